From an optimization exercise on the open Yosys and OpenROAD flow, aimed at small area and a short achievable clock period; shortcuts taken in it are not production practice. At most, simulation tests tie the RTL to the original design; equivalence was not proved. The runs stand in the order in which they began. Some may have run side by side, so a run need not build on the results above it, and the first need not be the original design. Some runs may be left out. An edit can pass the tests and still lose a function that they never use. For runs 1, 2, 4, 8, 10 to 16, 19 and 20, only the layout was checked, not whether the RTL still works. Power is estimated from default activity; no workload was simulated.

$ cat flow/design.v
package la_isa_pkg;
   localparam int xlen = 32;
   localparam int reg_idx_w = 5;
   localparam int bru_op_w = 4;
   typedef enum logic [bru_op_w-1:0] {
      op_eqz,
      op_nez,
      op_eq,
      op_ne,
      op_lt,
      op_ge,
      op_ltu,
      op_geu,
      op_jr,
      op_bl
   } bru_op_e;
endpackage
package bru_pipe_pkg;
   localparam int xlen      = 32;
   localparam int reg_idx_w = 5;
   localparam int bru_op_w  = 4;
   localparam int num_lanes = 4;
   localparam int lane_idx_w = $clog2(num_lanes);
   typedef struct packed {
      logic                 valid;
      logic [bru_op_w-1:0]  op;
      logic [xlen-1:0]      a;
      logic [xlen-1:0]      b;
      logic [xlen-1:0]      pc;
      logic [xlen-1:0]      offset;
      logic [reg_idx_w-1:0] rd;
   } bru_uop_t;
   typedef struct packed {
      logic                 valid;
      logic                 taken;
      logic [xlen-1:0]      target;
      logic [xlen-1:0]      link_pc;
      logic                 link_wen;
      logic [reg_idx_w-1:0] rd;
   } bru_res_t;
   typedef struct packed {
      logic                 wen;
      logic [reg_idx_w-1:0] rd;
      logic [xlen-1:0]      data;
   } link_wb_t;
   typedef struct packed {
      logic                  valid;
      logic [lane_idx_w-1:0] lane;
      logic [xlen-1:0]       pc;
   } redirect_t;
   localparam int uop_w      = 1 + bru_op_w + 4*xlen + reg_idx_w;
   localparam int res_w      = 1 + 1 + 2*xlen + 1 + reg_idx_w;
   localparam int link_wb_w  = 1 + reg_idx_w + xlen;
   localparam int redirect_w = 1 + lane_idx_w + xlen;
endpackage
module bru_issue_stage (
   input  logic                                                clk,
   input  logic                                                rst_n,
   input  logic [bru_pipe_pkg::num_lanes*bru_pipe_pkg::uop_w-1:0] issue,
   output logic                                                s_found,
   output logic                                                s_link,
   output logic                                                s_jr,
   output logic [bru_pipe_pkg::lane_idx_w-1:0]                 s_lane,
   output logic [bru_pipe_pkg::xlen-1:0]                       s_a,
   output logic [bru_pipe_pkg::xlen-3:0]                       s_pc,
   output logic [bru_pipe_pkg::xlen-1:0]                       s_offset,
   output logic [bru_pipe_pkg::reg_idx_w-1:0]                  s_rd
);
   localparam int num_lanes = bru_pipe_pkg::num_lanes;
   localparam int xlen      = bru_pipe_pkg::xlen;
   localparam int reg_idx_w = bru_pipe_pkg::reg_idx_w;
   logic [num_lanes-1:0] taken;
   logic [num_lanes-1:0] is_link;
   logic [num_lanes-1:0] is_jr;
   logic [num_lanes-1:0] first;
   bru_pipe_pkg::bru_uop_t [num_lanes-1:0] uop;
   for (genvar i = 0; i < num_lanes; i++) begin : g_lane
      assign uop[i] = issue[i*bru_pipe_pkg::uop_w +: bru_pipe_pkg::uop_w];
      branch_unit branch_unit_i (
         .uop     (uop[i]),
         .taken   (taken[i]),
         .is_link (is_link[i]),
         .is_jr   (is_jr[i])
      );
   end
   assign first[0] = taken[0];
   assign first[1] = taken[1] & ~taken[0];
   assign first[2] = taken[2] & ~|taken[1:0];
   assign first[3] = taken[3] & ~|taken[2:0];
   logic                  found_d;
   logic                  link_d;
   logic                  jr_d;
   logic [1:0]            lane_d;
   logic [xlen-1:0]       a_d;
   logic [xlen-3:0]       pc_d;
   logic [xlen-1:0]       offset_d;
   logic [reg_idx_w-1:0]  rd_d;
   assign found_d = |taken;
   assign lane_d  = {first[2] | first[3], first[1] | first[3]};
   always_comb begin
      link_d   = 1'b0;
      jr_d     = 1'b0;
      a_d      = '0;
      pc_d     = '0;
      offset_d = '0;
      rd_d     = '0;
      for (int i = 0; i < num_lanes; i++) begin
         link_d   = link_d   | (first[i] & is_link[i]);
         jr_d     = jr_d     | (first[i] & is_jr[i]);
         a_d      = a_d      | ({xlen{first[i]}} & uop[i].a);
         pc_d     = pc_d     | ({(xlen-2){first[i]}} & uop[i].pc[xlen-1:2]);
         offset_d = offset_d | ({xlen{first[i]}} & uop[i].offset);
         rd_d     = rd_d     | ({reg_idx_w{first[i]}} & uop[i].rd);
      end
   end
   always_ff @(posedge clk) begin
      s_found  <= rst_n & found_d;
      s_link   <= rst_n & link_d;
      s_jr     <= jr_d;
      s_lane   <= lane_d;
      s_a      <= a_d;
      s_pc     <= pc_d;
      s_offset <= offset_d;
      s_rd     <= rd_d;
   end
endmodule
module branch_unit (
   input  bru_pipe_pkg::bru_uop_t uop,
   output logic                   taken,
   output logic                   is_link,
   output logic                   is_jr
);
   localparam int xlen = bru_pipe_pkg::xlen;
   logic cond_eqz;
   logic cond_eq;
   logic cond_lt;
   logic sgn;
   logic base;
   assign cond_eqz = ~|uop.a;
   assign cond_eq  = (uop.a == uop.b);
   assign sgn     = ~uop.op[1];
   assign cond_lt = {uop.a[xlen-1] ^ sgn, uop.a[xlen-2:0]} < {uop.b[xlen-1] ^ sgn, uop.b[xlen-2:0]};
   assign base    = uop.op[2] ? cond_lt : (uop.op[1] ? cond_eq : cond_eqz);
   assign taken   = uop.valid & (uop.op[3] | (uop.op[0] ^ base));
   assign is_link = uop.op[3:1] == 3'b100;
   assign is_jr   = uop.op == 4'b1000;
endmodule
module bru_redirect_select (
   input  logic                                                    clk,
   input  logic                                                    rst_n,
   input  logic                                                    s_found,
   input  logic                                                    s_link,
   input  logic                                                    s_jr,
   input  logic [bru_pipe_pkg::lane_idx_w-1:0]                     s_lane,
   input  logic [bru_pipe_pkg::xlen-1:0]                           s_a,
   input  logic [bru_pipe_pkg::xlen-3:0]                           s_pc,
   input  logic [bru_pipe_pkg::xlen-1:0]                           s_offset,
   input  logic [bru_pipe_pkg::reg_idx_w-1:0]                      s_rd,
   output logic [bru_pipe_pkg::redirect_w-1:0]                        redirect,
   output logic [bru_pipe_pkg::num_lanes*bru_pipe_pkg::link_wb_w-1:0] link_wb
);
   localparam int num_lanes = bru_pipe_pkg::num_lanes;
   localparam int xlen      = bru_pipe_pkg::xlen;
   localparam int link_wb_w = bru_pipe_pkg::link_wb_w;
   logic [xlen-1:0] base;
   logic [xlen-1:0] target;
   logic [xlen-3:0] link_pc;
   logic            red_en;
   logic            link_en;
   assign base    = s_jr ? s_a : {s_pc, 2'b00};
   assign target  = base + s_offset;
   assign link_pc = s_pc + (xlen-2)'(1);
   assign red_en  = rst_n & s_found;
   assign link_en = rst_n & s_link;
   always_ff @(posedge clk) begin
      redirect <= red_en ? {1'b1, s_lane, target} : '0;
      for (int i = 0; i < num_lanes; i++) begin
         link_wb[i*link_wb_w +: link_wb_w] <= (link_en && s_lane == i)
                                              ? {1'b1, s_rd, link_pc, 2'b00} : '0;
      end
   end
endmodule
module bru_cluster (
   input  logic                                                    clk,
   input  logic                                                    rst_n,
   input  logic [bru_pipe_pkg::num_lanes*bru_pipe_pkg::uop_w-1:0]     issue,
   output logic [bru_pipe_pkg::redirect_w-1:0]                        redirect,
   output logic [bru_pipe_pkg::num_lanes*bru_pipe_pkg::link_wb_w-1:0] link_wb
);
   logic                                   s_found;
   logic                                   s_link;
   logic                                   s_jr;
   logic [bru_pipe_pkg::lane_idx_w-1:0]    s_lane;
   logic [bru_pipe_pkg::xlen-1:0]          s_a;
   logic [bru_pipe_pkg::xlen-3:0]          s_pc;
   logic [bru_pipe_pkg::xlen-1:0]          s_offset;
   logic [bru_pipe_pkg::reg_idx_w-1:0]     s_rd;
   bru_issue_stage bru_issue_stage_i (
      .clk      (clk),
      .rst_n    (rst_n),
      .issue    (issue),
      .s_found  (s_found),
      .s_link   (s_link),
      .s_jr     (s_jr),
      .s_lane   (s_lane),
      .s_a      (s_a),
      .s_pc     (s_pc),
      .s_offset (s_offset),
      .s_rd     (s_rd)
   );
   bru_redirect_select bru_redirect_select_i (
      .clk      (clk),
      .rst_n    (rst_n),
      .s_found  (s_found),
      .s_link   (s_link),
      .s_jr     (s_jr),
      .s_lane   (s_lane),
      .s_a      (s_a),
      .s_pc     (s_pc),
      .s_offset (s_offset),
      .s_rd     (s_rd),
      .redirect (redirect),
      .link_wb  (link_wb)
   );
endmodule
$ cat flow/run.sh
#!/bin/bash
# synth_recipe.tcl (not shown) runs the flow's synth.tcl, then flattens the netlist and writes it again
# the make line also repeats each setting of config.mk as NAME=value (left out here)
make -C /OpenROAD-flow-scripts/flow DESIGN_CONFIG=/design/flow/config.mk WORK_HOME=/design/flow/orfs CLKGATE_MAP_FILE= SYNTH_SCRIPT=/design/flow/synth_recipe.tcl finish
$ cat flow/config.mk
export PLATFORM = sky130hd
export DESIGN_NAME = bru_cluster
export DESIGN_NICKNAME = bru_cluster
export VERILOG_FILES = /design/flow/design.v
export SDC_FILE = /design/flow/constraint.sdc
export NUM_CORES = 4
export LEC_CHECK = 0
export CAP_MARGIN = 20
export CORE_MARGIN = 2
export CORE_UTILIZATION = 40
export SLEW_MARGIN = 20
$ cat flow/constraint.sdc
create_clock -name core_clock -period 5.0 [get_ports {clk}]
set_input_delay 1.0000 -clock core_clock [delete_from_list [all_inputs] [get_ports {clk}]]
set_output_delay 1.0000 -clock core_clock [all_outputs]
set_load 0.01 [all_outputs]
==> flow_metrics.py, run 1 <==
metrics = {
    "synthesis": {
        "synth_top_area_cell": "buf_4",
        "synthCells": 188,
        "syn_avg_cell_area_um2": 7.49,
        "syn-cell-area_mm2": 0.00141,
        "synth_top_cell_area_share_pct": 99.7,
        "synthMostInstantiatedCell": "buf_4",
        "synth-seq-area-share_pct": 0,
        "yosysWarnings": 26,
        "ys_types": 2,
        "yosys-top-cells-area": "buf_4 (100%), conb_1 (0.27%)",
        "yosys-top-cells-count": "buf_4 (187), conb_1 (1)",
    },
    "floorplanning": {
        "start_util_pct": 41.9,
        "die_x_um": 63.3,
        "die_y_um": 63.3,
        "rows": 21,
    },
    "outcome": {
        "error_line": "[ERROR PPL-0024] Number of IO pins (741) exceeds maximum number of available positions (220). Increase the die perimeter from 253.28um to 1007.76um.",
        "status": "stopped before the end",
        "haltStage": "3_2_place_iop",
    },
}
==> cells by family after synthesis <==
| group | Yosys count | synth area share (%) |
|---|---|---|
| buffers and inverters | 187 | 99.7 |
| other | 1 | 0.266 |
==> run 2, diff against run 1 <==
--- a/flow/design.v
+++ b/flow/design.v
@@ -73,11 +73,19 @@
    logic [num_lanes-1:0] is_link;
    logic [num_lanes-1:0] is_jr;
    logic [num_lanes-1:0] first;
-   bru_pipe_pkg::bru_uop_t [num_lanes-1:0] uop;
+   logic [num_lanes-1:0][xlen-1:0]      u_a;
+   logic [num_lanes-1:0][xlen-3:0]      u_pc;
+   logic [num_lanes-1:0][xlen-1:0]      u_offset;
+   logic [num_lanes-1:0][reg_idx_w-1:0] u_rd;
    for (genvar i = 0; i < num_lanes; i++) begin : g_lane
-      assign uop[i] = issue[i*bru_pipe_pkg::uop_w +: bru_pipe_pkg::uop_w];
+      bru_pipe_pkg::bru_uop_t uop;
+      assign uop         = issue[i*bru_pipe_pkg::uop_w +: bru_pipe_pkg::uop_w];
+      assign u_a[i]      = uop.a;
+      assign u_pc[i]     = uop.pc[xlen-1:2];
+      assign u_offset[i] = uop.offset;
+      assign u_rd[i]     = uop.rd;
       branch_unit branch_unit_i (
-         .uop     (uop[i]),
+         .uop     (uop),
          .taken   (taken[i]),
          .is_link (is_link[i]),
          .is_jr   (is_jr[i])
@@ -107,10 +115,10 @@
       for (int i = 0; i < num_lanes; i++) begin
          link_d   = link_d   | (first[i] & is_link[i]);
          jr_d     = jr_d     | (first[i] & is_jr[i]);
-         a_d      = a_d      | ({xlen{first[i]}} & uop[i].a);
-         pc_d     = pc_d     | ({(xlen-2){first[i]}} & uop[i].pc[xlen-1:2]);
-         offset_d = offset_d | ({xlen{first[i]}} & uop[i].offset);
-         rd_d     = rd_d     | ({reg_idx_w{first[i]}} & uop[i].rd);
+         a_d      = a_d      | ({xlen{first[i]}} & u_a[i]);
+         pc_d     = pc_d     | ({(xlen-2){first[i]}} & u_pc[i]);
+         offset_d = offset_d | ({xlen{first[i]}} & u_offset[i]);
+         rd_d     = rd_d     | ({reg_idx_w{first[i]}} & u_rd[i]);
       end
    end
    always_ff @(posedge clk) begin
--- a/flow/config.mk
+++ b/flow/config.mk
@@ -6,6 +6,7 @@
 export NUM_CORES = 4
 export LEC_CHECK = 0
 export CAP_MARGIN = 20
-export CORE_MARGIN = 2
-export CORE_UTILIZATION = 40
+export CORE_AREA = 5 5 265 265
+export DIE_AREA = 0 0 270 270
+export SETUP_SLACK_MARGIN = 2.5
 export SLEW_MARGIN = 20
==> flow_metrics.py, run 2 <==
metrics = {
    "outcome": {
        "status": "timing/DRC/antenna clean",
    },
    "global_routing": {
        "first_global_vias": 18900,
        "use_met2_pct": 43.2,
        "grt_pass1_wl_um": 129000,
        "grt-ovfl-total": 0,
        "grt_max_degree": 61,
        "grt_usage_pct": 23.7,
        "met3_usage_pct": 5.17,
        "grt.busiest_layer": "met2",
        "grt_use_met1_pct": 27.7,
        "antenna_found_initial": 21,
    },
    "clock_network": {
        "clkTransAtPathRegs_ns": 0.06,
        "clock_path_buffers": 3,
        "clkSinkCount": 283,
        "htreeDepth": 2,
        "cts_root_buf": "clkbuf_16",
        "insertion_delay_ns": 0.54,
        "cts_made_buffers": 34,
        "cts_tree": "done",
        "ctsHoldBuffers": 0,
    },
    "setup_path": {
        "path_max_fanout": 5,
        "cp.arrival_ns": 3.95,
        "critPathRequiredTime_ns": 5.40,
        "reg2reg_depth": 15,
        "reg2reg_slack_ns": 1.85,
        "r2r_end": "bru_redirect_select_i.redirect[28]",
        "cp-start-kind": "input pin",
        "critPathCaptureType": "register",
        "r2r-start": "bru_issue_stage_i.s_jr",
        "criticalPathCategory": "input pin to register",
    },
    "detailed_routing": {
        "drt_iter0_drc": 1140,
        "vias": 18000,
        "ant_nets": 0,
        "wire_per_inst_um": 26.5,
        "drc": 0,
        "first_pass_iters": 5,
        "wl_um": 94700,
        "via_per_inst": 5.04,
    },
    "synthesis": {
        "synth-seq-cells": 283,
        "ys_types": 65,
        "yosys-top-cells-count": "dfxtp_1 (283), nor2_1 (186), ha_1 (160)",
        "synth-seq-area-share_pct": 36.9,
        "synth_edf_count": 0,
        "yosysWarnings": 2,
        "synth_top_cell_area_share_pct": 36.9,
        "syn-cell-area_mm2": 0.0154,
        "synth_top_area_cell": "dfxtp_1",
        "synth_ff_type": "dfxtp_1",
        "synthMostInstantiatedCell": "dfxtp_1",
        "yosys-top-cells-area": "dfxtp_1 (37%), ha_1 (13%), nor2_1 (4.5%)",
        "syn_avg_cell_area_um2": 8.50,
        "synthCells": 1806,
        "synthArstFlopShare_pct": 0,
    },
    "layout": {
        "largest_register_ffs": 144,
        "layout_common_cells": "clkdlybuf4s50_1 (466), dfxtp_1 (275), nor2_1 (178), dlygate4sd2_1 (118)",
        "drive_gt1_share_pct": 31.9,
        "area_growth_pct": 94.4,
        "design_area_mm2": 0.0299,
        "nets": 3376,
        "top_register": "bru_redirect_select_i.link_wb",
        "final_cells": 3573,
        "final_common_cell": "clkdlybuf4s50_1",
        "top_regs": "bru_redirect_select_i.link_wb (144), bru_redirect_select_i.redirect (35)",
    },
    "pwr": {
        "p_int_mw": 5.52,
        "switchingPower_mw": 2.62,
        "ir_worst_vdd_v": 0.000184,
        "power_mw": 8.14,
        "p_comb_share_pct": 35.6,
        "seqPwrFrac_pct": 31.9,
        "p_per_area_mw_per_mm2": 273,
        "switching_share_pct": 32.2,
        "leakage_nw": 11.8,
        "p_clk_share_pct": 32.5,
    },
    "sta": {
        "finalHoldViolations": 0,
        "fmax_ghz": 0.281,
        "slew_violations": 0,
        "worstMarginPinSlew_ns": 0.730,
        "setup_tns_ns": 0,
        "fin_crit_sh_pct": 71.1,
        "finalCriticalPeriod_ns": 3.55,
        "finalClockSkew_ns": 0.0206,
        "finalSetupViolCount": 0,
        "max-slew-margin-rel_pct": 51.1,
        "grt_setup_unrepaired": "true",
        "worst_slack_ns": 1.45,
    },
    "worst_hold_path": {
        "hp-class": "register to register",
        "hp-start": "bru_issue_stage_i.s_rd[4]",
        "min_to": "bru_redirect_select_i.link_wb[36]",
        "hold_path_depth": 1,
    },
    "floorplanning": {
        "dieArea_mm2": 0.0729,
        "start_util_pct": 22.9,
        "fp.coreArea_mm2": 0.0672,
        "rows": 95,
        "die_x_um": 270,
        "boundaryPins": 741,
        "die_y_um": 270,
    },
    "run": {
        "maxCapViolations": 0,
    },
    "placement": {
        "post_dp_cell_area_mm2": 0.0241,
        "port_buffers": 724,
        "place_congestion": 0.955,
        "place_inst": 3348,
        "place_ws_ns": 0.236,
        "dpl.hpwl_um": 68400,
    },
}
==> run 2: layer usage <==
| metal | share of wire [%] | up-vias |
|---|---|---|
| met4 | 3.8 | 6 |
| met3 | 7.4 | 194 |
| li1 | - | 8225 |
| met1 | 39 | 8663 |
| met5 | 0.048 | - |
| met2 | 50 | 910 |
==> run 2: cell families (layout without fill, tap and decap cells) <==
kind of cell / after synthesis / after routing / share of synthesized area (%)
XOR/XNOR: 61 / 61 / 3.48
AO/OA/AOI/OAI: 432 / 432 / 19.4
AND/OR/NAND/NOR: 599 / 599 / 18.4
other: 1 / 21 / 0.0244
multiplexers: 32 / 32 / 2.32
buffers and inverters: 237 / 1111 / 6.35
flip-flops: 283 / 283 / 36.9
adder cells (fa/ha/maj): 161 / 161 / 13.2
==> run 2: final cells by class <==
| type | instances | area (µm²) |
|---|---|---|
| Fill cell | 6278 | 37300 |
| Multi-Input combinational cell | 1293 | 11800 |
| Timing Repair Buffer | 903 | 9450 |
| Sequential cell | 283 | 5680 |
| Tap cell | 873 | 1090 |
| Clock buffer | 44 | 958 |
| Inverter | 146 | 563 |
| Clock inverter | 18 | 248 |
| Antenna cell | 13 | 32.5 |
==> run 2: critical path, cell delays in order <==
cell	delay (ns)
clkdlybuf4s15_2	0.22
xor2_1	0.17
ha_1	0.31
o2111ai_2	0.10
a21oi_2	0.07
or3b_4	0.40
or4b_4	0.55
nand3_4	0.11
nor4_4	0.06
buf_4	0.15
buf_12	0.13
buf_12	0.14
buf_12	0.13
a22oi_2	0.27
o21ai_1	0.12
==> run 2: metrics by stage <==
stage	hold WS, ns	util, %
floorplan	0.451	-
global placement	0.491	35.8
detailed placement	0.489	35.8
CTS	0.497	43.0
global route	0.512	44.4
finish	0.491	44.5
==> run 2: timing repair <==
action                                  in CTS  in global routing
setup buffers                               81                 34
resized for setup                          989                237
endpoints found under the setup margin     175                148
pin swaps                                  250                117
gates cloned                                24                 11
==> run 2: how the worst max path moves through the flow <==
stage                from                          to  slack (ns)  depth (start not counted)
3_3_place_gp   issue[252]    bru_issue_stage_i.s_link        0.24                         12
2_1_floorplan  issue[114]  bru_issue_stage_i.s_pc[22]        1.53                         11
5_1_grt         issue[84]   bru_issue_stage_i.s_a[12]        1.34                         17
4_1_cts        issue[523]   bru_issue_stage_i.s_a[12]        1.51                         16
3_5_place_dp   issue[254]  bru_issue_stage_i.s_pc[20]        0.24                         12
6_report       issue[514]   bru_issue_stage_i.s_a[13]        1.45                         15
==> run 2: power by group through the flow <==
| stage | Sequential (mW) | Clock [mW] | Combinational (mW) |
|---|---|---|---|
| finish | 2.59 | 2.64 | 2.90 |
| global route | 2.61 | 2.80 | 3.08 |
| CTS | 2.59 | 2.71 | 2.66 |
| detailed placement | 2.64 | 0 | 2.10 |
| global placement | 2.64 | 0 | 2.07 |
| floorplan | 2.56 | 0 | 1.10 |
==> run 3, diff against run 2 <==
--- a/flow/design.v
+++ b/flow/design.v
@@ -144,10 +144,40 @@
    logic cond_lt;
    logic sgn;
    logic base;
+   logic [xlen-1:0] lt_l0;
+   logic [xlen-1:0] eq_l0;
+   logic [15:0]     lt_l1;
+   logic [15:0]     eq_l1;
+   logic [7:0]      lt_l2;
+   logic [7:0]      eq_l2;
+   logic [3:0]      lt_l3;
+   logic [3:0]      eq_l3;
+   logic [1:0]      lt_l4;
+   logic [1:0]      eq_l4;
    assign cond_eqz = ~|uop.a;
-   assign cond_eq  = (uop.a == uop.b);
-   assign sgn     = ~uop.op[1];
-   assign cond_lt = {uop.a[xlen-1] ^ sgn, uop.a[xlen-2:0]} < {uop.b[xlen-1] ^ sgn, uop.b[xlen-2:0]};
+   assign sgn   = ~uop.op[1];
+   assign lt_l0 = {~(uop.a[xlen-1] ^ sgn) & (uop.b[xlen-1] ^ sgn), ~uop.a[xlen-2:0] & uop.b[xlen-2:0]};
+   assign eq_l0 = ~(uop.a ^ uop.b);
+   always_comb begin
+      for (int j = 0; j < 16; j++) begin
+         lt_l1[j] = lt_l0[2*j+1] | (eq_l0[2*j+1] & lt_l0[2*j]);
+         eq_l1[j] = eq_l0[2*j+1] & eq_l0[2*j];
+      end
+      for (int j = 0; j < 8; j++) begin
+         lt_l2[j] = lt_l1[2*j+1] | (eq_l1[2*j+1] & lt_l1[2*j]);
+         eq_l2[j] = eq_l1[2*j+1] & eq_l1[2*j];
+      end
+      for (int j = 0; j < 4; j++) begin
+         lt_l3[j] = lt_l2[2*j+1] | (eq_l2[2*j+1] & lt_l2[2*j]);
+         eq_l3[j] = eq_l2[2*j+1] & eq_l2[2*j];
+      end
+      for (int j = 0; j < 2; j++) begin
+         lt_l4[j] = lt_l3[2*j+1] | (eq_l3[2*j+1] & lt_l3[2*j]);
+         eq_l4[j] = eq_l3[2*j+1] & eq_l3[2*j];
+      end
+   end
+   assign cond_lt = lt_l4[1] | (eq_l4[1] & lt_l4[0]);
+   assign cond_eq = eq_l4[1] & eq_l4[0];
    assign base    = uop.op[2] ? cond_lt : (uop.op[1] ? cond_eq : cond_eqz);
    assign taken   = uop.valid & (uop.op[3] | (uop.op[0] ^ base));
    assign is_link = uop.op[3:1] == 3'b100;
--- a/flow/config.mk
+++ b/flow/config.mk
@@ -5,6 +5,7 @@
 export SDC_FILE = /design/flow/constraint.sdc
 export NUM_CORES = 4
 export LEC_CHECK = 0
+export ABC_AREA = 1
 export CAP_MARGIN = 20
 export CORE_AREA = 5 5 265 265
 export DIE_AREA = 0 0 270 270
==> flow_metrics.py, run 3 <==
metrics = {
    "placement": {
        "port_buffers": 724,
        "post_dp_cell_area_mm2": 0.0248,
        "dpl.hpwl_um": 72400,
        "place_congestion": 0.936,
        "place_inst": 3858,
    },
    "detailed_routing": {
        "drc": 0,
        "ant_nets": 0,
        "via_per_inst": 4.85,
        "first_pass_iters": 5,
        "wl_um": 105000,
        "drt_iter0_drc": 1207,
        "vias": 20300,
        "wire_per_inst_um": 25.2,
    },
    "floorplanning": {
        "start_util_pct": 24.0,
        "fp.coreArea_mm2": 0.0672,
        "die_y_um": 270,
        "dieArea_mm2": 0.0729,
        "die_x_um": 270,
        "rows": 95,
        "boundaryPins": 741,
    },
    "clock_network": {
        "ctsHoldBuffers": 0,
        "clkTransAtPathRegs_ns": 0.06,
        "cts_made_buffers": 31,
        "htreeDepth": 1,
        "insertion_delay_ns": 0.59,
        "cts_root_buf": "clkbuf_16",
        "clkSinkCount": 283,
        "clock_path_buffers": 3,
        "cts_tree": "done",
    },
    "worst_hold_path": {
        "min_to": "bru_redirect_select_i.link_wb[113]",
        "hp-start": "bru_issue_stage_i.s_lane[0]",
        "hold_path_depth": 1,
        "hp-class": "register to register",
    },
    "setup_path": {
        "critPathRequiredTime_ns": 5.48,
        "criticalPathCategory": "input pin to register",
        "cp.arrival_ns": 3.46,
        "reg2reg_slack_ns": 2.29,
        "r2r_end": "bru_redirect_select_i.redirect[30]",
        "reg2reg_depth": 16,
        "path_max_fanout": 8,
        "cp-start-kind": "input pin",
        "r2r-start": "bru_issue_stage_i.s_jr",
        "critPathCaptureType": "register",
    },
    "layout": {
        "final_cells": 4178,
        "largest_register_ffs": 144,
        "top_register": "bru_redirect_select_i.link_wb",
        "design_area_mm2": 0.0330,
        "nets": 3972,
        "final_common_cell": "clkdlybuf4s50_1",
        "fillers": 6315,
        "register_area_mm2": 0.00568,
        "drive_gt1_share_pct": 42.7,
        "multi_input_area_mm2": 0.0137,
        "top_regs": "bru_redirect_select_i.link_wb (144), bru_redirect_select_i.redirect (35)",
        "layout_common_cells": "clkdlybuf4s50_1 (386), nand2_1 (292), dfxtp_1 (278), nor2_1 (209), nand2_2 (170)",
        "area_growth_pct": 105,
    },
    "global_routing": {
        "first_global_vias": 20200,
        "grt_pass1_wl_um": 142000,
        "antenna_found_initial": 33,
        "grt_usage_pct": 26.5,
        "grt_max_degree": 45,
        "grt-ovfl-total": 0,
    },
    "synthesis": {
        "synth-seq-area-share_pct": 35.1,
        "yosys-top-cells-area": "dfxtp_1 (35%), nand2_1 (12%), ha_1 (12%)",
        "yosysWarnings": 3,
        "ys_types": 47,
        "yosys-top-cells-count": "nand2_1 (537), inv_1 (285), dfxtp_1 (283)",
        "syn_avg_cell_area_um2": 6.96,
        "synthCells": 2319,
        "synth_edf_count": 0,
        "synthMostInstantiatedCell": "nand2_1",
        "synth_top_cell_area_share_pct": 35.1,
        "synthArstFlopShare_pct": 0,
        "synth_ff_type": "dfxtp_1",
        "synth_top_area_cell": "dfxtp_1",
        "synth-seq-cells": 283,
        "syn-cell-area_mm2": 0.0161,
    },
    "sta": {
        "finalCriticalPeriod_ns": 2.99,
        "finalHoldViolations": 0,
        "grt_setup_unrepaired": "true",
        "setup_tns_ns": 0,
        "worstMarginPinSlew_ns": 0.869,
        "fmax_ghz": 0.335,
        "fin_crit_sh_pct": 59.8,
        "slew_violations": 0,
        "finalClockSkew_ns": 0.0124,
        "finalSetupViolCount": 0,
        "holdWs_ns": 0.519,
        "max-slew-margin-rel_pct": 41.4,
    },
    "pwr": {
        "power_mw": 8.13,
        "leakage_nw": 14.7,
        "p_per_area_mw_per_mm2": 246,
        "ir_worst_vdd_v": 0.000246,
    },
    "outcome": {
        "status": "timing/DRC/antenna clean",
    },
    "run": {
        "maxCapViolations": 0,
    },
}
## run 3: changes by cell type in the layout (fill, tap and decap cells not counted), moves of 72 or more
cell             delta
buf_4              +72
nand2_4            +72
nand2_2           +157
inv_1              +91
nand2_1           +179
clkdlybuf4s50_1    -80
## run 3: power breakdown
group          leakage (nW)  total (mW)  internal, mW  switching, mW
logic                  11.9        3.27          1.54           1.73
clock network         0.501        2.34          1.32           1.01
registers              2.32        2.52          2.41          0.115
total                  14.7        8.13          5.26           2.86
## run 3: area by class of cell
class,instances,area share (%)
multi-input cells,1661,41.3
repair buffers,985,30.9
flip-flops and latches,283,17.2
inverters,297,3.84
well taps,873,3.31
clock buffers,40,2.57
clock inverters,18,0.579
diodes,19,0.144
repair inverters,2,0.114
## run 3: worst max path at each step
stage          depth (start not counted)                             end  startpoint  slack (ns)
2_1_floorplan                         19      bru_issue_stage_i.s_pc[20]  issue[526]        2.20
3_5_place_dp                          18       bru_issue_stage_i.s_a[16]  issue[125]        0.53
4_1_cts                               22       bru_issue_stage_i.s_pc[4]  issue[246]        2.10
3_3_place_gp                          18       bru_issue_stage_i.s_a[15]  issue[125]        0.59
6_report                              21  bru_issue_stage_i.s_offset[20]  issue[536]        2.01
5_1_grt                               24       bru_issue_stage_i.s_a[10]  issue[109]        1.93
## run 3: worst max-delay path, cell delays in order
cell,delay [ns]
buf_6,0.09
inv_2,0.07
nand4_1,0.37
nor2_1,0.23
nand3_1,0.16
nor2_1,0.12
nand2_1,0.09
nand3b_1,0.13
nand2_1,0.06
nand2_1,0.07
nand3_2,0.08
nand2_2,0.08
inv_2,0.05
nand2_4,0.10
clkinv_8,0.09
buf_6,0.12
buf_12,0.14
buf_12,0.12
buf_16,0.15
nand2_2,0.05
nand2_1,0.05
## run 3: layer usage
metal,vias to the layer above,track usage [%],routed length [µm]
li1,9490,-,-
met1,9598,32.4,41800
met2,937,46.0,51300
met3,241,5.27,7720
met4,12,9.85,4410
met5,-,0,102
## run 3: cell families (layout without fill, tap and decap cells)
kind of cell             count (synthesis)  in the layout  share of synthesized area, %
flip-flops                             283            283                          35.1
adder cells (fa/ha/maj)                157            157                          12.2
buffers and inverters                  382           1342                          9.56
multiplexers                             4              4                         0.279
XOR/XNOR                                25             25                          1.36
other                                    1             27                        0.0232
AND/OR/NAND/NOR                       1132           1132                          30.3
AO/OA/AOI/OAI                          335            335                          11.2
## run 3: through the flow
stage | worst slack [ns] | utilization (%)
6_report | 2.01 | 49.2
5_1_grt | 1.93 | 49.2
4_1_cts | 2.10 | 45.5
3_5_place_dp | 0.529 | 36.9
3_3_place_gp | 0.588 | 36.9
2_1_floorplan | 2.20 | -
## run 3: what timing repair did
item / CTS / global route
setup endpoints to repair: 243 / 190
setup buffers: 147 / 49
pin swaps: 356 / 269
resized for setup: 1635 / 573
gates cloned: 44 / 3
==> run 4, diff against run 3 <==
--- a/flow/design.v
+++ b/flow/design.v
@@ -144,40 +144,10 @@
    logic cond_lt;
    logic sgn;
    logic base;
-   logic [xlen-1:0] lt_l0;
-   logic [xlen-1:0] eq_l0;
-   logic [15:0]     lt_l1;
-   logic [15:0]     eq_l1;
-   logic [7:0]      lt_l2;
-   logic [7:0]      eq_l2;
-   logic [3:0]      lt_l3;
-   logic [3:0]      eq_l3;
-   logic [1:0]      lt_l4;
-   logic [1:0]      eq_l4;
    assign cond_eqz = ~|uop.a;
-   assign sgn   = ~uop.op[1];
-   assign lt_l0 = {~(uop.a[xlen-1] ^ sgn) & (uop.b[xlen-1] ^ sgn), ~uop.a[xlen-2:0] & uop.b[xlen-2:0]};
-   assign eq_l0 = ~(uop.a ^ uop.b);
-   always_comb begin
-      for (int j = 0; j < 16; j++) begin
-         lt_l1[j] = lt_l0[2*j+1] | (eq_l0[2*j+1] & lt_l0[2*j]);
-         eq_l1[j] = eq_l0[2*j+1] & eq_l0[2*j];
-      end
-      for (int j = 0; j < 8; j++) begin
-         lt_l2[j] = lt_l1[2*j+1] | (eq_l1[2*j+1] & lt_l1[2*j]);
-         eq_l2[j] = eq_l1[2*j+1] & eq_l1[2*j];
-      end
-      for (int j = 0; j < 4; j++) begin
-         lt_l3[j] = lt_l2[2*j+1] | (eq_l2[2*j+1] & lt_l2[2*j]);
-         eq_l3[j] = eq_l2[2*j+1] & eq_l2[2*j];
-      end
-      for (int j = 0; j < 2; j++) begin
-         lt_l4[j] = lt_l3[2*j+1] | (eq_l3[2*j+1] & lt_l3[2*j]);
-         eq_l4[j] = eq_l3[2*j+1] & eq_l3[2*j];
-      end
-   end
-   assign cond_lt = lt_l4[1] | (eq_l4[1] & lt_l4[0]);
-   assign cond_eq = eq_l4[1] & eq_l4[0];
+   assign cond_eq  = (uop.a == uop.b);
+   assign sgn     = ~uop.op[1];
+   assign cond_lt = {uop.a[xlen-1] ^ sgn, uop.a[xlen-2:0]} < {uop.b[xlen-1] ^ sgn, uop.b[xlen-2:0]};
    assign base    = uop.op[2] ? cond_lt : (uop.op[1] ? cond_eq : cond_eqz);
    assign taken   = uop.valid & (uop.op[3] | (uop.op[0] ^ base));
    assign is_link = uop.op[3:1] == 3'b100;
==> flow/flow/run.sh (new file) <==
#!/bin/bash
# Standard layout, with the port buffers made from the smallest buffer cell
# instead of the resizer's default pick; every tool's output goes to a log here.
bash standard.sh 'BUFFER_PORTS_ARGS=-buffer_cell sky130_fd_sc_hd__buf_1' finish > standard_run.log 2>&1
==> flow/standard.sh (new file) <==
#!/bin/bash
# synth_recipe.tcl (not shown) runs the flow's synth.tcl, then flattens the netlist and writes it again
# the make line also repeats each setting of config.mk as NAME=value (left out here)
make -C /OpenROAD-flow-scripts/flow DESIGN_CONFIG=/design/flow/config.mk WORK_HOME=/design/flow/orfs CLKGATE_MAP_FILE= SYNTH_SCRIPT=/design/flow/synth_recipe.tcl "${@:-finish}"
--- a/flow/config.mk
+++ b/flow/config.mk
@@ -5,7 +5,6 @@
 export SDC_FILE = /design/flow/constraint.sdc
 export NUM_CORES = 4
 export LEC_CHECK = 0
-export ABC_AREA = 1
 export CAP_MARGIN = 20
 export CORE_AREA = 5 5 265 265
 export DIE_AREA = 0 0 270 270
removed: flow/run.sh
==> flow_metrics.py, run 4 <==
metrics = {
    "outcome": {
        "status": "timing/DRC/antenna clean",
    },
    "pwr": {
        "ir_worst_vdd_v": 0.000231,
        "leakage_nw": 9.46,
        "power_mw": 7.35,
        "p_per_area_mw_per_mm2": 310,
    },
    "detailed_routing": {
        "drt_iter0_drc": 984,
        "via_per_inst": 4.84,
        "ant_nets": 0,
        "vias": 17100,
        "first_pass_iters": 5,
        "drc": 0,
        "wl_um": 87200,
        "wire_per_inst_um": 24.7,
    },
    "synthesis": {
        "synthCells": 1806,
        "yosys-top-cells-area": "dfxtp_1 (37%), ha_1 (13%), nor2_1 (4.5%)",
        "synth_top_area_cell": "dfxtp_1",
        "yosysWarnings": 2,
        "syn_avg_cell_area_um2": 8.50,
        "synth-seq-cells": 283,
        "yosys-top-cells-count": "dfxtp_1 (283), nor2_1 (186), ha_1 (160)",
        "ys_types": 65,
        "synth_ff_type": "dfxtp_1",
        "synth_edf_count": 0,
        "synthArstFlopShare_pct": 0,
        "synth_top_cell_area_share_pct": 36.9,
        "synthMostInstantiatedCell": "dfxtp_1",
        "synth-seq-area-share_pct": 36.9,
        "syn-cell-area_mm2": 0.0154,
    },
    "sta": {
        "grt_setup_unrepaired": "true",
        "setup_tns_ns": 0,
        "max-slew-margin-rel_pct": 52.2,
        "finalClockSkew_ns": 0.0106,
        "worst_slack_ns": 1.37,
        "slew_violations": 0,
        "fin_crit_sh_pct": 72.5,
        "finalHoldViolations": 0,
        "worstMarginPinSlew_ns": 0.717,
        "finalSetupViolCount": 0,
        "fmax_ghz": 0.276,
        "finalCriticalPeriod_ns": 3.63,
    },
    "worst_hold_path": {
        "hp-start": "bru_issue_stage_i.s_rd[2]",
        "hp-class": "register to register",
    },
    "setup_path": {
        "cpPeakStageDelay_ns": 0.39,
        "cp-start-kind": "input pin",
        "criticalPathCategory": "input pin to register",
        "reg2reg_slack_ns": 1.97,
        "startpoint": "issue[114]",
        "cp_slowest_cell": "o31a_4",
        "critPathRequiredTime_ns": 5.51,
        "r2r-start": "bru_issue_stage_i.s_jr",
        "path_cells": "buf_8 -> ha_4 -> a21o_1 -> a21o_1 -> a211o_1 -> o31a_1 -> o31a_4 -> o31a_4 -> nor4_4 -> buf_6 -> buf_12 -> nand3_4 -> a41oi_2 -> buf_4",
        "path_max_fanout": 7,
        "cp.arrival_ns": 4.14,
        "critPathCaptureType": "register",
    },
    "floorplanning": {
        "start_util_pct": 22.9,
        "die_y_um": 270,
        "dieArea_mm2": 0.0729,
        "die_x_um": 270,
        "rows": 95,
        "fp.coreArea_mm2": 0.0672,
        "boundaryPins": 741,
    },
    "global_routing": {
        "grt_max_degree": 69,
        "grt_pass1_wl_um": 118000,
        "grt-ovfl-total": 0,
        "grt_usage_pct": 21.9,
        "first_global_vias": 17100,
        "antenna_found_initial": 11,
    },
    "layout": {
        "largest_register_ffs": 144,
        "register_area_mm2": 0.00568,
        "final_common_cell": "buf_1",
        "top_register": "bru_redirect_select_i.link_wb",
        "top_regs": "bru_redirect_select_i.link_wb (144), bru_redirect_select_i.redirect (35)",
        "drive_gt1_share_pct": 19.6,
        "multi_input_area_mm2": 0.0104,
        "fillers": 6951,
        "area_growth_pct": 54.6,
        "design_area_mm2": 0.0237,
        "layout_common_cells": "buf_1 (677), dfxtp_1 (277), nor2_1 (178), inv_1 (134), nand2_1 (124)",
        "nets": 3347,
    },
    "placement": {
        "place_congestion": 0.939,
        "place_ws_ns": 0.565,
        "port_buffers": 724,
        "post_dp_cell_area_mm2": 0.0196,
        "dpl.hpwl_um": 63800,
    },
    "clock_network": {
        "cts_tree": "done",
        "ctsHoldBuffers": 0,
        "cts_made_buffers": 31,
        "clock_path_buffers": 3,
        "htreeDepth": 1,
        "insertion_delay_ns": 0.58,
        "clkSinkCount": 283,
        "cts_root_buf": "clkbuf_16",
        "clkTransAtPathRegs_ns": 0.06,
    },
    "run": {
        "maxCapViolations": 0,
    },
}
## run 4: cell types whose count changed after synthesis, moves of 23 or more
cell      previous run  this run
a21oi_1            198       128
a221o_1              0        68
a22oi_1              0        66
inv_1              285       146
mux2_2               4        29
nand2_1            537       131
nand3_1            211       104
nand3b_1            35         1
nor2_1             251       186
nor4_1               9        40
o22ai_1             32         0
xnor2_1              2        25
## run 4: cell type report
cell class / instances / share of cell area, %
repair buffers: 876 / 20.7
inverters: 146 / 2.34
clock inverters: 17 / 0.912
diodes: 3 / 0.0316
clock buffers: 38 / 3.55
multi-input cells: 1294 / 44.0
flip-flops and latches: 283 / 23.9
well taps: 873 / 4.60
## run 4: per-stage QoR
step                hold slack [ns]  std cells  utilization [%]
global route                  0.519       3527             35.3
finish                        0.499       3530             35.4
global placement              0.500       3359             29.1
floorplan                     0.451       1813                -
CTS                           0.503       3496             33.9
detailed placement            0.497       3359             29.1
## run 4: logic make-up after synthesis
group / Yosys count / share of synthesized area (%)
mux: 32 / 2.32
buf+inv: 237 / 6.35
other cells: 1 / 0.0244
xor+xnor: 61 / 3.48
simple gates: 599 / 18.4
flops: 283 / 36.9
compound gates: 432 / 19.4
fa+ha+maj: 161 / 13.2
## run 4: critical path, delay by kind of cell
| family | cells | cell delay [ns] |
|---|---|---|
| AOI/OAI and AO/OA | 7 | 1.83 |
| buffers and inverters | 4 | 0.61 |
| and+or+nand+nor | 2 | 0.44 |
| adders and majority gates | 1 | 0.23 |
## run 4: power breakdown
part           internal, mW  switching, mW  leakage (nW)
Clock                  1.41          0.981         0.527
Sequential             2.42          0.169          2.32
Combinational          1.07           1.31          6.61
Total                  4.90           2.46          9.46
## run 4: what timing repair did
action	4_1_cts	5_1_grt
endpoints found under the setup margin	179	150
cloned	22	7
setup buffers	60	24
gates resized for setup	221	154
pin swaps	79	89
## run 4: final timing paths
kind / end / cells past startpoint
worst max-delay path: bru_issue_stage_i.s_link / 14
worst min register to register: bru_redirect_select_i.link_wb[148] / 1
worst min-delay path: bru_redirect_select_i.link_wb[148] / 1
worst max register to register: bru_redirect_select_i.redirect[20] / 12
## run 4: per-layer routing
metal	up-vias	GRT usage [%]	routed length, µm
met3	157	3.92	5770
met5	-	0	34
met2	794	39.3	43000
met4	6	7.30	3590
li1	8148	-	-
met1	7982	26.4	34800
==> run 5, diff against run 4 <==
--- a/flow/design.v
+++ b/flow/design.v
@@ -144,10 +144,40 @@
    logic cond_lt;
    logic sgn;
    logic base;
+   logic [xlen-1:0] lt_l0;
+   logic [xlen-1:0] eq_l0;
+   logic [15:0]     lt_l1;
+   logic [15:0]     eq_l1;
+   logic [7:0]      lt_l2;
+   logic [7:0]      eq_l2;
+   logic [3:0]      lt_l3;
+   logic [3:0]      eq_l3;
+   logic [1:0]      lt_l4;
+   logic [1:0]      eq_l4;
    assign cond_eqz = ~|uop.a;
-   assign cond_eq  = (uop.a == uop.b);
-   assign sgn     = ~uop.op[1];
-   assign cond_lt = {uop.a[xlen-1] ^ sgn, uop.a[xlen-2:0]} < {uop.b[xlen-1] ^ sgn, uop.b[xlen-2:0]};
+   assign sgn   = ~uop.op[1];
+   assign lt_l0 = {~(uop.a[xlen-1] ^ sgn) & (uop.b[xlen-1] ^ sgn), ~uop.a[xlen-2:0] & uop.b[xlen-2:0]};
+   assign eq_l0 = ~(uop.a ^ uop.b);
+   always_comb begin
+      for (int j = 0; j < 16; j++) begin
+         lt_l1[j] = lt_l0[2*j+1] | (eq_l0[2*j+1] & lt_l0[2*j]);
+         eq_l1[j] = eq_l0[2*j+1] & eq_l0[2*j];
+      end
+      for (int j = 0; j < 8; j++) begin
+         lt_l2[j] = lt_l1[2*j+1] | (eq_l1[2*j+1] & lt_l1[2*j]);
+         eq_l2[j] = eq_l1[2*j+1] & eq_l1[2*j];
+      end
+      for (int j = 0; j < 4; j++) begin
+         lt_l3[j] = lt_l2[2*j+1] | (eq_l2[2*j+1] & lt_l2[2*j]);
+         eq_l3[j] = eq_l2[2*j+1] & eq_l2[2*j];
+      end
+      for (int j = 0; j < 2; j++) begin
+         lt_l4[j] = lt_l3[2*j+1] | (eq_l3[2*j+1] & lt_l3[2*j]);
+         eq_l4[j] = eq_l3[2*j+1] & eq_l3[2*j];
+      end
+   end
+   assign cond_lt = lt_l4[1] | (eq_l4[1] & lt_l4[0]);
+   assign cond_eq = eq_l4[1] & eq_l4[0];
    assign base    = uop.op[2] ? cond_lt : (uop.op[1] ? cond_eq : cond_eqz);
    assign taken   = uop.valid & (uop.op[3] | (uop.op[0] ^ base));
    assign is_link = uop.op[3:1] == 3'b100;
--- a/flow/config.mk
+++ b/flow/config.mk
@@ -5,8 +5,9 @@
 export SDC_FILE = /design/flow/constraint.sdc
 export NUM_CORES = 4
 export LEC_CHECK = 0
+export ABC_AREA = 1
 export CAP_MARGIN = 20
 export CORE_AREA = 5 5 265 265
 export DIE_AREA = 0 0 270 270
-export SETUP_SLACK_MARGIN = 2.5
+export SETUP_SLACK_MARGIN = 1.5
 export SLEW_MARGIN = 20
==> flow_metrics.py, run 5 <==
metrics = {
    "floorplanning": {
        "rows": 95,
        "fp.coreArea_mm2": 0.0672,
        "die_x_um": 270,
        "boundaryPins": 741,
        "dieArea_mm2": 0.0729,
        "start_util_pct": 24.0,
        "die_y_um": 270,
    },
    "clock_network": {
        "clkSinkCount": 283,
        "cts_tree": "done",
        "cts_made_buffers": 30,
        "htreeDepth": 1,
        "ctsHoldBuffers": 0,
        "clock_path_buffers": 3,
        "clkTransAtPathRegs_ns": 0.06,
        "cts_root_buf": "clkbuf_16",
        "insertion_delay_ns": 0.59,
    },
    "layout": {
        "design_area_mm2": 0.0209,
        "largest_register_ffs": 144,
        "top_regs": "bru_redirect_select_i.link_wb (144), bru_redirect_select_i.redirect (35)",
        "layout_common_cells": "buf_1 (723), nand2_1 (537), inv_1 (285), dfxtp_1 (281), nor2_1 (251)",
        "fillers": 7545,
        "final_common_cell": "buf_1",
        "finish.utilization_pct": 31.1,
        "nets": 3735,
        "final_cells": 3924,
        "top_register": "bru_redirect_select_i.link_wb",
        "area_growth_pct": 29.5,
        "drive_gt1_share_pct": 3.54,
    },
    "run": {
        "maxCapViolations": 0,
    },
    "worst_hold_path": {
        "hp-start": "bru_issue_stage_i.s_lane[0]",
        "hp-class": "register to register",
    },
    "synthesis": {
        "syn_avg_cell_area_um2": 6.96,
        "yosys-top-cells-count": "nand2_1 (537), inv_1 (285), dfxtp_1 (283)",
        "synth_ff_type": "dfxtp_1",
        "synth-seq-area-share_pct": 35.1,
        "synthCells": 2319,
        "synth_top_cell_area_share_pct": 35.1,
        "ys_types": 47,
        "synth_edf_count": 0,
        "syn-cell-area_mm2": 0.0161,
        "yosysWarnings": 3,
        "synth-seq-cells": 283,
        "synth_top_area_cell": "dfxtp_1",
        "synthMostInstantiatedCell": "nand2_1",
        "synthArstFlopShare_pct": 0,
        "yosys-top-cells-area": "dfxtp_1 (35%), nand2_1 (12%), ha_1 (12%)",
    },
    "pwr": {
        "leakage_nw": 9.41,
        "p_per_area_mw_per_mm2": 301,
        "ir_worst_vdd_v": 0.000232,
        "power_mw": 6.29,
    },
    "global_routing": {
        "grt_max_degree": 102,
        "grt_usage_pct": 20.8,
        "grt_pass1_wl_um": 114000,
        "first_global_vias": 17500,
        "antenna_found_initial": 9,
        "grt-ovfl-total": 0,
    },
    "placement": {
        "port_buffers": 724,
        "place_inst": 3859,
        "place_congestion": 0.943,
        "post_dp_cell_area_mm2": 0.0198,
        "dpl.hpwl_um": 68300,
    },
    "setup_path": {
        "critPathRequiredTime_ns": 5.51,
        "criticalPathCategory": "input pin to register",
        "r2r-start": "bru_issue_stage_i.s_jr",
        "cp.arrival_ns": 3.88,
        "critPathCaptureType": "register",
        "cp-start-kind": "input pin",
        "path_max_fanout": 26,
        "startpoint": "issue[131]",
    },
    "detailed_routing": {
        "drc": 0,
        "vias": 18100,
        "drt_iter0_drc": 1268,
        "first_pass_iters": 8,
        "wire_per_inst_um": 21.0,
        "ant_nets": 0,
        "via_per_inst": 4.61,
        "wl_um": 82500,
    },
    "sta": {
        "finalSetupViolCount": 0,
        "fin_crit_sh_pct": 67.4,
        "slew_violations": 0,
        "finalHoldViolations": 0,
        "finalClockSkew_ns": 0.0107,
        "setup_tns_ns": 0,
        "fmax_ghz": 0.297,
        "max-slew-margin-rel_pct": 33.2,
        "grt_setup_unrepaired": "true",
        "finalCriticalPeriod_ns": 3.37,
        "worstMarginPinSlew_ns": 1.00,
    },
    "outcome": {
        "status": "timing/DRC/antenna clean",
    },
}
## run 5: cell types whose count changed after synthesis, sizes merged, moves of 34 or more
cell,delta
nand3,+108
a221o,-68
a22oi,-66
nor2,+69
nand2,+411
a21oi,+70
nand3b,+34
inv,+146
## run 5: logic make-up after synthesis
| group | count (synthesis) | share of synthesized area (%) |
|---|---|---|
| compound gates | 335 | 11.2 |
| xor+xnor | 25 | 1.36 |
| fa+ha+maj | 157 | 12.2 |
| buf+inv | 382 | 9.56 |
| flops | 283 | 35.1 |
| mux | 4 | 0.279 |
| other cells | 1 | 0.0232 |
| simple gates | 1132 | 30.3 |
## run 5: final timing paths
kind | cells past startpoint | slack (ns) | to
setup / recovery | 18 | 1.63 | bru_issue_stage_i.s_a[18]
hold / removal | 1 | 0.50 | bru_redirect_select_i.link_wb[37]
setup reg to reg | 12 | 1.82 | bru_redirect_select_i.redirect[21]
hold reg to reg | 1 | 0.50 | bru_redirect_select_i.link_wb[37]
## run 5: repair_timing
item,in CTS,in global routing
setup endpoints to repair,36,74
cloned,0,3
hold endpoints to repair,0,0
setup buffers,0,3
pin swaps,0,1
resized for setup,1,10
## run 5: per-stage QoR
stage / hold WS [ns] / worst slack (ns)
final: 0.496 / 1.63
after global routing: 0.518 / 1.43
after CTS: 0.496 / 1.53
after detailed placement: 0.483 / 0.762
after global placement: 0.479 / 0.787
after floorplan: 0.438 / 2.03
## run 5: final cells by class
class	count	area (µm²)	share of cell area, %
antenna	3	7.51	0.0359
clock buffer	40	828	3.96
clock inverter	16	139	0.665
inverter	297	1140	5.47
multi-input combinational	1661	8960	42.9
sequential	283	5670	27.1
tap	873	1090	5.23
timing repair buffer	750	3040	14.6
timing repair inverter	1	11.3	0.0539
## run 5: report_power, final
part           internal (mW)  switching (mW)
registers               2.41          0.0908
clock network           1.18           0.981
logic                  0.532            1.10
## run 5: layer usage
layer	GRT usage, %	wire length, µm	vias to the layer above
met5	0	46	-
li1	-	-	8954
met3	3.43	5600	99
met1	26.6	35000	8304
met2	36.8	40000	726
met4	4.54	1850	6
## run 5: critical path: stages
cell      delay [ns]
buf_1           0.12
inv_1           0.15
ha_1            0.33
inv_1           0.04
nor2_1          0.13
nand3_1         0.18
nor2_2          0.17
nand2_1         0.06
nand3_1         0.10
nand2_1         0.08
nand2_2         0.07
nand3_4         0.08
nand2_4         0.18
buf_16          0.24
nand2_1         0.10
buf_4           0.25
o22ai_1         0.36
nand3b_1        0.21
==> run 6, diff against run 5 <==
--- a/flow/config.mk
+++ b/flow/config.mk
@@ -9,5 +9,5 @@
 export CAP_MARGIN = 20
 export CORE_AREA = 5 5 265 265
 export DIE_AREA = 0 0 270 270
-export SETUP_SLACK_MARGIN = 1.5
+export SETUP_SLACK_MARGIN = 2.0
 export SLEW_MARGIN = 20
==> flow_metrics.py, run 6 <==
metrics = {
    "pwr": {
        "leakage_nw": 9.84,
        "p_clk_share_pct": 33.5,
        "p_per_area_mw_per_mm2": 292,
        "seqPwrFrac_pct": 38.5,
        "p_int_mw": 4.22,
        "ir_worst_vdd_v": 0.000233,
        "switching_share_pct": 35.0,
        "p_comb_share_pct": 28.0,
        "switchingPower_mw": 2.27,
    },
    "layout": {
        "drive_gt1_share_pct": 9.89,
        "fillers": 7432,
        "top_register": "bru_redirect_select_i.link_wb",
        "final_common_cell": "buf_1",
        "finish.utilization_pct": 33.1,
        "area_growth_pct": 37.6,
        "top_regs": "bru_redirect_select_i.link_wb (144), bru_redirect_select_i.redirect (35)",
        "largest_register_ffs": 144,
        "nets": 3761,
        "layout_common_cells": "buf_1 (693), nand2_1 (525), dfxtp_1 (281), inv_1 (269), nor2_1 (230)",
        "final_cells": 3951,
    },
    "floorplanning": {
        "boundaryPins": 741,
        "die_x_um": 270,
        "dieArea_mm2": 0.0729,
        "rows": 95,
        "fp.coreArea_mm2": 0.0672,
        "start_util_pct": 24.0,
        "die_y_um": 270,
    },
    "detailed_routing": {
        "first_pass_iters": 5,
        "via_per_inst": 4.65,
        "wire_per_inst_um": 21.9,
        "drc": 0,
        "vias": 18400,
        "drt_iter0_drc": 1370,
        "wl_um": 86700,
        "ant_nets": 0,
    },
    "setup_path": {
        "critPathCaptureType": "register",
        "path_max_fanout": 14,
        "critPathRequiredTime_ns": 5.51,
        "cp-start-kind": "input pin",
        "cp.arrival_ns": 3.47,
        "criticalPathCategory": "input pin to register",
    },
    "synthesis": {
        "synth_top_area_cell": "dfxtp_1",
        "ys_types": 47,
        "yosys-top-cells-area": "dfxtp_1 (35%), nand2_1 (12%), ha_1 (12%)",
        "synth_compound_area_share_pct": 11.2,
        "synthMostInstantiatedCell": "nand2_1",
        "synthMuxAreaShare_pct": 0.279,
        "synthAdderAreaFrac_pct": 12.2,
        "synthArstFlopShare_pct": 0,
        "synth-seq-area-share_pct": 35.1,
        "yosysWarnings": 3,
        "synth_comb_area_leader": "simple AND/OR/NAND/NOR gates",
        "synth_ff_type": "dfxtp_1",
        "synth-simple-area-share_pct": 30.3,
        "synth-seq-cells": 283,
        "yosys-top-cells-count": "nand2_1 (537), inv_1 (285), dfxtp_1 (283)",
        "synth_top_cell_area_share_pct": 35.1,
        "synth_edf_count": 0,
        "syn_avg_cell_area_um2": 6.96,
        "synthXorXnorAreaFrac_pct": 1.36,
        "synthCells": 2319,
        "syn-cell-area_mm2": 0.0161,
    },
    "clock_network": {
        "cts_made_buffers": 30,
        "htreeDepth": 1,
        "clkSinkCount": 283,
        "clkTransAtPathRegs_ns": 0.06,
        "cts_tree": "done",
        "insertion_delay_ns": 0.59,
        "cts_root_buf": "clkbuf_16",
        "ctsHoldBuffers": 0,
        "clock_path_buffers": 3,
    },
    "sta": {
        "setup_tns_ns": 0,
        "finalHoldViolations": 0,
        "fin_crit_sh_pct": 59.3,
        "max-slew-margin-rel_pct": 33.6,
        "slew_violations": 0,
        "finalSetupViolCount": 0,
        "worstMarginPinSlew_ns": 0.995,
        "fmax_ghz": 0.337,
        "finalClockSkew_ns": 0.0114,
        "grt_setup_unrepaired": "true",
        "finalCriticalPeriod_ns": 2.96,
    },
    "run": {
        "maxCapViolations": 0,
    },
    "placement": {
        "place_congestion": 0.943,
        "place_inst": 3859,
        "port_buffers": 724,
        "dpl.hpwl_um": 68300,
    },
    "global_routing": {
        "grt-ovfl-total": 0,
        "grt_max_degree": 69,
        "first_global_vias": 17700,
        "grt_usage_pct": 21.5,
        "antenna_found_initial": 11,
        "grt_pass1_wl_um": 117000,
    },
    "outcome": {
        "status": "timing/DRC/antenna clean",
    },
    "worst_hold_path": {
        "hp-class": "register to register",
    },
}
==> run 6: cell counts after synthesis <==
Identical to the previous run, type by type.
==> run 6: cell families (layout without fill, tap and decap cells) <==
logic type	count (synthesis)	count (layout)
muxes	4	4
DFF	283	283
xor gates and xnor gates	25	25
adders and majority gates	157	157
buffers and inverters	382	1130
AOI/OAI and AO/OA	335	335
and+or+nand+nor	1132	1132
other	1	12
==> run 6: power groups by stage <==
stage	registers, mW	logic, mW	clock network, mW
finish	2.50	1.82	2.17
CTS	2.50	1.68	2.24
floorplan	2.52	0.915	0
global placement	2.55	1.59	0
detailed placement	2.55	1.60	0
global route	2.51	2.02	2.33
==> run 6: through the flow <==
stage	worst slack, ns	instance area [µm²]	power (mW)	hold WS, ns
4_1_cts	1.97	21100	6.42	0.496
5_1_grt	1.86	22200	6.87	0.518
6_report	2.04	22200	6.49	0.502
3_3_place_gp	0.787	19800	4.14	0.479
2_1_floorplan	2.03	16200	3.44	0.438
3_5_place_dp	0.762	19800	4.15	0.483
==> run 6: path summary, 6_finish.rpt <==
check / from / to / slack [ns] / depth (start not counted)
min reg2reg: bru_issue_stage_i.s_lane[0] / bru_redirect_select_i.link_wb[37] / 0.50 / 1
max: issue[131] / bru_issue_stage_i.s_a[7] / 2.04 / 18
max reg2reg: bru_issue_stage_i.s_jr / bru_redirect_select_i.redirect[21] / 2.05 / 13
min: bru_issue_stage_i.s_lane[0] / bru_redirect_select_i.link_wb[37] / 0.50 / 1
==> run 6: what timing repair did <==
action / CTS / global route
endpoints found under the setup margin: 114 / 120
setup buffers: 6 / 13
pin swaps: 4 / 39
gates cloned: 4 / 9
resized for setup: 54 / 195
==> run 6: final cells by class <==
type	count	area, µm²	area share (%)
clock inverters	16	139	0.626
multi-input cells	1661	9770	44.0
repair buffers	773	3480	15.7
repair inverters	4	58.8	0.265
flip-flops and latches	283	5670	25.5
clock buffers	40	828	3.73
inverters	297	1150	5.17
diodes	4	10.0	0.0451
well taps	873	1090	4.92
==> run 6: per-layer routing <==
metal / track usage, % / wire [µm]
met4: 4.85 / 2360
met2: 37.8 / 41700
met5: 0 / 59
met3: 3.37 / 5990
met1: 27.8 / 36600
==> run 6: critical path: stages <==
cell and delay (ns):
buf_1 0.13, inv_2 0.11, ha_4 0.28, inv_1 0.05, nor2_4 0.11, nand3_4 0.13, nor2_4 0.14, nand2_1 0.07
nand3_2 0.09, nand2_1 0.07, nand2_2 0.07, nand3_4 0.10, nand2_8 0.15, buf_16 0.21, nand2_2 0.12, buf_8 0.18
o22ai_1 0.23, nand3b_1 0.20
==> run 7, diff against run 6 <==
--- a/flow/config.mk
+++ b/flow/config.mk
@@ -9,5 +9,5 @@
 export CAP_MARGIN = 20
 export CORE_AREA = 5 5 265 265
 export DIE_AREA = 0 0 270 270
-export SETUP_SLACK_MARGIN = 2.0
+export SETUP_SLACK_MARGIN = 2.3
 export SLEW_MARGIN = 20
==> flow_metrics.py, run 7 <==
metrics = {
    "setup_path": {
        "cp.arrival_ns": 3.37,
        "cp-start-kind": "input pin",
        "reg2reg_slack_ns": 2.22,
        "r2r-start": "bru_issue_stage_i.s_jr",
        "critPathCaptureType": "register",
        "reg2reg_depth": 16,
        "criticalPathCategory": "input pin to register",
        "startpoint": "issue[548]",
        "path_max_fanout": 6,
        "critPathRequiredTime_ns": 5.46,
        "r2r_end": "bru_redirect_select_i.redirect[29]",
    },
    "detailed_routing": {
        "wire_per_inst_um": 23.4,
        "wl_um": 95100,
        "via_per_inst": 4.75,
        "vias": 19300,
        "first_pass_iters": 5,
        "drc": 0,
        "drt_iter0_drc": 1347,
        "ant_nets": 0,
    },
    "placement": {
        "port_buffers": 724,
        "dpl.hpwl_um": 69600,
        "post_dp_cell_area_mm2": 0.0203,
        "place_congestion": 0.950,
    },
    "global_routing": {
        "use_met2_pct": 40.3,
        "grt_pass1_wl_um": 126000,
        "grt_usage_pct": 23.3,
        "met3_usage_pct": 3.65,
        "antenna_found_initial": 10,
        "grt-ovfl-total": 0,
        "grt_max_degree": 68,
        "grt_use_met1_pct": 29.5,
        "grt.busiest_layer": "met2",
        "first_global_vias": 18400,
    },
    "layout": {
        "design_area_mm2": 0.0264,
        "multi_input_area_mm2": 0.0120,
        "layout_common_cells": "buf_1 (639), nand2_1 (353), dfxtp_1 (277), nor2_1 (215), inv_1 (196)",
        "final_common_cell": "buf_1",
        "largest_register_ffs": 144,
        "drive_gt1_share_pct": 28.3,
        "fillers": 7000,
        "top_regs": "bru_redirect_select_i.link_wb (144), bru_redirect_select_i.redirect (35)",
        "nets": 3875,
        "area_growth_pct": 63.6,
        "register_area_mm2": 0.00568,
        "top_register": "bru_redirect_select_i.link_wb",
    },
    "synthesis": {
        "synthCells": 2319,
        "synth_edf_count": 0,
        "synthArstFlopShare_pct": 0,
        "ys_types": 47,
        "synth-seq-cells": 283,
        "synth_top_area_cell": "dfxtp_1",
        "yosysWarnings": 3,
        "yosys-top-cells-area": "dfxtp_1 (35%), nand2_1 (12%), ha_1 (12%)",
        "syn-cell-area_mm2": 0.0161,
        "synth_top_cell_area_share_pct": 35.1,
        "syn_avg_cell_area_um2": 6.96,
        "synth_ff_type": "dfxtp_1",
        "synthMostInstantiatedCell": "nand2_1",
        "yosys-top-cells-count": "nand2_1 (537), inv_1 (285), dfxtp_1 (283)",
        "synth-seq-area-share_pct": 35.1,
    },
    "sta": {
        "setup_tns_ns": 0,
        "fmax_ghz": 0.344,
        "finalClockSkew_ns": 0.0159,
        "finalHoldViolations": 0,
        "max-slew-margin-rel_pct": 39.7,
        "finalSetupViolCount": 0,
        "worstMarginPinSlew_ns": 0.903,
        "finalCriticalPeriod_ns": 2.91,
        "holdWs_ns": 0.521,
        "fin_crit_sh_pct": 58.2,
        "slew_violations": 0,
        "grt_setup_unrepaired": "true",
    },
    "floorplanning": {
        "boundaryPins": 741,
        "die_y_um": 270,
        "start_util_pct": 24.0,
        "die_x_um": 270,
        "rows": 95,
        "dieArea_mm2": 0.0729,
        "fp.coreArea_mm2": 0.0672,
    },
    "pwr": {
        "p_int_mw": 5.04,
        "switching_share_pct": 34.3,
        "ir_worst_vdd_v": 0.000281,
        "p_comb_share_pct": 32.5,
        "p_clk_share_pct": 34.7,
        "switchingPower_mw": 2.63,
        "leakage_nw": 11.5,
        "seqPwrFrac_pct": 32.8,
        "p_per_area_mw_per_mm2": 291,
    },
    "clock_network": {
        "ctsHoldBuffers": 0,
        "cts_tree": "done",
        "cts_made_buffers": 31,
        "insertion_delay_ns": 0.60,
        "cts_root_buf": "clkbuf_16",
        "clkSinkCount": 283,
        "clkTransAtPathRegs_ns": 0.07,
        "htreeDepth": 1,
        "clock_path_buffers": 3,
    },
    "worst_hold_path": {
        "hp-class": "register to register",
        "hold_path_depth": 1,
        "hp-start": "bru_issue_stage_i.s_lane[1]",
        "min_to": "bru_redirect_select_i.link_wb[37]",
    },
    "run": {
        "maxCapViolations": 0,
    },
    "outcome": {
        "status": "timing/DRC/antenna clean",
    },
}
==> run 7: cell count changes in the layout (fill, tap and decap cells not counted), moves of 20 or more <==
cell and change:
inv_1 -73, nand2_2 +106, a21oi_1 -52, ha_1 -57, inv_2 +50, a21oi_2 +41, nand3_1 -24, buf_4 +69
nand2_4 +64, nand2_1 -172, ha_4 +54, buf_1 -54, nand3_2 +20
==> run 7: cell type report <==
| type | instances | share of cell area [%] |
|---|---|---|
| Clock buffer | 37 | 3.21 |
| Inverter | 297 | 4.63 |
| Sequential cell | 283 | 21.5 |
| Antenna cell | 3 | 0.0284 |
| Multi-Input combinational cell | 1661 | 45.3 |
| Timing Repair inverter | 5 | 0.394 |
| Clock inverter | 19 | 1.24 |
| Timing Repair Buffer | 885 | 19.5 |
| Tap cell | 873 | 4.14 |
==> run 7: metrics by stage <==
step / utilization (%) / total power, mW / worst slack [ns] / instances
after floorplan: - / 3.48 / 2.20 / 2326
after global placement: 30.2 / 4.19 / 0.773 / 3855
after detailed placement: 30.2 / 4.20 / 0.739 / 3855
final: 39.3 / 7.67 / 2.09 / 4063
after CTS: 35.5 / 7.28 / 2.12 / 3994
after global routing: 39.3 / 8.03 / 1.96 / 4063
==> run 7: cell families after synthesis <==
group	count (synthesis)	share of synthesized area [%]
AO/OA/AOI/OAI	335	11.2
XOR/XNOR	25	1.36
adder cells (fa/ha/maj)	157	12.2
buffers and inverters	382	9.56
flip-flops	283	35.1
multiplexers	4	0.279
other	1	0.0232
AND/OR/NAND/NOR	1132	30.3
==> run 7: how the worst max path moves through the flow <==
stage | to | slack, ns | cells past startpoint
after floorplan | bru_issue_stage_i.s_pc[20] | 2.20 | 19
after global placement | bru_issue_stage_i.s_a[0] | 0.77 | 19
after detailed placement | bru_issue_stage_i.s_a[15] | 0.74 | 19
after CTS | bru_issue_stage_i.s_a[24] | 2.12 | 20
after global routing | bru_issue_stage_i.s_offset[29] | 1.96 | 22
final | bru_issue_stage_i.s_a[24] | 2.09 | 16
==> run 7: critical path, stage by stage <==
cell and delay [ns]:
buf_1 0.46, nor3_1 0.11, nor3_1 0.27, nand3_1 0.22
nor2_1 0.17, nand2_1 0.09, nand3_1 0.08, nand3_2 0.08
nand2_2 0.08, inv_2 0.05, nand2_4 0.10, buf_6 0.12
buf_16 0.19, clkinv_16 0.13, nand2_4 0.07, nand3b_1 0.11
==> run 7: what timing repair did <==
action,in CTS,in global routing
endpoints found under the setup margin,148,157
gates cloned,22,11
resized for setup,349,501
pin swaps,74,160
setup buffers,61,55
==> run 7: per-layer routing <==
layer	vias up	wire length, µm
met4	8	4140
met2	878	45500
met1	8963	39200
met3	181	6270
met5	-	43
li1	9274	-
==> run 7: power by group through the flow <==
stage               clock, mW  sequential (mW)  combinational [mW]
floorplan                   0             2.52               0.953
global placement            0             2.56                1.63
detailed placement          0             2.56                1.64
CTS                      2.72             2.51                2.05
global route             2.81             2.53                2.70
finish                   2.66             2.52                2.49
==> run 8, diff against run 7 <==
--- a/flow/design.v
+++ b/flow/design.v
@@ -139,50 +139,140 @@
    output logic                   is_jr
 );
    localparam int xlen = bru_pipe_pkg::xlen;
-   logic cond_eqz;
-   logic cond_eq;
-   logic cond_lt;
-   logic sgn;
-   logic base;
-   logic [xlen-1:0] lt_l0;
-   logic [xlen-1:0] eq_l0;
-   logic [15:0]     lt_l1;
-   logic [15:0]     eq_l1;
-   logic [7:0]      lt_l2;
-   logic [7:0]      eq_l2;
-   logic [3:0]      lt_l3;
-   logic [3:0]      eq_l3;
-   logic [1:0]      lt_l4;
-   logic [1:0]      eq_l4;
-   assign cond_eqz = ~|uop.a;
-   assign sgn   = ~uop.op[1];
-   assign lt_l0 = {~(uop.a[xlen-1] ^ sgn) & (uop.b[xlen-1] ^ sgn), ~uop.a[xlen-2:0] & uop.b[xlen-2:0]};
-   assign eq_l0 = ~(uop.a ^ uop.b);
-   always_comb begin
-      for (int j = 0; j < 16; j++) begin
-         lt_l1[j] = lt_l0[2*j+1] | (eq_l0[2*j+1] & lt_l0[2*j]);
-         eq_l1[j] = eq_l0[2*j+1] & eq_l0[2*j];
-      end
-      for (int j = 0; j < 8; j++) begin
-         lt_l2[j] = lt_l1[2*j+1] | (eq_l1[2*j+1] & lt_l1[2*j]);
-         eq_l2[j] = eq_l1[2*j+1] & eq_l1[2*j];
-      end
-      for (int j = 0; j < 4; j++) begin
-         lt_l3[j] = lt_l2[2*j+1] | (eq_l2[2*j+1] & lt_l2[2*j]);
-         eq_l3[j] = eq_l2[2*j+1] & eq_l2[2*j];
-      end
-      for (int j = 0; j < 2; j++) begin
-         lt_l4[j] = lt_l3[2*j+1] | (eq_l3[2*j+1] & lt_l3[2*j]);
-         eq_l4[j] = eq_l3[2*j+1] & eq_l3[2*j];
-      end
+   logic [15:0] n_lt_1;
+   logic [15:0] n_eq_1;
+   logic [7:0]  lt_2;
+   logic [7:0]  eq_2;
+   logic [3:0]  n_lt_3;
+   logic [3:0]  n_eq_3;
+   logic [1:0]  lt_4;
+   logic [1:0]  eq_4;
+   logic        n_ult;
+   logic        n_eq;
+   for (genvar j = 0; j < 16; j++) begin : g_l1
+      bru_cmp_leaf bru_cmp_leaf_i (
+         .a    (uop.a[2*j +: 2]),
+         .b    (uop.b[2*j +: 2]),
+         .n_lt (n_lt_1[j]),
+         .n_eq (n_eq_1[j])
+      );
+   end
+   for (genvar j = 0; j < 8; j++) begin : g_l2
+      bru_cmp_merge_n bru_cmp_merge_n_i (
+         .n_lt_hi (n_lt_1[2*j+1]),
+         .n_eq_hi (n_eq_1[2*j+1]),
+         .n_lt_lo (n_lt_1[2*j]),
+         .n_eq_lo (n_eq_1[2*j]),
+         .lt      (lt_2[j]),
+         .eq      (eq_2[j])
+      );
+   end
+   for (genvar j = 0; j < 4; j++) begin : g_l3
+      bru_cmp_merge_p bru_cmp_merge_p_i (
+         .lt_hi (lt_2[2*j+1]),
+         .eq_hi (eq_2[2*j+1]),
+         .lt_lo (lt_2[2*j]),
+         .eq_lo (eq_2[2*j]),
+         .n_lt  (n_lt_3[j]),
+         .n_eq  (n_eq_3[j])
+      );
+   end
+   for (genvar j = 0; j < 2; j++) begin : g_l4
+      bru_cmp_merge_n bru_cmp_merge_n_i (
+         .n_lt_hi (n_lt_3[2*j+1]),
+         .n_eq_hi (n_eq_3[2*j+1]),
+         .n_lt_lo (n_lt_3[2*j]),
+         .n_eq_lo (n_eq_3[2*j]),
+         .lt      (lt_4[j]),
+         .eq      (eq_4[j])
+      );
    end
-   assign cond_lt = lt_l4[1] | (eq_l4[1] & lt_l4[0]);
-   assign cond_eq = eq_l4[1] & eq_l4[0];
-   assign base    = uop.op[2] ? cond_lt : (uop.op[1] ? cond_eq : cond_eqz);
-   assign taken   = uop.valid & (uop.op[3] | (uop.op[0] ^ base));
+   bru_cmp_merge_p bru_cmp_merge_p_top (
+      .lt_hi (lt_4[1]),
+      .eq_hi (eq_4[1]),
+      .lt_lo (lt_4[0]),
+      .eq_lo (eq_4[0]),
+      .n_lt  (n_ult),
+      .n_eq  (n_eq)
+   );
+   logic cond_eqz;
+   logic sign_split;
+   logic k_early;
+   logic p_eq;
+   logic p_ne;
+   logic p_lt;
+   logic p_ge;
+   assign cond_eqz   = ~|uop.a;
+   assign sign_split = ~uop.op[1] & (uop.a[xlen-1] ^ uop.b[xlen-1]);
+   assign k_early = uop.valid & (uop.op[3]
+                  | (~uop.op[2] & ~uop.op[1] & (uop.op[0] ^ cond_eqz))
+                  | (uop.op[2] & sign_split & (uop.op[0] ^ uop.a[xlen-1])));
+   assign p_eq    = uop.valid & ~uop.op[3] & ~uop.op[2] & uop.op[1] & ~uop.op[0];
+   assign p_ne    = uop.valid & ~uop.op[3] & ~uop.op[2] & uop.op[1] & uop.op[0];
+   assign p_lt    = uop.valid & ~uop.op[3] & uop.op[2] & ~sign_split & ~uop.op[0];
+   assign p_ge    = uop.valid & ~uop.op[3] & uop.op[2] & ~sign_split & uop.op[0];
+   bru_taken bru_taken_i (
+      .k_early (k_early),
+      .p_eq    (p_eq),
+      .p_ne    (p_ne),
+      .p_lt    (p_lt),
+      .p_ge    (p_ge),
+      .n_ult   (n_ult),
+      .n_eq    (n_eq),
+      .taken   (taken)
+   );
    assign is_link = uop.op[3:1] == 3'b100;
    assign is_jr   = uop.op == 4'b1000;
 endmodule
+module bru_cmp_leaf (
+   input  logic [1:0] a,
+   input  logic [1:0] b,
+   output logic       n_lt,
+   output logic       n_eq
+);
+   logic [1:0] lt;
+   logic [1:0] eq;
+   assign lt   = ~a & b;
+   assign eq   = ~(a ^ b);
+   assign n_lt = ~(lt[1] | (eq[1] & lt[0]));
+   assign n_eq = ~(eq[1] & eq[0]);
+endmodule
+module bru_cmp_merge_n (
+   input  logic n_lt_hi,
+   input  logic n_eq_hi,
+   input  logic n_lt_lo,
+   input  logic n_eq_lo,
+   output logic lt,
+   output logic eq
+);
+   assign lt = ~(n_lt_hi & (n_eq_hi | n_lt_lo));
+   assign eq = ~(n_eq_hi | n_eq_lo);
+endmodule
+module bru_cmp_merge_p (
+   input  logic lt_hi,
+   input  logic eq_hi,
+   input  logic lt_lo,
+   input  logic eq_lo,
+   output logic n_lt,
+   output logic n_eq
+);
+   assign n_lt = ~(lt_hi | (eq_hi & lt_lo));
+   assign n_eq = ~(eq_hi & eq_lo);
+endmodule
+module bru_taken (
+   input  logic k_early,
+   input  logic p_eq,
+   input  logic p_ne,
+   input  logic p_lt,
+   input  logic p_ge,
+   input  logic n_ult,
+   input  logic n_eq,
+   output logic taken
+);
+   assign taken = k_early
+                | (p_eq & ~n_eq) | (p_ne & n_eq)
+                | (p_lt & ~n_ult) | (p_ge & n_ult);
+endmodule
 module bru_redirect_select (
    input  logic                                                    clk,
    input  logic                                                    rst_n,
--- a/flow/config.mk
+++ b/flow/config.mk
@@ -9,5 +9,6 @@
 export CAP_MARGIN = 20
 export CORE_AREA = 5 5 265 265
 export DIE_AREA = 0 0 270 270
-export SETUP_SLACK_MARGIN = 2.3
+export SETUP_SLACK_MARGIN = 2.0
 export SLEW_MARGIN = 20
+export SYNTH_HIERARCHICAL = 1
==> flow_metrics.py, run 8 <==
metrics = {
    "outcome": {
        "status": "timing/DRC/antenna clean",
    },
    "synthesis": {
        "syn_avg_cell_area_um2": 6.77,
        "yosysWarnings": 8,
        "synth-seq-cells": 283,
        "synth_top_cell_area_share_pct": 32.7,
        "yosys-top-cells-count": "nand2_1 (836), nor2_1 (331), inv_1 (320)",
        "synth-seq-area-share_pct": 32.7,
        "syn-cell-area_mm2": 0.0174,
        "synth_ff_type": "dfxtp_1",
        "synth_top_area_cell": "dfxtp_1",
        "synthMostInstantiatedCell": "nand2_1",
        "yosys-top-cells-area": "dfxtp_1 (33%), nand2_1 (18%), ha_1 (12%)",
        "synthArstFlopShare_pct": 0,
        "synthCells": 2562,
        "ys_types": 40,
        "synth_edf_count": 0,
    },
    "setup_path": {
        "cp.arrival_ns": 3.46,
        "path_max_fanout": 10,
        "cp-start-kind": "input pin",
        "criticalPathCategory": "input pin to register",
        "critPathRequiredTime_ns": 5.52,
        "critPathCaptureType": "register",
    },
    "pwr": {
        "power_mw": 7.00,
        "ir_worst_vdd_v": 0.000188,
        "leakage_nw": 9.96,
        "p_per_area_mw_per_mm2": 310,
    },
    "placement": {
        "port_buffers": 724,
        "dpl.hpwl_um": 68000,
        "place_inst": 4105,
        "place_congestion": 0.965,
    },
    "global_routing": {
        "grt_usage_pct": 21.1,
        "grt-ovfl-total": 0,
        "first_global_vias": 18400,
        "antenna_found_initial": 6,
        "grt_max_degree": 101,
        "grt_pass1_wl_um": 117000,
    },
    "run": {
        "maxCapViolations": 0,
    },
    "worst_hold_path": {
        "hp-class": "register to register",
    },
    "floorplanning": {
        "boundaryPins": 741,
        "die_x_um": 270,
        "dieArea_mm2": 0.0729,
        "fp.coreArea_mm2": 0.0672,
        "start_util_pct": 25.8,
        "rows": 95,
        "die_y_um": 270,
    },
    "layout": {
        "drive_gt1_share_pct": 9.70,
        "area_growth_pct": 30.1,
        "final_cells": 4185,
        "layout_common_cells": "nand2_1 (830), buf_1 (701), inv_1 (319), nor2_1 (312), dfxtp_1 (281)",
        "final_common_cell": "nand2_1",
        "top_register": "bru_redirect_select_i.link_wb",
        "largest_register_ffs": 144,
        "nets": 3999,
        "top_regs": "bru_redirect_select_i.link_wb (144), bru_redirect_select_i.redirect (35)",
    },
    "detailed_routing": {
        "drt_iter0_drc": 1347,
        "vias": 19000,
        "ant_nets": 0,
        "via_per_inst": 4.54,
        "drc": 0,
        "wire_per_inst_um": 20.0,
        "wl_um": 83800,
        "first_pass_iters": 6,
    },
    "clock_network": {
        "clkSinkCount": 283,
        "cts_made_buffers": 31,
        "cts_tree": "done",
        "htreeDepth": 1,
        "insertion_delay_ns": 0.59,
        "clock_path_buffers": 3,
        "cts_root_buf": "clkbuf_16",
        "clkTransAtPathRegs_ns": 0.06,
    },
    "sta": {
        "fmax_ghz": 0.341,
        "finalHoldViolations": 0,
        "finalClockSkew_ns": 0.0108,
        "holdWs_ns": 0.488,
        "max-slew-margin-rel_pct": 42.0,
        "setup_tns_ns": 0,
        "fin_crit_sh_pct": 58.7,
        "grt_setup_unrepaired": "true",
        "slew_violations": 0,
        "finalCriticalPeriod_ns": 2.93,
        "finalSetupViolCount": 0,
        "worstMarginPinSlew_ns": 0.870,
    },
}
[run 8: cell types whose count changed after synthesis, moves of 76 or more]
cell	previous run	this run
nand4_1	37	113
a21oi_1	198	100
a21oi_2	0	88
nand2_1	537	836
nor2_1	251	331
nand3_1	211	53
[run 8: power by group]
group,switching (mW),leakage [nW],internal [mW]
sequential,0.177,2.32,2.43
combinational,1.33,7.11,0.678
clock,0.991,0.524,1.39
total,2.50,9.96,4.50
[run 8: path summary, 6_finish.rpt]
check / from / endpoint / slack, ns / cells after the start
setup / recovery: issue[240] / bru_issue_stage_i.s_a[3] / 2.07 / 16
hold / removal: bru_issue_stage_i.s_lane[1] / bru_redirect_select_i.link_wb[37] / 0.49 / 1
setup reg to reg: bru_issue_stage_i.s_jr / bru_redirect_select_i.redirect[31] / 2.20 / 13
hold reg to reg: bru_issue_stage_i.s_lane[1] / bru_redirect_select_i.link_wb[37] / 0.49 / 1
[run 8: per-layer routing]
metal  vias to the layer above  wire length (µm)  part of all wire [%]  GRT usage [%]
met1                      8493             34000                    41           25.8
met5                         -                 9                 0.011              0
met2                       785             40500                    48           37.6
met3                       128              6700                   8.0           4.54
li1                       9571                 -                     -              -
met4                         2              2610                   3.1           5.92
[run 8: logic make-up (layout without fill, tap and decap cells)]
family	Yosys count	in the layout	share of synthesized area, %
flops	283	283	32.7
other cells	1	12	0.0216
compound gates	286	286	11.2
fa+ha+maj	161	161	11.7
mux	4	4	0.260
buf+inv	404	1143	9.32
simple gates	1402	1402	33.8
xor+xnor	21	21	1.10
[run 8: modules after synthesis (local to each module, per instance), a selection]
module / flops+latches / times used / cells inside / cell area (µm²)
branch_unit: 0 / 4 / 55 / 235
bru_cmp_leaf: 0 / 64 / 6 / 45.0
bru_cmp_merge_n: 0 / 40 / 2 / 12.5
bru_cmp_merge_p: 0 / 20 / 2 / 12.5
bru_issue_stage: 104 / 1 / 669 / 4540
bru_redirect_select: 179 / 1 / 1129 / 8080
bru_taken: 0 / 4 / 10 / 38.8
[run 8: what timing repair did]
action / 4_1_cts / 5_1_grt
setup buffers: 4 / 6
hold buffers: 0 / 0
cloned: 4 / 5
resized for setup: 30 / 47
hold endpoints to repair: 0 / 0
pin swaps: 3 / 10
setup endpoints to repair: 122 / 117
[run 8: worst max-delay path, cell delays in order]
cell and delay, ns:
buf_1 0.19, inv_1 0.08, ha_1 0.32, a21oi_2 0.17
o21ai_2 0.08, a21oi_2 0.16, o21ai_2 0.10, a21oi_2 0.14
nor2_1 0.06, nor2_1 0.12, nand2_2 0.12, nor3_4 0.31
buf_4 0.23, buf_16 0.18, nand2_1 0.09, nand4_1 0.10
[run 8: final cells by class]
cell class	count	area, µm²
Clock inverter	13	145
Antenna cell	4	10.0
Timing Repair Buffer	753	3240
Clock buffer	44	925
Fill cell	7423	44600
Timing Repair inverter	1	8.76
Sequential cell	283	5670
Multi-Input combinational cell	1882	10200
Tap cell	873	1090
Inverter	332	1260
[run 8: stage by stage]
stage / utilization [%] / worst slack [ns] / area (µm²)
2_1_floorplan: - / 2.08 / 17400
3_3_place_gp: 31.2 / 0.907 / 21000
3_5_place_dp: 31.2 / 0.836 / 21000
4_1_cts: 33.1 / 2.00 / 22300
5_1_grt: 33.6 / 1.95 / 22600
6_report: 33.6 / 2.07 / 22600
==> run 9, diff against run 8 <==
==> flow/design.v: back to that of run 3 <==
==> flow/flow/run.sh (replaced) <==
#!/bin/bash
# Standard layout, with the port buffers made from the smallest buffer cell
# instead of the resizer's default pick, and downsizing of gates off the
# critical paths after global routing; every tool's output goes to a log here.
bash standard.sh 'BUFFER_PORTS_ARGS=-buffer_cell sky130_fd_sc_hd__buf_1' RECOVER_POWER=100 finish > standard_run.log 2>&1
--- a/flow/config.mk
+++ b/flow/config.mk
@@ -11,4 +11,3 @@
 export DIE_AREA = 0 0 270 270
 export SETUP_SLACK_MARGIN = 2.0
 export SLEW_MARGIN = 20
-export SYNTH_HIERARCHICAL = 1
==> flow_metrics.py, run 9 <==
metrics = {
    "clock_network": {
        "clock_path_buffers": 3,
        "cts_tree": "done",
        "cts_root_buf": "clkbuf_16",
        "htreeDepth": 1,
        "ctsHoldBuffers": 0,
        "clkSinkCount": 283,
        "clkTransAtPathRegs_ns": 0.06,
        "insertion_delay_ns": 0.59,
        "cts_made_buffers": 30,
    },
    "pwr": {
        "leakage_nw": 9.78,
        "p_per_area_mw_per_mm2": 293,
        "ir_worst_vdd_v": 0.000233,
        "power_mw": 6.46,
    },
    "layout": {
        "layout_common_cells": "buf_1 (693), nand2_1 (531), dfxtp_1 (283), inv_1 (271), nor2_1 (231)",
        "top_register": "bru_redirect_select_i.link_wb",
        "fillers": 7458,
        "largest_register_ffs": 144,
        "drive_gt1_share_pct": 8.69,
        "top_regs": "bru_redirect_select_i.link_wb (144), bru_redirect_select_i.redirect (35)",
        "area_growth_pct": 36.5,
        "final_common_cell": "buf_1",
        "nets": 3761,
        "design_area_mm2": 0.0220,
        "finish.utilization_pct": 32.8,
    },
    "setup_path": {
        "critPathRequiredTime_ns": 5.50,
        "r2r-start": "bru_issue_stage_i.s_jr",
        "crit_buf_inv": 4,
        "cp_slowest_cell": "nor2_1",
        "cp.arrival_ns": 4.26,
        "critical-path-top-delay-family": "simple AND/OR/NAND/NOR gates",
        "critPathCaptureType": "register",
        "cpPeakStageDelay_ns": 0.41,
        "cp-start-kind": "input pin",
        "criticalPathCategory": "input pin to register",
        "cpMostUsedCell": "nand2_1",
        "reg2reg_slack_ns": 1.31,
        "path_max_fanout": 6,
        "path_cells": "buf_1 -> inv_1 -> ha_1 -> nand2_1 -> nor2_2 -> nand2_1 -> nand2_2 -> nand2_1 -> nand2_1 -> nand2_1 -> nand2_1 -> nand2_1 -> nand2_1 -> nand3_4 -> nand2_1 -> nand2_1 -> nor2_1 -> nand2_8 -> clkinv_16 -> clkbuf_1 -> nand2_1 -> nand3b_1",
        "reg2reg_depth": 13,
        "r2r_end": "bru_redirect_select_i.redirect[21]",
    },
    "global_routing": {
        "grt_max_degree": 69,
        "grt.busiest_layer": "met2",
        "grt_usage_pct": 21.5,
        "grt-ovfl-total": 0,
        "grt_pass1_wl_um": 117000,
        "antenna_found_initial": 11,
        "met3_usage_pct": 3.37,
        "grt_use_met1_pct": 27.8,
        "first_global_vias": 17700,
        "use_met2_pct": 37.8,
    },
    "synthesis": {
        "synth-seq-area-share_pct": 35.1,
        "synthAdderAreaFrac_pct": 12.2,
        "syn-cell-area_mm2": 0.0161,
        "syn_avg_cell_area_um2": 6.96,
        "synth_compound_area_share_pct": 11.2,
        "synth_ff_type": "dfxtp_1",
        "synthMuxAreaShare_pct": 0.279,
        "synth_edf_count": 0,
        "synthMostInstantiatedCell": "nand2_1",
        "yosys-top-cells-count": "nand2_1 (537), inv_1 (285), dfxtp_1 (283)",
        "synth_top_area_cell": "dfxtp_1",
        "synth_comb_area_leader": "simple AND/OR/NAND/NOR gates",
        "synthXorXnorAreaFrac_pct": 1.36,
        "ys_types": 47,
        "synthArstFlopShare_pct": 0,
        "yosys-top-cells-area": "dfxtp_1 (35%), nand2_1 (12%), ha_1 (12%)",
        "synth_top_cell_area_share_pct": 35.1,
        "synth-seq-cells": 283,
        "yosysWarnings": 3,
        "synth-simple-area-share_pct": 30.3,
        "synthCells": 2319,
    },
    "floorplanning": {
        "fp.coreArea_mm2": 0.0672,
        "dieArea_mm2": 0.0729,
        "die_x_um": 270,
        "rows": 95,
        "boundaryPins": 741,
        "start_util_pct": 24.0,
        "die_y_um": 270,
    },
    "sta": {
        "worstMarginPinSlew_ns": 2.06,
        "max-slew-margin-rel_pct": -37.1,
        "finalHoldViolations": 0,
        "grt_setup_unrepaired": "true",
        "finalCriticalPeriod_ns": 3.76,
        "slew_violations": 108,
        "fmax_ghz": 0.266,
        "finalClockSkew_ns": 0.0111,
        "finalSetupViolCount": 0,
        "setup_tns_ns": 0,
        "fin_crit_sh_pct": 75.1,
    },
    "run": {
        "maxCapViolations": 3,
    },
    "detailed_routing": {
        "via_per_inst": 4.67,
        "first_pass_iters": 7,
        "wl_um": 86800,
        "ant_nets": 0,
        "vias": 18400,
        "drc": 0,
        "drt_iter0_drc": 1287,
        "wire_per_inst_um": 22.0,
    },
    "worst_hold_path": {
        "hp-start": "bru_issue_stage_i.s_lane[0]",
        "hold_path_depth": 1,
        "hp-class": "register to register",
        "min_to": "bru_redirect_select_i.link_wb[37]",
    },
    "placement": {
        "place_congestion": 0.943,
        "dpl.hpwl_um": 68300,
        "port_buffers": 724,
        "post_dp_cell_area_mm2": 0.0198,
    },
    "outcome": {
        "status": "failed layout checks",
        "so_faults": "capacitance limit, slew limit",
    },
}
run 9: changes by cell type after synthesis, moves of 44 or more:
cell and change:
nand2_1 -299, nand3_1 +158, a21oi_2 -88, o21ai_2 -44
nor2_1 -80, a21oi_1 +98, nand4_1 -76
run 9: final cells by class:
class	count	area (µm²)	share of cell area, %
multi-input combinational	1661	9630	43.7
antenna	3	7.51	0.0341
inverter	297	1150	5.22
timing repair inverter	4	58.8	0.267
sequential	283	5670	25.7
tap	873	1090	4.96
clock inverter	16	139	0.631
timing repair buffer	773	3450	15.7
clock buffer	40	828	3.76
run 9: through the flow:
step	worst slack, ns	instances	hold slack (ns)
2_1_floorplan	2.03	2326	0.438
3_3_place_gp	0.787	3859	0.479
3_5_place_dp	0.762	3859	0.483
4_1_cts	1.97	3925	0.496
5_1_grt	0.995	3949	0.518
6_report	1.24	3950	0.501
run 9: what timing repair did:
| action | CTS | global route |
|---|---|---|
| resized for setup | 54 | 195 |
| endpoints found under the setup margin | 114 | 120 |
| cloned | 4 | 9 |
| pin swaps | 4 | 39 |
| setup buffers | 6 | 13 |
run 9: worst max path at each step:
stage | from | end | slack (ns) | depth (start not counted)
after floorplan | bru_issue_stage_i.s_jr | bru_redirect_select_i.redirect[22] | 2.03 | 17
after global placement | issue[539] | bru_issue_stage_i.s_offset[11] | 0.79 | 19
after detailed placement | issue[539] | bru_issue_stage_i.s_offset[11] | 0.76 | 19
after CTS | issue[126] | bru_issue_stage_i.s_a[8] | 1.97 | 19
after global routing | issue[112] | bru_issue_stage_i.s_pc[9] | 0.99 | 22
final | issue[108] | bru_issue_stage_i.s_a[10] | 1.24 | 22
run 9: kinds of logic after synthesis:
kind of cell,after synthesis
AND/OR/NAND/NOR,1132
buffers and inverters,382
AO/OA/AOI/OAI,335
flip-flops,283
adder cells (fa/ha/maj),157
XOR/XNOR,25
multiplexers,4
other,1
run 9: per-layer routing:
layer  vias to the layer above  part of all wire (%)
met4                         8                   2.5
met1                      8509                    42
met3                       119                   6.9
met5                         -                 0.068
met2                       782                    48
li1                       9012                     -
run 9: where the power goes:
| group | internal [mW] | switching, mW |
|---|---|---|
| sequential | 2.41 | 0.0931 |
| combinational | 0.614 | 1.18 |
| clock | 1.18 | 0.986 |
==> run 10, diff against run 9 <==
==> flow/design.v: back to that of run 8 <==
==> flow/flow/run.sh (replaced) <==
#!/bin/bash
# Standard layout, with the port buffers made from the smallest buffer cell
# instead of the resizer's default pick; every tool's output goes to a log here.
bash standard.sh 'BUFFER_PORTS_ARGS=-buffer_cell sky130_fd_sc_hd__buf_1' finish > standard_run.log 2>&1
--- a/flow/config.mk
+++ b/flow/config.mk
@@ -9,5 +9,6 @@
 export CAP_MARGIN = 20
 export CORE_AREA = 5 5 265 265
 export DIE_AREA = 0 0 270 270
-export SETUP_SLACK_MARGIN = 2.0
+export SETUP_SLACK_MARGIN = 2.3
 export SLEW_MARGIN = 20
+export SYNTH_HIERARCHICAL = 1
==> flow_metrics.py, run 10 <==
metrics = {
    "clock_network": {
        "cts_root_buf": "clkbuf_16",
        "ctsHoldBuffers": 0,
        "insertion_delay_ns": 0.59,
        "htreeDepth": 1,
        "clock_path_buffers": 3,
        "cts_made_buffers": 31,
        "clkSinkCount": 283,
        "clkTransAtPathRegs_ns": 0.06,
        "cts_tree": "done",
    },
    "setup_path": {
        "crit_buf_inv": 6,
        "cpPeakStageDelay_ns": 0.22,
        "critPathCaptureType": "register",
        "cp.arrival_ns": 3.41,
        "criticalPathCategory": "input pin to register",
        "cp-start-kind": "input pin",
        "path_max_fanout": 7,
        "cp_slowest_cell": "ha_4",
        "cpMostUsedCell": "nand2_1",
        "reg2reg_slack_ns": 2.48,
        "critPathRequiredTime_ns": 5.50,
        "critical-path-top-delay-family": "buffers and inverters",
        "path_cells": "buf_2 -> inv_2 -> ha_4 -> a21oi_4 -> o21ai_2 -> a21oi_2 -> o21ai_2 -> a21oi_2 -> nand2_1 -> nand2_1 -> nor2_1 -> nand2_1 -> inv_2 -> nor3_4 -> buf_8 -> buf_8 -> buf_12 -> nand2_1 -> nand4_1",
    },
    "layout": {
        "largest_register_ffs": 144,
        "top_register": "bru_redirect_select_i.link_wb",
        "top_regs": "bru_redirect_select_i.link_wb (144), bru_redirect_select_i.redirect (35)",
        "finish.utilization_pct": 37.4,
        "drive_gt1_share_pct": 19.6,
        "final_cells": 4238,
        "nets": 4049,
        "design_area_mm2": 0.0251,
        "layout_common_cells": "nand2_1 (745), buf_1 (610), nor2_1 (298), inv_1 (290), dfxtp_1 (279)",
        "area_growth_pct": 44.7,
        "final_common_cell": "nand2_1",
    },
    "synthesis": {
        "synth-seq-cells": 283,
        "yosys-top-cells-count": "nand2_1 (836), nor2_1 (331), inv_1 (320)",
        "synthCells": 2562,
        "syn-cell-area_mm2": 0.0174,
        "syn_avg_cell_area_um2": 6.77,
        "yosys-top-cells-area": "dfxtp_1 (33%), nand2_1 (18%), ha_1 (12%)",
        "synth_top_cell_area_share_pct": 32.7,
        "ys_types": 40,
        "synth_top_area_cell": "dfxtp_1",
        "synthMostInstantiatedCell": "nand2_1",
        "synthArstFlopShare_pct": 0,
        "synth-seq-area-share_pct": 32.7,
        "synth_edf_count": 0,
        "yosysWarnings": 8,
        "synth_ff_type": "dfxtp_1",
    },
    "floorplanning": {
        "die_x_um": 270,
        "fp.coreArea_mm2": 0.0672,
        "start_util_pct": 25.8,
        "die_y_um": 270,
        "rows": 95,
        "boundaryPins": 741,
        "dieArea_mm2": 0.0729,
    },
    "pwr": {
        "leakage_nw": 11.0,
        "p_per_area_mw_per_mm2": 296,
        "ir_worst_vdd_v": 0.000208,
        "power_mw": 7.43,
    },
    "sta": {
        "worstMarginPinSlew_ns": 1.18,
        "max-slew-margin-rel_pct": 20.3,
        "holdWs_ns": 0.493,
        "slew_violations": 0,
        "worst_slack_ns": 2.09,
        "fmax_ghz": 0.343,
        "finalSetupViolCount": 0,
        "setup_tns_ns": 0,
        "finalHoldViolations": 0,
        "finalClockSkew_ns": 0.0169,
        "fin_crit_sh_pct": 58.3,
        "grt_setup_unrepaired": "true",
        "finalCriticalPeriod_ns": 2.91,
    },
    "outcome": {
        "status": "timing/DRC/antenna clean",
    },
    "placement": {
        "dpl.hpwl_um": 72900,
        "place_congestion": 0.979,
        "place_ws_ns": 0.851,
        "port_buffers": 724,
        "post_dp_cell_area_mm2": 0.0219,
        "place_inst": 4109,
    },
    "global_routing": {
        "antenna_found_initial": 8,
        "grt_max_degree": 81,
        "grt_pass1_wl_um": 131000,
        "grt_usage_pct": 24.2,
        "grt-ovfl-total": 0,
        "first_global_vias": 19300,
    },
    "worst_hold_path": {
        "hp-class": "register to register",
    },
    "detailed_routing": {
        "ant_nets": 0,
        "drt_iter0_drc": 1389,
        "drc": 0,
        "via_per_inst": 4.63,
        "wl_um": 95200,
        "vias": 19600,
        "first_pass_iters": 5,
        "wire_per_inst_um": 22.5,
    },
    "run": {
        "maxCapViolations": 0,
    },
}
## run 10: cell types whose count changed in the layout (fill, tap and decap cells not counted), sizes merged, moves of 37 or more
| cell | previous run | this run |
|---|---|---|
| nand3 | 212 | 59 |
| buf | 725 | 762 |
| nand4 | 37 | 113 |
| inv | 298 | 338 |
| nor2 | 255 | 341 |
| nand2 | 542 | 844 |
## run 10: cells by family after synthesis
| logic type | after synthesis | share of synthesized area (%) |
|---|---|---|
| AND/OR/NAND/NOR | 1402 | 33.8 |
| buffers and inverters | 404 | 9.32 |
| AO/OA/AOI/OAI | 286 | 11.2 |
| flip-flops | 283 | 32.7 |
| adder cells (fa/ha/maj) | 161 | 11.7 |
| XOR/XNOR | 21 | 1.10 |
| multiplexers | 4 | 0.260 |
| other | 1 | 0.0216 |
## run 10: per-module statistics from Yosys (local to each module, per instance), a selection
module	cell area, µm²	cells inside	copies in the design	flip-flops and latches
bru_cmp_merge_n	12.5	2	40	0
bru_issue_stage	4540	669	1	104
bru_cmp_leaf	45.0	6	64	0
branch_unit	235	55	4	0
bru_redirect_select	8080	1129	1	179
bru_cmp_merge_p	12.5	2	20	0
bru_taken	38.8	10	4	0
## run 10: layer usage
layer / track usage, % / share of wire, %
met5: 0 / 0.026
met3: 4.49 / 7.1
met2: 42.9 / 49
met4: 6.53 / 3.1
met1: 30.1 / 41
## run 10: layout make-up
| class | instances | area (µm²) |
|---|---|---|
| inverter | 332 | 1290 |
| clock inverter | 23 | 241 |
| fill | 7213 | 42000 |
| tap | 873 | 1090 |
| antenna | 6 | 15.0 |
| multi-input combinational | 1882 | 11600 |
| timing repair inverter | 4 | 85.1 |
| clock buffer | 35 | 821 |
| sequential | 283 | 5670 |
| timing repair buffer | 800 | 4300 |
## run 10: path summary, 6_finish.rpt
kind | start | depth (start not counted) | end
min reg2reg | bru_issue_stage_i.s_lane[1] | 1 | bru_redirect_select_i.link_wb[37]
min | bru_issue_stage_i.s_lane[1] | 1 | bru_redirect_select_i.link_wb[37]
max | issue[380] | 19 | bru_issue_stage_i.s_a[7]
max reg2reg | bru_issue_stage_i.s_pc[27] | 11 | bru_redirect_select_i.redirect[30]
## run 10: timing repair
action / in CTS / in global routing
cloned: 18 / 10
endpoints found under the hold margin: 0 / 0
setup endpoints to repair: 128 / 123
pin swaps: 66 / 64
resized for setup: 231 / 148
setup buffers: 28 / 9
## run 10: report_power, final
part	switching, mW	internal (mW)	total [mW]
logic	1.56	0.896	2.46
clock network	1.02	1.36	2.38
registers	0.159	2.43	2.59
==> run 11, diff against run 10 <==
--- a/flow/design.v
+++ b/flow/design.v
@@ -59,9 +59,8 @@
    input  logic [bru_pipe_pkg::num_lanes*bru_pipe_pkg::uop_w-1:0] issue,
    output logic                                                s_found,
    output logic                                                s_link,
-   output logic                                                s_jr,
    output logic [bru_pipe_pkg::lane_idx_w-1:0]                 s_lane,
-   output logic [bru_pipe_pkg::xlen-1:0]                       s_a,
+   output logic [bru_pipe_pkg::xlen-1:0]                       s_base,
    output logic [bru_pipe_pkg::xlen-3:0]                       s_pc,
    output logic [bru_pipe_pkg::xlen-1:0]                       s_offset,
    output logic [bru_pipe_pkg::reg_idx_w-1:0]                  s_rd
@@ -73,14 +72,14 @@
    logic [num_lanes-1:0] is_link;
    logic [num_lanes-1:0] is_jr;
    logic [num_lanes-1:0] first;
-   logic [num_lanes-1:0][xlen-1:0]      u_a;
+   logic [num_lanes-1:0][xlen-1:0]      u_base;
    logic [num_lanes-1:0][xlen-3:0]      u_pc;
    logic [num_lanes-1:0][xlen-1:0]      u_offset;
    logic [num_lanes-1:0][reg_idx_w-1:0] u_rd;
    for (genvar i = 0; i < num_lanes; i++) begin : g_lane
       bru_pipe_pkg::bru_uop_t uop;
       assign uop         = issue[i*bru_pipe_pkg::uop_w +: bru_pipe_pkg::uop_w];
-      assign u_a[i]      = uop.a;
+      assign u_base[i]      = is_jr[i] ? uop.a : {uop.pc[xlen-1:2], 2'b00};
       assign u_pc[i]     = uop.pc[xlen-1:2];
       assign u_offset[i] = uop.offset;
       assign u_rd[i]     = uop.rd;
@@ -97,9 +96,8 @@
    assign first[3] = taken[3] & ~|taken[2:0];
    logic                  found_d;
    logic                  link_d;
-   logic                  jr_d;
    logic [1:0]            lane_d;
-   logic [xlen-1:0]       a_d;
+   logic [xlen-1:0]       base_d;
    logic [xlen-3:0]       pc_d;
    logic [xlen-1:0]       offset_d;
    logic [reg_idx_w-1:0]  rd_d;
@@ -107,15 +105,13 @@
    assign lane_d  = {first[2] | first[3], first[1] | first[3]};
    always_comb begin
       link_d   = 1'b0;
-      jr_d     = 1'b0;
-      a_d      = '0;
+      base_d      = '0;
       pc_d     = '0;
       offset_d = '0;
       rd_d     = '0;
       for (int i = 0; i < num_lanes; i++) begin
          link_d   = link_d   | (first[i] & is_link[i]);
-         jr_d     = jr_d     | (first[i] & is_jr[i]);
-         a_d      = a_d      | ({xlen{first[i]}} & u_a[i]);
+         base_d      = base_d      | ({xlen{first[i]}} & u_base[i]);
          pc_d     = pc_d     | ({(xlen-2){first[i]}} & u_pc[i]);
          offset_d = offset_d | ({xlen{first[i]}} & u_offset[i]);
          rd_d     = rd_d     | ({reg_idx_w{first[i]}} & u_rd[i]);
@@ -124,9 +120,8 @@
    always_ff @(posedge clk) begin
       s_found  <= rst_n & found_d;
       s_link   <= rst_n & link_d;
-      s_jr     <= jr_d;
       s_lane   <= lane_d;
-      s_a      <= a_d;
+      s_base      <= base_d;
       s_pc     <= pc_d;
       s_offset <= offset_d;
       s_rd     <= rd_d;
@@ -149,12 +144,26 @@
    logic [1:0]  eq_4;
    logic        n_ult;
    logic        n_eq;
+   logic [xlen-1:0] lt_0;
+   logic [xlen-1:0] eq_0;
+   bru_bit_lt bru_bit_lt_i (
+      .a  (uop.a),
+      .b  (uop.b),
+      .lt (lt_0)
+   );
+   bru_bit_eq bru_bit_eq_i (
+      .a  (uop.a),
+      .b  (uop.b),
+      .eq (eq_0)
+   );
    for (genvar j = 0; j < 16; j++) begin : g_l1
-      bru_cmp_leaf bru_cmp_leaf_i (
-         .a    (uop.a[2*j +: 2]),
-         .b    (uop.b[2*j +: 2]),
-         .n_lt (n_lt_1[j]),
-         .n_eq (n_eq_1[j])
+      bru_cmp_merge_p bru_cmp_merge_p_i (
+         .lt_hi (lt_0[2*j+1]),
+         .eq_hi (eq_0[2*j+1]),
+         .lt_lo (lt_0[2*j]),
+         .eq_lo (eq_0[2*j]),
+         .n_lt  (n_lt_1[j]),
+         .n_eq  (n_eq_1[j])
       );
    end
    for (genvar j = 0; j < 8; j++) begin : g_l2
@@ -224,18 +233,19 @@
    assign is_link = uop.op[3:1] == 3'b100;
    assign is_jr   = uop.op == 4'b1000;
 endmodule
-module bru_cmp_leaf (
-   input  logic [1:0] a,
-   input  logic [1:0] b,
-   output logic       n_lt,
-   output logic       n_eq
+module bru_bit_lt (
+   input  logic [bru_pipe_pkg::xlen-1:0] a,
+   input  logic [bru_pipe_pkg::xlen-1:0] b,
+   output logic [bru_pipe_pkg::xlen-1:0] lt
+);
+   assign lt = ~a & b;
+endmodule
+module bru_bit_eq (
+   input  logic [bru_pipe_pkg::xlen-1:0] a,
+   input  logic [bru_pipe_pkg::xlen-1:0] b,
+   output logic [bru_pipe_pkg::xlen-1:0] eq
 );
-   logic [1:0] lt;
-   logic [1:0] eq;
-   assign lt   = ~a & b;
-   assign eq   = ~(a ^ b);
-   assign n_lt = ~(lt[1] | (eq[1] & lt[0]));
-   assign n_eq = ~(eq[1] & eq[0]);
+   assign eq = ~(a ^ b);
 endmodule
 module bru_cmp_merge_n (
    input  logic n_lt_hi,
@@ -278,9 +288,8 @@
    input  logic                                                    rst_n,
    input  logic                                                    s_found,
    input  logic                                                    s_link,
-   input  logic                                                    s_jr,
    input  logic [bru_pipe_pkg::lane_idx_w-1:0]                     s_lane,
-   input  logic [bru_pipe_pkg::xlen-1:0]                           s_a,
+   input  logic [bru_pipe_pkg::xlen-1:0]                           s_base,
    input  logic [bru_pipe_pkg::xlen-3:0]                           s_pc,
    input  logic [bru_pipe_pkg::xlen-1:0]                           s_offset,
    input  logic [bru_pipe_pkg::reg_idx_w-1:0]                      s_rd,
@@ -295,7 +304,7 @@
    logic [xlen-3:0] link_pc;
    logic            red_en;
    logic            link_en;
-   assign base    = s_jr ? s_a : {s_pc, 2'b00};
+   assign base    = s_base;
    assign target  = base + s_offset;
    assign link_pc = s_pc + (xlen-2)'(1);
    assign red_en  = rst_n & s_found;
@@ -317,9 +326,8 @@
 );
    logic                                   s_found;
    logic                                   s_link;
-   logic                                   s_jr;
    logic [bru_pipe_pkg::lane_idx_w-1:0]    s_lane;
-   logic [bru_pipe_pkg::xlen-1:0]          s_a;
+   logic [bru_pipe_pkg::xlen-1:0]          s_base;
    logic [bru_pipe_pkg::xlen-3:0]          s_pc;
    logic [bru_pipe_pkg::xlen-1:0]          s_offset;
    logic [bru_pipe_pkg::reg_idx_w-1:0]     s_rd;
@@ -329,9 +337,8 @@
       .issue    (issue),
       .s_found  (s_found),
       .s_link   (s_link),
-      .s_jr     (s_jr),
       .s_lane   (s_lane),
-      .s_a      (s_a),
+      .s_base      (s_base),
       .s_pc     (s_pc),
       .s_offset (s_offset),
       .s_rd     (s_rd)
@@ -341,9 +348,8 @@
       .rst_n    (rst_n),
       .s_found  (s_found),
       .s_link   (s_link),
-      .s_jr     (s_jr),
       .s_lane   (s_lane),
-      .s_a      (s_a),
+      .s_base      (s_base),
       .s_pc     (s_pc),
       .s_offset (s_offset),
       .s_rd     (s_rd),
--- a/flow/config.mk
+++ b/flow/config.mk
@@ -5,7 +5,6 @@
 export SDC_FILE = /design/flow/constraint.sdc
 export NUM_CORES = 4
 export LEC_CHECK = 0
-export ABC_AREA = 1
 export CAP_MARGIN = 20
 export CORE_AREA = 5 5 265 265
 export DIE_AREA = 0 0 270 270
==> flow_metrics.py, run 11 <==
metrics = {
    "sta": {
        "finalCriticalPeriod_ns": 3.02,
        "setup_tns_ns": 0,
        "slew_violations": 0,
        "finalClockSkew_ns": 0.0197,
        "finalSetupViolCount": 0,
        "grt_setup_unrepaired": "true",
        "worstMarginPinSlew_ns": 1.07,
        "max-slew-margin-rel_pct": 29.0,
        "fmax_ghz": 0.331,
        "fin_crit_sh_pct": 60.4,
        "finalHoldViolations": 0,
        "worst_slack_ns": 1.98,
    },
    "placement": {
        "port_buffers": 724,
        "dpl.hpwl_um": 75400,
        "place_congestion": 0.951,
        "place_ws_ns": 0.554,
    },
    "pwr": {
        "seqPwrFrac_pct": 33.3,
        "ir_worst_vdd_v": 0.000244,
        "switching_share_pct": 35.4,
        "leakage_nw": 9.94,
        "p_clk_share_pct": 31.6,
        "p_per_area_mw_per_mm2": 297,
        "switchingPower_mw": 2.82,
        "p_int_mw": 5.14,
        "p_comb_share_pct": 35.1,
    },
    "floorplanning": {
        "boundaryPins": 741,
        "fp.coreArea_mm2": 0.0672,
        "die_x_um": 270,
        "start_util_pct": 26.7,
        "die_y_um": 270,
        "rows": 95,
        "dieArea_mm2": 0.0729,
    },
    "setup_path": {
        "cp-start-kind": "input pin",
        "critPathRequiredTime_ns": 5.45,
        "cp.arrival_ns": 3.47,
        "criticalPathCategory": "input pin to register",
        "critPathCaptureType": "register",
        "path_max_fanout": 50,
    },
    "layout": {
        "fillers": 6740,
        "multi_input_area_mm2": 0.0138,
        "nets": 3325,
        "largest_register_ffs": 144,
        "area_growth_pct": 49.5,
        "top_regs": "bru_redirect_select_i.link_wb (144), bru_redirect_select_i.redirect (35)",
        "final_common_cell": "buf_1",
        "register_area_mm2": 0.00565,
        "layout_common_cells": "buf_1 (563), dfxtp_1 (282), nor2_1 (187), nor2b_4 (130), nand2_1 (97)",
        "top_register": "bru_redirect_select_i.link_wb",
        "finish.utilization_pct": 40.0,
        "drive_gt1_share_pct": 34.3,
    },
    "synthesis": {
        "synth-seq-area-share_pct": 31.5,
        "synth_top_area_cell": "dfxtp_1",
        "synth_ff_type": "dfxtp_1",
        "syn-cell-area_mm2": 0.0179,
        "synth_top_cell_area_share_pct": 31.5,
        "syn_avg_cell_area_um2": 9.22,
        "yosysWarnings": 8,
        "synthArstFlopShare_pct": 0,
        "synth_edf_count": 0,
        "synthCells": 1947,
        "yosys-top-cells-count": "dfxtp_1 (282), nor2_1 (217), a22oi_1 (165)",
        "synthMostInstantiatedCell": "dfxtp_1",
        "yosys-top-cells-area": "dfxtp_1 (31%), nor2b_4 (9.8%), xnor2_1 (7.8%)",
        "ys_types": 64,
        "synth-seq-cells": 282,
    },
    "global_routing": {
        "first_global_vias": 18300,
        "grt_usage_pct": 24.7,
        "grt_pass1_wl_um": 132000,
        "antenna_found_initial": 9,
        "grt-ovfl-total": 0,
        "grt_max_degree": 51,
    },
    "detailed_routing": {
        "wire_per_inst_um": 27.0,
        "via_per_inst": 5.20,
        "drc": 0,
        "first_pass_iters": 5,
        "drt_iter0_drc": 1732,
        "wl_um": 98200,
        "vias": 18900,
        "ant_nets": 0,
    },
    "clock_network": {
        "clock_path_buffers": 3,
        "clkTransAtPathRegs_ns": 0.07,
        "insertion_delay_ns": 0.60,
        "htreeDepth": 1,
        "cts_root_buf": "clkbuf_16",
        "cts_made_buffers": 31,
        "cts_tree": "done",
        "clkSinkCount": 282,
        "ctsHoldBuffers": 0,
    },
    "worst_hold_path": {
        "hp-class": "register to register",
    },
    "run": {
        "maxCapViolations": 0,
    },
    "outcome": {
        "status": "timing/DRC/antenna clean",
    },
}
==> run 11: changes by cell type after synthesis, sizes merged, moves of 128 or more <==
cell and delta:
nand2 -725, inv -310, a22oi +165, xnor2 +155, nor2b +134, ha -128
==> run 11: repair_timing <==
item | CTS | global route
pin swaps | 79 | 109
setup buffers | 52 | 14
resized for setup | 447 | 245
gates cloned | 15 | 7
endpoints found under the setup margin | 115 | 108
==> run 11: routing by layer <==
metal	vias up	wire length (µm)	global-route usage, %
met3	188	9820	6.78
met1	9016	38500	30.6
met4	6	3340	6.86
li1	8620	-	-
met2	1083	46500	42.1
met5	-	41	0
==> run 11: final timing paths <==
path	from	endpoint	slack (ns)	cells past startpoint
min	bru_issue_stage_i.s_rd[4]	bru_redirect_select_i.link_wb[112]	0.55	1
min reg2reg	bru_issue_stage_i.s_rd[4]	bru_redirect_select_i.link_wb[112]	0.55	1
max	issue[112]	bru_issue_stage_i.s_base[0]	1.98	12
max reg2reg	bru_issue_stage_i.s_pc[7]	bru_redirect_select_i.link_wb[97]	2.42	5
==> run 11: power groups by stage <==
stage,sequential (mW),clock (mW),combinational [mW]
2_1_floorplan,2.59,0,1.34
5_1_grt,2.67,2.67,2.98
3_3_place_gp,2.71,0,2.16
3_5_place_dp,2.71,0,2.18
4_1_cts,2.66,2.58,2.56
6_report,2.65,2.52,2.80
==> run 11: cells by family (layout without fill, tap and decap cells) <==
kind of cell,after synthesis,in the layout,synth area share [%]
DFF,282,282,31.5
buffers and inverters,124,932,3.37
xor gates and xnor gates,184,184,8.98
AOI/OAI and AO/OA,517,517,21.0
adders and majority gates,33,33,2.34
muxes,129,129,7.61
other,1,12,0.0209
and+or+nand+nor,677,677,25.2
==> run 11: per-module statistics from Yosys, one instance, submodules excluded, excerpt <==
module | flip-flops and latches | times used | cells inside | cell area (µm²)
bru_redirect_select | 179 | 1 | 735 | 6850
bru_taken | 0 | 4 | 3 | 27.5
bru_cmp_merge_n | 0 | 40 | 2 | 12.5
bru_issue_stage | 103 | 1 | 576 | 5690
bru_bit_lt | 0 | 4 | 32 | 440
branch_unit | 0 | 4 | 30 | 215
bru_cmp_merge_p | 0 | 84 | 2 | 12.5
bru_bit_eq | 0 | 4 | 32 | 280
==> run 11: through the flow <==
stage,instances,area [µm²],hold WS (ns),power [mW]
final,3639,26800,0.545,7.96
after global routing,3638,26800,0.573,8.32
after CTS,3614,25400,0.556,7.80
after detailed placement,3490,21900,0.550,4.89
after global placement,3490,21900,0.545,4.88
after floorplan,1954,18200,0.450,3.93
==> run 11: area by class of cell <==
type                            count  share of cell area [%]
Antenna cell                        4                  0.0373
Clock buffer                       38                    3.21
Clock inverter                     19                   0.993
Inverter                           20                   0.280
Multi-Input combinational cell   1548                    51.6
Sequential cell                   282                    21.0
Tap cell                          873                    4.07
Timing Repair Buffer              855                    18.8
==> run 11: worst max-delay path: stages <==
cell	delay, ns
clkbuf_4	0.17
nor4_2	0.32
nand4_1	0.22
o2111ai_1	0.24
nand3_1	0.09
nand3b_1	0.17
buf_6	0.15
buf_4	0.14
buf_16	0.20
and3_1	0.19
a41oi_1	0.36
nand3_2	0.17
==> run 12, diff against run 11 <==
==> flow/design.v (replaced) <==
package la_isa_pkg;
   localparam int xlen = 32;
   localparam int reg_idx_w = 5;
   localparam int bru_op_w = 4;
   typedef enum logic [bru_op_w-1:0] {
      op_eqz,
      op_nez,
      op_eq,
      op_ne,
      op_lt,
      op_ge,
      op_ltu,
      op_geu,
      op_jr,
      op_bl
   } bru_op_e;
endpackage
package bru_pipe_pkg;
   localparam int xlen      = 32;
   localparam int reg_idx_w = 5;
   localparam int bru_op_w  = 4;
   localparam int num_lanes = 4;
   localparam int lane_idx_w = $clog2(num_lanes);
   typedef struct packed {
      logic                 valid;
      logic [bru_op_w-1:0]  op;
      logic [xlen-1:0]      a;
      logic [xlen-1:0]      b;
      logic [xlen-1:0]      pc;
      logic [xlen-1:0]      offset;
      logic [reg_idx_w-1:0] rd;
   } bru_uop_t;
   typedef struct packed {
      logic                 valid;
      logic                 taken;
      logic [xlen-1:0]      target;
      logic [xlen-1:0]      link_pc;
      logic                 link_wen;
      logic [reg_idx_w-1:0] rd;
   } bru_res_t;
   typedef struct packed {
      logic                 wen;
      logic [reg_idx_w-1:0] rd;
      logic [xlen-1:0]      data;
   } link_wb_t;
   typedef struct packed {
      logic                  valid;
      logic [lane_idx_w-1:0] lane;
      logic [xlen-1:0]       pc;
   } redirect_t;
   localparam int uop_w      = 1 + bru_op_w + 4*xlen + reg_idx_w;
   localparam int res_w      = 1 + 1 + 2*xlen + 1 + reg_idx_w;
   localparam int link_wb_w  = 1 + reg_idx_w + xlen;
   localparam int redirect_w = 1 + lane_idx_w + xlen;
endpackage
module bru_issue_stage (
   input  logic                                                clk,
   input  logic                                                rst_n,
   input  logic [bru_pipe_pkg::num_lanes*bru_pipe_pkg::uop_w-1:0] issue,
   output logic                                                s_found,
   output logic                                                s_link,
   output logic                                                s_jr,
   output logic [bru_pipe_pkg::lane_idx_w-1:0]                 s_lane,
   output logic [bru_pipe_pkg::xlen-1:0]                       s_a,
   output logic [bru_pipe_pkg::xlen-3:0]                       s_pc,
   output logic [bru_pipe_pkg::xlen-1:0]                       s_offset,
   output logic [bru_pipe_pkg::reg_idx_w-1:0]                  s_rd
);
   localparam int num_lanes = bru_pipe_pkg::num_lanes;
   localparam int xlen      = bru_pipe_pkg::xlen;
   localparam int reg_idx_w = bru_pipe_pkg::reg_idx_w;
   logic [num_lanes-1:0] taken;
   logic [num_lanes-1:0] is_link;
   logic [num_lanes-1:0] is_jr;
   logic [num_lanes-1:0] first;
   logic [num_lanes-1:0][xlen-1:0]      u_a;
   logic [num_lanes-1:0][xlen-3:0]      u_pc;
   logic [num_lanes-1:0][xlen-1:0]      u_offset;
   logic [num_lanes-1:0][reg_idx_w-1:0] u_rd;
   for (genvar i = 0; i < num_lanes; i++) begin : g_lane
      bru_pipe_pkg::bru_uop_t uop;
      assign uop         = issue[i*bru_pipe_pkg::uop_w +: bru_pipe_pkg::uop_w];
      assign u_a[i]      = uop.a;
      assign u_pc[i]     = uop.pc[xlen-1:2];
      assign u_offset[i] = uop.offset;
      assign u_rd[i]     = uop.rd;
      branch_unit branch_unit_i (
         .uop     (uop),
         .taken   (taken[i]),
         .is_link (is_link[i]),
         .is_jr   (is_jr[i])
      );
   end
   assign first[0] = taken[0];
   assign first[1] = taken[1] & ~taken[0];
   assign first[2] = taken[2] & ~|taken[1:0];
   assign first[3] = taken[3] & ~|taken[2:0];
   logic                  found_d;
   logic                  link_d;
   logic                  jr_d;
   logic [1:0]            lane_d;
   logic [xlen-1:0]       a_d;
   logic [xlen-3:0]       pc_d;
   logic [xlen-1:0]       offset_d;
   logic [reg_idx_w-1:0]  rd_d;
   assign found_d = |taken;
   assign lane_d  = {first[2] | first[3], first[1] | first[3]};
   always_comb begin
      link_d   = 1'b0;
      jr_d     = 1'b0;
      a_d      = '0;
      pc_d     = '0;
      offset_d = '0;
      rd_d     = '0;
      for (int i = 0; i < num_lanes; i++) begin
         link_d   = link_d   | (first[i] & is_link[i]);
         jr_d     = jr_d     | (first[i] & is_jr[i]);
         a_d      = a_d      | ({xlen{first[i]}} & u_a[i]);
         pc_d     = pc_d     | ({(xlen-2){first[i]}} & u_pc[i]);
         offset_d = offset_d | ({xlen{first[i]}} & u_offset[i]);
         rd_d     = rd_d     | ({reg_idx_w{first[i]}} & u_rd[i]);
      end
   end
   always_ff @(posedge clk) begin
      s_found  <= rst_n & found_d;
      s_link   <= rst_n & link_d;
      s_jr     <= jr_d;
      s_lane   <= lane_d;
      s_a      <= a_d;
      s_pc     <= pc_d;
      s_offset <= offset_d;
      s_rd     <= rd_d;
   end
endmodule
module branch_unit (
   input  bru_pipe_pkg::bru_uop_t uop,
   output logic                   taken,
   output logic                   is_link,
   output logic                   is_jr
);
   localparam int xlen = bru_pipe_pkg::xlen;
   logic cond_eqz;
   logic cond_eq;
   logic cond_lt;
   logic sgn;
   logic base;
   logic [xlen-1:0] lt_l0;
   logic [xlen-1:0] eq_l0;
   logic [15:0]     lt_l1;
   logic [15:0]     eq_l1;
   logic [7:0]      lt_l2;
   logic [7:0]      eq_l2;
   logic [3:0]      lt_l3;
   logic [3:0]      eq_l3;
   logic [1:0]      lt_l4;
   logic [1:0]      eq_l4;
   assign cond_eqz = ~|uop.a;
   assign sgn   = ~uop.op[1];
   assign lt_l0 = {~(uop.a[xlen-1] ^ sgn) & (uop.b[xlen-1] ^ sgn), ~uop.a[xlen-2:0] & uop.b[xlen-2:0]};
   assign eq_l0 = ~(uop.a ^ uop.b);
   always_comb begin
      for (int j = 0; j < 16; j++) begin
         lt_l1[j] = lt_l0[2*j+1] | (eq_l0[2*j+1] & lt_l0[2*j]);
         eq_l1[j] = eq_l0[2*j+1] & eq_l0[2*j];
      end
      for (int j = 0; j < 8; j++) begin
         lt_l2[j] = lt_l1[2*j+1] | (eq_l1[2*j+1] & lt_l1[2*j]);
         eq_l2[j] = eq_l1[2*j+1] & eq_l1[2*j];
      end
      for (int j = 0; j < 4; j++) begin
         lt_l3[j] = lt_l2[2*j+1] | (eq_l2[2*j+1] & lt_l2[2*j]);
         eq_l3[j] = eq_l2[2*j+1] & eq_l2[2*j];
      end
      for (int j = 0; j < 2; j++) begin
         lt_l4[j] = lt_l3[2*j+1] | (eq_l3[2*j+1] & lt_l3[2*j]);
         eq_l4[j] = eq_l3[2*j+1] & eq_l3[2*j];
      end
   end
   assign cond_lt = lt_l4[1] | (eq_l4[1] & lt_l4[0]);
   assign cond_eq = eq_l4[1] & eq_l4[0];
   assign base    = uop.op[2] ? cond_lt : (uop.op[1] ? cond_eq : cond_eqz);
   assign taken   = uop.valid & (uop.op[3] | (uop.op[0] ^ base));
   assign is_link = uop.op[3:1] == 3'b100;
   assign is_jr   = uop.op == 4'b1000;
endmodule
module bru_redirect_select (
   input  logic                                                    clk,
   input  logic                                                    rst_n,
   input  logic                                                    s_found,
   input  logic                                                    s_link,
   input  logic                                                    s_jr,
   input  logic [bru_pipe_pkg::lane_idx_w-1:0]                     s_lane,
   input  logic [bru_pipe_pkg::xlen-1:0]                           s_a,
   input  logic [bru_pipe_pkg::xlen-3:0]                           s_pc,
   input  logic [bru_pipe_pkg::xlen-1:0]                           s_offset,
   input  logic [bru_pipe_pkg::reg_idx_w-1:0]                      s_rd,
   output logic [bru_pipe_pkg::redirect_w-1:0]                        redirect,
   output logic [bru_pipe_pkg::num_lanes*bru_pipe_pkg::link_wb_w-1:0] link_wb
);
   localparam int num_lanes = bru_pipe_pkg::num_lanes;
   localparam int xlen      = bru_pipe_pkg::xlen;
   localparam int link_wb_w = bru_pipe_pkg::link_wb_w;
   logic [xlen-1:0] base;
   logic [xlen-1:0] target;
   logic [xlen-3:0] link_pc;
   logic            red_en;
   logic            link_en;
   assign base    = s_jr ? s_a : {s_pc, 2'b00};
   logic [xlen-1:0] gen;
   logic [xlen-1:0] prop;
   logic [xlen-1:0] half;
   always_comb begin
      half = base ^ s_offset;
      gen  = base & s_offset;
      prop = half;
      for (int l = 0; l < 5; l++) begin
         for (int i = (2 << l) - 1; i < xlen; i += (2 << l)) begin
            gen[i]  = gen[i] | (prop[i] & gen[i - (1 << l)]);
            prop[i] = prop[i] & prop[i - (1 << l)];
         end
      end
      for (int l = 3; l >= 0; l--) begin
         for (int i = (3 << l) - 1; i < xlen; i += (2 << l)) begin
            gen[i]  = gen[i] | (prop[i] & gen[i - (1 << l)]);
            prop[i] = prop[i] & prop[i - (1 << l)];
         end
      end
   end
   assign target = half ^ {gen[xlen-2:0], 1'b0};
   logic [xlen-3:0] all_set;
   always_comb begin
      all_set = s_pc;
      for (int l = 0; l < 5; l++) begin
         for (int i = (2 << l) - 1; i < xlen-2; i += (2 << l)) begin
            all_set[i] = all_set[i] & all_set[i - (1 << l)];
         end
      end
      for (int l = 3; l >= 0; l--) begin
         for (int i = (3 << l) - 1; i < xlen-2; i += (2 << l)) begin
            all_set[i] = all_set[i] & all_set[i - (1 << l)];
         end
      end
   end
   assign link_pc = s_pc ^ {all_set[xlen-4:0], 1'b1};
   assign red_en  = rst_n & s_found;
   assign link_en = rst_n & s_link;
   always_ff @(posedge clk) begin
      redirect <= red_en ? {1'b1, s_lane, target} : '0;
      for (int i = 0; i < num_lanes; i++) begin
         link_wb[i*link_wb_w +: link_wb_w] <= (link_en && s_lane == i)
                                              ? {1'b1, s_rd, link_pc, 2'b00} : '0;
      end
   end
endmodule
module bru_cluster (
   input  logic                                                    clk,
   input  logic                                                    rst_n,
   input  logic [bru_pipe_pkg::num_lanes*bru_pipe_pkg::uop_w-1:0]     issue,
   output logic [bru_pipe_pkg::redirect_w-1:0]                        redirect,
   output logic [bru_pipe_pkg::num_lanes*bru_pipe_pkg::link_wb_w-1:0] link_wb
);
   logic                                   s_found;
   logic                                   s_link;
   logic                                   s_jr;
   logic [bru_pipe_pkg::lane_idx_w-1:0]    s_lane;
   logic [bru_pipe_pkg::xlen-1:0]          s_a;
   logic [bru_pipe_pkg::xlen-3:0]          s_pc;
   logic [bru_pipe_pkg::xlen-1:0]          s_offset;
   logic [bru_pipe_pkg::reg_idx_w-1:0]     s_rd;
   bru_issue_stage bru_issue_stage_i (
      .clk      (clk),
      .rst_n    (rst_n),
      .issue    (issue),
      .s_found  (s_found),
      .s_link   (s_link),
      .s_jr     (s_jr),
      .s_lane   (s_lane),
      .s_a      (s_a),
      .s_pc     (s_pc),
      .s_offset (s_offset),
      .s_rd     (s_rd)
   );
   bru_redirect_select bru_redirect_select_i (
      .clk      (clk),
      .rst_n    (rst_n),
      .s_found  (s_found),
      .s_link   (s_link),
      .s_jr     (s_jr),
      .s_lane   (s_lane),
      .s_a      (s_a),
      .s_pc     (s_pc),
      .s_offset (s_offset),
      .s_rd     (s_rd),
      .redirect (redirect),
      .link_wb  (link_wb)
   );
endmodule
--- a/flow/config.mk
+++ b/flow/config.mk
@@ -5,9 +5,9 @@
 export SDC_FILE = /design/flow/constraint.sdc
 export NUM_CORES = 4
 export LEC_CHECK = 0
+export ABC_AREA = 1
 export CAP_MARGIN = 20
 export CORE_AREA = 5 5 265 265
 export DIE_AREA = 0 0 270 270
-export SETUP_SLACK_MARGIN = 2.3
+export SETUP_SLACK_MARGIN = 2.0
 export SLEW_MARGIN = 20
-export SYNTH_HIERARCHICAL = 1
==> flow_metrics.py, run 12 <==
metrics = {
    "placement": {
        "port_buffers": 724,
        "place_congestion": 0.929,
        "dpl.hpwl_um": 59000,
        "post_dp_cell_area_mm2": 0.0191,
        "place_inst": 3663,
    },
    "sta": {
        "holdWs_ns": 0.517,
        "fmax_ghz": 0.303,
        "grt_setup_unrepaired": "true",
        "slew_violations": 0,
        "setup_tns_ns": 0,
        "fin_crit_sh_pct": 66.0,
        "worstMarginPinSlew_ns": 0.645,
        "finalSetupViolCount": 0,
        "max-slew-margin-rel_pct": 56.7,
        "finalClockSkew_ns": 0.0296,
        "finalCriticalPeriod_ns": 3.30,
        "finalHoldViolations": 0,
    },
    "floorplanning": {
        "die_y_um": 270,
        "start_util_pct": 22.9,
        "boundaryPins": 741,
        "fp.coreArea_mm2": 0.0672,
        "rows": 95,
        "die_x_um": 270,
        "dieArea_mm2": 0.0729,
    },
    "detailed_routing": {
        "ant_nets": 0,
        "wire_per_inst_um": 21.8,
        "drc": 0,
        "vias": 16900,
        "drt_iter0_drc": 1049,
        "via_per_inst": 4.43,
        "first_pass_iters": 5,
        "wl_um": 83300,
    },
    "synthesis": {
        "synthArstFlopShare_pct": 0,
        "synthMostInstantiatedCell": "nand2_1",
        "yosys-top-cells-count": "nand2_1 (617), dfxtp_1 (283), nor2_1 (272)",
        "synth_top_cell_area_share_pct": 36.9,
        "synth_edf_count": 0,
        "yosys-top-cells-area": "dfxtp_1 (37%), nand2_1 (15%), ha_1 (14%)",
        "synth_top_area_cell": "dfxtp_1",
        "ys_types": 41,
        "synthCells": 2111,
        "synth_ff_type": "dfxtp_1",
        "synth-seq-area-share_pct": 36.9,
        "synth-seq-cells": 283,
        "syn_avg_cell_area_um2": 7.27,
        "yosysWarnings": 3,
        "syn-cell-area_mm2": 0.0153,
    },
    "clock_network": {
        "cts_root_buf": "clkbuf_16",
        "insertion_delay_ns": 0.59,
        "clkTransAtPathRegs_ns": 0.07,
        "htreeDepth": 1,
        "clock_path_buffers": 3,
        "cts_made_buffers": 30,
        "clkSinkCount": 283,
        "cts_tree": "done",
    },
    "layout": {
        "layout_common_cells": "buf_1 (693), nand2_1 (566), dfxtp_1 (281), inv_1 (240), nor2_1 (236)",
        "top_register": "bru_redirect_select_i.link_wb",
        "final_common_cell": "buf_1",
        "final_cells": 3815,
        "drive_gt1_share_pct": 15.0,
        "largest_register_ffs": 144,
        "top_regs": "bru_redirect_select_i.link_wb (144), bru_redirect_select_i.redirect (35)",
        "design_area_mm2": 0.0226,
        "area_growth_pct": 47.3,
        "nets": 3652,
        "finish.utilization_pct": 33.7,
    },
    "setup_path": {
        "cp_slowest_cell": "dfxtp_4",
        "criticalPathCategory": "register to register",
        "crit_buf_inv": 4,
        "critical-path-top-delay-family": "compound AO/OA/AOI/OAI gates",
        "cp-start-kind": "register",
        "path_max_fanout": 14,
        "path_cells": "buf_12 -> buf_16 -> mux2_4 -> ha_1 -> a21oi_4 -> inv_1 -> a31oi_1 -> nand2_1 -> inv_1 -> o221ai_1 -> a21o_4 -> nand2_4 -> nand2_4 -> nand3_2 -> nand2_2 -> fa_2 -> xor2_1 -> xor2_1 -> nor2_1",
        "critPathRequiredTime_ns": 5.44,
        "critPathCaptureType": "register",
        "cp.arrival_ns": 3.74,
        "cpPeakStageDelay_ns": 0.39,
    },
    "pwr": {
        "ir_worst_vdd_v": 0.000223,
        "leakage_nw": 10.3,
        "p_per_area_mw_per_mm2": 294,
    },
    "global_routing": {
        "first_global_vias": 16200,
        "grt-ovfl-total": 0,
        "grt_max_degree": 70,
        "antenna_found_initial": 12,
        "grt_usage_pct": 20.1,
        "grt_pass1_wl_um": 108000,
    },
    "worst_hold_path": {
        "hp-class": "register to register",
    },
    "outcome": {
        "status": "timing/DRC/antenna clean",
    },
    "run": {
        "maxCapViolations": 0,
    },
}
run 12: report_power, final:
part           total, mW  switching [mW]  internal (mW)
clock               2.28           0.996           1.28
sequential          2.56           0.146           2.41
combinational       1.81            1.05          0.752
total               6.64            2.20           4.44
run 12: cell type report:
| class | count | area [µm²] |
|---|---|---|
| clock buffer | 40 | 870 |
| clock inverter | 16 | 139 |
| timing repair buffer | 832 | 4340 |
| multi-input combinational | 1491 | 9440 |
| antenna | 4 | 10.0 |
| sequential | 283 | 5670 |
| inverter | 276 | 1050 |
| tap | 873 | 1090 |
| fill | 7147 | 44500 |
run 12: through the flow:
| step | setup WS, ns | power, mW |
|---|---|---|
| 2_1_floorplan | 1.89 | 3.35 |
| 3_3_place_gp | 0.873 | 3.95 |
| 3_5_place_dp | 0.882 | 3.96 |
| 4_1_cts | 1.62 | 6.48 |
| 5_1_grt | 1.55 | 7.00 |
| 6_report | 1.70 | 6.64 |
run 12: metal layers:
metal / vias to the layer above / track usage (%) / share of wire [%]
li1: 8265 / - / -
met1: 7694 / 24.2 / 40
met2: 761 / 34.4 / 48
met3: 166 / 4.88 / 7.8
met4: 6 / 8.06 / 4.4
met5: - / 0 / 0.056
run 12: what timing repair did:
item,4_1_cts,5_1_grt
setup buffers,48,19
gates resized for setup,134,211
pin swaps,42,61
endpoints found under the setup margin,163,149
hold buffers,0,0
cloned,11,14
run 12: kinds of logic (layout without fill, tap and decap cells):
logic type | after synthesis | count (layout) | synth area share (%)
adder cells (fa/ha/maj) | 184 | 184 | 15.8
XOR/XNOR | 31 | 31 | 1.77
buffers and inverters | 344 | 1164 | 9.02
AND/OR/NAND/NOR | 1049 | 1049 | 28.0
AO/OA/AOI/OAI | 198 | 198 | 6.91
flip-flops | 283 | 283 | 36.9
other | 1 | 12 | 0.0244
multiplexers | 21 | 21 | 1.53
run 12: tightest hold or removal path, stage by stage, from the launching register on:
cell     delay, ns
dfxtp_1       0.31
inv_1         0.08
nor2_1        0.10
run 12: final timing paths:
kind,startpoint,to,slack (ns),cells after the start
hold / removal,bru_issue_stage_i.s_rd[2],bru_redirect_select_i.link_wb[34],0.52,2
setup reg to reg,bru_issue_stage_i.s_jr,bru_redirect_select_i.redirect[31],1.70,19
hold reg to reg,bru_issue_stage_i.s_rd[2],bru_redirect_select_i.link_wb[34],0.52,2
setup / recovery,bru_issue_stage_i.s_jr,bru_redirect_select_i.redirect[31],1.70,19
==> run 13, diff against run 12 <==
==> flow/design.v: back to that of run 11 <==
--- a/flow/config.mk
+++ b/flow/config.mk
@@ -5,9 +5,9 @@
 export SDC_FILE = /design/flow/constraint.sdc
 export NUM_CORES = 4
 export LEC_CHECK = 0
-export ABC_AREA = 1
 export CAP_MARGIN = 20
 export CORE_AREA = 5 5 265 265
 export DIE_AREA = 0 0 270 270
 export SETUP_SLACK_MARGIN = 2.0
 export SLEW_MARGIN = 20
+export SYNTH_HIERARCHICAL = 1
==> flow_metrics.py, run 13 <==
metrics = {
    "sta": {
        "finalHoldViolations": 0,
        "worst_slack_ns": 1.80,
        "worstMarginPinSlew_ns": 0.975,
        "finalSetupViolCount": 0,
        "finalClockSkew_ns": 0.0282,
        "finalCriticalPeriod_ns": 3.20,
        "fin_crit_sh_pct": 64.0,
        "max-slew-margin-rel_pct": 34.6,
        "slew_violations": 0,
        "setup_tns_ns": 0,
        "fmax_ghz": 0.312,
        "grt_setup_unrepaired": "true",
    },
    "worst_hold_path": {
        "hp-start": "bru_issue_stage_i.s_lane[0]",
        "hp-class": "register to register",
    },
    "clock_network": {
        "clkTransAtPathRegs_ns": 0.07,
        "cts_made_buffers": 35,
        "clock_path_buffers": 3,
        "cts_root_buf": "clkbuf_16",
        "insertion_delay_ns": 0.55,
        "htreeDepth": 2,
        "clkSinkCount": 282,
        "cts_tree": "done",
    },
    "detailed_routing": {
        "wl_um": 94600,
        "wire_per_inst_um": 26.2,
        "drt_iter0_drc": 1388,
        "first_pass_iters": 5,
        "vias": 18500,
        "drc": 0,
        "ant_nets": 0,
        "via_per_inst": 5.14,
    },
    "synthesis": {
        "synth_compound_area_share_pct": 21.0,
        "synth_top_area_cell": "dfxtp_1",
        "yosys-top-cells-area": "dfxtp_1 (31%), nor2b_4 (9.8%), xnor2_1 (7.8%)",
        "synthMostInstantiatedCell": "dfxtp_1",
        "synth_ff_type": "dfxtp_1",
        "synthArstFlopShare_pct": 0,
        "synth_top_cell_area_share_pct": 31.5,
        "synth-seq-cells": 282,
        "ys_types": 64,
        "syn-cell-area_mm2": 0.0179,
        "synth_comb_area_leader": "simple AND/OR/NAND/NOR gates",
        "synth_edf_count": 0,
        "synthMuxAreaShare_pct": 7.61,
        "synth-seq-area-share_pct": 31.5,
        "synthXorXnorAreaFrac_pct": 8.98,
        "yosysWarnings": 8,
        "synth-simple-area-share_pct": 25.2,
        "syn_avg_cell_area_um2": 9.22,
        "synthCells": 1947,
        "synthAdderAreaFrac_pct": 2.34,
        "yosys-top-cells-count": "dfxtp_1 (282), nor2_1 (217), a22oi_1 (165)",
    },
    "setup_path": {
        "path_cells": "buf_6 -> buf_8 -> xnor2_4 -> a21oi_4 -> o21ai_2 -> a21oi_2 -> o21ai_4 -> a21oi_2 -> mux2i_1 -> nand3b_1 -> nor4b_4 -> buf_4 -> buf_6 -> buf_6 -> buf_16 -> a22oi_2 -> o21ai_1",
        "critPathCaptureType": "register",
        "cp-start-kind": "input pin",
        "critPathRequiredTime_ns": 5.39,
        "cp.arrival_ns": 3.59,
        "critical-path-top-delay-family": "compound AO/OA/AOI/OAI gates",
        "crit_buf_inv": 6,
        "criticalPathCategory": "input pin to register",
        "path_max_fanout": 6,
        "cpPeakStageDelay_ns": 0.25,
        "cpMostUsedCell": "buf_6",
        "r2r-start": "bru_issue_stage_i.s_base[0]",
        "cp_slowest_cell": "a21oi_4",
        "startpoint": "issue[516]",
    },
    "pwr": {
        "p_per_area_mw_per_mm2": 306,
        "seqPwrFrac_pct": 34.5,
        "switchingPower_mw": 2.77,
        "switching_share_pct": 36.0,
        "ir_worst_vdd_v": 0.000190,
        "power_mw": 7.69,
        "p_comb_share_pct": 32.8,
        "p_clk_share_pct": 32.7,
        "p_int_mw": 4.92,
        "leakage_nw": 9.20,
    },
    "floorplanning": {
        "die_y_um": 270,
        "start_util_pct": 26.7,
        "dieArea_mm2": 0.0729,
        "boundaryPins": 741,
        "die_x_um": 270,
        "rows": 95,
        "fp.coreArea_mm2": 0.0672,
    },
    "global_routing": {
        "grt_pass1_wl_um": 127000,
        "antenna_found_initial": 11,
        "grt_max_degree": 62,
        "grt-ovfl-total": 0,
        "grt_usage_pct": 23.7,
        "first_global_vias": 17700,
    },
    "layout": {
        "top_regs": "bru_redirect_select_i.link_wb (144), bru_redirect_select_i.redirect (35)",
        "design_area_mm2": 0.0252,
        "layout_common_cells": "buf_1 (600), dfxtp_1 (282), nor2_1 (196), nor2b_4 (130), xnor2_1 (118)",
        "drive_gt1_share_pct": 28.8,
        "finish.utilization_pct": 37.5,
        "fillers": 6940,
        "top_register": "bru_redirect_select_i.link_wb",
        "nets": 3285,
        "largest_register_ffs": 144,
        "register_area_mm2": 0.00565,
        "area_growth_pct": 40.2,
        "final_common_cell": "buf_1",
        "multi_input_area_mm2": 0.0131,
    },
    "outcome": {
        "status": "timing/DRC/antenna clean",
    },
    "placement": {
        "place_congestion": 0.968,
        "place_ws_ns": 0.714,
        "port_buffers": 724,
        "post_dp_cell_area_mm2": 0.0218,
        "dpl.hpwl_um": 75500,
    },
    "run": {
        "maxCapViolations": 0,
    },
}
[run 13: changes by cell type in the layout (fill, tap and decap cells not counted), sizes merged, moves of 103 or more]
cell,before,now
nand2,621,119
inv,274,23
xnor2,23,159
o21ai,26,129
a22oi,0,165
nor2b,0,134
ha,168,32
[run 13: area by class of cell]
| cell class | instances | area share, % |
|---|---|---|
| clock buffers | 51 | 4.04 |
| diodes | 8 | 0.0796 |
| well taps | 873 | 4.34 |
| flip-flops and latches | 282 | 22.4 |
| multi-input cells | 1548 | 52.0 |
| repair buffers | 811 | 16.4 |
| inverters | 20 | 0.298 |
| clock inverters | 13 | 0.423 |
[run 13: worst register-to-register path: stages (launching register included)]
cell      delay [ns]
dfxtp_1         0.33
ha_1            0.26
fa_1            0.42
a21o_1          0.23
a221oi_2        0.36
a21oi_1         0.26
a31oi_1         0.37
o21ai_0         0.18
xnor2_1         0.20
nor2_1          0.05
[run 13: power by group through the flow]
stage                     registers [mW]  clock network (mW)  logic [mW]
final                               2.65                2.51        2.52
after floorplan                     2.59                   0        1.33
after global placement              2.71                   0        2.14
after CTS                           2.66                2.58        2.28
after detailed placement            2.71                   0        2.15
after global routing                2.67                2.67        2.71
[run 13: worst paths after layout]
kind                                             end  slack [ns]  cells after the start
setup / recovery          bru_issue_stage_i.s_pc[24]        1.80                     17
hold / removal    bru_redirect_select_i.redirect[32]        0.54                      2
setup reg to reg  bru_redirect_select_i.redirect[24]        2.22                      9
hold reg to reg   bru_redirect_select_i.redirect[32]        0.54                      2
[run 13: Yosys stat by module (local to each module, per instance), excerpt]
| module | area [µm²] | times used | flip-flops and latches | cells inside |
|---|---|---|---|---|
| bru_bit_eq | 280 | 4 | 0 | 32 |
| bru_issue_stage | 5690 | 1 | 103 | 576 |
| bru_cmp_merge_p | 12.5 | 84 | 0 | 2 |
| bru_cmp_merge_n | 12.5 | 40 | 0 | 2 |
| bru_taken | 27.5 | 4 | 0 | 3 |
| bru_redirect_select | 6850 | 1 | 179 | 735 |
| bru_bit_lt | 440 | 4 | 0 | 32 |
[run 13: timing repair]
item,4_1_cts,5_1_grt
gates cloned,6,9
endpoints found under the setup margin,103,101
resized for setup,168,299
hold buffers,0,0
setup buffers,16,17
pin swaps,15,123
[run 13: routing by layer]
layer	GRT usage [%]	part of all wire, %	wire length (µm)
met5	0	0.027	26
met4	7.49	3.8	3600
met3	6.33	9.4	8860
met2	40.3	47	44600
met1	29.4	40	37400
[run 13: kinds of logic (layout without fill, tap and decap cells)]
logic type	Yosys count	after routing
adders and majority gates	33	33
AOI/OAI and AO/OA	517	517
buffers and inverters	124	895
DFF	282	282
xor gates and xnor gates	184	184
and+or+nand+nor	677	677
other	1	16
muxes	129	129
[run 13: per-stage QoR]
step	cells	hold WS, ns
2_1_floorplan	1954	0.450
3_3_place_gp	3486	0.543
3_5_place_dp	3486	0.549
4_1_cts	3572	0.564
5_1_grt	3600	0.577
6_report	3606	0.543
==> run 14, diff against run 13 <==
--- a/flow/design.v
+++ b/flow/design.v
@@ -71,15 +71,14 @@
    logic [num_lanes-1:0] taken;
    logic [num_lanes-1:0] is_link;
    logic [num_lanes-1:0] is_jr;
-   logic [num_lanes-1:0] first;
-   logic [num_lanes-1:0][xlen-1:0]      u_base;
+   logic [num_lanes-1:0][xlen-1:0]      u_a;
    logic [num_lanes-1:0][xlen-3:0]      u_pc;
    logic [num_lanes-1:0][xlen-1:0]      u_offset;
    logic [num_lanes-1:0][reg_idx_w-1:0] u_rd;
    for (genvar i = 0; i < num_lanes; i++) begin : g_lane
       bru_pipe_pkg::bru_uop_t uop;
       assign uop         = issue[i*bru_pipe_pkg::uop_w +: bru_pipe_pkg::uop_w];
-      assign u_base[i]      = is_jr[i] ? uop.a : {uop.pc[xlen-1:2], 2'b00};
+      assign u_a[i]      = uop.a;
       assign u_pc[i]     = uop.pc[xlen-1:2];
       assign u_offset[i] = uop.offset;
       assign u_rd[i]     = uop.rd;
@@ -90,10 +89,15 @@
          .is_jr   (is_jr[i])
       );
    end
+   logic [num_lanes-1:0] first;
+   logic [num_lanes-1:0] first_a;
+   logic [num_lanes-1:0] first_pc;
    assign first[0] = taken[0];
-   assign first[1] = taken[1] & ~taken[0];
-   assign first[2] = taken[2] & ~|taken[1:0];
-   assign first[3] = taken[3] & ~|taken[2:0];
+   assign first[1] = ~taken[0] & taken[1];
+   assign first[2] = ~taken[0] & ~taken[1] & taken[2];
+   assign first[3] = ~taken[0] & ~taken[1] & ~taken[2];
+   assign first_a  = first & is_jr;
+   assign first_pc = first & ~is_jr;
    logic                  found_d;
    logic                  link_d;
    logic [1:0]            lane_d;
@@ -103,30 +107,71 @@
    logic [reg_idx_w-1:0]  rd_d;
    assign found_d = |taken;
    assign lane_d  = {first[2] | first[3], first[1] | first[3]};
-   always_comb begin
-      link_d   = 1'b0;
-      base_d      = '0;
-      pc_d     = '0;
-      offset_d = '0;
-      rd_d     = '0;
-      for (int i = 0; i < num_lanes; i++) begin
-         link_d   = link_d   | (first[i] & is_link[i]);
-         base_d      = base_d      | ({xlen{first[i]}} & u_base[i]);
-         pc_d     = pc_d     | ({(xlen-2){first[i]}} & u_pc[i]);
-         offset_d = offset_d | ({xlen{first[i]}} & u_offset[i]);
-         rd_d     = rd_d     | ({reg_idx_w{first[i]}} & u_rd[i]);
-      end
+   bru_pick4 bru_pick4_link (
+      .sel (first),
+      .d   (is_link),
+      .q   (link_d)
+   );
+   for (genvar j = 0; j < 2; j++) begin : g_base_lo
+      bru_pick4 bru_pick4_i (
+         .sel (first_a),
+         .d   ({u_a[3][j], u_a[2][j], u_a[1][j], u_a[0][j]}),
+         .q   (base_d[j])
+      );
+   end
+   for (genvar j = 2; j < xlen; j++) begin : g_base_hi
+      bru_pick8 bru_pick8_i (
+         .sel ({first_pc, first_a}),
+         .d   ({u_pc[3][j-2], u_pc[2][j-2], u_pc[1][j-2], u_pc[0][j-2],
+                u_a[3][j], u_a[2][j], u_a[1][j], u_a[0][j]}),
+         .q   (base_d[j])
+      );
+   end
+   for (genvar j = 0; j < xlen-2; j++) begin : g_pc
+      bru_pick4 bru_pick4_i (
+         .sel (first),
+         .d   ({u_pc[3][j], u_pc[2][j], u_pc[1][j], u_pc[0][j]}),
+         .q   (pc_d[j])
+      );
+   end
+   for (genvar j = 0; j < xlen; j++) begin : g_offset
+      bru_pick4 bru_pick4_i (
+         .sel (first),
+         .d   ({u_offset[3][j], u_offset[2][j], u_offset[1][j], u_offset[0][j]}),
+         .q   (offset_d[j])
+      );
+   end
+   for (genvar j = 0; j < reg_idx_w; j++) begin : g_rd
+      bru_pick4 bru_pick4_i (
+         .sel (first),
+         .d   ({u_rd[3][j], u_rd[2][j], u_rd[1][j], u_rd[0][j]}),
+         .q   (rd_d[j])
+      );
    end
    always_ff @(posedge clk) begin
       s_found  <= rst_n & found_d;
       s_link   <= rst_n & link_d;
       s_lane   <= lane_d;
-      s_base      <= base_d;
+      s_base   <= base_d;
       s_pc     <= pc_d;
       s_offset <= offset_d;
       s_rd     <= rd_d;
    end
 endmodule
+module bru_pick4 (
+   input  logic [3:0] sel,
+   input  logic [3:0] d,
+   output logic       q
+);
+   assign q = |(sel & d);
+endmodule
+module bru_pick8 (
+   input  logic [7:0] sel,
+   input  logic [7:0] d,
+   output logic       q
+);
+   assign q = |(sel & d);
+endmodule
 module branch_unit (
    input  bru_pipe_pkg::bru_uop_t uop,
    output logic                   taken,
@@ -134,75 +179,75 @@
    output logic                   is_jr
 );
    localparam int xlen = bru_pipe_pkg::xlen;
-   logic [15:0] n_lt_1;
-   logic [15:0] n_eq_1;
-   logic [7:0]  lt_2;
-   logic [7:0]  eq_2;
-   logic [3:0]  n_lt_3;
-   logic [3:0]  n_eq_3;
-   logic [1:0]  lt_4;
-   logic [1:0]  eq_4;
-   logic        n_ult;
-   logic        n_eq;
-   logic [xlen-1:0] lt_0;
-   logic [xlen-1:0] eq_0;
-   bru_bit_lt bru_bit_lt_i (
-      .a  (uop.a),
-      .b  (uop.b),
-      .lt (lt_0)
+   logic [xlen-1:0] n_lt_0;
+   logic [xlen-1:0] n_eq_0;
+   logic [15:0]     lt_1;
+   logic [15:0]     eq_1;
+   logic [7:0]      n_lt_2;
+   logic [7:0]      n_eq_2;
+   logic [3:0]      lt_3;
+   logic [3:0]      eq_3;
+   logic [1:0]      n_lt_4;
+   logic [1:0]      n_eq_4;
+   logic            ult;
+   logic            eq;
+   bru_bit_nlt bru_bit_nlt_i (
+      .a    (uop.a),
+      .b    (uop.b),
+      .n_lt (n_lt_0)
    );
-   bru_bit_eq bru_bit_eq_i (
-      .a  (uop.a),
-      .b  (uop.b),
-      .eq (eq_0)
+   bru_bit_neq bru_bit_neq_i (
+      .a    (uop.a),
+      .b    (uop.b),
+      .n_eq (n_eq_0)
    );
    for (genvar j = 0; j < 16; j++) begin : g_l1
-      bru_cmp_merge_p bru_cmp_merge_p_i (
-         .lt_hi (lt_0[2*j+1]),
-         .eq_hi (eq_0[2*j+1]),
-         .lt_lo (lt_0[2*j]),
-         .eq_lo (eq_0[2*j]),
-         .n_lt  (n_lt_1[j]),
-         .n_eq  (n_eq_1[j])
+      bru_cmp_merge_n bru_cmp_merge_n_i (
+         .n_lt_hi (n_lt_0[2*j+1]),
+         .n_eq_hi (n_eq_0[2*j+1]),
+         .n_lt_lo (n_lt_0[2*j]),
+         .n_eq_lo (n_eq_0[2*j]),
+         .lt      (lt_1[j]),
+         .eq      (eq_1[j])
       );
    end
    for (genvar j = 0; j < 8; j++) begin : g_l2
-      bru_cmp_merge_n bru_cmp_merge_n_i (
-         .n_lt_hi (n_lt_1[2*j+1]),
-         .n_eq_hi (n_eq_1[2*j+1]),
-         .n_lt_lo (n_lt_1[2*j]),
-         .n_eq_lo (n_eq_1[2*j]),
-         .lt      (lt_2[j]),
-         .eq      (eq_2[j])
+      bru_cmp_merge_p bru_cmp_merge_p_i (
+         .lt_hi (lt_1[2*j+1]),
+         .eq_hi (eq_1[2*j+1]),
+         .lt_lo (lt_1[2*j]),
+         .eq_lo (eq_1[2*j]),
+         .n_lt  (n_lt_2[j]),
+         .n_eq  (n_eq_2[j])
       );
    end
    for (genvar j = 0; j < 4; j++) begin : g_l3
-      bru_cmp_merge_p bru_cmp_merge_p_i (
-         .lt_hi (lt_2[2*j+1]),
-         .eq_hi (eq_2[2*j+1]),
-         .lt_lo (lt_2[2*j]),
-         .eq_lo (eq_2[2*j]),
-         .n_lt  (n_lt_3[j]),
-         .n_eq  (n_eq_3[j])
+      bru_cmp_merge_n bru_cmp_merge_n_i (
+         .n_lt_hi (n_lt_2[2*j+1]),
+         .n_eq_hi (n_eq_2[2*j+1]),
+         .n_lt_lo (n_lt_2[2*j]),
+         .n_eq_lo (n_eq_2[2*j]),
+         .lt      (lt_3[j]),
+         .eq      (eq_3[j])
       );
    end
    for (genvar j = 0; j < 2; j++) begin : g_l4
-      bru_cmp_merge_n bru_cmp_merge_n_i (
-         .n_lt_hi (n_lt_3[2*j+1]),
-         .n_eq_hi (n_eq_3[2*j+1]),
-         .n_lt_lo (n_lt_3[2*j]),
-         .n_eq_lo (n_eq_3[2*j]),
-         .lt      (lt_4[j]),
-         .eq      (eq_4[j])
+      bru_cmp_merge_p bru_cmp_merge_p_i (
+         .lt_hi (lt_3[2*j+1]),
+         .eq_hi (eq_3[2*j+1]),
+         .lt_lo (lt_3[2*j]),
+         .eq_lo (eq_3[2*j]),
+         .n_lt  (n_lt_4[j]),
+         .n_eq  (n_eq_4[j])
       );
    end
-   bru_cmp_merge_p bru_cmp_merge_p_top (
-      .lt_hi (lt_4[1]),
-      .eq_hi (eq_4[1]),
-      .lt_lo (lt_4[0]),
-      .eq_lo (eq_4[0]),
-      .n_lt  (n_ult),
-      .n_eq  (n_eq)
+   bru_cmp_merge_n bru_cmp_merge_n_top (
+      .n_lt_hi (n_lt_4[1]),
+      .n_eq_hi (n_eq_4[1]),
+      .n_lt_lo (n_lt_4[0]),
+      .n_eq_lo (n_eq_4[0]),
+      .lt      (ult),
+      .eq      (eq)
    );
    logic cond_eqz;
    logic sign_split;
@@ -226,26 +271,26 @@
       .p_ne    (p_ne),
       .p_lt    (p_lt),
       .p_ge    (p_ge),
-      .n_ult   (n_ult),
-      .n_eq    (n_eq),
+      .ult     (ult),
+      .eq      (eq),
       .taken   (taken)
    );
-   assign is_link = uop.op[3:1] == 3'b100;
+   assign is_link = uop.valid & (uop.op[3:1] == 3'b100);
    assign is_jr   = uop.op == 4'b1000;
 endmodule
-module bru_bit_lt (
+module bru_bit_nlt (
    input  logic [bru_pipe_pkg::xlen-1:0] a,
    input  logic [bru_pipe_pkg::xlen-1:0] b,
-   output logic [bru_pipe_pkg::xlen-1:0] lt
+   output logic [bru_pipe_pkg::xlen-1:0] n_lt
 );
-   assign lt = ~a & b;
+   assign n_lt = a | ~b;
 endmodule
-module bru_bit_eq (
+module bru_bit_neq (
    input  logic [bru_pipe_pkg::xlen-1:0] a,
    input  logic [bru_pipe_pkg::xlen-1:0] b,
-   output logic [bru_pipe_pkg::xlen-1:0] eq
+   output logic [bru_pipe_pkg::xlen-1:0] n_eq
 );
-   assign eq = ~(a ^ b);
+   assign n_eq = a ^ b;
 endmodule
 module bru_cmp_merge_n (
    input  logic n_lt_hi,
@@ -275,13 +320,13 @@
    input  logic p_ne,
    input  logic p_lt,
    input  logic p_ge,
-   input  logic n_ult,
-   input  logic n_eq,
+   input  logic ult,
+   input  logic eq,
    output logic taken
 );
    assign taken = k_early
-                | (p_eq & ~n_eq) | (p_ne & n_eq)
-                | (p_lt & ~n_ult) | (p_ge & n_ult);
+                | (p_eq & eq) | (p_ne & ~eq)
+                | (p_lt & ult) | (p_ge & ~ult);
 endmodule
 module bru_redirect_select (
    input  logic                                                    clk,
@@ -299,14 +344,46 @@
    localparam int num_lanes = bru_pipe_pkg::num_lanes;
    localparam int xlen      = bru_pipe_pkg::xlen;
    localparam int link_wb_w = bru_pipe_pkg::link_wb_w;
-   logic [xlen-1:0] base;
    logic [xlen-1:0] target;
    logic [xlen-3:0] link_pc;
    logic            red_en;
    logic            link_en;
-   assign base    = s_base;
-   assign target  = base + s_offset;
-   assign link_pc = s_pc + (xlen-2)'(1);
+   logic [xlen-1:0] gen;
+   logic [xlen-1:0] prop;
+   logic [xlen-1:0] half;
+   always_comb begin
+      half = s_base ^ s_offset;
+      gen  = s_base & s_offset;
+      prop = half;
+      for (int l = 0; l < 5; l++) begin
+         for (int i = (2 << l) - 1; i < xlen; i += (2 << l)) begin
+            gen[i]  = gen[i] | (prop[i] & gen[i - (1 << l)]);
+            prop[i] = prop[i] & prop[i - (1 << l)];
+         end
+      end
+      for (int l = 3; l >= 0; l--) begin
+         for (int i = (3 << l) - 1; i < xlen; i += (2 << l)) begin
+            gen[i]  = gen[i] | (prop[i] & gen[i - (1 << l)]);
+            prop[i] = prop[i] & prop[i - (1 << l)];
+         end
+      end
+   end
+   assign target = half ^ {gen[xlen-2:0], 1'b0};
+   logic [xlen-3:0] all_set;
+   always_comb begin
+      all_set = s_pc;
+      for (int l = 0; l < 5; l++) begin
+         for (int i = (2 << l) - 1; i < xlen-2; i += (2 << l)) begin
+            all_set[i] = all_set[i] & all_set[i - (1 << l)];
+         end
+      end
+      for (int l = 3; l >= 0; l--) begin
+         for (int i = (3 << l) - 1; i < xlen-2; i += (2 << l)) begin
+            all_set[i] = all_set[i] & all_set[i - (1 << l)];
+         end
+      end
+   end
+   assign link_pc = s_pc ^ {all_set[xlen-4:0], 1'b1};
    assign red_en  = rst_n & s_found;
    assign link_en = rst_n & s_link;
    always_ff @(posedge clk) begin
@@ -338,7 +415,7 @@
       .s_found  (s_found),
       .s_link   (s_link),
       .s_lane   (s_lane),
-      .s_base      (s_base),
+      .s_base   (s_base),
       .s_pc     (s_pc),
       .s_offset (s_offset),
       .s_rd     (s_rd)
@@ -349,7 +426,7 @@
       .s_found  (s_found),
       .s_link   (s_link),
       .s_lane   (s_lane),
-      .s_base      (s_base),
+      .s_base   (s_base),
       .s_pc     (s_pc),
       .s_offset (s_offset),
       .s_rd     (s_rd),
--- a/flow/config.mk
+++ b/flow/config.mk
@@ -8,6 +8,6 @@
 export CAP_MARGIN = 20
 export CORE_AREA = 5 5 265 265
 export DIE_AREA = 0 0 270 270
-export SETUP_SLACK_MARGIN = 2.0
+export SETUP_SLACK_MARGIN = 2.3
 export SLEW_MARGIN = 20
 export SYNTH_HIERARCHICAL = 1
==> flow_metrics.py, run 14 <==
metrics = {
    "sta": {
        "finalSetupViolCount": 0,
        "max-slew-margin-rel_pct": 29.8,
        "fmax_ghz": 0.316,
        "slew_violations": 0,
        "setup_tns_ns": 0,
        "grt_setup_unrepaired": "true",
        "finalCriticalPeriod_ns": 3.16,
        "finalClockSkew_ns": 0.0175,
        "worstMarginPinSlew_ns": 1.05,
        "finalHoldViolations": 0,
        "fin_crit_sh_pct": 63.3,
    },
    "global_routing": {
        "grt_max_degree": 50,
        "antenna_found_initial": 6,
        "grt-ovfl-total": 0,
        "grt_pass1_wl_um": 127000,
        "first_global_vias": 17100,
        "grt_usage_pct": 23.9,
    },
    "detailed_routing": {
        "drt_iter0_drc": 1500,
        "vias": 17400,
        "first_pass_iters": 6,
        "via_per_inst": 5.02,
        "ant_nets": 0,
        "drc": 0,
        "wl_um": 94800,
        "wire_per_inst_um": 27.3,
    },
    "layout": {
        "largest_register_ffs": 144,
        "fillers": 6976,
        "area_growth_pct": 57.2,
        "top_register": "bru_redirect_select_i.link_wb",
        "layout_common_cells": "buf_1 (615), dfxtp_1 (275), nor2_1 (142), a22oi_1 (136), nand2b_1 (134)",
        "drive_gt1_share_pct": 27.2,
        "top_regs": "bru_redirect_select_i.link_wb (144), bru_redirect_select_i.redirect (35)",
        "final_common_cell": "buf_1",
        "finish.utilization_pct": 36.0,
        "nets": 3184,
    },
    "pwr": {
        "p_per_area_mw_per_mm2": 314,
        "ir_worst_vdd_v": 0.000166,
        "leakage_nw": 9.08,
    },
    "setup_path": {
        "critPathCaptureType": "register",
        "path_cells": "buf_8 -> nor4_4 -> buf_4 -> nand4_1 -> buf_6 -> or3_1 -> nand3_1 -> nand3b_1 -> buf_6 -> nor2_4 -> and2_4 -> buf_4 -> buf_12 -> buf_16 -> a22oi_1 -> nand2_1",
        "cp-start-kind": "input pin",
        "cpPeakStageDelay_ns": 0.30,
        "crit_buf_inv": 7,
        "path_max_fanout": 6,
        "critPathRequiredTime_ns": 5.41,
        "cp.arrival_ns": 3.57,
        "criticalPathCategory": "input pin to register",
        "critical-path-top-delay-family": "simple AND/OR/NAND/NOR gates",
        "cp_slowest_cell": "or3_1",
    },
    "synthesis": {
        "synthMostInstantiatedCell": "dfxtp_1",
        "ys_types": 47,
        "syn_avg_cell_area_um2": 8.98,
        "synth_comb_area_leader": "simple AND/OR/NAND/NOR gates",
        "syn-cell-area_mm2": 0.0154,
        "synth-simple-area-share_pct": 23.8,
        "synthMuxAreaShare_pct": 0.521,
        "synth_ff_type": "dfxtp_1",
        "synthXorXnorAreaFrac_pct": 9.24,
        "synth-seq-area-share_pct": 36.8,
        "synth-seq-cells": 282,
        "yosysWarnings": 8,
        "synth_top_area_cell": "dfxtp_1",
        "synthCells": 1710,
        "synthArstFlopShare_pct": 0,
        "synth_top_cell_area_share_pct": 36.8,
        "yosys-top-cells-area": "dfxtp_1 (37%), a22oi_1 (13%), xor2_1 (7.9%)",
        "yosys-top-cells-count": "dfxtp_1 (282), a22oi_1 (261), nor2_1 (187)",
        "synth_edf_count": 0,
        "synth_compound_area_share_pct": 22.2,
        "synthAdderAreaFrac_pct": 5.67,
    },
    "clock_network": {
        "insertion_delay_ns": 0.53,
        "clock_path_buffers": 3,
        "clkTransAtPathRegs_ns": 0.06,
        "cts_root_buf": "clkbuf_16",
        "clkSinkCount": 282,
        "cts_tree": "done",
        "ctsHoldBuffers": 0,
        "cts_made_buffers": 34,
        "htreeDepth": 2,
    },
    "placement": {
        "port_buffers": 724,
        "place_congestion": 1.00,
        "dpl.hpwl_um": 71400,
    },
    "floorplanning": {
        "boundaryPins": 741,
        "fp.coreArea_mm2": 0.0672,
        "start_util_pct": 22.9,
        "die_y_um": 270,
        "die_x_um": 270,
        "rows": 95,
        "dieArea_mm2": 0.0729,
    },
    "run": {
        "maxCapViolations": 0,
    },
    "worst_hold_path": {
        "hp-class": "register to register",
    },
    "outcome": {
        "status": "timing/DRC/antenna clean",
    },
}
[run 14: path summary, 6_finish.rpt]
path	endpoint	from	depth (start not counted)	slack, ns
worst min register to register	bru_redirect_select_i.link_wb[148]	bru_issue_stage_i.s_rd[2]	1	0.49
worst min-delay path	bru_redirect_select_i.link_wb[148]	bru_issue_stage_i.s_rd[2]	1	0.49
worst max-delay path	bru_issue_stage_i.s_offset[2]	issue[249]	16	1.84
worst max register to register	bru_redirect_select_i.redirect[30]	bru_issue_stage_i.s_base[9]	10	2.33
[run 14: per-module statistics from Yosys, one instance, submodules excluded, a selection]
module	flip-flops and latches	cell area [µm²]
bru_bit_neq	0	280
bru_taken	0	27.5
bru_issue_stage	103	2180
branch_unit	0	203
bru_redirect_select	179	6380
bru_bit_nlt	0	200
bru_cmp_merge_p	0	12.5
bru_cmp_merge_n	0	12.5
bru_pick4	0	18.8
[run 14: logic make-up (layout without fill, tap and decap cells)]
group           Yosys count  count (layout)
xor+xnor                162             162
fa+ha+maj                60              60
mux                       8               8
compound gates          443             443
flops                   282             282
buf+inv                  63             940
simple gates            691             691
other cells               1              15
[run 14: report_power, final]
| group | leakage [nW] | switching [mW] | internal [mW] |
|---|---|---|---|
| logic | 6.20 | 1.41 | 1.01 |
| clock network | 0.557 | 1.03 | 1.48 |
| registers | 2.31 | 0.193 | 2.46 |
[run 14: per-stage QoR]
stage	total power [mW]	instances	hold WS (ns)	setup WS [ns]	instance area, µm²
after floorplan	3.60	1717	0.442	-0.772	15400
after global placement	4.49	3328	0.474	0.566	19500
after detailed placement	4.50	3328	0.477	0.497	19500
final	7.58	3474	0.493	1.84	24100
after CTS	7.44	3451	0.493	1.94	22800
after global routing	7.94	3470	0.513	1.76	24100
[run 14: repair_timing]
| item | CTS | global route |
|---|---|---|
| setup buffers | 46 | 11 |
| pin swaps | 88 | 163 |
| setup endpoints to repair | 150 | 146 |
| gates resized for setup | 344 | 278 |
| cloned | 17 | 5 |
[run 14: area by class of cell]
| type | count | area (µm²) | share of cell area [%] |
|---|---|---|---|
| Multi-Input combinational cell | 1372 | 11300 | 46.9 |
| Sequential cell | 282 | 5660 | 23.4 |
| Timing Repair Buffer | 845 | 4790 | 19.8 |
| Tap cell | 873 | 1090 | 4.52 |
| Clock buffer | 43 | 926 | 3.83 |
| Clock inverter | 17 | 198 | 0.819 |
| Inverter | 35 | 131 | 0.544 |
| Antenna cell | 7 | 17.5 | 0.0725 |
[run 14: per-layer routing]
layer,up-vias,track usage (%),wire [µm]
li1,7847,-,-
met4,0,11.7,5570
met1,8312,28.2,36500
met3,245,4.97,6650
met5,-,0,0
met2,1040,41.5,46000
==> run 15, diff against run 14 <==
--- a/flow/config.mk
+++ b/flow/config.mk
@@ -8,6 +8,6 @@
 export CAP_MARGIN = 20
 export CORE_AREA = 5 5 265 265
 export DIE_AREA = 0 0 270 270
-export SETUP_SLACK_MARGIN = 2.3
+export SETUP_SLACK_MARGIN = 2.0
 export SLEW_MARGIN = 20
 export SYNTH_HIERARCHICAL = 1
==> flow_metrics.py, run 15 <==
metrics = {
    "floorplanning": {
        "fp.coreArea_mm2": 0.0672,
        "dieArea_mm2": 0.0729,
        "rows": 95,
        "start_util_pct": 22.9,
        "boundaryPins": 741,
        "die_x_um": 270,
        "die_y_um": 270,
    },
    "layout": {
        "finish.utilization_pct": 34.7,
        "drive_gt1_share_pct": 23.1,
        "top_register": "bru_redirect_select_i.link_wb",
        "fillers": 7058,
        "final_common_cell": "buf_1",
        "design_area_mm2": 0.0233,
        "top_regs": "bru_redirect_select_i.link_wb (144), bru_redirect_select_i.redirect (35)",
        "area_growth_pct": 51.5,
        "nets": 3163,
        "largest_register_ffs": 144,
        "layout_common_cells": "buf_1 (633), dfxtp_1 (281), a22oi_1 (164), nor2_1 (150), nand2b_1 (135)",
    },
    "detailed_routing": {
        "drt_iter0_drc": 1375,
        "vias": 17200,
        "first_pass_iters": 5,
        "wire_per_inst_um": 27.0,
        "wl_um": 93300,
        "drc": 0,
        "via_per_inst": 4.99,
        "ant_nets": 0,
    },
    "synthesis": {
        "ys_types": 47,
        "synth-seq-cells": 282,
        "synth_top_cell_area_share_pct": 36.8,
        "synthAdderAreaFrac_pct": 5.67,
        "synth_compound_area_share_pct": 22.2,
        "synthArstFlopShare_pct": 0,
        "synth_comb_area_leader": "simple AND/OR/NAND/NOR gates",
        "synth_ff_type": "dfxtp_1",
        "yosysWarnings": 8,
        "synth-simple-area-share_pct": 23.8,
        "yosys-top-cells-count": "dfxtp_1 (282), a22oi_1 (261), nor2_1 (187)",
        "synthMostInstantiatedCell": "dfxtp_1",
        "synth_edf_count": 0,
        "syn_avg_cell_area_um2": 8.98,
        "synthCells": 1710,
        "synthMuxAreaShare_pct": 0.521,
        "yosys-top-cells-area": "dfxtp_1 (37%), a22oi_1 (13%), xor2_1 (7.9%)",
        "synth-seq-area-share_pct": 36.8,
        "synthXorXnorAreaFrac_pct": 9.24,
        "syn-cell-area_mm2": 0.0154,
        "synth_top_area_cell": "dfxtp_1",
    },
    "placement": {
        "post_dp_cell_area_mm2": 0.0195,
        "dpl.hpwl_um": 71400,
        "place_ws_ns": 0.497,
        "port_buffers": 724,
        "place_congestion": 1.00,
    },
    "pwr": {
        "leakage_nw": 8.80,
        "p_per_area_mw_per_mm2": 316,
        "ir_worst_vdd_v": 0.000171,
    },
    "sta": {
        "finalClockSkew_ns": 0.0183,
        "grt_setup_unrepaired": "true",
        "fmax_ghz": 0.315,
        "finalSetupViolCount": 0,
        "finalCriticalPeriod_ns": 3.17,
        "setup_tns_ns": 0,
        "fin_crit_sh_pct": 63.5,
        "slew_violations": 0,
        "worst_slack_ns": 1.83,
        "max-slew-margin-rel_pct": 29.4,
        "worstMarginPinSlew_ns": 1.06,
        "finalHoldViolations": 0,
    },
    "global_routing": {
        "grt-ovfl-total": 0,
        "grt_usage_pct": 23.3,
        "grt_pass1_wl_um": 124000,
        "first_global_vias": 17000,
        "antenna_found_initial": 6,
        "grt_max_degree": 50,
    },
    "clock_network": {
        "clkTransAtPathRegs_ns": 0.06,
        "cts_made_buffers": 34,
        "cts_tree": "done",
        "htreeDepth": 2,
        "clkSinkCount": 282,
        "insertion_delay_ns": 0.53,
        "clock_path_buffers": 3,
        "cts_root_buf": "clkbuf_16",
    },
    "outcome": {
        "status": "timing/DRC/antenna clean",
    },
    "setup_path": {
        "critPathRequiredTime_ns": 5.41,
        "r2r-start": "bru_issue_stage_i.s_base[15]",
        "criticalPathCategory": "input pin to register",
        "startpoint": "issue[386]",
        "cp.arrival_ns": 3.58,
        "path_max_fanout": 8,
        "cp-start-kind": "input pin",
        "reg2reg_depth": 10,
        "critPathCaptureType": "register",
    },
    "run": {
        "maxCapViolations": 0,
    },
    "worst_hold_path": {
        "hold_path_depth": 1,
        "hp-class": "register to register",
        "hp-start": "bru_issue_stage_i.s_rd[2]",
    },
}
[run 15: cell counts after synthesis]
Identical to the previous run, type by type.
[run 15: path summary, 6_finish.rpt]
path / slack, ns / end
max reg2reg: 2.15 / bru_redirect_select_i.redirect[30]
min: 0.50 / bru_redirect_select_i.link_wb[72]
min reg2reg: 0.50 / bru_redirect_select_i.link_wb[72]
max: 1.83 / bru_issue_stage_i.s_base[1]
[run 15: cell families after synthesis]
kind of cell               count (synthesis)
AOI/OAI and AO/OA                        443
xor gates and xnor gates                 162
adders and majority gates                 60
buffers and inverters                     63
DFF                                      282
muxes                                      8
other                                      1
and+or+nand+nor                          691
[run 15: per-layer routing]
layer | share of wire [%] | global-route usage, % | wire (µm)
met4 | 6.5 | 11.5 | 6020
met5 | 0 | 0 | 0
met2 | 48 | 40.3 | 44700
met3 | 7.0 | 4.87 | 6540
met1 | 39 | 27.3 | 36100
[run 15: per-module statistics from Yosys, one instance, submodules excluded, excerpt]
module | times used | cells | flip-flops and latches
bru_redirect_select | 1 | 594 | 179
bru_issue_stage | 1 | 120 | 103
bru_bit_neq | 4 | 32 | 0
branch_unit | 4 | 30 | 0
bru_bit_nlt | 4 | 32 | 0
bru_pick8 | 30 | 5 | 0
bru_pick4 | 70 | 3 | 0
bru_cmp_merge_p | 40 | 2 | 0
bru_cmp_merge_n | 84 | 2 | 0
[run 15: where the power goes]
group | internal, mW | switching [mW]
registers | 2.45 | 0.188
logic | 0.891 | 1.34
clock network | 1.48 | 1.02
[run 15: cell type report]
type | count | area (µm²) | share of cell area, %
antenna | 7 | 17.5 | 0.0753
clock buffer | 43 | 926 | 3.98
clock inverter | 17 | 198 | 0.849
inverter | 35 | 131 | 0.564
multi-input combinational | 1372 | 10900 | 46.7
sequential | 282 | 5650 | 24.3
tap | 873 | 1090 | 4.69
timing repair buffer | 824 | 4400 | 18.9
[run 15: repair_timing]
item | 4_1_cts | 5_1_grt
hold buffers | 0 | 0
cloned | 11 | 8
endpoints found under the hold margin | 0 | 0
gates resized for setup | 291 | 180
pin swaps | 62 | 129
setup buffers | 31 | 8
endpoints found under the setup margin | 123 | 115
[run 15: through the flow]
| step | std cells | hold slack (ns) | total power, mW |
|---|---|---|---|
| 4_1_cts | 3430 | 0.493 | 7.28 |
| 2_1_floorplan | 1717 | 0.442 | 3.60 |
| 3_3_place_gp | 3328 | 0.474 | 4.49 |
| 6_report | 3453 | 0.495 | 7.36 |
| 5_1_grt | 3450 | 0.513 | 7.74 |
| 3_5_place_dp | 3328 | 0.477 | 4.50 |
[run 15: critical path, stage by stage]
cell      delay (ns)
buf_1           0.14
nor4_1          0.45
nand4_1         0.17
buf_4           0.19
or3_1           0.34
nand3_1         0.08
nand3b_1        0.12
buf_6           0.16
nor3_4          0.06
and2_4          0.21
buf_12          0.15
buf_16          0.15
a22oi_2         0.26
nand2_1         0.08
==> run 16, diff against run 15 <==
--- a/flow/design.v
+++ b/flow/design.v
@@ -249,28 +249,37 @@
       .lt      (ult),
       .eq      (eq)
    );
-   logic cond_eqz;
+   logic eqz;
+   bru_zero32 bru_zero32_i (
+      .a   (uop.a),
+      .eqz (eqz)
+   );
    logic sign_split;
    logic k_early;
+   logic p_z;
+   logic p_nz;
    logic p_eq;
    logic p_ne;
    logic p_lt;
    logic p_ge;
-   assign cond_eqz   = ~|uop.a;
    assign sign_split = ~uop.op[1] & (uop.a[xlen-1] ^ uop.b[xlen-1]);
    assign k_early = uop.valid & (uop.op[3]
-                  | (~uop.op[2] & ~uop.op[1] & (uop.op[0] ^ cond_eqz))
                   | (uop.op[2] & sign_split & (uop.op[0] ^ uop.a[xlen-1])));
-   assign p_eq    = uop.valid & ~uop.op[3] & ~uop.op[2] & uop.op[1] & ~uop.op[0];
-   assign p_ne    = uop.valid & ~uop.op[3] & ~uop.op[2] & uop.op[1] & uop.op[0];
+   assign p_z     = uop.valid & (uop.op == 4'd0);
+   assign p_nz    = uop.valid & (uop.op == 4'd1);
+   assign p_eq    = uop.valid & (uop.op == 4'd2);
+   assign p_ne    = uop.valid & (uop.op == 4'd3);
    assign p_lt    = uop.valid & ~uop.op[3] & uop.op[2] & ~sign_split & ~uop.op[0];
    assign p_ge    = uop.valid & ~uop.op[3] & uop.op[2] & ~sign_split & uop.op[0];
    bru_taken bru_taken_i (
       .k_early (k_early),
+      .p_z     (p_z),
+      .p_nz    (p_nz),
       .p_eq    (p_eq),
       .p_ne    (p_ne),
       .p_lt    (p_lt),
       .p_ge    (p_ge),
+      .eqz     (eqz),
       .ult     (ult),
       .eq      (eq),
       .taken   (taken)
@@ -316,18 +325,58 @@
 endmodule
 module bru_taken (
    input  logic k_early,
+   input  logic p_z,
+   input  logic p_nz,
    input  logic p_eq,
    input  logic p_ne,
    input  logic p_lt,
    input  logic p_ge,
+   input  logic eqz,
    input  logic ult,
    input  logic eq,
    output logic taken
 );
    assign taken = k_early
+                | (p_z & eqz) | (p_nz & ~eqz)
                 | (p_eq & eq) | (p_ne & ~eq)
                 | (p_lt & ult) | (p_ge & ~ult);
 endmodule
+module bru_zero32 (
+   input  logic [bru_pipe_pkg::xlen-1:0] a,
+   output logic                          eqz
+);
+   logic [15:0] z1;
+   logic [7:0]  n2;
+   logic [3:0]  z3;
+   logic [1:0]  n4;
+   for (genvar j = 0; j < 16; j++) begin : g_1
+      bru_nor2 bru_nor2_i (.a (a[2*j]), .b (a[2*j+1]), .y (z1[j]));
+   end
+   for (genvar j = 0; j < 8; j++) begin : g_2
+      bru_nand2 bru_nand2_i (.a (z1[2*j]), .b (z1[2*j+1]), .y (n2[j]));
+   end
+   for (genvar j = 0; j < 4; j++) begin : g_3
+      bru_nor2 bru_nor2_i (.a (n2[2*j]), .b (n2[2*j+1]), .y (z3[j]));
+   end
+   for (genvar j = 0; j < 2; j++) begin : g_4
+      bru_nand2 bru_nand2_i (.a (z3[2*j]), .b (z3[2*j+1]), .y (n4[j]));
+   end
+   bru_nor2 bru_nor2_top (.a (n4[0]), .b (n4[1]), .y (eqz));
+endmodule
+module bru_nor2 (
+   input  logic a,
+   input  logic b,
+   output logic y
+);
+   assign y = ~(a | b);
+endmodule
+module bru_nand2 (
+   input  logic a,
+   input  logic b,
+   output logic y
+);
+   assign y = ~(a & b);
+endmodule
 module bru_redirect_select (
    input  logic                                                    clk,
    input  logic                                                    rst_n,
==> flow_metrics.py, run 16 <==
metrics = {
    "placement": {
        "dpl.hpwl_um": 66900,
        "port_buffers": 724,
        "place_congestion": 0.967,
        "place_ws_ns": 0.679,
        "post_dp_cell_area_mm2": 0.0196,
    },
    "layout": {
        "top_register": "bru_redirect_select_i.link_wb",
        "area_growth_pct": 46.3,
        "final_common_cell": "buf_1",
        "layout_common_cells": "buf_1 (664), dfxtp_1 (281), nor2_1 (240), a22oi_1 (178), nand2_1 (160)",
        "largest_register_ffs": 144,
        "top_regs": "bru_redirect_select_i.link_wb (144), bru_redirect_select_i.redirect (35)",
        "drive_gt1_share_pct": 18.8,
        "nets": 3231,
        "finish.utilization_pct": 33.8,
        "design_area_mm2": 0.0227,
    },
    "floorplanning": {
        "die_x_um": 270,
        "boundaryPins": 741,
        "rows": 95,
        "die_y_um": 270,
        "start_util_pct": 23.1,
        "fp.coreArea_mm2": 0.0672,
        "dieArea_mm2": 0.0729,
    },
    "detailed_routing": {
        "via_per_inst": 4.89,
        "drt_iter0_drc": 1477,
        "drc": 0,
        "wire_per_inst_um": 25.9,
        "first_pass_iters": 6,
        "wl_um": 90900,
        "ant_nets": 0,
        "vias": 17200,
    },
    "clock_network": {
        "clkTransAtPathRegs_ns": 0.06,
        "clock_path_buffers": 3,
        "htreeDepth": 1,
        "ctsHoldBuffers": 0,
        "insertion_delay_ns": 0.61,
        "cts_root_buf": "clkbuf_16",
        "cts_tree": "done",
        "clkSinkCount": 282,
        "cts_made_buffers": 31,
    },
    "synthesis": {
        "synth-seq-cells": 282,
        "yosys-top-cells-count": "dfxtp_1 (282), nor2_1 (271), a22oi_1 (261)",
        "synthCells": 1798,
        "synthArstFlopShare_pct": 0,
        "synth_ff_type": "dfxtp_1",
        "ys_types": 45,
        "synth-seq-area-share_pct": 36.4,
        "syn-cell-area_mm2": 0.0155,
        "yosys-top-cells-area": "dfxtp_1 (36%), a22oi_1 (13%), xor2_1 (8.0%)",
        "synth_top_area_cell": "dfxtp_1",
        "synth_edf_count": 0,
        "synth_top_cell_area_share_pct": 36.4,
        "yosysWarnings": 8,
        "synthMostInstantiatedCell": "dfxtp_1",
        "syn_avg_cell_area_um2": 8.63,
    },
    "setup_path": {
        "critPathCaptureType": "register",
        "cp.arrival_ns": 3.67,
        "criticalPathCategory": "input pin to register",
        "reg2reg_slack_ns": 2.11,
        "critPathRequiredTime_ns": 5.52,
        "reg2reg_depth": 10,
        "cp-start-kind": "input pin",
        "r2r_end": "bru_redirect_select_i.redirect[26]",
        "r2r-start": "bru_issue_stage_i.s_base[0]",
        "path_max_fanout": 7,
    },
    "sta": {
        "max-slew-margin-rel_pct": 33.2,
        "finalClockSkew_ns": 0.0210,
        "finalHoldViolations": 0,
        "slew_violations": 0,
        "worst_slack_ns": 1.85,
        "fin_crit_sh_pct": 63.0,
        "finalSetupViolCount": 0,
        "setup_tns_ns": 0,
        "fmax_ghz": 0.318,
        "holdWs_ns": 0.486,
        "worstMarginPinSlew_ns": 1.00,
        "finalCriticalPeriod_ns": 3.15,
        "grt_setup_unrepaired": "true",
    },
    "global_routing": {
        "grt.busiest_layer": "met2",
        "met3_usage_pct": 5.31,
        "grt_max_degree": 69,
        "first_global_vias": 16600,
        "grt_pass1_wl_um": 116000,
        "grt_usage_pct": 21.7,
        "grt_use_met1_pct": 29.1,
        "antenna_found_initial": 16,
        "use_met2_pct": 35.2,
        "grt-ovfl-total": 0,
    },
    "pwr": {
        "p_int_mw": 4.66,
        "leakage_nw": 8.57,
        "p_per_area_mw_per_mm2": 316,
        "ir_worst_vdd_v": 0.000202,
        "p_comb_share_pct": 31.0,
        "switching_share_pct": 35.0,
        "p_clk_share_pct": 32.2,
        "switchingPower_mw": 2.51,
        "seqPwrFrac_pct": 36.8,
    },
    "worst_hold_path": {
        "hp-class": "register to register",
        "hold_path_depth": 1,
        "hp-start": "bru_issue_stage_i.s_rd[0]",
        "min_to": "bru_redirect_select_i.link_wb[70]",
    },
    "run": {
        "maxCapViolations": 0,
    },
    "outcome": {
        "status": "timing/DRC/antenna clean",
    },
}
-- run 16: cell count changes in the layout (fill, tap and decap cells not counted), sizes merged, moves of 16 or more --
cell and change:
nor4 -16, buf -24, nor2 +84, nand2 +52
-- run 16: per-stage QoR --
stage | cells | total power [mW]
global placement | 3402 | 4.48
detailed placement | 3402 | 4.50
finish | 3514 | 7.16
global route | 3510 | 7.51
floorplan | 1805 | 3.62
CTS | 3473 | 6.94
-- run 16: repair_timing --
item | 4_1_cts | 5_1_grt
cloned | 4 | 18
gates resized for setup | 133 | 196
setup endpoints to repair | 135 | 121
endpoints found under the hold margin | 0 | 0
setup buffers | 17 | 16
pin swaps | 28 | 108
-- run 16: per-module statistics from Yosys (local to each module, per instance), a selection --
module               cells inside  cell area, µm²
bru_cmp_merge_n                 2            12.5
branch_unit                    20             113
bru_cmp_merge_p                 2            12.5
bru_taken                       4            38.8
bru_bit_nlt                    32             200
bru_pick8                       5            36.3
bru_pick4                       3            18.8
bru_bit_neq                    32             280
bru_nand2                       1            3.75
bru_redirect_select           594            6380
-- run 16: cell type report --
class,count,area (µm²)
Fill cell,7091,44500
Multi-Input combinational cell,1456,10700
Sequential cell,282,5650
Timing Repair Buffer,807,4130
Tap cell,873,1090
Clock buffer,39,826
Clock inverter,11,163
Inverter,39,146
Antenna cell,7,17.5
-- run 16: how the worst max path moves through the flow --
stage          cells after the start  slack [ns]  startpoint                            to
3_3_place_gp                      15        0.70  issue[123]   bru_issue_stage_i.s_base[6]
5_1_grt                           16        1.80  issue[116]  bru_issue_stage_i.s_base[28]
6_report                          17        1.85  issue[116]  bru_issue_stage_i.s_base[11]
2_1_floorplan                     13       -1.14   issue[99]  bru_issue_stage_i.s_base[10]
3_5_place_dp                      15        0.68  issue[123]   bru_issue_stage_i.s_base[6]
4_1_cts                           16        1.98  issue[115]  bru_issue_stage_i.s_base[11]
-- run 16: routing by layer --
| layer | wire (µm) | part of all wire, % | up-vias |
|---|---|---|---|
| met5 | 79 | 0.087 | - |
| met4 | 3130 | 3.4 | 14 |
| met2 | 41400 | 46 | 942 |
| met3 | 7790 | 8.6 | 171 |
| li1 | - | - | 7940 |
| met1 | 38600 | 42 | 8116 |
-- run 16: cell families (layout without fill, tap and decap cells) --
group / count (synthesis) / in the layout / synth area share [%]
other: 1 / 15 / 0.0242
adders and majority gates: 60 / 60 / 5.62
and+or+nand+nor: 775 / 775 / 24.2
muxes: 12 / 12 / 0.775
DFF: 282 / 282 / 36.4
xor gates and xnor gates: 162 / 162 / 9.15
buffers and inverters: 67 / 896 / 1.86
AOI/OAI and AO/OA: 439 / 439 / 22.0
-- run 16: power by group through the flow --
stage	Combinational, mW	Sequential, mW	Clock (mW)
3_3_place_gp	1.80	2.68	0
6_report	2.22	2.63	2.31
2_1_floorplan	1.02	2.60	0
4_1_cts	1.94	2.63	2.37
3_5_place_dp	1.82	2.68	0
5_1_grt	2.40	2.65	2.46
-- run 16: critical path: stages --
cell      delay, ns
buf_8          0.11
xor2_2         0.18
nor2_2         0.15
nand2_2        0.10
nor2_4         0.25
a21oi_4        0.13
o21ai_2        0.14
mux2i_1        0.19
nand4b_1       0.16
buf_6          0.19
buf_12         0.13
nor4_4         0.32
buf_6          0.18
buf_6          0.10
buf_12         0.13
a22oi_2        0.07
nand4_1        0.10
==> run 17, diff against run 16 <==
==> flow/design.v: back to that of run 3 <==
==> flow/config.mk (replaced) <==
export PLATFORM = sky130hd
export DESIGN_NAME = bru_cluster
export DESIGN_NICKNAME = bru_cluster
export VERILOG_FILES = /design/flow/design.v
export SDC_FILE = /design/flow/constraint.sdc
export NUM_CORES = 4
export LEC_CHECK = 0
export ABC_AREA = 1
export CAP_MARGIN = 20
export CORE_AREA = 5 5 251 251
export DIE_AREA = 0 0 256 256
export SETUP_SLACK_MARGIN = 2.0
export SLEW_MARGIN = 20
==> flow_metrics.py, run 17 <==
metrics = {
    "pwr": {
        "switching_share_pct": 33.8,
        "ir_worst_vdd_v": 0.000230,
        "leakage_nw": 9.75,
        "p_comb_share_pct": 26.6,
        "p_per_area_mw_per_mm2": 301,
        "p_clk_share_pct": 35.2,
        "switchingPower_mw": 2.21,
        "power_mw": 6.54,
        "seqPwrFrac_pct": 38.2,
        "p_int_mw": 4.33,
    },
    "sta": {
        "worst_slack_ns": 2.02,
        "max-slew-margin-rel_pct": 41.9,
        "finalClockSkew_ns": 0.0256,
        "fmax_ghz": 0.335,
        "slew_violations": 0,
        "fin_crit_sh_pct": 59.6,
        "finalSetupViolCount": 0,
        "grt_setup_unrepaired": "true",
        "finalHoldViolations": 0,
        "finalCriticalPeriod_ns": 2.98,
        "holdWs_ns": 0.485,
        "setup_tns_ns": 0,
        "worstMarginPinSlew_ns": 0.865,
    },
    "layout": {
        "layout_common_cells": "buf_1 (708), nand2_1 (531), dfxtp_1 (281), inv_1 (279), nor2_1 (235)",
        "area_growth_pct": 34.5,
        "nets": 3754,
        "final_cells": 3849,
        "fillers": 6674,
        "largest_register_ffs": 144,
        "top_regs": "bru_redirect_select_i.link_wb (144), bru_redirect_select_i.redirect (35)",
        "drive_gt1_share_pct": 7.21,
        "design_area_mm2": 0.0217,
        "top_register": "bru_redirect_select_i.link_wb",
        "final_common_cell": "buf_1",
        "finish.utilization_pct": 36.1,
    },
    "clock_network": {
        "clock_path_buffers": 3,
        "cts_tree": "done",
        "cts_root_buf": "clkbuf_16",
        "htreeDepth": 1,
        "clkSinkCount": 283,
        "cts_made_buffers": 30,
        "clkTransAtPathRegs_ns": 0.07,
        "insertion_delay_ns": 0.59,
    },
    "synthesis": {
        "ys_types": 47,
        "synthMostInstantiatedCell": "nand2_1",
        "yosys-top-cells-count": "nand2_1 (537), inv_1 (285), dfxtp_1 (283)",
        "synth-seq-cells": 283,
        "synthCells": 2319,
        "synthMuxAreaShare_pct": 0.279,
        "synth_top_area_cell": "dfxtp_1",
        "synth_edf_count": 0,
        "syn_avg_cell_area_um2": 6.96,
        "synthArstFlopShare_pct": 0,
        "yosysWarnings": 3,
        "synth-seq-area-share_pct": 35.1,
        "synthAdderAreaFrac_pct": 12.2,
        "synth_ff_type": "dfxtp_1",
        "synth-simple-area-share_pct": 30.3,
        "synth_top_cell_area_share_pct": 35.1,
        "synth_compound_area_share_pct": 11.2,
        "syn-cell-area_mm2": 0.0161,
        "synth_comb_area_leader": "simple AND/OR/NAND/NOR gates",
        "synthXorXnorAreaFrac_pct": 1.36,
        "yosys-top-cells-area": "dfxtp_1 (35%), nand2_1 (12%), ha_1 (12%)",
    },
    "run": {
        "maxCapViolations": 0,
    },
    "placement": {
        "place_ws_ns": 0.574,
        "place_congestion": 0.961,
        "dpl.hpwl_um": 67600,
        "port_buffers": 724,
        "post_dp_cell_area_mm2": 0.0196,
        "place_inst": 3768,
    },
    "setup_path": {
        "criticalPathCategory": "input pin to register",
        "cp-start-kind": "input pin",
        "path_max_fanout": 23,
        "cp.arrival_ns": 3.49,
        "cp_slowest_cell": "ha_1",
        "cpPeakStageDelay_ns": 0.29,
        "path_cells": "buf_1 -> inv_1 -> ha_1 -> nand2_1 -> nor2_2 -> nand3_4 -> a21oi_2 -> nor2_4 -> nand2_1 -> nand2_1 -> nand2_2 -> nand3_4 -> nand2_8 -> buf_16 -> nand2_8 -> buf_12 -> o22ai_1 -> nand3b_1",
        "critPathCaptureType": "register",
        "cpMostUsedCell": "nand2_1",
        "critPathRequiredTime_ns": 5.51,
    },
    "detailed_routing": {
        "wl_um": 82700,
        "drt_iter0_drc": 1309,
        "wire_per_inst_um": 21.5,
        "first_pass_iters": 6,
        "via_per_inst": 4.73,
        "ant_nets": 0,
        "drc": 0,
        "vias": 18200,
    },
    "global_routing": {
        "grt-ovfl-total": 0,
        "first_global_vias": 17400,
        "grt_max_degree": 69,
        "antenna_found_initial": 4,
        "grt_usage_pct": 23.2,
        "grt_pass1_wl_um": 114000,
    },
    "floorplanning": {
        "rows": 90,
        "fp.coreArea_mm2": 0.0601,
        "start_util_pct": 26.8,
        "die_x_um": 256,
        "boundaryPins": 741,
        "dieArea_mm2": 0.0655,
        "die_y_um": 256,
    },
    "outcome": {
        "status": "timing/DRC/antenna clean",
    },
    "worst_hold_path": {
        "hp-class": "register to register",
    },
}
[run 17: logic make-up (layout without fill, tap and decap cells)]
| group | count (synthesis) | count (layout) |
|---|---|---|
| xor+xnor | 25 | 25 |
| compound gates | 335 | 335 |
| buf+inv | 382 | 1120 |
| other cells | 1 | 11 |
| fa+ha+maj | 157 | 157 |
| flops | 283 | 283 |
| simple gates | 1132 | 1132 |
| mux | 4 | 4 |
[run 17: path summary, 6_finish.rpt]
kind / start / to / slack (ns) / depth (start not counted)
worst max-delay path: issue[126] / bru_issue_stage_i.s_a[11] / 2.02 / 18
worst min-delay path: bru_issue_stage_i.s_pc[0] / bru_redirect_select_i.link_wb[40] / 0.48 / 1
worst max register to register: bru_issue_stage_i.s_pc[1] / bru_redirect_select_i.redirect[22] / 2.17 / 14
worst min register to register: bru_issue_stage_i.s_pc[0] / bru_redirect_select_i.link_wb[40] / 0.48 / 1
[run 17: what timing repair did]
action	CTS	global route
pin swaps	3	22
cloned	5	6
resized for setup	55	119
endpoints found under the setup margin	116	123
hold buffers	0	0
setup buffers	5	9
[run 17: critical path: cells and delay by family]
family / cells / cell delay, ns
simple gates: 11 / 1.15
buf+inv: 4 / 0.59
compound gates: 2 / 0.44
fa+ha+maj: 1 / 0.29
[run 17: area by class of cell]
type / count / area, µm² / area share (%)
clock buffers: 37 / 807 / 3.72
clock inverters: 16 / 219 / 1.01
well taps: 782 / 978 / 4.51
inverters: 297 / 1150 / 5.29
flip-flops and latches: 283 / 5670 / 26.1
repair buffers: 768 / 3420 / 15.8
repair inverters: 2 / 50.0 / 0.231
multi-input cells: 1661 / 9400 / 43.3
diodes: 3 / 7.51 / 0.0346
[run 17: power by group through the flow]
stage	clock (mW)	combinational [mW]	sequential, mW
after detailed placement	0	1.59	2.55
after global routing	2.46	1.94	2.51
after floorplan	0	0.915	2.52
after CTS	2.36	1.65	2.50
after global placement	0	1.58	2.55
final	2.30	1.74	2.50
[run 17: metal layers]
layer  wire, µm  vias to the layer above  part of all wire (%)  global-route usage, %
met3       5280                       89                   6.4                   3.49
met4       1800                        0                   2.2                   4.74
met2      40700                      765                    49                   41.4
met5          0                        -                     0                      0
li1           -                     9004                     -                      -
met1      34900                     8355                    42                   29.8
==> run 18, diff against run 17 <==
--- a/flow/design.v
+++ b/flow/design.v
@@ -207,7 +207,21 @@
    logic            link_en;
    assign base    = s_jr ? s_a : {s_pc, 2'b00};
    assign target  = base + s_offset;
-   assign link_pc = s_pc + (xlen-2)'(1);
+   logic [xlen-3:0] all_set;
+   always_comb begin
+      all_set = s_pc;
+      for (int l = 0; l < 5; l++) begin
+         for (int i = (2 << l) - 1; i < xlen-2; i += (2 << l)) begin
+            all_set[i] = all_set[i] & all_set[i - (1 << l)];
+         end
+      end
+      for (int l = 3; l >= 0; l--) begin
+         for (int i = (3 << l) - 1; i < xlen-2; i += (2 << l)) begin
+            all_set[i] = all_set[i] & all_set[i - (1 << l)];
+         end
+      end
+   end
+   assign link_pc = s_pc ^ {all_set[xlen-4:0], 1'b1};
    assign red_en  = rst_n & s_found;
    assign link_en = rst_n & s_link;
    always_ff @(posedge clk) begin
==> flow_metrics.py, run 18 <==
metrics = {
    "floorplanning": {
        "die_x_um": 256,
        "boundaryPins": 741,
        "die_y_um": 256,
        "fp.coreArea_mm2": 0.0601,
        "start_util_pct": 26.2,
        "dieArea_mm2": 0.0655,
        "rows": 90,
    },
    "clock_network": {
        "htreeDepth": 1,
        "cts_root_buf": "clkbuf_16",
        "insertion_delay_ns": 0.58,
        "clock_path_buffers": 3,
        "cts_made_buffers": 30,
        "clkTransAtPathRegs_ns": 0.06,
        "clkSinkCount": 283,
        "ctsHoldBuffers": 0,
        "cts_tree": "done",
    },
    "synthesis": {
        "synth-simple-area-share_pct": 28.1,
        "yosys-top-cells-count": "nand2_1 (622), dfxtp_1 (283), inv_1 (269)",
        "synth_compound_area_share_pct": 10.8,
        "synthAdderAreaFrac_pct": 13.6,
        "yosys-top-cells-area": "dfxtp_1 (36%), nand2_1 (15%), ha_1 (13%)",
        "synthMostInstantiatedCell": "nand2_1",
        "synthCells": 2214,
        "synthArstFlopShare_pct": 0,
        "synth-seq-cells": 283,
        "yosysWarnings": 3,
        "ys_types": 45,
        "synth_top_area_cell": "dfxtp_1",
        "synth_comb_area_leader": "simple AND/OR/NAND/NOR gates",
        "syn_avg_cell_area_um2": 7.12,
        "synth_ff_type": "dfxtp_1",
        "synth_top_cell_area_share_pct": 35.9,
        "syn-cell-area_mm2": 0.0158,
        "synthMuxAreaShare_pct": 1.71,
        "synth_edf_count": 0,
        "synth-seq-area-share_pct": 35.9,
        "synthXorXnorAreaFrac_pct": 0.945,
    },
    "setup_path": {
        "cp.arrival_ns": 3.47,
        "path_depth": 20,
        "path_max_fanout": 27,
        "crit_buf_inv": 6,
        "critPathRequiredTime_ns": 5.48,
        "reg2reg_depth": 11,
        "cp_slowest_cell": "ha_1",
        "path_cells": "buf_1 -> inv_1 -> ha_1 -> nand2_1 -> inv_1 -> nand4_1 -> nor2_2 -> nand2_1 -> nand3_2 -> nand2_1 -> nand2_2 -> nand3_4 -> nand2_8 -> nand2_8 -> buf_12 -> nor2_4 -> buf_12 -> buf_16 -> nand2_1 -> nand3b_1",
        "cpMostUsedCell": "nand2_1",
        "cpPeakStageDelay_ns": 0.28,
        "cp-start-kind": "input pin",
        "critical-path-top-delay-family": "simple AND/OR/NAND/NOR gates",
        "critPathCaptureType": "register",
        "criticalPathCategory": "input pin to register",
    },
    "sta": {
        "finalClockSkew_ns": 0.0252,
        "fmax_ghz": 0.334,
        "holdWs_ns": 0.503,
        "fin_crit_sh_pct": 59.9,
        "max-slew-margin-rel_pct": 49.8,
        "setup_tns_ns": 0,
        "slew_violations": 0,
        "finalCriticalPeriod_ns": 3.00,
        "worstMarginPinSlew_ns": 0.753,
        "worst_slack_ns": 2.00,
        "grt_setup_unrepaired": "true",
        "finalSetupViolCount": 0,
        "finalHoldViolations": 0,
    },
    "global_routing": {
        "grt_usage_pct": 22.5,
        "grt_max_degree": 54,
        "grt_pass1_wl_um": 111000,
        "antenna_found_initial": 8,
        "grt-ovfl-total": 0,
        "first_global_vias": 17100,
    },
    "pwr": {
        "leakage_nw": 10.1,
        "power_mw": 6.45,
        "ir_worst_vdd_v": 0.000216,
        "p_per_area_mw_per_mm2": 295,
    },
    "layout": {
        "drive_gt1_share_pct": 11.4,
        "diodes": 0,
        "nets": 3705,
        "area_growth_pct": 38.8,
        "layout_common_cells": "buf_1 (685), nand2_1 (595), dfxtp_1 (280), inv_1 (258), nor2_1 (231)",
        "top_register": "bru_redirect_select_i.link_wb",
        "largest_register_ffs": 144,
        "final_common_cell": "buf_1",
        "top_regs": "bru_redirect_select_i.link_wb (144), bru_redirect_select_i.redirect (35)",
    },
    "placement": {
        "dpl.hpwl_um": 63700,
        "place_congestion": 0.980,
        "place_ws_ns": 0.947,
        "port_buffers": 724,
    },
    "detailed_routing": {
        "drt_iter0_drc": 1281,
        "wire_per_inst_um": 21.9,
        "vias": 17700,
        "ant_nets": 0,
        "wl_um": 82800,
        "via_per_inst": 4.68,
        "drc": 0,
        "first_pass_iters": 6,
    },
    "outcome": {
        "status": "timing/DRC/antenna clean",
    },
    "run": {
        "maxCapViolations": 0,
    },
    "worst_hold_path": {
        "hp-class": "register to register",
        "hold_path_depth": 2,
    },
}
==> run 18: cell count changes after synthesis, moves of 12 or more <==
cell / delta
nand2_1: +85
nand3_1: -142
ha_1: +14
inv_1: -16
xnor2_1: +12
nor3_1: -13
mux2_2: +19
xor2_1: -20
o21ai_0: -21
==> run 18: area by class of cell <==
cell class	count	area, µm²
Fill cell	6538	38300
Multi-Input combinational cell	1593	9400
Sequential cell	283	5670
Timing Repair Buffer	792	3790
Inverter	279	1080
Tap cell	782	978
Clock buffer	42	817
Clock inverter	14	123
Timing Repair inverter	1	16.3
==> run 18: metrics by stage <==
stage	area (µm²)	cells	util, %
detailed placement	19300	3677	32.1
finish	21900	3786	36.4
global route	21900	3786	36.4
global placement	19300	3677	32.1
floorplan	15800	2221	-
CTS	20800	3758	34.6
==> run 18: metal layers <==
metal	vias to the layer above	global-route usage, %	wire, µm	part of all wire (%)
met2	800	39.3	39600	48
met1	8112	28.3	34000	41
met3	146	4.21	6180	7.5
li1	8654	-	-	-
met4	2	6.70	2960	3.6
met5	-	0	13	0.016
==> run 18: path summary, 6_finish.rpt <==
kind	slack [ns]	startpoint	end
max	2.00	issue[115]	bru_issue_stage_i.s_a[0]
min	0.50	bru_issue_stage_i.s_rd[1]	bru_redirect_select_i.link_wb[33]
max reg2reg	2.16	bru_issue_stage_i.s_jr	bru_redirect_select_i.redirect[26]
min reg2reg	0.50	bru_issue_stage_i.s_rd[1]	bru_redirect_select_i.link_wb[33]
==> run 18: cells by family after synthesis <==
| logic type | count (synthesis) |
|---|---|
| simple gates | 1062 |
| mux | 24 |
| xor+xnor | 17 |
| flops | 283 |
| other cells | 1 |
| compound gates | 310 |
| buf+inv | 346 |
| fa+ha+maj | 171 |
==> run 18: tightest hold or removal path, stage by stage (launching register included) <==
cell	delay (ns)
dfxtp_1	0.30
inv_1	0.07
nor2_1	0.10
==> run 18: timing repair <==
action | in CTS | in global routing
resized for setup | 70 | 168
pin swaps | 15 | 44
setup buffers | 18 | 16
setup endpoints to repair | 155 | 144
endpoints found under the hold margin | 0 | 0
cloned | 7 | 12
==> run 18: power by group <==
group	switching, mW	internal [mW]
registers	0.113	2.41
clock network	0.962	1.20
logic	1.12	0.645
==> run 19, diff against run 18 <==
==> flow/design.v (replaced) <==
package la_isa_pkg;
   localparam int xlen = 32;
   localparam int reg_idx_w = 5;
   localparam int bru_op_w = 4;
   typedef enum logic [bru_op_w-1:0] {
      op_eqz,
      op_nez,
      op_eq,
      op_ne,
      op_lt,
      op_ge,
      op_ltu,
      op_geu,
      op_jr,
      op_bl
   } bru_op_e;
endpackage
package bru_pipe_pkg;
   localparam int xlen      = 32;
   localparam int reg_idx_w = 5;
   localparam int bru_op_w  = 4;
   localparam int num_lanes = 4;
   localparam int lane_idx_w = $clog2(num_lanes);
   typedef struct packed {
      logic                 valid;
      logic [bru_op_w-1:0]  op;
      logic [xlen-1:0]      a;
      logic [xlen-1:0]      b;
      logic [xlen-1:0]      pc;
      logic [xlen-1:0]      offset;
      logic [reg_idx_w-1:0] rd;
   } bru_uop_t;
   typedef struct packed {
      logic                 valid;
      logic                 taken;
      logic [xlen-1:0]      target;
      logic [xlen-1:0]      link_pc;
      logic                 link_wen;
      logic [reg_idx_w-1:0] rd;
   } bru_res_t;
   typedef struct packed {
      logic                 wen;
      logic [reg_idx_w-1:0] rd;
      logic [xlen-1:0]      data;
   } link_wb_t;
   typedef struct packed {
      logic                  valid;
      logic [lane_idx_w-1:0] lane;
      logic [xlen-1:0]       pc;
   } redirect_t;
   localparam int uop_w      = 1 + bru_op_w + 4*xlen + reg_idx_w;
   localparam int res_w      = 1 + 1 + 2*xlen + 1 + reg_idx_w;
   localparam int link_wb_w  = 1 + reg_idx_w + xlen;
   localparam int redirect_w = 1 + lane_idx_w + xlen;
endpackage
module bru_issue_stage (
   input  logic                                                clk,
   input  logic                                                rst_n,
   input  logic [bru_pipe_pkg::num_lanes*bru_pipe_pkg::uop_w-1:0] issue,
   output logic                                                s_found,
   output logic                                                s_link,
   output logic [bru_pipe_pkg::lane_idx_w-1:0]                 s_lane,
   output logic [bru_pipe_pkg::xlen-1:0]                       s_base,
   output logic [bru_pipe_pkg::xlen-3:0]                       s_pc,
   output logic [bru_pipe_pkg::xlen-1:0]                       s_offset,
   output logic [bru_pipe_pkg::reg_idx_w-1:0]                  s_rd
);
   localparam int num_lanes = bru_pipe_pkg::num_lanes;
   localparam int xlen      = bru_pipe_pkg::xlen;
   localparam int reg_idx_w = bru_pipe_pkg::reg_idx_w;
   localparam int n_grp = 4;
   localparam int grp_w = xlen / n_grp;
   logic [num_lanes-1:0][n_grp:0]       taken;
   logic [num_lanes-1:0]                is_link;
   logic [num_lanes-1:0]                is_jr;
   logic [num_lanes-1:0][xlen-1:0]      u_a;
   logic [num_lanes-1:0][xlen-3:0]      u_pc;
   logic [num_lanes-1:0][xlen-1:0]      u_offset;
   logic [num_lanes-1:0][reg_idx_w-1:0] u_rd;
   for (genvar i = 0; i < num_lanes; i++) begin : g_lane
      bru_pipe_pkg::bru_uop_t uop;
      assign uop         = issue[i*bru_pipe_pkg::uop_w +: bru_pipe_pkg::uop_w];
      assign u_a[i]      = uop.a;
      assign u_pc[i]     = uop.pc[xlen-1:2];
      assign u_offset[i] = uop.offset;
      assign u_rd[i]     = uop.rd;
      branch_unit #(
         .n_taken (n_grp + 1)
      ) branch_unit_i (
         .uop     (uop),
         .taken   (taken[i]),
         .is_link (is_link[i]),
         .is_jr   (is_jr[i])
      );
   end
   logic                  found_d;
   logic                  link_d;
   logic [1:0]            lane_d;
   logic [xlen-1:0]       base_d;
   logic [xlen-3:0]       pc_d;
   logic [xlen-1:0]       offset_d;
   logic [reg_idx_w-1:0]  rd_d;
   logic [num_lanes-1:0] t_last;
   logic [num_lanes-1:0] first_last;
   logic [num_lanes-1:0] first_a_last;
   logic [num_lanes-1:0] first_pc_last;
   for (genvar i = 0; i < num_lanes; i++) begin : g_t_last
      assign t_last[i] = taken[i][n_grp];
   end
   bru_first bru_first_last (
      .taken    (t_last[2:0]),
      .is_jr    (is_jr),
      .first    (first_last),
      .first_a  (first_a_last),
      .first_pc (first_pc_last)
   );
   assign found_d = |t_last;
   assign lane_d  = {first_last[2] | first_last[3], first_last[1] | first_last[3]};
   bru_pick4 bru_pick4_link (
      .sel (first_last),
      .d   (is_link),
      .q   (link_d)
   );
   for (genvar j = 0; j < reg_idx_w; j++) begin : g_rd
      bru_pick4 bru_pick4_i (
         .sel (first_last),
         .d   ({u_rd[3][j], u_rd[2][j], u_rd[1][j], u_rd[0][j]}),
         .q   (rd_d[j])
      );
   end
   for (genvar g = 0; g < n_grp; g++) begin : g_grp
      logic [num_lanes-1:0] t_g;
      logic [num_lanes-1:0] first;
      logic [num_lanes-1:0] first_a;
      logic [num_lanes-1:0] first_pc;
      for (genvar i = 0; i < num_lanes; i++) begin : g_t
         assign t_g[i] = taken[i][g];
      end
      bru_first bru_first_i (
         .taken    (t_g[2:0]),
         .is_jr    (is_jr),
         .first    (first),
         .first_a  (first_a),
         .first_pc (first_pc)
      );
      for (genvar j = g*grp_w; j < (g+1)*grp_w; j++) begin : g_bit
         if (j < 2) begin : g_base_lo
            bru_pick4 bru_pick4_base (
               .sel (first_a),
               .d   ({u_a[3][j], u_a[2][j], u_a[1][j], u_a[0][j]}),
               .q   (base_d[j])
            );
         end else begin : g_base_hi
            bru_pick8 bru_pick8_base (
               .sel ({first_pc, first_a}),
               .d   ({u_pc[3][j-2], u_pc[2][j-2], u_pc[1][j-2], u_pc[0][j-2],
                      u_a[3][j], u_a[2][j], u_a[1][j], u_a[0][j]}),
               .q   (base_d[j])
            );
            bru_pick4 bru_pick4_pc (
               .sel (first),
               .d   ({u_pc[3][j-2], u_pc[2][j-2], u_pc[1][j-2], u_pc[0][j-2]}),
               .q   (pc_d[j-2])
            );
         end
         bru_pick4 bru_pick4_offset (
            .sel (first),
            .d   ({u_offset[3][j], u_offset[2][j], u_offset[1][j], u_offset[0][j]}),
            .q   (offset_d[j])
         );
      end
   end
   always_ff @(posedge clk) begin
      s_found  <= rst_n & found_d;
      s_link   <= rst_n & link_d;
      s_lane   <= lane_d;
      s_base   <= base_d;
      s_pc     <= pc_d;
      s_offset <= offset_d;
      s_rd     <= rd_d;
   end
endmodule
module bru_first (
   input  logic [2:0] taken,
   input  logic [3:0] is_jr,
   output logic [3:0] first,
   output logic [3:0] first_a,
   output logic [3:0] first_pc
);
   assign first[0] = taken[0];
   assign first[1] = ~taken[0] & taken[1];
   assign first[2] = ~taken[0] & ~taken[1] & taken[2];
   assign first[3] = ~taken[0] & ~taken[1] & ~taken[2];
   assign first_a  = first & is_jr;
   assign first_pc = first & ~is_jr;
endmodule
module bru_pick4 (
   input  logic [3:0] sel,
   input  logic [3:0] d,
   output logic       q
);
   assign q = |(sel & d);
endmodule
module bru_pick8 (
   input  logic [7:0] sel,
   input  logic [7:0] d,
   output logic       q
);
   assign q = |(sel & d);
endmodule
module branch_unit #(
   parameter int n_taken = 1
) (
   input  bru_pipe_pkg::bru_uop_t uop,
   output logic [n_taken-1:0]     taken,
   output logic                   is_link,
   output logic                   is_jr
);
   localparam int xlen = bru_pipe_pkg::xlen;
   logic [xlen-1:0] n_lt_0;
   logic [xlen-1:0] n_eq_0;
   logic [15:0]     lt_1;
   logic [15:0]     eq_1;
   logic [7:0]      n_lt_2;
   logic [7:0]      n_eq_2;
   logic [3:0]      lt_3;
   logic [3:0]      eq_3;
   logic [1:0]      n_lt_4;
   logic [1:0]      n_eq_4;
   logic            ult;
   logic            eq;
   bru_bit_nlt bru_bit_nlt_i (
      .a    (uop.a),
      .b    (uop.b),
      .n_lt (n_lt_0)
   );
   bru_bit_neq bru_bit_neq_i (
      .a    (uop.a),
      .b    (uop.b),
      .n_eq (n_eq_0)
   );
   for (genvar j = 0; j < 16; j++) begin : g_l1
      bru_cmp_merge_n bru_cmp_merge_n_i (
         .n_lt_hi (n_lt_0[2*j+1]),
         .n_eq_hi (n_eq_0[2*j+1]),
         .n_lt_lo (n_lt_0[2*j]),
         .n_eq_lo (n_eq_0[2*j]),
         .lt      (lt_1[j]),
         .eq      (eq_1[j])
      );
   end
   for (genvar j = 0; j < 8; j++) begin : g_l2
      bru_cmp_merge_p bru_cmp_merge_p_i (
         .lt_hi (lt_1[2*j+1]),
         .eq_hi (eq_1[2*j+1]),
         .lt_lo (lt_1[2*j]),
         .eq_lo (eq_1[2*j]),
         .n_lt  (n_lt_2[j]),
         .n_eq  (n_eq_2[j])
      );
   end
   for (genvar j = 0; j < 4; j++) begin : g_l3
      bru_cmp_merge_n bru_cmp_merge_n_i (
         .n_lt_hi (n_lt_2[2*j+1]),
         .n_eq_hi (n_eq_2[2*j+1]),
         .n_lt_lo (n_lt_2[2*j]),
         .n_eq_lo (n_eq_2[2*j]),
         .lt      (lt_3[j]),
         .eq      (eq_3[j])
      );
   end
   for (genvar j = 0; j < 2; j++) begin : g_l4
      bru_cmp_merge_p bru_cmp_merge_p_i (
         .lt_hi (lt_3[2*j+1]),
         .eq_hi (eq_3[2*j+1]),
         .lt_lo (lt_3[2*j]),
         .eq_lo (eq_3[2*j]),
         .n_lt  (n_lt_4[j]),
         .n_eq  (n_eq_4[j])
      );
   end
   bru_cmp_merge_n bru_cmp_merge_n_top (
      .n_lt_hi (n_lt_4[1]),
      .n_eq_hi (n_eq_4[1]),
      .n_lt_lo (n_lt_4[0]),
      .n_eq_lo (n_eq_4[0]),
      .lt      (ult),
      .eq      (eq)
   );
   logic eqz;
   bru_zero32 bru_zero32_i (
      .a   (uop.a),
      .eqz (eqz)
   );
   logic sign_split;
   logic k_early;
   logic p_z;
   logic p_nz;
   logic p_eq;
   logic p_ne;
   logic p_lt;
   logic p_ge;
   assign sign_split = ~uop.op[1] & (uop.a[xlen-1] ^ uop.b[xlen-1]);
   assign k_early = uop.valid & (uop.op[3]
                  | (uop.op[2] & sign_split & (uop.op[0] ^ uop.a[xlen-1])));
   assign p_z     = uop.valid & (uop.op == 4'd0);
   assign p_nz    = uop.valid & (uop.op == 4'd1);
   assign p_eq    = uop.valid & (uop.op == 4'd2);
   assign p_ne    = uop.valid & (uop.op == 4'd3);
   assign p_lt    = uop.valid & ~uop.op[3] & uop.op[2] & ~sign_split & ~uop.op[0];
   assign p_ge    = uop.valid & ~uop.op[3] & uop.op[2] & ~sign_split & uop.op[0];
   for (genvar c = 0; c < n_taken; c++) begin : g_taken
      bru_taken bru_taken_i (
         .k_early (k_early),
         .p_z     (p_z),
         .p_nz    (p_nz),
         .p_eq    (p_eq),
         .p_ne    (p_ne),
         .p_lt    (p_lt),
         .p_ge    (p_ge),
         .eqz     (eqz),
         .ult     (ult),
         .eq      (eq),
         .taken   (taken[c])
      );
   end
   assign is_link = uop.valid & (uop.op[3:1] == 3'b100);
   assign is_jr   = uop.op == 4'b1000;
endmodule
module bru_bit_nlt (
   input  logic [bru_pipe_pkg::xlen-1:0] a,
   input  logic [bru_pipe_pkg::xlen-1:0] b,
   output logic [bru_pipe_pkg::xlen-1:0] n_lt
);
   assign n_lt = a | ~b;
endmodule
module bru_bit_neq (
   input  logic [bru_pipe_pkg::xlen-1:0] a,
   input  logic [bru_pipe_pkg::xlen-1:0] b,
   output logic [bru_pipe_pkg::xlen-1:0] n_eq
);
   assign n_eq = a ^ b;
endmodule
module bru_cmp_merge_n (
   input  logic n_lt_hi,
   input  logic n_eq_hi,
   input  logic n_lt_lo,
   input  logic n_eq_lo,
   output logic lt,
   output logic eq
);
   assign lt = ~(n_lt_hi & (n_eq_hi | n_lt_lo));
   assign eq = ~(n_eq_hi | n_eq_lo);
endmodule
module bru_cmp_merge_p (
   input  logic lt_hi,
   input  logic eq_hi,
   input  logic lt_lo,
   input  logic eq_lo,
   output logic n_lt,
   output logic n_eq
);
   assign n_lt = ~(lt_hi | (eq_hi & lt_lo));
   assign n_eq = ~(eq_hi & eq_lo);
endmodule
module bru_taken (
   input  logic k_early,
   input  logic p_z,
   input  logic p_nz,
   input  logic p_eq,
   input  logic p_ne,
   input  logic p_lt,
   input  logic p_ge,
   input  logic eqz,
   input  logic ult,
   input  logic eq,
   output logic taken
);
   assign taken = k_early
                | (p_z & eqz) | (p_nz & ~eqz)
                | (p_eq & eq) | (p_ne & ~eq)
                | (p_lt & ult) | (p_ge & ~ult);
endmodule
module bru_zero32 (
   input  logic [bru_pipe_pkg::xlen-1:0] a,
   output logic                          eqz
);
   logic [15:0] z1;
   logic [7:0]  n2;
   logic [3:0]  z3;
   logic [1:0]  n4;
   for (genvar j = 0; j < 16; j++) begin : g_1
      bru_nor2 bru_nor2_i (.a (a[2*j]), .b (a[2*j+1]), .y (z1[j]));
   end
   for (genvar j = 0; j < 8; j++) begin : g_2
      bru_nand2 bru_nand2_i (.a (z1[2*j]), .b (z1[2*j+1]), .y (n2[j]));
   end
   for (genvar j = 0; j < 4; j++) begin : g_3
      bru_nor2 bru_nor2_i (.a (n2[2*j]), .b (n2[2*j+1]), .y (z3[j]));
   end
   for (genvar j = 0; j < 2; j++) begin : g_4
      bru_nand2 bru_nand2_i (.a (z3[2*j]), .b (z3[2*j+1]), .y (n4[j]));
   end
   bru_nor2 bru_nor2_top (.a (n4[0]), .b (n4[1]), .y (eqz));
endmodule
module bru_nor2 (
   input  logic a,
   input  logic b,
   output logic y
);
   assign y = ~(a | b);
endmodule
module bru_nand2 (
   input  logic a,
   input  logic b,
   output logic y
);
   assign y = ~(a & b);
endmodule
module bru_redirect_select (
   input  logic                                                    clk,
   input  logic                                                    rst_n,
   input  logic                                                    s_found,
   input  logic                                                    s_link,
   input  logic [bru_pipe_pkg::lane_idx_w-1:0]                     s_lane,
   input  logic [bru_pipe_pkg::xlen-1:0]                           s_base,
   input  logic [bru_pipe_pkg::xlen-3:0]                           s_pc,
   input  logic [bru_pipe_pkg::xlen-1:0]                           s_offset,
   input  logic [bru_pipe_pkg::reg_idx_w-1:0]                      s_rd,
   output logic [bru_pipe_pkg::redirect_w-1:0]                        redirect,
   output logic [bru_pipe_pkg::num_lanes*bru_pipe_pkg::link_wb_w-1:0] link_wb
);
   localparam int num_lanes = bru_pipe_pkg::num_lanes;
   localparam int xlen      = bru_pipe_pkg::xlen;
   localparam int link_wb_w = bru_pipe_pkg::link_wb_w;
   logic [xlen-1:0] target;
   logic [xlen-3:0] link_pc;
   logic            red_en;
   logic            link_en;
   logic [xlen-1:0] gen;
   logic [xlen-1:0] prop;
   logic [xlen-1:0] half;
   always_comb begin
      half = s_base ^ s_offset;
      gen  = s_base & s_offset;
      prop = half;
      for (int l = 0; l < 5; l++) begin
         for (int i = (2 << l) - 1; i < xlen; i += (2 << l)) begin
            gen[i]  = gen[i] | (prop[i] & gen[i - (1 << l)]);
            prop[i] = prop[i] & prop[i - (1 << l)];
         end
      end
      for (int l = 3; l >= 0; l--) begin
         for (int i = (3 << l) - 1; i < xlen; i += (2 << l)) begin
            gen[i]  = gen[i] | (prop[i] & gen[i - (1 << l)]);
            prop[i] = prop[i] & prop[i - (1 << l)];
         end
      end
   end
   assign target = half ^ {gen[xlen-2:0], 1'b0};
   logic [xlen-3:0] all_set;
   always_comb begin
      all_set = s_pc;
      for (int l = 0; l < 5; l++) begin
         for (int i = (2 << l) - 1; i < xlen-2; i += (2 << l)) begin
            all_set[i] = all_set[i] & all_set[i - (1 << l)];
         end
      end
      for (int l = 3; l >= 0; l--) begin
         for (int i = (3 << l) - 1; i < xlen-2; i += (2 << l)) begin
            all_set[i] = all_set[i] & all_set[i - (1 << l)];
         end
      end
   end
   assign link_pc = s_pc ^ {all_set[xlen-4:0], 1'b1};
   assign red_en  = rst_n & s_found;
   assign link_en = rst_n & s_link;
   always_ff @(posedge clk) begin
      redirect <= red_en ? {1'b1, s_lane, target} : '0;
      for (int i = 0; i < num_lanes; i++) begin
         link_wb[i*link_wb_w +: link_wb_w] <= (link_en && s_lane == i)
                                              ? {1'b1, s_rd, link_pc, 2'b00} : '0;
      end
   end
endmodule
module bru_cluster (
   input  logic                                                    clk,
   input  logic                                                    rst_n,
   input  logic [bru_pipe_pkg::num_lanes*bru_pipe_pkg::uop_w-1:0]     issue,
   output logic [bru_pipe_pkg::redirect_w-1:0]                        redirect,
   output logic [bru_pipe_pkg::num_lanes*bru_pipe_pkg::link_wb_w-1:0] link_wb
);
   logic                                   s_found;
   logic                                   s_link;
   logic [bru_pipe_pkg::lane_idx_w-1:0]    s_lane;
   logic [bru_pipe_pkg::xlen-1:0]          s_base;
   logic [bru_pipe_pkg::xlen-3:0]          s_pc;
   logic [bru_pipe_pkg::xlen-1:0]          s_offset;
   logic [bru_pipe_pkg::reg_idx_w-1:0]     s_rd;
   bru_issue_stage bru_issue_stage_i (
      .clk      (clk),
      .rst_n    (rst_n),
      .issue    (issue),
      .s_found  (s_found),
      .s_link   (s_link),
      .s_lane   (s_lane),
      .s_base   (s_base),
      .s_pc     (s_pc),
      .s_offset (s_offset),
      .s_rd     (s_rd)
   );
   bru_redirect_select bru_redirect_select_i (
      .clk      (clk),
      .rst_n    (rst_n),
      .s_found  (s_found),
      .s_link   (s_link),
      .s_lane   (s_lane),
      .s_base   (s_base),
      .s_pc     (s_pc),
      .s_offset (s_offset),
      .s_rd     (s_rd),
      .redirect (redirect),
      .link_wb  (link_wb)
   );
endmodule
--- a/flow/config.mk
+++ b/flow/config.mk
@@ -5,9 +5,9 @@
 export SDC_FILE = /design/flow/constraint.sdc
 export NUM_CORES = 4
 export LEC_CHECK = 0
-export ABC_AREA = 1
 export CAP_MARGIN = 20
 export CORE_AREA = 5 5 251 251
 export DIE_AREA = 0 0 256 256
-export SETUP_SLACK_MARGIN = 2.0
+export SETUP_SLACK_MARGIN = 2.3
 export SLEW_MARGIN = 20
+export SYNTH_HIERARCHICAL = 1
==> flow_metrics.py, run 19 <==
metrics = {
    "outcome": {
        "status": "timing/DRC/antenna clean",
    },
    "worst_hold_path": {
        "hp-class": "register to register",
        "hold_path_depth": 1,
    },
    "global_routing": {
        "grt_pass1_wl_um": 121000,
        "grt_max_degree": 22,
        "antenna_found_initial": 23,
        "grt-ovfl-total": 0,
        "grt_usage_pct": 24.8,
        "first_global_vias": 17400,
    },
    "sta": {
        "finalCriticalPeriod_ns": 3.12,
        "setup_tns_ns": 0,
        "fin_crit_sh_pct": 62.5,
        "worst_slack_ns": 1.88,
        "finalClockSkew_ns": 0.0288,
        "finalHoldViolations": 0,
        "max-slew-margin-rel_pct": 21.7,
        "slew_violations": 0,
        "finalSetupViolCount": 0,
        "worstMarginPinSlew_ns": 1.17,
        "fmax_ghz": 0.320,
        "grt_setup_unrepaired": "true",
    },
    "detailed_routing": {
        "via_per_inst": 5.11,
        "drc": 0,
        "ant_nets": 0,
        "wl_um": 88100,
        "drt_iter0_drc": 1539,
        "first_pass_iters": 5,
        "vias": 18400,
        "wire_per_inst_um": 24.5,
    },
    "placement": {
        "place_inst": 3396,
        "place_congestion": 0.947,
        "dpl.hpwl_um": 70900,
        "port_buffers": 724,
        "place_ws_ns": 0.587,
        "post_dp_cell_area_mm2": 0.0206,
    },
    "layout": {
        "top_register": "bru_redirect_select_i.link_wb",
        "final_cells": 3599,
        "design_area_mm2": 0.0260,
        "largest_register_ffs": 144,
        "layout_common_cells": "buf_1 (607), dfxtp_1 (271), nor2_1 (224), a22oi_2 (149), nand2_1 (139)",
        "drive_gt1_share_pct": 30.3,
        "top_regs": "bru_redirect_select_i.link_wb (144), bru_redirect_select_i.redirect (35)",
        "area_growth_pct": 57.8,
        "final_common_cell": "buf_1",
        "nets": 3402,
    },
    "synthesis": {
        "synthCells": 1895,
        "syn_avg_cell_area_um2": 8.69,
        "yosysWarnings": 8,
        "syn-cell-area_mm2": 0.0165,
    },
    "pwr": {
        "ir_worst_vdd_v": 0.000239,
        "leakage_nw": 9.75,
        "power_mw": 7.54,
        "p_per_area_mw_per_mm2": 290,
    },
    "floorplanning": {
        "die_x_um": 256,
        "start_util_pct": 27.4,
        "die_y_um": 256,
        "fp.coreArea_mm2": 0.0601,
        "dieArea_mm2": 0.0655,
        "boundaryPins": 741,
        "rows": 90,
    },
    "setup_path": {
        "cp-start-kind": "input pin",
        "critPathCaptureType": "register",
        "criticalPathCategory": "input pin to register",
        "reg2reg_depth": 10,
        "critPathRequiredTime_ns": 5.48,
        "path_max_fanout": 8,
        "cp.arrival_ns": 3.61,
    },
    "run": {
        "maxCapViolations": 0,
    },
    "clock_network": {
        "cts_made_buffers": 31,
        "insertion_delay_ns": 0.59,
        "cts_tree": "done",
        "clkTransAtPathRegs_ns": 0.06,
        "htreeDepth": 1,
        "cts_root_buf": "clkbuf_16",
        "clkSinkCount": 282,
        "clock_path_buffers": 3,
    },
}
run 19: routing by layer:
metal  routed length (µm)  track usage (%)
met5                  124                0
met4                 1880             4.57
met3                 7590             5.93
met2                40700             40.2
met1                37800             34.0
run 19: power by group:
part	leakage [nW]	switching [mW]	internal, mW	total [mW]
combinational	6.95	1.48	1.18	2.66
clock	0.478	0.963	1.27	2.24
sequential	2.31	0.187	2.46	2.65
run 19: path summary, 6_finish.rpt:
| path | start | endpoint | slack, ns |
|---|---|---|---|
| hold reg to reg | bru_issue_stage_i.s_rd[0] | bru_redirect_select_i.link_wb[70] | 0.49 |
| setup reg to reg | bru_issue_stage_i.s_base[13] | bru_redirect_select_i.redirect[30] | 2.25 |
| hold / removal | bru_issue_stage_i.s_rd[0] | bru_redirect_select_i.link_wb[70] | 0.49 |
| setup / recovery | issue[96] | bru_issue_stage_i.s_base[12] | 1.88 |
run 19: stage by stage:
step | util, % | hold slack (ns)
CTS | 41.4 | 0.486
floorplan | - | 0.442
global placement | 34.2 | 0.474
global route | 43.2 | 0.515
detailed placement | 34.2 | 0.472
finish | 43.2 | 0.487
run 19: critical path, stage by stage:
cell,delay (ns)
buf_4,0.14
xor2_4,0.18
nor2_2,0.14
nand2_2,0.08
nor2_4,0.17
nand2_4,0.09
o21ai_4,0.18
mux2i_1,0.21
nand4b_1,0.21
buf_12,0.20
buf_12,0.13
buf_6,0.11
and4bb_2,0.45
a22oi_2,0.12
nand4_1,0.19
run 19: layout make-up:
| cell class | instances | area, µm² |
|---|---|---|
| clock inverters | 12 | 131 |
| fillers | 5976 | 34100 |
| flip-flops and latches | 282 | 5660 |
| multi-input cells | 1540 | 12800 |
| clock buffers | 41 | 833 |
| repair buffers | 892 | 5340 |
| inverters | 38 | 154 |
| repair inverters | 3 | 20.0 |
| diodes | 9 | 22.5 |
| well taps | 782 | 978 |
run 19: repair_timing:
item	4_1_cts	5_1_grt
hold buffers	0	0
setup buffers	107	19
cloned	12	3
endpoints found under the setup margin	145	186
pin swaps	212	148
gates resized for setup	533	209
==> run 20, diff against run 19 <==
--- a/flow/config.mk
+++ b/flow/config.mk
@@ -8,6 +8,6 @@
 export CAP_MARGIN = 20
 export CORE_AREA = 5 5 251 251
 export DIE_AREA = 0 0 256 256
-export SETUP_SLACK_MARGIN = 2.3
+export SETUP_SLACK_MARGIN = 2.0
 export SLEW_MARGIN = 20
 export SYNTH_HIERARCHICAL = 1
==> flow_metrics.py, run 20 <==
metrics = {
    "sta": {
        "finalHoldViolations": 0,
        "max-slew-margin-rel_pct": 25.1,
        "finalClockSkew_ns": 0.0129,
        "holdWs_ns": 0.489,
        "worstMarginPinSlew_ns": 1.12,
        "grt_setup_unrepaired": "true",
        "slew_violations": 0,
        "fmax_ghz": 0.329,
        "setup_tns_ns": 0,
        "fin_crit_sh_pct": 60.8,
        "finalCriticalPeriod_ns": 3.04,
        "finalSetupViolCount": 0,
    },
    "floorplanning": {
        "boundaryPins": 741,
        "die_x_um": 256,
        "die_y_um": 256,
        "dieArea_mm2": 0.0655,
        "fp.coreArea_mm2": 0.0601,
        "rows": 90,
        "start_util_pct": 27.4,
    },
    "layout": {
        "largest_register_ffs": 144,
        "nets": 3357,
        "final_cells": 3557,
        "drive_gt1_share_pct": 22.8,
        "area_growth_pct": 47.3,
        "top_register": "bru_redirect_select_i.link_wb",
        "final_common_cell": "buf_1",
        "top_regs": "bru_redirect_select_i.link_wb (144), bru_redirect_select_i.redirect (35)",
        "fillers": 6168,
        "design_area_mm2": 0.0243,
        "layout_common_cells": "buf_1 (633), dfxtp_1 (280), nor2_1 (227), a22oi_1 (200), nand2_1 (149)",
    },
    "setup_path": {
        "path_max_fanout": 8,
        "cp-start-kind": "input pin",
        "criticalPathCategory": "input pin to register",
        "reg2reg_slack_ns": 2.12,
        "cp.arrival_ns": 3.47,
        "critPathCaptureType": "register",
        "critPathRequiredTime_ns": 5.43,
    },
    "global_routing": {
        "antenna_found_initial": 21,
        "grt_max_degree": 28,
        "first_global_vias": 16900,
        "grt-ovfl-total": 0,
        "grt_usage_pct": 23.6,
        "grt_pass1_wl_um": 116000,
    },
    "detailed_routing": {
        "drt-met1-wl_um": 37700,
        "via_per_inst": 5.05,
        "wl_um": 85200,
        "first_pass_iters": 6,
        "drt_iter0_drc": 1465,
        "route.top_layer_used": "met5",
        "vias": 18000,
        "wl_met3_um": 6450,
        "ant_nets": 0,
        "drc": 0,
        "wire_per_inst_um": 24.0,
        "wl_met2_um": 39400,
    },
    "pwr": {
        "switchingPower_mw": 2.51,
        "p_comb_share_pct": 31.3,
        "switching_share_pct": 33.7,
        "leakage_nw": 9.27,
        "p_clk_share_pct": 33.2,
        "seqPwrFrac_pct": 35.5,
        "ir_worst_vdd_v": 0.000172,
        "power_mw": 7.44,
        "p_int_mw": 4.93,
        "p_per_area_mw_per_mm2": 307,
    },
    "run": {
        "maxCapViolations": 0,
    },
    "clock_network": {
        "htreeDepth": 1,
        "clkSinkCount": 282,
        "clock_path_buffers": 3,
        "cts_root_buf": "clkbuf_16",
        "insertion_delay_ns": 0.57,
        "clkTransAtPathRegs_ns": 0.06,
        "cts_made_buffers": 31,
        "cts_tree": "done",
    },
    "worst_hold_path": {
        "hp-class": "register to register",
    },
    "synthesis": {
        "syn-cell-area_mm2": 0.0165,
        "syn_avg_cell_area_um2": 8.69,
        "synthCells": 1895,
        "yosysWarnings": 8,
    },
    "placement": {
        "place_inst": 3391,
        "post_dp_cell_area_mm2": 0.0205,
        "port_buffers": 724,
        "place_congestion": 0.950,
        "dpl.hpwl_um": 70700,
    },
    "outcome": {
        "status": "timing/DRC/antenna clean",
    },
}
-- run 20: metal layers --
metal / vias to the layer above / GRT usage, %
met4: 16 / 3.88
li1: 8384 / -
met1: 8601 / 33.2
met3: 127 / 4.69
met2: 826 / 38.3
met5: - / 0
-- run 20: power groups by stage --
stage          Clock [mW]  Sequential [mW]  Combinational [mW]
6_report             2.47             2.64                2.33
5_1_grt              2.61             2.65                2.52
4_1_cts              2.52             2.64                2.10
3_5_place_dp            0             2.68                1.91
3_3_place_gp            0             2.68                1.91
2_1_floorplan           0             2.61                1.13
-- run 20: path summary, 6_finish.rpt --
check	end	start	cells after the start
worst max-delay path	bru_issue_stage_i.s_base[18]	issue[222]	16
worst max register to register	bru_redirect_select_i.redirect[18]	bru_issue_stage_i.s_base[0]	10
worst min-delay path	bru_redirect_select_i.redirect[32]	bru_issue_stage_i.s_lane[0]	2
worst min register to register	bru_redirect_select_i.redirect[32]	bru_issue_stage_i.s_lane[0]	2
-- run 20: layout make-up --
cell class	instances	area [µm²]	area share (%)
clock inverters	15	229	0.944
well taps	782	978	4.03
repair buffers	850	4390	18.1
flip-flops and latches	282	5650	23.3
diodes	10	25.0	0.103
clock buffers	40	880	3.63
inverters	38	143	0.588
multi-input cells	1540	12000	49.3
-- run 20: repair_timing --
| item | CTS | global route |
|---|---|---|
| endpoints found under the setup margin | 123 | 115 |
| gates resized for setup | 123 | 319 |
| gates cloned | 3 | 6 |
| hold buffers | 0 | 0 |
| pin swaps | 57 | 148 |
| setup buffers | 45 | 47 |
-- run 20: per-stage QoR --
stage,worst slack [ns],utilization (%)
after global placement,0.621,34.1
after floorplan,1.81,-
after detailed placement,0.564,34.1
final,1.96,40.3
after global routing,1.87,40.3
after CTS,1.94,37.6
-- run 20: critical path, cell delays in order --
cell,delay (ns)
buf_2,0.15
xor2_4,0.22
nor2_4,0.08
buf_4,0.14
a21oi_4,0.16
o21ai_4,0.10
a21oi_4,0.17
o21ai_4,0.09
buf_6,0.12
mux2i_1,0.13
nand4b_1,0.13
buf_6,0.16
nor3b_4,0.15
buf_6,0.19
a22oi_2,0.34
nand4_1,0.12
==> run 21, diff against run 20 <==
==> flow/design.v: back to that of run 18 <==
--- a/flow/config.mk
+++ b/flow/config.mk
@@ -5,9 +5,9 @@
 export SDC_FILE = /design/flow/constraint.sdc
 export NUM_CORES = 4
 export LEC_CHECK = 0
+export ABC_AREA = 1
 export CAP_MARGIN = 20
 export CORE_AREA = 5 5 251 251
 export DIE_AREA = 0 0 256 256
-export SETUP_SLACK_MARGIN = 2.0
+export SETUP_SLACK_MARGIN = 1.8
 export SLEW_MARGIN = 20
-export SYNTH_HIERARCHICAL = 1
==> flow_metrics.py, run 21 <==
metrics = {
    "outcome": {
        "status": "timing/DRC/antenna clean",
    },
    "synthesis": {
        "synthArstFlopShare_pct": 0,
        "synth-seq-cells": 283,
        "yosys-top-cells-count": "nand2_1 (622), dfxtp_1 (283), inv_1 (269)",
        "synth_edf_count": 0,
        "syn-cell-area_mm2": 0.0158,
        "synth-seq-area-share_pct": 35.9,
        "synth_ff_type": "dfxtp_1",
        "synthCells": 2214,
        "yosysWarnings": 3,
        "synth_top_cell_area_share_pct": 35.9,
        "syn_avg_cell_area_um2": 7.12,
        "synth_top_area_cell": "dfxtp_1",
        "synthMostInstantiatedCell": "nand2_1",
        "yosys-top-cells-area": "dfxtp_1 (36%), nand2_1 (15%), ha_1 (13%)",
        "ys_types": 45,
    },
    "detailed_routing": {
        "wl_um": 78700,
        "wire_per_inst_um": 20.8,
        "wl_met2_um": 37800,
        "drc": 0,
        "ant_nets": 0,
        "route.top_layer_used": "met5",
        "drt-met1-wl_um": 33200,
        "via_per_inst": 4.59,
        "drt_iter0_drc": 1073,
        "wl_met3_um": 4990,
        "vias": 17300,
        "first_pass_iters": 5,
    },
    "global_routing": {
        "grt_pass1_wl_um": 108000,
        "antenna_found_initial": 16,
        "grt_usage_pct": 21.9,
        "grt-ovfl-total": 0,
        "grt_max_degree": 54,
        "first_global_vias": 17000,
    },
    "sta": {
        "fin_crit_sh_pct": 63.3,
        "holdWs_ns": 0.501,
        "finalCriticalPeriod_ns": 3.17,
        "max-slew-margin-rel_pct": 52.6,
        "finalHoldViolations": 0,
        "grt_setup_unrepaired": "false",
        "fmax_ghz": 0.316,
        "slew_violations": 0,
        "worstMarginPinSlew_ns": 0.710,
        "finalSetupViolCount": 0,
        "finalClockSkew_ns": 0.0171,
        "setup_tns_ns": 0,
    },
    "clock_network": {
        "cts_tree": "done",
        "cts_made_buffers": 34,
        "htreeDepth": 2,
        "cts_root_buf": "clkbuf_16",
        "insertion_delay_ns": 0.52,
        "ctsHoldBuffers": 0,
        "clkTransAtPathRegs_ns": 0.06,
        "clock_path_buffers": 3,
        "clkSinkCount": 283,
    },
    "worst_hold_path": {
        "hp-class": "register to register",
    },
    "pwr": {
        "leakage_nw": 9.83,
        "ir_worst_vdd_v": 0.000182,
        "p_per_area_mw_per_mm2": 317,
    },
    "floorplanning": {
        "fp.coreArea_mm2": 0.0601,
        "dieArea_mm2": 0.0655,
        "die_y_um": 256,
        "start_util_pct": 26.2,
        "boundaryPins": 741,
        "die_x_um": 256,
        "rows": 90,
    },
    "layout": {
        "final_common_cell": "buf_1",
        "fillers": 6658,
        "top_regs": "bru_redirect_select_i.link_wb (144), bru_redirect_select_i.redirect (35)",
        "largest_register_ffs": 144,
        "drive_gt1_share_pct": 7.57,
        "top_register": "bru_redirect_select_i.link_wb",
        "layout_common_cells": "buf_1 (716), nand2_1 (611), dfxtp_1 (280), inv_1 (265), nor2_1 (244)",
        "area_growth_pct": 35.0,
        "nets": 3687,
    },
    "setup_path": {
        "cp.arrival_ns": 3.56,
        "critPathCaptureType": "register",
        "criticalPathCategory": "input pin to register",
        "critPathRequiredTime_ns": 5.40,
        "cp-start-kind": "input pin",
        "path_max_fanout": 23,
    },
    "placement": {
        "port_buffers": 724,
        "place_congestion": 0.974,
        "dpl.hpwl_um": 64100,
    },
    "run": {
        "maxCapViolations": 0,
    },
}
[run 21: worst paths after layout]
check,endpoint,cells after the start,slack [ns],startpoint
worst min-delay path,bru_redirect_select_i.link_wb[110],2,0.50,bru_issue_stage_i.s_rd[2]
worst max register to register,bru_redirect_select_i.link_wb[105],16,2.02,bru_issue_stage_i.s_pc[1]
worst min register to register,bru_redirect_select_i.link_wb[110],2,0.50,bru_issue_stage_i.s_rd[2]
worst max-delay path,bru_issue_stage_i.s_offset[6],20,1.83,issue[265]
[run 21: logic make-up after synthesis]
group                      Yosys count  share of synthesized area, %
muxes                               24                          1.71
xor gates and xnor gates            17                         0.945
DFF                                283                          35.9
buffers and inverters              346                          8.92
and+or+nand+nor                   1062                          28.1
adders and majority gates          171                          13.6
other                                1                        0.0238
AOI/OAI and AO/OA                  310                          10.8
[run 21: layout make-up]
class	instances	area, µm²	share of cell area, %
clock buffers	43	946	4.45
diodes	7	17.5	0.0824
well taps	782	978	4.60
clock inverters	16	221	1.04
flip-flops and latches	283	5670	26.7
multi-input cells	1593	9030	42.5
inverters	279	1060	4.99
repair buffers	771	3340	15.7
[run 21: metal layers]
layer	up-vias	global-route usage (%)
li1	8617	-
met1	7914	27.2
met2	680	38.7
met3	120	4.09
met4	10	6.57
met5	-	0
[run 21: stage by stage]
stage / total power [mW] / instances / utilization [%] / worst slack (ns) / area, µm²
after floorplan: 3.40 / 2221 / - / 1.92 / 15800
after global placement: 4.07 / 3678 / 32.1 / 0.885 / 19300
after detailed placement: 4.08 / 3678 / 32.1 / 0.815 / 19300
after CTS: 6.74 / 3748 / 34.5 / 1.77 / 20800
after global routing: 7.10 / 3771 / 35.4 / 1.79 / 21300
final: 6.74 / 3774 / 35.4 / 1.83 / 21300
[run 21: repair_timing]
action                     4_1_cts  5_1_grt
gates cloned                     3        5
resized for setup               31       79
setup endpoints to repair      143      124
pin swaps                        3       21
setup buffers                    8       14
[run 21: critical path, stage by stage]
cell	delay, ns
clkbuf_2	0.13
inv_1	0.06
ha_1	0.26
nand2_1	0.06
nor2_1	0.13
nand4_1	0.26
nor2_2	0.25
nand2_1	0.07
nand3_1	0.10
nand2_1	0.07
nand2_1	0.06
nand3_1	0.08
nand2_2	0.16
nor2_4	0.07
buf_4	0.15
buf_8	0.16
nand2_1	0.07
nand2_1	0.06
a21oi_1	0.25
nand2_1	0.10
[run 21: report_power, final]
part	internal, mW	switching [mW]
registers	2.41	0.116
clock network	1.57	1.02
logic	0.578	1.05
==> run 22, diff against run 21 <==
==> flow/flow/run.sh (replaced) <==
#!/bin/bash
# Standard layout, with the port buffers made from the smallest buffer cell
# instead of the resizer's default pick, and the pins one track apart so that
# they fit on a smaller die; every tool's output goes to a log here.
bash standard.sh 'BUFFER_PORTS_ARGS=-buffer_cell sky130_fd_sc_hd__buf_1' \
  'PLACE_PINS_ARGS=-min_distance 1 -min_distance_in_tracks' finish > standard_run.log 2>&1
--- a/flow/config.mk
+++ b/flow/config.mk
@@ -7,7 +7,8 @@
 export LEC_CHECK = 0
 export ABC_AREA = 1
 export CAP_MARGIN = 20
-export CORE_AREA = 5 5 251 251
-export DIE_AREA = 0 0 256 256
-export SETUP_SLACK_MARGIN = 1.8
+export CORE_AREA = 5 5 175 175
+export DIE_AREA = 0 0 180 180
+export PLACE_DENSITY = 0.75
+export SETUP_SLACK_MARGIN = 2.0
 export SLEW_MARGIN = 20
==> flow_metrics.py, run 22 <==
metrics = {
    "synthesis": {
        "synth_edf_count": 0,
        "synth_top_area_cell": "dfxtp_1",
        "syn_avg_cell_area_um2": 7.12,
        "yosys-top-cells-area": "dfxtp_1 (36%), nand2_1 (15%), ha_1 (13%)",
        "synthCells": 2214,
        "synth-seq-area-share_pct": 35.9,
        "syn-cell-area_mm2": 0.0158,
        "synth_top_cell_area_share_pct": 35.9,
        "synthMostInstantiatedCell": "nand2_1",
        "ys_types": 45,
        "synth-seq-cells": 283,
        "yosys-top-cells-count": "nand2_1 (622), dfxtp_1 (283), inv_1 (269)",
        "yosysWarnings": 3,
        "synthArstFlopShare_pct": 0,
        "synth_ff_type": "dfxtp_1",
    },
    "sta": {
        "finalCriticalPeriod_ns": 2.99,
        "grt_setup_unrepaired": "true",
        "max-slew-margin-rel_pct": 53.6,
        "fmax_ghz": 0.335,
        "fin_crit_sh_pct": 59.7,
        "slew_violations": 0,
        "worstMarginPinSlew_ns": 0.695,
        "finalClockSkew_ns": 0.0132,
        "setup_tns_ns": 0,
        "finalSetupViolCount": 0,
        "finalHoldViolations": 0,
    },
    "layout": {
        "layout_common_cells": "buf_1 (707), nand2_1 (613), dfxtp_1 (280), inv_1 (255), nor2_1 (234)",
        "design_area_mm2": 0.0210,
        "top_register": "bru_redirect_select_i.link_wb",
        "area_growth_pct": 33.3,
        "top_regs": "bru_redirect_select_i.link_wb (144), bru_redirect_select_i.redirect (35)",
        "largest_register_ffs": 144,
        "fillers": 2309,
        "final_common_cell": "buf_1",
        "drive_gt1_share_pct": 9.36,
        "finish.utilization_pct": 73.4,
        "nets": 3686,
    },
    "pwr": {
        "ir_worst_vdd_v": 0.000249,
        "leakage_nw": 9.88,
        "p_per_area_mw_per_mm2": 306,
    },
    "clock_network": {
        "htreeDepth": 1,
        "cts_root_buf": "clkbuf_16",
        "clkTransAtPathRegs_ns": 0.06,
        "ctsHoldBuffers": 0,
        "clock_path_buffers": 3,
        "insertion_delay_ns": 0.54,
        "clkSinkCount": 283,
        "cts_tree": "done",
        "cts_made_buffers": 27,
    },
    "global_routing": {
        "first_global_vias": 18200,
        "grt_pass1_wl_um": 97700,
        "antenna_found_initial": 25,
        "grt-ovfl-total": 0,
        "grt_usage_pct": 37.9,
        "grt_max_degree": 41,
    },
    "floorplanning": {
        "die_x_um": 180,
        "die_y_um": 180,
        "fp.coreArea_mm2": 0.0286,
        "dieArea_mm2": 0.0324,
        "start_util_pct": 55.1,
        "rows": 62,
        "boundaryPins": 741,
    },
    "outcome": {
        "status": "timing/DRC/antenna clean",
    },
    "placement": {
        "post_dp_cell_area_mm2": 0.0188,
        "place_congestion": 1.09,
        "port_buffers": 724,
        "dpl.hpwl_um": 52700,
    },
    "setup_path": {
        "cp.arrival_ns": 3.44,
        "critPathCaptureType": "register",
        "cp-start-kind": "register",
        "criticalPathCategory": "register to register",
        "critPathRequiredTime_ns": 5.46,
        "path_max_fanout": 5,
    },
    "detailed_routing": {
        "drt_iter0_drc": 1801,
        "ant_nets": 0,
        "first_pass_iters": 7,
        "wl_um": 68800,
        "vias": 18800,
        "via_per_inst": 5.57,
        "drc": 0,
        "wire_per_inst_um": 20.4,
    },
    "run": {
        "maxCapViolations": 0,
    },
    "worst_hold_path": {
        "hp-class": "register to register",
    },
}
## run 22: cell count changes in the layout (fill, tap and decap cells not counted), moves of 10 or more
cell,previous run,this run
o22ai_1,32,16
inv_2,8,19
nor2_1,244,234
o22ai_2,0,16
inv_1,265,255
## run 22: worst paths after layout
check,startpoint,end,slack [ns],depth (start not counted)
worst max-delay path,bru_issue_stage_i.s_pc[0],bru_redirect_select_i.redirect[21],2.01,14
worst min register to register,bru_issue_stage_i.s_rd[3],bru_redirect_select_i.link_wb[149],0.50,2
worst min-delay path,bru_issue_stage_i.s_rd[3],bru_redirect_select_i.link_wb[149],0.50,2
worst max register to register,bru_issue_stage_i.s_pc[0],bru_redirect_select_i.redirect[21],2.01,14
## run 22: repair_timing
item | in CTS | in global routing
setup buffers | 11 | 13
gates cloned | 4 | 9
gates resized for setup | 43 | 140
pin swaps | 12 | 34
endpoints found under the setup margin | 140 | 137
## run 22: cell families (layout without fill, tap and decap cells)
kind of cell | after synthesis | after routing | synth area share, %
xor gates and xnor gates | 17 | 17 | 0.945
adders and majority gates | 171 | 171 | 13.6
muxes | 24 | 24 | 1.71
other | 1 | 20 | 0.0238
buffers and inverters | 346 | 1106 | 8.92
and+or+nand+nor | 1062 | 1062 | 28.1
DFF | 283 | 283 | 35.9
AOI/OAI and AO/OA | 310 | 310 | 10.8
## run 22: metrics by stage
step | total power, mW | instances | setup slack (ns) | hold WS [ns]
6_report | 6.44 | 3377 | 2.01 | 0.497
5_1_grt | 6.69 | 3371 | 1.88 | 0.518
4_1_cts | 6.25 | 3343 | 1.95 | 0.489
3_5_place_dp | 3.95 | 3279 | 0.873 | 0.475
3_3_place_gp | 3.91 | 3279 | 0.894 | 0.464
2_1_floorplan | 3.40 | 2221 | 2.02 | 0.438
## run 22: cell type report
| class | count | area, µm² | share of cell area, % |
|---|---|---|---|
| antenna | 12 | 30.0 | 0.143 |
| clock buffer | 35 | 746 | 3.55 |
| clock inverter | 14 | 255 | 1.21 |
| multi-input combinational | 1592 | 9300 | 44.3 |
| sequential | 283 | 5670 | 27.0 |
| tap | 384 | 480 | 2.29 |
| timing repair buffer | 775 | 3430 | 16.3 |
| timing repair inverter | 3 | 36.3 | 0.173 |
| inverter | 279 | 1060 | 5.04 |
## run 22: power by group
group	total, mW	switching [mW]	internal [mW]
clock network	2.29	0.871	1.42
registers	2.49	0.0883	2.40
logic	1.66	1.05	0.604
total	6.44	2.01	4.42
## run 22: worst max-delay path: stages (launching register included)
cell and delay [ns]:
dfxtp_4 0.36, buf_4 0.17, mux2_2 0.27, ha_1 0.34
nand3_1 0.11, nand3_1 0.16, a31oi_1 0.27, inv_1 0.13
nand2_1 0.08, nand2_1 0.16, a21oi_2 0.25, o21bai_1 0.15
a21oi_1 0.20, o21ai_0 0.09, a21oi_1 0.18
## run 22: metal layers
layer	up-vias	track usage, %	wire length [µm]
met4	34	19.9	4850
met3	389	13.0	8840
li1	8617	-	-
met2	1396	62.0	30900
met1	8363	43.9	23900
met5	-	0	243
==> run 23, diff against run 22 <==
--- a/flow/config.mk
+++ b/flow/config.mk
@@ -7,8 +7,7 @@
 export LEC_CHECK = 0
 export ABC_AREA = 1
 export CAP_MARGIN = 20
-export CORE_AREA = 5 5 175 175
-export DIE_AREA = 0 0 180 180
-export PLACE_DENSITY = 0.75
-export SETUP_SLACK_MARGIN = 2.0
+export CORE_AREA = 5 5 195 195
+export DIE_AREA = 0 0 200 200
+export SETUP_SLACK_MARGIN = 2.2
 export SLEW_MARGIN = 20
==> flow_metrics.py, run 23 <==
metrics = {
    "outcome": {
        "status": "timing/DRC/antenna clean",
    },
    "global_routing": {
        "grt_use_met1_pct": 37.0,
        "grt-ovfl-total": 0,
        "first_global_vias": 17300,
        "grt_max_degree": 70,
        "grt_usage_pct": 30.9,
        "grt.busiest_layer": "met2",
        "met3_usage_pct": 9.65,
        "antenna_found_initial": 31,
        "use_met2_pct": 52.5,
        "grt_pass1_wl_um": 95500,
    },
    "sta": {
        "finalClockSkew_ns": 0.0171,
        "worstMarginPinSlew_ns": 0.720,
        "finalSetupViolCount": 0,
        "fmax_ghz": 0.344,
        "finalCriticalPeriod_ns": 2.91,
        "worst_slack_ns": 2.09,
        "slew_violations": 0,
        "setup_tns_ns": 0,
        "finalHoldViolations": 0,
        "fin_crit_sh_pct": 58.2,
        "grt_setup_unrepaired": "true",
        "max-slew-margin-rel_pct": 51.9,
    },
    "setup_path": {
        "cp.arrival_ns": 3.33,
        "crit_buf_inv": 5,
        "reg2reg_slack_ns": 2.18,
        "cpPeakStageDelay_ns": 0.27,
        "path_max_fanout": 8,
        "critPathCaptureType": "register",
        "cp-start-kind": "input pin",
        "path_cells": "clkbuf_2 -> inv_2 -> ha_4 -> nand2_4 -> nor2_4 -> nand4_1 -> nor2_2 -> nand2_1 -> nand2_1 -> nand2_1 -> nand2_1 -> nand3_2 -> nand2_4 -> nor2_4 -> buf_12 -> buf_12 -> clkbuf_16 -> nand2_2 -> nand2_1 -> a21oi_2 -> nand2_1",
        "cpMostUsedCell": "nand2_1",
        "critical-path-top-delay-family": "simple AND/OR/NAND/NOR gates",
        "r2r_end": "bru_redirect_select_i.redirect[31]",
        "r2r-start": "bru_issue_stage_i.s_jr",
        "criticalPathCategory": "input pin to register",
        "cp_slowest_cell": "ha_4",
        "reg2reg_depth": 12,
        "critPathRequiredTime_ns": 5.42,
    },
    "synthesis": {
        "synth_ff_type": "dfxtp_1",
        "synthArstFlopShare_pct": 0,
        "synth_top_area_cell": "dfxtp_1",
        "ys_types": 45,
        "synthCells": 2214,
        "yosysWarnings": 3,
        "synth-seq-cells": 283,
        "yosys-top-cells-count": "nand2_1 (622), dfxtp_1 (283), inv_1 (269)",
        "yosys-top-cells-area": "dfxtp_1 (36%), nand2_1 (15%), ha_1 (13%)",
        "synthMostInstantiatedCell": "nand2_1",
        "syn_avg_cell_area_um2": 7.12,
        "synth_top_cell_area_share_pct": 35.9,
        "synth-seq-area-share_pct": 35.9,
        "synth_edf_count": 0,
        "syn-cell-area_mm2": 0.0158,
    },
    "floorplanning": {
        "start_util_pct": 44.3,
        "die_x_um": 200,
        "die_y_um": 200,
        "dieArea_mm2": 0.0400,
        "rows": 69,
        "boundaryPins": 741,
        "fp.coreArea_mm2": 0.0356,
    },
    "clock_network": {
        "cts_tree": "done",
        "cts_root_buf": "clkbuf_16",
        "htreeDepth": 1,
        "cts_made_buffers": 27,
        "clkTransAtPathRegs_ns": 0.06,
        "clkSinkCount": 283,
        "clock_path_buffers": 3,
        "insertion_delay_ns": 0.54,
    },
    "detailed_routing": {
        "ant_nets": 0,
        "via_per_inst": 5.22,
        "wl_um": 72100,
        "wire_per_inst_um": 20.6,
        "vias": 18300,
        "first_pass_iters": 5,
        "drt_iter0_drc": 1003,
        "drc": 0,
    },
    "layout": {
        "top_regs": "bru_redirect_select_i.link_wb (144), bru_redirect_select_i.redirect (35)",
        "nets": 3733,
        "top_register": "bru_redirect_select_i.link_wb",
        "largest_register_ffs": 144,
        "design_area_mm2": 0.0231,
        "layout_common_cells": "buf_1 (680), nand2_1 (483), dfxtp_1 (278), nor2_1 (227), inv_1 (217)",
        "area_growth_pct": 46.7,
        "drive_gt1_share_pct": 20.1,
        "fillers": 3270,
        "final_common_cell": "buf_1",
        "finish.utilization_pct": 65.0,
    },
    "placement": {
        "post_dp_cell_area_mm2": 0.0193,
        "place_congestion": 0.977,
        "dpl.hpwl_um": 52300,
        "port_buffers": 724,
        "place_ws_ns": 0.665,
    },
    "pwr": {
        "p_int_mw": 4.39,
        "switchingPower_mw": 2.11,
        "seqPwrFrac_pct": 38.4,
        "p_clk_share_pct": 32.4,
        "leakage_nw": 10.7,
        "switching_share_pct": 32.5,
        "p_per_area_mw_per_mm2": 281,
        "p_comb_share_pct": 29.2,
        "ir_worst_vdd_v": 0.000345,
        "power_mw": 6.51,
    },
    "worst_hold_path": {
        "hp-start": "bru_issue_stage_i.s_rd[3]",
        "min_to": "bru_redirect_select_i.link_wb[111]",
        "hp-class": "register to register",
        "hold_path_depth": 2,
    },
    "run": {
        "maxCapViolations": 0,
    },
}
run 23: cells by family after synthesis:
group,Yosys count,synth area share (%)
adders and majority gates,171,13.6
buffers and inverters,346,8.92
muxes,24,1.71
AOI/OAI and AO/OA,310,10.8
other,1,0.0238
DFF,283,35.9
and+or+nand+nor,1062,28.1
xor gates and xnor gates,17,0.945
run 23: worst min-delay path: cells and delay by family, from the launching register on:
family,cells,cell delay (ns)
buffers and inverters,1,0.09
AND/OR/NAND/NOR,1,0.05
flip-flops,1,0.30
run 23: cell type report:
type	count	area, µm²	area share, %
clock inverter	12	166	0.720
tap	461	577	2.50
clock buffer	37	753	3.26
antenna	16	40.0	0.173
multi-input combinational	1593	10500	45.5
timing repair buffer	810	3970	17.2
timing repair inverter	14	280	1.21
sequential	283	5680	24.6
inverter	279	1140	4.93
run 23: per-layer routing:
metal	up-vias	part of all wire [%]
met2	936	47
met1	8352	37
met4	38	4.6
met3	230	11
li1	8733	-
met5	-	0.33
run 23: worst max path at each step:
stage / depth (start not counted) / slack (ns) / start / endpoint
finish: 21 / 2.09 / issue[264] / bru_issue_stage_i.s_pc[27]
global route: 23 / 2.02 / issue[111] / bru_issue_stage_i.s_pc[27]
CTS: 20 / 2.10 / bru_issue_stage_i.s_pc[1] / bru_redirect_select_i.link_wb[57]
detailed placement: 19 / 0.67 / issue[126] / bru_issue_stage_i.s_offset[12]
global placement: 19 / 0.68 / issue[126] / bru_issue_stage_i.s_offset[13]
floorplan: 15 / 2.15 / bru_issue_stage_i.s_jr / bru_redirect_select_i.redirect[24]
run 23: repair_timing:
item / CTS / global route
gates cloned: 13 / 16
pin swaps: 52 / 106
setup buffers: 43 / 17
gates resized for setup: 146 / 356
hold buffers: 0 / 0
setup endpoints to repair: 153 / 163
run 23: stage by stage:
stage,cells,hold slack [ns]
finish,3505,0.489
global placement,3351,0.473
floorplan,2221,0.438
global route,3497,0.511
detailed placement,3351,0.477
CTS,3456,0.487
run 23: power by group through the flow:
| stage | logic (mW) | registers, mW | clock network, mW |
|---|---|---|---|
| floorplan | 0.915 | 2.52 | 0 |
| global placement | 1.43 | 2.54 | 0 |
| detailed placement | 1.45 | 2.54 | 0 |
| CTS | 1.60 | 2.50 | 2.13 |
| global route | 2.06 | 2.51 | 2.22 |
| finish | 1.90 | 2.50 | 2.11 |
==> run 24, diff against run 23 <==
--- a/flow/config.mk
+++ b/flow/config.mk
@@ -9,5 +9,5 @@
 export CAP_MARGIN = 20
 export CORE_AREA = 5 5 195 195
 export DIE_AREA = 0 0 200 200
-export SETUP_SLACK_MARGIN = 2.2
+export SETUP_SLACK_MARGIN = 2.0
 export SLEW_MARGIN = 20
==> flow_metrics.py, run 24 <==
metrics = {
    "global_routing": {
        "grt-ovfl-total": 0,
        "grt_max_degree": 46,
        "grt_usage_pct": 29.3,
        "grt_pass1_wl_um": 91400,
        "first_global_vias": 17100,
        "antenna_found_initial": 32,
    },
    "clock_network": {
        "ctsHoldBuffers": 0,
        "clock_path_buffers": 3,
        "cts_made_buffers": 27,
        "clkSinkCount": 283,
        "cts_root_buf": "clkbuf_16",
        "htreeDepth": 1,
        "clkTransAtPathRegs_ns": 0.06,
        "insertion_delay_ns": 0.54,
        "cts_tree": "done",
    },
    "setup_path": {
        "critPathCaptureType": "register",
        "reg2reg_slack_ns": 2.14,
        "path_max_fanout": 5,
        "cp-start-kind": "input pin",
        "cp.arrival_ns": 3.40,
        "cpPeakStageDelay_ns": 0.31,
        "r2r_end": "bru_redirect_select_i.link_wb[93]",
        "r2r-start": "bru_issue_stage_i.s_pc[0]",
        "path_cells": "buf_1 -> inv_1 -> ha_1 -> nand2_1 -> nor2_2 -> nand3_2 -> a21oi_1 -> nor2_2 -> nand2_1 -> nand2_1 -> nand2_2 -> nand3_4 -> nand2_8 -> clkinv_8 -> nor2_4 -> buf_6 -> clkbuf_16 -> nand2_1 -> nand2_1 -> a21oi_2 -> nand2_1",
        "critPathRequiredTime_ns": 5.45,
        "cpMostUsedCell": "nand2_1",
        "reg2reg_depth": 19,
        "criticalPathCategory": "input pin to register",
        "cp_slowest_cell": "ha_1",
    },
    "synthesis": {
        "yosysWarnings": 3,
        "synth_ff_type": "dfxtp_1",
        "synth_top_cell_area_share_pct": 35.9,
        "synth-seq-cells": 283,
        "yosys-top-cells-area": "dfxtp_1 (36%), nand2_1 (15%), ha_1 (13%)",
        "syn_avg_cell_area_um2": 7.12,
        "synth_top_area_cell": "dfxtp_1",
        "synthMostInstantiatedCell": "nand2_1",
        "synthArstFlopShare_pct": 0,
        "synthCells": 2214,
        "synth_edf_count": 0,
        "ys_types": 45,
        "yosys-top-cells-count": "nand2_1 (622), dfxtp_1 (283), inv_1 (269)",
        "synth-seq-area-share_pct": 35.9,
        "syn-cell-area_mm2": 0.0158,
    },
    "pwr": {
        "ir_worst_vdd_v": 0.000359,
        "leakage_nw": 9.82,
        "p_per_area_mw_per_mm2": 292,
    },
    "sta": {
        "finalSetupViolCount": 0,
        "fmax_ghz": 0.338,
        "finalCriticalPeriod_ns": 2.96,
        "setup_tns_ns": 0,
        "max-slew-margin-rel_pct": 51.2,
        "fin_crit_sh_pct": 59.1,
        "finalHoldViolations": 0,
        "slew_violations": 0,
        "grt_setup_unrepaired": "true",
        "finalClockSkew_ns": 0.0257,
        "worstMarginPinSlew_ns": 0.730,
        "holdWs_ns": 0.481,
        "worst_slack_ns": 2.04,
    },
    "run": {
        "maxCapViolations": 0,
    },
    "detailed_routing": {
        "drc": 0,
        "ant_nets": 0,
        "via_per_inst": 5.05,
        "drt_iter0_drc": 931,
        "first_pass_iters": 5,
        "wire_per_inst_um": 18.7,
        "vias": 17500,
        "wl_um": 64800,
    },
    "placement": {
        "dpl.hpwl_um": 53100,
        "place_ws_ns": 0.906,
        "place_congestion": 0.985,
        "port_buffers": 724,
    },
    "worst_hold_path": {
        "hold_path_depth": 2,
        "min_to": "bru_redirect_select_i.link_wb[146]",
        "hp-class": "register to register",
        "hp-start": "bru_issue_stage_i.s_rd[0]",
    },
    "floorplanning": {
        "die_y_um": 200,
        "start_util_pct": 44.3,
        "dieArea_mm2": 0.0400,
        "rows": 69,
        "die_x_um": 200,
        "fp.coreArea_mm2": 0.0356,
        "boundaryPins": 741,
    },
    "outcome": {
        "status": "timing/DRC/antenna clean",
    },
    "layout": {
        "top_regs": "bru_redirect_select_i.link_wb (144), bru_redirect_select_i.redirect (35)",
        "area_growth_pct": 32.1,
        "largest_register_ffs": 144,
        "final_common_cell": "buf_1",
        "fillers": 3508,
        "nets": 3697,
        "drive_gt1_share_pct": 8.09,
        "layout_common_cells": "buf_1 (707), nand2_1 (612), dfxtp_1 (278), inv_1 (262), nor2_1 (243)",
        "top_register": "bru_redirect_select_i.link_wb",
    },
}
-- run 24: stage by stage --
step	utilization (%)	std cells	cell area, µm²	power (mW)
2_1_floorplan	-	2221	15800	3.40
3_3_place_gp	53.0	3355	18900	3.94
3_5_place_dp	53.0	3355	18900	3.96
4_1_cts	56.8	3435	20200	5.99
5_1_grt	58.5	3462	20800	6.40
6_report	58.5	3472	20800	6.07
-- run 24: worst max-delay path by stage --
stage / from / end / slack, ns / depth (start not counted)
3_3_place_gp: issue[392] / bru_issue_stage_i.s_a[7] / 0.88 / 19
3_5_place_dp: issue[128] / bru_issue_stage_i.s_a[7] / 0.91 / 20
4_1_cts: issue[128] / bru_issue_stage_i.s_jr / 1.99 / 19
6_report: issue[128] / bru_issue_stage_i.s_offset[16] / 2.04 / 21
5_1_grt: issue[131] / bru_issue_stage_i.s_offset[16] / 1.93 / 21
2_1_floorplan: bru_issue_stage_i.s_jr / bru_redirect_select_i.redirect[24] / 2.02 / 17
-- run 24: area by class of cell --
class | instances | area [µm²] | share of cell area (%)
Antenna cell | 19 | 47.5 | 0.228
Tap cell | 461 | 577 | 2.77
Timing Repair Buffer | 787 | 3500 | 16.8
Clock inverter | 10 | 113 | 0.541
Multi-Input combinational cell | 1593 | 9060 | 43.5
Clock buffer | 39 | 771 | 3.70
Sequential cell | 283 | 5680 | 27.3
Inverter | 279 | 1070 | 5.15
Timing Repair inverter | 1 | 8.76 | 0.0421
-- run 24: metal layers --
metal  vias up  track usage (%)  share of wire, %
met2       826             48.9                45
met3       186             9.32                11
met4        30             10.6               4.2
met5         -                0              0.30
met1      7813             35.7                39
li1       8668                -                 -
-- run 24: cell families after synthesis --
group	synth area share, %
muxes	1.71
AOI/OAI and AO/OA	10.8
DFF	35.9
other	0.0238
and+or+nand+nor	28.1
xor gates and xnor gates	0.945
adders and majority gates	13.6
buffers and inverters	8.92
-- run 24: what timing repair did --
item                                    in CTS  in global routing
cloned                                       4                  6
resized for setup                           48                 90
pin swaps                                   18                 33
setup buffers                               27                 12
endpoints found under the setup margin     113                157
-- run 24: power breakdown --
group	total, mW	switching (mW)	leakage (nW)	internal (mW)
logic	1.57	0.982	7.07	0.587
clock network	2.01	0.835	0.430	1.17
registers	2.49	0.0871	2.32	2.41
-- run 24: critical path: cells and delay by family --
family | cells | cell delay (ns)
and+or+nand+nor | 13 | 1.26
buffers and inverters | 5 | 0.57
adders and majority gates | 1 | 0.31
AOI/OAI and AO/OA | 2 | 0.24
==> run 25, diff against run 24 <==
--- a/flow/config.mk
+++ b/flow/config.mk
@@ -11,3 +11,4 @@
 export DIE_AREA = 0 0 200 200
 export SETUP_SLACK_MARGIN = 2.0
 export SLEW_MARGIN = 20
+export TNS_END_PERCENT = 0
==> flow_metrics.py, run 25 <==
metrics = {
    "setup_path": {
        "cp-start-kind": "input pin",
        "path_cells": "buf_1 -> inv_1 -> ha_1 -> nand2_1 -> nand2_1 -> nand3_1 -> nand2_1 -> nand2_1 -> nand3_1 -> nor2_1 -> nand2_1 -> nand2_1 -> nand2_1 -> nand3_4 -> nand2_8 -> inv_8 -> nor2_4 -> buf_8 -> nand2_1 -> nand2_1 -> a21oi_1 -> nand2_1",
        "critPathCaptureType": "register",
        "criticalPathCategory": "input pin to register",
        "critical-path-top-delay-family": "simple AND/OR/NAND/NOR gates",
        "cp_slowest_cell": "ha_1",
        "crit_buf_inv": 4,
        "critPathRequiredTime_ns": 5.38,
        "cpMostUsedCell": "nand2_1",
        "cpPeakStageDelay_ns": 0.29,
        "path_max_fanout": 41,
        "cp.arrival_ns": 3.43,
    },
    "floorplanning": {
        "rows": 69,
        "die_y_um": 200,
        "fp.coreArea_mm2": 0.0356,
        "boundaryPins": 741,
        "start_util_pct": 44.3,
        "die_x_um": 200,
        "dieArea_mm2": 0.0400,
    },
    "synthesis": {
        "yosys-top-cells-area": "dfxtp_1 (36%), nand2_1 (15%), ha_1 (13%)",
        "synthAdderAreaFrac_pct": 13.6,
        "synthMuxAreaShare_pct": 1.71,
        "synthCells": 2214,
        "yosysWarnings": 3,
        "synthMostInstantiatedCell": "nand2_1",
        "yosys-top-cells-count": "nand2_1 (622), dfxtp_1 (283), inv_1 (269)",
        "syn_avg_cell_area_um2": 7.12,
        "syn-cell-area_mm2": 0.0158,
        "synth-seq-cells": 283,
        "synth-seq-area-share_pct": 35.9,
        "synth_comb_area_leader": "simple AND/OR/NAND/NOR gates",
        "synth_top_cell_area_share_pct": 35.9,
        "synthXorXnorAreaFrac_pct": 0.945,
        "synth_ff_type": "dfxtp_1",
        "synth-simple-area-share_pct": 28.1,
        "ys_types": 45,
        "synth_compound_area_share_pct": 10.8,
        "synth_top_area_cell": "dfxtp_1",
        "synthArstFlopShare_pct": 0,
        "synth_edf_count": 0,
    },
    "sta": {
        "slew_violations": 0,
        "fin_crit_sh_pct": 60.9,
        "setup_tns_ns": 0,
        "fmax_ghz": 0.328,
        "finalHoldViolations": 0,
        "grt_setup_unrepaired": "true",
        "worstMarginPinSlew_ns": 0.708,
        "finalClockSkew_ns": 0.0227,
        "finalCriticalPeriod_ns": 3.05,
        "finalSetupViolCount": 0,
        "max-slew-margin-rel_pct": 52.7,
    },
    "layout": {
        "largest_register_ffs": 144,
        "drive_gt1_share_pct": 5.47,
        "multi_input_area_mm2": 0.00889,
        "design_area_mm2": 0.0203,
        "area_growth_pct": 28.5,
        "nets": 3668,
        "register_area_mm2": 0.00567,
        "layout_common_cells": "buf_1 (721), nand2_1 (617), dfxtp_1 (280), inv_1 (267), nor2_1 (251)",
        "final_common_cell": "buf_1",
        "top_regs": "bru_redirect_select_i.link_wb (144), bru_redirect_select_i.redirect (35)",
        "top_register": "bru_redirect_select_i.link_wb",
        "fillers": 3595,
    },
    "detailed_routing": {
        "wire_per_inst_um": 18.3,
        "wl_um": 62900,
        "first_pass_iters": 5,
        "ant_nets": 0,
        "drc": 0,
        "drt_iter0_drc": 866,
        "vias": 17200,
        "via_per_inst": 5.00,
    },
    "clock_network": {
        "cts_made_buffers": 27,
        "clock_path_buffers": 3,
        "cts_tree": "done",
        "htreeDepth": 1,
        "insertion_delay_ns": 0.54,
        "clkSinkCount": 283,
        "cts_root_buf": "clkbuf_16",
        "clkTransAtPathRegs_ns": 0.06,
    },
    "worst_hold_path": {
        "hp-class": "register to register",
    },
    "global_routing": {
        "grt_usage_pct": 29.1,
        "antenna_found_initial": 32,
        "first_global_vias": 16900,
        "grt-ovfl-total": 0,
        "grt_pass1_wl_um": 90700,
        "grt_max_degree": 46,
    },
    "pwr": {
        "leakage_nw": 9.56,
        "p_per_area_mw_per_mm2": 296,
        "power_mw": 6.00,
        "ir_worst_vdd_v": 0.000359,
    },
    "placement": {
        "dpl.hpwl_um": 53100,
        "place_congestion": 0.985,
        "post_dp_cell_area_mm2": 0.0189,
        "port_buffers": 724,
    },
    "run": {
        "maxCapViolations": 0,
    },
    "outcome": {
        "status": "timing/DRC/antenna clean",
    },
}
## run 25: power by group
| part | switching, mW | leakage (nW) | total (mW) | internal [mW] |
|---|---|---|---|---|
| sequential | 0.0866 | 2.32 | 2.49 | 2.41 |
| clock | 0.828 | 0.430 | 2.00 | 1.17 |
| combinational | 0.953 | 6.81 | 1.50 | 0.550 |
## run 25: stage by stage
| stage | cells | hold slack [ns] | util (%) | worst slack, ns |
|---|---|---|---|---|
| after floorplan | 2221 | 0.438 | - | 2.02 |
| after global placement | 3355 | 0.471 | 53.0 | 0.879 |
| after detailed placement | 3355 | 0.473 | 53.0 | 0.906 |
| after CTS | 3411 | 0.484 | 56.0 | 1.90 |
| after global routing | 3433 | 0.505 | 56.9 | 1.82 |
| final | 3440 | 0.480 | 57.0 | 1.95 |
## run 25: cell families (layout without fill, tap and decap cells)
logic type,Yosys count,count (layout)
other,1,24
muxes,24,24
DFF,283,283
and+or+nand+nor,1062,1063
xor gates and xnor gates,17,17
buffers and inverters,346,1087
AOI/OAI and AO/OA,310,310
adders and majority gates,171,171
## run 25: layer usage
layer	GRT usage [%]	up-vias	part of all wire, %
met2	48.5	783	45
met1	35.4	7625	40
met5	0	-	0.34
li1	-	8594	-
met3	9.37	177	10
met4	10.6	34	4.2
## run 25: layout make-up
class                   count  area share [%]
diodes                     16           0.198
clock buffers              39            3.80
clock inverters            10           0.556
inverters                 279            5.27
multi-input cells        1593            43.9
flip-flops and latches    283            28.0
well taps                 461            2.85
repair buffers            758            15.4
repair inverters            1          0.0432
## run 25: worst min-delay path, stage by stage (launching register included)
cell and delay [ns]:
dfxtp_1 0.29, inv_1 0.09, nor2_1 0.05
## run 25: worst paths after layout
kind / cells after the start / from / slack, ns / to
setup / recovery: 22 / issue[126] / 1.95 / bru_issue_stage_i.s_offset[13]
hold / removal: 2 / bru_issue_stage_i.s_rd[0] / 0.48 / bru_redirect_select_i.link_wb[146]
setup reg to reg: 16 / bru_issue_stage_i.s_pc[1] / 2.09 / bru_redirect_select_i.link_wb[107]
hold reg to reg: 2 / bru_issue_stage_i.s_rd[0] / 0.48 / bru_redirect_select_i.link_wb[146]
## run 25: repair_timing
action / CTS / global route
hold buffers: 0 / 0
pin swaps: 2 / 14
endpoints found under the setup margin: 113 / 139
setup buffers: 4 / 11
resized for setup: 22 / 49
gates cloned: 3 / 2
endpoints found under the hold margin: 0 / 0
==> run 26, diff against run 25 <==
==> flow/flow/run.sh (replaced) <==
#!/bin/bash
# Standard layout, with the port buffers made from the smallest buffer cell
# instead of the resizer's default pick, the pins one track apart so that
# they fit on a smaller die, and no gate cloning in timing repair; every
# tool's output goes to a log here.
bash standard.sh 'BUFFER_PORTS_ARGS=-buffer_cell sky130_fd_sc_hd__buf_1' \
  'PLACE_PINS_ARGS=-min_distance 1 -min_distance_in_tracks' \
  SKIP_GATE_CLONING=1 finish > standard_run.log 2>&1
--- a/flow/config.mk
+++ b/flow/config.mk
@@ -11,4 +11,4 @@
 export DIE_AREA = 0 0 200 200
 export SETUP_SLACK_MARGIN = 2.0
 export SLEW_MARGIN = 20
-export TNS_END_PERCENT = 0
+export TNS_END_PERCENT = 10
==> flow_metrics.py, run 26 <==
metrics = {
    "sta": {
        "grt_setup_unrepaired": "true",
        "holdWs_ns": 0.482,
        "fmax_ghz": 0.326,
        "fin_crit_sh_pct": 61.4,
        "finalCriticalPeriod_ns": 3.07,
        "setup_tns_ns": 0,
        "max-slew-margin-rel_pct": 52.9,
        "worstMarginPinSlew_ns": 0.704,
        "slew_violations": 0,
        "finalSetupViolCount": 0,
        "finalHoldViolations": 0,
        "finalClockSkew_ns": 0.0227,
    },
    "detailed_routing": {
        "ant_nets": 0,
        "vias": 17300,
        "drt_iter0_drc": 872,
        "wire_per_inst_um": 18.4,
        "via_per_inst": 5.01,
        "first_pass_iters": 5,
        "drc": 0,
        "wl_um": 63600,
    },
    "layout": {
        "nets": 3686,
        "layout_common_cells": "buf_1 (708), nand2_1 (617), dfxtp_1 (280), inv_1 (264), nor2_1 (242)",
        "final_common_cell": "buf_1",
        "top_regs": "bru_redirect_select_i.link_wb (144), bru_redirect_select_i.redirect (35)",
        "finish.utilization_pct": 57.7,
        "final_cells": 3457,
        "drive_gt1_share_pct": 7.31,
        "largest_register_ffs": 144,
        "area_growth_pct": 30.3,
        "top_register": "bru_redirect_select_i.link_wb",
    },
    "synthesis": {
        "syn_avg_cell_area_um2": 7.12,
        "synthAdderAreaFrac_pct": 13.6,
        "synthCells": 2214,
        "yosys-top-cells-area": "dfxtp_1 (36%), nand2_1 (15%), ha_1 (13%)",
        "synthMuxAreaShare_pct": 1.71,
        "synth_comb_area_leader": "simple AND/OR/NAND/NOR gates",
        "synth_compound_area_share_pct": 10.8,
        "yosys-top-cells-count": "nand2_1 (622), dfxtp_1 (283), inv_1 (269)",
        "yosysWarnings": 3,
        "synthXorXnorAreaFrac_pct": 0.945,
        "synth_ff_type": "dfxtp_1",
        "synth-simple-area-share_pct": 28.1,
        "syn-cell-area_mm2": 0.0158,
        "ys_types": 45,
        "synth-seq-area-share_pct": 35.9,
        "synth_top_cell_area_share_pct": 35.9,
        "synth-seq-cells": 283,
        "synthArstFlopShare_pct": 0,
        "synth_edf_count": 0,
        "synthMostInstantiatedCell": "nand2_1",
        "synth_top_area_cell": "dfxtp_1",
    },
    "clock_network": {
        "clkSinkCount": 283,
        "clkTransAtPathRegs_ns": 0.06,
        "clock_path_buffers": 3,
        "ctsHoldBuffers": 0,
        "cts_made_buffers": 27,
        "htreeDepth": 1,
        "cts_root_buf": "clkbuf_16",
        "cts_tree": "done",
        "insertion_delay_ns": 0.54,
    },
    "global_routing": {
        "grt-ovfl-total": 0,
        "antenna_found_initial": 34,
        "grt_usage_pct": 29.3,
        "first_global_vias": 17000,
        "grt_pass1_wl_um": 91300,
        "grt_max_degree": 46,
    },
    "setup_path": {
        "path_max_fanout": 6,
        "cpPeakStageDelay_ns": 0.27,
        "critPathRequiredTime_ns": 5.48,
        "crit_buf_inv": 7,
        "cp_slowest_cell": "ha_1",
        "r2r-start": "bru_issue_stage_i.s_pc[1]",
        "path_cells": "clkbuf_2 -> inv_1 -> ha_1 -> nand2_1 -> nor2_2 -> nand4_1 -> nor2_2 -> nand2_1 -> nand3_2 -> nand2_1 -> nand2_1 -> nand3_2 -> nand2_2 -> nand2_8 -> nor2_4 -> nand2_4 -> clkinv_8 -> buf_16 -> buf_16 -> buf_12 -> buf_8 -> nand2_1 -> nand2_1",
        "cp.arrival_ns": 3.55,
        "startpoint": "issue[263]",
        "critPathCaptureType": "register",
        "cpMostUsedCell": "nand2_1",
        "cp-start-kind": "input pin",
        "criticalPathCategory": "input pin to register",
        "critical-path-top-delay-family": "simple AND/OR/NAND/NOR gates",
    },
    "floorplanning": {
        "die_y_um": 200,
        "start_util_pct": 44.3,
        "dieArea_mm2": 0.0400,
        "fp.coreArea_mm2": 0.0356,
        "rows": 69,
        "die_x_um": 200,
        "boundaryPins": 741,
    },
    "pwr": {
        "ir_worst_vdd_v": 0.000359,
        "power_mw": 6.02,
        "p_per_area_mw_per_mm2": 293,
        "leakage_nw": 9.69,
    },
    "placement": {
        "dpl.hpwl_um": 53100,
        "place_congestion": 0.985,
        "place_inst": 3355,
        "port_buffers": 724,
    },
    "worst_hold_path": {
        "hp-class": "register to register",
        "hp-start": "bru_issue_stage_i.s_rd[0]",
    },
    "outcome": {
        "status": "timing/DRC/antenna clean",
    },
    "run": {
        "maxCapViolations": 0,
    },
}
[run 26: metal layers]
metal	up-vias	GRT usage [%]	part of all wire, %
li1	8633	-	-
met1	7687	35.5	39
met2	801	49.3	46
met3	176	9.68	11
met4	38	9.91	3.9
met5	-	0	0.37
[run 26: timing repair]
action | in CTS | in global routing
pin swaps | 13 | 27
resized for setup | 39 | 76
setup buffers | 27 | 11
setup endpoints to repair | 113 | 154
[run 26: kinds of logic after synthesis]
group / count (synthesis)
adder cells (fa/ha/maj): 171
XOR/XNOR: 17
flip-flops: 283
AND/OR/NAND/NOR: 1062
AO/OA/AOI/OAI: 310
buffers and inverters: 346
other: 1
multiplexers: 24
[run 26: metrics by stage]
stage | setup WS (ns) | instance area (µm²)
4_1_cts | 1.94 | 20100
6_report | 1.93 | 20500
3_5_place_dp | 0.906 | 18900
5_1_grt | 1.83 | 20500
2_1_floorplan | 2.02 | 15800
3_3_place_gp | 0.879 | 18900
[run 26: final cells by class]
type / instances / area, µm²
Antenna cell: 15 / 37.5
Sequential cell: 283 / 5680
Tap cell: 461 / 577
Clock buffer: 39 / 771
Fill cell: 3571 / 15000
Inverter: 279 / 1060
Multi-Input combinational cell: 1592 / 9000
Clock inverter: 10 / 113
Timing Repair Buffer: 778 / 3300
[run 26: power breakdown]
group,internal [mW],switching [mW]
Clock,1.17,0.830
Sequential,2.41,0.0862
Combinational,0.562,0.963
[run 26: path summary, 6_finish.rpt]
path,end,depth (start not counted),slack [ns]
max,bru_issue_stage_i.s_offset[23],23,1.93
min,bru_redirect_select_i.link_wb[146],2,0.48
max reg2reg,bru_redirect_select_i.link_wb[92],19,2.09
min reg2reg,bru_redirect_select_i.link_wb[146],2,0.48
[run 26: worst reg2reg max path, delay by kind of cell (launching register included)]
kind	cells	cell delay [ns]
fa+ha+maj	2	0.40
simple gates	6	0.76
buf+inv	11	1.26
flops	1	0.36
==> run 27, diff against run 26 <==
==> flow/flow/run.sh (replaced) <==
#!/bin/bash
# Standard layout, with the port buffers made from the smallest buffer cell
# instead of the resizer's default pick, and the pins one track apart so that
# they fit on a smaller die; every tool's output goes to a log here.
bash standard.sh 'BUFFER_PORTS_ARGS=-buffer_cell sky130_fd_sc_hd__buf_1' \
  'PLACE_PINS_ARGS=-min_distance 1 -min_distance_in_tracks' finish > standard_run.log 2>&1
==> flow_metrics.py, run 27 <==
metrics = {
    "setup_path": {
        "cp.arrival_ns": 3.43,
        "criticalPathCategory": "input pin to register",
        "critPathCaptureType": "register",
        "path_max_fanout": 22,
        "critPathRequiredTime_ns": 5.47,
        "cp-start-kind": "input pin",
    },
    "clock_network": {
        "cts_root_buf": "clkbuf_16",
        "clock_path_buffers": 3,
        "htreeDepth": 1,
        "cts_made_buffers": 27,
        "clkTransAtPathRegs_ns": 0.06,
        "clkSinkCount": 283,
        "ctsHoldBuffers": 0,
        "cts_tree": "done",
        "insertion_delay_ns": 0.54,
    },
    "synthesis": {
        "syn-cell-area_mm2": 0.0158,
        "ys_types": 45,
        "yosysWarnings": 3,
        "synthArstFlopShare_pct": 0,
        "syn_avg_cell_area_um2": 7.12,
        "yosys-top-cells-area": "dfxtp_1 (36%), nand2_1 (15%), ha_1 (13%)",
        "synth_top_cell_area_share_pct": 35.9,
        "synth-seq-area-share_pct": 35.9,
        "synth_edf_count": 0,
        "synth_top_area_cell": "dfxtp_1",
        "yosys-top-cells-count": "nand2_1 (622), dfxtp_1 (283), inv_1 (269)",
        "synth_ff_type": "dfxtp_1",
        "synthMostInstantiatedCell": "nand2_1",
        "synthCells": 2214,
        "synth-seq-cells": 283,
    },
    "floorplanning": {
        "fp.coreArea_mm2": 0.0356,
        "boundaryPins": 741,
        "dieArea_mm2": 0.0400,
        "die_x_um": 200,
        "rows": 69,
        "start_util_pct": 44.3,
        "die_y_um": 200,
    },
    "placement": {
        "dpl.hpwl_um": 53100,
        "place_congestion": 0.985,
        "place_inst": 3355,
        "port_buffers": 724,
        "place_ws_ns": 0.906,
        "post_dp_cell_area_mm2": 0.0189,
    },
    "detailed_routing": {
        "first_pass_iters": 5,
        "ant_nets": 0,
        "wire_per_inst_um": 18.6,
        "drc": 0,
        "via_per_inst": 5.03,
        "vias": 17400,
        "wl_um": 64000,
        "drt_iter0_drc": 966,
    },
    "global_routing": {
        "first_global_vias": 16900,
        "antenna_found_initial": 32,
        "grt_use_met1_pct": 35.6,
        "met3_usage_pct": 9.33,
        "grt_max_degree": 46,
        "grt.busiest_layer": "met2",
        "grt_pass1_wl_um": 90900,
        "grt-ovfl-total": 0,
        "grt_usage_pct": 29.2,
        "use_met2_pct": 48.5,
    },
    "sta": {
        "setup_tns_ns": 0,
        "max-slew-margin-rel_pct": 51.6,
        "grt_setup_unrepaired": "true",
        "finalCriticalPeriod_ns": 2.96,
        "fin_crit_sh_pct": 59.1,
        "finalClockSkew_ns": 0.0256,
        "worstMarginPinSlew_ns": 0.724,
        "finalHoldViolations": 0,
        "worst_slack_ns": 2.04,
        "fmax_ghz": 0.338,
        "finalSetupViolCount": 0,
        "slew_violations": 0,
    },
    "layout": {
        "fillers": 3561,
        "top_register": "bru_redirect_select_i.link_wb",
        "final_common_cell": "buf_1",
        "design_area_mm2": 0.0205,
        "multi_input_area_mm2": 0.00897,
        "largest_register_ffs": 144,
        "final_cells": 3451,
        "layout_common_cells": "buf_1 (716), nand2_1 (619), dfxtp_1 (280), inv_1 (265), nor2_1 (246)",
        "area_growth_pct": 30.2,
        "nets": 3680,
        "top_regs": "bru_redirect_select_i.link_wb (144), bru_redirect_select_i.redirect (35)",
        "register_area_mm2": 0.00568,
        "drive_gt1_share_pct": 6.39,
    },
    "outcome": {
        "status": "timing/DRC/antenna clean",
    },
    "pwr": {
        "p_per_area_mw_per_mm2": 295,
        "ir_worst_vdd_v": 0.000359,
        "power_mw": 6.05,
        "leakage_nw": 9.70,
    },
    "run": {
        "maxCapViolations": 0,
    },
    "worst_hold_path": {
        "hp-class": "register to register",
    },
}
## run 27: per-layer routing
layer / wire [µm] / up-vias
met1: 25300 / 7719
met2: 29100 / 819
met4: 2720 / 34
met5: 212 / -
met3: 6700 / 185
li1: - / 8617
## run 27: worst paths after layout
path                             start                            endpoint  slack, ns  cells after the start
max reg2reg  bru_issue_stage_i.s_pc[1]  bru_redirect_select_i.link_wb[143]       2.15                     16
max                         issue[131]           bru_issue_stage_i.s_a[23]       2.04                     21
min          bru_issue_stage_i.s_rd[0]  bru_redirect_select_i.link_wb[146]       0.48                      2
min reg2reg  bru_issue_stage_i.s_rd[0]  bru_redirect_select_i.link_wb[146]       0.48                      2
## run 27: final cells by class
| type | count | share of cell area (%) |
|---|---|---|
| Timing Repair inverter | 1 | 0.0427 |
| Tap cell | 461 | 2.81 |
| Clock buffer | 39 | 3.76 |
| Antenna cell | 15 | 0.183 |
| Timing Repair Buffer | 770 | 16.0 |
| Clock inverter | 10 | 0.549 |
| Multi-Input combinational cell | 1593 | 43.7 |
| Sequential cell | 283 | 27.7 |
| Inverter | 279 | 5.23 |
## run 27: power by group
part / switching (mW) / internal [mW] / leakage, nW / total [mW]
registers: 0.0878 / 2.41 / 2.32 / 2.49
clock network: 0.834 / 1.17 / 0.430 / 2.01
logic: 0.971 / 0.574 / 6.95 / 1.55
## run 27: cell families (layout without fill, tap and decap cells)
kind of cell             count (synthesis)  count (layout)  share of synthesized area (%)
XOR/XNOR                                17              17                          0.945
AO/OA/AOI/OAI                          310             310                           10.8
flip-flops                             283             283                           35.9
other                                    1              23                         0.0238
adder cells (fa/ha/maj)                171             171                           13.6
multiplexers                            24              24                           1.71
buffers and inverters                  346            1099                           8.92
AND/OR/NAND/NOR                       1062            1063                           28.1
## run 27: per-stage QoR
stage | hold WS, ns | util [%]
after CTS | 0.484 | 56.1
after floorplan | 0.438 | -
final | 0.481 | 57.7
after global placement | 0.471 | 53.0
after detailed placement | 0.473 | 53.0
after global routing | 0.505 | 57.6
## run 27: what timing repair did
item,4_1_cts,5_1_grt
setup buffers,5,20
setup endpoints to repair,113,139
pin swaps,6,29
resized for setup,29,68
cloned,4,3
## run 27: critical path: stages
cell and delay (ns):
buf_1 0.09, inv_1 0.08, ha_1 0.29, inv_1 0.04
nor2_1 0.15, nand3_2 0.15, a21oi_1 0.20, nor2_2 0.08
nand2_1 0.09, nand2_1 0.05, nand2_1 0.09, nand3_4 0.11
nand2_8 0.11, nand2_4 0.09, nor2_4 0.16, nand2_4 0.09
clkinv_8 0.10, buf_12 0.11, buf_16 0.17, nand2_1 0.06
nand3b_1 0.09
==> run 28, diff against run 27 <==
--- a/flow/config.mk
+++ b/flow/config.mk
@@ -11,4 +11,4 @@
 export DIE_AREA = 0 0 200 200
 export SETUP_SLACK_MARGIN = 2.0
 export SLEW_MARGIN = 20
-export TNS_END_PERCENT = 10
+export TNS_END_PERCENT = 25
==> flow_metrics.py, run 28 <==
metrics = {
    "clock_network": {
        "cts_tree": "done",
        "insertion_delay_ns": 0.54,
        "htreeDepth": 1,
        "clkSinkCount": 283,
        "cts_root_buf": "clkbuf_16",
        "cts_made_buffers": 27,
        "clock_path_buffers": 3,
        "clkTransAtPathRegs_ns": 0.06,
        "ctsHoldBuffers": 0,
    },
    "sta": {
        "finalHoldViolations": 0,
        "setup_tns_ns": 0,
        "max-slew-margin-rel_pct": 51.4,
        "worstMarginPinSlew_ns": 0.728,
        "finalCriticalPeriod_ns": 2.97,
        "finalSetupViolCount": 0,
        "fmax_ghz": 0.337,
        "fin_crit_sh_pct": 59.4,
        "finalClockSkew_ns": 0.0252,
        "slew_violations": 0,
        "grt_setup_unrepaired": "true",
    },
    "synthesis": {
        "synth_top_cell_area_share_pct": 35.9,
        "yosys-top-cells-area": "dfxtp_1 (36%), nand2_1 (15%), ha_1 (13%)",
        "syn_avg_cell_area_um2": 7.12,
        "synth-seq-cells": 283,
        "synth-seq-area-share_pct": 35.9,
        "synthArstFlopShare_pct": 0,
        "syn-cell-area_mm2": 0.0158,
        "yosys-top-cells-count": "nand2_1 (622), dfxtp_1 (283), inv_1 (269)",
        "synth_ff_type": "dfxtp_1",
        "synthCells": 2214,
        "synth_edf_count": 0,
        "yosysWarnings": 3,
        "synth_top_area_cell": "dfxtp_1",
        "ys_types": 45,
        "synthMostInstantiatedCell": "nand2_1",
    },
    "pwr": {
        "ir_worst_vdd_v": 0.000359,
        "p_per_area_mw_per_mm2": 293,
        "leakage_nw": 9.76,
    },
    "detailed_routing": {
        "first_pass_iters": 5,
        "drt_iter0_drc": 930,
        "drc": 0,
        "ant_nets": 0,
        "via_per_inst": 5.03,
        "wl_um": 64500,
        "wire_per_inst_um": 18.7,
        "vias": 17400,
    },
    "global_routing": {
        "grt_usage_pct": 29.2,
        "grt_max_degree": 46,
        "grt_pass1_wl_um": 91000,
        "grt-ovfl-total": 0,
        "first_global_vias": 17000,
        "antenna_found_initial": 32,
    },
    "setup_path": {
        "cpMostUsedCell": "nand2_1",
        "critPathCaptureType": "register",
        "r2r-start": "bru_issue_stage_i.s_pc[1]",
        "crit_buf_inv": 5,
        "cpPeakStageDelay_ns": 0.31,
        "cp.arrival_ns": 3.42,
        "critical-path-top-delay-family": "simple AND/OR/NAND/NOR gates",
        "path_cells": "buf_1 -> inv_1 -> ha_1 -> nand2_1 -> nor2_2 -> nand3_2 -> a21oi_1 -> nor2_2 -> nand2_1 -> nand2_1 -> nand2_2 -> nand3_4 -> nand2_8 -> clkinv_8 -> nor2_4 -> buf_6 -> clkbuf_16 -> nand2_1 -> nand2_1 -> a21oi_2 -> nand2_1",
        "criticalPathCategory": "input pin to register",
        "critPathRequiredTime_ns": 5.45,
        "cp-start-kind": "input pin",
        "cp_slowest_cell": "ha_1",
        "startpoint": "issue[128]",
        "path_max_fanout": 5,
    },
    "layout": {
        "register_area_mm2": 0.00568,
        "largest_register_ffs": 144,
        "nets": 3685,
        "drive_gt1_share_pct": 7.55,
        "layout_common_cells": "buf_1 (710), nand2_1 (614), dfxtp_1 (280), inv_1 (261), nor2_1 (242)",
        "fillers": 3515,
        "top_regs": "bru_redirect_select_i.link_wb (144), bru_redirect_select_i.redirect (35)",
        "area_growth_pct": 31.5,
        "finish.utilization_pct": 58.3,
        "final_common_cell": "buf_1",
        "top_register": "bru_redirect_select_i.link_wb",
        "multi_input_area_mm2": 0.00908,
    },
    "floorplanning": {
        "die_y_um": 200,
        "rows": 69,
        "boundaryPins": 741,
        "fp.coreArea_mm2": 0.0356,
        "start_util_pct": 44.3,
        "die_x_um": 200,
        "dieArea_mm2": 0.0400,
    },
    "worst_hold_path": {
        "hp-start": "bru_issue_stage_i.s_rd[0]",
        "hp-class": "register to register",
    },
    "placement": {
        "port_buffers": 724,
        "dpl.hpwl_um": 53100,
        "place_congestion": 0.985,
    },
    "outcome": {
        "status": "timing/DRC/antenna clean",
    },
    "run": {
        "maxCapViolations": 0,
    },
}
==> run 28: cell counts after synthesis <==
Identical to the previous run, type by type.
==> run 28: final cells by class <==
type                    count  share of cell area (%)
multi-input cells        1593                    43.8
flip-flops and latches    283                    27.4
repair buffers            775                    16.4
inverters                 279                    5.17
clock buffers              39                    3.72
well taps                 461                    2.78
clock inverters            10                   0.543
diodes                     16                   0.193
repair inverters            1                  0.0423
==> run 28: worst register-to-register path: stages (launching register included) <==
cell,delay [ns]
dfxtp_4,0.36
ha_4,0.15
nand3_4,0.09
nor3_4,0.21
nand3_2,0.14
nor3_4,0.23
nand3_2,0.13
nor3_4,0.23
nand3_2,0.12
nor3_4,0.21
nand2_1,0.09
inv_2,0.08
nand2_4,0.07
nor2_1,0.14
ha_1,0.21
xnor2_1,0.22
nor2_1,0.11
==> run 28: repair_timing <==
item	4_1_cts	5_1_grt
setup buffers	6	21
cloned	4	6
pin swaps	7	38
setup endpoints to repair	113	139
endpoints found under the hold margin	0	0
resized for setup	32	102
==> run 28: routing by layer <==
layer,vias up,share of wire (%),GRT usage [%]
met3,183,11,9.38
met1,7735,40,35.6
met2,793,45,48.6
li1,8629,-,-
met5,-,0.34,0
met4,36,4.1,10.6
==> run 28: report_power, final <==
group          leakage (nW)  switching, mW  internal [mW]
Combinational          7.01          0.983          0.588
Sequential             2.32         0.0872           2.41
Clock                 0.430          0.836           1.17
==> run 28: through the flow <==
stage | hold WS, ns | power (mW) | setup WS (ns) | cell area [µm²] | std cells
floorplan | 0.438 | 3.40 | 2.02 | 15800 | 2221
global placement | 0.471 | 3.94 | 0.879 | 18900 | 3355
detailed placement | 0.473 | 3.96 | 0.906 | 18900 | 3355
CTS | 0.484 | 5.98 | 1.90 | 20000 | 3414
global route | 0.505 | 6.40 | 1.89 | 20700 | 3450
finish | 0.479 | 6.07 | 2.03 | 20700 | 3457
==> run 28: logic make-up (layout without fill, tap and decap cells) <==
logic type | Yosys count | count (layout) | share of synthesized area (%)
AOI/OAI and AO/OA | 310 | 310 | 10.8
xor gates and xnor gates | 17 | 17 | 0.945
adders and majority gates | 171 | 171 | 13.6
buffers and inverters | 346 | 1104 | 8.92
DFF | 283 | 283 | 35.9
muxes | 24 | 24 | 1.71
other | 1 | 24 | 0.0238
and+or+nand+nor | 1062 | 1063 | 28.1
==> run 28: worst paths after layout <==
| check | endpoint | slack, ns | cells after the start |
|---|---|---|---|
| setup / recovery | bru_issue_stage_i.s_offset[16] | 2.03 | 21 |
| hold / removal | bru_redirect_select_i.link_wb[146] | 0.48 | 2 |
| setup reg to reg | bru_redirect_select_i.link_wb[105] | 2.09 | 16 |
| hold reg to reg | bru_redirect_select_i.link_wb[146] | 0.48 | 2 |
==> run 29, diff against run 28 <==
--- a/flow/config.mk
+++ b/flow/config.mk
@@ -7,8 +7,8 @@
 export LEC_CHECK = 0
 export ABC_AREA = 1
 export CAP_MARGIN = 20
-export CORE_AREA = 5 5 195 195
-export DIE_AREA = 0 0 200 200
+export CORE_AREA = 5 5 210 210
+export DIE_AREA = 0 0 215 215
 export SETUP_SLACK_MARGIN = 2.0
 export SLEW_MARGIN = 20
-export TNS_END_PERCENT = 25
+export TNS_END_PERCENT = 10
==> flow_metrics.py, run 29 <==
metrics = {
    "outcome": {
        "status": "timing/DRC/antenna clean",
    },
    "floorplanning": {
        "boundaryPins": 741,
        "die_x_um": 215,
        "rows": 75,
        "dieArea_mm2": 0.0462,
        "die_y_um": 215,
        "fp.coreArea_mm2": 0.0418,
        "start_util_pct": 37.7,
    },
    "layout": {
        "final_common_cell": "buf_1",
        "design_area_mm2": 0.0211,
        "drive_gt1_share_pct": 8.52,
        "top_register": "bru_redirect_select_i.link_wb",
        "nets": 3697,
        "largest_register_ffs": 144,
        "finish.utilization_pct": 50.6,
        "fillers": 4310,
        "top_regs": "bru_redirect_select_i.link_wb (144), bru_redirect_select_i.redirect (35)",
        "area_growth_pct": 34.0,
        "layout_common_cells": "buf_1 (697), nand2_1 (609), dfxtp_1 (280), inv_1 (263), nor2_1 (243)",
    },
    "detailed_routing": {
        "first_pass_iters": 5,
        "via_per_inst": 4.97,
        "drt_iter0_drc": 1171,
        "wl_um": 67100,
        "wire_per_inst_um": 18.9,
        "vias": 17700,
        "drc": 0,
        "ant_nets": 0,
    },
    "synthesis": {
        "synth_ff_type": "dfxtp_1",
        "ys_types": 45,
        "synth-seq-cells": 283,
        "yosysWarnings": 3,
        "syn_avg_cell_area_um2": 7.12,
        "synth-seq-area-share_pct": 35.9,
        "synth_top_cell_area_share_pct": 35.9,
        "synth_top_area_cell": "dfxtp_1",
        "synthArstFlopShare_pct": 0,
        "synthMostInstantiatedCell": "nand2_1",
        "synth_edf_count": 0,
        "syn-cell-area_mm2": 0.0158,
        "yosys-top-cells-area": "dfxtp_1 (36%), nand2_1 (15%), ha_1 (13%)",
        "yosys-top-cells-count": "nand2_1 (622), dfxtp_1 (283), inv_1 (269)",
        "synthCells": 2214,
    },
    "run": {
        "maxCapViolations": 0,
    },
    "sta": {
        "worst_slack_ns": 2.05,
        "slew_violations": 0,
        "worstMarginPinSlew_ns": 0.684,
        "setup_tns_ns": 0,
        "holdWs_ns": 0.482,
        "max-slew-margin-rel_pct": 54.3,
        "grt_setup_unrepaired": "true",
        "finalClockSkew_ns": 0.00789,
        "fin_crit_sh_pct": 58.9,
        "fmax_ghz": 0.339,
        "finalHoldViolations": 0,
        "finalSetupViolCount": 0,
        "finalCriticalPeriod_ns": 2.95,
    },
    "pwr": {
        "switchingPower_mw": 1.98,
        "leakage_nw": 9.94,
        "seqPwrFrac_pct": 38.9,
        "p_clk_share_pct": 36.8,
        "switching_share_pct": 30.8,
        "p_comb_share_pct": 24.3,
        "p_int_mw": 4.45,
        "ir_worst_vdd_v": 0.000252,
        "p_per_area_mw_per_mm2": 304,
    },
    "setup_path": {
        "cp.arrival_ns": 3.43,
        "critical-path-top-delay-family": "compound AO/OA/AOI/OAI gates",
        "cp-start-kind": "register",
        "critPathRequiredTime_ns": 5.48,
        "path_max_fanout": 11,
        "cpMostUsedCell": "a21oi_1",
        "cp_slowest_cell": "dfxtp_4",
        "path_cells": "mux2_2 -> ha_1 -> a21oi_1 -> o21ai_0 -> a21oi_1 -> inv_1 -> nand2_1 -> nand2_1 -> a21boi_0 -> o21ai_0 -> a21oi_1 -> o21ai_0 -> a21oi_1",
        "criticalPathCategory": "register to register",
        "crit_buf_inv": 1,
        "critPathCaptureType": "register",
        "cpPeakStageDelay_ns": 0.46,
    },
    "placement": {
        "port_buffers": 724,
        "dpl.hpwl_um": 54600,
        "post_dp_cell_area_mm2": 0.0190,
        "place_ws_ns": 0.770,
        "place_congestion": 0.996,
    },
    "clock_network": {
        "ctsHoldBuffers": 0,
        "clkSinkCount": 283,
        "clkTransAtPathRegs_ns": 0.06,
        "cts_made_buffers": 28,
        "clock_path_buffers": 3,
        "cts_root_buf": "clkbuf_16",
        "insertion_delay_ns": 0.55,
        "htreeDepth": 1,
        "cts_tree": "done",
    },
    "worst_hold_path": {
        "hp-class": "register to register",
    },
    "global_routing": {
        "first_global_vias": 17300,
        "antenna_found_initial": 18,
        "grt-ovfl-total": 0,
        "grt_max_degree": 70,
        "grt_pass1_wl_um": 96800,
        "grt_usage_pct": 26.6,
    },
}
==> run 29: cell types whose count changed in the layout (fill, tap and decap cells not counted), sizes merged <==
cell,before,now
inv,274,276
clkbuf,54,66
buf,760,757
clkinvlp,2,1
diode,16,20
clkinv,12,10
bufinv,2,7
==> run 29: metal layers <==
metal / up-vias / GRT usage, % / part of all wire (%)
met5: - / 0 / 0.064
met4: 6 / 15.3 / 6.4
met3: 208 / 5.59 / 7.2
met2: 825 / 44.4 / 46
met1: 7980 / 31.8 / 41
li1: 8647 / - / -
==> run 29: cell families (layout without fill, tap and decap cells) <==
group                    after synthesis  after routing  share of synthesized area [%]
flip-flops                           283            283                           35.9
AND/OR/NAND/NOR                     1062           1063                           28.1
buffers and inverters                346           1117                           8.92
XOR/XNOR                              17             17                          0.945
multiplexers                          24             24                           1.71
other                                  1             28                         0.0238
adder cells (fa/ha/maj)              171            171                           13.6
AO/OA/AOI/OAI                        310            310                           10.8
==> run 29: worst paths after layout <==
check | from | end | slack, ns | cells after the start
min reg2reg | bru_issue_stage_i.s_lane[0] | bru_redirect_select_i.link_wb[113] | 0.48 | 1
max | bru_issue_stage_i.s_jr | bru_redirect_select_i.redirect[23] | 2.05 | 13
max reg2reg | bru_issue_stage_i.s_jr | bru_redirect_select_i.redirect[23] | 2.05 | 13
min | bru_issue_stage_i.s_lane[0] | bru_redirect_select_i.link_wb[113] | 0.48 | 1
==> run 29: through the flow <==
stage | cells | total power, mW
after floorplan | 2221 | 3.40
after global placement | 3432 | 3.95
after detailed placement | 3432 | 3.97
after CTS | 3514 | 6.38
after global routing | 3545 | 6.75
final | 3552 | 6.42
==> run 29: cell type report <==
class                   count  area (µm²)  share of cell area [%]
flip-flops and latches    283        5670                    26.9
multi-input cells        1593        9060                    42.9
diodes                     20        50.0                   0.237
well taps                 539         674                    3.19
inverters                 279        1060                    5.02
repair buffers            787        3550                    16.8
clock inverters            15         272                    1.29
clock buffers              36         772                    3.66
==> run 29: power groups by stage <==
stage	sequential (mW)	clock, mW	combinational [mW]
final	2.50	2.36	1.56
after global routing	2.51	2.49	1.74
after CTS	2.50	2.41	1.47
after detailed placement	2.55	0	1.42
after global placement	2.55	0	1.40
after floorplan	2.52	0	0.887
==> run 29: timing repair <==
| action | in CTS | in global routing |
|---|---|---|
| setup endpoints to repair | 130 | 151 |
| pin swaps | 12 | 37 |
| hold endpoints to repair | 0 | 0 |
| resized for setup | 43 | 99 |
| setup buffers | 28 | 12 |
| gates cloned | 3 | 6 |
==> run 29: worst register-to-register path: cells and delay by family (launching register included) <==
family	cells	cell delay (ns)
flip-flops	1	0.46
AND/OR/NAND/NOR	2	0.18
buffers and inverters	1	0.09
adder cells (fa/ha/maj)	1	0.35
multiplexers	1	0.37
AO/OA/AOI/OAI	8	1.45
==> run 30, diff against run 29 <==
--- a/flow/config.mk
+++ b/flow/config.mk
@@ -7,8 +7,8 @@
 export LEC_CHECK = 0
 export ABC_AREA = 1
 export CAP_MARGIN = 20
-export CORE_AREA = 5 5 210 210
-export DIE_AREA = 0 0 215 215
-export SETUP_SLACK_MARGIN = 2.0
+export CORE_AREA = 5 5 195 195
+export DIE_AREA = 0 0 200 200
+export SETUP_SLACK_MARGIN = 1.9
 export SLEW_MARGIN = 20
 export TNS_END_PERCENT = 10
==> flow_metrics.py, run 30 <==
metrics = {
    "outcome": {
        "status": "timing/DRC/antenna clean",
    },
    "synthesis": {
        "synth_top_cell_area_share_pct": 35.9,
        "synth_top_area_cell": "dfxtp_1",
        "synthArstFlopShare_pct": 0,
        "yosysWarnings": 3,
        "synthCells": 2214,
        "syn_avg_cell_area_um2": 7.12,
        "synth_edf_count": 0,
        "syn-cell-area_mm2": 0.0158,
        "synth-seq-cells": 283,
        "synthMostInstantiatedCell": "nand2_1",
        "yosys-top-cells-count": "nand2_1 (622), dfxtp_1 (283), inv_1 (269)",
        "yosys-top-cells-area": "dfxtp_1 (36%), nand2_1 (15%), ha_1 (13%)",
        "synth_ff_type": "dfxtp_1",
        "ys_types": 45,
        "synth-seq-area-share_pct": 35.9,
    },
    "detailed_routing": {
        "ant_nets": 0,
        "wire_per_inst_um": 18.6,
        "via_per_inst": 5.05,
        "drt_iter0_drc": 830,
        "wl_um": 63700,
        "drc": 0,
        "first_pass_iters": 5,
        "vias": 17300,
    },
    "floorplanning": {
        "fp.coreArea_mm2": 0.0356,
        "die_x_um": 200,
        "start_util_pct": 44.3,
        "dieArea_mm2": 0.0400,
        "boundaryPins": 741,
        "die_y_um": 200,
        "rows": 69,
    },
    "pwr": {
        "leakage_nw": 9.54,
        "ir_worst_vdd_v": 0.000388,
        "p_per_area_mw_per_mm2": 296,
        "power_mw": 5.98,
    },
    "clock_network": {
        "cts_made_buffers": 26,
        "cts_tree": "done",
        "cts_root_buf": "clkbuf_16",
        "clock_path_buffers": 3,
        "htreeDepth": 1,
        "insertion_delay_ns": 0.53,
        "clkSinkCount": 283,
        "clkTransAtPathRegs_ns": 0.07,
    },
    "layout": {
        "layout_common_cells": "buf_1 (723), nand2_1 (618), dfxtp_1 (280), inv_1 (269), nor2_1 (248)",
        "drive_gt1_share_pct": 5.41,
        "largest_register_ffs": 144,
        "fillers": 3578,
        "register_area_mm2": 0.00567,
        "area_growth_pct": 28.2,
        "multi_input_area_mm2": 0.00890,
        "top_register": "bru_redirect_select_i.link_wb",
        "final_cells": 3429,
        "nets": 3663,
        "top_regs": "bru_redirect_select_i.link_wb (144), bru_redirect_select_i.redirect (35)",
        "final_common_cell": "buf_1",
    },
    "setup_path": {
        "criticalPathCategory": "input pin to register",
        "critPathCaptureType": "register",
        "cp.arrival_ns": 3.55,
        "path_max_fanout": 21,
        "cp_slowest_cell": "ha_1",
        "cp-start-kind": "input pin",
        "critPathRequiredTime_ns": 5.44,
        "cpPeakStageDelay_ns": 0.29,
        "cpMostUsedCell": "nand2_1",
        "path_cells": "buf_1 -> inv_1 -> ha_1 -> nand2_1 -> nor2_1 -> nand3_1 -> nor3_2 -> nand2_1 -> nand3_1 -> nand2_1 -> nand2_1 -> nand3_1 -> nand2_2 -> inv_2 -> nor2_4 -> nand2_8 -> clkinv_8 -> buf_16 -> nand2_1 -> nand2_1",
    },
    "sta": {
        "fmax_ghz": 0.322,
        "fin_crit_sh_pct": 62.1,
        "finalCriticalPeriod_ns": 3.10,
        "finalHoldViolations": 0,
        "slew_violations": 0,
        "setup_tns_ns": 0,
        "finalSetupViolCount": 0,
        "grt_setup_unrepaired": "true",
        "worst_slack_ns": 1.90,
        "max-slew-margin-rel_pct": 52.9,
        "finalClockSkew_ns": 0.00990,
        "worstMarginPinSlew_ns": 0.704,
    },
    "global_routing": {
        "antenna_found_initial": 24,
        "grt_pass1_wl_um": 91800,
        "grt_usage_pct": 29.5,
        "grt-ovfl-total": 0,
        "first_global_vias": 17100,
        "grt_max_degree": 81,
    },
    "placement": {
        "port_buffers": 724,
        "place_ws_ns": 0.704,
        "dpl.hpwl_um": 52800,
        "place_inst": 3353,
        "place_congestion": 1.01,
    },
    "worst_hold_path": {
        "hp-class": "register to register",
    },
    "run": {
        "maxCapViolations": 0,
    },
}
-- run 30: cells by family after synthesis --
kind of cell / synth area share (%)
adder cells (fa/ha/maj): 13.6
AO/OA/AOI/OAI: 10.8
buffers and inverters: 8.92
XOR/XNOR: 0.945
multiplexers: 1.71
other: 0.0238
AND/OR/NAND/NOR: 28.1
flip-flops: 35.9
-- run 30: per-layer routing --
| layer | up-vias | part of all wire (%) | global-route usage [%] |
|---|---|---|---|
| met2 | 802 | 45 | 48.6 |
| met4 | 30 | 4.1 | 10.6 |
| met5 | - | 0.31 | 0 |
| li1 | 8574 | - | - |
| met1 | 7741 | 40 | 36.2 |
| met3 | 171 | 11 | 9.52 |
-- run 30: final cells by class --
class | count | share of cell area (%)
Multi-Input combinational cell | 1593 | 44.1
Sequential cell | 283 | 28.1
Timing Repair Buffer | 753 | 15.2
Inverter | 279 | 5.26
Clock buffer | 38 | 3.94
Tap cell | 461 | 2.85
Clock inverter | 10 | 0.433
Antenna cell | 10 | 0.124
Timing Repair inverter | 2 | 0.0867
-- run 30: critical path: cells and delay by family --
kind	cells	cell delay (ns)
simple gates	14	1.69
buf+inv	5	0.54
fa+ha+maj	1	0.29
-- run 30: what timing repair did --
action,in CTS,in global routing
hold endpoints to repair,0,0
endpoints found under the setup margin,113,138
setup buffers,3,10
gates resized for setup,12,46
cloned,4,1
hold buffers,0,0
pin swaps,2,19
-- run 30: final timing paths --
check | from | to | slack (ns) | cells after the start
hold / removal | bru_issue_stage_i.s_rd[1] | bru_redirect_select_i.link_wb[147] | 0.49 | 2
setup / recovery | issue[384] | bru_issue_stage_i.s_rd[4] | 1.90 | 20
hold reg to reg | bru_issue_stage_i.s_rd[1] | bru_redirect_select_i.link_wb[147] | 0.49 | 2
setup reg to reg | bru_issue_stage_i.s_pc[1] | bru_redirect_select_i.link_wb[106] | 2.06 | 16
-- run 30: power breakdown --
part           internal, mW  switching [mW]
clock network          1.16           0.829
registers              2.40          0.0881
logic                 0.544           0.954
total                  4.11            1.87
-- run 30: stage by stage --
step	hold slack, ns	area [µm²]	util [%]
global route	0.502	20200	56.8
floorplan	0.438	15800	-
CTS	0.488	19900	56.0
detailed placement	0.476	18900	53.1
global placement	0.473	18900	53.1
finish	0.486	20200	56.8

-- separate check: timing with driven ports --
The results above use ideal ports. As a check the final layouts listed here were re-extracted and re-timed, cells and wires unchanged. Step 1: set_driving_cell puts a clkbuf_16 on clk and a buf_2 on each other input, an assumption about the parent block. Step 2 moves the port delays by t, midway between the first and last clock arrival at a register: inputs arrive t later, outputs are due t later. That takes back most of the time a late clock gives input paths. Slacks: ideal / step 1 / step 2; pairs: ideal / step 1.
run	t (ns)	setup slack, ns	worst data-port slew with drivers (ns)	pins driven straight from the clock port
run 2	0.583	1.447 / 1.433 / 0.850	0.11	1
run 3	0.645	2.011 / 1.979 / 1.333	0.17	1
run 4	0.627	1.373 / 1.369 / 0.742	0.11	1
run 5	0.637	1.632 / 1.658 / 1.021	0.18	1
run 6	0.639	2.035 / 2.049 / 1.423	0.12	1
run 7	0.655	2.092 / 2.097 / 1.442	0.20	1
run 8	0.643	2.067 / 2.086 / 1.443	0.18	1
run 9	0.637	1.243 / 1.271 / 0.634	0.12	1
run 10	0.649	2.087 / 2.106 / 1.458	0.10	1
run 11	0.642	1.981 / 1.996 / 1.354	0.15	1
run 12	0.633	1.699 / 1.699 / 1.356	0.22	1
run 13	0.594	1.800 / 1.748 / 1.154	0.17	1
run 14	0.577	1.836 / 1.837 / 1.260	0.11	1
run 15	0.575	1.827 / 1.848 / 1.272	0.12	1
run 16	0.655	1.851 / 1.849 / 1.195	0.12	1
run 17	0.631	2.019 / 2.051 / 1.421	0.11	1
run 18	0.617	2.004 / 2.033 / 1.417	0.19	1
run 19	0.633	1.877 / 1.872 / 1.238	0.13	1
run 20	0.619	1.961 / 1.946 / 1.327	0.13	1
run 21	0.564	1.835 / 1.860 / 1.296	0.15	1
run 22	0.583	2.014 / 2.014 / 1.505	0.13	1
run 23	0.579	2.091 / 2.102 / 1.523	0.15	1
run 24	0.575	2.044 / 2.050 / 1.475	0.16	1
run 25	0.574	1.954 / 1.969 / 1.396	0.18	1
run 26	0.576	1.928 / 1.951 / 1.375	0.16	1
run 27	0.574	2.043 / 2.052 / 1.478	0.17	1
run 28	0.576	2.029 / 2.035 / 1.459	0.18	1
run 29	0.595	2.053 / 2.053 / 1.489	0.13	1
run 30	0.569	1.897 / 1.919 / 1.350	0.10	1
The setup slack of run 3, which loses most, moves by -0.032 ns with the drivers and by -0.678 ns with both steps.
